This is an optimization exercise on Yosys and OpenROAD, whose aim is small area, not a production implementation.
The RTL was checked by simulation tests, not by an equivalence proof against the original design.
Order is by start time. A run may have started before the one above it ended, and the first run may already hold edits.
Some runs may be left out. An edit can pass the tests and still lose a function that they never use.
Power figures rest on the tool's default switching activity, not on a simulated workload.

### flow/design.v
package dac_cond_pkg;
  typedef enum logic [1:0] {
    ENV_OFF       = 2'b00,
    ENV_RAMP_UP   = 2'b01,
    ENV_ON        = 2'b10,
    ENV_RAMP_DOWN = 2'b11
  } env_state_e;
  localparam int GAIN_FRAC_BITS = 14;
  localparam int ENV_W          = 15;
  localparam logic [ENV_W-1:0] ENV_ONE = 15'd16384;
  localparam int SAT_CNT_W      = 16;
  function automatic integer sat_max(input integer dac_w);
    sat_max = (1 << (dac_w - 1)) - 1;
  endfunction
  function automatic integer sat_min(input integer dac_w);
    sat_min = -(1 << (dac_w - 1));
  endfunction
endpackage
module dac_cond_channel
#(
  parameter int DAC_DATA_WIDTH = 14,
  parameter int IN_DATA_WIDTH  = 16,
  parameter int GAIN_WIDTH     = 16
) (
  input  logic                             clk_i,
  input  logic                             rst_i,
  input  logic signed [IN_DATA_WIDTH-1:0]  in_i,
  input  logic signed [GAIN_WIDTH-1:0]     gain_i,
  input  logic signed [DAC_DATA_WIDTH-1:0] offset_i,
  input  logic                             enable_i,
  input  logic [dac_cond_pkg::ENV_W-1:0]   ramp_step_i,
  input  logic                             sat_clr_i,
  output logic signed [DAC_DATA_WIDTH-1:0] dat_o,
  output logic [1:0]                       state_o,
  output logic [dac_cond_pkg::SAT_CNT_W-1:0] sat_cnt_o
);
  localparam int ENV_W          = dac_cond_pkg::ENV_W;
  localparam int SAT_CNT_W      = dac_cond_pkg::SAT_CNT_W;
  localparam int GAIN_FRAC_BITS = dac_cond_pkg::GAIN_FRAC_BITS;
  localparam logic [ENV_W-1:0] ENV_ONE = dac_cond_pkg::ENV_ONE;
  localparam int PROD1_W = IN_DATA_WIDTH + GAIN_WIDTH;
  localparam int P1_W    = PROD1_W - GAIN_FRAC_BITS + 1;
  localparam int P2_W    = ((P1_W > DAC_DATA_WIDTH) ? P1_W : DAC_DATA_WIDTH) + 1;
  localparam int PROD3_W = P2_W + ENV_W + 1;
  localparam int P3_W    = P2_W;
  localparam logic signed [P3_W-1:0] SAT_HI = P3_W'(dac_cond_pkg::sat_max(DAC_DATA_WIDTH));
  localparam logic signed [P3_W-1:0] SAT_LO = P3_W'(dac_cond_pkg::sat_min(DAC_DATA_WIDTH));
  dac_cond_pkg::env_state_e             state_q, state_d;
  dac_cond_pkg::env_state_e             up_state, dn_state;
  logic [ENV_W-1:0]       env_q, env_d;
  logic [ENV_W:0]         env_sum;
  logic [ENV_W-1:0]       env_up, env_dn;
  logic                   step_zero;
  logic signed [PROD1_W-1:0]        prod1;
  logic signed [P1_W-1:0]           p1_d, p1_q;
  logic signed [DAC_DATA_WIDTH-1:0] off_q;
  logic signed [P2_W-1:0]           p2_d, p2_q;
  logic signed [PROD3_W-1:0]        prod3;
  logic signed [P3_W-1:0]           p3_d, p3_q;
  logic signed [DAC_DATA_WIDTH-1:0] dat_d, dat_q;
  logic                             sat_hi, sat_lo, sat_evt;
  assign step_zero = (ramp_step_i == '0);
  assign env_sum   = {1'b0, env_q} + {1'b0, ramp_step_i};
  assign env_up    = (step_zero || env_sum >= {1'b0, ENV_ONE}) ? ENV_ONE : env_sum[ENV_W-1:0];
  assign env_dn    = (step_zero || ramp_step_i >= env_q) ? '0 : env_q - ramp_step_i;
  assign up_state  = (env_up == ENV_ONE) ? dac_cond_pkg::ENV_ON : dac_cond_pkg::ENV_RAMP_UP;
  assign dn_state  = (env_dn == '0) ? dac_cond_pkg::ENV_OFF : dac_cond_pkg::ENV_RAMP_DOWN;
  always_comb begin
    state_d = state_q;
    env_d   = env_q;
    case (state_q)
      dac_cond_pkg::ENV_OFF: begin
        if (enable_i) begin
          state_d = up_state;
          env_d   = env_up;
        end
      end
      dac_cond_pkg::ENV_RAMP_UP, dac_cond_pkg::ENV_RAMP_DOWN: begin
        if (enable_i) begin
          state_d = up_state;
          env_d   = env_up;
        end else begin
          state_d = dn_state;
          env_d   = env_dn;
        end
      end
      dac_cond_pkg::ENV_ON: begin
        if (!enable_i) begin
          state_d = dn_state;
          env_d   = env_dn;
        end
      end
      default: begin
        state_d = dac_cond_pkg::ENV_OFF;
        env_d   = '0;
      end
    endcase
  end
  always_ff @(posedge clk_i) begin
    if (rst_i) begin
      state_q <= dac_cond_pkg::ENV_OFF;
      env_q   <= '0;
    end else begin
      state_q <= state_d;
      env_q   <= env_d;
    end
  end
  assign prod1 = PROD1_W'(in_i) * PROD1_W'(gain_i);
  assign p1_d  = P1_W'(prod1 >>> GAIN_FRAC_BITS);
  assign p2_d  = P2_W'(p1_q) + P2_W'(off_q);
  assign prod3 = PROD3_W'(p2_q) * PROD3_W'($signed({1'b0, env_q}));
  assign p3_d  = P3_W'(prod3 >>> GAIN_FRAC_BITS);
  assign sat_hi  = (p3_q > SAT_HI);
  assign sat_lo  = (p3_q < SAT_LO);
  assign sat_evt = sat_hi | sat_lo;
  always_comb begin
    dat_d = p3_q[DAC_DATA_WIDTH-1:0];
    if (sat_hi) begin
      dat_d = SAT_HI[DAC_DATA_WIDTH-1:0];
    end else if (sat_lo) begin
      dat_d = SAT_LO[DAC_DATA_WIDTH-1:0];
    end
  end
  always_ff @(posedge clk_i) begin
    if (rst_i) begin
      p1_q  <= '0;
      off_q <= '0;
      p2_q  <= '0;
      p3_q  <= '0;
      dat_q <= '0;
    end else begin
      p1_q  <= p1_d;
      off_q <= offset_i;
      p2_q  <= p2_d;
      p3_q  <= p3_d;
      dat_q <= dat_d;
    end
  end
  assign dat_o   = dat_q;
  assign state_o = state_q;
  logic [SAT_CNT_W-1:0] sat_cnt_q, sat_cnt_d;
  always_comb begin
    sat_cnt_d = sat_cnt_q;
    if (sat_clr_i) begin
      sat_cnt_d = '0;
    end else if (sat_evt && (sat_cnt_q != '1)) begin
      sat_cnt_d = sat_cnt_q + 1'b1;
    end
  end
  always_ff @(posedge clk_i) begin
    if (rst_i) begin
      sat_cnt_q <= '0;
    end else begin
      sat_cnt_q <= sat_cnt_d;
    end
  end
  assign sat_cnt_o = sat_cnt_q;
endmodule
module dac_output_conditioner
#(
  parameter int DAC_DATA_WIDTH = 14,
  parameter int IN_DATA_WIDTH  = 16,
  parameter int GAIN_WIDTH     = 16
) (
  input  logic                             aclk,
  input  logic                             rst,
  input  logic signed [IN_DATA_WIDTH-1:0]  in_a,
  input  logic signed [IN_DATA_WIDTH-1:0]  in_b,
  input  logic signed [GAIN_WIDTH-1:0]     gain_a,
  input  logic signed [GAIN_WIDTH-1:0]     gain_b,
  input  logic signed [DAC_DATA_WIDTH-1:0] offset_a,
  input  logic signed [DAC_DATA_WIDTH-1:0] offset_b,
  input  logic                             enable_a,
  input  logic                             enable_b,
  input  logic [dac_cond_pkg::ENV_W-1:0]   ramp_step,
  input  logic                             sat_clr,
  output logic signed [DAC_DATA_WIDTH-1:0] dat_a_o,
  output logic signed [DAC_DATA_WIDTH-1:0] dat_b_o,
  output logic [1:0]                       state_a,
  output logic [1:0]                       state_b,
  output logic [dac_cond_pkg::SAT_CNT_W-1:0] sat_cnt_a,
  output logic [dac_cond_pkg::SAT_CNT_W-1:0] sat_cnt_b
);
  dac_cond_channel #(
    .DAC_DATA_WIDTH(DAC_DATA_WIDTH),
    .IN_DATA_WIDTH (IN_DATA_WIDTH),
    .GAIN_WIDTH    (GAIN_WIDTH)
  ) u_ch_a (
    .clk_i      (aclk),
    .rst_i      (rst),
    .in_i       (in_a),
    .gain_i     (gain_a),
    .offset_i   (offset_a),
    .enable_i   (enable_a),
    .ramp_step_i(ramp_step),
    .sat_clr_i  (sat_clr),
    .dat_o      (dat_a_o),
    .state_o    (state_a),
    .sat_cnt_o  (sat_cnt_a)
  );
  dac_cond_channel #(
    .DAC_DATA_WIDTH(DAC_DATA_WIDTH),
    .IN_DATA_WIDTH (IN_DATA_WIDTH),
    .GAIN_WIDTH    (GAIN_WIDTH)
  ) u_ch_b (
    .clk_i      (aclk),
    .rst_i      (rst),
    .in_i       (in_b),
    .gain_i     (gain_b),
    .offset_i   (offset_b),
    .enable_i   (enable_b),
    .ramp_step_i(ramp_step),
    .sat_clr_i  (sat_clr),
    .dat_o      (dat_b_o),
    .state_o    (state_b),
    .sat_cnt_o  (sat_cnt_b)
  );
endmodule
### flow/constraint.sdc
create_clock -name core_clock -period 8.0 [get_ports {aclk}]
set_input_delay 1.6000 -clock core_clock [delete_from_list [all_inputs] [get_ports {aclk}]]
set_output_delay 1.6000 -clock core_clock [all_outputs]
set_load 0.01 [all_outputs]
### flow/config.mk
export PLATFORM = sky130hd
export DESIGN_NAME = dac_output_conditioner
export DESIGN_NICKNAME = dac_output_conditioner
export VERILOG_FILES = /design/flow/design.v
export SDC_FILE = /design/flow/constraint.sdc
export NUM_CORES = 4
export LEC_CHECK = 0
export CAP_MARGIN = 20
export CORE_MARGIN = 2
export CORE_UTILIZATION = 40
export SLEW_MARGIN = 20
### flow/run.sh
#!/bin/bash
# synth_recipe.tcl (not shown) runs the flow's synth.tcl, then flattens the netlist and writes it again
# the make line also repeats each setting of config.mk as NAME=value (left out here)
make -C /OpenROAD-flow-scripts/flow DESIGN_CONFIG=/design/flow/config.mk WORK_HOME=/design/flow/orfs CLKGATE_MAP_FILE= SYNTH_SCRIPT=/design/flow/synth_recipe.tcl finish
==> flow_metrics.env, run 1 <==
export IMPL_yosysUniqueCellTypes=90
export IMPL_fmax_mhz=134
export IMPL_synthTopCellsByCount="inv_1, fa_1, nand2_1"
export IMPL_core_area_sq_mm=0.126
export IMPL_ys_flop_type="dfxtp_1"
export IMPL_route_detailed_drc=0
export IMPL_yosysSeqAreaShare=0.0929
export IMPL_r2r_start="u_ch_a.env_q[4]"
export IMPL_yosysTopAreaCellShare=0.427
export IMPL_nNetsFinal=7424
export IMPL_io_buffers=175
export IMPL_dieArea_sq_mm=0.130
export IMPL_fin_crit_sh=0.930
export IMPL_ant_nets=0
export IMPL_drive_gt1_frac=0.0499
export IMPL_cts_root_buf="clkbuf_16"
export IMPL_r2r_end="u_ch_a.p3_q[19]"
export IMPL_dieWidth_um=361
export IMPL_cts_setup_buffers=0
export IMPL_initial_core_util=0.404
export IMPL_critPathSlowestCell="clkdlybuf4s50_1"
export IMPL_grt_total_usage=0.200
export IMPL_synth_avg_cell_area_sq_um=9.02
export IMPL_path_clk_slew_ns=0.06
export IMPL_numCtsBuffers=30
export IMPL_reg2regPathDepth=22
export IMPL_overflow=0
export IMPL_startpoint="gain_b[1]"
export IMPL_critPathLaunchType="input pin"
export IMPL_rsz0062_at_grt="false"
export IMPL_area_growth_pct=10.6
export IMPL_dieHeight_um=361
export IMPL_grt_pass1_wl_mm=211
export IMPL_grt_antenna_before_repair=3
export IMPL_synth_edff_count=0
export IMPL_crit_path_max_fanout=5
export IMPL_fillers=12300
export IMPL_htreeDepth=1
export IMPL_viasPerCell=4.97
export IMPL_grt_pass1_vias=39800
export IMPL_max_clock_path_buffers=3
export IMPL_cp_end_kind="register"
export IMPL_crit_buf_inv=6
export IMPL_crit_path_end="u_ch_b.p1_q[17]"
export IMPL_drv_cap=0
export IMPL_report_final_slew_viol_count=0
export IMPL_worst_setup_path_type="in -> reg"
export IMPL_cp_top_family="adder cells"
export IMPL_final_hold_viol_count=0
export IMPL_num_vias=37200
export IMPL_syn_inst=5638
export IMPL_drt_pass1_iterations=6
export IMPL_timing_final_ws_setup_ns=0.562
export IMPL_async_flop_share=0
export IMPL_wl_per_cell_um=16.9
export IMPL_cts_resized=0
export IMPL_synth_area_leaders="fa_1, ha_1, inv_1"
export IMPL_slowest_delay_ns=0.57
export IMPL_crit_required_ns=8.49
export IMPL_final_setup_skew_ns=0.0405
export IMPL_tightest_slew_ns=1.19
export IMPL_setup_viol=0
export IMPL_clock_sinks=236
export IMPL_gp_congestion=0.910
export IMPL_layout_min_cycle_time_ns=7.44
export IMPL_hold_path_class="reg -> reg"
export IMPL_hold_depth=2
export IMPL_cp_cell_sequence="clkdlybuf4s50_1, buf_4, nand2_1, fa_1, fa_1, fa_1, inv_1, fa_1, fa_1, inv_1, fa_1, inv_1, ha_1, nand4_1, o31ai_1, a221oi_2, buf_4, a211oi_1, o211ai_1, a31oi_1, xnor2_1, nor2_1"
export IMPL_yosys_warnings=1
export IMPL_placementRows=130
export IMPL_max_slew_margin_rel=0.206
export IMPL_insertion_delay_ns=0.62
export IMPL_grt_max_degree=74
export IMPL_yosysMostFrequentCell="inv_1"
export IMPL_synth_area_sq_mm=0.0509
export IMPL_place_ws_ns=-0.205
export IMPL_synth_area_leader_cell="fa_1"
export IMPL_drt_iter0_markers=2173
export IMPL_place_area_sq_mm=0.0552
export IMPL_cts_tree="done"
export IMPL_io_pins=176
export IMPL_rrSetupSlack_ns=0.94
export IMPL_routed_wirelength_mm=127
export IMPL_synth_seq_cells=236
export IMPL_cp_depth=22
export IMPL_hold_buffers=0
export IMPL_dp_hpwl_mm=106
export IMPL_status="timing/DRC/antenna clean"
export IMPL_cp_arrival_ns=7.92
export IMPL_stdcell_area_sq_mm=0.0563
export IMPL_crit_top_cell="fa_1"
==> cells in the final DEF, fill, tap and decap left out, drive strengths merged, types with 7 or more instances in the layout <==
cell / netlist / routed
xor2: 64 / 64
nand2: 606 / 606
a221oi: 16 / 16
o31ai: 9 / 9
inv: 1274 / 1277
buf: 14 / 185
nor4b: 7 / 7
nand2b: 38 / 38
nor2b: 53 / 53
o21a: 28 / 28
a2111oi: 8 / 8
clkdlybuf4s50: 0 / 174
and2: 510 / 510
ha: 420 / 420
xnor2: 105 / 105
a311oi: 10 / 10
o31a: 9 / 9
clkbuf: 209 / 39
o21bai: 24 / 24
or3: 23 / 23
a31oi: 10 / 10
dfxtp: 236 / 236
or4: 8 / 8
nor3: 79 / 79
and4: 9 / 9
clkinv: 0 / 8
a21o: 39 / 39
o41ai: 7 / 7
a211o: 8 / 8
nand4: 26 / 26
a21oi: 120 / 120
nand3: 47 / 47
a211oi: 23 / 23
o21ai: 70 / 70
and3: 28 / 28
nor4: 22 / 22
o211ai: 11 / 11
or2: 13 / 13
nor2: 294 / 294
fa: 1086 / 1086
==> per-layer routing <==
metal / GRT usage / vias up / share of wire
met1: 0.283 / 18900 / 0.46
met3: 0.0264 / 129 / 0.060
met4: 0.0372 / 0 / 0.018
met2: 0.331 / 840 / 0.46
met5: 0 / - / 0
li1: - / 17300 / -
==> cell families after synthesis <==
logic type,synth area share
AOI/OAI and AO/OA,0.0619
buffers and inverters,0.111
xor gates and xnor gates,0.0291
adders and majority gates,0.531
DFF,0.0929
and+or+nand+nor,0.173
muxes,0.00184
==> per-stage QoR <==
step	hold WS (ns)	utilization	TNS, ns	cells
global placement	0.443	0.439	-0.498	7424
global route	0.480	0.447	0	7479
floorplan	0.416	-	0	5638
detailed placement	0.443	0.439	-1.17	7424
CTS	0.453	0.447	0	7479
finish	0.446	0.447	0	7480
==> worst min-delay path by stage <==
| stage | slack, ns | startpoint | end |
|---|---|---|---|
| after floorplan | 0.42 | u_ch_a.p3_q[0] | u_ch_a.dat_q[0] |
| after global routing | 0.48 | u_ch_a.p3_q[10] | u_ch_a.dat_q[10] |
| after global placement | 0.44 | u_ch_a.p3_q[10] | u_ch_a.dat_q[10] |
| after detailed placement | 0.44 | u_ch_a.p3_q[10] | u_ch_a.dat_q[10] |
| after CTS | 0.45 | u_ch_a.p3_q[3] | u_ch_a.dat_q[3] |
| final | 0.45 | u_ch_a.p3_q[10] | u_ch_a.dat_q[10] |
==> worst min-delay path: stages, from the launching register on <==
cell and delay (ns):
dfxtp_1 0.30, nor2_1 0.04, nor2_1 0.07
==> registers in the layout, indices dropped and copies added (netlist names) <==
register / flops
u_ch_a.dat_q: 14
u_ch_a.env_q: 15
u_ch_a.off_q: 14
u_ch_a.p1_q: 18
u_ch_a.p2_q: 19
u_ch_a.p3_q: 20
u_ch_a.sat_cnt_q: 16
u_ch_a.state_q: 2
u_ch_b.dat_q: 14
u_ch_b.env_q: 15
u_ch_b.off_q: 14
u_ch_b.p1_q: 18
u_ch_b.p2_q: 19
u_ch_b.p3_q: 20
u_ch_b.sat_cnt_q: 16
u_ch_b.state_q: 2
==> area by class of cell <==
cell class                 count  area (sq um)  share of cell area
antenna                        1          2.50           0.0000445
clock buffer                  39           845              0.0150
clock inverter                16           190             0.00338
inverter                    1274          4780              0.0850
multi-input combinational   3905         40500               0.720
sequential                   236          4730              0.0840
tap                         1650          2060              0.0367
timing repair buffer         359          3170              0.0564
Power of run 1 is not shown: the default activity estimate is doubtful for this run.
==> inputs of run 2 (changes only) <==
==> flow/design.v (replaced) <==
package dac_cond_pkg;
  typedef enum logic [1:0] {
    ENV_OFF       = 2'b00,
    ENV_RAMP_UP   = 2'b01,
    ENV_ON        = 2'b10,
    ENV_RAMP_DOWN = 2'b11
  } env_state_e;
  localparam int GAIN_FRAC_BITS = 14;
  localparam int ENV_W          = 15;
  localparam logic [ENV_W-1:0] ENV_ONE = 15'd16384;
  localparam int SAT_CNT_W      = 16;
  function automatic integer sat_max(input integer dac_w);
    sat_max = (1 << (dac_w - 1)) - 1;
  endfunction
  function automatic integer sat_min(input integer dac_w);
    sat_min = -(1 << (dac_w - 1));
  endfunction
endpackage
module dac_cond_channel
#(
  parameter int DAC_DATA_WIDTH = 14,
  parameter int IN_DATA_WIDTH  = 16,
  parameter int GAIN_WIDTH     = 16
) (
  input  logic                             clk_i,
  input  logic                             rst_i,
  input  logic                             kill_i,
  input  logic                             step_zero_i,
  input  logic signed [IN_DATA_WIDTH-1:0]  in_i,
  input  logic signed [GAIN_WIDTH-1:0]     gain_i,
  input  logic signed [DAC_DATA_WIDTH-1:0] offset_i,
  input  logic                             enable_i,
  input  logic [dac_cond_pkg::ENV_W-1:0]   ramp_step_i,
  input  logic                             sat_clr_i,
  output logic signed [DAC_DATA_WIDTH-1:0] dat_o,
  output logic [1:0]                       state_o,
  output logic [dac_cond_pkg::SAT_CNT_W-1:0] sat_cnt_o
);
  logic [1:0]        state_q;
  logic [13:0]       env_q;
  logic              on;
  logic [15:0]       env_x, step_x, env_r;
  logic              done;
  assign on     = state_q[1] & ~state_q[0];
  assign env_x  = {1'b0, on, env_q};
  assign step_x = {1'b0, ramp_step_i};
  assign env_r  = enable_i ? env_x + step_x : env_x - step_x;
  assign done   = step_zero_i | (enable_i ? (env_r[15:14] != 2'b00)
                                          : (env_r[15] | (env_r == 16'd0)));
  always_ff @(posedge clk_i) begin
    if (rst_i) begin
      state_q <= 2'b00;
      env_q   <= '0;
    end else begin
      state_q <= {enable_i == done, ~done};
      env_q   <= done ? 14'd0 : env_r[13:0];
    end
  end
    logic        [17:0] p2n_q, p2nd_q;    
  logic        [17:0] p2n_d;
  dac_cond_mul_a u_mul_a (.a(in_i), .b(gain_i), .o(offset_i), .yn(p2n_d));
  logic signed [17:0] m3;
  logic signed [17:0] p3;
  logic               sat;
  logic signed [13:0] c_q;
  logic               sat_q;
  logic signed [13:0] dat_q;
  dac_cond_mul_c u_mul_c (.pn(p2nd_q), .e(env_q), .y(m3));
  assign p3  = on ? $signed(~p2nd_q) : m3;
  assign sat = (p3[17:13] != 5'b00000) & (p3[17:13] != 5'b11111);
  always_ff @(posedge clk_i) begin
    p2n_q  <= p2n_d;
    p2nd_q <= p2n_q;
    c_q   <= sat ? {p3[17], {13{~p3[17]}}} : p3[13:0];
    sat_q <= sat;
  end
  always_ff @(posedge clk_i) begin
    if (rst_i | kill_i) begin
      dat_q <= '0;
    end else begin
      dat_q <= c_q;
    end
  end
  assign dat_o   = dat_q;
  assign state_o = state_q;
  logic [15:0] sat_cnt_q;
  always_ff @(posedge clk_i) begin
    if (rst_i | sat_clr_i) begin
      sat_cnt_q <= '0;
    end else if (sat_q & ~kill_i & ~&sat_cnt_q) begin
      sat_cnt_q <= sat_cnt_q + 1'b1;
    end
  end
  assign sat_cnt_o = sat_cnt_q;
endmodule
module dac_cond_fa (input logic a, input logic b, input logic c, output logic s, output logic co);
  assign s  = a ^ b ^ c;
  assign co = (a & b) | (a & c) | (b & c);
endmodule
module dac_cond_ha (input logic a, input logic b, output logic s, output logic co);
  assign s  = a ^ b;
  assign co = a & b;
endmodule
module dac_cond_mul_a (
  input  logic [15:0] a,
  input  logic [15:0] b,
  input  logic [13:0] o,
  output logic [17:0] yn
);
  wire p0 = ~(a[0] & b[0]);
  wire p1 = ~(a[0] & b[1]);
  wire p2 = ~(a[0] & b[2]);
  wire p3 = ~(a[0] & b[3]);
  wire p4 = ~(a[0] & b[4]);
  wire p5 = ~(a[0] & b[5]);
  wire p6 = ~(a[0] & b[6]);
  wire p7 = ~(a[0] & b[7]);
  wire p8 = ~(a[0] & b[8]);
  wire p9 = ~(a[0] & b[9]);
  wire p10 = ~(a[0] & b[10]);
  wire p11 = ~(a[0] & b[11]);
  wire p12 = ~(a[0] & b[12]);
  wire p13 = ~(a[0] & b[13]);
  wire p14 = ~(a[0] & b[14]);
  wire p15 = ~(~(a[0] & b[15]));
  wire p16 = ~(a[1] & b[0]);
  wire p17 = ~(a[1] & b[1]);
  wire p18 = ~(a[1] & b[2]);
  wire p19 = ~(a[1] & b[3]);
  wire p20 = ~(a[1] & b[4]);
  wire p21 = ~(a[1] & b[5]);
  wire p22 = ~(a[1] & b[6]);
  wire p23 = ~(a[1] & b[7]);
  wire p24 = ~(a[1] & b[8]);
  wire p25 = ~(a[1] & b[9]);
  wire p26 = ~(a[1] & b[10]);
  wire p27 = ~(a[1] & b[11]);
  wire p28 = ~(a[1] & b[12]);
  wire p29 = ~(a[1] & b[13]);
  wire p30 = ~(a[1] & b[14]);
  wire p31 = ~(~(a[1] & b[15]));
  wire p32 = ~(a[2] & b[0]);
  wire p33 = ~(a[2] & b[1]);
  wire p34 = ~(a[2] & b[2]);
  wire p35 = ~(a[2] & b[3]);
  wire p36 = ~(a[2] & b[4]);
  wire p37 = ~(a[2] & b[5]);
  wire p38 = ~(a[2] & b[6]);
  wire p39 = ~(a[2] & b[7]);
  wire p40 = ~(a[2] & b[8]);
  wire p41 = ~(a[2] & b[9]);
  wire p42 = ~(a[2] & b[10]);
  wire p43 = ~(a[2] & b[11]);
  wire p44 = ~(a[2] & b[12]);
  wire p45 = ~(a[2] & b[13]);
  wire p46 = ~(a[2] & b[14]);
  wire p47 = ~(~(a[2] & b[15]));
  wire p48 = ~(a[3] & b[0]);
  wire p49 = ~(a[3] & b[1]);
  wire p50 = ~(a[3] & b[2]);
  wire p51 = ~(a[3] & b[3]);
  wire p52 = ~(a[3] & b[4]);
  wire p53 = ~(a[3] & b[5]);
  wire p54 = ~(a[3] & b[6]);
  wire p55 = ~(a[3] & b[7]);
  wire p56 = ~(a[3] & b[8]);
  wire p57 = ~(a[3] & b[9]);
  wire p58 = ~(a[3] & b[10]);
  wire p59 = ~(a[3] & b[11]);
  wire p60 = ~(a[3] & b[12]);
  wire p61 = ~(a[3] & b[13]);
  wire p62 = ~(a[3] & b[14]);
  wire p63 = ~(~(a[3] & b[15]));
  wire p64 = ~(a[4] & b[0]);
  wire p65 = ~(a[4] & b[1]);
  wire p66 = ~(a[4] & b[2]);
  wire p67 = ~(a[4] & b[3]);
  wire p68 = ~(a[4] & b[4]);
  wire p69 = ~(a[4] & b[5]);
  wire p70 = ~(a[4] & b[6]);
  wire p71 = ~(a[4] & b[7]);
  wire p72 = ~(a[4] & b[8]);
  wire p73 = ~(a[4] & b[9]);
  wire p74 = ~(a[4] & b[10]);
  wire p75 = ~(a[4] & b[11]);
  wire p76 = ~(a[4] & b[12]);
  wire p77 = ~(a[4] & b[13]);
  wire p78 = ~(a[4] & b[14]);
  wire p79 = ~(~(a[4] & b[15]));
  wire p80 = ~(a[5] & b[0]);
  wire p81 = ~(a[5] & b[1]);
  wire p82 = ~(a[5] & b[2]);
  wire p83 = ~(a[5] & b[3]);
  wire p84 = ~(a[5] & b[4]);
  wire p85 = ~(a[5] & b[5]);
  wire p86 = ~(a[5] & b[6]);
  wire p87 = ~(a[5] & b[7]);
  wire p88 = ~(a[5] & b[8]);
  wire p89 = ~(a[5] & b[9]);
  wire p90 = ~(a[5] & b[10]);
  wire p91 = ~(a[5] & b[11]);
  wire p92 = ~(a[5] & b[12]);
  wire p93 = ~(a[5] & b[13]);
  wire p94 = ~(a[5] & b[14]);
  wire p95 = ~(~(a[5] & b[15]));
  wire p96 = ~(a[6] & b[0]);
  wire p97 = ~(a[6] & b[1]);
  wire p98 = ~(a[6] & b[2]);
  wire p99 = ~(a[6] & b[3]);
  wire p100 = ~(a[6] & b[4]);
  wire p101 = ~(a[6] & b[5]);
  wire p102 = ~(a[6] & b[6]);
  wire p103 = ~(a[6] & b[7]);
  wire p104 = ~(a[6] & b[8]);
  wire p105 = ~(a[6] & b[9]);
  wire p106 = ~(a[6] & b[10]);
  wire p107 = ~(a[6] & b[11]);
  wire p108 = ~(a[6] & b[12]);
  wire p109 = ~(a[6] & b[13]);
  wire p110 = ~(a[6] & b[14]);
  wire p111 = ~(~(a[6] & b[15]));
  wire p112 = ~(a[7] & b[0]);
  wire p113 = ~(a[7] & b[1]);
  wire p114 = ~(a[7] & b[2]);
  wire p115 = ~(a[7] & b[3]);
  wire p116 = ~(a[7] & b[4]);
  wire p117 = ~(a[7] & b[5]);
  wire p118 = ~(a[7] & b[6]);
  wire p119 = ~(a[7] & b[7]);
  wire p120 = ~(a[7] & b[8]);
  wire p121 = ~(a[7] & b[9]);
  wire p122 = ~(a[7] & b[10]);
  wire p123 = ~(a[7] & b[11]);
  wire p124 = ~(a[7] & b[12]);
  wire p125 = ~(a[7] & b[13]);
  wire p126 = ~(a[7] & b[14]);
  wire p127 = ~(~(a[7] & b[15]));
  wire p128 = ~(a[8] & b[0]);
  wire p129 = ~(a[8] & b[1]);
  wire p130 = ~(a[8] & b[2]);
  wire p131 = ~(a[8] & b[3]);
  wire p132 = ~(a[8] & b[4]);
  wire p133 = ~(a[8] & b[5]);
  wire p134 = ~(a[8] & b[6]);
  wire p135 = ~(a[8] & b[7]);
  wire p136 = ~(a[8] & b[8]);
  wire p137 = ~(a[8] & b[9]);
  wire p138 = ~(a[8] & b[10]);
  wire p139 = ~(a[8] & b[11]);
  wire p140 = ~(a[8] & b[12]);
  wire p141 = ~(a[8] & b[13]);
  wire p142 = ~(a[8] & b[14]);
  wire p143 = ~(~(a[8] & b[15]));
  wire p144 = ~(a[9] & b[0]);
  wire p145 = ~(a[9] & b[1]);
  wire p146 = ~(a[9] & b[2]);
  wire p147 = ~(a[9] & b[3]);
  wire p148 = ~(a[9] & b[4]);
  wire p149 = ~(a[9] & b[5]);
  wire p150 = ~(a[9] & b[6]);
  wire p151 = ~(a[9] & b[7]);
  wire p152 = ~(a[9] & b[8]);
  wire p153 = ~(a[9] & b[9]);
  wire p154 = ~(a[9] & b[10]);
  wire p155 = ~(a[9] & b[11]);
  wire p156 = ~(a[9] & b[12]);
  wire p157 = ~(a[9] & b[13]);
  wire p158 = ~(a[9] & b[14]);
  wire p159 = ~(~(a[9] & b[15]));
  wire p160 = ~(a[10] & b[0]);
  wire p161 = ~(a[10] & b[1]);
  wire p162 = ~(a[10] & b[2]);
  wire p163 = ~(a[10] & b[3]);
  wire p164 = ~(a[10] & b[4]);
  wire p165 = ~(a[10] & b[5]);
  wire p166 = ~(a[10] & b[6]);
  wire p167 = ~(a[10] & b[7]);
  wire p168 = ~(a[10] & b[8]);
  wire p169 = ~(a[10] & b[9]);
  wire p170 = ~(a[10] & b[10]);
  wire p171 = ~(a[10] & b[11]);
  wire p172 = ~(a[10] & b[12]);
  wire p173 = ~(a[10] & b[13]);
  wire p174 = ~(a[10] & b[14]);
  wire p175 = ~(~(a[10] & b[15]));
  wire p176 = ~(a[11] & b[0]);
  wire p177 = ~(a[11] & b[1]);
  wire p178 = ~(a[11] & b[2]);
  wire p179 = ~(a[11] & b[3]);
  wire p180 = ~(a[11] & b[4]);
  wire p181 = ~(a[11] & b[5]);
  wire p182 = ~(a[11] & b[6]);
  wire p183 = ~(a[11] & b[7]);
  wire p184 = ~(a[11] & b[8]);
  wire p185 = ~(a[11] & b[9]);
  wire p186 = ~(a[11] & b[10]);
  wire p187 = ~(a[11] & b[11]);
  wire p188 = ~(a[11] & b[12]);
  wire p189 = ~(a[11] & b[13]);
  wire p190 = ~(a[11] & b[14]);
  wire p191 = ~(~(a[11] & b[15]));
  wire p192 = ~(a[12] & b[0]);
  wire p193 = ~(a[12] & b[1]);
  wire p194 = ~(a[12] & b[2]);
  wire p195 = ~(a[12] & b[3]);
  wire p196 = ~(a[12] & b[4]);
  wire p197 = ~(a[12] & b[5]);
  wire p198 = ~(a[12] & b[6]);
  wire p199 = ~(a[12] & b[7]);
  wire p200 = ~(a[12] & b[8]);
  wire p201 = ~(a[12] & b[9]);
  wire p202 = ~(a[12] & b[10]);
  wire p203 = ~(a[12] & b[11]);
  wire p204 = ~(a[12] & b[12]);
  wire p205 = ~(a[12] & b[13]);
  wire p206 = ~(a[12] & b[14]);
  wire p207 = ~(~(a[12] & b[15]));
  wire p208 = ~(a[13] & b[0]);
  wire p209 = ~(a[13] & b[1]);
  wire p210 = ~(a[13] & b[2]);
  wire p211 = ~(a[13] & b[3]);
  wire p212 = ~(a[13] & b[4]);
  wire p213 = ~(a[13] & b[5]);
  wire p214 = ~(a[13] & b[6]);
  wire p215 = ~(a[13] & b[7]);
  wire p216 = ~(a[13] & b[8]);
  wire p217 = ~(a[13] & b[9]);
  wire p218 = ~(a[13] & b[10]);
  wire p219 = ~(a[13] & b[11]);
  wire p220 = ~(a[13] & b[12]);
  wire p221 = ~(a[13] & b[13]);
  wire p222 = ~(a[13] & b[14]);
  wire p223 = ~(~(a[13] & b[15]));
  wire p224 = ~(a[14] & b[0]);
  wire p225 = ~(a[14] & b[1]);
  wire p226 = ~(a[14] & b[2]);
  wire p227 = ~(a[14] & b[3]);
  wire p228 = ~(a[14] & b[4]);
  wire p229 = ~(a[14] & b[5]);
  wire p230 = ~(a[14] & b[6]);
  wire p231 = ~(a[14] & b[7]);
  wire p232 = ~(a[14] & b[8]);
  wire p233 = ~(a[14] & b[9]);
  wire p234 = ~(a[14] & b[10]);
  wire p235 = ~(a[14] & b[11]);
  wire p236 = ~(a[14] & b[12]);
  wire p237 = ~(a[14] & b[13]);
  wire p238 = ~(a[14] & b[14]);
  wire p239 = ~(~(a[14] & b[15]));
  wire p240 = ~(~(a[15] & b[0]));
  wire p241 = ~(~(a[15] & b[1]));
  wire p242 = ~(~(a[15] & b[2]));
  wire p243 = ~(~(a[15] & b[3]));
  wire p244 = ~(~(a[15] & b[4]));
  wire p245 = ~(~(a[15] & b[5]));
  wire p246 = ~(~(a[15] & b[6]));
  wire p247 = ~(~(a[15] & b[7]));
  wire p248 = ~(~(a[15] & b[8]));
  wire p249 = ~(~(a[15] & b[9]));
  wire p250 = ~(~(a[15] & b[10]));
  wire p251 = ~(~(a[15] & b[11]));
  wire p252 = ~(~(a[15] & b[12]));
  wire p253 = ~(~(a[15] & b[13]));
  wire p254 = ~(~(a[15] & b[14]));
  wire p255 = ~(a[15] & b[15]);
  wire p256 = ~(o[0]);
  wire p257 = ~(o[1]);
  wire p258 = ~(o[2]);
  wire p259 = ~(o[3]);
  wire p260 = ~(o[4]);
  wire p261 = ~(o[5]);
  wire p262 = ~(o[6]);
  wire p263 = ~(o[7]);
  wire p264 = ~(o[8]);
  wire p265 = ~(o[9]);
  wire p266 = ~(o[10]);
  wire p267 = ~(o[11]);
  wire p268 = ~(o[12]);
  wire p269 = ~(~o[13]);
  wire w270 = ~(p2 ^ p17);
  wire w271 = p2 | p17;
  wire s272, c272;
  dac_cond_fa u272 (.a(p3), .b(p18), .c(p33), .s(s272), .co(c272));
  wire w273 = ~(p48 ^ w271);
  wire w274 = p48 | w271;
  wire s275, c275;
  dac_cond_fa u275 (.a(p4), .b(p19), .c(p34), .s(s275), .co(c275));
  wire s276, c276;
  dac_cond_fa u276 (.a(p49), .b(p64), .c(w274), .s(s276), .co(c276));
  wire w277 = ~(c272 ^ s275);
  wire w278 = c272 | s275;
  wire s279, c279;
  dac_cond_fa u279 (.a(p5), .b(p20), .c(p35), .s(s279), .co(c279));
  wire s280, c280;
  dac_cond_fa u280 (.a(p50), .b(p65), .c(p80), .s(s280), .co(c280));
  wire s281, c281;
  dac_cond_fa u281 (.a(c275), .b(s279), .c(s280), .s(s281), .co(c281));
  wire w282 = ~(w278 ^ c276);
  wire w283 = w278 | c276;
  wire s284, c284;
  dac_cond_fa u284 (.a(p6), .b(p21), .c(p36), .s(s284), .co(c284));
  wire s285, c285;
  dac_cond_fa u285 (.a(p51), .b(p66), .c(p81), .s(s285), .co(c285));
  wire s286, c286;
  dac_cond_fa u286 (.a(p96), .b(c279), .c(c280), .s(s286), .co(c286));
  wire s287, c287;
  dac_cond_fa u287 (.a(s284), .b(s285), .c(c281), .s(s287), .co(c287));
  wire w288 = ~(s286 ^ w283);
  wire w289 = s286 | w283;
  wire s290, c290;
  dac_cond_fa u290 (.a(p7), .b(p22), .c(p37), .s(s290), .co(c290));
  wire s291, c291;
  dac_cond_fa u291 (.a(p52), .b(p67), .c(p82), .s(s291), .co(c291));
  wire s292, c292;
  dac_cond_fa u292 (.a(p97), .b(p112), .c(c284), .s(s292), .co(c292));
  wire s293, c293;
  dac_cond_fa u293 (.a(c285), .b(s290), .c(s291), .s(s293), .co(c293));
  wire s294, c294;
  dac_cond_fa u294 (.a(c286), .b(s292), .c(s293), .s(s294), .co(c294));
  wire w295 = ~(w289 ^ c287);
  wire w296 = w289 | c287;
  wire s297, c297;
  dac_cond_fa u297 (.a(p8), .b(p23), .c(p38), .s(s297), .co(c297));
  wire s298, c298;
  dac_cond_fa u298 (.a(p53), .b(p68), .c(p83), .s(s298), .co(c298));
  wire s299, c299;
  dac_cond_fa u299 (.a(p98), .b(p113), .c(p128), .s(s299), .co(c299));
  wire s300, c300;
  dac_cond_fa u300 (.a(c290), .b(c291), .c(s297), .s(s300), .co(c300));
  wire s301, c301;
  dac_cond_fa u301 (.a(s298), .b(s299), .c(c292), .s(s301), .co(c301));
  wire s302, c302;
  dac_cond_fa u302 (.a(c293), .b(s300), .c(s301), .s(s302), .co(c302));
  wire w303 = ~(c294 ^ w296);
  wire w304 = c294 | w296;
  wire s305, c305;
  dac_cond_fa u305 (.a(p9), .b(p24), .c(p39), .s(s305), .co(c305));
  wire s306, c306;
  dac_cond_fa u306 (.a(p54), .b(p69), .c(p84), .s(s306), .co(c306));
  wire s307, c307;
  dac_cond_fa u307 (.a(p99), .b(p114), .c(p129), .s(s307), .co(c307));
  wire s308, c308;
  dac_cond_fa u308 (.a(p144), .b(c297), .c(c298), .s(s308), .co(c308));
  wire s309, c309;
  dac_cond_fa u309 (.a(c299), .b(s305), .c(s306), .s(s309), .co(c309));
  wire s310, c310;
  dac_cond_fa u310 (.a(s307), .b(c300), .c(s308), .s(s310), .co(c310));
  wire s311, c311;
  dac_cond_fa u311 (.a(s309), .b(c301), .c(s310), .s(s311), .co(c311));
  wire w312 = ~(w304 ^ c302);
  wire w313 = w304 | c302;
  wire s314, c314;
  dac_cond_fa u314 (.a(p10), .b(p25), .c(p40), .s(s314), .co(c314));
  wire s315, c315;
  dac_cond_fa u315 (.a(p55), .b(p70), .c(p85), .s(s315), .co(c315));
  wire s316, c316;
  dac_cond_fa u316 (.a(p100), .b(p115), .c(p130), .s(s316), .co(c316));
  wire s317, c317;
  dac_cond_fa u317 (.a(p145), .b(p160), .c(c305), .s(s317), .co(c317));
  wire s318, c318;
  dac_cond_fa u318 (.a(c306), .b(c307), .c(s314), .s(s318), .co(c318));
  wire s319, c319;
  dac_cond_fa u319 (.a(s315), .b(s316), .c(c308), .s(s319), .co(c319));
  wire s320, c320;
  dac_cond_fa u320 (.a(c309), .b(s317), .c(s318), .s(s320), .co(c320));
  wire s321, c321;
  dac_cond_fa u321 (.a(c310), .b(s319), .c(s320), .s(s321), .co(c321));
  wire w322 = ~(c311 ^ w313);
  wire w323 = c311 | w313;
  wire s324, c324;
  dac_cond_fa u324 (.a(p11), .b(p26), .c(p41), .s(s324), .co(c324));
  wire s325, c325;
  dac_cond_fa u325 (.a(p56), .b(p71), .c(p86), .s(s325), .co(c325));
  wire s326, c326;
  dac_cond_fa u326 (.a(p101), .b(p116), .c(p131), .s(s326), .co(c326));
  wire s327, c327;
  dac_cond_fa u327 (.a(p146), .b(p161), .c(p176), .s(s327), .co(c327));
  wire s328, c328;
  dac_cond_fa u328 (.a(c314), .b(c315), .c(c316), .s(s328), .co(c328));
  wire s329, c329;
  dac_cond_fa u329 (.a(s324), .b(s325), .c(s326), .s(s329), .co(c329));
  wire s330, c330;
  dac_cond_fa u330 (.a(s327), .b(c317), .c(c318), .s(s330), .co(c330));
  wire s331, c331;
  dac_cond_fa u331 (.a(s328), .b(s329), .c(c319), .s(s331), .co(c331));
  wire s332, c332;
  dac_cond_fa u332 (.a(c320), .b(s330), .c(s331), .s(s332), .co(c332));
  wire w333 = ~(c321 ^ w323);
  wire w334 = c321 | w323;
  wire s335, c335;
  dac_cond_fa u335 (.a(p12), .b(p27), .c(p42), .s(s335), .co(c335));
  wire s336, c336;
  dac_cond_fa u336 (.a(p57), .b(p72), .c(p87), .s(s336), .co(c336));
  wire s337, c337;
  dac_cond_fa u337 (.a(p102), .b(p117), .c(p132), .s(s337), .co(c337));
  wire s338, c338;
  dac_cond_fa u338 (.a(p147), .b(p162), .c(p177), .s(s338), .co(c338));
  wire s339, c339;
  dac_cond_fa u339 (.a(p192), .b(c324), .c(c325), .s(s339), .co(c339));
  wire s340, c340;
  dac_cond_fa u340 (.a(c326), .b(c327), .c(s335), .s(s340), .co(c340));
  wire s341, c341;
  dac_cond_fa u341 (.a(s336), .b(s337), .c(s338), .s(s341), .co(c341));
  wire s342, c342;
  dac_cond_fa u342 (.a(c328), .b(c329), .c(s339), .s(s342), .co(c342));
  wire s343, c343;
  dac_cond_fa u343 (.a(s340), .b(s341), .c(c330), .s(s343), .co(c343));
  wire s344, c344;
  dac_cond_fa u344 (.a(s342), .b(c331), .c(s343), .s(s344), .co(c344));
  wire w345 = ~(c332 ^ s344);
  wire w346 = c332 | s344;
  wire s347, c347;
  dac_cond_fa u347 (.a(p13), .b(p28), .c(p43), .s(s347), .co(c347));
  wire s348, c348;
  dac_cond_fa u348 (.a(p58), .b(p73), .c(p88), .s(s348), .co(c348));
  wire s349, c349;
  dac_cond_fa u349 (.a(p103), .b(p118), .c(p133), .s(s349), .co(c349));
  wire s350, c350;
  dac_cond_fa u350 (.a(p148), .b(p163), .c(p178), .s(s350), .co(c350));
  wire s351, c351;
  dac_cond_fa u351 (.a(p193), .b(p208), .c(c335), .s(s351), .co(c351));
  wire s352, c352;
  dac_cond_fa u352 (.a(c336), .b(c337), .c(c338), .s(s352), .co(c352));
  wire s353, c353;
  dac_cond_fa u353 (.a(s347), .b(s348), .c(s349), .s(s353), .co(c353));
  wire s354, c354;
  dac_cond_fa u354 (.a(s350), .b(c339), .c(c340), .s(s354), .co(c354));
  wire s355, c355;
  dac_cond_fa u355 (.a(c341), .b(s351), .c(s352), .s(s355), .co(c355));
  wire s356, c356;
  dac_cond_fa u356 (.a(s353), .b(c342), .c(s354), .s(s356), .co(c356));
  wire s357, c357;
  dac_cond_fa u357 (.a(s355), .b(c343), .c(s356), .s(s357), .co(c357));
  wire w358 = ~(c344 ^ s357);
  wire w359 = c344 | s357;
  wire s360, c360;
  dac_cond_fa u360 (.a(p256), .b(p14), .c(p29), .s(s360), .co(c360));
  wire s361, c361;
  dac_cond_fa u361 (.a(p44), .b(p59), .c(p74), .s(s361), .co(c361));
  wire s362, c362;
  dac_cond_fa u362 (.a(p89), .b(p104), .c(p119), .s(s362), .co(c362));
  wire s363, c363;
  dac_cond_fa u363 (.a(p134), .b(p149), .c(p164), .s(s363), .co(c363));
  wire s364, c364;
  dac_cond_fa u364 (.a(p179), .b(p194), .c(p209), .s(s364), .co(c364));
  wire s365, c365;
  dac_cond_fa u365 (.a(p224), .b(c347), .c(c348), .s(s365), .co(c365));
  wire s366, c366;
  dac_cond_fa u366 (.a(c349), .b(c350), .c(s360), .s(s366), .co(c366));
  wire s367, c367;
  dac_cond_fa u367 (.a(s361), .b(s362), .c(s363), .s(s367), .co(c367));
  wire s368, c368;
  dac_cond_fa u368 (.a(s364), .b(c351), .c(c352), .s(s368), .co(c368));
  wire s369, c369;
  dac_cond_fa u369 (.a(c353), .b(s365), .c(s366), .s(s369), .co(c369));
  wire s370, c370;
  dac_cond_fa u370 (.a(s367), .b(c354), .c(c355), .s(s370), .co(c370));
  wire s371, c371;
  dac_cond_fa u371 (.a(s368), .b(s369), .c(s370), .s(s371), .co(c371));
  wire s372, c372;
  dac_cond_fa u372 (.a(c356), .b(c357), .c(s371), .s(s372), .co(c372));
  wire s373, c373;
  dac_cond_fa u373 (.a(p257), .b(p15), .c(p30), .s(s373), .co(c373));
  wire s374, c374;
  dac_cond_fa u374 (.a(p45), .b(p60), .c(p75), .s(s374), .co(c374));
  wire s375, c375;
  dac_cond_fa u375 (.a(p90), .b(p105), .c(p120), .s(s375), .co(c375));
  wire s376, c376;
  dac_cond_fa u376 (.a(p135), .b(p150), .c(p165), .s(s376), .co(c376));
  wire s377, c377;
  dac_cond_fa u377 (.a(p180), .b(p195), .c(p210), .s(s377), .co(c377));
  wire s378, c378;
  dac_cond_fa u378 (.a(p225), .b(p240), .c(c360), .s(s378), .co(c378));
  wire s379, c379;
  dac_cond_fa u379 (.a(c361), .b(c362), .c(c363), .s(s379), .co(c379));
  wire s380, c380;
  dac_cond_fa u380 (.a(c364), .b(s373), .c(s374), .s(s380), .co(c380));
  wire s381, c381;
  dac_cond_fa u381 (.a(s375), .b(s376), .c(s377), .s(s381), .co(c381));
  wire s382, c382;
  dac_cond_fa u382 (.a(c365), .b(c366), .c(c367), .s(s382), .co(c382));
  wire s383, c383;
  dac_cond_fa u383 (.a(s378), .b(s379), .c(s380), .s(s383), .co(c383));
  wire s384, c384;
  dac_cond_fa u384 (.a(s381), .b(c368), .c(c369), .s(s384), .co(c384));
  wire s385, c385;
  dac_cond_fa u385 (.a(s382), .b(s383), .c(c370), .s(s385), .co(c385));
  wire s386, c386;
  dac_cond_fa u386 (.a(s384), .b(c371), .c(s385), .s(s386), .co(c386));
  wire s387, c387;
  dac_cond_ha u387 (.a(p258), .b(p31), .s(s387), .co(c387));
  wire s388, c388;
  dac_cond_fa u388 (.a(p46), .b(p61), .c(p76), .s(s388), .co(c388));
  wire s389, c389;
  dac_cond_fa u389 (.a(p91), .b(p106), .c(p121), .s(s389), .co(c389));
  wire s390, c390;
  dac_cond_fa u390 (.a(p136), .b(p151), .c(p166), .s(s390), .co(c390));
  wire s391, c391;
  dac_cond_fa u391 (.a(p181), .b(p196), .c(p211), .s(s391), .co(c391));
  wire s392, c392;
  dac_cond_fa u392 (.a(p226), .b(p241), .c(s387), .s(s392), .co(c392));
  wire s393, c393;
  dac_cond_fa u393 (.a(c373), .b(c374), .c(c375), .s(s393), .co(c393));
  wire s394, c394;
  dac_cond_fa u394 (.a(c376), .b(c377), .c(s388), .s(s394), .co(c394));
  wire s395, c395;
  dac_cond_fa u395 (.a(s389), .b(s390), .c(s391), .s(s395), .co(c395));
  wire s396, c396;
  dac_cond_fa u396 (.a(s392), .b(c378), .c(c379), .s(s396), .co(c396));
  wire s397, c397;
  dac_cond_fa u397 (.a(c380), .b(c381), .c(s393), .s(s397), .co(c397));
  wire s398, c398;
  dac_cond_fa u398 (.a(s394), .b(s395), .c(c382), .s(s398), .co(c398));
  wire s399, c399;
  dac_cond_fa u399 (.a(s396), .b(c383), .c(s397), .s(s399), .co(c399));
  wire s400, c400;
  dac_cond_fa u400 (.a(s398), .b(c384), .c(s399), .s(s400), .co(c400));
  wire w401 = ~(c385 ^ s400);
  wire w402 = c385 | s400;
  wire s403, c403;
  dac_cond_fa u403 (.a(p259), .b(p47), .c(p62), .s(s403), .co(c403));
  wire s404, c404;
  dac_cond_fa u404 (.a(p77), .b(p92), .c(p107), .s(s404), .co(c404));
  wire s405, c405;
  dac_cond_fa u405 (.a(p122), .b(p137), .c(p152), .s(s405), .co(c405));
  wire s406, c406;
  dac_cond_fa u406 (.a(p167), .b(p182), .c(p197), .s(s406), .co(c406));
  wire s407, c407;
  dac_cond_fa u407 (.a(p212), .b(p227), .c(p242), .s(s407), .co(c407));
  wire s408, c408;
  dac_cond_fa u408 (.a(c387), .b(c388), .c(c389), .s(s408), .co(c408));
  wire s409, c409;
  dac_cond_fa u409 (.a(c390), .b(c391), .c(s403), .s(s409), .co(c409));
  wire s410, c410;
  dac_cond_fa u410 (.a(s404), .b(s405), .c(s406), .s(s410), .co(c410));
  wire s411, c411;
  dac_cond_fa u411 (.a(s407), .b(c392), .c(c393), .s(s411), .co(c411));
  wire s412, c412;
  dac_cond_fa u412 (.a(c394), .b(c395), .c(s408), .s(s412), .co(c412));
  wire s413, c413;
  dac_cond_fa u413 (.a(s409), .b(s410), .c(c396), .s(s413), .co(c413));
  wire s414, c414;
  dac_cond_fa u414 (.a(c397), .b(s411), .c(s412), .s(s414), .co(c414));
  wire s415, c415;
  dac_cond_fa u415 (.a(s413), .b(c398), .c(c399), .s(s415), .co(c415));
  wire s416, c416;
  dac_cond_fa u416 (.a(s414), .b(c400), .c(s415), .s(s416), .co(c416));
  wire s417, c417;
  dac_cond_fa u417 (.a(p260), .b(p63), .c(p78), .s(s417), .co(c417));
  wire s418, c418;
  dac_cond_fa u418 (.a(p93), .b(p108), .c(p123), .s(s418), .co(c418));
  wire s419, c419;
  dac_cond_fa u419 (.a(p138), .b(p153), .c(p168), .s(s419), .co(c419));
  wire s420, c420;
  dac_cond_fa u420 (.a(p183), .b(p198), .c(p213), .s(s420), .co(c420));
  wire s421, c421;
  dac_cond_fa u421 (.a(p228), .b(p243), .c(c403), .s(s421), .co(c421));
  wire s422, c422;
  dac_cond_fa u422 (.a(c404), .b(c405), .c(c406), .s(s422), .co(c422));
  wire s423, c423;
  dac_cond_fa u423 (.a(c407), .b(s417), .c(s418), .s(s423), .co(c423));
  wire s424, c424;
  dac_cond_fa u424 (.a(s419), .b(s420), .c(c408), .s(s424), .co(c424));
  wire s425, c425;
  dac_cond_fa u425 (.a(c409), .b(c410), .c(s421), .s(s425), .co(c425));
  wire s426, c426;
  dac_cond_fa u426 (.a(s422), .b(s423), .c(c411), .s(s426), .co(c426));
  wire s427, c427;
  dac_cond_fa u427 (.a(c412), .b(s424), .c(s425), .s(s427), .co(c427));
  wire s428, c428;
  dac_cond_fa u428 (.a(c413), .b(s426), .c(c414), .s(s428), .co(c428));
  wire s429, c429;
  dac_cond_fa u429 (.a(s427), .b(c415), .c(s428), .s(s429), .co(c429));
  wire s430, c430;
  dac_cond_fa u430 (.a(p261), .b(p79), .c(p94), .s(s430), .co(c430));
  wire s431, c431;
  dac_cond_fa u431 (.a(p109), .b(p124), .c(p139), .s(s431), .co(c431));
  wire s432, c432;
  dac_cond_fa u432 (.a(p154), .b(p169), .c(p184), .s(s432), .co(c432));
  wire s433, c433;
  dac_cond_fa u433 (.a(p199), .b(p214), .c(p229), .s(s433), .co(c433));
  wire s434, c434;
  dac_cond_fa u434 (.a(p244), .b(c417), .c(c418), .s(s434), .co(c434));
  wire s435, c435;
  dac_cond_fa u435 (.a(c419), .b(c420), .c(s430), .s(s435), .co(c435));
  wire s436, c436;
  dac_cond_fa u436 (.a(s431), .b(s432), .c(s433), .s(s436), .co(c436));
  wire s437, c437;
  dac_cond_fa u437 (.a(c421), .b(c422), .c(c423), .s(s437), .co(c437));
  wire s438, c438;
  dac_cond_fa u438 (.a(s434), .b(s435), .c(s436), .s(s438), .co(c438));
  wire s439, c439;
  dac_cond_fa u439 (.a(c424), .b(c425), .c(s437), .s(s439), .co(c439));
  wire s440, c440;
  dac_cond_fa u440 (.a(s438), .b(c426), .c(c427), .s(s440), .co(c440));
  wire s441, c441;
  dac_cond_fa u441 (.a(s439), .b(c428), .c(s440), .s(s441), .co(c441));
  wire s442, c442;
  dac_cond_fa u442 (.a(p262), .b(p95), .c(p110), .s(s442), .co(c442));
  wire s443, c443;
  dac_cond_fa u443 (.a(p125), .b(p140), .c(p155), .s(s443), .co(c443));
  wire s444, c444;
  dac_cond_fa u444 (.a(p170), .b(p185), .c(p200), .s(s444), .co(c444));
  wire s445, c445;
  dac_cond_fa u445 (.a(p215), .b(p230), .c(p245), .s(s445), .co(c445));
  wire s446, c446;
  dac_cond_fa u446 (.a(c430), .b(c431), .c(c432), .s(s446), .co(c446));
  wire s447, c447;
  dac_cond_fa u447 (.a(c433), .b(s442), .c(s443), .s(s447), .co(c447));
  wire s448, c448;
  dac_cond_fa u448 (.a(s444), .b(s445), .c(c434), .s(s448), .co(c448));
  wire s449, c449;
  dac_cond_fa u449 (.a(c435), .b(c436), .c(s446), .s(s449), .co(c449));
  wire s450, c450;
  dac_cond_fa u450 (.a(s447), .b(c437), .c(s448), .s(s450), .co(c450));
  wire s451, c451;
  dac_cond_fa u451 (.a(c438), .b(s449), .c(s450), .s(s451), .co(c451));
  wire s452, c452;
  dac_cond_fa u452 (.a(c439), .b(c440), .c(s451), .s(s452), .co(c452));
  wire s453, c453;
  dac_cond_fa u453 (.a(p263), .b(p111), .c(p126), .s(s453), .co(c453));
  wire s454, c454;
  dac_cond_fa u454 (.a(p141), .b(p156), .c(p171), .s(s454), .co(c454));
  wire s455, c455;
  dac_cond_fa u455 (.a(p186), .b(p201), .c(p216), .s(s455), .co(c455));
  wire s456, c456;
  dac_cond_fa u456 (.a(p231), .b(p246), .c(c442), .s(s456), .co(c456));
  wire s457, c457;
  dac_cond_fa u457 (.a(c443), .b(c444), .c(c445), .s(s457), .co(c457));
  wire s458, c458;
  dac_cond_fa u458 (.a(s453), .b(s454), .c(s455), .s(s458), .co(c458));
  wire s459, c459;
  dac_cond_fa u459 (.a(c446), .b(c447), .c(s456), .s(s459), .co(c459));
  wire s460, c460;
  dac_cond_fa u460 (.a(s457), .b(s458), .c(c448), .s(s460), .co(c460));
  wire s461, c461;
  dac_cond_fa u461 (.a(c449), .b(s459), .c(s460), .s(s461), .co(c461));
  wire s462, c462;
  dac_cond_fa u462 (.a(c450), .b(c451), .c(s461), .s(s462), .co(c462));
  wire s463, c463;
  dac_cond_fa u463 (.a(p264), .b(p127), .c(p142), .s(s463), .co(c463));
  wire s464, c464;
  dac_cond_fa u464 (.a(p157), .b(p172), .c(p187), .s(s464), .co(c464));
  wire s465, c465;
  dac_cond_fa u465 (.a(p202), .b(p217), .c(p232), .s(s465), .co(c465));
  wire s466, c466;
  dac_cond_fa u466 (.a(p247), .b(c453), .c(c454), .s(s466), .co(c466));
  wire s467, c467;
  dac_cond_fa u467 (.a(c455), .b(s463), .c(s464), .s(s467), .co(c467));
  wire s468, c468;
  dac_cond_fa u468 (.a(s465), .b(c456), .c(c457), .s(s468), .co(c468));
  wire s469, c469;
  dac_cond_fa u469 (.a(c458), .b(s466), .c(s467), .s(s469), .co(c469));
  wire s470, c470;
  dac_cond_fa u470 (.a(c459), .b(s468), .c(s469), .s(s470), .co(c470));
  wire s471, c471;
  dac_cond_fa u471 (.a(c460), .b(s470), .c(c461), .s(s471), .co(c471));
  wire s472, c472;
  dac_cond_fa u472 (.a(p265), .b(p143), .c(p158), .s(s472), .co(c472));
  wire s473, c473;
  dac_cond_fa u473 (.a(p173), .b(p188), .c(p203), .s(s473), .co(c473));
  wire s474, c474;
  dac_cond_fa u474 (.a(p218), .b(p233), .c(p248), .s(s474), .co(c474));
  wire s475, c475;
  dac_cond_fa u475 (.a(c463), .b(c464), .c(c465), .s(s475), .co(c475));
  wire s476, c476;
  dac_cond_fa u476 (.a(s472), .b(s473), .c(s474), .s(s476), .co(c476));
  wire s477, c477;
  dac_cond_fa u477 (.a(c466), .b(c467), .c(s475), .s(s477), .co(c477));
  wire s478, c478;
  dac_cond_fa u478 (.a(s476), .b(c468), .c(c469), .s(s478), .co(c478));
  wire s479, c479;
  dac_cond_fa u479 (.a(s477), .b(s478), .c(c470), .s(s479), .co(c479));
  wire s480, c480;
  dac_cond_fa u480 (.a(p266), .b(p159), .c(p174), .s(s480), .co(c480));
  wire s481, c481;
  dac_cond_fa u481 (.a(p189), .b(p204), .c(p219), .s(s481), .co(c481));
  wire s482, c482;
  dac_cond_fa u482 (.a(p234), .b(p249), .c(c472), .s(s482), .co(c482));
  wire s483, c483;
  dac_cond_fa u483 (.a(c473), .b(c474), .c(s480), .s(s483), .co(c483));
  wire s484, c484;
  dac_cond_fa u484 (.a(s481), .b(c475), .c(c476), .s(s484), .co(c484));
  wire s485, c485;
  dac_cond_fa u485 (.a(s482), .b(s483), .c(c477), .s(s485), .co(c485));
  wire s486, c486;
  dac_cond_fa u486 (.a(s484), .b(s485), .c(c478), .s(s486), .co(c486));
  wire s487, c487;
  dac_cond_fa u487 (.a(p267), .b(p175), .c(p190), .s(s487), .co(c487));
  wire s488, c488;
  dac_cond_fa u488 (.a(p205), .b(p220), .c(p235), .s(s488), .co(c488));
  wire s489, c489;
  dac_cond_fa u489 (.a(p250), .b(c480), .c(c481), .s(s489), .co(c489));
  wire s490, c490;
  dac_cond_fa u490 (.a(s487), .b(s488), .c(c482), .s(s490), .co(c490));
  wire s491, c491;
  dac_cond_fa u491 (.a(c483), .b(s489), .c(c484), .s(s491), .co(c491));
  wire s492, c492;
  dac_cond_fa u492 (.a(s490), .b(c485), .c(s491), .s(s492), .co(c492));
  wire s493, c493;
  dac_cond_fa u493 (.a(p268), .b(p191), .c(p206), .s(s493), .co(c493));
  wire s494, c494;
  dac_cond_fa u494 (.a(p221), .b(p236), .c(p251), .s(s494), .co(c494));
  wire s495, c495;
  dac_cond_fa u495 (.a(c487), .b(c488), .c(s493), .s(s495), .co(c495));
  wire s496, c496;
  dac_cond_fa u496 (.a(s494), .b(c489), .c(s495), .s(s496), .co(c496));
  wire s497, c497;
  dac_cond_fa u497 (.a(c490), .b(s496), .c(c491), .s(s497), .co(c497));
  wire s498, c498;
  dac_cond_ha u498 (.a(p269), .b(p207), .s(s498), .co(c498));
  wire s499, c499;
  dac_cond_fa u499 (.a(p222), .b(p237), .c(p252), .s(s499), .co(c499));
  wire s500, c500;
  dac_cond_fa u500 (.a(s498), .b(c493), .c(c494), .s(s500), .co(c500));
  wire s501, c501;
  dac_cond_fa u501 (.a(s499), .b(c495), .c(s500), .s(s501), .co(c501));
  wire w502 = ~(c496 ^ s501);
  wire w503 = c496 | s501;
  wire s504, c504;
  dac_cond_ha u504 (.a(p223), .b(p238), .s(s504), .co(c504));
  wire s505, c505;
  dac_cond_fa u505 (.a(p253), .b(c498), .c(s504), .s(s505), .co(c505));
  wire s506, c506;
  dac_cond_fa u506 (.a(c499), .b(s505), .c(c500), .s(s506), .co(c506));
  wire w507 = ~(c501 ^ s506);
  wire w508 = c501 | s506;
  wire s509, c509;
  dac_cond_ha u509 (.a(p239), .b(p254), .s(s509), .co(c509));
  wire s510, c510;
  dac_cond_fa u510 (.a(c504), .b(s509), .c(c505), .s(s510), .co(c510));
  wire w511 = ~(s510 ^ c506);
  wire w512 = s510 | c506;
  wire s513, c513;
  dac_cond_ha u513 (.a(p255), .b(c509), .s(s513), .co(c513));
  wire w514 = ~(s513 ^ c510);
  wire w515 = s513 | c510;
  wire w516 = p1 | p16;
  wire k517 = (p32 & w270) | (p32 & w516) | (w270 & w516);
  wire k518 = (s272 & w273) | (s272 & k517) | (w273 & k517);
  wire k519 = (s276 & w277) | (s276 & k518) | (w277 & k518);
  wire k520 = (s281 & w282) | (s281 & k519) | (w282 & k519);
  wire k521 = (s287 & w288) | (s287 & k520) | (w288 & k520);
  wire k522 = (s294 & w295) | (s294 & k521) | (w295 & k521);
  wire k523 = (s302 & w303) | (s302 & k522) | (w303 & k522);
  wire k524 = (s311 & w312) | (s311 & k523) | (w312 & k523);
  wire k525 = (s321 & w322) | (s321 & k524) | (w322 & k524);
  wire k526 = (s332 & w333) | (s332 & k525) | (w333 & k525);
  wire k527 = (w334 & w345) | (w334 & k526) | (w345 & k526);
  wire k528 = (w346 & w358) | (w346 & k527) | (w358 & k527);
  wire [17:0] ra = {c513, w512, w508, w503, c497, c492, c486, c479, c471, c462, c452, c441, c429, c416, w402, c386, c372, w359};
  wire [17:0] rb = {w515, w514, w511, w507, w502, s497, s492, s486, s479, s471, s462, s452, s441, s429, s416, w401, s386, s372};
  wire [17:0] rs = ~((~ra) + (~rb) + {17'b0, ~k528});
  assign yn = {rs[17], rs[16], rs[15], rs[14], rs[13], rs[12], rs[11], rs[10], rs[9], rs[8], rs[7], rs[6], rs[5], rs[4], rs[3], rs[2], rs[1], rs[0]};
endmodule
module dac_cond_mul_c (
  input  logic [17:0] pn,
  input  logic [13:0] e,
  output logic [17:0] y
);
  wire p0 = ~pn[0] & e[0];
  wire p1 = ~pn[0] & e[1];
  wire p2 = ~pn[0] & e[2];
  wire p3 = ~pn[0] & e[3];
  wire p4 = ~pn[0] & e[4];
  wire p5 = ~pn[0] & e[5];
  wire p6 = ~pn[0] & e[6];
  wire p7 = ~pn[0] & e[7];
  wire p8 = ~pn[0] & e[8];
  wire p9 = ~pn[0] & e[9];
  wire p10 = ~pn[0] & e[10];
  wire p11 = ~pn[0] & e[11];
  wire p12 = ~pn[0] & e[12];
  wire p13 = ~pn[0] & e[13];
  wire p14 = ~pn[1] & e[0];
  wire p15 = ~pn[1] & e[1];
  wire p16 = ~pn[1] & e[2];
  wire p17 = ~pn[1] & e[3];
  wire p18 = ~pn[1] & e[4];
  wire p19 = ~pn[1] & e[5];
  wire p20 = ~pn[1] & e[6];
  wire p21 = ~pn[1] & e[7];
  wire p22 = ~pn[1] & e[8];
  wire p23 = ~pn[1] & e[9];
  wire p24 = ~pn[1] & e[10];
  wire p25 = ~pn[1] & e[11];
  wire p26 = ~pn[1] & e[12];
  wire p27 = ~pn[1] & e[13];
  wire p28 = ~pn[2] & e[0];
  wire p29 = ~pn[2] & e[1];
  wire p30 = ~pn[2] & e[2];
  wire p31 = ~pn[2] & e[3];
  wire p32 = ~pn[2] & e[4];
  wire p33 = ~pn[2] & e[5];
  wire p34 = ~pn[2] & e[6];
  wire p35 = ~pn[2] & e[7];
  wire p36 = ~pn[2] & e[8];
  wire p37 = ~pn[2] & e[9];
  wire p38 = ~pn[2] & e[10];
  wire p39 = ~pn[2] & e[11];
  wire p40 = ~pn[2] & e[12];
  wire p41 = ~pn[2] & e[13];
  wire p42 = ~pn[3] & e[0];
  wire p43 = ~pn[3] & e[1];
  wire p44 = ~pn[3] & e[2];
  wire p45 = ~pn[3] & e[3];
  wire p46 = ~pn[3] & e[4];
  wire p47 = ~pn[3] & e[5];
  wire p48 = ~pn[3] & e[6];
  wire p49 = ~pn[3] & e[7];
  wire p50 = ~pn[3] & e[8];
  wire p51 = ~pn[3] & e[9];
  wire p52 = ~pn[3] & e[10];
  wire p53 = ~pn[3] & e[11];
  wire p54 = ~pn[3] & e[12];
  wire p55 = ~pn[3] & e[13];
  wire p56 = ~pn[4] & e[0];
  wire p57 = ~pn[4] & e[1];
  wire p58 = ~pn[4] & e[2];
  wire p59 = ~pn[4] & e[3];
  wire p60 = ~pn[4] & e[4];
  wire p61 = ~pn[4] & e[5];
  wire p62 = ~pn[4] & e[6];
  wire p63 = ~pn[4] & e[7];
  wire p64 = ~pn[4] & e[8];
  wire p65 = ~pn[4] & e[9];
  wire p66 = ~pn[4] & e[10];
  wire p67 = ~pn[4] & e[11];
  wire p68 = ~pn[4] & e[12];
  wire p69 = ~pn[4] & e[13];
  wire p70 = ~pn[5] & e[0];
  wire p71 = ~pn[5] & e[1];
  wire p72 = ~pn[5] & e[2];
  wire p73 = ~pn[5] & e[3];
  wire p74 = ~pn[5] & e[4];
  wire p75 = ~pn[5] & e[5];
  wire p76 = ~pn[5] & e[6];
  wire p77 = ~pn[5] & e[7];
  wire p78 = ~pn[5] & e[8];
  wire p79 = ~pn[5] & e[9];
  wire p80 = ~pn[5] & e[10];
  wire p81 = ~pn[5] & e[11];
  wire p82 = ~pn[5] & e[12];
  wire p83 = ~pn[5] & e[13];
  wire p84 = ~pn[6] & e[0];
  wire p85 = ~pn[6] & e[1];
  wire p86 = ~pn[6] & e[2];
  wire p87 = ~pn[6] & e[3];
  wire p88 = ~pn[6] & e[4];
  wire p89 = ~pn[6] & e[5];
  wire p90 = ~pn[6] & e[6];
  wire p91 = ~pn[6] & e[7];
  wire p92 = ~pn[6] & e[8];
  wire p93 = ~pn[6] & e[9];
  wire p94 = ~pn[6] & e[10];
  wire p95 = ~pn[6] & e[11];
  wire p96 = ~pn[6] & e[12];
  wire p97 = ~pn[6] & e[13];
  wire p98 = ~pn[7] & e[0];
  wire p99 = ~pn[7] & e[1];
  wire p100 = ~pn[7] & e[2];
  wire p101 = ~pn[7] & e[3];
  wire p102 = ~pn[7] & e[4];
  wire p103 = ~pn[7] & e[5];
  wire p104 = ~pn[7] & e[6];
  wire p105 = ~pn[7] & e[7];
  wire p106 = ~pn[7] & e[8];
  wire p107 = ~pn[7] & e[9];
  wire p108 = ~pn[7] & e[10];
  wire p109 = ~pn[7] & e[11];
  wire p110 = ~pn[7] & e[12];
  wire p111 = ~pn[7] & e[13];
  wire p112 = ~pn[8] & e[0];
  wire p113 = ~pn[8] & e[1];
  wire p114 = ~pn[8] & e[2];
  wire p115 = ~pn[8] & e[3];
  wire p116 = ~pn[8] & e[4];
  wire p117 = ~pn[8] & e[5];
  wire p118 = ~pn[8] & e[6];
  wire p119 = ~pn[8] & e[7];
  wire p120 = ~pn[8] & e[8];
  wire p121 = ~pn[8] & e[9];
  wire p122 = ~pn[8] & e[10];
  wire p123 = ~pn[8] & e[11];
  wire p124 = ~pn[8] & e[12];
  wire p125 = ~pn[8] & e[13];
  wire p126 = ~pn[9] & e[0];
  wire p127 = ~pn[9] & e[1];
  wire p128 = ~pn[9] & e[2];
  wire p129 = ~pn[9] & e[3];
  wire p130 = ~pn[9] & e[4];
  wire p131 = ~pn[9] & e[5];
  wire p132 = ~pn[9] & e[6];
  wire p133 = ~pn[9] & e[7];
  wire p134 = ~pn[9] & e[8];
  wire p135 = ~pn[9] & e[9];
  wire p136 = ~pn[9] & e[10];
  wire p137 = ~pn[9] & e[11];
  wire p138 = ~pn[9] & e[12];
  wire p139 = ~pn[9] & e[13];
  wire p140 = ~pn[10] & e[0];
  wire p141 = ~pn[10] & e[1];
  wire p142 = ~pn[10] & e[2];
  wire p143 = ~pn[10] & e[3];
  wire p144 = ~pn[10] & e[4];
  wire p145 = ~pn[10] & e[5];
  wire p146 = ~pn[10] & e[6];
  wire p147 = ~pn[10] & e[7];
  wire p148 = ~pn[10] & e[8];
  wire p149 = ~pn[10] & e[9];
  wire p150 = ~pn[10] & e[10];
  wire p151 = ~pn[10] & e[11];
  wire p152 = ~pn[10] & e[12];
  wire p153 = ~pn[10] & e[13];
  wire p154 = ~pn[11] & e[0];
  wire p155 = ~pn[11] & e[1];
  wire p156 = ~pn[11] & e[2];
  wire p157 = ~pn[11] & e[3];
  wire p158 = ~pn[11] & e[4];
  wire p159 = ~pn[11] & e[5];
  wire p160 = ~pn[11] & e[6];
  wire p161 = ~pn[11] & e[7];
  wire p162 = ~pn[11] & e[8];
  wire p163 = ~pn[11] & e[9];
  wire p164 = ~pn[11] & e[10];
  wire p165 = ~pn[11] & e[11];
  wire p166 = ~pn[11] & e[12];
  wire p167 = ~pn[11] & e[13];
  wire p168 = ~pn[12] & e[0];
  wire p169 = ~pn[12] & e[1];
  wire p170 = ~pn[12] & e[2];
  wire p171 = ~pn[12] & e[3];
  wire p172 = ~pn[12] & e[4];
  wire p173 = ~pn[12] & e[5];
  wire p174 = ~pn[12] & e[6];
  wire p175 = ~pn[12] & e[7];
  wire p176 = ~pn[12] & e[8];
  wire p177 = ~pn[12] & e[9];
  wire p178 = ~pn[12] & e[10];
  wire p179 = ~pn[12] & e[11];
  wire p180 = ~pn[12] & e[12];
  wire p181 = ~pn[12] & e[13];
  wire p182 = ~pn[13] & e[0];
  wire p183 = ~pn[13] & e[1];
  wire p184 = ~pn[13] & e[2];
  wire p185 = ~pn[13] & e[3];
  wire p186 = ~pn[13] & e[4];
  wire p187 = ~pn[13] & e[5];
  wire p188 = ~pn[13] & e[6];
  wire p189 = ~pn[13] & e[7];
  wire p190 = ~pn[13] & e[8];
  wire p191 = ~pn[13] & e[9];
  wire p192 = ~pn[13] & e[10];
  wire p193 = ~pn[13] & e[11];
  wire p194 = ~pn[13] & e[12];
  wire p195 = ~pn[13] & e[13];
  wire p196 = ~pn[14] & e[0];
  wire p197 = ~pn[14] & e[1];
  wire p198 = ~pn[14] & e[2];
  wire p199 = ~pn[14] & e[3];
  wire p200 = ~pn[14] & e[4];
  wire p201 = ~pn[14] & e[5];
  wire p202 = ~pn[14] & e[6];
  wire p203 = ~pn[14] & e[7];
  wire p204 = ~pn[14] & e[8];
  wire p205 = ~pn[14] & e[9];
  wire p206 = ~pn[14] & e[10];
  wire p207 = ~pn[14] & e[11];
  wire p208 = ~pn[14] & e[12];
  wire p209 = ~pn[14] & e[13];
  wire p210 = ~pn[15] & e[0];
  wire p211 = ~pn[15] & e[1];
  wire p212 = ~pn[15] & e[2];
  wire p213 = ~pn[15] & e[3];
  wire p214 = ~pn[15] & e[4];
  wire p215 = ~pn[15] & e[5];
  wire p216 = ~pn[15] & e[6];
  wire p217 = ~pn[15] & e[7];
  wire p218 = ~pn[15] & e[8];
  wire p219 = ~pn[15] & e[9];
  wire p220 = ~pn[15] & e[10];
  wire p221 = ~pn[15] & e[11];
  wire p222 = ~pn[15] & e[12];
  wire p223 = ~pn[15] & e[13];
  wire p224 = ~pn[16] & e[0];
  wire p225 = ~pn[16] & e[1];
  wire p226 = ~pn[16] & e[2];
  wire p227 = ~pn[16] & e[3];
  wire p228 = ~pn[16] & e[4];
  wire p229 = ~pn[16] & e[5];
  wire p230 = ~pn[16] & e[6];
  wire p231 = ~pn[16] & e[7];
  wire p232 = ~pn[16] & e[8];
  wire p233 = ~pn[16] & e[9];
  wire p234 = ~pn[16] & e[10];
  wire p235 = ~pn[16] & e[11];
  wire p236 = ~pn[16] & e[12];
  wire p237 = ~pn[16] & e[13];
  wire p238 = ~(~pn[17] & e[0]);
  wire p239 = ~(~pn[17] & e[1]);
  wire p240 = ~(~pn[17] & e[2]);
  wire p241 = ~(~pn[17] & e[3]);
  wire p242 = ~(~pn[17] & e[4]);
  wire p243 = ~(~pn[17] & e[5]);
  wire p244 = ~(~pn[17] & e[6]);
  wire p245 = ~(~pn[17] & e[7]);
  wire p246 = ~(~pn[17] & e[8]);
  wire p247 = ~(~pn[17] & e[9]);
  wire p248 = ~(~pn[17] & e[10]);
  wire p249 = ~(~pn[17] & e[11]);
  wire p250 = ~(~pn[17] & e[12]);
  wire p251 = ~(~pn[17] & e[13]);
  wire s252, c252;
  dac_cond_ha u252 (.a(p2), .b(p15), .s(s252), .co(c252));
  wire s253, c253;
  dac_cond_fa u253 (.a(p3), .b(p16), .c(p29), .s(s253), .co(c253));
  wire s254, c254;
  dac_cond_ha u254 (.a(p42), .b(c252), .s(s254), .co(c254));
  wire s255, c255;
  dac_cond_fa u255 (.a(p4), .b(p17), .c(p30), .s(s255), .co(c255));
  wire s256, c256;
  dac_cond_fa u256 (.a(p43), .b(p56), .c(c253), .s(s256), .co(c256));
  wire s257, c257;
  dac_cond_ha u257 (.a(c254), .b(s255), .s(s257), .co(c257));
  wire s258, c258;
  dac_cond_fa u258 (.a(p5), .b(p18), .c(p31), .s(s258), .co(c258));
  wire s259, c259;
  dac_cond_fa u259 (.a(p44), .b(p57), .c(p70), .s(s259), .co(c259));
  wire s260, c260;
  dac_cond_fa u260 (.a(c255), .b(s258), .c(s259), .s(s260), .co(c260));
  wire s261, c261;
  dac_cond_ha u261 (.a(c257), .b(c256), .s(s261), .co(c261));
  wire s262, c262;
  dac_cond_fa u262 (.a(p6), .b(p19), .c(p32), .s(s262), .co(c262));
  wire s263, c263;
  dac_cond_fa u263 (.a(p45), .b(p58), .c(p71), .s(s263), .co(c263));
  wire s264, c264;
  dac_cond_fa u264 (.a(p84), .b(c258), .c(c259), .s(s264), .co(c264));
  wire s265, c265;
  dac_cond_fa u265 (.a(s262), .b(s263), .c(c260), .s(s265), .co(c265));
  wire s266, c266;
  dac_cond_ha u266 (.a(s264), .b(c261), .s(s266), .co(c266));
  wire s267, c267;
  dac_cond_fa u267 (.a(p7), .b(p20), .c(p33), .s(s267), .co(c267));
  wire s268, c268;
  dac_cond_fa u268 (.a(p46), .b(p59), .c(p72), .s(s268), .co(c268));
  wire s269, c269;
  dac_cond_fa u269 (.a(p85), .b(p98), .c(c262), .s(s269), .co(c269));
  wire s270, c270;
  dac_cond_fa u270 (.a(c263), .b(s267), .c(s268), .s(s270), .co(c270));
  wire s271, c271;
  dac_cond_fa u271 (.a(c264), .b(s269), .c(s270), .s(s271), .co(c271));
  wire s272, c272;
  dac_cond_ha u272 (.a(c265), .b(c266), .s(s272), .co(c272));
  wire s273, c273;
  dac_cond_fa u273 (.a(p8), .b(p21), .c(p34), .s(s273), .co(c273));
  wire s274, c274;
  dac_cond_fa u274 (.a(p47), .b(p60), .c(p73), .s(s274), .co(c274));
  wire s275, c275;
  dac_cond_fa u275 (.a(p86), .b(p99), .c(p112), .s(s275), .co(c275));
  wire s276, c276;
  dac_cond_fa u276 (.a(c267), .b(c268), .c(s273), .s(s276), .co(c276));
  wire s277, c277;
  dac_cond_fa u277 (.a(s274), .b(s275), .c(c269), .s(s277), .co(c277));
  wire s278, c278;
  dac_cond_fa u278 (.a(c270), .b(s276), .c(s277), .s(s278), .co(c278));
  wire s279, c279;
  dac_cond_ha u279 (.a(c271), .b(c272), .s(s279), .co(c279));
  wire s280, c280;
  dac_cond_fa u280 (.a(p9), .b(p22), .c(p35), .s(s280), .co(c280));
  wire s281, c281;
  dac_cond_fa u281 (.a(p48), .b(p61), .c(p74), .s(s281), .co(c281));
  wire s282, c282;
  dac_cond_fa u282 (.a(p87), .b(p100), .c(p113), .s(s282), .co(c282));
  wire s283, c283;
  dac_cond_fa u283 (.a(p126), .b(c273), .c(c274), .s(s283), .co(c283));
  wire s284, c284;
  dac_cond_fa u284 (.a(c275), .b(s280), .c(s281), .s(s284), .co(c284));
  wire s285, c285;
  dac_cond_fa u285 (.a(s282), .b(c276), .c(s283), .s(s285), .co(c285));
  wire s286, c286;
  dac_cond_fa u286 (.a(s284), .b(c277), .c(s285), .s(s286), .co(c286));
  wire s287, c287;
  dac_cond_ha u287 (.a(c278), .b(c279), .s(s287), .co(c287));
  wire s288, c288;
  dac_cond_fa u288 (.a(p10), .b(p23), .c(p36), .s(s288), .co(c288));
  wire s289, c289;
  dac_cond_fa u289 (.a(p49), .b(p62), .c(p75), .s(s289), .co(c289));
  wire s290, c290;
  dac_cond_fa u290 (.a(p88), .b(p101), .c(p114), .s(s290), .co(c290));
  wire s291, c291;
  dac_cond_fa u291 (.a(p127), .b(p140), .c(c280), .s(s291), .co(c291));
  wire s292, c292;
  dac_cond_fa u292 (.a(c281), .b(c282), .c(s288), .s(s292), .co(c292));
  wire s293, c293;
  dac_cond_fa u293 (.a(s289), .b(s290), .c(c283), .s(s293), .co(c293));
  wire s294, c294;
  dac_cond_fa u294 (.a(c284), .b(s291), .c(s292), .s(s294), .co(c294));
  wire s295, c295;
  dac_cond_fa u295 (.a(c285), .b(s293), .c(s294), .s(s295), .co(c295));
  wire s296, c296;
  dac_cond_ha u296 (.a(c286), .b(s295), .s(s296), .co(c296));
  wire s297, c297;
  dac_cond_fa u297 (.a(p11), .b(p24), .c(p37), .s(s297), .co(c297));
  wire s298, c298;
  dac_cond_fa u298 (.a(p50), .b(p63), .c(p76), .s(s298), .co(c298));
  wire s299, c299;
  dac_cond_fa u299 (.a(p89), .b(p102), .c(p115), .s(s299), .co(c299));
  wire s300, c300;
  dac_cond_fa u300 (.a(p128), .b(p141), .c(p154), .s(s300), .co(c300));
  wire s301, c301;
  dac_cond_fa u301 (.a(c288), .b(c289), .c(c290), .s(s301), .co(c301));
  wire s302, c302;
  dac_cond_fa u302 (.a(s297), .b(s298), .c(s299), .s(s302), .co(c302));
  wire s303, c303;
  dac_cond_fa u303 (.a(s300), .b(c291), .c(c292), .s(s303), .co(c303));
  wire s304, c304;
  dac_cond_fa u304 (.a(s301), .b(s302), .c(c293), .s(s304), .co(c304));
  wire s305, c305;
  dac_cond_fa u305 (.a(c294), .b(s303), .c(s304), .s(s305), .co(c305));
  wire s306, c306;
  dac_cond_ha u306 (.a(c295), .b(c296), .s(s306), .co(c306));
  wire s307, c307;
  dac_cond_fa u307 (.a(p12), .b(p25), .c(p38), .s(s307), .co(c307));
  wire s308, c308;
  dac_cond_fa u308 (.a(p51), .b(p64), .c(p77), .s(s308), .co(c308));
  wire s309, c309;
  dac_cond_fa u309 (.a(p90), .b(p103), .c(p116), .s(s309), .co(c309));
  wire s310, c310;
  dac_cond_fa u310 (.a(p129), .b(p142), .c(p155), .s(s310), .co(c310));
  wire s311, c311;
  dac_cond_fa u311 (.a(p168), .b(c297), .c(c298), .s(s311), .co(c311));
  wire s312, c312;
  dac_cond_fa u312 (.a(c299), .b(c300), .c(s307), .s(s312), .co(c312));
  wire s313, c313;
  dac_cond_fa u313 (.a(s308), .b(s309), .c(s310), .s(s313), .co(c313));
  wire s314, c314;
  dac_cond_fa u314 (.a(c301), .b(c302), .c(s311), .s(s314), .co(c314));
  wire s315, c315;
  dac_cond_fa u315 (.a(s312), .b(s313), .c(c303), .s(s315), .co(c315));
  wire s316, c316;
  dac_cond_fa u316 (.a(s314), .b(c304), .c(s315), .s(s316), .co(c316));
  wire s317, c317;
  dac_cond_ha u317 (.a(c305), .b(s316), .s(s317), .co(c317));
  wire s318, c318;
  dac_cond_fa u318 (.a(p13), .b(p26), .c(p39), .s(s318), .co(c318));
  wire s319, c319;
  dac_cond_fa u319 (.a(p52), .b(p65), .c(p78), .s(s319), .co(c319));
  wire s320, c320;
  dac_cond_fa u320 (.a(p91), .b(p104), .c(p117), .s(s320), .co(c320));
  wire s321, c321;
  dac_cond_fa u321 (.a(p130), .b(p143), .c(p156), .s(s321), .co(c321));
  wire s322, c322;
  dac_cond_fa u322 (.a(p169), .b(p182), .c(c307), .s(s322), .co(c322));
  wire s323, c323;
  dac_cond_fa u323 (.a(c308), .b(c309), .c(c310), .s(s323), .co(c323));
  wire s324, c324;
  dac_cond_fa u324 (.a(s318), .b(s319), .c(s320), .s(s324), .co(c324));
  wire s325, c325;
  dac_cond_fa u325 (.a(s321), .b(c311), .c(c312), .s(s325), .co(c325));
  wire s326, c326;
  dac_cond_fa u326 (.a(c313), .b(s322), .c(s323), .s(s326), .co(c326));
  wire s327, c327;
  dac_cond_fa u327 (.a(s324), .b(c314), .c(s325), .s(s327), .co(c327));
  wire s328, c328;
  dac_cond_fa u328 (.a(s326), .b(c315), .c(s327), .s(s328), .co(c328));
  wire s329, c329;
  dac_cond_ha u329 (.a(c316), .b(s328), .s(s329), .co(c329));
  wire s330, c330;
  dac_cond_fa u330 (.a(p27), .b(p40), .c(p53), .s(s330), .co(c330));
  wire s331, c331;
  dac_cond_fa u331 (.a(p66), .b(p79), .c(p92), .s(s331), .co(c331));
  wire s332, c332;
  dac_cond_fa u332 (.a(p105), .b(p118), .c(p131), .s(s332), .co(c332));
  wire s333, c333;
  dac_cond_fa u333 (.a(p144), .b(p157), .c(p170), .s(s333), .co(c333));
  wire s334, c334;
  dac_cond_fa u334 (.a(p183), .b(p196), .c(c318), .s(s334), .co(c334));
  wire s335, c335;
  dac_cond_fa u335 (.a(c319), .b(c320), .c(c321), .s(s335), .co(c335));
  wire s336, c336;
  dac_cond_fa u336 (.a(s330), .b(s331), .c(s332), .s(s336), .co(c336));
  wire s337, c337;
  dac_cond_fa u337 (.a(s333), .b(c322), .c(c323), .s(s337), .co(c337));
  wire s338, c338;
  dac_cond_fa u338 (.a(c324), .b(s334), .c(s335), .s(s338), .co(c338));
  wire s339, c339;
  dac_cond_fa u339 (.a(s336), .b(c325), .c(c326), .s(s339), .co(c339));
  wire s340, c340;
  dac_cond_fa u340 (.a(s337), .b(s338), .c(c327), .s(s340), .co(c340));
  wire s341, c341;
  dac_cond_fa u341 (.a(s339), .b(c328), .c(s340), .s(s341), .co(c341));
  wire s342, c342;
  dac_cond_fa u342 (.a(p41), .b(p54), .c(p67), .s(s342), .co(c342));
  wire s343, c343;
  dac_cond_fa u343 (.a(p80), .b(p93), .c(p106), .s(s343), .co(c343));
  wire s344, c344;
  dac_cond_fa u344 (.a(p119), .b(p132), .c(p145), .s(s344), .co(c344));
  wire s345, c345;
  dac_cond_fa u345 (.a(p158), .b(p171), .c(p184), .s(s345), .co(c345));
  wire s346, c346;
  dac_cond_fa u346 (.a(p197), .b(p210), .c(c330), .s(s346), .co(c346));
  wire s347, c347;
  dac_cond_fa u347 (.a(c331), .b(c332), .c(c333), .s(s347), .co(c347));
  wire s348, c348;
  dac_cond_fa u348 (.a(s342), .b(s343), .c(s344), .s(s348), .co(c348));
  wire s349, c349;
  dac_cond_fa u349 (.a(s345), .b(c334), .c(c335), .s(s349), .co(c349));
  wire s350, c350;
  dac_cond_fa u350 (.a(c336), .b(s346), .c(s347), .s(s350), .co(c350));
  wire s351, c351;
  dac_cond_fa u351 (.a(s348), .b(c337), .c(c338), .s(s351), .co(c351));
  wire s352, c352;
  dac_cond_fa u352 (.a(s349), .b(s350), .c(c339), .s(s352), .co(c352));
  wire s353, c353;
  dac_cond_fa u353 (.a(s351), .b(c340), .c(s352), .s(s353), .co(c353));
  wire s354, c354;
  dac_cond_fa u354 (.a(p55), .b(p68), .c(p81), .s(s354), .co(c354));
  wire s355, c355;
  dac_cond_fa u355 (.a(p94), .b(p107), .c(p120), .s(s355), .co(c355));
  wire s356, c356;
  dac_cond_fa u356 (.a(p133), .b(p146), .c(p159), .s(s356), .co(c356));
  wire s357, c357;
  dac_cond_fa u357 (.a(p172), .b(p185), .c(p198), .s(s357), .co(c357));
  wire s358, c358;
  dac_cond_fa u358 (.a(p211), .b(p224), .c(c342), .s(s358), .co(c358));
  wire s359, c359;
  dac_cond_fa u359 (.a(c343), .b(c344), .c(c345), .s(s359), .co(c359));
  wire s360, c360;
  dac_cond_fa u360 (.a(s354), .b(s355), .c(s356), .s(s360), .co(c360));
  wire s361, c361;
  dac_cond_fa u361 (.a(s357), .b(c346), .c(c347), .s(s361), .co(c361));
  wire s362, c362;
  dac_cond_fa u362 (.a(c348), .b(s358), .c(s359), .s(s362), .co(c362));
  wire s363, c363;
  dac_cond_fa u363 (.a(s360), .b(c349), .c(c350), .s(s363), .co(c363));
  wire s364, c364;
  dac_cond_fa u364 (.a(s361), .b(s362), .c(c351), .s(s364), .co(c364));
  wire s365, c365;
  dac_cond_fa u365 (.a(s363), .b(c352), .c(s364), .s(s365), .co(c365));
  wire w366 = ~(p69 ^ p82);
  wire w367 = p69 | p82;
  wire s368, c368;
  dac_cond_fa u368 (.a(p95), .b(p108), .c(p121), .s(s368), .co(c368));
  wire s369, c369;
  dac_cond_fa u369 (.a(p134), .b(p147), .c(p160), .s(s369), .co(c369));
  wire s370, c370;
  dac_cond_fa u370 (.a(p173), .b(p186), .c(p199), .s(s370), .co(c370));
  wire s371, c371;
  dac_cond_fa u371 (.a(p212), .b(p225), .c(p238), .s(s371), .co(c371));
  wire s372, c372;
  dac_cond_fa u372 (.a(w366), .b(c354), .c(c355), .s(s372), .co(c372));
  wire s373, c373;
  dac_cond_fa u373 (.a(c356), .b(c357), .c(s368), .s(s373), .co(c373));
  wire s374, c374;
  dac_cond_fa u374 (.a(s369), .b(s370), .c(s371), .s(s374), .co(c374));
  wire s375, c375;
  dac_cond_fa u375 (.a(c358), .b(c359), .c(c360), .s(s375), .co(c375));
  wire s376, c376;
  dac_cond_fa u376 (.a(s372), .b(s373), .c(s374), .s(s376), .co(c376));
  wire s377, c377;
  dac_cond_fa u377 (.a(c361), .b(c362), .c(s375), .s(s377), .co(c377));
  wire s378, c378;
  dac_cond_fa u378 (.a(s376), .b(c363), .c(s377), .s(s378), .co(c378));
  wire s379, c379;
  dac_cond_ha u379 (.a(c364), .b(s378), .s(s379), .co(c379));
  wire s380, c380;
  dac_cond_fa u380 (.a(p83), .b(p96), .c(p109), .s(s380), .co(c380));
  wire s381, c381;
  dac_cond_fa u381 (.a(p122), .b(p135), .c(p148), .s(s381), .co(c381));
  wire s382, c382;
  dac_cond_fa u382 (.a(p161), .b(p174), .c(p187), .s(s382), .co(c382));
  wire s383, c383;
  dac_cond_fa u383 (.a(p200), .b(p213), .c(p226), .s(s383), .co(c383));
  wire s384, c384;
  dac_cond_fa u384 (.a(p239), .b(w367), .c(c368), .s(s384), .co(c384));
  wire s385, c385;
  dac_cond_fa u385 (.a(c369), .b(c370), .c(c371), .s(s385), .co(c385));
  wire s386, c386;
  dac_cond_fa u386 (.a(s380), .b(s381), .c(s382), .s(s386), .co(c386));
  wire s387, c387;
  dac_cond_fa u387 (.a(s383), .b(c372), .c(c373), .s(s387), .co(c387));
  wire s388, c388;
  dac_cond_fa u388 (.a(c374), .b(s384), .c(s385), .s(s388), .co(c388));
  wire s389, c389;
  dac_cond_fa u389 (.a(s386), .b(c375), .c(c376), .s(s389), .co(c389));
  wire s390, c390;
  dac_cond_fa u390 (.a(s387), .b(s388), .c(c377), .s(s390), .co(c390));
  wire s391, c391;
  dac_cond_fa u391 (.a(s389), .b(c378), .c(s390), .s(s391), .co(c391));
  wire s392, c392;
  dac_cond_fa u392 (.a(p97), .b(p110), .c(p123), .s(s392), .co(c392));
  wire s393, c393;
  dac_cond_fa u393 (.a(p136), .b(p149), .c(p162), .s(s393), .co(c393));
  wire s394, c394;
  dac_cond_fa u394 (.a(p175), .b(p188), .c(p201), .s(s394), .co(c394));
  wire s395, c395;
  dac_cond_fa u395 (.a(p214), .b(p227), .c(p240), .s(s395), .co(c395));
  wire s396, c396;
  dac_cond_fa u396 (.a(c380), .b(c381), .c(c382), .s(s396), .co(c396));
  wire s397, c397;
  dac_cond_fa u397 (.a(c383), .b(s392), .c(s393), .s(s397), .co(c397));
  wire s398, c398;
  dac_cond_fa u398 (.a(s394), .b(s395), .c(c384), .s(s398), .co(c398));
  wire s399, c399;
  dac_cond_fa u399 (.a(c385), .b(c386), .c(s396), .s(s399), .co(c399));
  wire s400, c400;
  dac_cond_fa u400 (.a(s397), .b(c387), .c(c388), .s(s400), .co(c400));
  wire s401, c401;
  dac_cond_fa u401 (.a(s398), .b(s399), .c(c389), .s(s401), .co(c401));
  wire s402, c402;
  dac_cond_fa u402 (.a(s400), .b(c390), .c(s401), .s(s402), .co(c402));
  wire s403, c403;
  dac_cond_fa u403 (.a(p111), .b(p124), .c(p137), .s(s403), .co(c403));
  wire s404, c404;
  dac_cond_fa u404 (.a(p150), .b(p163), .c(p176), .s(s404), .co(c404));
  wire s405, c405;
  dac_cond_fa u405 (.a(p189), .b(p202), .c(p215), .s(s405), .co(c405));
  wire s406, c406;
  dac_cond_fa u406 (.a(p228), .b(p241), .c(c392), .s(s406), .co(c406));
  wire s407, c407;
  dac_cond_fa u407 (.a(c393), .b(c394), .c(c395), .s(s407), .co(c407));
  wire s408, c408;
  dac_cond_fa u408 (.a(s403), .b(s404), .c(s405), .s(s408), .co(c408));
  wire s409, c409;
  dac_cond_fa u409 (.a(c396), .b(c397), .c(s406), .s(s409), .co(c409));
  wire s410, c410;
  dac_cond_fa u410 (.a(s407), .b(s408), .c(c398), .s(s410), .co(c410));
  wire s411, c411;
  dac_cond_fa u411 (.a(c399), .b(s409), .c(c400), .s(s411), .co(c411));
  wire s412, c412;
  dac_cond_fa u412 (.a(s410), .b(c401), .c(s411), .s(s412), .co(c412));
  wire s413, c413;
  dac_cond_fa u413 (.a(p125), .b(p138), .c(p151), .s(s413), .co(c413));
  wire s414, c414;
  dac_cond_fa u414 (.a(p164), .b(p177), .c(p190), .s(s414), .co(c414));
  wire s415, c415;
  dac_cond_fa u415 (.a(p203), .b(p216), .c(p229), .s(s415), .co(c415));
  wire s416, c416;
  dac_cond_fa u416 (.a(p242), .b(c403), .c(c404), .s(s416), .co(c416));
  wire s417, c417;
  dac_cond_fa u417 (.a(c405), .b(s413), .c(s414), .s(s417), .co(c417));
  wire s418, c418;
  dac_cond_fa u418 (.a(s415), .b(c406), .c(c407), .s(s418), .co(c418));
  wire s419, c419;
  dac_cond_fa u419 (.a(c408), .b(s416), .c(s417), .s(s419), .co(c419));
  wire s420, c420;
  dac_cond_fa u420 (.a(c409), .b(s418), .c(s419), .s(s420), .co(c420));
  wire s421, c421;
  dac_cond_fa u421 (.a(c410), .b(s420), .c(c411), .s(s421), .co(c421));
  wire s422, c422;
  dac_cond_fa u422 (.a(p139), .b(p152), .c(p165), .s(s422), .co(c422));
  wire s423, c423;
  dac_cond_fa u423 (.a(p178), .b(p191), .c(p204), .s(s423), .co(c423));
  wire s424, c424;
  dac_cond_fa u424 (.a(p217), .b(p230), .c(p243), .s(s424), .co(c424));
  wire s425, c425;
  dac_cond_fa u425 (.a(c413), .b(c414), .c(c415), .s(s425), .co(c425));
  wire s426, c426;
  dac_cond_fa u426 (.a(s422), .b(s423), .c(s424), .s(s426), .co(c426));
  wire s427, c427;
  dac_cond_fa u427 (.a(c416), .b(c417), .c(s425), .s(s427), .co(c427));
  wire s428, c428;
  dac_cond_fa u428 (.a(s426), .b(c418), .c(c419), .s(s428), .co(c428));
  wire s429, c429;
  dac_cond_fa u429 (.a(s427), .b(c420), .c(s428), .s(s429), .co(c429));
  wire s430, c430;
  dac_cond_fa u430 (.a(p153), .b(p166), .c(p179), .s(s430), .co(c430));
  wire s431, c431;
  dac_cond_fa u431 (.a(p192), .b(p205), .c(p218), .s(s431), .co(c431));
  wire s432, c432;
  dac_cond_fa u432 (.a(p231), .b(p244), .c(c422), .s(s432), .co(c432));
  wire s433, c433;
  dac_cond_fa u433 (.a(c423), .b(c424), .c(s430), .s(s433), .co(c433));
  wire s434, c434;
  dac_cond_fa u434 (.a(s431), .b(c425), .c(c426), .s(s434), .co(c434));
  wire s435, c435;
  dac_cond_fa u435 (.a(s432), .b(s433), .c(c427), .s(s435), .co(c435));
  wire s436, c436;
  dac_cond_fa u436 (.a(s434), .b(c428), .c(s435), .s(s436), .co(c436));
  wire s437, c437;
  dac_cond_fa u437 (.a(p167), .b(p180), .c(p193), .s(s437), .co(c437));
  wire s438, c438;
  dac_cond_fa u438 (.a(p206), .b(p219), .c(p232), .s(s438), .co(c438));
  wire s439, c439;
  dac_cond_fa u439 (.a(p245), .b(c430), .c(c431), .s(s439), .co(c439));
  wire s440, c440;
  dac_cond_fa u440 (.a(s437), .b(s438), .c(c432), .s(s440), .co(c440));
  wire s441, c441;
  dac_cond_fa u441 (.a(c433), .b(s439), .c(c434), .s(s441), .co(c441));
  wire s442, c442;
  dac_cond_fa u442 (.a(s440), .b(c435), .c(s441), .s(s442), .co(c442));
  wire s443, c443;
  dac_cond_fa u443 (.a(p181), .b(p194), .c(p207), .s(s443), .co(c443));
  wire s444, c444;
  dac_cond_fa u444 (.a(p220), .b(p233), .c(p246), .s(s444), .co(c444));
  wire s445, c445;
  dac_cond_fa u445 (.a(c437), .b(c438), .c(s443), .s(s445), .co(c445));
  wire s446, c446;
  dac_cond_fa u446 (.a(s444), .b(c439), .c(s445), .s(s446), .co(c446));
  wire s447, c447;
  dac_cond_fa u447 (.a(c440), .b(s446), .c(c441), .s(s447), .co(c447));
  wire s448, c448;
  dac_cond_fa u448 (.a(p195), .b(p208), .c(p221), .s(s448), .co(c448));
  wire s449, c449;
  dac_cond_fa u449 (.a(p234), .b(p247), .c(c443), .s(s449), .co(c449));
  wire s450, c450;
  dac_cond_fa u450 (.a(c444), .b(s448), .c(c445), .s(s450), .co(c450));
  wire s451, c451;
  dac_cond_fa u451 (.a(s449), .b(c446), .c(s450), .s(s451), .co(c451));
  wire s452, c452;
  dac_cond_fa u452 (.a(p209), .b(p222), .c(p235), .s(s452), .co(c452));
  wire s453, c453;
  dac_cond_fa u453 (.a(p248), .b(c448), .c(s452), .s(s453), .co(c453));
  wire s454, c454;
  dac_cond_fa u454 (.a(c449), .b(s453), .c(c450), .s(s454), .co(c454));
  wire s455, c455;
  dac_cond_fa u455 (.a(p223), .b(p236), .c(p249), .s(s455), .co(c455));
  wire s456, c456;
  dac_cond_fa u456 (.a(c452), .b(s455), .c(c453), .s(s456), .co(c456));
  wire s457, c457;
  dac_cond_fa u457 (.a(p237), .b(p250), .c(c455), .s(s457), .co(c457));
  wire w458 = p1 & p14;
  wire k459 = (p28 & s252) | (p28 & w458) | (s252 & w458);
  wire k460 = (s253 & s254) | (s253 & k459) | (s254 & k459);
  wire k461 = (s256 & s257) | (s256 & k460) | (s257 & k460);
  wire k462 = (s260 & s261) | (s260 & k461) | (s261 & k461);
  wire k463 = (s265 & s266) | (s265 & k462) | (s266 & k462);
  wire k464 = (s271 & s272) | (s271 & k463) | (s272 & k463);
  wire k465 = (s278 & s279) | (s278 & k464) | (s279 & k464);
  wire k466 = (s286 & s287) | (s286 & k465) | (s287 & k465);
  wire k467 = (c287 & s296) | (c287 & k466) | (s296 & k466);
  wire k468 = (s305 & s306) | (s305 & k467) | (s306 & k467);
  wire k469 = (c306 & s317) | (c306 & k468) | (s317 & k468);
  wire k470 = (c317 & s329) | (c317 & k469) | (s329 & k469);
  wire [17:0] ra = {1'b1, p251, c456, c454, c451, c447, c442, c436, c429, c421, c412, c402, c391, c379, c365, c353, c341, c329};
  wire [17:0] rb = {1'b0, c457, s457, s456, s454, s451, s447, s442, s436, s429, s421, s412, s402, s391, s379, s365, s353, s341};
  wire [17:0] rs = ra + rb + k470;
  assign y = {rs[17], rs[16], rs[15], rs[14], rs[13], rs[12], rs[11], rs[10], rs[9], rs[8], rs[7], rs[6], rs[5], rs[4], rs[3], rs[2], rs[1], rs[0]};
endmodule
module dac_output_conditioner
#(
  parameter int DAC_DATA_WIDTH = 14,
  parameter int IN_DATA_WIDTH  = 16,
  parameter int GAIN_WIDTH     = 16
) (
  input  logic                             aclk,
  input  logic                             rst,
  input  logic signed [IN_DATA_WIDTH-1:0]  in_a,
  input  logic signed [IN_DATA_WIDTH-1:0]  in_b,
  input  logic signed [GAIN_WIDTH-1:0]     gain_a,
  input  logic signed [GAIN_WIDTH-1:0]     gain_b,
  input  logic signed [DAC_DATA_WIDTH-1:0] offset_a,
  input  logic signed [DAC_DATA_WIDTH-1:0] offset_b,
  input  logic                             enable_a,
  input  logic                             enable_b,
  input  logic [dac_cond_pkg::ENV_W-1:0]   ramp_step,
  input  logic                             sat_clr,
  output logic signed [DAC_DATA_WIDTH-1:0] dat_a_o,
  output logic signed [DAC_DATA_WIDTH-1:0] dat_b_o,
  output logic [1:0]                       state_a,
  output logic [1:0]                       state_b,
  output logic [dac_cond_pkg::SAT_CNT_W-1:0] sat_cnt_a,
  output logic [dac_cond_pkg::SAT_CNT_W-1:0] sat_cnt_b
);
  logic [1:0] rst_age_q;
  logic       kill;
  logic       step_zero;
  always_ff @(posedge aclk) begin
    if (rst) begin
      rst_age_q <= 2'd3;
    end else if (rst_age_q != 2'd0) begin
      rst_age_q <= rst_age_q - 2'd1;
    end
  end
  assign kill      = (rst_age_q != 2'd0);
  assign step_zero = (ramp_step == '0);
  dac_cond_channel #(
    .DAC_DATA_WIDTH(DAC_DATA_WIDTH),
    .IN_DATA_WIDTH (IN_DATA_WIDTH),
    .GAIN_WIDTH    (GAIN_WIDTH)
  ) u_ch_a (
    .clk_i      (aclk),
    .rst_i      (rst),
    .kill_i     (kill),
    .step_zero_i(step_zero),
    .in_i       (in_a),
    .gain_i     (gain_a),
    .offset_i   (offset_a),
    .enable_i   (enable_a),
    .ramp_step_i(ramp_step),
    .sat_clr_i  (sat_clr),
    .dat_o      (dat_a_o),
    .state_o    (state_a),
    .sat_cnt_o  (sat_cnt_a)
  );
  dac_cond_channel #(
    .DAC_DATA_WIDTH(DAC_DATA_WIDTH),
    .IN_DATA_WIDTH (IN_DATA_WIDTH),
    .GAIN_WIDTH    (GAIN_WIDTH)
  ) u_ch_b (
    .clk_i      (aclk),
    .rst_i      (rst),
    .kill_i     (kill),
    .step_zero_i(step_zero),
    .in_i       (in_b),
    .gain_i     (gain_b),
    .offset_i   (offset_b),
    .enable_i   (enable_b),
    .ramp_step_i(ramp_step),
    .sat_clr_i  (sat_clr),
    .dat_o      (dat_b_o),
    .state_o    (state_b),
    .sat_cnt_o  (sat_cnt_b)
  );
endmodule
--- a/flow/config.mk
+++ b/flow/config.mk
@@ -9,3 +9,4 @@
 export CORE_MARGIN = 2
 export CORE_UTILIZATION = 40
 export SLEW_MARGIN = 20
+export SYNTH_HIERARCHICAL = 1
==> run 2 against run 1 <==
Still clean on timing, DRC and antenna. Highest routed layer unchanged. Non-clock buffer count fell by 46. Synthesized cell count decreased by 38%. Clock skew shrank 0.016 ns.
==> flow_metrics.env, run 2 <==
export IMPL_status="timing/DRC/antenna clean"
export IMPL_regArea_sq_mm=0.00393
export IMPL_drt_pass1_iterations=5
export IMPL_cellLeakagePower_uw=0.0170
export IMPL_placementRows=108
export IMPL_synth_area_sq_mm=0.0351
export IMPL_fin_crit_sh=0.958
export IMPL_cp_end_kind="register"
export IMPL_final_setup_skew_ns=0.0242
export IMPL_crit_buf_inv=1
export IMPL_grt_max_degree=31
export IMPL_syn_inst=3510
export IMPL_route_detailed_drc=0
export IMPL_ys_flop_type="dfxtp_1"
export IMPL_yosys_warnings=8
export IMPL_setup_viol=0
export IMPL_dp_hpwl_mm=75.8
export IMPL_io_buffers=175
export IMPL_drt_iter0_markers=1612
export IMPL_yosysSeqAreaShare=0.112
export IMPL_synth_area_leader_cell="fa_1"
export IMPL_place_ws_ns=0.126
export IMPL_hold_buffers=0
export IMPL_yosysMostFrequentCell="fa_1"
export IMPL_routed_wirelength_mm=94.5
export IMPL_grt_pass1_wl_mm=152
export IMPL_power_density_mw_per_mm2=368
export IMPL_path_clk_slew_ns=0.08
export IMPL_wl_per_cell_um=19.5
export IMPL_crit_path_max_fanout=13
export IMPL_setup_tns_ns=0
export IMPL_initial_core_util=0.405
export IMPL_clock_sinks=196
export IMPL_layout_min_cycle_time_ns=7.66
export IMPL_cp_arrival_ns=8.03
export IMPL_grt_antenna_before_repair=1
export IMPL_max_clock_path_buffers=2
export IMPL_ant_nets=0
export IMPL_overflow=0
export IMPL_yosysUniqueCellTypes=83
export IMPL_rsz0062_at_grt="false"
export IMPL_synth_seq_cells=196
export IMPL_final_hold_viol_count=0
export IMPL_cts_root_buf="clkbuf_16"
export IMPL_reg2regPathDepth=25
export IMPL_fillers=8339
export IMPL_crit_required_ns=8.37
export IMPL_insertion_delay_ns=0.51
export IMPL_timing_final_ws_setup_ns=0.339
export IMPL_synth_area_leaders="fa_1, dfxtp_1, nor2b_1"
export IMPL_report_final_slew_viol_count=0
export IMPL_tightest_slew_ns=0.816
export IMPL_slowest_delay_ns=0.57
export IMPL_crit_top_cell="fa_1"
export IMPL_io_pins=176
export IMPL_area_growth_pct=12.0
export IMPL_layout_commonest_cell="fa_1"
export IMPL_async_flop_share=0
export IMPL_synth_edff_count=0
export IMPL_grt_pass1_vias=27100
export IMPL_multi_input_area_sq_mm=0.0299
export IMPL_grt_total_usage=0.216
export IMPL_synthTopCellsByCount="fa_1, nand2_1, nor2b_1"
export IMPL_hold_depth=0
export IMPL_critPathSlowestCell="dfxtp_1"
export IMPL_drive_gt1_frac=0.0704
export IMPL_dieArea_sq_mm=0.0903
export IMPL_gp_congestion=0.883
export IMPL_dieHeight_um=300
export IMPL_critPathLaunchType="register"
export IMPL_num_vias=25300
export IMPL_vdd_drop_max_mv=0.309
export IMPL_yosysTopAreaCellShare=0.459
export IMPL_cp_top_family="adder cells"
export IMPL_nNetsFinal=4773
export IMPL_worst_setup_path_type="reg -> reg"
export IMPL_drv_cap=0
export IMPL_htreeDepth=4
export IMPL_fmax_mhz=131
export IMPL_hold_path_class="reg -> reg"
export IMPL_cts_tree="done"
export IMPL_whs_ns=0.312
export IMPL_cts_setup_buffers=0
export IMPL_cp_depth=25
export IMPL_max_slew_margin_rel=0.455
export IMPL_viasPerCell=5.22
export IMPL_final_cell_mix="fa_1, nand2_1, nor2b_1"
export IMPL_antenna_cells=0
export IMPL_numCtsBuffers=17
export IMPL_dieWidth_um=300
export IMPL_synth_avg_cell_area_sq_um=10.0
export IMPL_core_area_sq_mm=0.0869
run 2: path summary, 6_finish.rpt:
path	from	end	slack, ns
worst max-delay path	u_ch_a.env_q[5]	u_ch_a.c_q[3]	0.34
worst min register to register	u_ch_a.p2n_q[1]	u_ch_a.p2nd_q[1]	0.31
worst min-delay path	u_ch_a.p2n_q[1]	u_ch_a.p2nd_q[1]	0.31
worst max register to register	u_ch_a.env_q[5]	u_ch_a.c_q[3]	0.34
run 2: modules after synthesis (local to each module, per instance), excerpt:
module | flip-flops and latches | cell area (sq um) | cells inside
dac_cond_fa | 0 | 20.0 | 1
dac_cond_ha | 0 | 12.5 | 1
dac_cond_mul_a | 0 | 2600 | 495
dac_cond_mul_c | 0 | 2650 | 410
dac_output_conditioner | 2 | 131 | 16
run 2: layer usage:
layer / up-vias / share of wire / track usage / routed length (um)
met2: 713 / 0.46 / 0.340 / 43200
met1: 13000 / 0.47 / 0.311 / 44400
met4: 0 / 0.018 / 0.0538 / 1700
met3: 95 / 0.056 / 0.0339 / 5280
met5: - / 0 / 0 / 0
li1: 11500 / - / - / -
run 2: cell type report:
cell class,count,area share
Sequential cell,196,0.0999
Tap cell,1155,0.0367
Clock buffer,18,0.0109
Timing Repair Buffer,313,0.0708
Clock inverter,14,0.00470
Inverter,181,0.0173
Multi-Input combinational cell,2973,0.760
run 2: through the flow:
stage / area (sq um) / utilization / cells / power, uW
floorplan: 35100 / - / 3510 / 10600
global placement: 38700 / 0.446 / 4818 / 13500
detailed placement: 38700 / 0.446 / 4818 / 13600
CTS: 39400 / 0.453 / 4850 / 14600
global route: 39400 / 0.453 / 4850 / 16300
finish: 39400 / 0.453 / 4850 / 14500
run 2: worst register-to-register path, delay by kind of cell (launching register included):
kind | cells | cell delay [ns]
adder cells (fa/ha/maj) | 8 | 3.53
AO/OA/AOI/OAI | 10 | 1.84
AND/OR/NAND/NOR | 5 | 0.96
flip-flops | 1 | 0.57
multiplexers | 1 | 0.50
buffers and inverters | 1 | 0.11
run 2: cell families (layout without fill, tap and decap cells):
family                     count (synthesis)  count (layout)  share of synthesized area
and+or+nand+nor                         1486            1486                      0.220
adders and majority gates                991             991                      0.524
AOI/OAI and AO/OA                        359             359                     0.0713
buffers and inverters                    341             526                     0.0376
DFF                                      196             196                      0.112
xor gates and xnor gates                 127             127                     0.0316
muxes                                     10              10                    0.00370
run 2: what timing repair did:
item / 4_1_cts / 5_1_grt
endpoints found under the setup margin: 0 / 13
resized for setup: 0 / 8
endpoints found under the hold margin: 0 / 0
run 2: power by group:
part           internal, uW  switching, uW
Sequential             1440            384
Combinational          5140           6630
Clock                   450            455
Total                  7030           7470
==> inputs of run 3 (changes only) <==
--- a/flow/design.v
+++ b/flow/design.v
@@ -65,7 +65,7 @@
   logic signed [13:0] c_q;
   logic               sat_q;
   logic signed [13:0] dat_q;
-  dac_cond_mul_c u_mul_c (.pn(p2nd_q), .e(env_q), .y(m3));
+  dac_cond_mul_c u_mul_c (.pn(p2nd_q), .en(~env_q), .y(m3));
   assign p3  = on ? $signed(~p2nd_q) : m3;
   assign sat = (p3[17:13] != 5'b00000) & (p3[17:13] != 5'b11111);
   always_ff @(posedge clk_i) begin
@@ -855,261 +855,261 @@
 endmodule
 module dac_cond_mul_c (
   input  logic [17:0] pn,
-  input  logic [13:0] e,
+  input  logic [13:0] en,
   output logic [17:0] y
 );
-  wire p0 = ~pn[0] & e[0];
-  wire p1 = ~pn[0] & e[1];
-  wire p2 = ~pn[0] & e[2];
-  wire p3 = ~pn[0] & e[3];
-  wire p4 = ~pn[0] & e[4];
-  wire p5 = ~pn[0] & e[5];
-  wire p6 = ~pn[0] & e[6];
-  wire p7 = ~pn[0] & e[7];
-  wire p8 = ~pn[0] & e[8];
-  wire p9 = ~pn[0] & e[9];
-  wire p10 = ~pn[0] & e[10];
-  wire p11 = ~pn[0] & e[11];
-  wire p12 = ~pn[0] & e[12];
-  wire p13 = ~pn[0] & e[13];
-  wire p14 = ~pn[1] & e[0];
-  wire p15 = ~pn[1] & e[1];
-  wire p16 = ~pn[1] & e[2];
-  wire p17 = ~pn[1] & e[3];
-  wire p18 = ~pn[1] & e[4];
-  wire p19 = ~pn[1] & e[5];
-  wire p20 = ~pn[1] & e[6];
-  wire p21 = ~pn[1] & e[7];
-  wire p22 = ~pn[1] & e[8];
-  wire p23 = ~pn[1] & e[9];
-  wire p24 = ~pn[1] & e[10];
-  wire p25 = ~pn[1] & e[11];
-  wire p26 = ~pn[1] & e[12];
-  wire p27 = ~pn[1] & e[13];
-  wire p28 = ~pn[2] & e[0];
-  wire p29 = ~pn[2] & e[1];
-  wire p30 = ~pn[2] & e[2];
-  wire p31 = ~pn[2] & e[3];
-  wire p32 = ~pn[2] & e[4];
-  wire p33 = ~pn[2] & e[5];
-  wire p34 = ~pn[2] & e[6];
-  wire p35 = ~pn[2] & e[7];
-  wire p36 = ~pn[2] & e[8];
-  wire p37 = ~pn[2] & e[9];
-  wire p38 = ~pn[2] & e[10];
-  wire p39 = ~pn[2] & e[11];
-  wire p40 = ~pn[2] & e[12];
-  wire p41 = ~pn[2] & e[13];
-  wire p42 = ~pn[3] & e[0];
-  wire p43 = ~pn[3] & e[1];
-  wire p44 = ~pn[3] & e[2];
-  wire p45 = ~pn[3] & e[3];
-  wire p46 = ~pn[3] & e[4];
-  wire p47 = ~pn[3] & e[5];
-  wire p48 = ~pn[3] & e[6];
-  wire p49 = ~pn[3] & e[7];
-  wire p50 = ~pn[3] & e[8];
-  wire p51 = ~pn[3] & e[9];
-  wire p52 = ~pn[3] & e[10];
-  wire p53 = ~pn[3] & e[11];
-  wire p54 = ~pn[3] & e[12];
-  wire p55 = ~pn[3] & e[13];
-  wire p56 = ~pn[4] & e[0];
-  wire p57 = ~pn[4] & e[1];
-  wire p58 = ~pn[4] & e[2];
-  wire p59 = ~pn[4] & e[3];
-  wire p60 = ~pn[4] & e[4];
-  wire p61 = ~pn[4] & e[5];
-  wire p62 = ~pn[4] & e[6];
-  wire p63 = ~pn[4] & e[7];
-  wire p64 = ~pn[4] & e[8];
-  wire p65 = ~pn[4] & e[9];
-  wire p66 = ~pn[4] & e[10];
-  wire p67 = ~pn[4] & e[11];
-  wire p68 = ~pn[4] & e[12];
-  wire p69 = ~pn[4] & e[13];
-  wire p70 = ~pn[5] & e[0];
-  wire p71 = ~pn[5] & e[1];
-  wire p72 = ~pn[5] & e[2];
-  wire p73 = ~pn[5] & e[3];
-  wire p74 = ~pn[5] & e[4];
-  wire p75 = ~pn[5] & e[5];
-  wire p76 = ~pn[5] & e[6];
-  wire p77 = ~pn[5] & e[7];
-  wire p78 = ~pn[5] & e[8];
-  wire p79 = ~pn[5] & e[9];
-  wire p80 = ~pn[5] & e[10];
-  wire p81 = ~pn[5] & e[11];
-  wire p82 = ~pn[5] & e[12];
-  wire p83 = ~pn[5] & e[13];
-  wire p84 = ~pn[6] & e[0];
-  wire p85 = ~pn[6] & e[1];
-  wire p86 = ~pn[6] & e[2];
-  wire p87 = ~pn[6] & e[3];
-  wire p88 = ~pn[6] & e[4];
-  wire p89 = ~pn[6] & e[5];
-  wire p90 = ~pn[6] & e[6];
-  wire p91 = ~pn[6] & e[7];
-  wire p92 = ~pn[6] & e[8];
-  wire p93 = ~pn[6] & e[9];
-  wire p94 = ~pn[6] & e[10];
-  wire p95 = ~pn[6] & e[11];
-  wire p96 = ~pn[6] & e[12];
-  wire p97 = ~pn[6] & e[13];
-  wire p98 = ~pn[7] & e[0];
-  wire p99 = ~pn[7] & e[1];
-  wire p100 = ~pn[7] & e[2];
-  wire p101 = ~pn[7] & e[3];
-  wire p102 = ~pn[7] & e[4];
-  wire p103 = ~pn[7] & e[5];
-  wire p104 = ~pn[7] & e[6];
-  wire p105 = ~pn[7] & e[7];
-  wire p106 = ~pn[7] & e[8];
-  wire p107 = ~pn[7] & e[9];
-  wire p108 = ~pn[7] & e[10];
-  wire p109 = ~pn[7] & e[11];
-  wire p110 = ~pn[7] & e[12];
-  wire p111 = ~pn[7] & e[13];
-  wire p112 = ~pn[8] & e[0];
-  wire p113 = ~pn[8] & e[1];
-  wire p114 = ~pn[8] & e[2];
-  wire p115 = ~pn[8] & e[3];
-  wire p116 = ~pn[8] & e[4];
-  wire p117 = ~pn[8] & e[5];
-  wire p118 = ~pn[8] & e[6];
-  wire p119 = ~pn[8] & e[7];
-  wire p120 = ~pn[8] & e[8];
-  wire p121 = ~pn[8] & e[9];
-  wire p122 = ~pn[8] & e[10];
-  wire p123 = ~pn[8] & e[11];
-  wire p124 = ~pn[8] & e[12];
-  wire p125 = ~pn[8] & e[13];
-  wire p126 = ~pn[9] & e[0];
-  wire p127 = ~pn[9] & e[1];
-  wire p128 = ~pn[9] & e[2];
-  wire p129 = ~pn[9] & e[3];
-  wire p130 = ~pn[9] & e[4];
-  wire p131 = ~pn[9] & e[5];
-  wire p132 = ~pn[9] & e[6];
-  wire p133 = ~pn[9] & e[7];
-  wire p134 = ~pn[9] & e[8];
-  wire p135 = ~pn[9] & e[9];
-  wire p136 = ~pn[9] & e[10];
-  wire p137 = ~pn[9] & e[11];
-  wire p138 = ~pn[9] & e[12];
-  wire p139 = ~pn[9] & e[13];
-  wire p140 = ~pn[10] & e[0];
-  wire p141 = ~pn[10] & e[1];
-  wire p142 = ~pn[10] & e[2];
-  wire p143 = ~pn[10] & e[3];
-  wire p144 = ~pn[10] & e[4];
-  wire p145 = ~pn[10] & e[5];
-  wire p146 = ~pn[10] & e[6];
-  wire p147 = ~pn[10] & e[7];
-  wire p148 = ~pn[10] & e[8];
-  wire p149 = ~pn[10] & e[9];
-  wire p150 = ~pn[10] & e[10];
-  wire p151 = ~pn[10] & e[11];
-  wire p152 = ~pn[10] & e[12];
-  wire p153 = ~pn[10] & e[13];
-  wire p154 = ~pn[11] & e[0];
-  wire p155 = ~pn[11] & e[1];
-  wire p156 = ~pn[11] & e[2];
-  wire p157 = ~pn[11] & e[3];
-  wire p158 = ~pn[11] & e[4];
-  wire p159 = ~pn[11] & e[5];
-  wire p160 = ~pn[11] & e[6];
-  wire p161 = ~pn[11] & e[7];
-  wire p162 = ~pn[11] & e[8];
-  wire p163 = ~pn[11] & e[9];
-  wire p164 = ~pn[11] & e[10];
-  wire p165 = ~pn[11] & e[11];
-  wire p166 = ~pn[11] & e[12];
-  wire p167 = ~pn[11] & e[13];
-  wire p168 = ~pn[12] & e[0];
-  wire p169 = ~pn[12] & e[1];
-  wire p170 = ~pn[12] & e[2];
-  wire p171 = ~pn[12] & e[3];
-  wire p172 = ~pn[12] & e[4];
-  wire p173 = ~pn[12] & e[5];
-  wire p174 = ~pn[12] & e[6];
-  wire p175 = ~pn[12] & e[7];
-  wire p176 = ~pn[12] & e[8];
-  wire p177 = ~pn[12] & e[9];
-  wire p178 = ~pn[12] & e[10];
-  wire p179 = ~pn[12] & e[11];
-  wire p180 = ~pn[12] & e[12];
-  wire p181 = ~pn[12] & e[13];
-  wire p182 = ~pn[13] & e[0];
-  wire p183 = ~pn[13] & e[1];
-  wire p184 = ~pn[13] & e[2];
-  wire p185 = ~pn[13] & e[3];
-  wire p186 = ~pn[13] & e[4];
-  wire p187 = ~pn[13] & e[5];
-  wire p188 = ~pn[13] & e[6];
-  wire p189 = ~pn[13] & e[7];
-  wire p190 = ~pn[13] & e[8];
-  wire p191 = ~pn[13] & e[9];
-  wire p192 = ~pn[13] & e[10];
-  wire p193 = ~pn[13] & e[11];
-  wire p194 = ~pn[13] & e[12];
-  wire p195 = ~pn[13] & e[13];
-  wire p196 = ~pn[14] & e[0];
-  wire p197 = ~pn[14] & e[1];
-  wire p198 = ~pn[14] & e[2];
-  wire p199 = ~pn[14] & e[3];
-  wire p200 = ~pn[14] & e[4];
-  wire p201 = ~pn[14] & e[5];
-  wire p202 = ~pn[14] & e[6];
-  wire p203 = ~pn[14] & e[7];
-  wire p204 = ~pn[14] & e[8];
-  wire p205 = ~pn[14] & e[9];
-  wire p206 = ~pn[14] & e[10];
-  wire p207 = ~pn[14] & e[11];
-  wire p208 = ~pn[14] & e[12];
-  wire p209 = ~pn[14] & e[13];
-  wire p210 = ~pn[15] & e[0];
-  wire p211 = ~pn[15] & e[1];
-  wire p212 = ~pn[15] & e[2];
-  wire p213 = ~pn[15] & e[3];
-  wire p214 = ~pn[15] & e[4];
-  wire p215 = ~pn[15] & e[5];
-  wire p216 = ~pn[15] & e[6];
-  wire p217 = ~pn[15] & e[7];
-  wire p218 = ~pn[15] & e[8];
-  wire p219 = ~pn[15] & e[9];
-  wire p220 = ~pn[15] & e[10];
-  wire p221 = ~pn[15] & e[11];
-  wire p222 = ~pn[15] & e[12];
-  wire p223 = ~pn[15] & e[13];
-  wire p224 = ~pn[16] & e[0];
-  wire p225 = ~pn[16] & e[1];
-  wire p226 = ~pn[16] & e[2];
-  wire p227 = ~pn[16] & e[3];
-  wire p228 = ~pn[16] & e[4];
-  wire p229 = ~pn[16] & e[5];
-  wire p230 = ~pn[16] & e[6];
-  wire p231 = ~pn[16] & e[7];
-  wire p232 = ~pn[16] & e[8];
-  wire p233 = ~pn[16] & e[9];
-  wire p234 = ~pn[16] & e[10];
-  wire p235 = ~pn[16] & e[11];
-  wire p236 = ~pn[16] & e[12];
-  wire p237 = ~pn[16] & e[13];
-  wire p238 = ~(~pn[17] & e[0]);
-  wire p239 = ~(~pn[17] & e[1]);
-  wire p240 = ~(~pn[17] & e[2]);
-  wire p241 = ~(~pn[17] & e[3]);
-  wire p242 = ~(~pn[17] & e[4]);
-  wire p243 = ~(~pn[17] & e[5]);
-  wire p244 = ~(~pn[17] & e[6]);
-  wire p245 = ~(~pn[17] & e[7]);
-  wire p246 = ~(~pn[17] & e[8]);
-  wire p247 = ~(~pn[17] & e[9]);
-  wire p248 = ~(~pn[17] & e[10]);
-  wire p249 = ~(~pn[17] & e[11]);
-  wire p250 = ~(~pn[17] & e[12]);
-  wire p251 = ~(~pn[17] & e[13]);
+  wire p0 = ~pn[0] & ~en[0];
+  wire p1 = ~pn[0] & ~en[1];
+  wire p2 = ~pn[0] & ~en[2];
+  wire p3 = ~pn[0] & ~en[3];
+  wire p4 = ~pn[0] & ~en[4];
+  wire p5 = ~pn[0] & ~en[5];
+  wire p6 = ~pn[0] & ~en[6];
+  wire p7 = ~pn[0] & ~en[7];
+  wire p8 = ~pn[0] & ~en[8];
+  wire p9 = ~pn[0] & ~en[9];
+  wire p10 = ~pn[0] & ~en[10];
+  wire p11 = ~pn[0] & ~en[11];
+  wire p12 = ~pn[0] & ~en[12];
+  wire p13 = ~pn[0] & ~en[13];
+  wire p14 = ~pn[1] & ~en[0];
+  wire p15 = ~pn[1] & ~en[1];
+  wire p16 = ~pn[1] & ~en[2];
+  wire p17 = ~pn[1] & ~en[3];
+  wire p18 = ~pn[1] & ~en[4];
+  wire p19 = ~pn[1] & ~en[5];
+  wire p20 = ~pn[1] & ~en[6];
+  wire p21 = ~pn[1] & ~en[7];
+  wire p22 = ~pn[1] & ~en[8];
+  wire p23 = ~pn[1] & ~en[9];
+  wire p24 = ~pn[1] & ~en[10];
+  wire p25 = ~pn[1] & ~en[11];
+  wire p26 = ~pn[1] & ~en[12];
+  wire p27 = ~pn[1] & ~en[13];
+  wire p28 = ~pn[2] & ~en[0];
+  wire p29 = ~pn[2] & ~en[1];
+  wire p30 = ~pn[2] & ~en[2];
+  wire p31 = ~pn[2] & ~en[3];
+  wire p32 = ~pn[2] & ~en[4];
+  wire p33 = ~pn[2] & ~en[5];
+  wire p34 = ~pn[2] & ~en[6];
+  wire p35 = ~pn[2] & ~en[7];
+  wire p36 = ~pn[2] & ~en[8];
+  wire p37 = ~pn[2] & ~en[9];
+  wire p38 = ~pn[2] & ~en[10];
+  wire p39 = ~pn[2] & ~en[11];
+  wire p40 = ~pn[2] & ~en[12];
+  wire p41 = ~pn[2] & ~en[13];
+  wire p42 = ~pn[3] & ~en[0];
+  wire p43 = ~pn[3] & ~en[1];
+  wire p44 = ~pn[3] & ~en[2];
+  wire p45 = ~pn[3] & ~en[3];
+  wire p46 = ~pn[3] & ~en[4];
+  wire p47 = ~pn[3] & ~en[5];
+  wire p48 = ~pn[3] & ~en[6];
+  wire p49 = ~pn[3] & ~en[7];
+  wire p50 = ~pn[3] & ~en[8];
+  wire p51 = ~pn[3] & ~en[9];
+  wire p52 = ~pn[3] & ~en[10];
+  wire p53 = ~pn[3] & ~en[11];
+  wire p54 = ~pn[3] & ~en[12];
+  wire p55 = ~pn[3] & ~en[13];
+  wire p56 = ~pn[4] & ~en[0];
+  wire p57 = ~pn[4] & ~en[1];
+  wire p58 = ~pn[4] & ~en[2];
+  wire p59 = ~pn[4] & ~en[3];
+  wire p60 = ~pn[4] & ~en[4];
+  wire p61 = ~pn[4] & ~en[5];
+  wire p62 = ~pn[4] & ~en[6];
+  wire p63 = ~pn[4] & ~en[7];
+  wire p64 = ~pn[4] & ~en[8];
+  wire p65 = ~pn[4] & ~en[9];
+  wire p66 = ~pn[4] & ~en[10];
+  wire p67 = ~pn[4] & ~en[11];
+  wire p68 = ~pn[4] & ~en[12];
+  wire p69 = ~pn[4] & ~en[13];
+  wire p70 = ~pn[5] & ~en[0];
+  wire p71 = ~pn[5] & ~en[1];
+  wire p72 = ~pn[5] & ~en[2];
+  wire p73 = ~pn[5] & ~en[3];
+  wire p74 = ~pn[5] & ~en[4];
+  wire p75 = ~pn[5] & ~en[5];
+  wire p76 = ~pn[5] & ~en[6];
+  wire p77 = ~pn[5] & ~en[7];
+  wire p78 = ~pn[5] & ~en[8];
+  wire p79 = ~pn[5] & ~en[9];
+  wire p80 = ~pn[5] & ~en[10];
+  wire p81 = ~pn[5] & ~en[11];
+  wire p82 = ~pn[5] & ~en[12];
+  wire p83 = ~pn[5] & ~en[13];
+  wire p84 = ~pn[6] & ~en[0];
+  wire p85 = ~pn[6] & ~en[1];
+  wire p86 = ~pn[6] & ~en[2];
+  wire p87 = ~pn[6] & ~en[3];
+  wire p88 = ~pn[6] & ~en[4];
+  wire p89 = ~pn[6] & ~en[5];
+  wire p90 = ~pn[6] & ~en[6];
+  wire p91 = ~pn[6] & ~en[7];
+  wire p92 = ~pn[6] & ~en[8];
+  wire p93 = ~pn[6] & ~en[9];
+  wire p94 = ~pn[6] & ~en[10];
+  wire p95 = ~pn[6] & ~en[11];
+  wire p96 = ~pn[6] & ~en[12];
+  wire p97 = ~pn[6] & ~en[13];
+  wire p98 = ~pn[7] & ~en[0];
+  wire p99 = ~pn[7] & ~en[1];
+  wire p100 = ~pn[7] & ~en[2];
+  wire p101 = ~pn[7] & ~en[3];
+  wire p102 = ~pn[7] & ~en[4];
+  wire p103 = ~pn[7] & ~en[5];
+  wire p104 = ~pn[7] & ~en[6];
+  wire p105 = ~pn[7] & ~en[7];
+  wire p106 = ~pn[7] & ~en[8];
+  wire p107 = ~pn[7] & ~en[9];
+  wire p108 = ~pn[7] & ~en[10];
+  wire p109 = ~pn[7] & ~en[11];
+  wire p110 = ~pn[7] & ~en[12];
+  wire p111 = ~pn[7] & ~en[13];
+  wire p112 = ~pn[8] & ~en[0];
+  wire p113 = ~pn[8] & ~en[1];
+  wire p114 = ~pn[8] & ~en[2];
+  wire p115 = ~pn[8] & ~en[3];
+  wire p116 = ~pn[8] & ~en[4];
+  wire p117 = ~pn[8] & ~en[5];
+  wire p118 = ~pn[8] & ~en[6];
+  wire p119 = ~pn[8] & ~en[7];
+  wire p120 = ~pn[8] & ~en[8];
+  wire p121 = ~pn[8] & ~en[9];
+  wire p122 = ~pn[8] & ~en[10];
+  wire p123 = ~pn[8] & ~en[11];
+  wire p124 = ~pn[8] & ~en[12];
+  wire p125 = ~pn[8] & ~en[13];
+  wire p126 = ~pn[9] & ~en[0];
+  wire p127 = ~pn[9] & ~en[1];
+  wire p128 = ~pn[9] & ~en[2];
+  wire p129 = ~pn[9] & ~en[3];
+  wire p130 = ~pn[9] & ~en[4];
+  wire p131 = ~pn[9] & ~en[5];
+  wire p132 = ~pn[9] & ~en[6];
+  wire p133 = ~pn[9] & ~en[7];
+  wire p134 = ~pn[9] & ~en[8];
+  wire p135 = ~pn[9] & ~en[9];
+  wire p136 = ~pn[9] & ~en[10];
+  wire p137 = ~pn[9] & ~en[11];
+  wire p138 = ~pn[9] & ~en[12];
+  wire p139 = ~pn[9] & ~en[13];
+  wire p140 = ~pn[10] & ~en[0];
+  wire p141 = ~pn[10] & ~en[1];
+  wire p142 = ~pn[10] & ~en[2];
+  wire p143 = ~pn[10] & ~en[3];
+  wire p144 = ~pn[10] & ~en[4];
+  wire p145 = ~pn[10] & ~en[5];
+  wire p146 = ~pn[10] & ~en[6];
+  wire p147 = ~pn[10] & ~en[7];
+  wire p148 = ~pn[10] & ~en[8];
+  wire p149 = ~pn[10] & ~en[9];
+  wire p150 = ~pn[10] & ~en[10];
+  wire p151 = ~pn[10] & ~en[11];
+  wire p152 = ~pn[10] & ~en[12];
+  wire p153 = ~pn[10] & ~en[13];
+  wire p154 = ~pn[11] & ~en[0];
+  wire p155 = ~pn[11] & ~en[1];
+  wire p156 = ~pn[11] & ~en[2];
+  wire p157 = ~pn[11] & ~en[3];
+  wire p158 = ~pn[11] & ~en[4];
+  wire p159 = ~pn[11] & ~en[5];
+  wire p160 = ~pn[11] & ~en[6];
+  wire p161 = ~pn[11] & ~en[7];
+  wire p162 = ~pn[11] & ~en[8];
+  wire p163 = ~pn[11] & ~en[9];
+  wire p164 = ~pn[11] & ~en[10];
+  wire p165 = ~pn[11] & ~en[11];
+  wire p166 = ~pn[11] & ~en[12];
+  wire p167 = ~pn[11] & ~en[13];
+  wire p168 = ~pn[12] & ~en[0];
+  wire p169 = ~pn[12] & ~en[1];
+  wire p170 = ~pn[12] & ~en[2];
+  wire p171 = ~pn[12] & ~en[3];
+  wire p172 = ~pn[12] & ~en[4];
+  wire p173 = ~pn[12] & ~en[5];
+  wire p174 = ~pn[12] & ~en[6];
+  wire p175 = ~pn[12] & ~en[7];
+  wire p176 = ~pn[12] & ~en[8];
+  wire p177 = ~pn[12] & ~en[9];
+  wire p178 = ~pn[12] & ~en[10];
+  wire p179 = ~pn[12] & ~en[11];
+  wire p180 = ~pn[12] & ~en[12];
+  wire p181 = ~pn[12] & ~en[13];
+  wire p182 = ~pn[13] & ~en[0];
+  wire p183 = ~pn[13] & ~en[1];
+  wire p184 = ~pn[13] & ~en[2];
+  wire p185 = ~pn[13] & ~en[3];
+  wire p186 = ~pn[13] & ~en[4];
+  wire p187 = ~pn[13] & ~en[5];
+  wire p188 = ~pn[13] & ~en[6];
+  wire p189 = ~pn[13] & ~en[7];
+  wire p190 = ~pn[13] & ~en[8];
+  wire p191 = ~pn[13] & ~en[9];
+  wire p192 = ~pn[13] & ~en[10];
+  wire p193 = ~pn[13] & ~en[11];
+  wire p194 = ~pn[13] & ~en[12];
+  wire p195 = ~pn[13] & ~en[13];
+  wire p196 = ~pn[14] & ~en[0];
+  wire p197 = ~pn[14] & ~en[1];
+  wire p198 = ~pn[14] & ~en[2];
+  wire p199 = ~pn[14] & ~en[3];
+  wire p200 = ~pn[14] & ~en[4];
+  wire p201 = ~pn[14] & ~en[5];
+  wire p202 = ~pn[14] & ~en[6];
+  wire p203 = ~pn[14] & ~en[7];
+  wire p204 = ~pn[14] & ~en[8];
+  wire p205 = ~pn[14] & ~en[9];
+  wire p206 = ~pn[14] & ~en[10];
+  wire p207 = ~pn[14] & ~en[11];
+  wire p208 = ~pn[14] & ~en[12];
+  wire p209 = ~pn[14] & ~en[13];
+  wire p210 = ~pn[15] & ~en[0];
+  wire p211 = ~pn[15] & ~en[1];
+  wire p212 = ~pn[15] & ~en[2];
+  wire p213 = ~pn[15] & ~en[3];
+  wire p214 = ~pn[15] & ~en[4];
+  wire p215 = ~pn[15] & ~en[5];
+  wire p216 = ~pn[15] & ~en[6];
+  wire p217 = ~pn[15] & ~en[7];
+  wire p218 = ~pn[15] & ~en[8];
+  wire p219 = ~pn[15] & ~en[9];
+  wire p220 = ~pn[15] & ~en[10];
+  wire p221 = ~pn[15] & ~en[11];
+  wire p222 = ~pn[15] & ~en[12];
+  wire p223 = ~pn[15] & ~en[13];
+  wire p224 = ~pn[16] & ~en[0];
+  wire p225 = ~pn[16] & ~en[1];
+  wire p226 = ~pn[16] & ~en[2];
+  wire p227 = ~pn[16] & ~en[3];
+  wire p228 = ~pn[16] & ~en[4];
+  wire p229 = ~pn[16] & ~en[5];
+  wire p230 = ~pn[16] & ~en[6];
+  wire p231 = ~pn[16] & ~en[7];
+  wire p232 = ~pn[16] & ~en[8];
+  wire p233 = ~pn[16] & ~en[9];
+  wire p234 = ~pn[16] & ~en[10];
+  wire p235 = ~pn[16] & ~en[11];
+  wire p236 = ~pn[16] & ~en[12];
+  wire p237 = ~pn[16] & ~en[13];
+  wire p238 = ~(~pn[17] & ~en[0]);
+  wire p239 = ~(~pn[17] & ~en[1]);
+  wire p240 = ~(~pn[17] & ~en[2]);
+  wire p241 = ~(~pn[17] & ~en[3]);
+  wire p242 = ~(~pn[17] & ~en[4]);
+  wire p243 = ~(~pn[17] & ~en[5]);
+  wire p244 = ~(~pn[17] & ~en[6]);
+  wire p245 = ~(~pn[17] & ~en[7]);
+  wire p246 = ~(~pn[17] & ~en[8]);
+  wire p247 = ~(~pn[17] & ~en[9]);
+  wire p248 = ~(~pn[17] & ~en[10]);
+  wire p249 = ~(~pn[17] & ~en[11]);
+  wire p250 = ~(~pn[17] & ~en[12]);
+  wire p251 = ~(~pn[17] & ~en[13]);
   wire s252, c252;
   dac_cond_ha u252 (.a(p2), .b(p15), .s(s252), .co(c252));
   wire s253, c253;
==> run 3 against run 2 <==
Worst hold slack better by 0.0056 ns. Non-clock buffer count up 40. Die area down 2.5%. Sequential share of layout area up 0.18 points. Critical endpoint is now u_ch_b.c_q[0]. Highest routed layer is now met5. Still clean on timing, DRC and antenna. Largest cell class unchanged. Via count up 2.9%.
==> flow_metrics.env, run 3 <==
export IMPL_status="timing/DRC/antenna clean"
export IMPL_layout_min_cycle_time_ns=7.48
export IMPL_dp_cells=4890
export IMPL_clock_sinks=196
export IMPL_ant_nets=0
export IMPL_synth_area_sq_mm=0.0343
export IMPL_final_cell_mix="fa_1, nor2_1, nand2_1"
export IMPL_tightest_slew_ns=0.748
export IMPL_ys_flop_type="dfxtp_1"
export IMPL_yosysUniqueCellTypes=78
export IMPL_report_final_slew_viol_count=0
export IMPL_final_setup_skew_ns=0.0259
export IMPL_drive_gt1_frac=0.0893
export IMPL_grt_pass1_wl_mm=154
export IMPL_place_ws_ns=-0.0672
export IMPL_synth_seq_cells=196
export IMPL_synth_edff_count=0
export IMPL_num_vias=26000
export IMPL_area_growth_pct=13.1
export IMPL_core_area_sq_mm=0.0850
export IMPL_dieArea_sq_mm=0.0880
export IMPL_timing_final_ws_setup_ns=0.524
export IMPL_hold_path_class="reg -> reg"
export IMPL_wl_per_cell_um=19.6
export IMPL_overflow=0
export IMPL_yosysTopAreaCellShare=0.471
export IMPL_layout_commonest_cell="fa_1"
export IMPL_hold_depth=0
export IMPL_drt_pass1_iterations=7
export IMPL_synthTopCellsByCount="fa_1, nor2_1, nand2_1"
export IMPL_nNetsFinal=4873
export IMPL_drt_iter0_markers=1922
export IMPL_max_clock_path_buffers=2
export IMPL_grt_antenna_before_repair=6
export IMPL_setup_viol=0
export IMPL_critPathSlowestCell="fa_1"
export IMPL_reg2regPathDepth=28
export IMPL_yosys_warnings=8
export IMPL_yosysMostFrequentCell="fa_1"
export IMPL_cts_tree="done"
export IMPL_grt_total_usage=0.225
export IMPL_routed_wirelength_mm=96.6
export IMPL_syn_inst=3604
export IMPL_stdcell_count=4941
export IMPL_io_buffers=175
export IMPL_htreeDepth=4
export IMPL_placementRows=107
export IMPL_cts_root_buf="clkbuf_16"
export IMPL_dieWidth_um=297
export IMPL_synth_area_leader_cell="fa_1"
export IMPL_grt_max_degree=31
export IMPL_cp_arrival_ns=7.80
export IMPL_numCtsBuffers=17
export IMPL_final_hold_viol_count=0
export IMPL_synth_area_leaders="fa_1, dfxtp_1, nor2_1"
export IMPL_async_flop_share=0
export IMPL_dieHeight_um=297
export IMPL_path_clk_slew_ns=0.11
export IMPL_slowest_delay_ns=0.54
export IMPL_initial_core_util=0.403
export IMPL_io_pins=176
export IMPL_worst_setup_path_type="reg -> reg"
export IMPL_crit_path_max_fanout=13
export IMPL_crit_top_cell="fa_1"
export IMPL_fmax_mhz=134
export IMPL_drv_cap=0
export IMPL_gp_congestion=0.915
export IMPL_viasPerCell=5.27
export IMPL_fin_crit_sh=0.934
export IMPL_fillers=8152
export IMPL_grt_pass1_vias=27700
export IMPL_max_slew_margin_rel=0.501
export IMPL_dp_hpwl_mm=77.7
export IMPL_route_detailed_drc=0
export IMPL_critPathLaunchType="register"
export IMPL_yosysSeqAreaShare=0.115
export IMPL_crit_required_ns=8.32
export IMPL_cp_end_kind="register"
export IMPL_synth_avg_cell_area_sq_um=9.51
export IMPL_insertion_delay_ns=0.49
-- run 3: changes by cell type in the layout (fill, tap and decap cells not counted), moves of 26 or more --
cell / previous run / this run
inv_1: 181 / 229
nor2_1: 111 / 606
nor2b_1: 480 / 20
or2_2: 8 / 34
nand2b_1: 71 / 41
buf_4: 138 / 173
-- run 3: final timing paths --
path	from	to	slack, ns
worst max-delay path	u_ch_b.env_q[7]	u_ch_b.c_q[0]	0.52
worst min-delay path	u_ch_a.p2n_q[4]	u_ch_a.p2nd_q[4]	0.32
worst max register to register	u_ch_b.env_q[7]	u_ch_b.c_q[0]	0.52
worst min register to register	u_ch_a.p2n_q[4]	u_ch_a.p2nd_q[4]	0.32
-- run 3: layout make-up --
class	count	area (sq um)	share of cell area
multi-input combinational	2973	28700	0.740
sequential	196	3940	0.102
timing repair buffer	353	3150	0.0813
tap	1144	1430	0.0369
inverter	241	935	0.0241
clock buffer	17	425	0.0110
clock inverter	15	189	0.00488
antenna	2	5.00	0.000129
-- run 3: logic make-up (layout without fill, tap and decap cells) --
kind of cell | Yosys count | after routing | synth area share
DFF | 196 | 196 | 0.115
xor gates and xnor gates | 109 | 109 | 0.0279
other | 0 | 2 | 0
AOI/OAI and AO/OA | 343 | 343 | 0.0689
adders and majority gates | 995 | 995 | 0.539
and+or+nand+nor | 1512 | 1512 | 0.195
muxes | 14 | 14 | 0.00511
buffers and inverters | 435 | 626 | 0.0493
-- run 3: through the flow --
| step | hold slack [ns] | instance area [sq um] | setup TNS [ns] | util |
|---|---|---|---|---|
| finish | 0.318 | 38700 | 0 | 0.456 |
| global route | 0.319 | 38700 | -0.00911 | 0.456 |
| CTS | 0.321 | 38600 | 0 | 0.454 |
| detailed placement | 0.312 | 37900 | -0.193 | 0.446 |
| global placement | 0.310 | 37900 | 0 | 0.446 |
| floorplan | 0.310 | 34300 | 0 | - |
-- run 3: per-module statistics from Yosys (local to each module, per instance), excerpt --
module | area (sq um) | copies in the design | cells
dac_cond_mul_a | 2600 | 2 | 495
dac_cond_mul_c | 2180 | 2 | 442
dac_output_conditioner | 131 | 1 | 16
dac_cond_fa | 20.0 | 796 | 1
dac_cond_ha | 12.5 | 36 | 1
-- run 3: critical path: cells and delay by family (launching register included) --
kind                       cells  cell delay [ns]
AOI/OAI and AO/OA             12             1.78
adders and majority gates      8             3.49
buffers and inverters          3             0.44
DFF                            1             0.46
muxes                          1             0.49
and+or+nand+nor                4             0.64
-- run 3: timing repair --
| item | CTS | global route |
|---|---|---|
| setup buffers | 0 | 17 |
| gates resized for setup | 3 | 31 |
| hold buffers | 0 | 0 |
| pin swaps | 0 | 6 |
| setup endpoints to repair | 13 | 27 |
-- run 3: layer usage --
metal	wire, um	up-vias	share of wire	GRT usage
met5	45	-	0.00047	0
met4	2510	6	0.026	0.0661
met3	7560	150	0.078	0.0490
met2	43300	1000	0.45	0.349
met1	43200	13100	0.45	0.317
li1	-	11800	-	-
Power of run 3 is not shown: the default activity estimate is doubtful for this run.
==> inputs of run 4 (changes only) <==
==> flow/design.v (replaced) <==
package dac_cond_pkg;
  typedef enum logic [1:0] {
    ENV_OFF       = 2'b00,
    ENV_RAMP_UP   = 2'b01,
    ENV_ON        = 2'b10,
    ENV_RAMP_DOWN = 2'b11
  } env_state_e;
  localparam int GAIN_FRAC_BITS = 14;
  localparam int ENV_W          = 15;
  localparam logic [ENV_W-1:0] ENV_ONE = 15'd16384;
  localparam int SAT_CNT_W      = 16;
  function automatic integer sat_max(input integer dac_w);
    sat_max = (1 << (dac_w - 1)) - 1;
  endfunction
  function automatic integer sat_min(input integer dac_w);
    sat_min = -(1 << (dac_w - 1));
  endfunction
endpackage
module dac_cond_channel
#(
  parameter int DAC_DATA_WIDTH = 14,
  parameter int IN_DATA_WIDTH  = 16,
  parameter int GAIN_WIDTH     = 16
) (
  input  logic                             clk_i,
  input  logic                             rst_i,
  input  logic                             kill_i,
  input  logic                             step_zero_i,
  input  logic signed [IN_DATA_WIDTH-1:0]  in_i,
  input  logic signed [GAIN_WIDTH-1:0]     gain_i,
  input  logic signed [DAC_DATA_WIDTH-1:0] offset_i,
  input  logic                             enable_i,
  input  logic [dac_cond_pkg::ENV_W-1:0]   ramp_step_i,
  input  logic                             sat_clr_i,
  output logic signed [DAC_DATA_WIDTH-1:0] dat_o,
  output logic [1:0]                       state_o,
  output logic [dac_cond_pkg::SAT_CNT_W-1:0] sat_cnt_o
);
  logic [1:0]        state_q;
  logic [13:0]       env_q;
  logic              on;
  logic [15:0]       env_x, step_x, env_r;
  logic              done;
  assign on     = state_q[1] & ~state_q[0];
  assign env_x  = {1'b0, on, env_q};
  assign step_x = {1'b0, ramp_step_i};
  assign env_r  = enable_i ? env_x + step_x : env_x - step_x;
  assign done   = step_zero_i | (enable_i ? (env_r[15:14] != 2'b00)
                                          : (env_r[15] | (env_r == 16'd0)));
  always_ff @(posedge clk_i) begin
    if (rst_i) begin
      state_q <= 2'b00;
      env_q   <= '0;
    end else begin
      state_q <= {enable_i == done, ~done};
      env_q   <= done ? 14'd0 : env_r[13:0];
    end
  end
    logic signed [17:0] p2_q, p2d_q;
  logic signed [17:0] p2_d;
  dac_cond_mul_a u_mul_a (.a(in_i), .b(gain_i), .o(offset_i), .y(p2_d));
  logic        [17:0] m3;    
  logic signed [17:0] p3;
  logic               sat;
  logic signed [13:0] c_q;
  logic               sat_q;
  logic signed [13:0] dat_q;
  dac_cond_mul_c u_mul_c (.p(p2d_q), .e(env_q), .yn(m3));
  assign p3  = on ? p2d_q : $signed(~m3);
  assign sat = (p3[17:13] != 5'b00000) & (p3[17:13] != 5'b11111);
  always_ff @(posedge clk_i) begin
    p2_q  <= p2_d;
    p2d_q <= p2_q;
    c_q   <= sat ? {p3[17], {13{~p3[17]}}} : p3[13:0];
    sat_q <= sat;
  end
  always_ff @(posedge clk_i) begin
    if (rst_i | kill_i) begin
      dat_q <= '0;
    end else begin
      dat_q <= c_q;
    end
  end
  assign dat_o   = dat_q;
  assign state_o = state_q;
  logic [15:0] sat_cnt_q;
  always_ff @(posedge clk_i) begin
    if (rst_i | sat_clr_i) begin
      sat_cnt_q <= '0;
    end else if (sat_q & ~kill_i & ~&sat_cnt_q) begin
      sat_cnt_q <= sat_cnt_q + 1'b1;
    end
  end
  assign sat_cnt_o = sat_cnt_q;
endmodule
module dac_cond_fa (input logic a, input logic b, input logic c, output logic s, output logic co);
  assign s  = a ^ b ^ c;
  assign co = (a & b) | (a & c) | (b & c);
endmodule
module dac_cond_ha (input logic a, input logic b, output logic s, output logic co);
  assign s  = a ^ b;
  assign co = a & b;
endmodule
module dac_cond_bsel (input logic one, input logic two, input logic x1, input logic x0, input logic neg, output logic y);
  assign y = ((one & x1) | (two & x0)) ^ neg;
endmodule
module dac_cond_bseln (input logic one, input logic two, input logic x1, input logic x0, input logic neg, output logic y);
  assign y = ~(((one & x1) | (two & x0)) ^ neg);
endmodule
module dac_cond_bsel0 (input logic one, input logic x1, input logic neg, output logic y);
  assign y = (one & x1) ^ neg;
endmodule
module dac_cond_bseln0 (input logic one, input logic x1, input logic neg, output logic y);
  assign y = ~((one & x1) ^ neg);
endmodule
module dac_cond_mul_a (
  input  logic [15:0] a,
  input  logic [15:0] b,
  input  logic [13:0] o,
  output logic [17:0] y
);
  wire one0 = b[0] ^ 1'b0;
  wire two1 = (b[1] & ~b[0] & ~1'b0) | (~b[1] & b[0] & 1'b0);
  wire q2;
  dac_cond_bsel0 uq2 (.one(one0), .x1(a[0]), .neg(b[1]), .y(q2));
  wire q3;
  dac_cond_bsel uq3 (.one(one0), .two(two1), .x1(a[1]), .x0(a[0]), .neg(b[1]), .y(q3));
  wire q4;
  dac_cond_bsel uq4 (.one(one0), .two(two1), .x1(a[2]), .x0(a[1]), .neg(b[1]), .y(q4));
  wire q5;
  dac_cond_bsel uq5 (.one(one0), .two(two1), .x1(a[3]), .x0(a[2]), .neg(b[1]), .y(q5));
  wire q6;
  dac_cond_bsel uq6 (.one(one0), .two(two1), .x1(a[4]), .x0(a[3]), .neg(b[1]), .y(q6));
  wire q7;
  dac_cond_bsel uq7 (.one(one0), .two(two1), .x1(a[5]), .x0(a[4]), .neg(b[1]), .y(q7));
  wire q8;
  dac_cond_bsel uq8 (.one(one0), .two(two1), .x1(a[6]), .x0(a[5]), .neg(b[1]), .y(q8));
  wire q9;
  dac_cond_bsel uq9 (.one(one0), .two(two1), .x1(a[7]), .x0(a[6]), .neg(b[1]), .y(q9));
  wire q10;
  dac_cond_bsel uq10 (.one(one0), .two(two1), .x1(a[8]), .x0(a[7]), .neg(b[1]), .y(q10));
  wire q11;
  dac_cond_bsel uq11 (.one(one0), .two(two1), .x1(a[9]), .x0(a[8]), .neg(b[1]), .y(q11));
  wire q12;
  dac_cond_bsel uq12 (.one(one0), .two(two1), .x1(a[10]), .x0(a[9]), .neg(b[1]), .y(q12));
  wire q13;
  dac_cond_bsel uq13 (.one(one0), .two(two1), .x1(a[11]), .x0(a[10]), .neg(b[1]), .y(q13));
  wire q14;
  dac_cond_bsel uq14 (.one(one0), .two(two1), .x1(a[12]), .x0(a[11]), .neg(b[1]), .y(q14));
  wire q15;
  dac_cond_bsel uq15 (.one(one0), .two(two1), .x1(a[13]), .x0(a[12]), .neg(b[1]), .y(q15));
  wire q16;
  dac_cond_bsel uq16 (.one(one0), .two(two1), .x1(a[14]), .x0(a[13]), .neg(b[1]), .y(q16));
  wire q17;
  dac_cond_bsel uq17 (.one(one0), .two(two1), .x1(a[15]), .x0(a[14]), .neg(b[1]), .y(q17));
  wire q18;
  dac_cond_bseln uq18 (.one(one0), .two(two1), .x1(a[15]), .x0(a[15]), .neg(b[1]), .y(q18));
  wire p19 = b[1];
  wire one20 = b[2] ^ b[1];
  wire two21 = (b[3] & ~b[2] & ~b[1]) | (~b[3] & b[2] & b[1]);
  wire q22;
  dac_cond_bsel0 uq22 (.one(one20), .x1(a[0]), .neg(b[3]), .y(q22));
  wire q23;
  dac_cond_bsel uq23 (.one(one20), .two(two21), .x1(a[1]), .x0(a[0]), .neg(b[3]), .y(q23));
  wire q24;
  dac_cond_bsel uq24 (.one(one20), .two(two21), .x1(a[2]), .x0(a[1]), .neg(b[3]), .y(q24));
  wire q25;
  dac_cond_bsel uq25 (.one(one20), .two(two21), .x1(a[3]), .x0(a[2]), .neg(b[3]), .y(q25));
  wire q26;
  dac_cond_bsel uq26 (.one(one20), .two(two21), .x1(a[4]), .x0(a[3]), .neg(b[3]), .y(q26));
  wire q27;
  dac_cond_bsel uq27 (.one(one20), .two(two21), .x1(a[5]), .x0(a[4]), .neg(b[3]), .y(q27));
  wire q28;
  dac_cond_bsel uq28 (.one(one20), .two(two21), .x1(a[6]), .x0(a[5]), .neg(b[3]), .y(q28));
  wire q29;
  dac_cond_bsel uq29 (.one(one20), .two(two21), .x1(a[7]), .x0(a[6]), .neg(b[3]), .y(q29));
  wire q30;
  dac_cond_bsel uq30 (.one(one20), .two(two21), .x1(a[8]), .x0(a[7]), .neg(b[3]), .y(q30));
  wire q31;
  dac_cond_bsel uq31 (.one(one20), .two(two21), .x1(a[9]), .x0(a[8]), .neg(b[3]), .y(q31));
  wire q32;
  dac_cond_bsel uq32 (.one(one20), .two(two21), .x1(a[10]), .x0(a[9]), .neg(b[3]), .y(q32));
  wire q33;
  dac_cond_bsel uq33 (.one(one20), .two(two21), .x1(a[11]), .x0(a[10]), .neg(b[3]), .y(q33));
  wire q34;
  dac_cond_bsel uq34 (.one(one20), .two(two21), .x1(a[12]), .x0(a[11]), .neg(b[3]), .y(q34));
  wire q35;
  dac_cond_bsel uq35 (.one(one20), .two(two21), .x1(a[13]), .x0(a[12]), .neg(b[3]), .y(q35));
  wire q36;
  dac_cond_bsel uq36 (.one(one20), .two(two21), .x1(a[14]), .x0(a[13]), .neg(b[3]), .y(q36));
  wire q37;
  dac_cond_bsel uq37 (.one(one20), .two(two21), .x1(a[15]), .x0(a[14]), .neg(b[3]), .y(q37));
  wire q38;
  dac_cond_bseln uq38 (.one(one20), .two(two21), .x1(a[15]), .x0(a[15]), .neg(b[3]), .y(q38));
  wire p39 = b[3];
  wire one40 = b[4] ^ b[3];
  wire two41 = (b[5] & ~b[4] & ~b[3]) | (~b[5] & b[4] & b[3]);
  wire q42;
  dac_cond_bsel0 uq42 (.one(one40), .x1(a[0]), .neg(b[5]), .y(q42));
  wire q43;
  dac_cond_bsel uq43 (.one(one40), .two(two41), .x1(a[1]), .x0(a[0]), .neg(b[5]), .y(q43));
  wire q44;
  dac_cond_bsel uq44 (.one(one40), .two(two41), .x1(a[2]), .x0(a[1]), .neg(b[5]), .y(q44));
  wire q45;
  dac_cond_bsel uq45 (.one(one40), .two(two41), .x1(a[3]), .x0(a[2]), .neg(b[5]), .y(q45));
  wire q46;
  dac_cond_bsel uq46 (.one(one40), .two(two41), .x1(a[4]), .x0(a[3]), .neg(b[5]), .y(q46));
  wire q47;
  dac_cond_bsel uq47 (.one(one40), .two(two41), .x1(a[5]), .x0(a[4]), .neg(b[5]), .y(q47));
  wire q48;
  dac_cond_bsel uq48 (.one(one40), .two(two41), .x1(a[6]), .x0(a[5]), .neg(b[5]), .y(q48));
  wire q49;
  dac_cond_bsel uq49 (.one(one40), .two(two41), .x1(a[7]), .x0(a[6]), .neg(b[5]), .y(q49));
  wire q50;
  dac_cond_bsel uq50 (.one(one40), .two(two41), .x1(a[8]), .x0(a[7]), .neg(b[5]), .y(q50));
  wire q51;
  dac_cond_bsel uq51 (.one(one40), .two(two41), .x1(a[9]), .x0(a[8]), .neg(b[5]), .y(q51));
  wire q52;
  dac_cond_bsel uq52 (.one(one40), .two(two41), .x1(a[10]), .x0(a[9]), .neg(b[5]), .y(q52));
  wire q53;
  dac_cond_bsel uq53 (.one(one40), .two(two41), .x1(a[11]), .x0(a[10]), .neg(b[5]), .y(q53));
  wire q54;
  dac_cond_bsel uq54 (.one(one40), .two(two41), .x1(a[12]), .x0(a[11]), .neg(b[5]), .y(q54));
  wire q55;
  dac_cond_bsel uq55 (.one(one40), .two(two41), .x1(a[13]), .x0(a[12]), .neg(b[5]), .y(q55));
  wire q56;
  dac_cond_bsel uq56 (.one(one40), .two(two41), .x1(a[14]), .x0(a[13]), .neg(b[5]), .y(q56));
  wire q57;
  dac_cond_bsel uq57 (.one(one40), .two(two41), .x1(a[15]), .x0(a[14]), .neg(b[5]), .y(q57));
  wire q58;
  dac_cond_bseln uq58 (.one(one40), .two(two41), .x1(a[15]), .x0(a[15]), .neg(b[5]), .y(q58));
  wire p59 = b[5];
  wire one60 = b[6] ^ b[5];
  wire two61 = (b[7] & ~b[6] & ~b[5]) | (~b[7] & b[6] & b[5]);
  wire q62;
  dac_cond_bsel0 uq62 (.one(one60), .x1(a[0]), .neg(b[7]), .y(q62));
  wire q63;
  dac_cond_bsel uq63 (.one(one60), .two(two61), .x1(a[1]), .x0(a[0]), .neg(b[7]), .y(q63));
  wire q64;
  dac_cond_bsel uq64 (.one(one60), .two(two61), .x1(a[2]), .x0(a[1]), .neg(b[7]), .y(q64));
  wire q65;
  dac_cond_bsel uq65 (.one(one60), .two(two61), .x1(a[3]), .x0(a[2]), .neg(b[7]), .y(q65));
  wire q66;
  dac_cond_bsel uq66 (.one(one60), .two(two61), .x1(a[4]), .x0(a[3]), .neg(b[7]), .y(q66));
  wire q67;
  dac_cond_bsel uq67 (.one(one60), .two(two61), .x1(a[5]), .x0(a[4]), .neg(b[7]), .y(q67));
  wire q68;
  dac_cond_bsel uq68 (.one(one60), .two(two61), .x1(a[6]), .x0(a[5]), .neg(b[7]), .y(q68));
  wire q69;
  dac_cond_bsel uq69 (.one(one60), .two(two61), .x1(a[7]), .x0(a[6]), .neg(b[7]), .y(q69));
  wire q70;
  dac_cond_bsel uq70 (.one(one60), .two(two61), .x1(a[8]), .x0(a[7]), .neg(b[7]), .y(q70));
  wire q71;
  dac_cond_bsel uq71 (.one(one60), .two(two61), .x1(a[9]), .x0(a[8]), .neg(b[7]), .y(q71));
  wire q72;
  dac_cond_bsel uq72 (.one(one60), .two(two61), .x1(a[10]), .x0(a[9]), .neg(b[7]), .y(q72));
  wire q73;
  dac_cond_bsel uq73 (.one(one60), .two(two61), .x1(a[11]), .x0(a[10]), .neg(b[7]), .y(q73));
  wire q74;
  dac_cond_bsel uq74 (.one(one60), .two(two61), .x1(a[12]), .x0(a[11]), .neg(b[7]), .y(q74));
  wire q75;
  dac_cond_bsel uq75 (.one(one60), .two(two61), .x1(a[13]), .x0(a[12]), .neg(b[7]), .y(q75));
  wire q76;
  dac_cond_bsel uq76 (.one(one60), .two(two61), .x1(a[14]), .x0(a[13]), .neg(b[7]), .y(q76));
  wire q77;
  dac_cond_bsel uq77 (.one(one60), .two(two61), .x1(a[15]), .x0(a[14]), .neg(b[7]), .y(q77));
  wire q78;
  dac_cond_bseln uq78 (.one(one60), .two(two61), .x1(a[15]), .x0(a[15]), .neg(b[7]), .y(q78));
  wire p79 = b[7];
  wire one80 = b[8] ^ b[7];
  wire two81 = (b[9] & ~b[8] & ~b[7]) | (~b[9] & b[8] & b[7]);
  wire q82;
  dac_cond_bsel0 uq82 (.one(one80), .x1(a[0]), .neg(b[9]), .y(q82));
  wire q83;
  dac_cond_bsel uq83 (.one(one80), .two(two81), .x1(a[1]), .x0(a[0]), .neg(b[9]), .y(q83));
  wire q84;
  dac_cond_bsel uq84 (.one(one80), .two(two81), .x1(a[2]), .x0(a[1]), .neg(b[9]), .y(q84));
  wire q85;
  dac_cond_bsel uq85 (.one(one80), .two(two81), .x1(a[3]), .x0(a[2]), .neg(b[9]), .y(q85));
  wire q86;
  dac_cond_bsel uq86 (.one(one80), .two(two81), .x1(a[4]), .x0(a[3]), .neg(b[9]), .y(q86));
  wire q87;
  dac_cond_bsel uq87 (.one(one80), .two(two81), .x1(a[5]), .x0(a[4]), .neg(b[9]), .y(q87));
  wire q88;
  dac_cond_bsel uq88 (.one(one80), .two(two81), .x1(a[6]), .x0(a[5]), .neg(b[9]), .y(q88));
  wire q89;
  dac_cond_bsel uq89 (.one(one80), .two(two81), .x1(a[7]), .x0(a[6]), .neg(b[9]), .y(q89));
  wire q90;
  dac_cond_bsel uq90 (.one(one80), .two(two81), .x1(a[8]), .x0(a[7]), .neg(b[9]), .y(q90));
  wire q91;
  dac_cond_bsel uq91 (.one(one80), .two(two81), .x1(a[9]), .x0(a[8]), .neg(b[9]), .y(q91));
  wire q92;
  dac_cond_bsel uq92 (.one(one80), .two(two81), .x1(a[10]), .x0(a[9]), .neg(b[9]), .y(q92));
  wire q93;
  dac_cond_bsel uq93 (.one(one80), .two(two81), .x1(a[11]), .x0(a[10]), .neg(b[9]), .y(q93));
  wire q94;
  dac_cond_bsel uq94 (.one(one80), .two(two81), .x1(a[12]), .x0(a[11]), .neg(b[9]), .y(q94));
  wire q95;
  dac_cond_bsel uq95 (.one(one80), .two(two81), .x1(a[13]), .x0(a[12]), .neg(b[9]), .y(q95));
  wire q96;
  dac_cond_bsel uq96 (.one(one80), .two(two81), .x1(a[14]), .x0(a[13]), .neg(b[9]), .y(q96));
  wire q97;
  dac_cond_bsel uq97 (.one(one80), .two(two81), .x1(a[15]), .x0(a[14]), .neg(b[9]), .y(q97));
  wire q98;
  dac_cond_bseln uq98 (.one(one80), .two(two81), .x1(a[15]), .x0(a[15]), .neg(b[9]), .y(q98));
  wire p99 = b[9];
  wire one100 = b[10] ^ b[9];
  wire two101 = (b[11] & ~b[10] & ~b[9]) | (~b[11] & b[10] & b[9]);
  wire q102;
  dac_cond_bsel0 uq102 (.one(one100), .x1(a[0]), .neg(b[11]), .y(q102));
  wire q103;
  dac_cond_bsel uq103 (.one(one100), .two(two101), .x1(a[1]), .x0(a[0]), .neg(b[11]), .y(q103));
  wire q104;
  dac_cond_bsel uq104 (.one(one100), .two(two101), .x1(a[2]), .x0(a[1]), .neg(b[11]), .y(q104));
  wire q105;
  dac_cond_bsel uq105 (.one(one100), .two(two101), .x1(a[3]), .x0(a[2]), .neg(b[11]), .y(q105));
  wire q106;
  dac_cond_bsel uq106 (.one(one100), .two(two101), .x1(a[4]), .x0(a[3]), .neg(b[11]), .y(q106));
  wire q107;
  dac_cond_bsel uq107 (.one(one100), .two(two101), .x1(a[5]), .x0(a[4]), .neg(b[11]), .y(q107));
  wire q108;
  dac_cond_bsel uq108 (.one(one100), .two(two101), .x1(a[6]), .x0(a[5]), .neg(b[11]), .y(q108));
  wire q109;
  dac_cond_bsel uq109 (.one(one100), .two(two101), .x1(a[7]), .x0(a[6]), .neg(b[11]), .y(q109));
  wire q110;
  dac_cond_bsel uq110 (.one(one100), .two(two101), .x1(a[8]), .x0(a[7]), .neg(b[11]), .y(q110));
  wire q111;
  dac_cond_bsel uq111 (.one(one100), .two(two101), .x1(a[9]), .x0(a[8]), .neg(b[11]), .y(q111));
  wire q112;
  dac_cond_bsel uq112 (.one(one100), .two(two101), .x1(a[10]), .x0(a[9]), .neg(b[11]), .y(q112));
  wire q113;
  dac_cond_bsel uq113 (.one(one100), .two(two101), .x1(a[11]), .x0(a[10]), .neg(b[11]), .y(q113));
  wire q114;
  dac_cond_bsel uq114 (.one(one100), .two(two101), .x1(a[12]), .x0(a[11]), .neg(b[11]), .y(q114));
  wire q115;
  dac_cond_bsel uq115 (.one(one100), .two(two101), .x1(a[13]), .x0(a[12]), .neg(b[11]), .y(q115));
  wire q116;
  dac_cond_bsel uq116 (.one(one100), .two(two101), .x1(a[14]), .x0(a[13]), .neg(b[11]), .y(q116));
  wire q117;
  dac_cond_bsel uq117 (.one(one100), .two(two101), .x1(a[15]), .x0(a[14]), .neg(b[11]), .y(q117));
  wire q118;
  dac_cond_bseln uq118 (.one(one100), .two(two101), .x1(a[15]), .x0(a[15]), .neg(b[11]), .y(q118));
  wire p119 = b[11];
  wire one120 = b[12] ^ b[11];
  wire two121 = (b[13] & ~b[12] & ~b[11]) | (~b[13] & b[12] & b[11]);
  wire q122;
  dac_cond_bsel0 uq122 (.one(one120), .x1(a[0]), .neg(b[13]), .y(q122));
  wire q123;
  dac_cond_bsel uq123 (.one(one120), .two(two121), .x1(a[1]), .x0(a[0]), .neg(b[13]), .y(q123));
  wire q124;
  dac_cond_bsel uq124 (.one(one120), .two(two121), .x1(a[2]), .x0(a[1]), .neg(b[13]), .y(q124));
  wire q125;
  dac_cond_bsel uq125 (.one(one120), .two(two121), .x1(a[3]), .x0(a[2]), .neg(b[13]), .y(q125));
  wire q126;
  dac_cond_bsel uq126 (.one(one120), .two(two121), .x1(a[4]), .x0(a[3]), .neg(b[13]), .y(q126));
  wire q127;
  dac_cond_bsel uq127 (.one(one120), .two(two121), .x1(a[5]), .x0(a[4]), .neg(b[13]), .y(q127));
  wire q128;
  dac_cond_bsel uq128 (.one(one120), .two(two121), .x1(a[6]), .x0(a[5]), .neg(b[13]), .y(q128));
  wire q129;
  dac_cond_bsel uq129 (.one(one120), .two(two121), .x1(a[7]), .x0(a[6]), .neg(b[13]), .y(q129));
  wire q130;
  dac_cond_bsel uq130 (.one(one120), .two(two121), .x1(a[8]), .x0(a[7]), .neg(b[13]), .y(q130));
  wire q131;
  dac_cond_bsel uq131 (.one(one120), .two(two121), .x1(a[9]), .x0(a[8]), .neg(b[13]), .y(q131));
  wire q132;
  dac_cond_bsel uq132 (.one(one120), .two(two121), .x1(a[10]), .x0(a[9]), .neg(b[13]), .y(q132));
  wire q133;
  dac_cond_bsel uq133 (.one(one120), .two(two121), .x1(a[11]), .x0(a[10]), .neg(b[13]), .y(q133));
  wire q134;
  dac_cond_bsel uq134 (.one(one120), .two(two121), .x1(a[12]), .x0(a[11]), .neg(b[13]), .y(q134));
  wire q135;
  dac_cond_bsel uq135 (.one(one120), .two(two121), .x1(a[13]), .x0(a[12]), .neg(b[13]), .y(q135));
  wire q136;
  dac_cond_bsel uq136 (.one(one120), .two(two121), .x1(a[14]), .x0(a[13]), .neg(b[13]), .y(q136));
  wire q137;
  dac_cond_bsel uq137 (.one(one120), .two(two121), .x1(a[15]), .x0(a[14]), .neg(b[13]), .y(q137));
  wire q138;
  dac_cond_bseln uq138 (.one(one120), .two(two121), .x1(a[15]), .x0(a[15]), .neg(b[13]), .y(q138));
  wire p139 = b[13];
  wire one140 = b[14] ^ b[13];
  wire two141 = (b[15] & ~b[14] & ~b[13]) | (~b[15] & b[14] & b[13]);
  wire q142;
  dac_cond_bsel0 uq142 (.one(one140), .x1(a[0]), .neg(b[15]), .y(q142));
  wire q143;
  dac_cond_bsel uq143 (.one(one140), .two(two141), .x1(a[1]), .x0(a[0]), .neg(b[15]), .y(q143));
  wire q144;
  dac_cond_bsel uq144 (.one(one140), .two(two141), .x1(a[2]), .x0(a[1]), .neg(b[15]), .y(q144));
  wire q145;
  dac_cond_bsel uq145 (.one(one140), .two(two141), .x1(a[3]), .x0(a[2]), .neg(b[15]), .y(q145));
  wire q146;
  dac_cond_bsel uq146 (.one(one140), .two(two141), .x1(a[4]), .x0(a[3]), .neg(b[15]), .y(q146));
  wire q147;
  dac_cond_bsel uq147 (.one(one140), .two(two141), .x1(a[5]), .x0(a[4]), .neg(b[15]), .y(q147));
  wire q148;
  dac_cond_bsel uq148 (.one(one140), .two(two141), .x1(a[6]), .x0(a[5]), .neg(b[15]), .y(q148));
  wire q149;
  dac_cond_bsel uq149 (.one(one140), .two(two141), .x1(a[7]), .x0(a[6]), .neg(b[15]), .y(q149));
  wire q150;
  dac_cond_bsel uq150 (.one(one140), .two(two141), .x1(a[8]), .x0(a[7]), .neg(b[15]), .y(q150));
  wire q151;
  dac_cond_bsel uq151 (.one(one140), .two(two141), .x1(a[9]), .x0(a[8]), .neg(b[15]), .y(q151));
  wire q152;
  dac_cond_bsel uq152 (.one(one140), .two(two141), .x1(a[10]), .x0(a[9]), .neg(b[15]), .y(q152));
  wire q153;
  dac_cond_bsel uq153 (.one(one140), .two(two141), .x1(a[11]), .x0(a[10]), .neg(b[15]), .y(q153));
  wire q154;
  dac_cond_bsel uq154 (.one(one140), .two(two141), .x1(a[12]), .x0(a[11]), .neg(b[15]), .y(q154));
  wire q155;
  dac_cond_bsel uq155 (.one(one140), .two(two141), .x1(a[13]), .x0(a[12]), .neg(b[15]), .y(q155));
  wire q156;
  dac_cond_bsel uq156 (.one(one140), .two(two141), .x1(a[14]), .x0(a[13]), .neg(b[15]), .y(q156));
  wire q157;
  dac_cond_bsel uq157 (.one(one140), .two(two141), .x1(a[15]), .x0(a[14]), .neg(b[15]), .y(q157));
  wire q158;
  dac_cond_bseln uq158 (.one(one140), .two(two141), .x1(a[15]), .x0(a[15]), .neg(b[15]), .y(q158));
  wire p159 = b[15];
  wire p160 = o[0];
  wire p161 = o[1];
  wire p162 = o[2];
  wire p163 = o[3];
  wire p164 = o[4];
  wire p165 = o[5];
  wire p166 = o[6];
  wire p167 = o[7];
  wire p168 = o[8];
  wire p169 = o[9];
  wire p170 = o[10];
  wire p171 = o[11];
  wire p172 = o[12];
  wire p173 = ~o[13];
  wire s174, c174;
  dac_cond_ha u174 (.a(p39), .b(q4), .s(s174), .co(c174));
  wire s175, c175;
  dac_cond_ha u175 (.a(q5), .b(q23), .s(s175), .co(c175));
  wire s176, c176;
  dac_cond_fa u176 (.a(p59), .b(q6), .c(q24), .s(s176), .co(c176));
  wire s177, c177;
  dac_cond_ha u177 (.a(q42), .b(c175), .s(s177), .co(c177));
  wire s178, c178;
  dac_cond_fa u178 (.a(q7), .b(q25), .c(q43), .s(s178), .co(c178));
  wire s179, c179;
  dac_cond_ha u179 (.a(c176), .b(c177), .s(s179), .co(c179));
  wire s180, c180;
  dac_cond_fa u180 (.a(p79), .b(q8), .c(q26), .s(s180), .co(c180));
  wire s181, c181;
  dac_cond_fa u181 (.a(q44), .b(q62), .c(c178), .s(s181), .co(c181));
  wire s182, c182;
  dac_cond_ha u182 (.a(s180), .b(c179), .s(s182), .co(c182));
  wire s183, c183;
  dac_cond_fa u183 (.a(q9), .b(q27), .c(q45), .s(s183), .co(c183));
  wire s184, c184;
  dac_cond_fa u184 (.a(q63), .b(c180), .c(s183), .s(s184), .co(c184));
  wire s185, c185;
  dac_cond_ha u185 (.a(c181), .b(c182), .s(s185), .co(c185));
  wire s186, c186;
  dac_cond_fa u186 (.a(p99), .b(q10), .c(q28), .s(s186), .co(c186));
  wire s187, c187;
  dac_cond_fa u187 (.a(q46), .b(q64), .c(q82), .s(s187), .co(c187));
  wire s188, c188;
  dac_cond_fa u188 (.a(c183), .b(s186), .c(s187), .s(s188), .co(c188));
  wire s189, c189;
  dac_cond_ha u189 (.a(c184), .b(s188), .s(s189), .co(c189));
  wire s190, c190;
  dac_cond_fa u190 (.a(q11), .b(q29), .c(q47), .s(s190), .co(c190));
  wire s191, c191;
  dac_cond_fa u191 (.a(q65), .b(q83), .c(c186), .s(s191), .co(c191));
  wire s192, c192;
  dac_cond_fa u192 (.a(c187), .b(s190), .c(c188), .s(s192), .co(c192));
  wire s193, c193;
  dac_cond_ha u193 (.a(s191), .b(c189), .s(s193), .co(c193));
  wire s194, c194;
  dac_cond_fa u194 (.a(p119), .b(q12), .c(q30), .s(s194), .co(c194));
  wire s195, c195;
  dac_cond_fa u195 (.a(q48), .b(q66), .c(q84), .s(s195), .co(c195));
  wire s196, c196;
  dac_cond_fa u196 (.a(q102), .b(c190), .c(s194), .s(s196), .co(c196));
  wire s197, c197;
  dac_cond_fa u197 (.a(s195), .b(c191), .c(s196), .s(s197), .co(c197));
  wire s198, c198;
  dac_cond_ha u198 (.a(c192), .b(c193), .s(s198), .co(c198));
  wire s199, c199;
  dac_cond_fa u199 (.a(q13), .b(q31), .c(q49), .s(s199), .co(c199));
  wire s200, c200;
  dac_cond_fa u200 (.a(q67), .b(q85), .c(q103), .s(s200), .co(c200));
  wire s201, c201;
  dac_cond_fa u201 (.a(c194), .b(c195), .c(s199), .s(s201), .co(c201));
  wire s202, c202;
  dac_cond_fa u202 (.a(s200), .b(c196), .c(s201), .s(s202), .co(c202));
  wire s203, c203;
  dac_cond_ha u203 (.a(c197), .b(s202), .s(s203), .co(c203));
  wire s204, c204;
  dac_cond_fa u204 (.a(p139), .b(q14), .c(q32), .s(s204), .co(c204));
  wire s205, c205;
  dac_cond_fa u205 (.a(q50), .b(q68), .c(q86), .s(s205), .co(c205));
  wire s206, c206;
  dac_cond_fa u206 (.a(q104), .b(q122), .c(c199), .s(s206), .co(c206));
  wire s207, c207;
  dac_cond_fa u207 (.a(c200), .b(s204), .c(s205), .s(s207), .co(c207));
  wire s208, c208;
  dac_cond_fa u208 (.a(c201), .b(s206), .c(s207), .s(s208), .co(c208));
  wire s209, c209;
  dac_cond_ha u209 (.a(c202), .b(s208), .s(s209), .co(c209));
  wire s210, c210;
  dac_cond_fa u210 (.a(q15), .b(q33), .c(q51), .s(s210), .co(c210));
  wire s211, c211;
  dac_cond_fa u211 (.a(q69), .b(q87), .c(q105), .s(s211), .co(c211));
  wire s212, c212;
  dac_cond_fa u212 (.a(q123), .b(c204), .c(c205), .s(s212), .co(c212));
  wire s213, c213;
  dac_cond_fa u213 (.a(s210), .b(s211), .c(c206), .s(s213), .co(c213));
  wire s214, c214;
  dac_cond_fa u214 (.a(c207), .b(s212), .c(s213), .s(s214), .co(c214));
  wire s215, c215;
  dac_cond_ha u215 (.a(c208), .b(c209), .s(s215), .co(c215));
  wire s216, c216;
  dac_cond_fa u216 (.a(p159), .b(p160), .c(q16), .s(s216), .co(c216));
  wire s217, c217;
  dac_cond_fa u217 (.a(q34), .b(q52), .c(q70), .s(s217), .co(c217));
  wire s218, c218;
  dac_cond_fa u218 (.a(q88), .b(q106), .c(q124), .s(s218), .co(c218));
  wire s219, c219;
  dac_cond_fa u219 (.a(q142), .b(c210), .c(c211), .s(s219), .co(c219));
  wire s220, c220;
  dac_cond_fa u220 (.a(s216), .b(s217), .c(s218), .s(s220), .co(c220));
  wire s221, c221;
  dac_cond_fa u221 (.a(c212), .b(s219), .c(s220), .s(s221), .co(c221));
  wire s222, c222;
  dac_cond_fa u222 (.a(c213), .b(s221), .c(c214), .s(s222), .co(c222));
  wire s223, c223;
  dac_cond_fa u223 (.a(p161), .b(q17), .c(q35), .s(s223), .co(c223));
  wire s224, c224;
  dac_cond_fa u224 (.a(q53), .b(q71), .c(q89), .s(s224), .co(c224));
  wire s225, c225;
  dac_cond_fa u225 (.a(q107), .b(q125), .c(q143), .s(s225), .co(c225));
  wire s226, c226;
  dac_cond_fa u226 (.a(c216), .b(c217), .c(c218), .s(s226), .co(c226));
  wire s227, c227;
  dac_cond_fa u227 (.a(s223), .b(s224), .c(s225), .s(s227), .co(c227));
  wire s228, c228;
  dac_cond_fa u228 (.a(c219), .b(c220), .c(s226), .s(s228), .co(c228));
  wire s229, c229;
  dac_cond_fa u229 (.a(s227), .b(c221), .c(s228), .s(s229), .co(c229));
  wire w230 = ~(p162 ^ q18);
  wire w231 = p162 | q18;
  wire s232, c232;
  dac_cond_fa u232 (.a(q36), .b(q54), .c(q72), .s(s232), .co(c232));
  wire s233, c233;
  dac_cond_fa u233 (.a(q90), .b(q108), .c(q126), .s(s233), .co(c233));
  wire s234, c234;
  dac_cond_fa u234 (.a(q144), .b(w230), .c(c223), .s(s234), .co(c234));
  wire s235, c235;
  dac_cond_fa u235 (.a(c224), .b(c225), .c(s232), .s(s235), .co(c235));
  wire s236, c236;
  dac_cond_fa u236 (.a(s233), .b(c226), .c(c227), .s(s236), .co(c236));
  wire s237, c237;
  dac_cond_fa u237 (.a(s234), .b(s235), .c(c228), .s(s237), .co(c237));
  wire s238, c238;
  dac_cond_ha u238 (.a(s236), .b(c229), .s(s238), .co(c238));
  wire w239 = ~(p163 ^ q37);
  wire w240 = p163 | q37;
  wire s241, c241;
  dac_cond_fa u241 (.a(q55), .b(q73), .c(q91), .s(s241), .co(c241));
  wire s242, c242;
  dac_cond_fa u242 (.a(q109), .b(q127), .c(q145), .s(s242), .co(c242));
  wire s243, c243;
  dac_cond_fa u243 (.a(w231), .b(w239), .c(c232), .s(s243), .co(c243));
  wire s244, c244;
  dac_cond_fa u244 (.a(c233), .b(s241), .c(s242), .s(s244), .co(c244));
  wire s245, c245;
  dac_cond_fa u245 (.a(c234), .b(c235), .c(s243), .s(s245), .co(c245));
  wire s246, c246;
  dac_cond_fa u246 (.a(s244), .b(c236), .c(s245), .s(s246), .co(c246));
  wire s247, c247;
  dac_cond_ha u247 (.a(c237), .b(s246), .s(s247), .co(c247));
  wire s248, c248;
  dac_cond_fa u248 (.a(p164), .b(q38), .c(q56), .s(s248), .co(c248));
  wire s249, c249;
  dac_cond_fa u249 (.a(q74), .b(q92), .c(q110), .s(s249), .co(c249));
  wire s250, c250;
  dac_cond_fa u250 (.a(q128), .b(q146), .c(w240), .s(s250), .co(c250));
  wire s251, c251;
  dac_cond_fa u251 (.a(c241), .b(c242), .c(s248), .s(s251), .co(c251));
  wire s252, c252;
  dac_cond_fa u252 (.a(s249), .b(s250), .c(c243), .s(s252), .co(c252));
  wire s253, c253;
  dac_cond_fa u253 (.a(c244), .b(s251), .c(c245), .s(s253), .co(c253));
  wire s254, c254;
  dac_cond_fa u254 (.a(s252), .b(c246), .c(s253), .s(s254), .co(c254));
  wire w255 = ~(p165 ^ q57);
  wire w256 = p165 | q57;
  wire s257, c257;
  dac_cond_fa u257 (.a(q75), .b(q93), .c(q111), .s(s257), .co(c257));
  wire s258, c258;
  dac_cond_fa u258 (.a(q129), .b(q147), .c(w255), .s(s258), .co(c258));
  wire s259, c259;
  dac_cond_fa u259 (.a(c248), .b(c249), .c(s257), .s(s259), .co(c259));
  wire s260, c260;
  dac_cond_fa u260 (.a(c250), .b(s258), .c(c251), .s(s260), .co(c260));
  wire s261, c261;
  dac_cond_fa u261 (.a(s259), .b(c252), .c(s260), .s(s261), .co(c261));
  wire s262, c262;
  dac_cond_ha u262 (.a(c253), .b(s261), .s(s262), .co(c262));
  wire s263, c263;
  dac_cond_fa u263 (.a(p166), .b(q58), .c(q76), .s(s263), .co(c263));
  wire s264, c264;
  dac_cond_fa u264 (.a(q94), .b(q112), .c(q130), .s(s264), .co(c264));
  wire s265, c265;
  dac_cond_fa u265 (.a(q148), .b(w256), .c(c257), .s(s265), .co(c265));
  wire s266, c266;
  dac_cond_fa u266 (.a(s263), .b(s264), .c(c258), .s(s266), .co(c266));
  wire s267, c267;
  dac_cond_fa u267 (.a(c259), .b(s265), .c(s266), .s(s267), .co(c267));
  wire s268, c268;
  dac_cond_fa u268 (.a(c260), .b(s267), .c(c261), .s(s268), .co(c268));
  wire w269 = ~(p167 ^ q77);
  wire w270 = p167 | q77;
  wire s271, c271;
  dac_cond_fa u271 (.a(q95), .b(q113), .c(q131), .s(s271), .co(c271));
  wire s272, c272;
  dac_cond_fa u272 (.a(q149), .b(w269), .c(c263), .s(s272), .co(c272));
  wire s273, c273;
  dac_cond_fa u273 (.a(c264), .b(s271), .c(c265), .s(s273), .co(c273));
  wire s274, c274;
  dac_cond_fa u274 (.a(s272), .b(c266), .c(s273), .s(s274), .co(c274));
  wire s275, c275;
  dac_cond_ha u275 (.a(c267), .b(s274), .s(s275), .co(c275));
  wire s276, c276;
  dac_cond_fa u276 (.a(p168), .b(q78), .c(q96), .s(s276), .co(c276));
  wire s277, c277;
  dac_cond_fa u277 (.a(q114), .b(q132), .c(q150), .s(s277), .co(c277));
  wire s278, c278;
  dac_cond_fa u278 (.a(w270), .b(c271), .c(s276), .s(s278), .co(c278));
  wire s279, c279;
  dac_cond_fa u279 (.a(s277), .b(c272), .c(s278), .s(s279), .co(c279));
  wire s280, c280;
  dac_cond_fa u280 (.a(c273), .b(s279), .c(c274), .s(s280), .co(c280));
  wire w281 = ~(p169 ^ q97);
  wire w282 = p169 | q97;
  wire s283, c283;
  dac_cond_fa u283 (.a(q115), .b(q133), .c(q151), .s(s283), .co(c283));
  wire s284, c284;
  dac_cond_fa u284 (.a(w281), .b(c276), .c(c277), .s(s284), .co(c284));
  wire s285, c285;
  dac_cond_fa u285 (.a(s283), .b(c278), .c(s284), .s(s285), .co(c285));
  wire s286, c286;
  dac_cond_ha u286 (.a(c279), .b(s285), .s(s286), .co(c286));
  wire s287, c287;
  dac_cond_fa u287 (.a(p170), .b(q98), .c(q116), .s(s287), .co(c287));
  wire s288, c288;
  dac_cond_fa u288 (.a(q134), .b(q152), .c(w282), .s(s288), .co(c288));
  wire s289, c289;
  dac_cond_fa u289 (.a(c283), .b(s287), .c(s288), .s(s289), .co(c289));
  wire s290, c290;
  dac_cond_fa u290 (.a(c284), .b(s289), .c(c285), .s(s290), .co(c290));
  wire w291 = ~(p171 ^ q117);
  wire w292 = p171 | q117;
  wire s293, c293;
  dac_cond_fa u293 (.a(q135), .b(q153), .c(w291), .s(s293), .co(c293));
  wire s294, c294;
  dac_cond_fa u294 (.a(c287), .b(c288), .c(s293), .s(s294), .co(c294));
  wire s295, c295;
  dac_cond_ha u295 (.a(c289), .b(s294), .s(s295), .co(c295));
  wire s296, c296;
  dac_cond_fa u296 (.a(p172), .b(q118), .c(q136), .s(s296), .co(c296));
  wire s297, c297;
  dac_cond_fa u297 (.a(q154), .b(w292), .c(s296), .s(s297), .co(c297));
  wire s298, c298;
  dac_cond_fa u298 (.a(c293), .b(s297), .c(c294), .s(s298), .co(c298));
  wire s299, c299;
  dac_cond_fa u299 (.a(p173), .b(q137), .c(q155), .s(s299), .co(c299));
  wire s300, c300;
  dac_cond_fa u300 (.a(c296), .b(s299), .c(c297), .s(s300), .co(c300));
  wire s301, c301;
  dac_cond_fa u301 (.a(q138), .b(q156), .c(c299), .s(s301), .co(c301));
  wire w302 = ~(q157 ^ c301);
  wire w303 = q157 | c301;
  wire w304 = q2 & p19;
  wire w305 = q3 & w304;
  wire k306 = (q22 & s174) | (q22 & w305) | (s174 & w305);
  wire k307 = (c174 & s175) | (c174 & k306) | (s175 & k306);
  wire k308 = (s176 & s177) | (s176 & k307) | (s177 & k307);
  wire k309 = (s178 & s179) | (s178 & k308) | (s179 & k308);
  wire k310 = (s181 & s182) | (s181 & k309) | (s182 & k309);
  wire k311 = (s184 & s185) | (s184 & k310) | (s185 & k310);
  wire k312 = (c185 & s189) | (c185 & k311) | (s189 & k311);
  wire k313 = (s192 & s193) | (s192 & k312) | (s193 & k312);
  wire k314 = (s197 & s198) | (s197 & k313) | (s198 & k313);
  wire k315 = (c198 & s203) | (c198 & k314) | (s203 & k314);
  wire k316 = (c203 & s209) | (c203 & k315) | (s209 & k315);
  wire k317 = (s214 & s215) | (s214 & k316) | (s215 & k316);
  wire [17:0] ra = {1'b1, q158, w302, c300, c298, c295, c290, c286, c280, c275, c268, c262, c254, c247, c238, s237, c222, c215};
  wire [17:0] rb = {1'b0, w303, 1'b0, s301, s300, s298, s295, s290, s286, s280, s275, s268, s262, s254, s247, s238, s229, s222};
  wire [17:0] rs = ra + rb + k317;
  assign y = {rs[17], rs[16], rs[15], rs[14], rs[13], rs[12], rs[11], rs[10], rs[9], rs[8], rs[7], rs[6], rs[5], rs[4], rs[3], rs[2], rs[1], rs[0]};
endmodule
module dac_cond_mul_c (
  input  logic [17:0] p,
  input  logic [13:0] e,
  output logic [17:0] yn
);
  wire p0 = ~(p[0] & e[0]);
  wire p1 = ~(p[0] & e[1]);
  wire p2 = ~(p[0] & e[2]);
  wire p3 = ~(p[0] & e[3]);
  wire p4 = ~(p[0] & e[4]);
  wire p5 = ~(p[0] & e[5]);
  wire p6 = ~(p[0] & e[6]);
  wire p7 = ~(p[0] & e[7]);
  wire p8 = ~(p[0] & e[8]);
  wire p9 = ~(p[0] & e[9]);
  wire p10 = ~(p[0] & e[10]);
  wire p11 = ~(p[0] & e[11]);
  wire p12 = ~(p[0] & e[12]);
  wire p13 = ~(p[0] & e[13]);
  wire p14 = ~(p[1] & e[0]);
  wire p15 = ~(p[1] & e[1]);
  wire p16 = ~(p[1] & e[2]);
  wire p17 = ~(p[1] & e[3]);
  wire p18 = ~(p[1] & e[4]);
  wire p19 = ~(p[1] & e[5]);
  wire p20 = ~(p[1] & e[6]);
  wire p21 = ~(p[1] & e[7]);
  wire p22 = ~(p[1] & e[8]);
  wire p23 = ~(p[1] & e[9]);
  wire p24 = ~(p[1] & e[10]);
  wire p25 = ~(p[1] & e[11]);
  wire p26 = ~(p[1] & e[12]);
  wire p27 = ~(p[1] & e[13]);
  wire p28 = ~(p[2] & e[0]);
  wire p29 = ~(p[2] & e[1]);
  wire p30 = ~(p[2] & e[2]);
  wire p31 = ~(p[2] & e[3]);
  wire p32 = ~(p[2] & e[4]);
  wire p33 = ~(p[2] & e[5]);
  wire p34 = ~(p[2] & e[6]);
  wire p35 = ~(p[2] & e[7]);
  wire p36 = ~(p[2] & e[8]);
  wire p37 = ~(p[2] & e[9]);
  wire p38 = ~(p[2] & e[10]);
  wire p39 = ~(p[2] & e[11]);
  wire p40 = ~(p[2] & e[12]);
  wire p41 = ~(p[2] & e[13]);
  wire p42 = ~(p[3] & e[0]);
  wire p43 = ~(p[3] & e[1]);
  wire p44 = ~(p[3] & e[2]);
  wire p45 = ~(p[3] & e[3]);
  wire p46 = ~(p[3] & e[4]);
  wire p47 = ~(p[3] & e[5]);
  wire p48 = ~(p[3] & e[6]);
  wire p49 = ~(p[3] & e[7]);
  wire p50 = ~(p[3] & e[8]);
  wire p51 = ~(p[3] & e[9]);
  wire p52 = ~(p[3] & e[10]);
  wire p53 = ~(p[3] & e[11]);
  wire p54 = ~(p[3] & e[12]);
  wire p55 = ~(p[3] & e[13]);
  wire p56 = ~(p[4] & e[0]);
  wire p57 = ~(p[4] & e[1]);
  wire p58 = ~(p[4] & e[2]);
  wire p59 = ~(p[4] & e[3]);
  wire p60 = ~(p[4] & e[4]);
  wire p61 = ~(p[4] & e[5]);
  wire p62 = ~(p[4] & e[6]);
  wire p63 = ~(p[4] & e[7]);
  wire p64 = ~(p[4] & e[8]);
  wire p65 = ~(p[4] & e[9]);
  wire p66 = ~(p[4] & e[10]);
  wire p67 = ~(p[4] & e[11]);
  wire p68 = ~(p[4] & e[12]);
  wire p69 = ~(p[4] & e[13]);
  wire p70 = ~(p[5] & e[0]);
  wire p71 = ~(p[5] & e[1]);
  wire p72 = ~(p[5] & e[2]);
  wire p73 = ~(p[5] & e[3]);
  wire p74 = ~(p[5] & e[4]);
  wire p75 = ~(p[5] & e[5]);
  wire p76 = ~(p[5] & e[6]);
  wire p77 = ~(p[5] & e[7]);
  wire p78 = ~(p[5] & e[8]);
  wire p79 = ~(p[5] & e[9]);
  wire p80 = ~(p[5] & e[10]);
  wire p81 = ~(p[5] & e[11]);
  wire p82 = ~(p[5] & e[12]);
  wire p83 = ~(p[5] & e[13]);
  wire p84 = ~(p[6] & e[0]);
  wire p85 = ~(p[6] & e[1]);
  wire p86 = ~(p[6] & e[2]);
  wire p87 = ~(p[6] & e[3]);
  wire p88 = ~(p[6] & e[4]);
  wire p89 = ~(p[6] & e[5]);
  wire p90 = ~(p[6] & e[6]);
  wire p91 = ~(p[6] & e[7]);
  wire p92 = ~(p[6] & e[8]);
  wire p93 = ~(p[6] & e[9]);
  wire p94 = ~(p[6] & e[10]);
  wire p95 = ~(p[6] & e[11]);
  wire p96 = ~(p[6] & e[12]);
  wire p97 = ~(p[6] & e[13]);
  wire p98 = ~(p[7] & e[0]);
  wire p99 = ~(p[7] & e[1]);
  wire p100 = ~(p[7] & e[2]);
  wire p101 = ~(p[7] & e[3]);
  wire p102 = ~(p[7] & e[4]);
  wire p103 = ~(p[7] & e[5]);
  wire p104 = ~(p[7] & e[6]);
  wire p105 = ~(p[7] & e[7]);
  wire p106 = ~(p[7] & e[8]);
  wire p107 = ~(p[7] & e[9]);
  wire p108 = ~(p[7] & e[10]);
  wire p109 = ~(p[7] & e[11]);
  wire p110 = ~(p[7] & e[12]);
  wire p111 = ~(p[7] & e[13]);
  wire p112 = ~(p[8] & e[0]);
  wire p113 = ~(p[8] & e[1]);
  wire p114 = ~(p[8] & e[2]);
  wire p115 = ~(p[8] & e[3]);
  wire p116 = ~(p[8] & e[4]);
  wire p117 = ~(p[8] & e[5]);
  wire p118 = ~(p[8] & e[6]);
  wire p119 = ~(p[8] & e[7]);
  wire p120 = ~(p[8] & e[8]);
  wire p121 = ~(p[8] & e[9]);
  wire p122 = ~(p[8] & e[10]);
  wire p123 = ~(p[8] & e[11]);
  wire p124 = ~(p[8] & e[12]);
  wire p125 = ~(p[8] & e[13]);
  wire p126 = ~(p[9] & e[0]);
  wire p127 = ~(p[9] & e[1]);
  wire p128 = ~(p[9] & e[2]);
  wire p129 = ~(p[9] & e[3]);
  wire p130 = ~(p[9] & e[4]);
  wire p131 = ~(p[9] & e[5]);
  wire p132 = ~(p[9] & e[6]);
  wire p133 = ~(p[9] & e[7]);
  wire p134 = ~(p[9] & e[8]);
  wire p135 = ~(p[9] & e[9]);
  wire p136 = ~(p[9] & e[10]);
  wire p137 = ~(p[9] & e[11]);
  wire p138 = ~(p[9] & e[12]);
  wire p139 = ~(p[9] & e[13]);
  wire p140 = ~(p[10] & e[0]);
  wire p141 = ~(p[10] & e[1]);
  wire p142 = ~(p[10] & e[2]);
  wire p143 = ~(p[10] & e[3]);
  wire p144 = ~(p[10] & e[4]);
  wire p145 = ~(p[10] & e[5]);
  wire p146 = ~(p[10] & e[6]);
  wire p147 = ~(p[10] & e[7]);
  wire p148 = ~(p[10] & e[8]);
  wire p149 = ~(p[10] & e[9]);
  wire p150 = ~(p[10] & e[10]);
  wire p151 = ~(p[10] & e[11]);
  wire p152 = ~(p[10] & e[12]);
  wire p153 = ~(p[10] & e[13]);
  wire p154 = ~(p[11] & e[0]);
  wire p155 = ~(p[11] & e[1]);
  wire p156 = ~(p[11] & e[2]);
  wire p157 = ~(p[11] & e[3]);
  wire p158 = ~(p[11] & e[4]);
  wire p159 = ~(p[11] & e[5]);
  wire p160 = ~(p[11] & e[6]);
  wire p161 = ~(p[11] & e[7]);
  wire p162 = ~(p[11] & e[8]);
  wire p163 = ~(p[11] & e[9]);
  wire p164 = ~(p[11] & e[10]);
  wire p165 = ~(p[11] & e[11]);
  wire p166 = ~(p[11] & e[12]);
  wire p167 = ~(p[11] & e[13]);
  wire p168 = ~(p[12] & e[0]);
  wire p169 = ~(p[12] & e[1]);
  wire p170 = ~(p[12] & e[2]);
  wire p171 = ~(p[12] & e[3]);
  wire p172 = ~(p[12] & e[4]);
  wire p173 = ~(p[12] & e[5]);
  wire p174 = ~(p[12] & e[6]);
  wire p175 = ~(p[12] & e[7]);
  wire p176 = ~(p[12] & e[8]);
  wire p177 = ~(p[12] & e[9]);
  wire p178 = ~(p[12] & e[10]);
  wire p179 = ~(p[12] & e[11]);
  wire p180 = ~(p[12] & e[12]);
  wire p181 = ~(p[12] & e[13]);
  wire p182 = ~(p[13] & e[0]);
  wire p183 = ~(p[13] & e[1]);
  wire p184 = ~(p[13] & e[2]);
  wire p185 = ~(p[13] & e[3]);
  wire p186 = ~(p[13] & e[4]);
  wire p187 = ~(p[13] & e[5]);
  wire p188 = ~(p[13] & e[6]);
  wire p189 = ~(p[13] & e[7]);
  wire p190 = ~(p[13] & e[8]);
  wire p191 = ~(p[13] & e[9]);
  wire p192 = ~(p[13] & e[10]);
  wire p193 = ~(p[13] & e[11]);
  wire p194 = ~(p[13] & e[12]);
  wire p195 = ~(p[13] & e[13]);
  wire p196 = ~(p[14] & e[0]);
  wire p197 = ~(p[14] & e[1]);
  wire p198 = ~(p[14] & e[2]);
  wire p199 = ~(p[14] & e[3]);
  wire p200 = ~(p[14] & e[4]);
  wire p201 = ~(p[14] & e[5]);
  wire p202 = ~(p[14] & e[6]);
  wire p203 = ~(p[14] & e[7]);
  wire p204 = ~(p[14] & e[8]);
  wire p205 = ~(p[14] & e[9]);
  wire p206 = ~(p[14] & e[10]);
  wire p207 = ~(p[14] & e[11]);
  wire p208 = ~(p[14] & e[12]);
  wire p209 = ~(p[14] & e[13]);
  wire p210 = ~(p[15] & e[0]);
  wire p211 = ~(p[15] & e[1]);
  wire p212 = ~(p[15] & e[2]);
  wire p213 = ~(p[15] & e[3]);
  wire p214 = ~(p[15] & e[4]);
  wire p215 = ~(p[15] & e[5]);
  wire p216 = ~(p[15] & e[6]);
  wire p217 = ~(p[15] & e[7]);
  wire p218 = ~(p[15] & e[8]);
  wire p219 = ~(p[15] & e[9]);
  wire p220 = ~(p[15] & e[10]);
  wire p221 = ~(p[15] & e[11]);
  wire p222 = ~(p[15] & e[12]);
  wire p223 = ~(p[15] & e[13]);
  wire p224 = ~(p[16] & e[0]);
  wire p225 = ~(p[16] & e[1]);
  wire p226 = ~(p[16] & e[2]);
  wire p227 = ~(p[16] & e[3]);
  wire p228 = ~(p[16] & e[4]);
  wire p229 = ~(p[16] & e[5]);
  wire p230 = ~(p[16] & e[6]);
  wire p231 = ~(p[16] & e[7]);
  wire p232 = ~(p[16] & e[8]);
  wire p233 = ~(p[16] & e[9]);
  wire p234 = ~(p[16] & e[10]);
  wire p235 = ~(p[16] & e[11]);
  wire p236 = ~(p[16] & e[12]);
  wire p237 = ~(p[16] & e[13]);
  wire p238 = ~(~(p[17] & e[0]));
  wire p239 = ~(~(p[17] & e[1]));
  wire p240 = ~(~(p[17] & e[2]));
  wire p241 = ~(~(p[17] & e[3]));
  wire p242 = ~(~(p[17] & e[4]));
  wire p243 = ~(~(p[17] & e[5]));
  wire p244 = ~(~(p[17] & e[6]));
  wire p245 = ~(~(p[17] & e[7]));
  wire p246 = ~(~(p[17] & e[8]));
  wire p247 = ~(~(p[17] & e[9]));
  wire p248 = ~(~(p[17] & e[10]));
  wire p249 = ~(~(p[17] & e[11]));
  wire p250 = ~(~(p[17] & e[12]));
  wire p251 = ~(~(p[17] & e[13]));
  wire w252 = ~(p2 ^ p15);
  wire w253 = p2 | p15;
  wire s254, c254;
  dac_cond_fa u254 (.a(p3), .b(p16), .c(p29), .s(s254), .co(c254));
  wire w255 = ~(p42 ^ w253);
  wire w256 = p42 | w253;
  wire s257, c257;
  dac_cond_fa u257 (.a(p4), .b(p17), .c(p30), .s(s257), .co(c257));
  wire s258, c258;
  dac_cond_fa u258 (.a(p43), .b(p56), .c(w256), .s(s258), .co(c258));
  wire w259 = ~(c254 ^ s257);
  wire w260 = c254 | s257;
  wire s261, c261;
  dac_cond_fa u261 (.a(p5), .b(p18), .c(p31), .s(s261), .co(c261));
  wire s262, c262;
  dac_cond_fa u262 (.a(p44), .b(p57), .c(p70), .s(s262), .co(c262));
  wire s263, c263;
  dac_cond_fa u263 (.a(c257), .b(s261), .c(s262), .s(s263), .co(c263));
  wire w264 = ~(w260 ^ c258);
  wire w265 = w260 | c258;
  wire s266, c266;
  dac_cond_fa u266 (.a(p6), .b(p19), .c(p32), .s(s266), .co(c266));
  wire s267, c267;
  dac_cond_fa u267 (.a(p45), .b(p58), .c(p71), .s(s267), .co(c267));
  wire s268, c268;
  dac_cond_fa u268 (.a(p84), .b(c261), .c(c262), .s(s268), .co(c268));
  wire s269, c269;
  dac_cond_fa u269 (.a(s266), .b(s267), .c(c263), .s(s269), .co(c269));
  wire w270 = ~(s268 ^ w265);
  wire w271 = s268 | w265;
  wire s272, c272;
  dac_cond_fa u272 (.a(p7), .b(p20), .c(p33), .s(s272), .co(c272));
  wire s273, c273;
  dac_cond_fa u273 (.a(p46), .b(p59), .c(p72), .s(s273), .co(c273));
  wire s274, c274;
  dac_cond_fa u274 (.a(p85), .b(p98), .c(c266), .s(s274), .co(c274));
  wire s275, c275;
  dac_cond_fa u275 (.a(c267), .b(s272), .c(s273), .s(s275), .co(c275));
  wire s276, c276;
  dac_cond_fa u276 (.a(c268), .b(s274), .c(s275), .s(s276), .co(c276));
  wire w277 = ~(w271 ^ c269);
  wire w278 = w271 | c269;
  wire s279, c279;
  dac_cond_fa u279 (.a(p8), .b(p21), .c(p34), .s(s279), .co(c279));
  wire s280, c280;
  dac_cond_fa u280 (.a(p47), .b(p60), .c(p73), .s(s280), .co(c280));
  wire s281, c281;
  dac_cond_fa u281 (.a(p86), .b(p99), .c(p112), .s(s281), .co(c281));
  wire s282, c282;
  dac_cond_fa u282 (.a(c272), .b(c273), .c(s279), .s(s282), .co(c282));
  wire s283, c283;
  dac_cond_fa u283 (.a(s280), .b(s281), .c(c274), .s(s283), .co(c283));
  wire s284, c284;
  dac_cond_fa u284 (.a(c275), .b(s282), .c(s283), .s(s284), .co(c284));
  wire w285 = ~(c276 ^ w278);
  wire w286 = c276 | w278;
  wire s287, c287;
  dac_cond_fa u287 (.a(p9), .b(p22), .c(p35), .s(s287), .co(c287));
  wire s288, c288;
  dac_cond_fa u288 (.a(p48), .b(p61), .c(p74), .s(s288), .co(c288));
  wire s289, c289;
  dac_cond_fa u289 (.a(p87), .b(p100), .c(p113), .s(s289), .co(c289));
  wire s290, c290;
  dac_cond_fa u290 (.a(p126), .b(c279), .c(c280), .s(s290), .co(c290));
  wire s291, c291;
  dac_cond_fa u291 (.a(c281), .b(s287), .c(s288), .s(s291), .co(c291));
  wire s292, c292;
  dac_cond_fa u292 (.a(s289), .b(c282), .c(s290), .s(s292), .co(c292));
  wire s293, c293;
  dac_cond_fa u293 (.a(s291), .b(c283), .c(s292), .s(s293), .co(c293));
  wire w294 = ~(w286 ^ c284);
  wire w295 = w286 | c284;
  wire s296, c296;
  dac_cond_fa u296 (.a(p10), .b(p23), .c(p36), .s(s296), .co(c296));
  wire s297, c297;
  dac_cond_fa u297 (.a(p49), .b(p62), .c(p75), .s(s297), .co(c297));
  wire s298, c298;
  dac_cond_fa u298 (.a(p88), .b(p101), .c(p114), .s(s298), .co(c298));
  wire s299, c299;
  dac_cond_fa u299 (.a(p127), .b(p140), .c(c287), .s(s299), .co(c299));
  wire s300, c300;
  dac_cond_fa u300 (.a(c288), .b(c289), .c(s296), .s(s300), .co(c300));
  wire s301, c301;
  dac_cond_fa u301 (.a(s297), .b(s298), .c(c290), .s(s301), .co(c301));
  wire s302, c302;
  dac_cond_fa u302 (.a(c291), .b(s299), .c(s300), .s(s302), .co(c302));
  wire s303, c303;
  dac_cond_fa u303 (.a(c292), .b(s301), .c(s302), .s(s303), .co(c303));
  wire w304 = ~(c293 ^ w295);
  wire w305 = c293 | w295;
  wire s306, c306;
  dac_cond_fa u306 (.a(p11), .b(p24), .c(p37), .s(s306), .co(c306));
  wire s307, c307;
  dac_cond_fa u307 (.a(p50), .b(p63), .c(p76), .s(s307), .co(c307));
  wire s308, c308;
  dac_cond_fa u308 (.a(p89), .b(p102), .c(p115), .s(s308), .co(c308));
  wire s309, c309;
  dac_cond_fa u309 (.a(p128), .b(p141), .c(p154), .s(s309), .co(c309));
  wire s310, c310;
  dac_cond_fa u310 (.a(c296), .b(c297), .c(c298), .s(s310), .co(c310));
  wire s311, c311;
  dac_cond_fa u311 (.a(s306), .b(s307), .c(s308), .s(s311), .co(c311));
  wire s312, c312;
  dac_cond_fa u312 (.a(s309), .b(c299), .c(c300), .s(s312), .co(c312));
  wire s313, c313;
  dac_cond_fa u313 (.a(s310), .b(s311), .c(c301), .s(s313), .co(c313));
  wire s314, c314;
  dac_cond_fa u314 (.a(c302), .b(s312), .c(s313), .s(s314), .co(c314));
  wire w315 = ~(c303 ^ w305);
  wire w316 = c303 | w305;
  wire s317, c317;
  dac_cond_fa u317 (.a(p12), .b(p25), .c(p38), .s(s317), .co(c317));
  wire s318, c318;
  dac_cond_fa u318 (.a(p51), .b(p64), .c(p77), .s(s318), .co(c318));
  wire s319, c319;
  dac_cond_fa u319 (.a(p90), .b(p103), .c(p116), .s(s319), .co(c319));
  wire s320, c320;
  dac_cond_fa u320 (.a(p129), .b(p142), .c(p155), .s(s320), .co(c320));
  wire s321, c321;
  dac_cond_fa u321 (.a(p168), .b(c306), .c(c307), .s(s321), .co(c321));
  wire s322, c322;
  dac_cond_fa u322 (.a(c308), .b(c309), .c(s317), .s(s322), .co(c322));
  wire s323, c323;
  dac_cond_fa u323 (.a(s318), .b(s319), .c(s320), .s(s323), .co(c323));
  wire s324, c324;
  dac_cond_fa u324 (.a(c310), .b(c311), .c(s321), .s(s324), .co(c324));
  wire s325, c325;
  dac_cond_fa u325 (.a(s322), .b(s323), .c(c312), .s(s325), .co(c325));
  wire s326, c326;
  dac_cond_fa u326 (.a(s324), .b(c313), .c(s325), .s(s326), .co(c326));
  wire w327 = ~(c314 ^ s326);
  wire w328 = c314 | s326;
  wire s329, c329;
  dac_cond_fa u329 (.a(p13), .b(p26), .c(p39), .s(s329), .co(c329));
  wire s330, c330;
  dac_cond_fa u330 (.a(p52), .b(p65), .c(p78), .s(s330), .co(c330));
  wire s331, c331;
  dac_cond_fa u331 (.a(p91), .b(p104), .c(p117), .s(s331), .co(c331));
  wire s332, c332;
  dac_cond_fa u332 (.a(p130), .b(p143), .c(p156), .s(s332), .co(c332));
  wire s333, c333;
  dac_cond_fa u333 (.a(p169), .b(p182), .c(c317), .s(s333), .co(c333));
  wire s334, c334;
  dac_cond_fa u334 (.a(c318), .b(c319), .c(c320), .s(s334), .co(c334));
  wire s335, c335;
  dac_cond_fa u335 (.a(s329), .b(s330), .c(s331), .s(s335), .co(c335));
  wire s336, c336;
  dac_cond_fa u336 (.a(s332), .b(c321), .c(c322), .s(s336), .co(c336));
  wire s337, c337;
  dac_cond_fa u337 (.a(c323), .b(s333), .c(s334), .s(s337), .co(c337));
  wire s338, c338;
  dac_cond_fa u338 (.a(s335), .b(c324), .c(s336), .s(s338), .co(c338));
  wire s339, c339;
  dac_cond_fa u339 (.a(s337), .b(c325), .c(s338), .s(s339), .co(c339));
  wire w340 = ~(c326 ^ s339);
  wire w341 = c326 | s339;
  wire s342, c342;
  dac_cond_fa u342 (.a(p27), .b(p40), .c(p53), .s(s342), .co(c342));
  wire s343, c343;
  dac_cond_fa u343 (.a(p66), .b(p79), .c(p92), .s(s343), .co(c343));
  wire s344, c344;
  dac_cond_fa u344 (.a(p105), .b(p118), .c(p131), .s(s344), .co(c344));
  wire s345, c345;
  dac_cond_fa u345 (.a(p144), .b(p157), .c(p170), .s(s345), .co(c345));
  wire s346, c346;
  dac_cond_fa u346 (.a(p183), .b(p196), .c(c329), .s(s346), .co(c346));
  wire s347, c347;
  dac_cond_fa u347 (.a(c330), .b(c331), .c(c332), .s(s347), .co(c347));
  wire s348, c348;
  dac_cond_fa u348 (.a(s342), .b(s343), .c(s344), .s(s348), .co(c348));
  wire s349, c349;
  dac_cond_fa u349 (.a(s345), .b(c333), .c(c334), .s(s349), .co(c349));
  wire s350, c350;
  dac_cond_fa u350 (.a(c335), .b(s346), .c(s347), .s(s350), .co(c350));
  wire s351, c351;
  dac_cond_fa u351 (.a(s348), .b(c336), .c(c337), .s(s351), .co(c351));
  wire s352, c352;
  dac_cond_fa u352 (.a(s349), .b(s350), .c(c338), .s(s352), .co(c352));
  wire s353, c353;
  dac_cond_fa u353 (.a(s351), .b(c339), .c(s352), .s(s353), .co(c353));
  wire s354, c354;
  dac_cond_fa u354 (.a(p41), .b(p54), .c(p67), .s(s354), .co(c354));
  wire s355, c355;
  dac_cond_fa u355 (.a(p80), .b(p93), .c(p106), .s(s355), .co(c355));
  wire s356, c356;
  dac_cond_fa u356 (.a(p119), .b(p132), .c(p145), .s(s356), .co(c356));
  wire s357, c357;
  dac_cond_fa u357 (.a(p158), .b(p171), .c(p184), .s(s357), .co(c357));
  wire s358, c358;
  dac_cond_fa u358 (.a(p197), .b(p210), .c(c342), .s(s358), .co(c358));
  wire s359, c359;
  dac_cond_fa u359 (.a(c343), .b(c344), .c(c345), .s(s359), .co(c359));
  wire s360, c360;
  dac_cond_fa u360 (.a(s354), .b(s355), .c(s356), .s(s360), .co(c360));
  wire s361, c361;
  dac_cond_fa u361 (.a(s357), .b(c346), .c(c347), .s(s361), .co(c361));
  wire s362, c362;
  dac_cond_fa u362 (.a(c348), .b(s358), .c(s359), .s(s362), .co(c362));
  wire s363, c363;
  dac_cond_fa u363 (.a(s360), .b(c349), .c(c350), .s(s363), .co(c363));
  wire s364, c364;
  dac_cond_fa u364 (.a(s361), .b(s362), .c(c351), .s(s364), .co(c364));
  wire s365, c365;
  dac_cond_fa u365 (.a(s363), .b(c352), .c(s364), .s(s365), .co(c365));
  wire s366, c366;
  dac_cond_fa u366 (.a(p55), .b(p68), .c(p81), .s(s366), .co(c366));
  wire s367, c367;
  dac_cond_fa u367 (.a(p94), .b(p107), .c(p120), .s(s367), .co(c367));
  wire s368, c368;
  dac_cond_fa u368 (.a(p133), .b(p146), .c(p159), .s(s368), .co(c368));
  wire s369, c369;
  dac_cond_fa u369 (.a(p172), .b(p185), .c(p198), .s(s369), .co(c369));
  wire s370, c370;
  dac_cond_fa u370 (.a(p211), .b(p224), .c(c354), .s(s370), .co(c370));
  wire s371, c371;
  dac_cond_fa u371 (.a(c355), .b(c356), .c(c357), .s(s371), .co(c371));
  wire s372, c372;
  dac_cond_fa u372 (.a(s366), .b(s367), .c(s368), .s(s372), .co(c372));
  wire s373, c373;
  dac_cond_fa u373 (.a(s369), .b(c358), .c(c359), .s(s373), .co(c373));
  wire s374, c374;
  dac_cond_fa u374 (.a(c360), .b(s370), .c(s371), .s(s374), .co(c374));
  wire s375, c375;
  dac_cond_fa u375 (.a(s372), .b(c361), .c(c362), .s(s375), .co(c375));
  wire s376, c376;
  dac_cond_fa u376 (.a(s373), .b(s374), .c(c363), .s(s376), .co(c376));
  wire s377, c377;
  dac_cond_fa u377 (.a(s375), .b(c364), .c(s376), .s(s377), .co(c377));
  wire s378, c378;
  dac_cond_ha u378 (.a(p69), .b(p82), .s(s378), .co(c378));
  wire s379, c379;
  dac_cond_fa u379 (.a(p95), .b(p108), .c(p121), .s(s379), .co(c379));
  wire s380, c380;
  dac_cond_fa u380 (.a(p134), .b(p147), .c(p160), .s(s380), .co(c380));
  wire s381, c381;
  dac_cond_fa u381 (.a(p173), .b(p186), .c(p199), .s(s381), .co(c381));
  wire s382, c382;
  dac_cond_fa u382 (.a(p212), .b(p225), .c(p238), .s(s382), .co(c382));
  wire s383, c383;
  dac_cond_fa u383 (.a(s378), .b(c366), .c(c367), .s(s383), .co(c383));
  wire s384, c384;
  dac_cond_fa u384 (.a(c368), .b(c369), .c(s379), .s(s384), .co(c384));
  wire s385, c385;
  dac_cond_fa u385 (.a(s380), .b(s381), .c(s382), .s(s385), .co(c385));
  wire s386, c386;
  dac_cond_fa u386 (.a(c370), .b(c371), .c(c372), .s(s386), .co(c386));
  wire s387, c387;
  dac_cond_fa u387 (.a(s383), .b(s384), .c(s385), .s(s387), .co(c387));
  wire s388, c388;
  dac_cond_fa u388 (.a(c373), .b(c374), .c(s386), .s(s388), .co(c388));
  wire s389, c389;
  dac_cond_fa u389 (.a(s387), .b(c375), .c(s388), .s(s389), .co(c389));
  wire w390 = ~(c376 ^ s389);
  wire w391 = c376 | s389;
  wire s392, c392;
  dac_cond_fa u392 (.a(p83), .b(p96), .c(p109), .s(s392), .co(c392));
  wire s393, c393;
  dac_cond_fa u393 (.a(p122), .b(p135), .c(p148), .s(s393), .co(c393));
  wire s394, c394;
  dac_cond_fa u394 (.a(p161), .b(p174), .c(p187), .s(s394), .co(c394));
  wire s395, c395;
  dac_cond_fa u395 (.a(p200), .b(p213), .c(p226), .s(s395), .co(c395));
  wire s396, c396;
  dac_cond_fa u396 (.a(p239), .b(c378), .c(c379), .s(s396), .co(c396));
  wire s397, c397;
  dac_cond_fa u397 (.a(c380), .b(c381), .c(c382), .s(s397), .co(c397));
  wire s398, c398;
  dac_cond_fa u398 (.a(s392), .b(s393), .c(s394), .s(s398), .co(c398));
  wire s399, c399;
  dac_cond_fa u399 (.a(s395), .b(c383), .c(c384), .s(s399), .co(c399));
  wire s400, c400;
  dac_cond_fa u400 (.a(c385), .b(s396), .c(s397), .s(s400), .co(c400));
  wire s401, c401;
  dac_cond_fa u401 (.a(s398), .b(c386), .c(c387), .s(s401), .co(c401));
  wire s402, c402;
  dac_cond_fa u402 (.a(s399), .b(s400), .c(c388), .s(s402), .co(c402));
  wire s403, c403;
  dac_cond_fa u403 (.a(s401), .b(c389), .c(s402), .s(s403), .co(c403));
  wire s404, c404;
  dac_cond_fa u404 (.a(p97), .b(p110), .c(p123), .s(s404), .co(c404));
  wire s405, c405;
  dac_cond_fa u405 (.a(p136), .b(p149), .c(p162), .s(s405), .co(c405));
  wire s406, c406;
  dac_cond_fa u406 (.a(p175), .b(p188), .c(p201), .s(s406), .co(c406));
  wire s407, c407;
  dac_cond_fa u407 (.a(p214), .b(p227), .c(p240), .s(s407), .co(c407));
  wire s408, c408;
  dac_cond_fa u408 (.a(c392), .b(c393), .c(c394), .s(s408), .co(c408));
  wire s409, c409;
  dac_cond_fa u409 (.a(c395), .b(s404), .c(s405), .s(s409), .co(c409));
  wire s410, c410;
  dac_cond_fa u410 (.a(s406), .b(s407), .c(c396), .s(s410), .co(c410));
  wire s411, c411;
  dac_cond_fa u411 (.a(c397), .b(c398), .c(s408), .s(s411), .co(c411));
  wire s412, c412;
  dac_cond_fa u412 (.a(s409), .b(c399), .c(c400), .s(s412), .co(c412));
  wire s413, c413;
  dac_cond_fa u413 (.a(s410), .b(s411), .c(c401), .s(s413), .co(c413));
  wire s414, c414;
  dac_cond_fa u414 (.a(s412), .b(c402), .c(s413), .s(s414), .co(c414));
  wire s415, c415;
  dac_cond_fa u415 (.a(p111), .b(p124), .c(p137), .s(s415), .co(c415));
  wire s416, c416;
  dac_cond_fa u416 (.a(p150), .b(p163), .c(p176), .s(s416), .co(c416));
  wire s417, c417;
  dac_cond_fa u417 (.a(p189), .b(p202), .c(p215), .s(s417), .co(c417));
  wire s418, c418;
  dac_cond_fa u418 (.a(p228), .b(p241), .c(c404), .s(s418), .co(c418));
  wire s419, c419;
  dac_cond_fa u419 (.a(c405), .b(c406), .c(c407), .s(s419), .co(c419));
  wire s420, c420;
  dac_cond_fa u420 (.a(s415), .b(s416), .c(s417), .s(s420), .co(c420));
  wire s421, c421;
  dac_cond_fa u421 (.a(c408), .b(c409), .c(s418), .s(s421), .co(c421));
  wire s422, c422;
  dac_cond_fa u422 (.a(s419), .b(s420), .c(c410), .s(s422), .co(c422));
  wire s423, c423;
  dac_cond_fa u423 (.a(c411), .b(s421), .c(c412), .s(s423), .co(c423));
  wire s424, c424;
  dac_cond_fa u424 (.a(s422), .b(c413), .c(s423), .s(s424), .co(c424));
  wire s425, c425;
  dac_cond_fa u425 (.a(p125), .b(p138), .c(p151), .s(s425), .co(c425));
  wire s426, c426;
  dac_cond_fa u426 (.a(p164), .b(p177), .c(p190), .s(s426), .co(c426));
  wire s427, c427;
  dac_cond_fa u427 (.a(p203), .b(p216), .c(p229), .s(s427), .co(c427));
  wire s428, c428;
  dac_cond_fa u428 (.a(p242), .b(c415), .c(c416), .s(s428), .co(c428));
  wire s429, c429;
  dac_cond_fa u429 (.a(c417), .b(s425), .c(s426), .s(s429), .co(c429));
  wire s430, c430;
  dac_cond_fa u430 (.a(s427), .b(c418), .c(c419), .s(s430), .co(c430));
  wire s431, c431;
  dac_cond_fa u431 (.a(c420), .b(s428), .c(s429), .s(s431), .co(c431));
  wire s432, c432;
  dac_cond_fa u432 (.a(c421), .b(s430), .c(s431), .s(s432), .co(c432));
  wire s433, c433;
  dac_cond_fa u433 (.a(c422), .b(s432), .c(c423), .s(s433), .co(c433));
  wire s434, c434;
  dac_cond_fa u434 (.a(p139), .b(p152), .c(p165), .s(s434), .co(c434));
  wire s435, c435;
  dac_cond_fa u435 (.a(p178), .b(p191), .c(p204), .s(s435), .co(c435));
  wire s436, c436;
  dac_cond_fa u436 (.a(p217), .b(p230), .c(p243), .s(s436), .co(c436));
  wire s437, c437;
  dac_cond_fa u437 (.a(c425), .b(c426), .c(c427), .s(s437), .co(c437));
  wire s438, c438;
  dac_cond_fa u438 (.a(s434), .b(s435), .c(s436), .s(s438), .co(c438));
  wire s439, c439;
  dac_cond_fa u439 (.a(c428), .b(c429), .c(s437), .s(s439), .co(c439));
  wire s440, c440;
  dac_cond_fa u440 (.a(s438), .b(c430), .c(c431), .s(s440), .co(c440));
  wire s441, c441;
  dac_cond_fa u441 (.a(s439), .b(c432), .c(s440), .s(s441), .co(c441));
  wire s442, c442;
  dac_cond_fa u442 (.a(p153), .b(p166), .c(p179), .s(s442), .co(c442));
  wire s443, c443;
  dac_cond_fa u443 (.a(p192), .b(p205), .c(p218), .s(s443), .co(c443));
  wire s444, c444;
  dac_cond_fa u444 (.a(p231), .b(p244), .c(c434), .s(s444), .co(c444));
  wire s445, c445;
  dac_cond_fa u445 (.a(c435), .b(c436), .c(s442), .s(s445), .co(c445));
  wire s446, c446;
  dac_cond_fa u446 (.a(s443), .b(c437), .c(c438), .s(s446), .co(c446));
  wire s447, c447;
  dac_cond_fa u447 (.a(s444), .b(s445), .c(c439), .s(s447), .co(c447));
  wire s448, c448;
  dac_cond_fa u448 (.a(s446), .b(c440), .c(s447), .s(s448), .co(c448));
  wire s449, c449;
  dac_cond_fa u449 (.a(p167), .b(p180), .c(p193), .s(s449), .co(c449));
  wire s450, c450;
  dac_cond_fa u450 (.a(p206), .b(p219), .c(p232), .s(s450), .co(c450));
  wire s451, c451;
  dac_cond_fa u451 (.a(p245), .b(c442), .c(c443), .s(s451), .co(c451));
  wire s452, c452;
  dac_cond_fa u452 (.a(s449), .b(s450), .c(c444), .s(s452), .co(c452));
  wire s453, c453;
  dac_cond_fa u453 (.a(c445), .b(s451), .c(c446), .s(s453), .co(c453));
  wire s454, c454;
  dac_cond_fa u454 (.a(s452), .b(c447), .c(s453), .s(s454), .co(c454));
  wire s455, c455;
  dac_cond_fa u455 (.a(p181), .b(p194), .c(p207), .s(s455), .co(c455));
  wire s456, c456;
  dac_cond_fa u456 (.a(p220), .b(p233), .c(p246), .s(s456), .co(c456));
  wire s457, c457;
  dac_cond_fa u457 (.a(c449), .b(c450), .c(s455), .s(s457), .co(c457));
  wire s458, c458;
  dac_cond_fa u458 (.a(s456), .b(c451), .c(s457), .s(s458), .co(c458));
  wire s459, c459;
  dac_cond_fa u459 (.a(c452), .b(s458), .c(c453), .s(s459), .co(c459));
  wire s460, c460;
  dac_cond_fa u460 (.a(p195), .b(p208), .c(p221), .s(s460), .co(c460));
  wire s461, c461;
  dac_cond_fa u461 (.a(p234), .b(p247), .c(c455), .s(s461), .co(c461));
  wire s462, c462;
  dac_cond_fa u462 (.a(c456), .b(s460), .c(c457), .s(s462), .co(c462));
  wire s463, c463;
  dac_cond_fa u463 (.a(s461), .b(c458), .c(s462), .s(s463), .co(c463));
  wire s464, c464;
  dac_cond_fa u464 (.a(p209), .b(p222), .c(p235), .s(s464), .co(c464));
  wire s465, c465;
  dac_cond_fa u465 (.a(p248), .b(c460), .c(s464), .s(s465), .co(c465));
  wire s466, c466;
  dac_cond_fa u466 (.a(c461), .b(s465), .c(c462), .s(s466), .co(c466));
  wire s467, c467;
  dac_cond_fa u467 (.a(p223), .b(p236), .c(p249), .s(s467), .co(c467));
  wire s468, c468;
  dac_cond_fa u468 (.a(c464), .b(s467), .c(c465), .s(s468), .co(c468));
  wire s469, c469;
  dac_cond_fa u469 (.a(p237), .b(p250), .c(c467), .s(s469), .co(c469));
  wire w470 = p1 | p14;
  wire k471 = (p28 & w252) | (p28 & w470) | (w252 & w470);
  wire k472 = (s254 & w255) | (s254 & k471) | (w255 & k471);
  wire k473 = (s258 & w259) | (s258 & k472) | (w259 & k472);
  wire k474 = (s263 & w264) | (s263 & k473) | (w264 & k473);
  wire k475 = (s269 & w270) | (s269 & k474) | (w270 & k474);
  wire k476 = (s276 & w277) | (s276 & k475) | (w277 & k475);
  wire k477 = (s284 & w285) | (s284 & k476) | (w285 & k476);
  wire k478 = (s293 & w294) | (s293 & k477) | (w294 & k477);
  wire k479 = (s303 & w304) | (s303 & k478) | (w304 & k478);
  wire k480 = (s314 & w315) | (s314 & k479) | (w315 & k479);
  wire k481 = (w316 & w327) | (w316 & k480) | (w327 & k480);
  wire k482 = (w328 & w340) | (w328 & k481) | (w340 & k481);
  wire [17:0] ra = {1'b0, p251, c468, c466, c463, c459, c454, c448, c441, c433, c424, c414, c403, w391, c377, c365, c353, w341};
  wire [17:0] rb = {1'b1, c469, s469, s468, s466, s463, s459, s454, s448, s441, s433, s424, s414, s403, w390, s377, s365, s353};
  wire [17:0] rs = ra + rb + k482;
  assign yn = {rs[17], rs[16], rs[15], rs[14], rs[13], rs[12], rs[11], rs[10], rs[9], rs[8], rs[7], rs[6], rs[5], rs[4], rs[3], rs[2], rs[1], rs[0]};
endmodule
module dac_output_conditioner
#(
  parameter int DAC_DATA_WIDTH = 14,
  parameter int IN_DATA_WIDTH  = 16,
  parameter int GAIN_WIDTH     = 16
) (
  input  logic                             aclk,
  input  logic                             rst,
  input  logic signed [IN_DATA_WIDTH-1:0]  in_a,
  input  logic signed [IN_DATA_WIDTH-1:0]  in_b,
  input  logic signed [GAIN_WIDTH-1:0]     gain_a,
  input  logic signed [GAIN_WIDTH-1:0]     gain_b,
  input  logic signed [DAC_DATA_WIDTH-1:0] offset_a,
  input  logic signed [DAC_DATA_WIDTH-1:0] offset_b,
  input  logic                             enable_a,
  input  logic                             enable_b,
  input  logic [dac_cond_pkg::ENV_W-1:0]   ramp_step,
  input  logic                             sat_clr,
  output logic signed [DAC_DATA_WIDTH-1:0] dat_a_o,
  output logic signed [DAC_DATA_WIDTH-1:0] dat_b_o,
  output logic [1:0]                       state_a,
  output logic [1:0]                       state_b,
  output logic [dac_cond_pkg::SAT_CNT_W-1:0] sat_cnt_a,
  output logic [dac_cond_pkg::SAT_CNT_W-1:0] sat_cnt_b
);
  logic [1:0] rst_age_q;
  logic       kill;
  logic       step_zero;
  always_ff @(posedge aclk) begin
    if (rst) begin
      rst_age_q <= 2'd3;
    end else if (rst_age_q != 2'd0) begin
      rst_age_q <= rst_age_q - 2'd1;
    end
  end
  assign kill      = (rst_age_q != 2'd0);
  assign step_zero = (ramp_step == '0);
  dac_cond_channel #(
    .DAC_DATA_WIDTH(DAC_DATA_WIDTH),
    .IN_DATA_WIDTH (IN_DATA_WIDTH),
    .GAIN_WIDTH    (GAIN_WIDTH)
  ) u_ch_a (
    .clk_i      (aclk),
    .rst_i      (rst),
    .kill_i     (kill),
    .step_zero_i(step_zero),
    .in_i       (in_a),
    .gain_i     (gain_a),
    .offset_i   (offset_a),
    .enable_i   (enable_a),
    .ramp_step_i(ramp_step),
    .sat_clr_i  (sat_clr),
    .dat_o      (dat_a_o),
    .state_o    (state_a),
    .sat_cnt_o  (sat_cnt_a)
  );
  dac_cond_channel #(
    .DAC_DATA_WIDTH(DAC_DATA_WIDTH),
    .IN_DATA_WIDTH (IN_DATA_WIDTH),
    .GAIN_WIDTH    (GAIN_WIDTH)
  ) u_ch_b (
    .clk_i      (aclk),
    .rst_i      (rst),
    .kill_i     (kill),
    .step_zero_i(step_zero),
    .in_i       (in_b),
    .gain_i     (gain_b),
    .offset_i   (offset_b),
    .enable_i   (enable_b),
    .ramp_step_i(ramp_step),
    .sat_clr_i  (sat_clr),
    .dat_o      (dat_b_o),
    .state_o    (state_b),
    .sat_cnt_o  (sat_cnt_b)
  );
endmodule
==> run 4 against run 3 <==
Still clean on timing, DRC and antenna. Non-clock buffer count shrank 10. Routed wire length fell by 4.6%. Die area shrank 2.8%.
==> flow_metrics.env, run 4 <==
export IMPL_r2r_end="u_ch_a.c_q[12]"
export IMPL_synth_area_leader_cell="fa_1"
export IMPL_yosys_warnings=8
export IMPL_cts_setup_buffers=0
export IMPL_yosysMostFrequentCell="fa_1"
export IMPL_overflow=0
export IMPL_grt_met3_usage=0.0326
export IMPL_htreeDepth=4
export IMPL_drt_iter0_markers=1657
export IMPL_setup_viol=0
export IMPL_antenna_cells=0
export IMPL_cp_top_family="adder cells"
export IMPL_layout_commonest_cell="fa_1"
export IMPL_worst_setup_path_type="reg -> reg"
export IMPL_crit_required_ns=8.35
export IMPL_reg2regPathDepth=29
export IMPL_cts_root_buf="clkbuf_16"
export IMPL_synthTopCellsByCount="fa_1, nand2_1, xnor2_1"
export IMPL_setup_tns_ns=0
export IMPL_yosysSeqAreaShare=0.118
export IMPL_rrSetupSlack_ns=0.53
export IMPL_grt_pass1_wl_mm=148
export IMPL_hold_buffers=0
export IMPL_fmax_mhz=134
export IMPL_final_setup_skew_ns=0.0144
export IMPL_area_growth_pct=13.8
export IMPL_initial_core_util=0.405
export IMPL_io_pins=176
export IMPL_status="timing/DRC/antenna clean"
export IMPL_gp_congestion=0.885
export IMPL_synth_avg_cell_area_sq_um=10.0
export IMPL_tightest_slew_ns=0.933
export IMPL_wl_per_cell_um=19.8
export IMPL_placementRows=105
export IMPL_route_detailed_drc=0
export IMPL_ys_flop_type="dfxtp_1"
export IMPL_synth_edff_count=0
export IMPL_grt_pass1_vias=26800
export IMPL_dieHeight_um=292
export IMPL_met2_usage=0.358
export IMPL_syn_inst=3326
export IMPL_grt_antenna_before_repair=1
export IMPL_ant_nets=0
export IMPL_cts_tree="done"
export IMPL_cts_resized=0
export IMPL_crit_top_cell="fa_1"
export IMPL_clock_sinks=196
export IMPL_hold_path_end="u_ch_a.p2d_q[3]"
export IMPL_final_cell_mix="fa_1, nand2_1, xnor2_1"
export IMPL_report_final_slew_viol_count=0
export IMPL_hold_start="u_ch_a.p2_q[3]"
export IMPL_viasPerCell=5.50
export IMPL_critPathSlowestCell="dfxtp_1"
export IMPL_synth_area_leaders="fa_1, dfxtp_1, a22oi_2"
export IMPL_busiest_layer="met2"
export IMPL_core_area_sq_mm=0.0822
export IMPL_cp_end_kind="register"
export IMPL_io_buffers=175
export IMPL_final_hold_viol_count=0
export IMPL_layout_min_cycle_time_ns=7.47
export IMPL_yosysUniqueCellTypes=78
export IMPL_critPathLaunchType="register"
export IMPL_dp_hpwl_mm=72.9
export IMPL_async_flop_share=0
export IMPL_hold_depth=0
export IMPL_numCtsBuffers=17
export IMPL_dieArea_sq_mm=0.0856
export IMPL_yosysTopAreaCellShare=0.354
export IMPL_rsz0062_at_grt="false"
export IMPL_num_vias=25600
export IMPL_drt_pass1_iterations=5
export IMPL_grt_total_usage=0.219
export IMPL_drv_cap=0
export IMPL_cp_arrival_ns=7.82
export IMPL_drive_gt1_frac=0.155
export IMPL_synth_area_sq_mm=0.0333
export IMPL_insertion_delay_ns=0.49
export IMPL_grt_max_degree=33
export IMPL_routed_wirelength_mm=92.2
export IMPL_max_slew_margin_rel=0.376
export IMPL_crit_path_max_fanout=14
export IMPL_nNetsFinal=4445
export IMPL_startpoint="u_ch_a.env_q[8]"
export IMPL_synth_seq_cells=196
export IMPL_slowest_delay_ns=0.69
export IMPL_r2r_start="u_ch_a.env_q[8]"
export IMPL_crit_buf_inv=3
export IMPL_fin_crit_sh=0.933
export IMPL_dieWidth_um=292
export IMPL_max_clock_path_buffers=2
export IMPL_path_clk_slew_ns=0.08
export IMPL_hold_path_class="reg -> reg"
export IMPL_grt_use_met1=0.302
run 4: logic make-up after synthesis:
| family | Yosys count | share of synthesized area |
|---|---|---|
| and+or+nand+nor | 1028 | 0.141 |
| muxes | 12 | 0.00376 |
| adders and majority gates | 777 | 0.424 |
| xor gates and xnor gates | 407 | 0.107 |
| AOI/OAI and AO/OA | 635 | 0.173 |
| buffers and inverters | 271 | 0.0337 |
| DFF | 196 | 0.118 |
run 4: final cells by class:
| cell class | count | area, sq um |
|---|---|---|
| fill | 7806 | 44400 |
| multi-input combinational | 2859 | 28400 |
| sequential | 196 | 3920 |
| timing repair buffer | 343 | 3010 |
| tap | 1070 | 1340 |
| inverter | 151 | 594 |
| clock buffer | 18 | 429 |
| clock inverter | 14 | 165 |
run 4: worst max-delay path by stage:
stage / end / depth (start not counted) / slack [ns]
6_report: u_ch_a.c_q[12] / 29 / 0.53
3_3_place_gp: u_ch_b.p2_q[16] / 23 / 0.29
2_1_floorplan: u_ch_a.p2_q[16] / 22 / 0.19
3_5_place_dp: u_ch_b.p2_q[16] / 24 / 0.22
4_1_cts: u_ch_a.c_q[12] / 29 / 0.55
5_1_grt: u_ch_a.c_q[12] / 29 / 0.08
run 4: per-stage QoR:
stage          instance area (sq um)  setup WS (ns)  cells  utilization  hold slack [ns]
3_3_place_gp                   37300          0.293   4619        0.453            0.311
5_1_grt                        37900         0.0815   4651        0.460            0.333
3_5_place_dp                   37300          0.216   4619        0.453            0.312
4_1_cts                        37900          0.554   4651        0.460            0.321
6_report                       37900          0.535   4651        0.460            0.319
2_1_floorplan                  33300          0.194   3326            -            0.310
run 4: layer usage:
metal  share of wire  wire (um)  vias up
li1                -          -    11700
met4           0.022       2070        2
met1            0.45      41500    12900
met5         0.00013         12        -
met3           0.059       5400      119
met2            0.47      43200      793
run 4: Yosys stat by module (local to each module, per instance), a selection:
module / cells inside / area, sq um / copies in the design
dac_output_conditioner: 16 / 131 / 1
dac_cond_ha: 1 / 12.5 / 38
dac_cond_bsel0: 2 / 12.5 / 16
dac_cond_bsel: 2 / 21.3 / 240
dac_cond_fa: 1 / 20.0 / 578
dac_cond_mul_a: 181 / 1270 / 2
dac_cond_mul_c: 460 / 2400 / 2
dac_cond_bseln: 2 / 21.3 / 16
Power of run 4 is not shown: the default activity estimate is doubtful for this run.
==> inputs of run 5 (changes only) <==
--- a/flow/config.mk
+++ b/flow/config.mk
@@ -5,8 +5,8 @@
 export SDC_FILE = /design/flow/constraint.sdc
 export NUM_CORES = 4
 export LEC_CHECK = 0
-export CAP_MARGIN = 20
+export CAP_MARGIN = 0
 export CORE_MARGIN = 2
-export CORE_UTILIZATION = 40
-export SLEW_MARGIN = 20
+export CORE_UTILIZATION = 55
+export SLEW_MARGIN = 0
 export SYNTH_HIERARCHICAL = 1
==> run 5 against run 4 <==
Still clean. Critical path depth down 6. Global-route usage is 9.0 points higher. Sequential cell count unchanged. Cell area shrank 0.46%. Non-clock buffer count is 17 higher. Critical endpoint is now u_ch_a.p2_q[16]. Highest routed layer unchanged.
==> flow_metrics.env, run 5 <==
export IMPL_status="timing/DRC/antenna clean"
export IMPL_hold_depth=0
export IMPL_yosys_warnings=8
export IMPL_hold_start="u_ch_b.p2_q[10]"
export IMPL_route_detailed_drc=0
export IMPL_synth_seq_cells=196
export IMPL_dieWidth_um=250
export IMPL_fin_crit_sh=0.934
export IMPL_setup_tns_ns=0
export IMPL_io_pins=176
export IMPL_yosysSeqAreaShare=0.118
export IMPL_dp_hpwl_mm=75.3
export IMPL_hold_path_class="reg -> reg"
export IMPL_yosysUniqueCellTypes=78
export IMPL_report_final_slew_viol_count=0
export IMPL_initial_core_util=0.554
export IMPL_final_cell_mix="fa_1, nand2_1, xnor2_1"
export IMPL_yosysTopAreaCellShare=0.354
export IMPL_dieHeight_um=250
export IMPL_final_setup_skew_ns=0.0131
export IMPL_viasPerCell=6.02
export IMPL_core_area_sq_mm=0.0601
export IMPL_async_flop_share=0
export IMPL_placementRows=90
export IMPL_dieArea_sq_mm=0.0625
export IMPL_hold_path_end="u_ch_b.p2d_q[10]"
export IMPL_fmax_mhz=134
export IMPL_grt_antenna_before_repair=1
export IMPL_layout_commonest_cell="fa_1"
export IMPL_synth_avg_cell_area_sq_um=10.0
export IMPL_drt_iter0_markers=1877
export IMPL_grt_total_usage=0.308
export IMPL_synth_area_leaders="fa_1, dfxtp_1, a22oi_2"
export IMPL_max_clock_path_buffers=2
export IMPL_fillers=5047
export IMPL_critPathLaunchType="input pin"
export IMPL_grt_pass1_vias=28300
export IMPL_crit_path_max_fanout=7
export IMPL_crit_buf_inv=2
export IMPL_hold_buffers=0
export IMPL_rrSetupSlack_ns=0.54
export IMPL_insertion_delay_ns=0.48
export IMPL_setup_viol=0
export IMPL_htreeDepth=4
export IMPL_r2r_start="u_ch_b.p2d_q[0]"
export IMPL_numCtsBuffers=17
export IMPL_cp_end_kind="register"
export IMPL_gp_congestion=0.932
export IMPL_critPathSlowestCell="o21ai_1"
export IMPL_drv_cap=0
export IMPL_num_vias=26400
export IMPL_worst_setup_path_type="in -> reg"
export IMPL_crit_top_cell="fa_1"
export IMPL_clock_sinks=196
export IMPL_grt_max_degree=33
export IMPL_rsz0062_at_grt="false"
export IMPL_multi_input_area_sq_mm=0.0284
export IMPL_cp_top_family="adder cells"
export IMPL_overflow=0
export IMPL_synth_area_leader_cell="fa_1"
export IMPL_crit_required_ns=8.36
export IMPL_drt_pass1_iterations=6
export IMPL_grt_pass1_wl_mm=152
export IMPL_ant_nets=0
export IMPL_ys_flop_type="dfxtp_1"
export IMPL_cp_cell_sequence="clkdlybuf4s50_1, nand2b_1, o21ai_1, buf_4, a22oi_2, xnor2_1, fa_1, fa_1, fa_1, ha_1, a222oi_1, nand2_1, nand2_1, nand3_1, fa_1, fa_1, a21o_1, nand4_1, a31oi_1, o221ai_1, nor3b_2, o31ai_1, xor2_1"
export IMPL_synthTopCellsByCount="fa_1, nand2_1, xnor2_1"
export IMPL_max_slew_margin_rel=0.320
export IMPL_synth_area_sq_mm=0.0333
export IMPL_nNetsFinal=4462
export IMPL_path_clk_slew_ns=0.08
export IMPL_routed_wirelength_mm=94.8
export IMPL_tightest_slew_ns=1.02
export IMPL_r2r_end="u_ch_b.c_q[6]"
export IMPL_cts_root_buf="clkbuf_16"
export IMPL_wl_per_cell_um=21.6
export IMPL_regArea_sq_mm=0.00393
export IMPL_area_growth_pct=13.2
export IMPL_io_buffers=175
export IMPL_yosysMostFrequentCell="fa_1"
export IMPL_slowest_delay_ns=0.68
export IMPL_synth_edff_count=0
export IMPL_syn_inst=3326
export IMPL_cp_arrival_ns=7.83
export IMPL_reg2regPathDepth=29
export IMPL_drive_gt1_frac=0.160
export IMPL_layout_min_cycle_time_ns=7.47
export IMPL_cts_tree="done"
export IMPL_final_hold_viol_count=0
run 5: metal layers:
metal / up-vias / track usage / part of all wire
met1: 13300 / 0.398 / 0.41
met4: 2 / 0.113 / 0.035
met5: - / 0 / 0.000074
met3: 213 / 0.0367 / 0.060
li1: 11800 / - / -
met2: 1098 / 0.534 / 0.49
run 5: final cells by class:
cell class | instances | share of cell area
Tap cell | 782 | 0.0260
Inverter | 151 | 0.0158
Timing Repair Buffer | 360 | 0.0833
Sequential cell | 196 | 0.104
Antenna cell | 1 | 0.0000664
Clock inverter | 15 | 0.00611
Multi-Input combinational cell | 2859 | 0.753
Clock buffer | 17 | 0.0113
run 5: modules after synthesis (local to each module, per instance), excerpt:
module,copies in the design,flip-flops and latches
dac_cond_fa,578,0
dac_cond_mul_a,2,0
dac_output_conditioner,1,2
dac_cond_bsel,240,0
dac_cond_bseln,16,0
dac_cond_bsel0,16,0
dac_cond_ha,38,0
run 5: metrics by stage:
| step | setup WS, ns | hold WS (ns) | utilization | instance area, sq um | cells |
|---|---|---|---|---|---|
| 6_report | 0.531 | 0.326 | 0.627 | 37700 | 4381 |
| 5_1_grt | 0.0222 | 0.330 | 0.627 | 37700 | 4380 |
| 4_1_cts | 0.447 | 0.328 | 0.627 | 37700 | 4380 |
| 3_5_place_dp | 0.118 | 0.312 | 0.616 | 37000 | 4348 |
| 3_3_place_gp | 0.153 | 0.311 | 0.616 | 37000 | 4348 |
| 2_1_floorplan | 0.194 | 0.310 | - | 33300 | 3326 |
run 5: worst max path at each step:
stage                    start              end  slack, ns  depth (start not counted)
4_1_cts        u_ch_a.p2d_q[3]    u_ch_a.c_q[9]       0.45                         29
3_3_place_gp         gain_b[2]  u_ch_b.p2_q[16]       0.15                         23
2_1_floorplan        gain_a[6]  u_ch_a.p2_q[16]       0.19                         22
5_1_grt        u_ch_b.p2d_q[0]    u_ch_b.c_q[6]       0.02                         29
3_5_place_dp         gain_b[2]  u_ch_b.p2_q[16]       0.12                         23
6_report             gain_a[2]  u_ch_a.p2_q[16]       0.53                         23
run 5: timing repair:
| item | 4_1_cts | 5_1_grt |
|---|---|---|
| setup endpoints to repair | 0 | 14 |
| gates resized for setup | 0 | 7 |
| setup buffers | 0 | 0 |
run 5: logic make-up after synthesis:
kind of cell | Yosys count | synth area share
multiplexers | 12 | 0.00376
adder cells (fa/ha/maj) | 777 | 0.424
buffers and inverters | 271 | 0.0337
AND/OR/NAND/NOR | 1028 | 0.141
XOR/XNOR | 407 | 0.107
AO/OA/AOI/OAI | 635 | 0.173
flip-flops | 196 | 0.118
Power of run 5 is not shown: the default activity estimate is doubtful for this run.
--- run 6: outline of the changes from run 5 ---
flow/design.v: 1457 -> 1730 lines; modules unchanged: 5
  dac_cond_sel: new, 3 lines
  dac_cond_sel0: new, 3 lines
  dac_cond_x: new, 3 lines
  dac_cond_xn: new, 3 lines
  dac_cond_mul_a: edited, 581 -> 854 lines, shown in part
  removed: dac_cond_bsel, dac_cond_bseln, dac_cond_bsel0, dac_cond_bseln0
==> module dac_cond_sel as of run 6 <==
module dac_cond_sel (input logic onen, input logic twon, input logic x1n, input logic x0n, output logic y);
  assign y = ~((onen | x1n) & (twon | x0n));
endmodule
==> module dac_cond_sel0 as of run 6 <==
module dac_cond_sel0 (input logic onen, input logic x1n, output logic y);
  assign y = ~(onen | x1n);
endmodule
==> module dac_cond_x as of run 6 <==
module dac_cond_x (input logic a, input logic b, output logic y);
  assign y = a ^ b;
endmodule
==> module dac_cond_xn as of run 6 <==
module dac_cond_xn (input logic a, input logic b, output logic y);
  assign y = ~(a ^ b);
endmodule
==> module dac_cond_mul_a, changes in run 6, first 40 of 1363 lines <==
@@ -4,578 +4,851 @@
   input  logic [13:0] o,
   output logic [17:0] y
 );
-  wire one0 = b[0] ^ 1'b0;
-  wire two1 = (b[1] & ~b[0] & ~1'b0) | (~b[1] & b[0] & 1'b0);
-  wire q2;
-  dac_cond_bsel0 uq2 (.one(one0), .x1(a[0]), .neg(b[1]), .y(q2));
+  wire [15:0] an = ~a;
+  wire onen0 = ~(b[0] ^ 1'b0);
+  wire twon1 = ~((b[1] & ~b[0] & ~1'b0) | (~b[1] & b[0] & 1'b0));
+  wire sl2;
+  dac_cond_sel0 usl2 (.onen(onen0), .x1n(an[0]), .y(sl2));
   wire q3;
-  dac_cond_bsel uq3 (.one(one0), .two(two1), .x1(a[1]), .x0(a[0]), .neg(b[1]), .y(q3));
-  wire q4;
-  dac_cond_bsel uq4 (.one(one0), .two(two1), .x1(a[2]), .x0(a[1]), .neg(b[1]), .y(q4));
+  dac_cond_x uq3 (.a(sl2), .b(b[1]), .y(q3));
+  wire sl4;
+  dac_cond_sel usl4 (.onen(onen0), .twon(twon1), .x1n(an[1]), .x0n(an[0]), .y(sl4));
   wire q5;
-  dac_cond_bsel uq5 (.one(one0), .two(two1), .x1(a[3]), .x0(a[2]), .neg(b[1]), .y(q5));
-  wire q6;
-  dac_cond_bsel uq6 (.one(one0), .two(two1), .x1(a[4]), .x0(a[3]), .neg(b[1]), .y(q6));
+  dac_cond_x uq5 (.a(sl4), .b(b[1]), .y(q5));
+  wire sl6;
+  dac_cond_sel usl6 (.onen(onen0), .twon(twon1), .x1n(an[2]), .x0n(an[1]), .y(sl6));
   wire q7;
-  dac_cond_bsel uq7 (.one(one0), .two(two1), .x1(a[5]), .x0(a[4]), .neg(b[1]), .y(q7));
-  wire q8;
-  dac_cond_bsel uq8 (.one(one0), .two(two1), .x1(a[6]), .x0(a[5]), .neg(b[1]), .y(q8));
+  dac_cond_x uq7 (.a(sl6), .b(b[1]), .y(q7));
+  wire sl8;
+  dac_cond_sel usl8 (.onen(onen0), .twon(twon1), .x1n(an[3]), .x0n(an[2]), .y(sl8));
   wire q9;
-  dac_cond_bsel uq9 (.one(one0), .two(two1), .x1(a[7]), .x0(a[6]), .neg(b[1]), .y(q9));
-  wire q10;
-  dac_cond_bsel uq10 (.one(one0), .two(two1), .x1(a[8]), .x0(a[7]), .neg(b[1]), .y(q10));
+  dac_cond_x uq9 (.a(sl8), .b(b[1]), .y(q9));
+  wire sl10;
--- a/flow/config.mk
+++ b/flow/config.mk
@@ -5,8 +5,8 @@
 export SDC_FILE = /design/flow/constraint.sdc
 export NUM_CORES = 4
 export LEC_CHECK = 0
-export CAP_MARGIN = 0
+export CAP_MARGIN = 20
 export CORE_MARGIN = 2
-export CORE_UTILIZATION = 55
-export SLEW_MARGIN = 0
+export CORE_UTILIZATION = 40
+export SLEW_MARGIN = 20
 export SYNTH_HIERARCHICAL = 1
==> run 6 against run 5 <==
Worst hold slack about the same. Critical path depth is 2 higher. Critical path type unchanged. Non-clock buffer count is 10 lower. Synthesized area shrank 4.2%. Cell area fell by 3.6%. Largest cell class unchanged.
==> flow_metrics.env, run 6 <==
export IMPL_initial_core_util=0.404
export IMPL_io_pins=176
export IMPL_final_hold_viol_count=0
export IMPL_dieWidth_um=286
export IMPL_cts_setup_buffers=0
export IMPL_whs_ns=0.326
export IMPL_placementRows=103
export IMPL_max_slew_margin_rel=0.364
export IMPL_grt_pass1_vias=26800
export IMPL_setup_tns_ns=0
export IMPL_async_flop_share=0
export IMPL_drt_pass1_iterations=8
export IMPL_slowest_delay_ns=0.66
export IMPL_fmax_mhz=130
export IMPL_status="timing/DRC/antenna clean"
export IMPL_yosysTopAreaCellShare=0.369
export IMPL_report_final_slew_viol_count=0
export IMPL_crit_top_cell="fa_1"
export IMPL_synthTopCellsByCount="fa_1, nand2_1, xor2_1"
export IMPL_ys_flop_type="dfxtp_1"
export IMPL_critPathSlowestCell="clkdlybuf4s50_1"
export IMPL_synth_edff_count=0
export IMPL_insertion_delay_ns=0.48
export IMPL_wl_met1_mm=40.2
export IMPL_routed_wirelength_mm=91.1
export IMPL_syn_inst=3392
export IMPL_hold_path_class="reg -> reg"
export IMPL_crit_path_max_fanout=11
export IMPL_route_detailed_drc=0
export IMPL_cp_end_kind="register"
export IMPL_yosysMostFrequentCell="fa_1"
export IMPL_grt_max_degree=33
export IMPL_htreeDepth=4
export IMPL_synth_seq_cells=196
export IMPL_drive_gt1_frac=0.0742
export IMPL_synth_avg_cell_area_sq_um=9.40
export IMPL_dieHeight_um=286
export IMPL_finish_utilization=0.460
export IMPL_area_growth_pct=14.0
export IMPL_crit_required_ns=8.41
export IMPL_viasPerCell=5.51
export IMPL_max_clock_path_buffers=2
export IMPL_yosysSeqAreaShare=0.123
export IMPL_synth_area_sq_mm=0.0319
export IMPL_io_buffers=175
export IMPL_num_vias=25900
export IMPL_wl_per_cell_um=19.4
export IMPL_synth_area_leader_cell="fa_1"
export IMPL_grt_pass1_wl_mm=146
export IMPL_wl_met2_mm=43.9
export IMPL_yosysUniqueCellTypes=79
export IMPL_layout_commonest_cell="fa_1"
export IMPL_grt_total_usage=0.223
export IMPL_tightest_slew_ns=0.951
export IMPL_layout_min_cycle_time_ns=7.67
export IMPL_nNetsFinal=4518
export IMPL_path_clk_slew_ns=0.09
export IMPL_fin_crit_sh=0.959
export IMPL_cts_root_buf="clkbuf_16"
export IMPL_core_area_sq_mm=0.0790
export IMPL_highest_layer="met4"
export IMPL_hold_buffers=0
export IMPL_overflow=0
export IMPL_grt_antenna_before_repair=1
export IMPL_rsz0062_at_grt="false"
export IMPL_critPathLaunchType="input pin"
export IMPL_final_setup_skew_ns=0.0119
export IMPL_gp_congestion=0.875
export IMPL_dp_hpwl_mm=71.4
export IMPL_dieArea_sq_mm=0.0820
export IMPL_drv_cap=0
export IMPL_yosys_warnings=8
export IMPL_cts_resized=0
export IMPL_ant_nets=0
export IMPL_clock_sinks=196
export IMPL_numCtsBuffers=17
export IMPL_synth_area_leaders="fa_1, dfxtp_1, xor2_1"
export IMPL_cp_arrival_ns=8.08
export IMPL_cts_tree="done"
export IMPL_route_met3_wl_mm=5.00
export IMPL_final_cell_mix="fa_1, nand2_1, xor2_1"
export IMPL_drt_iter0_markers=2100
export IMPL_worst_setup_path_type="in -> reg"
export IMPL_setup_viol=0
==> run 6: cell count changes after synthesis, sizes merged, moves of 8 or more <==
| cell | before | now |
|---|---|---|
| inv | 149 | 191 |
| nand2 | 548 | 540 |
| o21ai | 96 | 86 |
| xnor2 | 308 | 84 |
| xor2 | 99 | 325 |
| o22ai | 12 | 264 |
| nor2 | 170 | 212 |
| nand3b | 18 | 2 |
| a22oi | 260 | 0 |
| nand2b | 37 | 19 |
| a21oi | 110 | 136 |
==> run 6: through the flow <==
step           setup slack, ns  instances  cell area [sq um]
2_1_floorplan            0.673       3392              31900
5_1_grt                 0.0221       4704              36300
3_3_place_gp            0.0297       4672              35800
3_5_place_dp            -0.126       4672              35800
4_1_cts                  0.360       4704              36300
6_report                 0.331       4705              36300
==> run 6: layout make-up <==
| type | instances | area (sq um) |
|---|---|---|
| Clock inverter | 14 | 144 |
| Sequential cell | 196 | 3920 |
| Timing Repair Buffer | 350 | 3080 |
| Antenna cell | 1 | 2.50 |
| Inverter | 193 | 752 |
| Fill cell | 7597 | 42700 |
| Clock buffer | 18 | 429 |
| Multi-Input combinational cell | 2883 | 26700 |
| Tap cell | 1050 | 1310 |
==> run 6: Yosys stat by module (local to each module, per instance), a selection <==
module / flip-flops and latches / cells inside
dac_cond_ha: 0 / 1
dac_cond_mul_c: 0 / 460
dac_cond_sel: 0 / 1
dac_cond_sel0: 0 / 1
dac_cond_xn: 0 / 1
dac_output_conditioner: 2 / 16
==> run 6: cell families (layout without fill, tap and decap cells) <==
kind of cell / Yosys count / count (layout) / share of synthesized area
flops: 196 / 196 / 0.123
buf+inv: 313 / 575 / 0.0401
simple gates: 1022 / 1022 / 0.142
xor+xnor: 409 / 409 / 0.112
mux: 12 / 12 / 0.00392
other cells: 0 / 1 / 0
compound gates: 661 / 661 / 0.135
fa+ha+maj: 779 / 779 / 0.443
==> run 6: worst paths after layout <==
path | slack [ns] | endpoint | cells after the start | start
worst min register to register | 0.33 | u_ch_a.p2d_q[16] | 0 | u_ch_a.p2_q[16]
worst max register to register | 0.55 | u_ch_b.c_q[6] | 29 | u_ch_b.p2d_q[1]
worst max-delay path | 0.33 | u_ch_b.p2_q[10] | 25 | gain_b[3]
worst min-delay path | 0.33 | u_ch_a.p2d_q[16] | 0 | u_ch_a.p2_q[16]
==> run 6: critical path, delay by kind of cell <==
| family | cells | cell delay (ns) |
|---|---|---|
| adders and majority gates | 7 | 2.43 |
| AOI/OAI and AO/OA | 12 | 2.54 |
| and+or+nand+nor | 2 | 0.26 |
| buffers and inverters | 2 | 0.90 |
| xor gates and xnor gates | 2 | 0.33 |
==> run 6: metal layers <==
metal | vias up | GRT usage
met5 | - | 0
met3 | 128 | 0.0243
met1 | 13000 | 0.307
li1 | 12000 | -
met2 | 862 | 0.374
met4 | 0 | 0.0571
Power of run 6 is not shown: the default activity estimate is doubtful for this run.
--- run 7: outline of the changes from run 6 ---
flow/design.v: 1730 -> 1886 lines; modules unchanged: 9
  dac_cond_mul_c: edited, 685 -> 841 lines, shown in part
==> module dac_cond_mul_c as of run 7, first 48 of 841 lines <==
module dac_cond_mul_c (
  input  logic [17:0] p,
  input  logic [13:0] e,
  output logic [17:0] yn
);
  wire [13:0] en = ~e;
  wire onen0 = ~(p[0] ^ 1'b0);
  wire twon1 = ~((p[1] & ~p[0] & ~1'b0) | (~p[1] & p[0] & 1'b0));
  wire sl2;
  dac_cond_sel0 usl2 (.onen(onen0), .x1n(en[0]), .y(sl2));
  wire q3;
  dac_cond_xn uq3 (.a(sl2), .b(p[1]), .y(q3));
  wire sl4;
  dac_cond_sel usl4 (.onen(onen0), .twon(twon1), .x1n(en[1]), .x0n(en[0]), .y(sl4));
  wire q5;
  dac_cond_xn uq5 (.a(sl4), .b(p[1]), .y(q5));
  wire sl6;
  dac_cond_sel usl6 (.onen(onen0), .twon(twon1), .x1n(en[2]), .x0n(en[1]), .y(sl6));
  wire q7;
  dac_cond_xn uq7 (.a(sl6), .b(p[1]), .y(q7));
  wire sl8;
  dac_cond_sel usl8 (.onen(onen0), .twon(twon1), .x1n(en[3]), .x0n(en[2]), .y(sl8));
  wire q9;
  dac_cond_xn uq9 (.a(sl8), .b(p[1]), .y(q9));
  wire sl10;
  dac_cond_sel usl10 (.onen(onen0), .twon(twon1), .x1n(en[4]), .x0n(en[3]), .y(sl10));
  wire q11;
  dac_cond_xn uq11 (.a(sl10), .b(p[1]), .y(q11));
  wire sl12;
  dac_cond_sel usl12 (.onen(onen0), .twon(twon1), .x1n(en[5]), .x0n(en[4]), .y(sl12));
  wire q13;
  dac_cond_xn uq13 (.a(sl12), .b(p[1]), .y(q13));
  wire sl14;
  dac_cond_sel usl14 (.onen(onen0), .twon(twon1), .x1n(en[6]), .x0n(en[5]), .y(sl14));
  wire q15;
  dac_cond_xn uq15 (.a(sl14), .b(p[1]), .y(q15));
  wire sl16;
  dac_cond_sel usl16 (.onen(onen0), .twon(twon1), .x1n(en[7]), .x0n(en[6]), .y(sl16));
  wire q17;
  dac_cond_xn uq17 (.a(sl16), .b(p[1]), .y(q17));
  wire sl18;
  dac_cond_sel usl18 (.onen(onen0), .twon(twon1), .x1n(en[8]), .x0n(en[7]), .y(sl18));
  wire q19;
  dac_cond_xn uq19 (.a(sl18), .b(p[1]), .y(q19));
  wire sl20;
  dac_cond_sel usl20 (.onen(onen0), .twon(twon1), .x1n(en[9]), .x0n(en[8]), .y(sl20));
  wire q21;
  dac_cond_xn uq21 (.a(sl20), .b(p[1]), .y(q21));
==> run 7 against run 6 <==
Via count rose by 1.6%. Synthesized cell count fell by 1.1%. Utilization up 0.95 points. Maximum frequency up 0.62%. Sequential cell count unchanged. Worst hold slack about the same. Critical path depth is 1 lower. Synthesized area shrank 3.4%.
==> flow_metrics.env, run 7 <==
export IMPL_hold_buffers=0
export IMPL_nNetsFinal=4414
export IMPL_grt_max_degree=33
export IMPL_dieArea_sq_mm=0.0792
export IMPL_synth_area_sq_mm=0.0308
export IMPL_ant_nets=0
export IMPL_route_detailed_drc=0
export IMPL_grt_pass1_wl_mm=139
export IMPL_rsz0062_at_grt="false"
export IMPL_ys_flop_type="dfxtp_1"
export IMPL_hold_start="u_ch_a.p2_q[13]"
export IMPL_synth_area_leader_cell="fa_1"
export IMPL_fmax_mhz=131
export IMPL_grt_antenna_before_repair=1
export IMPL_rrSetupSlack_ns=0.57
export IMPL_synth_edff_count=0
export IMPL_area_growth_pct=16.0
export IMPL_core_area_sq_mm=0.0761
export IMPL_r2r_end="u_ch_a.c_q[11]"
export IMPL_gp_congestion=0.902
export IMPL_drive_gt1_frac=0.0768
export IMPL_tightest_slew_ns=0.971
export IMPL_dieHeight_um=281
export IMPL_synth_seq_cells=196
export IMPL_layout_commonest_cell="o22ai_1"
export IMPL_yosys_warnings=8
export IMPL_final_setup_skew_ns=0.0130
export IMPL_hold_path_class="reg -> reg"
export IMPL_wl_per_cell_um=18.1
export IMPL_clock_sinks=196
export IMPL_antenna_cells=0
export IMPL_synth_avg_cell_area_sq_um=9.18
export IMPL_stdcell_area_sq_mm=0.0357
export IMPL_setup_tns_ns=0
export IMPL_viasPerCell=5.54
export IMPL_finish_utilization=0.470
export IMPL_crit_path_max_fanout=8
export IMPL_yosysSeqAreaShare=0.127
export IMPL_layout_min_cycle_time_ns=7.62
export IMPL_syn_inst=3354
export IMPL_htreeDepth=4
export IMPL_grt_total_usage=0.216
export IMPL_max_slew_margin_rel=0.348
export IMPL_yosysMostFrequentCell="o22ai_1"
export IMPL_insertion_delay_ns=0.47
export IMPL_cts_tree="done"
export IMPL_final_hold_viol_count=0
export IMPL_cp_arrival_ns=8.01
export IMPL_drv_cap=0
export IMPL_timing_final_ws_setup_ns=0.378
export IMPL_io_pins=176
export IMPL_synth_area_leaders="fa_1, dfxtp_1, xnor2_1"
export IMPL_worst_setup_path_type="in -> reg"
export IMPL_hold_depth=0
export IMPL_yosysUniqueCellTypes=81
export IMPL_drt_pass1_iterations=7
export IMPL_setup_viol=0
export IMPL_hold_path_end="u_ch_a.p2d_q[13]"
export IMPL_report_final_slew_viol_count=0
export IMPL_final_cell_mix="o22ai_1, fa_1, xnor2_1"
export IMPL_routed_wirelength_mm=86.0
export IMPL_max_clock_path_buffers=2
export IMPL_dp_hpwl_mm=69.1
export IMPL_numCtsBuffers=17
export IMPL_path_clk_slew_ns=0.08
export IMPL_io_buffers=175
export IMPL_fin_crit_sh=0.953
export IMPL_critPathLaunchType="input pin"
export IMPL_yosysTopAreaCellShare=0.252
export IMPL_place_area_sq_mm=0.0351
export IMPL_dieWidth_um=281
export IMPL_crit_required_ns=8.39
export IMPL_num_vias=26300
export IMPL_synthTopCellsByCount="o22ai_1, fa_1, xnor2_1"
export IMPL_place_ws_ns=-0.0372
export IMPL_grt_pass1_vias=25300
export IMPL_startpoint="gain_b[3]"
export IMPL_r2r_start="u_ch_a.p2d_q[2]"
export IMPL_cts_root_buf="clkbuf_16"
export IMPL_reg2regPathDepth=32
export IMPL_initial_core_util=0.405
export IMPL_drt_iter0_markers=2027
export IMPL_async_flop_share=0
export IMPL_placementRows=101
export IMPL_cp_end_kind="register"
export IMPL_status="timing/DRC/antenna clean"
export IMPL_overflow=0
[run 7: logic make-up after synthesis]
kind of cell | Yosys count | share of synthesized area
AOI/OAI and AO/OA | 921 | 0.193
xor gates and xnor gates | 697 | 0.198
and+or+nand+nor | 618 | 0.0994
adders and majority gates | 601 | 0.338
buffers and inverters | 313 | 0.0408
DFF | 196 | 0.127
muxes | 8 | 0.00268
[run 7: metrics by stage]
| step | hold WS [ns] | instances |
|---|---|---|
| 2_1_floorplan | 0.310 | 3354 |
| 3_3_place_gp | 0.310 | 4719 |
| 3_5_place_dp | 0.312 | 4719 |
| 4_1_cts | 0.326 | 4751 |
| 5_1_grt | 0.327 | 4752 |
| 6_report | 0.326 | 4752 |
[run 7: worst max path at each step]
stage / end / slack [ns] / cells after the start
after floorplan: u_ch_a.c_q[11] / 0.51 / 33
after global placement: u_ch_b.p2_q[10] / 0.09 / 23
after detailed placement: u_ch_b.p2_q[10] / -0.04 / 23
after CTS: u_ch_a.c_q[11] / 0.31 / 33
after global routing: u_ch_b.p2_q[10] / 0.01 / 23
final: u_ch_b.p2_q[10] / 0.38 / 24
[run 7: metal layers]
layer,global-route usage,part of all wire,up-vias
li1,-,-,12600
met1,0.312,0.47,12800
met2,0.340,0.45,838
met3,0.0326,0.066,80
met4,0.0483,0.016,2
met5,0,0.000081,-
[run 7: cell type report]
type | instances | area [sq um]
multi-input cells | 2845 | 25600
fillers | 7453 | 40300
repair buffers | 366 | 3190
inverters | 283 | 1060
flip-flops and latches | 196 | 3920
clock inverters | 15 | 184
clock buffers | 17 | 425
well taps | 1030 | 1290
[run 7: Yosys stat by module, one instance, submodules excluded, excerpt]
module / area [sq um] / times used / cells / flip-flops and latches
dac_cond_x: 8.76 / 256 / 1 / 0
dac_cond_mul_c: 1770 / 2 / 263 / 0
dac_cond_fa: 20.0 / 378 / 1 / 0
dac_output_conditioner: 131 / 1 / 16 / 2
dac_cond_mul_a: 1370 / 2 / 214 / 0
dac_cond_ha: 12.5 / 54 / 1 / 0
[run 7: critical path, cell delays in order]
cell	delay, ns
clkdlybuf4s50_1	0.65
nor2_1	0.09
a21oi_1	0.40
o22ai_1	0.15
xor2_1	0.19
fa_1	0.57
fa_1	0.42
ha_1	0.19
ha_1	0.18
ha_1	0.29
o22a_1	0.25
and3_1	0.18
a221o_1	0.26
a2bb2oi_1	0.13
o22ai_1	0.10
o2bb2ai_1	0.18
fa_1	0.42
fa_1	0.41
a21o_1	0.17
a21o_1	0.21
a211oi_1	0.29
o21ai_0	0.16
o41ai_1	0.33
xnor2_1	0.17
[run 7: repair_timing]
| action | 4_1_cts | 5_1_grt |
|---|---|---|
| resized for setup | 0 | 6 |
| endpoints found under the hold margin | 0 | 0 |
| setup endpoints to repair | 0 | 27 |
| setup buffers | 0 | 1 |
Power of run 7 is not shown: default switching activity piles up to over one toggle a cycle in this logic, so the estimate is an artifact.
==> inputs of run 8 (changes only) <==
--- a/flow/config.mk
+++ b/flow/config.mk
@@ -8,5 +8,6 @@
 export CAP_MARGIN = 20
 export CORE_MARGIN = 2
 export CORE_UTILIZATION = 40
+export GPL_TIMING_DRIVEN = 0
 export SLEW_MARGIN = 20
 export SYNTH_HIERARCHICAL = 1
==> run 8 against run 7 <==
Maximum frequency decreased by 0.85%. Non-clock buffer count shrank 69. Via count is 0.39% higher. Utilization is 0.32 points higher. Clock skew barely moved.
==> flow_metrics.env, run 8 <==
export IMPL_status="timing/DRC/antenna clean"
export IMPL_drt_pass1_iterations=6
export IMPL_cts_tree="done"
export IMPL_yosysUniqueCellTypes=81
export IMPL_wl_per_cell_um=18.9
export IMPL_hold_path_class="reg -> reg"
export IMPL_synthTopCellsByCount="o22ai_1, fa_1, xnor2_1"
export IMPL_numCtsBuffers=17
export IMPL_setup_viol=0
export IMPL_tightest_slew_ns=1.16
export IMPL_regArea_sq_mm=0.00398
export IMPL_placementRows=101
export IMPL_drt_iter0_markers=2211
export IMPL_drv_cap=0
export IMPL_viasPerCell=5.65
export IMPL_yosys_warnings=8
export IMPL_dieHeight_um=281
export IMPL_yosysMostFrequentCell="o22ai_1"
export IMPL_layout_min_cycle_time_ns=7.69
export IMPL_synth_area_leader_cell="fa_1"
export IMPL_synth_area_leaders="fa_1, dfxtp_1, xnor2_1"
export IMPL_grt_total_usage=0.222
export IMPL_fin_crit_sh=0.961
export IMPL_grt_max_degree=25
export IMPL_initial_core_util=0.405
export IMPL_syn_inst=3354
export IMPL_whs_ns=0.317
export IMPL_report_final_slew_viol_count=0
export IMPL_dieWidth_um=281
export IMPL_grt_antenna_before_repair=0
export IMPL_nNetsFinal=4345
export IMPL_max_clock_path_buffers=2
export IMPL_cp_end_kind="register"
export IMPL_fillers=7328
export IMPL_route_detailed_drc=0
export IMPL_max_slew_margin_rel=0.226
export IMPL_hold_buffers=0
export IMPL_critPathLaunchType="register"
export IMPL_area_growth_pct=16.8
export IMPL_grt_pass1_vias=26100
export IMPL_cp_arrival_ns=8.08
export IMPL_multi_input_area_sq_mm=0.0263
export IMPL_crit_path_max_fanout=19
export IMPL_synth_edff_count=0
export IMPL_overflow=0
export IMPL_final_hold_viol_count=0
export IMPL_final_cell_mix="o22ai_1, fa_1, xnor2_1"
export IMPL_num_vias=26400
export IMPL_cts_root_buf="clkbuf_16"
export IMPL_final_setup_skew_ns=0.0126
export IMPL_grt_pass1_wl_mm=142
export IMPL_routed_wirelength_mm=88.4
export IMPL_dp_hpwl_mm=64.1
export IMPL_antenna_cells=0
export IMPL_worst_setup_path_type="reg -> reg"
export IMPL_io_pins=176
export IMPL_drive_gt1_frac=0.0868
export IMPL_core_area_sq_mm=0.0761
export IMPL_gp_congestion=0.861
export IMPL_clock_sinks=196
export IMPL_synth_seq_cells=196
export IMPL_dieArea_sq_mm=0.0792
export IMPL_yosysTopAreaCellShare=0.252
export IMPL_io_buffers=173
export IMPL_ant_nets=0
export IMPL_layout_commonest_cell="o22ai_1"
export IMPL_path_clk_slew_ns=0.08
export IMPL_htreeDepth=4
export IMPL_synth_avg_cell_area_sq_um=9.18
export IMPL_insertion_delay_ns=0.47
export IMPL_yosysSeqAreaShare=0.127
export IMPL_synth_area_sq_mm=0.0308
export IMPL_ys_flop_type="dfxtp_1"
export IMPL_async_flop_share=0
export IMPL_crit_required_ns=8.39
export IMPL_fmax_mhz=130
==> run 8: critical path, stage by stage, from the launching register on <==
cell and delay (ns):
dfxtp_1 1.09, inv_1 0.15, and3_1 0.21, a21oi_2 0.65
o22ai_1 0.20, xnor2_1 0.27, fa_1 0.48, fa_1 0.52
fa_1 0.44, fa_1 0.48, ha_1 0.35, o21ai_2 0.10
a21boi_2 0.10, o211ai_2 0.20, a21oi_2 0.10, or4_4 0.43
a31o_1 0.23, o41ai_2 0.24, xor2_1 0.24, nand4_1 0.14
o211ai_1 0.32, o21ai_1 0.23, clkbuf_2 0.25, o21ai_0 0.21
==> run 8: cell families (layout without fill, tap and decap cells) <==
family,count (synthesis),count (layout),synth area share
compound gates,921,921,0.193
xor+xnor,697,697,0.198
simple gates,618,618,0.0994
fa+ha+maj,601,601,0.338
buf+inv,313,612,0.0408
flops,196,196,0.127
mux,8,8,0.00268
==> run 8: per-module statistics from Yosys, one instance, submodules excluded, excerpt <==
module / area, sq um / times used / flops+latches / cells inside
dac_cond_sel0: 3.75 / 52 / 0 / 1
dac_cond_xn: 8.76 / 286 / 0 / 1
dac_cond_ha: 12.5 / 54 / 0 / 1
dac_cond_mul_a: 1370 / 2 / 0 / 214
dac_cond_x: 8.76 / 256 / 0 / 1
dac_cond_mul_c: 1770 / 2 / 0 / 263
dac_cond_sel: 6.26 / 490 / 0 / 1
dac_output_conditioner: 131 / 1 / 2 / 16
dac_cond_fa: 20.0 / 378 / 0 / 1
==> run 8: path summary, 6_finish.rpt <==
kind / end / cells past startpoint / slack, ns / from
worst max-delay path: u_ch_b.c_q[5] / 23 / 0.31 / u_ch_b.p2d_q[17]
worst min-delay path: u_ch_b.p2d_q[12] / 0 / 0.32 / u_ch_b.p2_q[12]
worst min register to register: u_ch_b.p2d_q[12] / 0 / 0.32 / u_ch_b.p2_q[12]
worst max register to register: u_ch_b.c_q[5] / 23 / 0.31 / u_ch_b.p2d_q[17]
==> run 8: metrics by stage <==
stage	utilization	setup WS [ns]	instances	area [sq um]	setup TNS [ns]
floorplan	-	0.514	3354	30800	0
global route	0.473	-0.000194	4683	36000	-0.000194
finish	0.473	0.313	4683	36000	0
detailed placement	0.451	-1.08	4576	34300	-29.16
CTS	0.462	0.00410	4614	35100	0
global placement	0.445	-1.99	4557	33800	-87.51
==> run 8: final cells by class <==
type                            count  area share
Buffer                             30     0.00536
Clock buffer                       18      0.0122
Clock inverter                     14     0.00431
Inverter                          283      0.0309
Multi-Input combinational cell   2845       0.731
Sequential cell                   196       0.111
Tap cell                         1030      0.0358
Timing Repair Buffer              267      0.0702
==> run 8: per-layer routing <==
layer / GRT usage / wire length (um)
met4: 0.0551 / 1540
met1: 0.317 / 40300
met3: 0.0379 / 7030
met5: 0 / 0
met2: 0.348 / 39600
==> run 8: timing repair <==
item                       4_1_cts  5_1_grt
setup buffers                    6       69
resized for setup               32       58
setup endpoints to repair       41       44
pin swaps                        3       12
hold endpoints to repair         0        0
Power of run 8 is left out for the same reason.
==> inputs of run 9 (changes only) <==
--- a/flow/design.v
+++ b/flow/design.v
@@ -44,7 +44,22 @@
   assign on     = state_q[1] & ~state_q[0];
   assign env_x  = {1'b0, on, env_q};
   assign step_x = {1'b0, ramp_step_i};
-  assign env_r  = enable_i ? env_x + step_x : env_x - step_x;
+  logic [15:0] env_b;
+  logic [10:0] env_c;
+  logic [15:10] env_r0, env_r1;
+  logic [16:10] env_c0, env_c1;
+  assign env_b    = step_x ^ {16{~enable_i}};
+  assign env_c[0] = ~enable_i;
+  for (genvar k = 0; k < 10; k++) begin : g_env_lo
+    dac_cond_fa u_fa (.a(env_x[k]), .b(env_b[k]), .c(env_c[k]), .s(env_r[k]), .co(env_c[k+1]));
+  end
+  assign env_c0[10] = 1'b0;
+  assign env_c1[10] = 1'b1;
+  for (genvar k = 10; k < 16; k++) begin : g_env_hi
+    dac_cond_fa u_fa0 (.a(env_x[k]), .b(env_b[k]), .c(env_c0[k]), .s(env_r0[k]), .co(env_c0[k+1]));
+    dac_cond_fa u_fa1 (.a(env_x[k]), .b(env_b[k]), .c(env_c1[k]), .s(env_r1[k]), .co(env_c1[k+1]));
+  end
+  assign env_r[15:10] = env_c[10] ? env_r1 : env_r0;
   assign done   = step_zero_i | (enable_i ? (env_r[15:14] != 2'b00)
                                           : (env_r[15] | (env_r == 16'd0)));
   always_ff @(posedge clk_i) begin
@@ -83,12 +98,17 @@
   end
   assign dat_o   = dat_q;
   assign state_o = state_q;
-  logic [15:0] sat_cnt_q;
+  logic [15:0] sat_cnt_q, sat_cnt_s;
+  logic [16:0] sat_cnt_c;
+  assign sat_cnt_c[0] = sat_q & ~kill_i & ~&sat_cnt_q;
+  for (genvar k = 0; k < 16; k++) begin : g_cnt_inc
+    dac_cond_ha u_ha (.a(sat_cnt_q[k]), .b(sat_cnt_c[k]), .s(sat_cnt_s[k]), .co(sat_cnt_c[k+1]));
+  end
   always_ff @(posedge clk_i) begin
     if (rst_i | sat_clr_i) begin
       sat_cnt_q <= '0;
-    end else if (sat_q & ~kill_i & ~&sat_cnt_q) begin
-      sat_cnt_q <= sat_cnt_q + 1'b1;
+    end else begin
+      sat_cnt_q <= sat_cnt_s;
     end
   end
   assign sat_cnt_o = sat_cnt_q;
--- a/flow/config.mk
+++ b/flow/config.mk
@@ -8,6 +8,5 @@
 export CAP_MARGIN = 20
 export CORE_MARGIN = 2
 export CORE_UTILIZATION = 40
-export GPL_TIMING_DRIVEN = 0
 export SLEW_MARGIN = 20
 export SYNTH_HIERARCHICAL = 1
==> run 9 against run 8 <==
Clock-buffer cell count shrank 1. Still clean. Via count decreased by 7.8%. Worst hold slack improved by 0.0063 ns. Global-route usage is 0.67 points lower. Cell count is 5.9% lower. Routed wire length shrank 6.3%. Sequential share of layout area rose by 0.20 points. Largest cell class unchanged. Die area decreased by 3.6%. Synthesized cell count down 9.5%. Clock skew about the same. Critical path depth is 2 higher. Maximum frequency increased by 0.69%.
==> flow_metrics.env, run 9 <==
export IMPL_yosysMostFrequentCell="o22ai_1"
export IMPL_status="timing/DRC/antenna clean"
export IMPL_cts_setup_buffers=0
export IMPL_crit_buf_inv=2
export IMPL_drt_iter0_markers=2100
export IMPL_startpoint="gain_b[1]"
export IMPL_rsz0062_at_grt="false"
export IMPL_fin_crit_sh=0.954
export IMPL_synth_seq_cells=196
export IMPL_initial_core_util=0.405
export IMPL_grt_total_usage=0.215
export IMPL_placementRows=99
export IMPL_yosysTopAreaCellShare=0.290
export IMPL_worst_setup_path_type="in -> reg"
export IMPL_crit_path_max_fanout=8
export IMPL_r2r_start="u_ch_b.p2d_q[4]"
export IMPL_final_cell_mix="o22ai_1, fa_1, xnor2_1"
export IMPL_cts_root_buf="clkbuf_16"
export IMPL_synth_edff_count=0
export IMPL_critPathLaunchType="input pin"
export IMPL_io_pins=176
export IMPL_max_clock_path_buffers=2
export IMPL_num_vias=24400
export IMPL_synth_avg_cell_area_sq_um=9.77
export IMPL_synth_area_sq_mm=0.0297
export IMPL_wl_per_cell_um=18.8
export IMPL_yosysUniqueCellTypes=74
export IMPL_drt_pass1_iterations=6
export IMPL_ant_nets=0
export IMPL_grt_pass1_wl_mm=134
export IMPL_stdcell_area_sq_mm=0.0349
export IMPL_drv_cap=0
export IMPL_ys_flop_type="dfxtp_1"
export IMPL_yosys_warnings=8
export IMPL_slowest_delay_ns=0.55
export IMPL_syn_inst=3036
export IMPL_insertion_delay_ns=0.47
export IMPL_core_area_sq_mm=0.0732
export IMPL_htreeDepth=4
export IMPL_dieHeight_um=276
export IMPL_io_buffers=175
export IMPL_synth_area_leaders="fa_1, dfxtp_1, xnor2_1"
export IMPL_stdcell_count=4406
export IMPL_grt_pass1_vias=24200
export IMPL_place_area_sq_mm=0.0342
export IMPL_numCtsBuffers=17
export IMPL_critPathSlowestCell="clkdlybuf4s50_1"
export IMPL_viasPerCell=5.53
export IMPL_hold_start="u_ch_b.p2_q[9]"
export IMPL_layout_min_cycle_time_ns=7.63
export IMPL_yosysSeqAreaShare=0.132
export IMPL_crit_top_cell="fa_1"
export IMPL_final_setup_skew_ns=0.0126
export IMPL_dp_hpwl_mm=65.9
export IMPL_grt_max_degree=32
export IMPL_area_growth_pct=17.5
export IMPL_clock_sinks=196
export IMPL_antenna_cells=0
export IMPL_routed_wirelength_mm=82.8
export IMPL_report_final_slew_viol_count=0
export IMPL_nNetsFinal=4177
export IMPL_hold_path_class="reg -> reg"
export IMPL_async_flop_share=0
export IMPL_overflow=0
export IMPL_fmax_mhz=131
export IMPL_cp_top_family="adder cells"
export IMPL_crit_required_ns=8.36
export IMPL_drive_gt1_frac=0.0952
export IMPL_cts_tree="done"
export IMPL_max_slew_margin_rel=0.404
export IMPL_dp_cells=4374
export IMPL_cp_end_kind="register"
export IMPL_gp_congestion=0.911
export IMPL_route_detailed_drc=0
export IMPL_path_clk_slew_ns=0.08
export IMPL_setup_viol=0
export IMPL_grt_antenna_before_repair=0
export IMPL_layout_commonest_cell="o22ai_1"
export IMPL_synth_area_leader_cell="fa_1"
export IMPL_cp_arrival_ns=7.99
export IMPL_synthTopCellsByCount="o22ai_1, fa_1, xnor2_1"
export IMPL_dieWidth_um=276
export IMPL_dieArea_sq_mm=0.0764
export IMPL_tightest_slew_ns=0.893
export IMPL_final_hold_viol_count=0
## run 9: timing repair
action / in CTS / in global routing
setup endpoints to repair: 0 / 25
resized for setup: 0 / 9
hold buffers: 0 / 0
## run 9: cells by family after synthesis
logic type                 synth area share
buffers and inverters                0.0367
muxes                               0.00751
other                              0.000506
adders and majority gates             0.379
xor gates and xnor gates              0.193
DFF                                   0.132
and+or+nand+nor                      0.0832
AOI/OAI and AO/OA                     0.167
## run 9: routing by layer
layer	routed length (um)	global-route usage
met5	0	0
met4	1570	0.0507
met3	6530	0.0343
met2	36700	0.332
met1	38000	0.314
## run 9: modules after synthesis, one instance, submodules excluded, excerpt
module | flip-flops and latches | times used | cells inside
dac_cond_ha | 0 | 86 | 1
dac_cond_mul_a | 0 | 2 | 203
dac_cond_mul_c | 0 | 2 | 263
dac_cond_sel | 0 | 490 | 1
dac_cond_sel0 | 0 | 52 | 1
dac_cond_x | 0 | 256 | 1
dac_cond_xn | 0 | 286 | 1
dac_output_conditioner | 2 | 1 | 16
## run 9: per-stage QoR
stage,setup TNS (ns),util,hold WS [ns],setup WS [ns]
2_1_floorplan,0,-,0.310,0.303
3_3_place_gp,-0.109,0.467,0.311,-0.0557
3_5_place_dp,-0.367,0.467,0.312,-0.118
4_1_cts,0,0.476,0.326,0.247
5_1_grt,0,0.476,0.332,0.00403
6_report,0,0.476,0.323,0.365
## run 9: area by class of cell
type                    instances  area [sq um]
repair buffers                397          3430
clock inverters                15           201
fillers                      6974         38300
multi-input cells            2567         24700
flip-flops and latches        196          3930
clock buffers                  17           425
inverters                     255           960
well taps                     959          1200
## run 9: final timing paths
kind	to	slack [ns]	cells past startpoint
hold / removal	u_ch_b.p2d_q[9]	0.32	0
setup / recovery	u_ch_b.p2_q[16]	0.37	25
setup reg to reg	u_ch_b.c_q[1]	0.51	33
hold reg to reg	u_ch_b.p2d_q[9]	0.32	0
Power of run 9 is left out for the same reason.
==> inputs of run 10 (changes only) <==
--- a/flow/design.v
+++ b/flow/design.v
@@ -75,32 +75,28 @@
   logic signed [17:0] p2_d;
   dac_cond_mul_a u_mul_a (.a(in_i), .b(gain_i), .o(offset_i), .y(p2_d));
   logic        [17:0] m3;    
-  logic signed [17:0] p3;
+  logic signed [17:0] p3_q;
   logic               sat;
-  logic signed [13:0] c_q;
-  logic               sat_q;
   logic signed [13:0] dat_q;
   dac_cond_mul_c u_mul_c (.p(p2d_q), .e(env_q), .yn(m3));
-  assign p3  = on ? p2d_q : $signed(~m3);
-  assign sat = (p3[17:13] != 5'b00000) & (p3[17:13] != 5'b11111);
   always_ff @(posedge clk_i) begin
     p2_q  <= p2_d;
     p2d_q <= p2_q;
-    c_q   <= sat ? {p3[17], {13{~p3[17]}}} : p3[13:0];
-    sat_q <= sat;
+    p3_q  <= on ? p2d_q : $signed(~m3);
   end
+  assign sat = (p3_q[17:13] != 5'b00000) & (p3_q[17:13] != 5'b11111);
   always_ff @(posedge clk_i) begin
     if (rst_i | kill_i) begin
       dat_q <= '0;
     end else begin
-      dat_q <= c_q;
+      dat_q <= sat ? {p3_q[17], {13{~p3_q[17]}}} : p3_q[13:0];
     end
   end
   assign dat_o   = dat_q;
   assign state_o = state_q;
   logic [15:0] sat_cnt_q, sat_cnt_s;
   logic [16:0] sat_cnt_c;
-  assign sat_cnt_c[0] = sat_q & ~kill_i & ~&sat_cnt_q;
+  assign sat_cnt_c[0] = sat & ~kill_i & ~&sat_cnt_q;
   for (genvar k = 0; k < 16; k++) begin : g_cnt_inc
     dac_cond_ha u_ha (.a(sat_cnt_q[k]), .b(sat_cnt_c[k]), .s(sat_cnt_s[k]), .co(sat_cnt_c[k+1]));
   end
==> run 10 against run 9 <==
Still clean. Worst setup slack better by 0.0068 ns. Maximum frequency hardly changed. Non-clock buffer count is 22 lower. Via count hardly changed. Worst hold slack better by 0.0023 ns. Synthesized area is 0.30% higher.
==> flow_metrics.env, run 10 <==
export IMPL_grt_antenna_before_repair=0
export IMPL_grt_total_usage=0.218
export IMPL_cts_resized=0
export IMPL_fmax_mhz=131
export IMPL_synthTopCellsByCount="o22ai_1, fa_1, xnor2_1"
export IMPL_async_flop_share=0
export IMPL_numCtsBuffers=22
export IMPL_max_slew_margin_rel=0.412
export IMPL_drive_gt1_frac=0.0899
export IMPL_path_clk_slew_ns=0.06
export IMPL_status="timing/DRC/antenna clean"
export IMPL_dieWidth_um=277
export IMPL_crit_buf_inv=1
export IMPL_route_detailed_drc=0
export IMPL_cts_setup_buffers=0
export IMPL_num_vias=24400
export IMPL_final_cell_mix="o22ai_1, fa_1, xnor2_1"
export IMPL_yosysTopAreaCellShare=0.289
export IMPL_drt_iter0_markers=1709
export IMPL_insertion_delay_ns=0.54
export IMPL_rsz0062_at_grt="false"
export IMPL_cp_arrival_ns=8.03
export IMPL_cts_tree="done"
export IMPL_grt_max_degree=38
export IMPL_hold_path_class="reg -> reg"
export IMPL_synth_avg_cell_area_sq_um=9.73
export IMPL_yosysUniqueCellTypes=75
export IMPL_yosysMostFrequentCell="o22ai_1"
export IMPL_layout_min_cycle_time_ns=7.63
export IMPL_overflow=0
export IMPL_synth_seq_cells=202
export IMPL_max_clock_path_buffers=3
export IMPL_gp_congestion=0.910
export IMPL_crit_required_ns=8.40
export IMPL_cp_cell_sequence="clkdlybuf4s50_1, xnor2_1, o22ai_1, xor2_1, fa_1, fa_1, ha_1, ha_1, a31oi_1, nor2_1, maj3_4, a211o_1, o22ai_2, nor3_1, o32a_1, fa_1, fa_1, a211o_1, a21oi_1, o21a_1, o21ai_1, o41ai_2, o22ai_1, xor2_1"
export IMPL_wl_per_cell_um=19.1
export IMPL_initial_core_util=0.402
export IMPL_dieArea_sq_mm=0.0766
export IMPL_place_area_sq_mm=0.0341
export IMPL_io_buffers=175
export IMPL_viasPerCell=5.52
export IMPL_placementRows=100
export IMPL_htreeDepth=1
export IMPL_slowest_delay_ns=0.56
export IMPL_worst_setup_path_type="in -> reg"
export IMPL_report_final_slew_viol_count=0
export IMPL_cp_top_family="adder cells"
export IMPL_clock_sinks=202
export IMPL_final_setup_skew_ns=0.0257
export IMPL_fillers=7124
export IMPL_stdcell_area_sq_mm=0.0349
export IMPL_ys_flop_type="dfxtp_1"
export IMPL_grt_pass1_vias=24900
export IMPL_syn_inst=3058
export IMPL_core_area_sq_mm=0.0741
export IMPL_setup_viol=0
export IMPL_area_growth_pct=17.4
export IMPL_crit_top_cell="fa_1"
export IMPL_dieHeight_um=277
export IMPL_crit_path_max_fanout=6
export IMPL_layout_commonest_cell="o22ai_1"
export IMPL_fin_crit_sh=0.953
export IMPL_synth_area_sq_mm=0.0298
export IMPL_nNetsFinal=4178
export IMPL_yosys_warnings=8
export IMPL_synth_edff_count=0
export IMPL_cts_root_buf="clkbuf_16"
export IMPL_final_hold_viol_count=0
export IMPL_finish_utilization=0.472
export IMPL_io_pins=176
export IMPL_grt_pass1_wl_mm=136
export IMPL_antenna_cells=0
export IMPL_synth_area_leaders="fa_1, dfxtp_1, xnor2_1"
export IMPL_routed_wirelength_mm=84.3
export IMPL_ant_nets=0
export IMPL_critPathLaunchType="input pin"
export IMPL_synth_area_leader_cell="fa_1"
export IMPL_cp_end_kind="register"
export IMPL_drt_pass1_iterations=6
export IMPL_drv_cap=0
export IMPL_hold_buffers=0
export IMPL_tightest_slew_ns=0.880
export IMPL_critPathSlowestCell="fa_1"
export IMPL_dp_hpwl_mm=65.0
export IMPL_yosysSeqAreaShare=0.136
-- run 10: cell types whose count changed in the layout (fill, tap and decap cells not counted), sizes merged, moves of 3 or more --
cell / previous run / this run
mux2i: 20 / 14
inv: 260 / 256
a21oi: 108 / 144
o21ai: 54 / 28
clkbuf: 17 / 27
dfxtp: 196 / 202
nor2: 160 / 170
and2: 80 / 52
clkinv: 10 / 7
nand2: 48 / 76
bufinv: 0 / 4
buf: 222 / 200
-- run 10: metrics by stage --
step | cells | setup WS, ns | hold WS, ns | setup TNS (ns)
after global placement | 4380 | -0.143 | 0.310 | -0.391
after detailed placement | 4380 | -0.208 | 0.312 | -0.696
after CTS | 4419 | 0.332 | 0.327 | 0
final | 4419 | 0.372 | 0.325 | 0
after floorplan | 3062 | 0.305 | 0.310 | 0
after global routing | 4419 | 0.0696 | 0.329 | 0
-- run 10: modules after synthesis, one instance, submodules excluded, a selection --
module                  copies in the design  flops+latches  cells inside
dac_cond_mul_a                             2              0           203
dac_cond_fa                              422              0             1
dac_cond_x                               256              0             1
dac_output_conditioner                     1              2            16
dac_cond_mul_c                             2              0           263
dac_cond_sel0                             52              0             1
dac_cond_sel                             490              0             1
dac_cond_xn                              286              0             1
dac_cond_ha                               86              0             1
-- run 10: logic make-up after synthesis --
kind of cell               after synthesis  synth area share
DFF                                    202             0.136
buffers and inverters                  283            0.0373
xor gates and xnor gates               655             0.193
adders and majority gates              643             0.378
other                                    4          0.000504
AOI/OAI and AO/OA                      787             0.168
muxes                                   16           0.00631
and+or+nand+nor                        468            0.0807
-- run 10: path summary, 6_finish.rpt --
kind,startpoint,to,slack (ns),depth (start not counted)
worst max-delay path,gain_a[3],u_ch_a.p2_q[16],0.37,24
worst min-delay path,u_ch_b.p2_q[14],u_ch_b.p2d_q[14],0.33,0
worst max register to register,u_ch_b.p2d_q[1],u_ch_b.p3_q[16],0.96,28
worst min register to register,u_ch_b.p2_q[14],u_ch_b.p2d_q[14],0.33,0
-- run 10: cell type report --
class,instances,area [sq um],share of cell area
clock buffers,27,631,0.0180
clock inverters,12,179,0.00512
inverters,257,967,0.0277
multi-input cells,2577,24600,0.705
flip-flops and latches,202,4040,0.116
well taps,969,1210,0.0347
repair buffers,375,3270,0.0935
-- run 10: layer usage --
layer / global-route usage / vias to the layer above / part of all wire
li1: - / 11500 / -
met1: 0.309 / 12000 / 0.45
met2: 0.356 / 868 / 0.46
met3: 0.0220 / 111 / 0.061
met4: 0.0523 / 0 / 0.021
met5: 0 / - / 0
-- run 10: worst reg2reg max path: cells and delay by family (launching register included) --
family,cells,cell delay (ns)
fa+ha+maj,5,2.34
flops,1,0.74
simple gates,7,1.04
xor+xnor,2,0.43
compound gates,13,2.41
buf+inv,1,0.04
Power of run 10 is left out for the same reason.
==> inputs of run 11 (changes only) <==
--- a/flow/design.v
+++ b/flow/design.v
@@ -75,28 +75,32 @@
   logic signed [17:0] p2_d;
   dac_cond_mul_a u_mul_a (.a(in_i), .b(gain_i), .o(offset_i), .y(p2_d));
   logic        [17:0] m3;    
-  logic signed [17:0] p3_q;
+  logic signed [17:0] p3;
   logic               sat;
+  logic signed [13:0] c_q;
+  logic               sat_q;
   logic signed [13:0] dat_q;
   dac_cond_mul_c u_mul_c (.p(p2d_q), .e(env_q), .yn(m3));
+  assign p3  = on ? p2d_q : $signed(~m3);
+  assign sat = (p3[17:13] != 5'b00000) & (p3[17:13] != 5'b11111);
   always_ff @(posedge clk_i) begin
     p2_q  <= p2_d;
     p2d_q <= p2_q;
-    p3_q  <= on ? p2d_q : $signed(~m3);
+    c_q   <= sat ? {p3[17], {13{~p3[17]}}} : p3[13:0];
+    sat_q <= sat;
   end
-  assign sat = (p3_q[17:13] != 5'b00000) & (p3_q[17:13] != 5'b11111);
   always_ff @(posedge clk_i) begin
     if (rst_i | kill_i) begin
       dat_q <= '0;
     end else begin
-      dat_q <= sat ? {p3_q[17], {13{~p3_q[17]}}} : p3_q[13:0];
+      dat_q <= c_q;
     end
   end
   assign dat_o   = dat_q;
   assign state_o = state_q;
   logic [15:0] sat_cnt_q, sat_cnt_s;
   logic [16:0] sat_cnt_c;
-  assign sat_cnt_c[0] = sat & ~kill_i & ~&sat_cnt_q;
+  assign sat_cnt_c[0] = sat_q & ~kill_i & ~&sat_cnt_q;
   for (genvar k = 0; k < 16; k++) begin : g_cnt_inc
     dac_cond_ha u_ha (.a(sat_cnt_q[k]), .b(sat_cnt_c[k]), .s(sat_cnt_s[k]), .co(sat_cnt_c[k+1]));
   end
--- a/flow/config.mk
+++ b/flow/config.mk
@@ -5,8 +5,8 @@
 export SDC_FILE = /design/flow/constraint.sdc
 export NUM_CORES = 4
 export LEC_CHECK = 0
-export CAP_MARGIN = 20
+export CAP_MARGIN = 0
 export CORE_MARGIN = 2
 export CORE_UTILIZATION = 40
-export SLEW_MARGIN = 20
+export SLEW_MARGIN = 0
 export SYNTH_HIERARCHICAL = 1
==> run 11 against run 10 <==
Sequential share of layout area down 0.31 points. Critical path depth increased by 1. Highest routed layer unchanged. Worst setup slack got worse by 0.0068 ns. Synthesized cell count decreased by 0.72%. Routed wire length fell by 1.8%. Largest cell class unchanged. Cell count is 0.29% lower. Register-to-register slack worse by 0.45 ns. Cell area fell by 0.24%. Utilization rose by 0.44 points. Worst hold slack got worse by 0.0023 ns.
==> flow_metrics.env, run 11 <==
export IMPL_status="timing/DRC/antenna clean"
export IMPL_synth_compound_area_frac=0.167
export IMPL_grt_total_usage=0.215
export IMPL_crit_required_ns=8.36
export IMPL_insertion_delay_ns=0.47
export IMPL_met2_usage=0.332
export IMPL_synth_edff_count=0
export IMPL_cts_root_buf="clkbuf_16"
export IMPL_muxShareOfSynthArea=0.00751
export IMPL_setup_viol=0
export IMPL_drive_gt1_frac=0.0952
export IMPL_dp_hpwl_mm=65.9
export IMPL_async_flop_share=0
export IMPL_rsz0062_at_grt="false"
export IMPL_overflow=0
export IMPL_synth_seq_cells=196
export IMPL_yosysUniqueCellTypes=74
export IMPL_cp_arrival_ns=7.99
export IMPL_cp_end_kind="register"
export IMPL_initial_core_util=0.405
export IMPL_hold_path_class="reg -> reg"
export IMPL_routed_wirelength_mm=82.8
export IMPL_path_clk_slew_ns=0.08
export IMPL_synth_adder_area_share=0.379
export IMPL_grt_met3_usage=0.0343
export IMPL_synth_area_leader_cell="fa_1"
export IMPL_place_area_sq_mm=0.0342
export IMPL_syn_inst=3036
export IMPL_stdcell_count=4406
export IMPL_dieWidth_um=276
export IMPL_report_final_slew_viol_count=0
export IMPL_io_pins=176
export IMPL_worst_setup_path_type="in -> reg"
export IMPL_synth_xor_area_frac=0.193
export IMPL_yosysSeqAreaShare=0.132
export IMPL_drt_iter0_markers=2100
export IMPL_grt_use_met1=0.314
export IMPL_route_detailed_drc=0
export IMPL_nNetsFinal=4177
export IMPL_layout_commonest_cell="o22ai_1"
export IMPL_ant_nets=0
export IMPL_synth_area_leaders="fa_1, dfxtp_1, xnor2_1"
export IMPL_final_hold_viol_count=0
export IMPL_synth_area_sq_mm=0.0297
export IMPL_synthSimpleGateAreaFrac=0.0832
export IMPL_place_ws_ns=-0.118
export IMPL_synth_avg_cell_area_sq_um=9.77
export IMPL_dieHeight_um=276
export IMPL_grt_pass1_wl_mm=134
export IMPL_io_buffers=175
export IMPL_max_slew_margin_rel=0.404
export IMPL_multi_input_area_sq_mm=0.0247
export IMPL_dieArea_sq_mm=0.0764
export IMPL_yosysMostFrequentCell="o22ai_1"
export IMPL_antenna_cells=0
export IMPL_grt_max_degree=32
export IMPL_crit_path_max_fanout=8
export IMPL_cts_tree="done"
export IMPL_timing_final_ws_setup_ns=0.365
export IMPL_yosysTopAreaCellShare=0.290
export IMPL_stdcell_area_sq_mm=0.0349
export IMPL_regArea_sq_mm=0.00393
export IMPL_layout_min_cycle_time_ns=7.63
export IMPL_num_vias=24400
export IMPL_drt_pass1_iterations=6
export IMPL_placementRows=99
export IMPL_htreeDepth=4
export IMPL_viasPerCell=5.53
export IMPL_setup_tns_ns=0
export IMPL_synth_comb_area_leader="adder cells"
export IMPL_tightest_slew_ns=0.893
export IMPL_fillers=6974
export IMPL_core_area_sq_mm=0.0732
export IMPL_numCtsBuffers=17
export IMPL_drv_cap=0
export IMPL_area_growth_pct=17.5
export IMPL_gp_congestion=0.911
export IMPL_yosys_warnings=8
export IMPL_wl_per_cell_um=18.8
export IMPL_grt_pass1_vias=24200
export IMPL_max_clock_path_buffers=2
export IMPL_fmax_mhz=131
export IMPL_final_cell_mix="o22ai_1, fa_1, xnor2_1"
export IMPL_ys_flop_type="dfxtp_1"
export IMPL_final_setup_skew_ns=0.0126
export IMPL_synthTopCellsByCount="o22ai_1, fa_1, xnor2_1"
export IMPL_dp_cells=4374
export IMPL_fin_crit_sh=0.954
export IMPL_busiest_layer="met2"
export IMPL_clock_sinks=196
export IMPL_critPathLaunchType="input pin"
export IMPL_grt_antenna_before_repair=0
[run 11: cell types whose count changed in the layout (fill, tap and decap cells not counted), sizes merged, moves of 10 or more]
| cell | before | now |
|---|---|---|
| a21oi | 144 | 108 |
| nor2 | 170 | 160 |
| buf | 200 | 222 |
| o21ai | 28 | 54 |
| nand2 | 76 | 48 |
| and2 | 52 | 80 |
| clkbuf | 27 | 17 |
[run 11: per-layer routing]
layer / up-vias / wire length (um) / share of wire
li1: 11500 / - / -
met1: 11800 / 38000 / 0.46
met2: 1000 / 36700 / 0.44
met3: 78 / 6530 / 0.079
met4: 0 / 1570 / 0.019
met5: - / 0 / 0
[run 11: cell type report]
class / instances / share of cell area
clock buffers: 17 / 0.0122
clock inverters: 15 / 0.00578
inverters: 255 / 0.0275
multi-input cells: 2567 / 0.709
flip-flops and latches: 196 / 0.113
well taps: 959 / 0.0344
repair buffers: 397 / 0.0985
[run 11: worst max-delay path, stage by stage]
cell             delay [ns]
clkdlybuf4s50_1        0.55
buf_4                  0.21
nand2_1                0.13
o22ai_1                0.17
xor2_1                 0.22
fa_1                   0.47
fa_1                   0.47
ha_1                   0.21
ha_1                   0.29
a31oi_1                0.15
nor2_1                 0.07
maj3_4                 0.33
a211o_1                0.28
o22ai_2                0.12
nor3_1                 0.07
o32a_1                 0.36
fa_1                   0.41
fa_1                   0.42
a211o_1                0.29
a21oi_1                0.18
o21a_1                 0.19
o21ai_1                0.08
o41ai_1                0.39
o22ai_1                0.17
xor2_1                 0.16
[run 11: cells by family after synthesis]
| logic type | count (synthesis) |
|---|---|
| flip-flops | 196 |
| other | 4 |
| AND/OR/NAND/NOR | 462 |
| XOR/XNOR | 655 |
| AO/OA/AOI/OAI | 777 |
| multiplexers | 22 |
| buffers and inverters | 277 |
| adder cells (fa/ha/maj) | 643 |
[run 11: final timing paths]
check,from,end,slack [ns],depth (start not counted)
worst max-delay path,gain_b[1],u_ch_b.p2_q[16],0.37,25
worst min-delay path,u_ch_b.p2_q[9],u_ch_b.p2d_q[9],0.32,0
worst max register to register,u_ch_b.p2d_q[4],u_ch_b.c_q[1],0.51,33
worst min register to register,u_ch_b.p2_q[9],u_ch_b.p2d_q[9],0.32,0
[run 11: timing repair]
item,4_1_cts,5_1_grt
setup buffers,0,0
hold buffers,0,0
endpoints found under the setup margin,0,25
endpoints found under the hold margin,0,0
gates resized for setup,0,9
[run 11: modules after synthesis, one instance, submodules excluded, a selection]
module / times used / flip-flops and latches
dac_cond_fa: 422 / 0
dac_cond_x: 256 / 0
dac_cond_ha: 86 / 0
dac_cond_mul_c: 2 / 0
dac_cond_mul_a: 2 / 0
dac_output_conditioner: 1 / 2
dac_cond_sel0: 52 / 0
dac_cond_xn: 286 / 0
dac_cond_sel: 490 / 0
[run 11: metrics by stage]
stage	hold WS, ns	util
floorplan	0.310	-
global placement	0.311	0.467
detailed placement	0.312	0.467
CTS	0.326	0.476
global route	0.332	0.476
finish	0.323	0.476
Power of run 11 is left out for the same reason.
==> inputs of run 12 (changes only) <==
--- a/flow/config.mk
+++ b/flow/config.mk
@@ -5,8 +5,8 @@
 export SDC_FILE = /design/flow/constraint.sdc
 export NUM_CORES = 4
 export LEC_CHECK = 0
-export CAP_MARGIN = 0
+export CAP_MARGIN = 10
 export CORE_MARGIN = 2
 export CORE_UTILIZATION = 40
-export SLEW_MARGIN = 0
+export SLEW_MARGIN = 10
 export SYNTH_HIERARCHICAL = 1
==> run 12 against run 11 <==
Sequential share of layout area is the same. Utilization is the same. First-iteration DRC count is the same. Via count is the same. Worst hold slack is the same. Cell area is the same. Die area is the same. Sequential cell count is the same. Cell count is the same. Non-clock buffer count is the same. Clock skew is the same. Largest cell class unchanged. Global-route usage is the same.
==> flow_metrics.env, run 12 <==
export IMPL_clock_sinks=196
export IMPL_yosysSeqAreaShare=0.132
export IMPL_drt_iter0_markers=2100
export IMPL_core_area_sq_mm=0.0732
export IMPL_route_detailed_drc=0
export IMPL_rrSetupSlack_ns=0.51
export IMPL_htreeDepth=4
export IMPL_cp_arrival_ns=7.99
export IMPL_async_flop_share=0
export IMPL_insertion_delay_ns=0.47
export IMPL_drive_gt1_frac=0.0952
export IMPL_rsz0062_at_grt="false"
export IMPL_grt_total_usage=0.215
export IMPL_num_vias=24400
export IMPL_layout_commonest_cell="o22ai_1"
export IMPL_numCtsBuffers=17
export IMPL_cts_root_buf="clkbuf_16"
export IMPL_synthTopCellsByCount="o22ai_1, fa_1, xnor2_1"
export IMPL_report_final_slew_viol_count=0
export IMPL_critPathLaunchType="input pin"
export IMPL_hold_path_class="reg -> reg"
export IMPL_wl_met1_mm=38.0
export IMPL_antenna_cells=0
export IMPL_syn_inst=3036
export IMPL_crit_required_ns=8.36
export IMPL_crit_buf_inv=2
export IMPL_placementRows=99
export IMPL_ys_flop_type="dfxtp_1"
export IMPL_grt_max_degree=32
export IMPL_nNetsFinal=4177
export IMPL_crit_top_cell="fa_1"
export IMPL_synth_seq_cells=196
export IMPL_hold_buffers=0
export IMPL_cp_top_family="adder cells"
export IMPL_path_clk_slew_ns=0.08
export IMPL_yosysMostFrequentCell="o22ai_1"
export IMPL_overflow=0
export IMPL_dp_hpwl_mm=65.9
export IMPL_slowest_delay_ns=0.55
export IMPL_grt_antenna_before_repair=0
export IMPL_setup_viol=0
export IMPL_wl_met2_mm=36.7
export IMPL_drt_pass1_iterations=6
export IMPL_cp_end_kind="register"
export IMPL_highest_layer="met4"
export IMPL_wl_per_cell_um=18.8
export IMPL_io_buffers=175
export IMPL_yosysUniqueCellTypes=74
export IMPL_synth_area_sq_mm=0.0297
export IMPL_viasPerCell=5.53
export IMPL_yosysTopAreaCellShare=0.290
export IMPL_drv_cap=0
export IMPL_worst_setup_path_type="in -> reg"
export IMPL_max_slew_margin_rel=0.404
export IMPL_fmax_mhz=131
export IMPL_area_growth_pct=17.5
export IMPL_fillers=6974
export IMPL_dieArea_sq_mm=0.0764
export IMPL_crit_path_max_fanout=8
export IMPL_grt_pass1_wl_mm=134
export IMPL_gp_congestion=0.911
export IMPL_ant_nets=0
export IMPL_routed_wirelength_mm=82.8
export IMPL_route_met3_wl_mm=6.53
export IMPL_critPathSlowestCell="clkdlybuf4s50_1"
export IMPL_setup_tns_ns=0
export IMPL_synth_avg_cell_area_sq_um=9.77
export IMPL_tightest_slew_ns=0.893
export IMPL_cts_tree="done"
export IMPL_status="timing/DRC/antenna clean"
export IMPL_dieHeight_um=276
export IMPL_synth_area_leaders="fa_1, dfxtp_1, xnor2_1"
export IMPL_io_pins=176
export IMPL_final_cell_mix="o22ai_1, fa_1, xnor2_1"
export IMPL_synth_edff_count=0
export IMPL_final_hold_viol_count=0
export IMPL_initial_core_util=0.405
export IMPL_dieWidth_um=276
export IMPL_fin_crit_sh=0.954
export IMPL_grt_pass1_vias=24200
export IMPL_synth_area_leader_cell="fa_1"
export IMPL_yosys_warnings=8
export IMPL_layout_min_cycle_time_ns=7.63
export IMPL_final_setup_skew_ns=0.0126
export IMPL_max_clock_path_buffers=2
run 12: cell counts after synthesis:
No cell type changed its count.
run 12: logic make-up after synthesis:
family,synth area share
adder cells (fa/ha/maj),0.379
AO/OA/AOI/OAI,0.167
flip-flops,0.132
AND/OR/NAND/NOR,0.0832
other,0.000506
XOR/XNOR,0.193
buffers and inverters,0.0367
multiplexers,0.00751
run 12: timing repair:
action	4_1_cts	5_1_grt
endpoints found under the setup margin	0	25
setup buffers	0	0
gates resized for setup	0	9
run 12: worst reg2reg max path, delay by kind of cell, from the launching register on:
family / cells / cell delay (ns)
XOR/XNOR: 2 / 0.38
multiplexers: 2 / 0.23
AO/OA/AOI/OAI: 12 / 1.95
AND/OR/NAND/NOR: 9 / 1.76
flip-flops: 1 / 0.42
adder cells (fa/ha/maj): 5 / 2.20
buffers and inverters: 3 / 0.49
run 12: layer usage:
layer,vias up,GRT usage
met3,78,0.0343
met2,1000,0.332
li1,11500,-
met4,0,0.0507
met5,-,0
met1,11800,0.314
run 12: final timing paths:
path              startpoint               to  cells after the start
max reg2reg  u_ch_b.p2d_q[4]    u_ch_b.c_q[1]                     33
min           u_ch_b.p2_q[9]  u_ch_b.p2d_q[9]                      0
min reg2reg   u_ch_b.p2_q[9]  u_ch_b.p2d_q[9]                      0
max                gain_b[1]  u_ch_b.p2_q[16]                     25
run 12: final cells by class:
cell class | count | area (sq um) | area share
clock buffers | 17 | 425 | 0.0122
clock inverters | 15 | 201 | 0.00578
inverters | 255 | 960 | 0.0275
multi-input cells | 2567 | 24700 | 0.709
flip-flops and latches | 196 | 3930 | 0.113
well taps | 959 | 1200 | 0.0344
repair buffers | 397 | 3430 | 0.0985
run 12: Yosys stat by module, one instance, submodules excluded, a selection:
module | flops+latches | area (sq um)
dac_output_conditioner | 2 | 131
dac_cond_ha | 0 | 12.5
dac_cond_sel0 | 0 | 3.75
dac_cond_mul_a | 0 | 1310
dac_cond_x | 0 | 8.76
dac_cond_sel | 0 | 6.26
dac_cond_xn | 0 | 8.76
dac_cond_mul_c | 0 | 1770
dac_cond_fa | 0 | 20.0
run 12: per-stage QoR:
stage	hold WS, ns	worst slack, ns	instance area [sq um]	cells	util
final	0.323	0.365	34900	4406	0.476
after global routing	0.332	0.00403	34900	4406	0.476
after CTS	0.326	0.247	34800	4406	0.476
after detailed placement	0.312	-0.118	34200	4374	0.467
after global placement	0.311	-0.0557	34200	4374	0.467
after floorplan	0.310	0.303	29700	3040	-
Power of run 12 is left out for the same reason.
==> inputs of run 13 (changes only) <==
--- a/flow/design.v
+++ b/flow/design.v
@@ -37,38 +37,38 @@
   output logic [dac_cond_pkg::SAT_CNT_W-1:0] sat_cnt_o
 );
   logic [1:0]        state_q;
-  logic [13:0]       env_q;
+  logic [13:0]       envn_q;
   logic              on;
-  logic [15:0]       env_x, step_x, env_r;
+  logic [15:0]       envn_x, step_x, envn_r;
   logic              done;
   assign on     = state_q[1] & ~state_q[0];
-  assign env_x  = {1'b0, on, env_q};
+  assign envn_x = {1'b1, ~on, envn_q};
   assign step_x = {1'b0, ramp_step_i};
   logic [15:0] env_b;
   logic [10:0] env_c;
   logic [15:10] env_r0, env_r1;
   logic [16:10] env_c0, env_c1;
-  assign env_b    = step_x ^ {16{~enable_i}};
-  assign env_c[0] = ~enable_i;
+  assign env_b    = step_x ^ {16{enable_i}};
+  assign env_c[0] = enable_i;
   for (genvar k = 0; k < 10; k++) begin : g_env_lo
-    dac_cond_fa u_fa (.a(env_x[k]), .b(env_b[k]), .c(env_c[k]), .s(env_r[k]), .co(env_c[k+1]));
+    dac_cond_fa u_fa (.a(envn_x[k]), .b(env_b[k]), .c(env_c[k]), .s(envn_r[k]), .co(env_c[k+1]));
   end
   assign env_c0[10] = 1'b0;
   assign env_c1[10] = 1'b1;
   for (genvar k = 10; k < 16; k++) begin : g_env_hi
-    dac_cond_fa u_fa0 (.a(env_x[k]), .b(env_b[k]), .c(env_c0[k]), .s(env_r0[k]), .co(env_c0[k+1]));
-    dac_cond_fa u_fa1 (.a(env_x[k]), .b(env_b[k]), .c(env_c1[k]), .s(env_r1[k]), .co(env_c1[k+1]));
+    dac_cond_fa u_fa0 (.a(envn_x[k]), .b(env_b[k]), .c(env_c0[k]), .s(env_r0[k]), .co(env_c0[k+1]));
+    dac_cond_fa u_fa1 (.a(envn_x[k]), .b(env_b[k]), .c(env_c1[k]), .s(env_r1[k]), .co(env_c1[k+1]));
   end
-  assign env_r[15:10] = env_c[10] ? env_r1 : env_r0;
-  assign done   = step_zero_i | (enable_i ? (env_r[15:14] != 2'b00)
-                                          : (env_r[15] | (env_r == 16'd0)));
+  assign envn_r[15:10] = env_c[10] ? env_r1 : env_r0;
+  assign done   = step_zero_i | (enable_i ? (envn_r[15:14] != 2'b11)
+                                          : (~envn_r[15] | (envn_r == 16'hFFFF)));
   always_ff @(posedge clk_i) begin
     if (rst_i) begin
       state_q <= 2'b00;
-      env_q   <= '0;
+      envn_q  <= '1;
     end else begin
       state_q <= {enable_i == done, ~done};
-      env_q   <= done ? 14'd0 : env_r[13:0];
+      envn_q  <= done ? 14'h3FFF : envn_r[13:0];
     end
   end
     logic signed [17:0] p2_q, p2d_q;
@@ -80,7 +80,7 @@
   logic signed [13:0] c_q;
   logic               sat_q;
   logic signed [13:0] dat_q;
-  dac_cond_mul_c u_mul_c (.p(p2d_q), .e(env_q), .yn(m3));
+  dac_cond_mul_c u_mul_c (.p(p2d_q), .en(envn_q), .yn(m3));
   assign p3  = on ? p2d_q : $signed(~m3);
   assign sat = (p3[17:13] != 5'b00000) & (p3[17:13] != 5'b11111);
   always_ff @(posedge clk_i) begin
@@ -968,31 +968,80 @@
   dac_cond_fa u437 (.a(q257), .b(q290), .c(c435), .s(s437), .co(c437));
   wire w438 = ~(q292 ^ c437);
   wire w439 = q292 | c437;
-  wire w440 = q3 & p36;
-  wire w441 = q5 & w440;
-  wire k442 = (q40 & s310) | (q40 & w441) | (s310 & w441);
-  wire k443 = (c310 & s311) | (c310 & k442) | (s311 & k442);
-  wire k444 = (s312 & s313) | (s312 & k443) | (s313 & k443);
-  wire k445 = (s314 & s315) | (s314 & k444) | (s315 & k444);
-  wire k446 = (s317 & s318) | (s317 & k445) | (s318 & k445);
-  wire k447 = (s320 & s321) | (s320 & k446) | (s321 & k446);
-  wire k448 = (c321 & s325) | (c321 & k447) | (s325 & k447);
-  wire k449 = (s328 & s329) | (s328 & k448) | (s329 & k448);
-  wire k450 = (s333 & s334) | (s333 & k449) | (s334 & k449);
-  wire k451 = (c334 & s339) | (c334 & k450) | (s339 & k450);
-  wire k452 = (c339 & s345) | (c339 & k451) | (s345 & k451);
-  wire k453 = (s350 & s351) | (s350 & k452) | (s351 & k452);
+  wire lt440 = q3 & p36;
+  wire lg441 = q3 | p36;
+  wire lt442 = q40 & s310;
+  wire lg443 = q40 | s310;
+  wire lt444 = c310 & s311;
+  wire lg445 = c310 | s311;
+  wire lt446 = s312 & s313;
+  wire lg447 = s312 | s313;
+  wire lt448 = s314 & s315;
+  wire lg449 = s314 | s315;
+  wire lt450 = s317 & s318;
+  wire lg451 = s317 | s318;
+  wire lt452 = s320 & s321;
+  wire lg453 = s320 | s321;
+  wire lt454 = c321 & s325;
+  wire lg455 = c321 | s325;
+  wire lt456 = s328 & s329;
+  wire lg457 = s328 | s329;
+  wire lt458 = s333 & s334;
+  wire lg459 = s333 | s334;
+  wire lt460 = c334 & s339;
+  wire lg461 = c334 | s339;
+  wire lt462 = c339 & s345;
+  wire lg463 = c339 | s345;
+  wire lt464 = s350 & s351;
+  wire lg465 = s350 | s351;
+  wire lt466 = q5 & lt440;
+  wire lt467 = q5 & lg441;
+  wire lt468 = lg445 & lt442;
+  wire lg469 = lt444 | lt468;
+  wire lt470 = lg445 & lg443;
+  wire lt471 = lg449 & lt446;
+  wire lg472 = lt448 | lt471;
+  wire lt473 = lg449 & lg447;
+  wire lt474 = lg453 & lt450;
+  wire lg475 = lt452 | lt474;
+  wire lt476 = lg453 & lg451;
+  wire lt477 = lg457 & lt454;
+  wire lg478 = lt456 | lt477;
+  wire lt479 = lg457 & lg455;
+  wire lt480 = lg461 & lt458;
+  wire lg481 = lt460 | lt480;
+  wire lt482 = lg461 & lg459;
+  wire lt483 = lg465 & lt462;
+  wire lg484 = lt464 | lt483;
+  wire lt485 = lg465 & lg463;
+  wire lt486 = lt470 & lt466;
+  wire lg487 = lg469 | lt486;
+  wire lt488 = lt470 & lt467;
+  wire lt489 = lt476 & lg472;
+  wire lg490 = lg475 | lt489;
+  wire lt491 = lt476 & lt473;
+  wire lt492 = lt482 & lg478;
+  wire lg493 = lg481 | lt492;
+  wire lt494 = lt482 & lt479;
+  wire lt495 = lt491 & lg487;
+  wire lg496 = lg490 | lt495;
+  wire lt497 = lt491 & lt488;
+  wire lt498 = lt485 & lg493;
+  wire lg499 = lg484 | lt498;
+  wire lt500 = lt485 & lt494;
+  wire lt501 = lt500 & lg496;
+  wire lg502 = lg499 | lt501;
+  wire lt503 = lt500 & lt497;
   wire [17:0] ra = {1'b1, q294, w438, c436, c434, c431, c426, c422, c416, c411, c404, c398, c390, c383, c374, s373, c358, c351};
   wire [17:0] rb = {1'b0, w439, 1'b0, s437, s436, s434, s431, s426, s422, s416, s411, s404, s398, s390, s383, s374, s365, s358};
-  wire [17:0] rs = ra + rb + k453;
+  wire [17:0] rs = ra + rb + lg502;
   assign y = {rs[17], rs[16], rs[15], rs[14], rs[13], rs[12], rs[11], rs[10], rs[9], rs[8], rs[7], rs[6], rs[5], rs[4], rs[3], rs[2], rs[1], rs[0]};
 endmodule
 module dac_cond_mul_c (
   input  logic [17:0] p,
-  input  logic [13:0] e,
+  input  logic [13:0] en,
   output logic [17:0] yn
 );
-  wire [13:0] en = ~e;
   wire onen0 = ~(p[0] ^ 1'b0);
   wire twon1 = ~((p[1] & ~p[0] & ~1'b0) | (~p[1] & p[0] & 1'b0));
   wire sl2;
@@ -1809,23 +1858,73 @@
   dac_cond_fa u444 (.a(p270), .b(q301), .c(c441), .s(s444), .co(c444));
   wire s445, c445;
   dac_cond_ha u445 (.a(q303), .b(c444), .s(s445), .co(c445));
-  wire w446 = q3 | p33;
-  wire w447 = q5 | w446;
-  wire k448 = (q37 & w306) | (q37 & w447) | (w306 & w447);
-  wire k449 = (w307 & w308) | (w307 & k448) | (w308 & k448);
-  wire k450 = (s310 & w311) | (s310 & k449) | (w311 & k449);
-  wire k451 = (s313 & w314) | (s313 & k450) | (w314 & k450);
-  wire k452 = (s317 & w318) | (s317 & k451) | (w318 & k451);
-  wire k453 = (s321 & w322) | (s321 & k452) | (w322 & k452);
-  wire k454 = (w323 & w327) | (w323 & k453) | (w327 & k453);
-  wire k455 = (s331 & w332) | (s331 & k454) | (w332 & k454);
-  wire k456 = (s337 & w338) | (s337 & k455) | (w338 & k455);
-  wire k457 = (w339 & w344) | (w339 & k456) | (w344 & k456);
-  wire k458 = (w345 & w351) | (w345 & k457) | (w351 & k457);
-  wire k459 = (s357 & w358) | (s357 & k458) | (w358 & k458);
+  wire lt446 = q3 & p33;
+  wire lg447 = q3 | p33;
+  wire lt448 = q37 & w306;
+  wire lg449 = q37 | w306;
+  wire lt450 = w307 & w308;
+  wire lg451 = w307 | w308;
+  wire lt452 = s310 & w311;
+  wire lg453 = s310 | w311;
+  wire lt454 = s313 & w314;
+  wire lg455 = s313 | w314;
+  wire lt456 = s317 & w318;
+  wire lg457 = s317 | w318;
+  wire lt458 = s321 & w322;
+  wire lg459 = s321 | w322;
+  wire lt460 = w323 & w327;
+  wire lg461 = w323 | w327;
+  wire lt462 = s331 & w332;
+  wire lg463 = s331 | w332;
+  wire lt464 = s337 & w338;
+  wire lg465 = s337 | w338;
+  wire lt466 = w339 & w344;
+  wire lg467 = w339 | w344;
+  wire lt468 = w345 & w351;
+  wire lg469 = w345 | w351;
+  wire lt470 = s357 & w358;
+  wire lg471 = s357 | w358;
+  wire lg472 = q5 | lt446;
+  wire lt473 = lg451 & lt448;
+  wire lg474 = lt450 | lt473;
+  wire lt475 = lg451 & lg449;
+  wire lt476 = lg455 & lt452;
+  wire lg477 = lt454 | lt476;
+  wire lt478 = lg455 & lg453;
+  wire lt479 = lg459 & lt456;
+  wire lg480 = lt458 | lt479;
+  wire lt481 = lg459 & lg457;
+  wire lt482 = lg463 & lt460;
+  wire lg483 = lt462 | lt482;
+  wire lt484 = lg463 & lg461;
+  wire lt485 = lg467 & lt464;
+  wire lg486 = lt466 | lt485;
+  wire lt487 = lg467 & lg465;
+  wire lt488 = lg471 & lt468;
+  wire lg489 = lt470 | lt488;
+  wire lt490 = lg471 & lg469;
+  wire lt491 = lt475 & lg472;
+  wire lg492 = lg474 | lt491;
+  wire lt493 = lt475 & lg447;
+  wire lt494 = lt481 & lg477;
+  wire lg495 = lg480 | lt494;
+  wire lt496 = lt481 & lt478;
+  wire lt497 = lt487 & lg483;
+  wire lg498 = lg486 | lt497;
+  wire lt499 = lt487 & lt484;
+  wire lt500 = lt496 & lg492;
+  wire lg501 = lg495 | lt500;
+  wire lt502 = lt496 & lt493;
+  wire lt503 = lt490 & lg498;
+  wire lg504 = lg489 | lt503;
+  wire lt505 = lt490 & lt499;
+  wire lt506 = lt505 & lg501;
+  wire lg507 = lg504 | lt506;
+  wire lt508 = lt505 & lt502;
+  wire lg509 = lg507 | lt508;
   wire [17:0] ra = {p304, s445, w443, c440, w438, c434, w431, c426, w422, c416, w411, c404, w398, c390, w383, c374, w367, w359};
   wire [17:0] rb = {c445, 1'b1, s444, w442, s440, w437, s434, w430, s426, w421, s416, w410, s404, w397, s390, w382, s374, w366};
-  wire [17:0] rs = ra + rb + k459;
+  wire [17:0] rs = ra + rb + lg509;
   assign yn = {rs[17], rs[16], rs[15], rs[14], rs[13], rs[12], rs[11], rs[10], rs[9], rs[8], rs[7], rs[6], rs[5], rs[4], rs[3], rs[2], rs[1], rs[0]};
 endmodule
 module dac_output_conditioner
--- a/flow/config.mk
+++ b/flow/config.mk
@@ -5,8 +5,8 @@
 export SDC_FILE = /design/flow/constraint.sdc
 export NUM_CORES = 4
 export LEC_CHECK = 0
-export CAP_MARGIN = 10
+export CAP_MARGIN = 20
 export CORE_MARGIN = 2
 export CORE_UTILIZATION = 40
-export SLEW_MARGIN = 10
+export SLEW_MARGIN = 20
 export SYNTH_HIERARCHICAL = 1
==> run 13 against run 12 <==
Still clean on timing, DRC and antenna. Critical path depth is 2 higher. Worst hold slack lost 0.00057 ns. First-iteration DRC count increased by 12%. Cell count down 1.5%. Global-route usage grew 0.80 points. Synthesized area fell by 0.43%. Maximum frequency grew 1.2%. Via count is 0.61% lower.
==> flow_metrics.env, run 13 <==
export IMPL_status="timing/DRC/antenna clean"
export IMPL_final_cell_mix="o22ai_1, fa_1, xnor2_1"
export IMPL_synth_avg_cell_area_sq_um=9.77
export IMPL_slowest_delay_ns=0.94
export IMPL_hold_buffers=0
export IMPL_ant_nets=0
export IMPL_cts_resized=0
export IMPL_nNetsFinal=4111
export IMPL_setup_viol=0
export IMPL_critPathLaunchType="register"
export IMPL_grt_total_usage=0.223
export IMPL_max_slew_margin_rel=0.224
export IMPL_cts_root_buf="clkbuf_16"
export IMPL_cts_tree="done"
export IMPL_crit_path_end="u_ch_a.c_q[12]"
export IMPL_overflow=0
export IMPL_crit_top_cell="fa_1"
export IMPL_report_final_slew_viol_count=0
export IMPL_insertion_delay_ns=0.45
export IMPL_timing_final_ws_setup_ns=0.456
export IMPL_startpoint="u_ch_a.p2d_q[4]"
export IMPL_viasPerCell=5.59
export IMPL_yosysMostFrequentCell="o22ai_1"
export IMPL_final_setup_skew_ns=0.0121
export IMPL_grt_antenna_before_repair=9
export IMPL_dp_hpwl_mm=66.5
export IMPL_area_growth_pct=15.9
export IMPL_synth_edff_count=0
export IMPL_synth_area_sq_mm=0.0295
export IMPL_r2r_end="u_ch_a.c_q[12]"
export IMPL_layout_commonest_cell="o22ai_1"
export IMPL_drv_cap=0
export IMPL_r2r_start="u_ch_a.p2d_q[4]"
export IMPL_synth_area_leader_cell="fa_1"
export IMPL_initial_core_util=0.404
export IMPL_drt_iter0_markers=2357
export IMPL_rrSetupSlack_ns=0.46
export IMPL_wl_per_cell_um=19.6
export IMPL_grt_pass1_vias=23900
export IMPL_final_hold_viol_count=0
export IMPL_routed_wirelength_mm=84.9
export IMPL_ys_flop_type="dfxtp_1"
export IMPL_drive_gt1_frac=0.0746
export IMPL_cp_end_kind="register"
export IMPL_dieWidth_um=276
export IMPL_htreeDepth=4
export IMPL_grt_max_degree=29
export IMPL_gp_congestion=0.897
export IMPL_yosys_warnings=8
export IMPL_rsz0062_at_grt="false"
export IMPL_cp_top_family="adder cells"
export IMPL_placementRows=99
export IMPL_fin_crit_sh=0.943
export IMPL_yosysSeqAreaShare=0.133
export IMPL_drt_pass1_iterations=25
export IMPL_dieHeight_um=276
export IMPL_stdcell_area_sq_mm=0.0342
export IMPL_synthTopCellsByCount="o22ai_1, fa_1, xnor2_1"
export IMPL_syn_inst=3024
export IMPL_crit_buf_inv=2
export IMPL_cts_setup_buffers=0
export IMPL_hold_path_class="reg -> reg"
export IMPL_max_clock_path_buffers=2
export IMPL_async_flop_share=0
export IMPL_fmax_mhz=133
export IMPL_place_ws_ns=0.162
export IMPL_place_area_sq_mm=0.0337
export IMPL_io_pins=176
export IMPL_synth_area_leaders="fa_1, dfxtp_1, o22ai_1"
export IMPL_cp_arrival_ns=7.86
export IMPL_num_vias=24200
export IMPL_layout_min_cycle_time_ns=7.54
export IMPL_dieArea_sq_mm=0.0761
export IMPL_path_clk_slew_ns=0.07
export IMPL_synth_seq_cells=196
export IMPL_reg2regPathDepth=27
export IMPL_yosysTopAreaCellShare=0.291
export IMPL_clock_sinks=196
export IMPL_grt_pass1_wl_mm=134
export IMPL_crit_required_ns=8.31
export IMPL_worst_setup_path_type="reg -> reg"
export IMPL_route_detailed_drc=0
export IMPL_crit_path_max_fanout=14
export IMPL_setup_tns_ns=0
export IMPL_io_buffers=175
export IMPL_numCtsBuffers=17
export IMPL_yosysUniqueCellTypes=67
export IMPL_critPathSlowestCell="xnor2_1"
export IMPL_cp_depth=27
export IMPL_tightest_slew_ns=1.15
export IMPL_core_area_sq_mm=0.0731
## run 13: metrics by stage
step	hold slack [ns]	util	cells
2_1_floorplan	0.310	-	3028
3_3_place_gp	0.311	0.461	4308
3_5_place_dp	0.312	0.461	4308
4_1_cts	0.318	0.469	4337
5_1_grt	0.332	0.469	4337
6_report	0.323	0.469	4338
## run 13: worst min-delay path by stage
stage,slack [ns],endpoint,depth (start not counted),start
6_report,0.32,u_ch_a.p2d_q[1],0,u_ch_a.p2_q[1]
5_1_grt,0.33,u_ch_a.p2d_q[6],0,u_ch_a.p2_q[6]
4_1_cts,0.32,u_ch_a.p2d_q[1],0,u_ch_a.p2_q[1]
3_5_place_dp,0.31,u_ch_a.p2d_q[2],0,u_ch_a.p2_q[2]
3_3_place_gp,0.31,u_ch_a.p2d_q[13],0,u_ch_a.p2_q[13]
2_1_floorplan,0.31,u_ch_a.p2d_q[0],0,u_ch_a.p2_q[0]
## run 13: logic make-up after synthesis
kind of cell / Yosys count / share of synthesized area
AO/OA/AOI/OAI: 803 / 0.174
XOR/XNOR: 665 / 0.197
adder cells (fa/ha/maj): 639 / 0.379
buffers and inverters: 253 / 0.0338
flip-flops: 196 / 0.133
multiplexers: 16 / 0.00576
other: 4 / 0.000508
AND/OR/NAND/NOR: 448 / 0.0770
## run 13: metal layers
metal / wire (um) / vias up / GRT usage
met3: 6530 / 105 / 0.0340
met5: 98 / - / 0
met4: 1630 / 18 / 0.0593
li1: - / 11300 / -
met2: 37500 / 1007 / 0.343
met1: 39100 / 11800 / 0.326
## run 13: area by class of cell
class	instances	area, sq um
multi-input combinational	2579	24600
sequential	196	3920
tap	959	1200
timing repair buffer	345	3030
clock inverter	11	154
fill	7052	38800
antenna	1	2.50
inverter	229	862
clock buffer	18	429
## run 13: Yosys stat by module, one instance, submodules excluded, a selection
| module | flip-flops and latches | copies in the design | cells inside |
|---|---|---|---|
| dac_cond_sel | 0 | 490 | 1 |
| dac_output_conditioner | 2 | 1 | 16 |
| dac_cond_sel0 | 0 | 52 | 1 |
| dac_cond_mul_c | 0 | 2 | 243 |
| dac_cond_mul_a | 0 | 2 | 214 |
| dac_cond_ha | 0 | 86 | 1 |
| dac_cond_x | 0 | 256 | 1 |
| dac_cond_fa | 0 | 422 | 1 |
| dac_cond_xn | 0 | 286 | 1 |
Power of run 13 is left out for the same reason.
==> inputs of run 14 (changes only) <==
--- a/flow/config.mk
+++ b/flow/config.mk
@@ -8,5 +8,6 @@
 export CAP_MARGIN = 20
 export CORE_MARGIN = 2
 export CORE_UTILIZATION = 40
+export CTS_BUF_LIST = sky130_fd_sc_hd__clkbuf_4 sky130_fd_sc_hd__clkbuf_8
 export SLEW_MARGIN = 20
 export SYNTH_HIERARCHICAL = 1
==> run 14 against run 13 <==
Die area stayed put. Critical path depth unchanged. Routed wire length shrank 0.35%. Global-route usage is essentially flat. Worst hold slack worse by 0.0020 ns. Clock skew grew 0.0060 ns. Register-to-register slack lost 0.04 ns. Non-clock buffer count unchanged. First-iteration DRC count is 6.0% lower. Worst setup slack got worse by 0.039 ns. Cell area fell by 0.55%. Critical endpoint unchanged.
==> flow_metrics.env, run 14 <==
export IMPL_layout_min_cycle_time_ns=7.58
export IMPL_hold_path_class="reg -> reg"
export IMPL_synth_edff_count=0
export IMPL_rrSetupSlack_ns=0.42
export IMPL_fillers=7074
export IMPL_yosysUniqueCellTypes=67
export IMPL_grt_pass1_wl_mm=134
export IMPL_max_slew_margin_rel=0.178
export IMPL_cts_tree="done"
export IMPL_drt_pass1_iterations=24
export IMPL_initial_core_util=0.404
export IMPL_r2r_start="u_ch_a.p2d_q[4]"
export IMPL_routed_wirelength_mm=84.6
export IMPL_crit_path_max_fanout=14
export IMPL_grt_max_degree=29
export IMPL_gp_congestion=0.897
export IMPL_dp_hpwl_mm=66.5
export IMPL_worst_setup_path_type="reg -> reg"
export IMPL_dp_cells=4308
export IMPL_dieHeight_um=276
export IMPL_fin_crit_sh=0.948
export IMPL_dieArea_sq_mm=0.0761
export IMPL_synth_area_leader_cell="fa_1"
export IMPL_critPathLaunchType="register"
export IMPL_tightest_slew_ns=1.22
export IMPL_yosysTopAreaCellShare=0.291
export IMPL_hold_depth=0
export IMPL_grt_pass1_vias=23900
export IMPL_hold_path_end="u_ch_a.p2d_q[1]"
export IMPL_htreeDepth=4
export IMPL_cts_setup_buffers=0
export IMPL_yosys_warnings=8
export IMPL_cts_resized=0
export IMPL_cts_root_buf="clkbuf_8"
export IMPL_crit_required_ns=8.37
export IMPL_yosysMostFrequentCell="o22ai_1"
export IMPL_io_pins=176
export IMPL_num_vias=24100
export IMPL_placementRows=99
export IMPL_grt_antenna_before_repair=11
export IMPL_drv_cap=0
export IMPL_cp_end_kind="register"
export IMPL_r2r_end="u_ch_a.c_q[12]"
export IMPL_ys_flop_type="dfxtp_1"
export IMPL_drive_gt1_frac=0.0749
export IMPL_fmax_mhz=132
export IMPL_clock_sinks=196
export IMPL_viasPerCell=5.56
export IMPL_cp_arrival_ns=7.95
export IMPL_area_growth_pct=15.3
export IMPL_status="timing/DRC/antenna clean"
export IMPL_insertion_delay_ns=0.50
export IMPL_final_cell_mix="o22ai_1, fa_1, xnor2_1"
export IMPL_route_detailed_drc=0
export IMPL_synth_seq_cells=196
export IMPL_rsz0062_at_grt="false"
export IMPL_regArea_sq_mm=0.00392
export IMPL_async_flop_share=0
export IMPL_max_clock_path_buffers=2
export IMPL_numCtsBuffers=17
export IMPL_synth_avg_cell_area_sq_um=9.77
export IMPL_dieWidth_um=276
export IMPL_hold_start="u_ch_a.p2_q[1]"
export IMPL_multi_input_area_sq_mm=0.0246
export IMPL_overflow=0
export IMPL_synth_area_leaders="fa_1, dfxtp_1, o22ai_1"
export IMPL_path_clk_slew_ns=0.10
export IMPL_layout_commonest_cell="o22ai_1"
export IMPL_reg2regPathDepth=27
export IMPL_final_setup_skew_ns=0.0181
export IMPL_ant_nets=0
export IMPL_final_hold_viol_count=0
export IMPL_nNetsFinal=4111
export IMPL_synth_area_sq_mm=0.0295
export IMPL_syn_inst=3024
export IMPL_report_final_slew_viol_count=0
export IMPL_core_area_sq_mm=0.0731
export IMPL_synthTopCellsByCount="o22ai_1, fa_1, xnor2_1"
export IMPL_setup_tns_ns=0
export IMPL_hold_buffers=0
export IMPL_stdcell_count=4338
export IMPL_finish_utilization=0.466
export IMPL_grt_total_usage=0.223
export IMPL_yosysSeqAreaShare=0.133
export IMPL_setup_viol=0
export IMPL_wl_per_cell_um=19.5
export IMPL_io_buffers=175
export IMPL_drt_iter0_markers=2215
run 14: cell types whose count changed in the layout (fill, tap and decap cells not counted):
cell       change
clkbuf_16     -17
clkbuf_4       +1
clkbuf_1       -1
clkbuf_8      +17
run 14: worst max-delay path by stage:
stage | depth (start not counted) | end | start | slack, ns
after detailed placement | 16 | u_ch_a.envn_q[11] | ramp_step[0] | 0.16
after floorplan | 30 | u_ch_a.c_q[11] | u_ch_a.p2d_q[5] | 0.82
final | 27 | u_ch_a.c_q[12] | u_ch_a.p2d_q[4] | 0.42
after global placement | 16 | u_ch_a.envn_q[13] | ramp_step[0] | 0.26
after global routing | 27 | u_ch_a.c_q[1] | u_ch_a.p2d_q[4] | 0.006
after CTS | 27 | u_ch_a.c_q[12] | u_ch_a.p2d_q[4] | 0.55
run 14: metal layers:
| layer | global-route usage | share of wire | vias up |
|---|---|---|---|
| met5 | 0 | 0.0010 | - |
| met4 | 0.0618 | 0.020 | 16 |
| met3 | 0.0344 | 0.070 | 105 |
| met2 | 0.341 | 0.44 | 925 |
| met1 | 0.325 | 0.47 | 11700 |
| li1 | - | - | 11300 |
run 14: cell families (layout without fill, tap and decap cells):
family	count (synthesis)	in the layout	share of synthesized area
AOI/OAI and AO/OA	803	803	0.174
xor gates and xnor gates	665	665	0.197
adders and majority gates	639	639	0.379
and+or+nand+nor	448	448	0.0770
buffers and inverters	253	603	0.0338
DFF	196	196	0.133
muxes	16	16	0.00576
other	4	9	0.000508
run 14: stage by stage:
stage	hold slack, ns	area (sq um)	setup slack [ns]
after floorplan	0.310	29600	0.819
after global placement	0.311	33700	0.261
after detailed placement	0.312	33700	0.162
after CTS	0.316	34100	0.549
after global routing	0.335	34100	0.00577
final	0.321	34100	0.417
run 14: modules after synthesis, one instance, submodules excluded, excerpt:
| module | flops+latches | cells inside | times used |
|---|---|---|---|
| dac_cond_sel | 0 | 1 | 490 |
| dac_cond_xn | 0 | 1 | 286 |
| dac_output_conditioner | 2 | 16 | 1 |
| dac_cond_sel0 | 0 | 1 | 52 |
| dac_cond_fa | 0 | 1 | 422 |
| dac_cond_x | 0 | 1 | 256 |
| dac_cond_mul_a | 0 | 214 | 2 |
| dac_cond_mul_c | 0 | 243 | 2 |
| dac_cond_ha | 0 | 1 | 86 |
run 14: layout make-up:
class	count	area share
Antenna cell	1	0.0000735
Clock buffer	18	0.00709
Clock inverter	11	0.00452
Inverter	229	0.0253
Multi-Input combinational cell	2579	0.724
Sequential cell	196	0.115
Tap cell	959	0.0352
Timing Repair Buffer	345	0.0889
run 14: worst max-delay path: stages, from the launching register on:
cell      delay [ns]
dfxtp_1         0.41
xnor2_1         0.98
buf_4           0.28
o22ai_1         0.09
xnor2_1         0.18
fa_1            0.40
fa_1            0.43
fa_1            0.51
inv_1           0.04
ha_1            0.32
a222oi_1        0.35
nand2_1         0.09
nand2_1         0.07
a31o_1          0.14
a21oi_2         0.08
fa_1            0.47
fa_1            0.44
nand2b_1        0.20
a21oi_2         0.25
nor4_4          0.09
nor4_2          0.35
a31oi_1         0.15
xor2_1          0.19
nor4_1          0.08
nand2_1         0.07
o21ai_0         0.10
o21ai_2         0.54
o21ai_1         0.16
Power of run 14 is left out for the same reason.
==> inputs of run 15 (changes only) <==
--- a/flow/config.mk
+++ b/flow/config.mk
@@ -9,5 +9,6 @@
 export CORE_MARGIN = 2
 export CORE_UTILIZATION = 40
 export CTS_BUF_LIST = sky130_fd_sc_hd__clkbuf_4 sky130_fd_sc_hd__clkbuf_8
+export GPL_TIMING_DRIVEN = 0
 export SLEW_MARGIN = 20
 export SYNTH_HIERARCHICAL = 1
==> run 15 against run 14 <==
Clock skew is essentially flat. Worst hold slack improved by 0.0087 ns. Maximum frequency down 0.70%. Still clean. Non-clock buffer count down 126. Register-to-register slack about the same. Worst setup slack lost 0.054 ns. Cell area shrank 1.4%. Cell count decreased by 2.8%.
==> flow_metrics.env, run 15 <==
export IMPL_rrSetupSlack_ns=0.41
export IMPL_ant_nets=0
export IMPL_worst_setup_path_type="in -> reg"
export IMPL_max_clock_path_buffers=2
export IMPL_dp_hpwl_mm=61.8
export IMPL_placementRows=99
export IMPL_clock_sinks=196
export IMPL_nNetsFinal=3985
export IMPL_final_setup_skew_ns=0.0180
export IMPL_cts_root_buf="clkbuf_8"
export IMPL_fin_crit_sh=0.955
export IMPL_status="timing/DRC/antenna clean"
export IMPL_grt_pass1_vias=23700
export IMPL_numCtsBuffers=17
export IMPL_layout_commonest_cell="o22ai_1"
export IMPL_syn_inst=3024
export IMPL_hold_path_class="reg -> reg"
export IMPL_synthTopCellsByCount="o22ai_1, fa_1, xnor2_1"
export IMPL_reg2regPathDepth=26
export IMPL_finish_utilization=0.459
export IMPL_cp_arrival_ns=8.01
export IMPL_grt_total_usage=0.218
export IMPL_yosysUniqueCellTypes=67
export IMPL_drive_gt1_frac=0.0648
export IMPL_synth_area_sq_mm=0.0295
export IMPL_final_cell_mix="o22ai_1, fa_1, xnor2_1"
export IMPL_drt_iter0_markers=2300
export IMPL_drt_pass1_iterations=17
export IMPL_synth_avg_cell_area_sq_um=9.77
export IMPL_hold_start="u_ch_a.p2_q[9]"
export IMPL_dieWidth_um=276
export IMPL_yosys_warnings=8
export IMPL_overflow=0
export IMPL_r2r_end="u_ch_a.c_q[11]"
export IMPL_drv_cap=0
export IMPL_grt_max_degree=25
export IMPL_critPathLaunchType="input pin"
export IMPL_synth_area_leaders="fa_1, dfxtp_1, o22ai_1"
export IMPL_route_detailed_drc=0
export IMPL_setup_viol=0
export IMPL_gp_congestion=0.891
export IMPL_hold_path_end="u_ch_a.p2d_q[9]"
export IMPL_dieHeight_um=276
export IMPL_crit_required_ns=8.38
export IMPL_grt_antenna_before_repair=11
export IMPL_cts_tree="done"
export IMPL_core_area_sq_mm=0.0731
export IMPL_max_slew_margin_rel=0.229
export IMPL_dieArea_sq_mm=0.0761
export IMPL_fillers=7121
export IMPL_yosysMostFrequentCell="o22ai_1"
export IMPL_rsz0062_at_grt="false"
export IMPL_ys_flop_type="dfxtp_1"
export IMPL_hold_depth=0
export IMPL_wl_per_cell_um=19.7
export IMPL_hold_buffers=0
export IMPL_final_hold_viol_count=0
export IMPL_insertion_delay_ns=0.51
export IMPL_area_growth_pct=13.6
export IMPL_cp_end_kind="register"
export IMPL_path_clk_slew_ns=0.10
export IMPL_grt_pass1_wl_mm=132
export IMPL_num_vias=23800
export IMPL_fmax_mhz=131
export IMPL_yosysSeqAreaShare=0.133
export IMPL_tightest_slew_ns=1.16
export IMPL_synth_edff_count=0
export IMPL_r2r_start="u_ch_a.p2d_q[11]"
export IMPL_async_flop_share=0
export IMPL_io_pins=176
export IMPL_synth_seq_cells=196
export IMPL_viasPerCell=5.65
export IMPL_report_final_slew_viol_count=0
export IMPL_crit_path_max_fanout=23
export IMPL_htreeDepth=4
export IMPL_io_buffers=175
export IMPL_initial_core_util=0.404
export IMPL_synth_area_leader_cell="fa_1"
export IMPL_yosysTopAreaCellShare=0.291
export IMPL_layout_min_cycle_time_ns=7.64
export IMPL_routed_wirelength_mm=82.9
run 15: critical path: stages:
cell     delay, ns
buf_2         0.58
nor2_1        0.15
a21oi_2       0.36
buf_8         0.21
o22ai_1       0.08
xor2_1        0.20
fa_1          0.42
fa_1          0.53
fa_1          0.43
ha_1          0.30
o21ai_0       0.44
o22ai_1       0.26
a221o_1       0.31
a22o_1        0.23
fa_1          0.44
fa_1          0.45
a21oi_1       0.22
nor3_1        0.10
nor3b_2       0.31
o21ai_1       0.12
mux2i_1       0.15
nand2_1       0.09
run 15: how the worst max path moves through the flow:
stage / from / endpoint / depth (start not counted)
detailed placement: gain_b[1] / u_ch_b.p2_q[16] / 21
global placement: gain_a[7] / u_ch_a.p2_q[16] / 20
CTS: gain_b[1] / u_ch_b.p2_q[14] / 21
finish: gain_a[9] / u_ch_a.p2_q[16] / 22
floorplan: u_ch_a.p2d_q[5] / u_ch_a.c_q[11] / 30
global route: gain_a[9] / u_ch_a.p2_q[16] / 22
run 15: layout make-up:
class                      count  area (sq um)  area share
inverter                     229           866      0.0258
multi-input combinational   2579         25100       0.747
timing repair buffer         195          1930      0.0575
clock buffer                  19           262     0.00779
buffer                        24           138     0.00410
tap                          959          1200      0.0358
sequential                   196          3970       0.118
antenna                        4          10.0    0.000298
clock inverter                13           116     0.00347
run 15: modules after synthesis (local to each module, per instance), excerpt:
module / copies in the design / area (sq um)
dac_cond_fa: 422 / 20.0
dac_cond_ha: 86 / 12.5
dac_cond_mul_a: 2 / 1390
dac_cond_mul_c: 2 / 1650
dac_cond_sel: 490 / 6.26
dac_cond_sel0: 52 / 3.75
dac_cond_x: 256 / 8.76
dac_cond_xn: 286 / 8.76
dac_output_conditioner: 1 / 131
run 15: through the flow:
stage / worst slack, ns / setup TNS [ns] / std cells / hold slack (ns) / area [sq um]
5_1_grt: 0.00323 / 0 / 4216 / 0.333 / 33600
2_1_floorplan: 0.819 / 0 / 3028 / 0.310 / 29600
4_1_cts: 0.00824 / 0 / 4212 / 0.331 / 33400
3_5_place_dp: -1.21 / -15.88 / 4180 / 0.312 / 33000
3_3_place_gp: -1.86 / -65.02 / 4162 / 0.311 / 32500
6_report: 0.363 / 0 / 4218 / 0.329 / 33600
run 15: routing by layer:
metal / track usage / part of all wire
met4: 0.0603 / 0.022
met3: 0.0391 / 0.074
met2: 0.343 / 0.45
met5: 0 / 0.0012
met1: 0.308 / 0.45
run 15: what timing repair did:
action | in CTS | in global routing
setup buffers | 0 | 2
gates resized for setup | 4 | 32
endpoints found under the setup margin | 26 | 39
endpoints found under the hold margin | 0 | 0
run 15: kinds of logic after synthesis:
kind of cell    share of synthesized area
buf+inv                            0.0338
other cells                      0.000508
flops                               0.133
fa+ha+maj                           0.379
compound gates                      0.174
mux                               0.00576
simple gates                       0.0770
xor+xnor                            0.197
Power of run 15 is left out for the same reason.
==> inputs of run 16 (changes only) <==
--- a/flow/design.v
+++ b/flow/design.v
@@ -121,6 +121,13 @@
   assign s  = a ^ b;
   assign co = a & b;
 endmodule
+module dac_cond_inv (input logic a, output logic y);
+  assign y = ~a;
+endmodule
+module dac_cond_enc (input logic b1, input logic b0, input logic bm1, output logic onen, output logic twon);
+  assign onen = ~(b0 ^ bm1);
+  assign twon = ~((b1 & ~b0 & ~bm1) | (~b1 & b0 & bm1));
+endmodule
 module dac_cond_sel (input logic onen, input logic twon, input logic x1n, input logic x0n, output logic y);
   assign y = ~((onen | x1n) & (twon | x0n));
 endmodule
@@ -139,572 +146,604 @@
   input  logic [13:0] o,
   output logic [17:0] y
 );
-  wire [15:0] an = ~a;
+  wire [15:0] an0, an1;
+  dac_cond_inv uan0_0 (.a(a[0]), .y(an0[0]));
+  dac_cond_inv uan1_0 (.a(a[0]), .y(an1[0]));
+  dac_cond_inv uan0_1 (.a(a[1]), .y(an0[1]));
+  dac_cond_inv uan1_1 (.a(a[1]), .y(an1[1]));
+  dac_cond_inv uan0_2 (.a(a[2]), .y(an0[2]));
+  dac_cond_inv uan1_2 (.a(a[2]), .y(an1[2]));
+  dac_cond_inv uan0_3 (.a(a[3]), .y(an0[3]));
+  dac_cond_inv uan1_3 (.a(a[3]), .y(an1[3]));
+  dac_cond_inv uan0_4 (.a(a[4]), .y(an0[4]));
+  dac_cond_inv uan1_4 (.a(a[4]), .y(an1[4]));
+  dac_cond_inv uan0_5 (.a(a[5]), .y(an0[5]));
+  dac_cond_inv uan1_5 (.a(a[5]), .y(an1[5]));
+  dac_cond_inv uan0_6 (.a(a[6]), .y(an0[6]));
+  dac_cond_inv uan1_6 (.a(a[6]), .y(an1[6]));
+  dac_cond_inv uan0_7 (.a(a[7]), .y(an0[7]));
+  dac_cond_inv uan1_7 (.a(a[7]), .y(an1[7]));
+  dac_cond_inv uan0_8 (.a(a[8]), .y(an0[8]));
+  dac_cond_inv uan1_8 (.a(a[8]), .y(an1[8]));
+  dac_cond_inv uan0_9 (.a(a[9]), .y(an0[9]));
+  dac_cond_inv uan1_9 (.a(a[9]), .y(an1[9]));
+  dac_cond_inv uan0_10 (.a(a[10]), .y(an0[10]));
+  dac_cond_inv uan1_10 (.a(a[10]), .y(an1[10]));
+  dac_cond_inv uan0_11 (.a(a[11]), .y(an0[11]));
+  dac_cond_inv uan1_11 (.a(a[11]), .y(an1[11]));
+  dac_cond_inv uan0_12 (.a(a[12]), .y(an0[12]));
+  dac_cond_inv uan1_12 (.a(a[12]), .y(an1[12]));
+  dac_cond_inv uan0_13 (.a(a[13]), .y(an0[13]));
+  dac_cond_inv uan1_13 (.a(a[13]), .y(an1[13]));
+  dac_cond_inv uan0_14 (.a(a[14]), .y(an0[14]));
+  dac_cond_inv uan1_14 (.a(a[14]), .y(an1[14]));
+  dac_cond_inv uan0_15 (.a(a[15]), .y(an0[15]));
+  dac_cond_inv uan1_15 (.a(a[15]), .y(an1[15]));
   wire onen0 = ~(b[0] ^ 1'b0);
   wire twon1 = ~((b[1] & ~b[0] & ~1'b0) | (~b[1] & b[0] & 1'b0));
   wire sl2;
-  dac_cond_sel0 usl2 (.onen(onen0), .x1n(an[0]), .y(sl2));
+  dac_cond_sel0 usl2 (.onen(onen0), .x1n(an0[0]), .y(sl2));
   wire q3;
   dac_cond_x uq3 (.a(sl2), .b(b[1]), .y(q3));
   wire sl4;
-  dac_cond_sel usl4 (.onen(onen0), .twon(twon1), .x1n(an[1]), .x0n(an[0]), .y(sl4));
+  dac_cond_sel usl4 (.onen(onen0), .twon(twon1), .x1n(an0[1]), .x0n(an0[0]), .y(sl4));
   wire q5;
   dac_cond_x uq5 (.a(sl4), .b(b[1]), .y(q5));
   wire sl6;
-  dac_cond_sel usl6 (.onen(onen0), .twon(twon1), .x1n(an[2]), .x0n(an[1]), .y(sl6));
+  dac_cond_sel usl6 (.onen(onen0), .twon(twon1), .x1n(an0[2]), .x0n(an0[1]), .y(sl6));
   wire q7;
   dac_cond_x uq7 (.a(sl6), .b(b[1]), .y(q7));
   wire sl8;
-  dac_cond_sel usl8 (.onen(onen0), .twon(twon1), .x1n(an[3]), .x0n(an[2]), .y(sl8));
+  dac_cond_sel usl8 (.onen(onen0), .twon(twon1), .x1n(an0[3]), .x0n(an0[2]), .y(sl8));
   wire q9;
   dac_cond_x uq9 (.a(sl8), .b(b[1]), .y(q9));
   wire sl10;
-  dac_cond_sel usl10 (.onen(onen0), .twon(twon1), .x1n(an[4]), .x0n(an[3]), .y(sl10));
+  dac_cond_sel usl10 (.onen(onen0), .twon(twon1), .x1n(an0[4]), .x0n(an0[3]), .y(sl10));
   wire q11;
   dac_cond_x uq11 (.a(sl10), .b(b[1]), .y(q11));
   wire sl12;
-  dac_cond_sel usl12 (.onen(onen0), .twon(twon1), .x1n(an[5]), .x0n(an[4]), .y(sl12));
+  dac_cond_sel usl12 (.onen(onen0), .twon(twon1), .x1n(an0[5]), .x0n(an0[4]), .y(sl12));
   wire q13;
   dac_cond_x uq13 (.a(sl12), .b(b[1]), .y(q13));
   wire sl14;
-  dac_cond_sel usl14 (.onen(onen0), .twon(twon1), .x1n(an[6]), .x0n(an[5]), .y(sl14));
+  dac_cond_sel usl14 (.onen(onen0), .twon(twon1), .x1n(an0[6]), .x0n(an0[5]), .y(sl14));
   wire q15;
   dac_cond_x uq15 (.a(sl14), .b(b[1]), .y(q15));
   wire sl16;
-  dac_cond_sel usl16 (.onen(onen0), .twon(twon1), .x1n(an[7]), .x0n(an[6]), .y(sl16));
+  dac_cond_sel usl16 (.onen(onen0), .twon(twon1), .x1n(an0[7]), .x0n(an0[6]), .y(sl16));
   wire q17;
   dac_cond_x uq17 (.a(sl16), .b(b[1]), .y(q17));
   wire sl18;
-  dac_cond_sel usl18 (.onen(onen0), .twon(twon1), .x1n(an[8]), .x0n(an[7]), .y(sl18));
+  dac_cond_sel usl18 (.onen(onen0), .twon(twon1), .x1n(an0[8]), .x0n(an0[7]), .y(sl18));
   wire q19;
   dac_cond_x uq19 (.a(sl18), .b(b[1]), .y(q19));
   wire sl20;
-  dac_cond_sel usl20 (.onen(onen0), .twon(twon1), .x1n(an[9]), .x0n(an[8]), .y(sl20));
+  dac_cond_sel usl20 (.onen(onen0), .twon(twon1), .x1n(an0[9]), .x0n(an0[8]), .y(sl20));
   wire q21;
   dac_cond_x uq21 (.a(sl20), .b(b[1]), .y(q21));
   wire sl22;
-  dac_cond_sel usl22 (.onen(onen0), .twon(twon1), .x1n(an[10]), .x0n(an[9]), .y(sl22));
+  dac_cond_sel usl22 (.onen(onen0), .twon(twon1), .x1n(an0[10]), .x0n(an0[9]), .y(sl22));
   wire q23;
   dac_cond_x uq23 (.a(sl22), .b(b[1]), .y(q23));
   wire sl24;
-  dac_cond_sel usl24 (.onen(onen0), .twon(twon1), .x1n(an[11]), .x0n(an[10]), .y(sl24));
+  dac_cond_sel usl24 (.onen(onen0), .twon(twon1), .x1n(an0[11]), .x0n(an0[10]), .y(sl24));
   wire q25;
   dac_cond_x uq25 (.a(sl24), .b(b[1]), .y(q25));
   wire sl26;
-  dac_cond_sel usl26 (.onen(onen0), .twon(twon1), .x1n(an[12]), .x0n(an[11]), .y(sl26));
+  dac_cond_sel usl26 (.onen(onen0), .twon(twon1), .x1n(an0[12]), .x0n(an0[11]), .y(sl26));
   wire q27;
   dac_cond_x uq27 (.a(sl26), .b(b[1]), .y(q27));
   wire sl28;
-  dac_cond_sel usl28 (.onen(onen0), .twon(twon1), .x1n(an[13]), .x0n(an[12]), .y(sl28));
+  dac_cond_sel usl28 (.onen(onen0), .twon(twon1), .x1n(an0[13]), .x0n(an0[12]), .y(sl28));
   wire q29;
   dac_cond_x uq29 (.a(sl28), .b(b[1]), .y(q29));
   wire sl30;
-  dac_cond_sel usl30 (.onen(onen0), .twon(twon1), .x1n(an[14]), .x0n(an[13]), .y(sl30));
+  dac_cond_sel usl30 (.onen(onen0), .twon(twon1), .x1n(an0[14]), .x0n(an0[13]), .y(sl30));
   wire q31;
   dac_cond_x uq31 (.a(sl30), .b(b[1]), .y(q31));
   wire sl32;
-  dac_cond_sel usl32 (.onen(onen0), .twon(twon1), .x1n(an[15]), .x0n(an[14]), .y(sl32));
+  dac_cond_sel usl32 (.onen(onen0), .twon(twon1), .x1n(an0[15]), .x0n(an0[14]), .y(sl32));
   wire q33;
   dac_cond_x uq33 (.a(sl32), .b(b[1]), .y(q33));
   wire sl34;
-  dac_cond_sel usl34 (.onen(onen0), .twon(twon1), .x1n(an[15]), .x0n(an[15]), .y(sl34));
+  dac_cond_sel usl34 (.onen(onen0), .twon(twon1), .x1n(an0[15]), .x0n(an0[15]), .y(sl34));
   wire q35;
   dac_cond_xn uq35 (.a(sl34), .b(b[1]), .y(q35));
   wire p36 = b[1];
   wire onen37 = ~(b[2] ^ b[1]);
   wire twon38 = ~((b[3] & ~b[2] & ~b[1]) | (~b[3] & b[2] & b[1]));
   wire sl39;
-  dac_cond_sel0 usl39 (.onen(onen37), .x1n(an[0]), .y(sl39));
+  dac_cond_sel0 usl39 (.onen(onen37), .x1n(an0[0]), .y(sl39));
   wire q40;
   dac_cond_x uq40 (.a(sl39), .b(b[3]), .y(q40));
   wire sl41;
-  dac_cond_sel usl41 (.onen(onen37), .twon(twon38), .x1n(an[1]), .x0n(an[0]), .y(sl41));
+  dac_cond_sel usl41 (.onen(onen37), .twon(twon38), .x1n(an0[1]), .x0n(an0[0]), .y(sl41));
   wire q42;
   dac_cond_x uq42 (.a(sl41), .b(b[3]), .y(q42));
   wire sl43;
-  dac_cond_sel usl43 (.onen(onen37), .twon(twon38), .x1n(an[2]), .x0n(an[1]), .y(sl43));
+  dac_cond_sel usl43 (.onen(onen37), .twon(twon38), .x1n(an0[2]), .x0n(an0[1]), .y(sl43));
   wire q44;
   dac_cond_x uq44 (.a(sl43), .b(b[3]), .y(q44));
   wire sl45;
-  dac_cond_sel usl45 (.onen(onen37), .twon(twon38), .x1n(an[3]), .x0n(an[2]), .y(sl45));
+  dac_cond_sel usl45 (.onen(onen37), .twon(twon38), .x1n(an0[3]), .x0n(an0[2]), .y(sl45));
   wire q46;
   dac_cond_x uq46 (.a(sl45), .b(b[3]), .y(q46));
   wire sl47;
-  dac_cond_sel usl47 (.onen(onen37), .twon(twon38), .x1n(an[4]), .x0n(an[3]), .y(sl47));
+  dac_cond_sel usl47 (.onen(onen37), .twon(twon38), .x1n(an0[4]), .x0n(an0[3]), .y(sl47));
   wire q48;
   dac_cond_x uq48 (.a(sl47), .b(b[3]), .y(q48));
   wire sl49;
-  dac_cond_sel usl49 (.onen(onen37), .twon(twon38), .x1n(an[5]), .x0n(an[4]), .y(sl49));
+  dac_cond_sel usl49 (.onen(onen37), .twon(twon38), .x1n(an0[5]), .x0n(an0[4]), .y(sl49));
   wire q50;
   dac_cond_x uq50 (.a(sl49), .b(b[3]), .y(q50));
   wire sl51;
-  dac_cond_sel usl51 (.onen(onen37), .twon(twon38), .x1n(an[6]), .x0n(an[5]), .y(sl51));
+  dac_cond_sel usl51 (.onen(onen37), .twon(twon38), .x1n(an0[6]), .x0n(an0[5]), .y(sl51));
   wire q52;
   dac_cond_x uq52 (.a(sl51), .b(b[3]), .y(q52));
   wire sl53;
-  dac_cond_sel usl53 (.onen(onen37), .twon(twon38), .x1n(an[7]), .x0n(an[6]), .y(sl53));
+  dac_cond_sel usl53 (.onen(onen37), .twon(twon38), .x1n(an0[7]), .x0n(an0[6]), .y(sl53));
   wire q54;
   dac_cond_x uq54 (.a(sl53), .b(b[3]), .y(q54));
   wire sl55;
-  dac_cond_sel usl55 (.onen(onen37), .twon(twon38), .x1n(an[8]), .x0n(an[7]), .y(sl55));
+  dac_cond_sel usl55 (.onen(onen37), .twon(twon38), .x1n(an0[8]), .x0n(an0[7]), .y(sl55));
   wire q56;
   dac_cond_x uq56 (.a(sl55), .b(b[3]), .y(q56));
   wire sl57;
-  dac_cond_sel usl57 (.onen(onen37), .twon(twon38), .x1n(an[9]), .x0n(an[8]), .y(sl57));
+  dac_cond_sel usl57 (.onen(onen37), .twon(twon38), .x1n(an0[9]), .x0n(an0[8]), .y(sl57));
   wire q58;
   dac_cond_x uq58 (.a(sl57), .b(b[3]), .y(q58));
   wire sl59;
-  dac_cond_sel usl59 (.onen(onen37), .twon(twon38), .x1n(an[10]), .x0n(an[9]), .y(sl59));
+  dac_cond_sel usl59 (.onen(onen37), .twon(twon38), .x1n(an0[10]), .x0n(an0[9]), .y(sl59));
   wire q60;
   dac_cond_x uq60 (.a(sl59), .b(b[3]), .y(q60));
   wire sl61;
-  dac_cond_sel usl61 (.onen(onen37), .twon(twon38), .x1n(an[11]), .x0n(an[10]), .y(sl61));
+  dac_cond_sel usl61 (.onen(onen37), .twon(twon38), .x1n(an0[11]), .x0n(an0[10]), .y(sl61));
   wire q62;
   dac_cond_x uq62 (.a(sl61), .b(b[3]), .y(q62));
   wire sl63;
-  dac_cond_sel usl63 (.onen(onen37), .twon(twon38), .x1n(an[12]), .x0n(an[11]), .y(sl63));
+  dac_cond_sel usl63 (.onen(onen37), .twon(twon38), .x1n(an0[12]), .x0n(an0[11]), .y(sl63));
   wire q64;
   dac_cond_x uq64 (.a(sl63), .b(b[3]), .y(q64));
   wire sl65;
-  dac_cond_sel usl65 (.onen(onen37), .twon(twon38), .x1n(an[13]), .x0n(an[12]), .y(sl65));
+  dac_cond_sel usl65 (.onen(onen37), .twon(twon38), .x1n(an0[13]), .x0n(an0[12]), .y(sl65));
   wire q66;
   dac_cond_x uq66 (.a(sl65), .b(b[3]), .y(q66));
   wire sl67;
-  dac_cond_sel usl67 (.onen(onen37), .twon(twon38), .x1n(an[14]), .x0n(an[13]), .y(sl67));
+  dac_cond_sel usl67 (.onen(onen37), .twon(twon38), .x1n(an0[14]), .x0n(an0[13]), .y(sl67));
   wire q68;
   dac_cond_x uq68 (.a(sl67), .b(b[3]), .y(q68));
   wire sl69;
-  dac_cond_sel usl69 (.onen(onen37), .twon(twon38), .x1n(an[15]), .x0n(an[14]), .y(sl69));
+  dac_cond_sel usl69 (.onen(onen37), .twon(twon38), .x1n(an0[15]), .x0n(an0[14]), .y(sl69));
   wire q70;
   dac_cond_x uq70 (.a(sl69), .b(b[3]), .y(q70));
   wire sl71;
-  dac_cond_sel usl71 (.onen(onen37), .twon(twon38), .x1n(an[15]), .x0n(an[15]), .y(sl71));
+  dac_cond_sel usl71 (.onen(onen37), .twon(twon38), .x1n(an0[15]), .x0n(an0[15]), .y(sl71));
   wire q72;
   dac_cond_xn uq72 (.a(sl71), .b(b[3]), .y(q72));
   wire p73 = b[3];
   wire onen74 = ~(b[4] ^ b[3]);
   wire twon75 = ~((b[5] & ~b[4] & ~b[3]) | (~b[5] & b[4] & b[3]));
   wire sl76;
-  dac_cond_sel0 usl76 (.onen(onen74), .x1n(an[0]), .y(sl76));
+  dac_cond_sel0 usl76 (.onen(onen74), .x1n(an0[0]), .y(sl76));
   wire q77;
   dac_cond_x uq77 (.a(sl76), .b(b[5]), .y(q77));
   wire sl78;
-  dac_cond_sel usl78 (.onen(onen74), .twon(twon75), .x1n(an[1]), .x0n(an[0]), .y(sl78));
+  dac_cond_sel usl78 (.onen(onen74), .twon(twon75), .x1n(an0[1]), .x0n(an0[0]), .y(sl78));
   wire q79;
   dac_cond_x uq79 (.a(sl78), .b(b[5]), .y(q79));
   wire sl80;
-  dac_cond_sel usl80 (.onen(onen74), .twon(twon75), .x1n(an[2]), .x0n(an[1]), .y(sl80));
+  dac_cond_sel usl80 (.onen(onen74), .twon(twon75), .x1n(an0[2]), .x0n(an0[1]), .y(sl80));
   wire q81;
   dac_cond_x uq81 (.a(sl80), .b(b[5]), .y(q81));
   wire sl82;
-  dac_cond_sel usl82 (.onen(onen74), .twon(twon75), .x1n(an[3]), .x0n(an[2]), .y(sl82));
+  dac_cond_sel usl82 (.onen(onen74), .twon(twon75), .x1n(an0[3]), .x0n(an0[2]), .y(sl82));
   wire q83;
   dac_cond_x uq83 (.a(sl82), .b(b[5]), .y(q83));
   wire sl84;
-  dac_cond_sel usl84 (.onen(onen74), .twon(twon75), .x1n(an[4]), .x0n(an[3]), .y(sl84));
+  dac_cond_sel usl84 (.onen(onen74), .twon(twon75), .x1n(an0[4]), .x0n(an0[3]), .y(sl84));
   wire q85;
   dac_cond_x uq85 (.a(sl84), .b(b[5]), .y(q85));
   wire sl86;
-  dac_cond_sel usl86 (.onen(onen74), .twon(twon75), .x1n(an[5]), .x0n(an[4]), .y(sl86));
+  dac_cond_sel usl86 (.onen(onen74), .twon(twon75), .x1n(an0[5]), .x0n(an0[4]), .y(sl86));
   wire q87;
   dac_cond_x uq87 (.a(sl86), .b(b[5]), .y(q87));
   wire sl88;
-  dac_cond_sel usl88 (.onen(onen74), .twon(twon75), .x1n(an[6]), .x0n(an[5]), .y(sl88));
+  dac_cond_sel usl88 (.onen(onen74), .twon(twon75), .x1n(an0[6]), .x0n(an0[5]), .y(sl88));
   wire q89;
   dac_cond_x uq89 (.a(sl88), .b(b[5]), .y(q89));
   wire sl90;
-  dac_cond_sel usl90 (.onen(onen74), .twon(twon75), .x1n(an[7]), .x0n(an[6]), .y(sl90));
+  dac_cond_sel usl90 (.onen(onen74), .twon(twon75), .x1n(an0[7]), .x0n(an0[6]), .y(sl90));
   wire q91;
   dac_cond_x uq91 (.a(sl90), .b(b[5]), .y(q91));
   wire sl92;
-  dac_cond_sel usl92 (.onen(onen74), .twon(twon75), .x1n(an[8]), .x0n(an[7]), .y(sl92));
+  dac_cond_sel usl92 (.onen(onen74), .twon(twon75), .x1n(an0[8]), .x0n(an0[7]), .y(sl92));
   wire q93;
   dac_cond_x uq93 (.a(sl92), .b(b[5]), .y(q93));
   wire sl94;
-  dac_cond_sel usl94 (.onen(onen74), .twon(twon75), .x1n(an[9]), .x0n(an[8]), .y(sl94));
+  dac_cond_sel usl94 (.onen(onen74), .twon(twon75), .x1n(an0[9]), .x0n(an0[8]), .y(sl94));
   wire q95;
   dac_cond_x uq95 (.a(sl94), .b(b[5]), .y(q95));
   wire sl96;
-  dac_cond_sel usl96 (.onen(onen74), .twon(twon75), .x1n(an[10]), .x0n(an[9]), .y(sl96));
+  dac_cond_sel usl96 (.onen(onen74), .twon(twon75), .x1n(an0[10]), .x0n(an0[9]), .y(sl96));
   wire q97;
   dac_cond_x uq97 (.a(sl96), .b(b[5]), .y(q97));
   wire sl98;
-  dac_cond_sel usl98 (.onen(onen74), .twon(twon75), .x1n(an[11]), .x0n(an[10]), .y(sl98));
+  dac_cond_sel usl98 (.onen(onen74), .twon(twon75), .x1n(an0[11]), .x0n(an0[10]), .y(sl98));
   wire q99;
   dac_cond_x uq99 (.a(sl98), .b(b[5]), .y(q99));
   wire sl100;
-  dac_cond_sel usl100 (.onen(onen74), .twon(twon75), .x1n(an[12]), .x0n(an[11]), .y(sl100));
+  dac_cond_sel usl100 (.onen(onen74), .twon(twon75), .x1n(an0[12]), .x0n(an0[11]), .y(sl100));
   wire q101;
   dac_cond_x uq101 (.a(sl100), .b(b[5]), .y(q101));
   wire sl102;
-  dac_cond_sel usl102 (.onen(onen74), .twon(twon75), .x1n(an[13]), .x0n(an[12]), .y(sl102));
+  dac_cond_sel usl102 (.onen(onen74), .twon(twon75), .x1n(an0[13]), .x0n(an0[12]), .y(sl102));
   wire q103;
   dac_cond_x uq103 (.a(sl102), .b(b[5]), .y(q103));
   wire sl104;
-  dac_cond_sel usl104 (.onen(onen74), .twon(twon75), .x1n(an[14]), .x0n(an[13]), .y(sl104));
+  dac_cond_sel usl104 (.onen(onen74), .twon(twon75), .x1n(an0[14]), .x0n(an0[13]), .y(sl104));
   wire q105;
   dac_cond_x uq105 (.a(sl104), .b(b[5]), .y(q105));
   wire sl106;
-  dac_cond_sel usl106 (.onen(onen74), .twon(twon75), .x1n(an[15]), .x0n(an[14]), .y(sl106));
+  dac_cond_sel usl106 (.onen(onen74), .twon(twon75), .x1n(an0[15]), .x0n(an0[14]), .y(sl106));
   wire q107;
   dac_cond_x uq107 (.a(sl106), .b(b[5]), .y(q107));
   wire sl108;
-  dac_cond_sel usl108 (.onen(onen74), .twon(twon75), .x1n(an[15]), .x0n(an[15]), .y(sl108));
+  dac_cond_sel usl108 (.onen(onen74), .twon(twon75), .x1n(an0[15]), .x0n(an0[15]), .y(sl108));
   wire q109;
   dac_cond_xn uq109 (.a(sl108), .b(b[5]), .y(q109));
   wire p110 = b[5];
   wire onen111 = ~(b[6] ^ b[5]);
   wire twon112 = ~((b[7] & ~b[6] & ~b[5]) | (~b[7] & b[6] & b[5]));
   wire sl113;
-  dac_cond_sel0 usl113 (.onen(onen111), .x1n(an[0]), .y(sl113));
+  dac_cond_sel0 usl113 (.onen(onen111), .x1n(an0[0]), .y(sl113));
   wire q114;
   dac_cond_x uq114 (.a(sl113), .b(b[7]), .y(q114));
   wire sl115;
-  dac_cond_sel usl115 (.onen(onen111), .twon(twon112), .x1n(an[1]), .x0n(an[0]), .y(sl115));
+  dac_cond_sel usl115 (.onen(onen111), .twon(twon112), .x1n(an0[1]), .x0n(an0[0]), .y(sl115));
   wire q116;
   dac_cond_x uq116 (.a(sl115), .b(b[7]), .y(q116));
   wire sl117;
-  dac_cond_sel usl117 (.onen(onen111), .twon(twon112), .x1n(an[2]), .x0n(an[1]), .y(sl117));
+  dac_cond_sel usl117 (.onen(onen111), .twon(twon112), .x1n(an0[2]), .x0n(an0[1]), .y(sl117));
   wire q118;
   dac_cond_x uq118 (.a(sl117), .b(b[7]), .y(q118));
   wire sl119;
-  dac_cond_sel usl119 (.onen(onen111), .twon(twon112), .x1n(an[3]), .x0n(an[2]), .y(sl119));
+  dac_cond_sel usl119 (.onen(onen111), .twon(twon112), .x1n(an0[3]), .x0n(an0[2]), .y(sl119));
   wire q120;
   dac_cond_x uq120 (.a(sl119), .b(b[7]), .y(q120));
   wire sl121;
-  dac_cond_sel usl121 (.onen(onen111), .twon(twon112), .x1n(an[4]), .x0n(an[3]), .y(sl121));
+  dac_cond_sel usl121 (.onen(onen111), .twon(twon112), .x1n(an0[4]), .x0n(an0[3]), .y(sl121));
   wire q122;
   dac_cond_x uq122 (.a(sl121), .b(b[7]), .y(q122));
   wire sl123;
-  dac_cond_sel usl123 (.onen(onen111), .twon(twon112), .x1n(an[5]), .x0n(an[4]), .y(sl123));
+  dac_cond_sel usl123 (.onen(onen111), .twon(twon112), .x1n(an0[5]), .x0n(an0[4]), .y(sl123));
   wire q124;
   dac_cond_x uq124 (.a(sl123), .b(b[7]), .y(q124));
   wire sl125;
-  dac_cond_sel usl125 (.onen(onen111), .twon(twon112), .x1n(an[6]), .x0n(an[5]), .y(sl125));
+  dac_cond_sel usl125 (.onen(onen111), .twon(twon112), .x1n(an0[6]), .x0n(an0[5]), .y(sl125));
   wire q126;
   dac_cond_x uq126 (.a(sl125), .b(b[7]), .y(q126));
   wire sl127;
-  dac_cond_sel usl127 (.onen(onen111), .twon(twon112), .x1n(an[7]), .x0n(an[6]), .y(sl127));
+  dac_cond_sel usl127 (.onen(onen111), .twon(twon112), .x1n(an0[7]), .x0n(an0[6]), .y(sl127));
   wire q128;
   dac_cond_x uq128 (.a(sl127), .b(b[7]), .y(q128));
   wire sl129;
-  dac_cond_sel usl129 (.onen(onen111), .twon(twon112), .x1n(an[8]), .x0n(an[7]), .y(sl129));
+  dac_cond_sel usl129 (.onen(onen111), .twon(twon112), .x1n(an0[8]), .x0n(an0[7]), .y(sl129));
   wire q130;
   dac_cond_x uq130 (.a(sl129), .b(b[7]), .y(q130));
   wire sl131;
-  dac_cond_sel usl131 (.onen(onen111), .twon(twon112), .x1n(an[9]), .x0n(an[8]), .y(sl131));
+  dac_cond_sel usl131 (.onen(onen111), .twon(twon112), .x1n(an0[9]), .x0n(an0[8]), .y(sl131));
   wire q132;
   dac_cond_x uq132 (.a(sl131), .b(b[7]), .y(q132));
   wire sl133;
-  dac_cond_sel usl133 (.onen(onen111), .twon(twon112), .x1n(an[10]), .x0n(an[9]), .y(sl133));
+  dac_cond_sel usl133 (.onen(onen111), .twon(twon112), .x1n(an0[10]), .x0n(an0[9]), .y(sl133));
   wire q134;
   dac_cond_x uq134 (.a(sl133), .b(b[7]), .y(q134));
   wire sl135;
-  dac_cond_sel usl135 (.onen(onen111), .twon(twon112), .x1n(an[11]), .x0n(an[10]), .y(sl135));
+  dac_cond_sel usl135 (.onen(onen111), .twon(twon112), .x1n(an0[11]), .x0n(an0[10]), .y(sl135));
   wire q136;
   dac_cond_x uq136 (.a(sl135), .b(b[7]), .y(q136));
   wire sl137;
-  dac_cond_sel usl137 (.onen(onen111), .twon(twon112), .x1n(an[12]), .x0n(an[11]), .y(sl137));
+  dac_cond_sel usl137 (.onen(onen111), .twon(twon112), .x1n(an0[12]), .x0n(an0[11]), .y(sl137));
   wire q138;
   dac_cond_x uq138 (.a(sl137), .b(b[7]), .y(q138));
   wire sl139;
-  dac_cond_sel usl139 (.onen(onen111), .twon(twon112), .x1n(an[13]), .x0n(an[12]), .y(sl139));
+  dac_cond_sel usl139 (.onen(onen111), .twon(twon112), .x1n(an0[13]), .x0n(an0[12]), .y(sl139));
   wire q140;
   dac_cond_x uq140 (.a(sl139), .b(b[7]), .y(q140));
   wire sl141;
-  dac_cond_sel usl141 (.onen(onen111), .twon(twon112), .x1n(an[14]), .x0n(an[13]), .y(sl141));
+  dac_cond_sel usl141 (.onen(onen111), .twon(twon112), .x1n(an0[14]), .x0n(an0[13]), .y(sl141));
   wire q142;
   dac_cond_x uq142 (.a(sl141), .b(b[7]), .y(q142));
   wire sl143;
-  dac_cond_sel usl143 (.onen(onen111), .twon(twon112), .x1n(an[15]), .x0n(an[14]), .y(sl143));
+  dac_cond_sel usl143 (.onen(onen111), .twon(twon112), .x1n(an0[15]), .x0n(an0[14]), .y(sl143));
   wire q144;
   dac_cond_x uq144 (.a(sl143), .b(b[7]), .y(q144));
   wire sl145;
-  dac_cond_sel usl145 (.onen(onen111), .twon(twon112), .x1n(an[15]), .x0n(an[15]), .y(sl145));
+  dac_cond_sel usl145 (.onen(onen111), .twon(twon112), .x1n(an0[15]), .x0n(an0[15]), .y(sl145));
   wire q146;
   dac_cond_xn uq146 (.a(sl145), .b(b[7]), .y(q146));
   wire p147 = b[7];
   wire onen148 = ~(b[8] ^ b[7]);
   wire twon149 = ~((b[9] & ~b[8] & ~b[7]) | (~b[9] & b[8] & b[7]));
   wire sl150;
-  dac_cond_sel0 usl150 (.onen(onen148), .x1n(an[0]), .y(sl150));
+  dac_cond_sel0 usl150 (.onen(onen148), .x1n(an1[0]), .y(sl150));
   wire q151;
   dac_cond_x uq151 (.a(sl150), .b(b[9]), .y(q151));
   wire sl152;
-  dac_cond_sel usl152 (.onen(onen148), .twon(twon149), .x1n(an[1]), .x0n(an[0]), .y(sl152));
+  dac_cond_sel usl152 (.onen(onen148), .twon(twon149), .x1n(an1[1]), .x0n(an1[0]), .y(sl152));
   wire q153;
   dac_cond_x uq153 (.a(sl152), .b(b[9]), .y(q153));
   wire sl154;
-  dac_cond_sel usl154 (.onen(onen148), .twon(twon149), .x1n(an[2]), .x0n(an[1]), .y(sl154));
+  dac_cond_sel usl154 (.onen(onen148), .twon(twon149), .x1n(an1[2]), .x0n(an1[1]), .y(sl154));
   wire q155;
   dac_cond_x uq155 (.a(sl154), .b(b[9]), .y(q155));
   wire sl156;
-  dac_cond_sel usl156 (.onen(onen148), .twon(twon149), .x1n(an[3]), .x0n(an[2]), .y(sl156));
+  dac_cond_sel usl156 (.onen(onen148), .twon(twon149), .x1n(an1[3]), .x0n(an1[2]), .y(sl156));
   wire q157;
   dac_cond_x uq157 (.a(sl156), .b(b[9]), .y(q157));
   wire sl158;
-  dac_cond_sel usl158 (.onen(onen148), .twon(twon149), .x1n(an[4]), .x0n(an[3]), .y(sl158));
+  dac_cond_sel usl158 (.onen(onen148), .twon(twon149), .x1n(an1[4]), .x0n(an1[3]), .y(sl158));
   wire q159;
   dac_cond_x uq159 (.a(sl158), .b(b[9]), .y(q159));
   wire sl160;
-  dac_cond_sel usl160 (.onen(onen148), .twon(twon149), .x1n(an[5]), .x0n(an[4]), .y(sl160));
+  dac_cond_sel usl160 (.onen(onen148), .twon(twon149), .x1n(an1[5]), .x0n(an1[4]), .y(sl160));
   wire q161;
   dac_cond_x uq161 (.a(sl160), .b(b[9]), .y(q161));
   wire sl162;
-  dac_cond_sel usl162 (.onen(onen148), .twon(twon149), .x1n(an[6]), .x0n(an[5]), .y(sl162));
+  dac_cond_sel usl162 (.onen(onen148), .twon(twon149), .x1n(an1[6]), .x0n(an1[5]), .y(sl162));
   wire q163;
   dac_cond_x uq163 (.a(sl162), .b(b[9]), .y(q163));
   wire sl164;
-  dac_cond_sel usl164 (.onen(onen148), .twon(twon149), .x1n(an[7]), .x0n(an[6]), .y(sl164));
+  dac_cond_sel usl164 (.onen(onen148), .twon(twon149), .x1n(an1[7]), .x0n(an1[6]), .y(sl164));
   wire q165;
   dac_cond_x uq165 (.a(sl164), .b(b[9]), .y(q165));
   wire sl166;
-  dac_cond_sel usl166 (.onen(onen148), .twon(twon149), .x1n(an[8]), .x0n(an[7]), .y(sl166));
+  dac_cond_sel usl166 (.onen(onen148), .twon(twon149), .x1n(an1[8]), .x0n(an1[7]), .y(sl166));
   wire q167;
   dac_cond_x uq167 (.a(sl166), .b(b[9]), .y(q167));
   wire sl168;
-  dac_cond_sel usl168 (.onen(onen148), .twon(twon149), .x1n(an[9]), .x0n(an[8]), .y(sl168));
+  dac_cond_sel usl168 (.onen(onen148), .twon(twon149), .x1n(an1[9]), .x0n(an1[8]), .y(sl168));
   wire q169;
   dac_cond_x uq169 (.a(sl168), .b(b[9]), .y(q169));
   wire sl170;
-  dac_cond_sel usl170 (.onen(onen148), .twon(twon149), .x1n(an[10]), .x0n(an[9]), .y(sl170));
+  dac_cond_sel usl170 (.onen(onen148), .twon(twon149), .x1n(an1[10]), .x0n(an1[9]), .y(sl170));
   wire q171;
   dac_cond_x uq171 (.a(sl170), .b(b[9]), .y(q171));
   wire sl172;
-  dac_cond_sel usl172 (.onen(onen148), .twon(twon149), .x1n(an[11]), .x0n(an[10]), .y(sl172));
+  dac_cond_sel usl172 (.onen(onen148), .twon(twon149), .x1n(an1[11]), .x0n(an1[10]), .y(sl172));
   wire q173;
   dac_cond_x uq173 (.a(sl172), .b(b[9]), .y(q173));
   wire sl174;
-  dac_cond_sel usl174 (.onen(onen148), .twon(twon149), .x1n(an[12]), .x0n(an[11]), .y(sl174));
+  dac_cond_sel usl174 (.onen(onen148), .twon(twon149), .x1n(an1[12]), .x0n(an1[11]), .y(sl174));
   wire q175;
   dac_cond_x uq175 (.a(sl174), .b(b[9]), .y(q175));
   wire sl176;
-  dac_cond_sel usl176 (.onen(onen148), .twon(twon149), .x1n(an[13]), .x0n(an[12]), .y(sl176));
+  dac_cond_sel usl176 (.onen(onen148), .twon(twon149), .x1n(an1[13]), .x0n(an1[12]), .y(sl176));
   wire q177;
   dac_cond_x uq177 (.a(sl176), .b(b[9]), .y(q177));
   wire sl178;
-  dac_cond_sel usl178 (.onen(onen148), .twon(twon149), .x1n(an[14]), .x0n(an[13]), .y(sl178));
+  dac_cond_sel usl178 (.onen(onen148), .twon(twon149), .x1n(an1[14]), .x0n(an1[13]), .y(sl178));
   wire q179;
   dac_cond_x uq179 (.a(sl178), .b(b[9]), .y(q179));
   wire sl180;
-  dac_cond_sel usl180 (.onen(onen148), .twon(twon149), .x1n(an[15]), .x0n(an[14]), .y(sl180));
+  dac_cond_sel usl180 (.onen(onen148), .twon(twon149), .x1n(an1[15]), .x0n(an1[14]), .y(sl180));
   wire q181;
   dac_cond_x uq181 (.a(sl180), .b(b[9]), .y(q181));
   wire sl182;
-  dac_cond_sel usl182 (.onen(onen148), .twon(twon149), .x1n(an[15]), .x0n(an[15]), .y(sl182));
+  dac_cond_sel usl182 (.onen(onen148), .twon(twon149), .x1n(an1[15]), .x0n(an1[15]), .y(sl182));
   wire q183;
   dac_cond_xn uq183 (.a(sl182), .b(b[9]), .y(q183));
   wire p184 = b[9];
   wire onen185 = ~(b[10] ^ b[9]);
   wire twon186 = ~((b[11] & ~b[10] & ~b[9]) | (~b[11] & b[10] & b[9]));
   wire sl187;
-  dac_cond_sel0 usl187 (.onen(onen185), .x1n(an[0]), .y(sl187));
+  dac_cond_sel0 usl187 (.onen(onen185), .x1n(an1[0]), .y(sl187));
   wire q188;
   dac_cond_x uq188 (.a(sl187), .b(b[11]), .y(q188));
   wire sl189;
-  dac_cond_sel usl189 (.onen(onen185), .twon(twon186), .x1n(an[1]), .x0n(an[0]), .y(sl189));
+  dac_cond_sel usl189 (.onen(onen185), .twon(twon186), .x1n(an1[1]), .x0n(an1[0]), .y(sl189));
   wire q190;
   dac_cond_x uq190 (.a(sl189), .b(b[11]), .y(q190));
   wire sl191;
-  dac_cond_sel usl191 (.onen(onen185), .twon(twon186), .x1n(an[2]), .x0n(an[1]), .y(sl191));
+  dac_cond_sel usl191 (.onen(onen185), .twon(twon186), .x1n(an1[2]), .x0n(an1[1]), .y(sl191));
   wire q192;
   dac_cond_x uq192 (.a(sl191), .b(b[11]), .y(q192));
   wire sl193;
-  dac_cond_sel usl193 (.onen(onen185), .twon(twon186), .x1n(an[3]), .x0n(an[2]), .y(sl193));
+  dac_cond_sel usl193 (.onen(onen185), .twon(twon186), .x1n(an1[3]), .x0n(an1[2]), .y(sl193));
   wire q194;
   dac_cond_x uq194 (.a(sl193), .b(b[11]), .y(q194));
   wire sl195;
-  dac_cond_sel usl195 (.onen(onen185), .twon(twon186), .x1n(an[4]), .x0n(an[3]), .y(sl195));
+  dac_cond_sel usl195 (.onen(onen185), .twon(twon186), .x1n(an1[4]), .x0n(an1[3]), .y(sl195));
   wire q196;
   dac_cond_x uq196 (.a(sl195), .b(b[11]), .y(q196));
   wire sl197;
-  dac_cond_sel usl197 (.onen(onen185), .twon(twon186), .x1n(an[5]), .x0n(an[4]), .y(sl197));
+  dac_cond_sel usl197 (.onen(onen185), .twon(twon186), .x1n(an1[5]), .x0n(an1[4]), .y(sl197));
   wire q198;
   dac_cond_x uq198 (.a(sl197), .b(b[11]), .y(q198));
   wire sl199;
-  dac_cond_sel usl199 (.onen(onen185), .twon(twon186), .x1n(an[6]), .x0n(an[5]), .y(sl199));
+  dac_cond_sel usl199 (.onen(onen185), .twon(twon186), .x1n(an1[6]), .x0n(an1[5]), .y(sl199));
   wire q200;
   dac_cond_x uq200 (.a(sl199), .b(b[11]), .y(q200));
   wire sl201;
-  dac_cond_sel usl201 (.onen(onen185), .twon(twon186), .x1n(an[7]), .x0n(an[6]), .y(sl201));
+  dac_cond_sel usl201 (.onen(onen185), .twon(twon186), .x1n(an1[7]), .x0n(an1[6]), .y(sl201));
   wire q202;
   dac_cond_x uq202 (.a(sl201), .b(b[11]), .y(q202));
   wire sl203;
-  dac_cond_sel usl203 (.onen(onen185), .twon(twon186), .x1n(an[8]), .x0n(an[7]), .y(sl203));
+  dac_cond_sel usl203 (.onen(onen185), .twon(twon186), .x1n(an1[8]), .x0n(an1[7]), .y(sl203));
   wire q204;
   dac_cond_x uq204 (.a(sl203), .b(b[11]), .y(q204));
   wire sl205;
-  dac_cond_sel usl205 (.onen(onen185), .twon(twon186), .x1n(an[9]), .x0n(an[8]), .y(sl205));
+  dac_cond_sel usl205 (.onen(onen185), .twon(twon186), .x1n(an1[9]), .x0n(an1[8]), .y(sl205));
   wire q206;
   dac_cond_x uq206 (.a(sl205), .b(b[11]), .y(q206));
   wire sl207;
-  dac_cond_sel usl207 (.onen(onen185), .twon(twon186), .x1n(an[10]), .x0n(an[9]), .y(sl207));
+  dac_cond_sel usl207 (.onen(onen185), .twon(twon186), .x1n(an1[10]), .x0n(an1[9]), .y(sl207));
   wire q208;
   dac_cond_x uq208 (.a(sl207), .b(b[11]), .y(q208));
   wire sl209;
-  dac_cond_sel usl209 (.onen(onen185), .twon(twon186), .x1n(an[11]), .x0n(an[10]), .y(sl209));
+  dac_cond_sel usl209 (.onen(onen185), .twon(twon186), .x1n(an1[11]), .x0n(an1[10]), .y(sl209));
   wire q210;
   dac_cond_x uq210 (.a(sl209), .b(b[11]), .y(q210));
   wire sl211;
-  dac_cond_sel usl211 (.onen(onen185), .twon(twon186), .x1n(an[12]), .x0n(an[11]), .y(sl211));
+  dac_cond_sel usl211 (.onen(onen185), .twon(twon186), .x1n(an1[12]), .x0n(an1[11]), .y(sl211));
   wire q212;
   dac_cond_x uq212 (.a(sl211), .b(b[11]), .y(q212));
   wire sl213;
-  dac_cond_sel usl213 (.onen(onen185), .twon(twon186), .x1n(an[13]), .x0n(an[12]), .y(sl213));
+  dac_cond_sel usl213 (.onen(onen185), .twon(twon186), .x1n(an1[13]), .x0n(an1[12]), .y(sl213));
   wire q214;
   dac_cond_x uq214 (.a(sl213), .b(b[11]), .y(q214));
   wire sl215;
-  dac_cond_sel usl215 (.onen(onen185), .twon(twon186), .x1n(an[14]), .x0n(an[13]), .y(sl215));
+  dac_cond_sel usl215 (.onen(onen185), .twon(twon186), .x1n(an1[14]), .x0n(an1[13]), .y(sl215));
   wire q216;
   dac_cond_x uq216 (.a(sl215), .b(b[11]), .y(q216));
   wire sl217;
-  dac_cond_sel usl217 (.onen(onen185), .twon(twon186), .x1n(an[15]), .x0n(an[14]), .y(sl217));
+  dac_cond_sel usl217 (.onen(onen185), .twon(twon186), .x1n(an1[15]), .x0n(an1[14]), .y(sl217));
   wire q218;
   dac_cond_x uq218 (.a(sl217), .b(b[11]), .y(q218));
   wire sl219;
-  dac_cond_sel usl219 (.onen(onen185), .twon(twon186), .x1n(an[15]), .x0n(an[15]), .y(sl219));
+  dac_cond_sel usl219 (.onen(onen185), .twon(twon186), .x1n(an1[15]), .x0n(an1[15]), .y(sl219));
   wire q220;
   dac_cond_xn uq220 (.a(sl219), .b(b[11]), .y(q220));
   wire p221 = b[11];
   wire onen222 = ~(b[12] ^ b[11]);
   wire twon223 = ~((b[13] & ~b[12] & ~b[11]) | (~b[13] & b[12] & b[11]));
   wire sl224;
-  dac_cond_sel0 usl224 (.onen(onen222), .x1n(an[0]), .y(sl224));
+  dac_cond_sel0 usl224 (.onen(onen222), .x1n(an1[0]), .y(sl224));
   wire q225;
   dac_cond_x uq225 (.a(sl224), .b(b[13]), .y(q225));
   wire sl226;
-  dac_cond_sel usl226 (.onen(onen222), .twon(twon223), .x1n(an[1]), .x0n(an[0]), .y(sl226));
+  dac_cond_sel usl226 (.onen(onen222), .twon(twon223), .x1n(an1[1]), .x0n(an1[0]), .y(sl226));
   wire q227;
   dac_cond_x uq227 (.a(sl226), .b(b[13]), .y(q227));
   wire sl228;
-  dac_cond_sel usl228 (.onen(onen222), .twon(twon223), .x1n(an[2]), .x0n(an[1]), .y(sl228));
+  dac_cond_sel usl228 (.onen(onen222), .twon(twon223), .x1n(an1[2]), .x0n(an1[1]), .y(sl228));
   wire q229;
   dac_cond_x uq229 (.a(sl228), .b(b[13]), .y(q229));
   wire sl230;
-  dac_cond_sel usl230 (.onen(onen222), .twon(twon223), .x1n(an[3]), .x0n(an[2]), .y(sl230));
+  dac_cond_sel usl230 (.onen(onen222), .twon(twon223), .x1n(an1[3]), .x0n(an1[2]), .y(sl230));
   wire q231;
   dac_cond_x uq231 (.a(sl230), .b(b[13]), .y(q231));
   wire sl232;
-  dac_cond_sel usl232 (.onen(onen222), .twon(twon223), .x1n(an[4]), .x0n(an[3]), .y(sl232));
+  dac_cond_sel usl232 (.onen(onen222), .twon(twon223), .x1n(an1[4]), .x0n(an1[3]), .y(sl232));
   wire q233;
   dac_cond_x uq233 (.a(sl232), .b(b[13]), .y(q233));
   wire sl234;
-  dac_cond_sel usl234 (.onen(onen222), .twon(twon223), .x1n(an[5]), .x0n(an[4]), .y(sl234));
+  dac_cond_sel usl234 (.onen(onen222), .twon(twon223), .x1n(an1[5]), .x0n(an1[4]), .y(sl234));
   wire q235;
   dac_cond_x uq235 (.a(sl234), .b(b[13]), .y(q235));
   wire sl236;
-  dac_cond_sel usl236 (.onen(onen222), .twon(twon223), .x1n(an[6]), .x0n(an[5]), .y(sl236));
+  dac_cond_sel usl236 (.onen(onen222), .twon(twon223), .x1n(an1[6]), .x0n(an1[5]), .y(sl236));
   wire q237;
   dac_cond_x uq237 (.a(sl236), .b(b[13]), .y(q237));
   wire sl238;
-  dac_cond_sel usl238 (.onen(onen222), .twon(twon223), .x1n(an[7]), .x0n(an[6]), .y(sl238));
+  dac_cond_sel usl238 (.onen(onen222), .twon(twon223), .x1n(an1[7]), .x0n(an1[6]), .y(sl238));
   wire q239;
   dac_cond_x uq239 (.a(sl238), .b(b[13]), .y(q239));
   wire sl240;
-  dac_cond_sel usl240 (.onen(onen222), .twon(twon223), .x1n(an[8]), .x0n(an[7]), .y(sl240));
+  dac_cond_sel usl240 (.onen(onen222), .twon(twon223), .x1n(an1[8]), .x0n(an1[7]), .y(sl240));
   wire q241;
   dac_cond_x uq241 (.a(sl240), .b(b[13]), .y(q241));
   wire sl242;
-  dac_cond_sel usl242 (.onen(onen222), .twon(twon223), .x1n(an[9]), .x0n(an[8]), .y(sl242));
+  dac_cond_sel usl242 (.onen(onen222), .twon(twon223), .x1n(an1[9]), .x0n(an1[8]), .y(sl242));
   wire q243;
   dac_cond_x uq243 (.a(sl242), .b(b[13]), .y(q243));
   wire sl244;
-  dac_cond_sel usl244 (.onen(onen222), .twon(twon223), .x1n(an[10]), .x0n(an[9]), .y(sl244));
+  dac_cond_sel usl244 (.onen(onen222), .twon(twon223), .x1n(an1[10]), .x0n(an1[9]), .y(sl244));
   wire q245;
   dac_cond_x uq245 (.a(sl244), .b(b[13]), .y(q245));
   wire sl246;
-  dac_cond_sel usl246 (.onen(onen222), .twon(twon223), .x1n(an[11]), .x0n(an[10]), .y(sl246));
+  dac_cond_sel usl246 (.onen(onen222), .twon(twon223), .x1n(an1[11]), .x0n(an1[10]), .y(sl246));
   wire q247;
   dac_cond_x uq247 (.a(sl246), .b(b[13]), .y(q247));
   wire sl248;
-  dac_cond_sel usl248 (.onen(onen222), .twon(twon223), .x1n(an[12]), .x0n(an[11]), .y(sl248));
+  dac_cond_sel usl248 (.onen(onen222), .twon(twon223), .x1n(an1[12]), .x0n(an1[11]), .y(sl248));
   wire q249;
   dac_cond_x uq249 (.a(sl248), .b(b[13]), .y(q249));
   wire sl250;
-  dac_cond_sel usl250 (.onen(onen222), .twon(twon223), .x1n(an[13]), .x0n(an[12]), .y(sl250));
+  dac_cond_sel usl250 (.onen(onen222), .twon(twon223), .x1n(an1[13]), .x0n(an1[12]), .y(sl250));
   wire q251;
   dac_cond_x uq251 (.a(sl250), .b(b[13]), .y(q251));
   wire sl252;
-  dac_cond_sel usl252 (.onen(onen222), .twon(twon223), .x1n(an[14]), .x0n(an[13]), .y(sl252));
+  dac_cond_sel usl252 (.onen(onen222), .twon(twon223), .x1n(an1[14]), .x0n(an1[13]), .y(sl252));
   wire q253;
   dac_cond_x uq253 (.a(sl252), .b(b[13]), .y(q253));
   wire sl254;
-  dac_cond_sel usl254 (.onen(onen222), .twon(twon223), .x1n(an[15]), .x0n(an[14]), .y(sl254));
+  dac_cond_sel usl254 (.onen(onen222), .twon(twon223), .x1n(an1[15]), .x0n(an1[14]), .y(sl254));
   wire q255;
   dac_cond_x uq255 (.a(sl254), .b(b[13]), .y(q255));
   wire sl256;
-  dac_cond_sel usl256 (.onen(onen222), .twon(twon223), .x1n(an[15]), .x0n(an[15]), .y(sl256));
+  dac_cond_sel usl256 (.onen(onen222), .twon(twon223), .x1n(an1[15]), .x0n(an1[15]), .y(sl256));
   wire q257;
   dac_cond_xn uq257 (.a(sl256), .b(b[13]), .y(q257));
   wire p258 = b[13];
   wire onen259 = ~(b[14] ^ b[13]);
   wire twon260 = ~((b[15] & ~b[14] & ~b[13]) | (~b[15] & b[14] & b[13]));
   wire sl261;
-  dac_cond_sel0 usl261 (.onen(onen259), .x1n(an[0]), .y(sl261));
+  dac_cond_sel0 usl261 (.onen(onen259), .x1n(an1[0]), .y(sl261));
   wire q262;
   dac_cond_x uq262 (.a(sl261), .b(b[15]), .y(q262));
   wire sl263;
-  dac_cond_sel usl263 (.onen(onen259), .twon(twon260), .x1n(an[1]), .x0n(an[0]), .y(sl263));
+  dac_cond_sel usl263 (.onen(onen259), .twon(twon260), .x1n(an1[1]), .x0n(an1[0]), .y(sl263));
   wire q264;
   dac_cond_x uq264 (.a(sl263), .b(b[15]), .y(q264));
   wire sl265;
-  dac_cond_sel usl265 (.onen(onen259), .twon(twon260), .x1n(an[2]), .x0n(an[1]), .y(sl265));
+  dac_cond_sel usl265 (.onen(onen259), .twon(twon260), .x1n(an1[2]), .x0n(an1[1]), .y(sl265));
   wire q266;
   dac_cond_x uq266 (.a(sl265), .b(b[15]), .y(q266));
   wire sl267;
-  dac_cond_sel usl267 (.onen(onen259), .twon(twon260), .x1n(an[3]), .x0n(an[2]), .y(sl267));
+  dac_cond_sel usl267 (.onen(onen259), .twon(twon260), .x1n(an1[3]), .x0n(an1[2]), .y(sl267));
   wire q268;
   dac_cond_x uq268 (.a(sl267), .b(b[15]), .y(q268));
   wire sl269;
-  dac_cond_sel usl269 (.onen(onen259), .twon(twon260), .x1n(an[4]), .x0n(an[3]), .y(sl269));
+  dac_cond_sel usl269 (.onen(onen259), .twon(twon260), .x1n(an1[4]), .x0n(an1[3]), .y(sl269));
   wire q270;
   dac_cond_x uq270 (.a(sl269), .b(b[15]), .y(q270));
   wire sl271;
-  dac_cond_sel usl271 (.onen(onen259), .twon(twon260), .x1n(an[5]), .x0n(an[4]), .y(sl271));
+  dac_cond_sel usl271 (.onen(onen259), .twon(twon260), .x1n(an1[5]), .x0n(an1[4]), .y(sl271));
   wire q272;
   dac_cond_x uq272 (.a(sl271), .b(b[15]), .y(q272));
   wire sl273;
-  dac_cond_sel usl273 (.onen(onen259), .twon(twon260), .x1n(an[6]), .x0n(an[5]), .y(sl273));
+  dac_cond_sel usl273 (.onen(onen259), .twon(twon260), .x1n(an1[6]), .x0n(an1[5]), .y(sl273));
   wire q274;
   dac_cond_x uq274 (.a(sl273), .b(b[15]), .y(q274));
   wire sl275;
-  dac_cond_sel usl275 (.onen(onen259), .twon(twon260), .x1n(an[7]), .x0n(an[6]), .y(sl275));
+  dac_cond_sel usl275 (.onen(onen259), .twon(twon260), .x1n(an1[7]), .x0n(an1[6]), .y(sl275));
   wire q276;
   dac_cond_x uq276 (.a(sl275), .b(b[15]), .y(q276));
   wire sl277;
-  dac_cond_sel usl277 (.onen(onen259), .twon(twon260), .x1n(an[8]), .x0n(an[7]), .y(sl277));
+  dac_cond_sel usl277 (.onen(onen259), .twon(twon260), .x1n(an1[8]), .x0n(an1[7]), .y(sl277));
   wire q278;
   dac_cond_x uq278 (.a(sl277), .b(b[15]), .y(q278));
   wire sl279;
-  dac_cond_sel usl279 (.onen(onen259), .twon(twon260), .x1n(an[9]), .x0n(an[8]), .y(sl279));
+  dac_cond_sel usl279 (.onen(onen259), .twon(twon260), .x1n(an1[9]), .x0n(an1[8]), .y(sl279));
   wire q280;
   dac_cond_x uq280 (.a(sl279), .b(b[15]), .y(q280));
   wire sl281;
-  dac_cond_sel usl281 (.onen(onen259), .twon(twon260), .x1n(an[10]), .x0n(an[9]), .y(sl281));
+  dac_cond_sel usl281 (.onen(onen259), .twon(twon260), .x1n(an1[10]), .x0n(an1[9]), .y(sl281));
   wire q282;
   dac_cond_x uq282 (.a(sl281), .b(b[15]), .y(q282));
   wire sl283;
-  dac_cond_sel usl283 (.onen(onen259), .twon(twon260), .x1n(an[11]), .x0n(an[10]), .y(sl283));
+  dac_cond_sel usl283 (.onen(onen259), .twon(twon260), .x1n(an1[11]), .x0n(an1[10]), .y(sl283));
   wire q284;
   dac_cond_x uq284 (.a(sl283), .b(b[15]), .y(q284));
   wire sl285;
-  dac_cond_sel usl285 (.onen(onen259), .twon(twon260), .x1n(an[12]), .x0n(an[11]), .y(sl285));
+  dac_cond_sel usl285 (.onen(onen259), .twon(twon260), .x1n(an1[12]), .x0n(an1[11]), .y(sl285));
   wire q286;
   dac_cond_x uq286 (.a(sl285), .b(b[15]), .y(q286));
   wire sl287;
-  dac_cond_sel usl287 (.onen(onen259), .twon(twon260), .x1n(an[13]), .x0n(an[12]), .y(sl287));
+  dac_cond_sel usl287 (.onen(onen259), .twon(twon260), .x1n(an1[13]), .x0n(an1[12]), .y(sl287));
   wire q288;
   dac_cond_x uq288 (.a(sl287), .b(b[15]), .y(q288));
   wire sl289;
-  dac_cond_sel usl289 (.onen(onen259), .twon(twon260), .x1n(an[14]), .x0n(an[13]), .y(sl289));
+  dac_cond_sel usl289 (.onen(onen259), .twon(twon260), .x1n(an1[14]), .x0n(an1[13]), .y(sl289));
   wire q290;
   dac_cond_x uq290 (.a(sl289), .b(b[15]), .y(q290));
   wire sl291;
-  dac_cond_sel usl291 (.onen(onen259), .twon(twon260), .x1n(an[15]), .x0n(an[14]), .y(sl291));
+  dac_cond_sel usl291 (.onen(onen259), .twon(twon260), .x1n(an1[15]), .x0n(an1[14]), .y(sl291));
   wire q292;
   dac_cond_x uq292 (.a(sl291), .b(b[15]), .y(q292));
   wire sl293;
-  dac_cond_sel usl293 (.onen(onen259), .twon(twon260), .x1n(an[15]), .x0n(an[15]), .y(sl293));
+  dac_cond_sel usl293 (.onen(onen259), .twon(twon260), .x1n(an1[15]), .x0n(an1[15]), .y(sl293));
   wire q294;
   dac_cond_xn uq294 (.a(sl293), .b(b[15]), .y(q294));
   wire p295 = b[15];
--- a/flow/config.mk
+++ b/flow/config.mk
@@ -9,6 +9,5 @@
 export CORE_MARGIN = 2
 export CORE_UTILIZATION = 40
 export CTS_BUF_LIST = sky130_fd_sc_hd__clkbuf_4 sky130_fd_sc_hd__clkbuf_8
-export GPL_TIMING_DRIVEN = 0
 export SLEW_MARGIN = 20
 export SYNTH_HIERARCHICAL = 1
==> run 16 against run 15 <==
Cell count is 2.8% higher. First-iteration DRC count down 2.9%. Largest cell class unchanged. Register-to-register slack gained 0.05 ns. Die area is 0.38% higher. Critical path type is now reg -> reg. Worst setup slack better by 0.099 ns. Clock-buffer cell count down 1.
==> flow_metrics.env, run 16 <==
export IMPL_status="timing/DRC/antenna clean"
export IMPL_overflow=0
export IMPL_nNetsFinal=4106
export IMPL_grt_use_met1=0.317
export IMPL_synth_xor_area_frac=0.196
export IMPL_drt_pass1_iterations=6
export IMPL_fillers=7033
export IMPL_synthSimpleGateAreaFrac=0.0769
export IMPL_synth_area_sq_mm=0.0297
export IMPL_synth_comb_area_leader="adder cells"
export IMPL_syn_inst=3062
export IMPL_synth_adder_area_share=0.378
export IMPL_slowest_delay_ns=0.87
export IMPL_drv_cap=0
export IMPL_crit_path_max_fanout=14
export IMPL_report_final_slew_viol_count=0
export IMPL_synth_edff_count=0
export IMPL_drt_iter0_markers=2234
export IMPL_grt_met3_usage=0.0319
export IMPL_cp_top_family="adder cells"
export IMPL_htreeDepth=4
export IMPL_regArea_sq_mm=0.00392
export IMPL_worst_setup_path_type="reg -> reg"
export IMPL_yosysTopAreaCellShare=0.290
export IMPL_synthTopCellsByCount="o22ai_1, fa_1, xnor2_1"
export IMPL_cts_setup_buffers=0
export IMPL_hold_path_class="reg -> reg"
export IMPL_synth_area_leader_cell="fa_1"
export IMPL_synth_avg_cell_area_sq_um=9.69
export IMPL_numCtsBuffers=17
export IMPL_num_vias=24000
export IMPL_busiest_layer="met2"
export IMPL_synth_compound_area_frac=0.172
export IMPL_async_flop_share=0
export IMPL_fmax_mhz=133
export IMPL_layout_commonest_cell="o22ai_1"
export IMPL_cp_arrival_ns=7.91
export IMPL_max_clock_path_buffers=2
export IMPL_placementRows=99
export IMPL_final_setup_skew_ns=0.0154
export IMPL_rsz0062_at_grt="false"
export IMPL_layout_min_cycle_time_ns=7.54
export IMPL_routed_wirelength_mm=82.6
export IMPL_clock_sinks=196
export IMPL_dieArea_sq_mm=0.0763
export IMPL_cts_resized=0
export IMPL_max_slew_margin_rel=0.229
export IMPL_io_pins=176
export IMPL_core_area_sq_mm=0.0732
export IMPL_grt_antenna_before_repair=5
export IMPL_dieWidth_um=276
export IMPL_muxShareOfSynthArea=0.00574
export IMPL_path_clk_slew_ns=0.09
export IMPL_crit_buf_inv=1
export IMPL_dieHeight_um=276
export IMPL_yosysMostFrequentCell="o22ai_1"
export IMPL_dp_hpwl_mm=66.4
export IMPL_tightest_slew_ns=1.15
export IMPL_fin_crit_sh=0.942
export IMPL_area_growth_pct=14.2
export IMPL_grt_total_usage=0.214
export IMPL_critPathSlowestCell="xnor2_1"
export IMPL_insertion_delay_ns=0.51
export IMPL_route_detailed_drc=0
export IMPL_setup_viol=0
export IMPL_cts_root_buf="clkbuf_8"
export IMPL_setup_tns_ns=0
export IMPL_synth_area_leaders="fa_1, dfxtp_1, o22ai_1"
export IMPL_met2_usage=0.331
export IMPL_viasPerCell=5.52
export IMPL_final_cell_mix="o22ai_1, fa_1, xnor2_1"
export IMPL_cts_tree="done"
export IMPL_drive_gt1_frac=0.0643
export IMPL_multi_input_area_sq_mm=0.0246
export IMPL_grt_pass1_wl_mm=133
export IMPL_hold_buffers=0
export IMPL_yosysUniqueCellTypes=65
export IMPL_yosysSeqAreaShare=0.132
export IMPL_initial_core_util=0.405
export IMPL_crit_required_ns=8.37
export IMPL_cp_end_kind="register"
export IMPL_ant_nets=0
export IMPL_wl_per_cell_um=19.1
export IMPL_critPathLaunchType="register"
export IMPL_yosys_warnings=8
export IMPL_crit_top_cell="fa_1"
export IMPL_gp_congestion=0.910
export IMPL_grt_max_degree=29
export IMPL_synth_seq_cells=196
export IMPL_final_hold_viol_count=0
export IMPL_io_buffers=175
export IMPL_ys_flop_type="dfxtp_1"
export IMPL_grt_pass1_vias=23700
[run 16: Yosys stat by module (local to each module, per instance), excerpt]
| module | cells | times used | cell area, sq um | flip-flops and latches |
|---|---|---|---|---|
| dac_cond_ha | 1 | 86 | 12.5 | 0 |
| dac_cond_sel | 1 | 490 | 6.26 | 0 |
| dac_cond_xn | 1 | 286 | 8.76 | 0 |
| dac_cond_inv | 1 | 64 | 3.75 | 0 |
| dac_cond_mul_c | 243 | 2 | 1650 | 0 |
| dac_cond_fa | 1 | 422 | 20.0 | 0 |
| dac_cond_mul_a | 201 | 2 | 1330 | 0 |
| dac_output_conditioner | 16 | 1 | 131 | 2 |
[run 16: worst paths after layout]
kind	startpoint	to	slack (ns)	cells after the start
worst min-delay path	u_ch_b.p2_q[16]	u_ch_b.p2d_q[16]	0.33	0
worst max register to register	u_ch_b.p2d_q[3]	u_ch_b.c_q[6]	0.46	26
worst max-delay path	u_ch_b.p2d_q[3]	u_ch_b.c_q[6]	0.46	26
worst min register to register	u_ch_b.p2_q[16]	u_ch_b.p2d_q[16]	0.33	0
[run 16: worst register-to-register path, stage by stage, from the launching register on]
cell and delay (ns):
dfxtp_1 0.49, xnor2_1 0.87, o22ai_1 0.21, xnor2_1 0.26
fa_1 0.50, fa_1 0.47, fa_1 0.49, inv_1 0.04
ha_1 0.29, a222oi_1 0.31, nand2_1 0.09, nand2_1 0.07
a31o_1 0.13, a21oi_2 0.08, fa_1 0.48, fa_1 0.46
nand2b_1 0.20, a21oi_2 0.22, nor4_4 0.09, nor4_2 0.40
a31oi_1 0.16, xor2_1 0.22, nor4_1 0.07, nand2_1 0.06
o21ai_0 0.13, o21ai_2 0.50, o21ai_1 0.16
[run 16: area by class of cell]
type / instances / area share
Inverter: 261 / 0.0290
Clock buffer: 18 / 0.00731
Tap cell: 959 / 0.0354
Timing Repair Buffer: 306 / 0.0807
Clock inverter: 14 / 0.00495
Antenna cell: 2 / 0.000148
Sequential cell: 196 / 0.116
Multi-Input combinational cell: 2581 / 0.727
[run 16: stage by stage]
step | cells | cell area (sq um) | hold slack, ns | util | setup WS [ns]
floorplan | 3066 | 29700 | 0.310 | - | 0.819
CTS | 4335 | 33900 | 0.335 | 0.463 | 0.478
finish | 4337 | 33900 | 0.333 | 0.463 | 0.462
global placement | 4303 | 33500 | 0.311 | 0.457 | 0.170
global route | 4336 | 33900 | 0.338 | 0.463 | 0.0232
detailed placement | 4303 | 33500 | 0.312 | 0.457 | 0.0988
[run 16: kinds of logic (layout without fill, tap and decap cells)]
logic type / after synthesis / after routing
AO/OA/AOI/OAI: 803 / 803
XOR/XNOR: 665 / 665
buffers and inverters: 289 / 599
flip-flops: 196 / 196
other: 4 / 10
AND/OR/NAND/NOR: 450 / 450
multiplexers: 16 / 16
adder cells (fa/ha/maj): 639 / 639
[run 16: layer usage]
layer / up-vias / wire (um)
met4: 6 / 1160
met3: 78 / 6140
li1: 11300 / -
met2: 952 / 36300
met5: - / 41
met1: 11600 / 39000
Power of run 16 is left out for the same reason.
==> inputs of run 17 (changes only) <==
--- a/flow/config.mk
+++ b/flow/config.mk
@@ -9,5 +9,6 @@
 export CORE_MARGIN = 2
 export CORE_UTILIZATION = 40
 export CTS_BUF_LIST = sky130_fd_sc_hd__clkbuf_4 sky130_fd_sc_hd__clkbuf_8
+export GPL_TIMING_DRIVEN = 0
 export SLEW_MARGIN = 20
 export SYNTH_HIERARCHICAL = 1
==> run 17 against run 16 <==
Synthesized cell count stayed put. Still clean. Routed wire length fell by 2.3%. Critical endpoint is now u_ch_b.p2_q[16]. Largest cell class unchanged. Non-clock buffer count down 90. Critical path depth down 4. Critical path type is now in -> reg. Sequential cell count did not move. Via count is 1.1% lower. Worst hold slack worse by 0.011 ns. Maximum frequency fell by 0.27%. Cell count fell by 2.0%. Register-to-register slack about the same. Clock skew increased by 0.0028 ns. Worst setup slack got worse by 0.020 ns.
==> flow_metrics.env, run 17 <==
export IMPL_status="timing/DRC/antenna clean"
export IMPL_fmax_mhz=132
export IMPL_final_cell_mix="o22ai_1, fa_1, xnor2_1"
export IMPL_area_growth_pct=13.1
export IMPL_overflow=0
export IMPL_placementRows=99
export IMPL_dieHeight_um=276
export IMPL_tightest_slew_ns=1.12
export IMPL_gp_congestion=0.868
export IMPL_synth_area_leaders="fa_1, dfxtp_1, o22ai_1"
export IMPL_drt_pass1_iterations=6
export IMPL_whs_ns=0.322
export IMPL_final_hold_viol_count=0
export IMPL_numCtsBuffers=17
export IMPL_insertion_delay_ns=0.51
export IMPL_crit_path_max_fanout=18
export IMPL_cts_root_buf="clkbuf_8"
export IMPL_async_flop_share=0
export IMPL_max_slew_margin_rel=0.250
export IMPL_crit_required_ns=8.39
export IMPL_yosysTopAreaCellShare=0.290
export IMPL_synthTopCellsByCount="o22ai_1, fa_1, xnor2_1"
export IMPL_clock_sinks=196
export IMPL_grt_pass1_vias=23400
export IMPL_ys_flop_type="dfxtp_1"
export IMPL_grt_pass1_wl_mm=130
export IMPL_htreeDepth=4
export IMPL_final_setup_skew_ns=0.0183
export IMPL_syn_inst=3062
export IMPL_max_clock_path_buffers=2
export IMPL_route_detailed_drc=0
export IMPL_ant_nets=0
export IMPL_grt_antenna_before_repair=16
export IMPL_fillers=7106
export IMPL_drive_gt1_frac=0.0615
export IMPL_finish_utilization=0.458
export IMPL_io_buffers=175
export IMPL_synth_seq_cells=196
export IMPL_synth_area_sq_mm=0.0297
export IMPL_layout_commonest_cell="o22ai_1"
export IMPL_yosysSeqAreaShare=0.132
export IMPL_report_final_slew_viol_count=0
export IMPL_worst_setup_path_type="in -> reg"
export IMPL_cp_end_kind="register"
export IMPL_yosysMostFrequentCell="o22ai_1"
export IMPL_synth_avg_cell_area_sq_um=9.69
export IMPL_hold_buffers=0
export IMPL_synth_area_leader_cell="fa_1"
export IMPL_routed_wirelength_mm=80.8
export IMPL_cts_tree="done"
export IMPL_grt_max_degree=24
export IMPL_grt_total_usage=0.210
export IMPL_path_clk_slew_ns=0.10
export IMPL_initial_core_util=0.405
export IMPL_core_area_sq_mm=0.0732
export IMPL_hold_path_class="reg -> reg"
export IMPL_viasPerCell=5.58
export IMPL_wl_per_cell_um=19.0
export IMPL_rrSetupSlack_ns=0.45
export IMPL_synth_edff_count=0
export IMPL_dp_hpwl_mm=61.9
export IMPL_setup_viol=0
export IMPL_yosysUniqueCellTypes=65
export IMPL_io_pins=176
export IMPL_critPathLaunchType="input pin"
export IMPL_nNetsFinal=4016
export IMPL_drv_cap=0
export IMPL_layout_min_cycle_time_ns=7.56
export IMPL_fin_crit_sh=0.945
export IMPL_drt_iter0_markers=1875
export IMPL_dieWidth_um=276
export IMPL_dieArea_sq_mm=0.0763
export IMPL_yosys_warnings=8
export IMPL_num_vias=23700
export IMPL_cp_arrival_ns=7.95
run 17: path summary, 6_finish.rpt:
kind                   start          endpoint  cells past startpoint
min reg2reg  u_ch_a.p2_q[15]  u_ch_a.p2d_q[15]                      0
max reg2reg  u_ch_b.p2d_q[7]     u_ch_b.c_q[7]                     29
min          u_ch_a.p2_q[15]  u_ch_a.p2d_q[15]                      0
max                gain_b[0]   u_ch_b.p2_q[16]                     22
run 17: cell type report:
| type | count | area (sq um) | share of cell area |
|---|---|---|---|
| Tap cell | 959 | 1200 | 0.0358 |
| Buffer | 28 | 155 | 0.00463 |
| Inverter | 261 | 982 | 0.0293 |
| Multi-Input combinational cell | 2581 | 25000 | 0.745 |
| Clock inverter | 13 | 175 | 0.00522 |
| Clock buffer | 18 | 241 | 0.00720 |
| Antenna cell | 6 | 15.0 | 0.000448 |
| Sequential cell | 196 | 3960 | 0.118 |
| Timing Repair Buffer | 188 | 1810 | 0.0541 |
run 17: kinds of logic (layout without fill, tap and decap cells):
logic type               after synthesis  count (layout)  share of synthesized area
other                                  4              14                   0.000506
AND/OR/NAND/NOR                      450             450                     0.0769
AO/OA/AOI/OAI                        803             803                      0.172
XOR/XNOR                             665             665                      0.196
flip-flops                           196             196                      0.132
multiplexers                          16              16                    0.00574
adder cells (fa/ha/maj)              639             639                      0.378
buffers and inverters                289             508                     0.0383
run 17: timing repair:
action / 4_1_cts / 5_1_grt
setup buffers: 0 / 0
cloned: 0 / 0
setup endpoints to repair: 16 / 32
gates resized for setup: 3 / 13
run 17: per-module statistics from Yosys, one instance, submodules excluded, excerpt:
module	cell area [sq um]	flip-flops and latches	cells
dac_output_conditioner	131	2	16
dac_cond_ha	12.5	0	1
dac_cond_x	8.76	0	1
dac_cond_mul_c	1650	0	243
dac_cond_mul_a	1330	0	201
dac_cond_sel	6.26	0	1
dac_cond_inv	3.75	0	1
dac_cond_fa	20.0	0	1
dac_cond_sel0	3.75	0	1
dac_cond_xn	8.76	0	1
run 17: worst max-delay path, cell delays in order:
cell and delay (ns):
clkdlybuf4s50_1 0.39, inv_1 0.41, nand2_1 0.47, o22ai_1 0.28
xor2_1 0.28, fa_1 0.50, fa_1 0.42, fa_1 0.39
ha_1 0.34, o22a_1 0.22, o21ai_0 0.10, o22ai_1 0.12
a221o_1 0.26, a22o_1 0.24, fa_1 0.45, fa_1 0.45
a21oi_1 0.22, nor3_1 0.09, nor3b_2 0.31, o21ai_1 0.15
mux2i_1 0.16, nand2_1 0.07
run 17: through the flow:
stage / setup slack (ns) / cell area, sq um / TNS, ns / instances
CTS: 0.0938 / 33500 / 0 / 4244
finish: 0.442 / 33500 / 0 / 4250
global placement: -1.43 / 32600 / -51.64 / 4200
global route: -0.0170 / 33500 / -0.0568 / 4250
floorplan: 0.819 / 29700 / 0 / 3066
detailed placement: -0.703 / 33000 / -9.98 / 4213
run 17: routing by layer:
layer | vias to the layer above | global-route usage | wire [um]
met3 | 73 | 0.0465 | 6570
met5 | - | 0 | 92
met4 | 18 | 0.0472 | 1120
li1 | 11200 | - | -
met1 | 11600 | 0.304 | 37500
met2 | 876 | 0.317 | 35400
Power of run 17 is left out for the same reason.
==> inputs of run 18 (changes only) <==
--- a/flow/config.mk
+++ b/flow/config.mk
@@ -5,10 +5,10 @@
 export SDC_FILE = /design/flow/constraint.sdc
 export NUM_CORES = 4
 export LEC_CHECK = 0
-export CAP_MARGIN = 20
+export CAP_MARGIN = 5
 export CORE_MARGIN = 2
 export CORE_UTILIZATION = 40
 export CTS_BUF_LIST = sky130_fd_sc_hd__clkbuf_4 sky130_fd_sc_hd__clkbuf_8
 export GPL_TIMING_DRIVEN = 0
-export SLEW_MARGIN = 20
+export SLEW_MARGIN = 5
 export SYNTH_HIERARCHICAL = 1
==> run 18 against run 17 <==
First-iteration DRC count grew 4.2%. Via count shrank 0.56%. Synthesized area is the same. Utilization shrank 0.063 points. Cell area shrank 0.14%. Die area is the same. Maximum frequency shrank 1.9%. Sequential cell count is the same. Clock-buffer cell count grew 1. Clock skew grew 0.0026 ns. Sequential share of layout area is essentially flat.
==> flow_metrics.env, run 18 <==
export IMPL_critPathSlowestCell="clkdlybuf4s50_1"
export IMPL_final_hold_viol_count=0
export IMPL_crit_buf_inv=1
export IMPL_ys_flop_type="dfxtp_1"
export IMPL_hold_depth=0
export IMPL_placementRows=99
export IMPL_timing_final_ws_setup_ns=0.295
export IMPL_core_area_sq_mm=0.0732
export IMPL_drv_cap=0
export IMPL_cts_root_buf="clkbuf_8"
export IMPL_yosys_warnings=8
export IMPL_initial_core_util=0.405
export IMPL_dp_hpwl_mm=61.6
export IMPL_critPathLaunchType="input pin"
export IMPL_tightest_slew_ns=1.37
export IMPL_dieWidth_um=276
export IMPL_rrSetupSlack_ns=0.42
export IMPL_drive_gt1_frac=0.0555
export IMPL_gp_congestion=0.868
export IMPL_routed_wirelength_mm=80.3
export IMPL_area_growth_pct=12.9
export IMPL_route_detailed_drc=0
export IMPL_rsz0062_at_grt="false"
export IMPL_synth_area_leader_cell="fa_1"
export IMPL_hold_buffers=0
export IMPL_synthTopCellsByCount="o22ai_1, fa_1, xnor2_1"
export IMPL_hold_start="u_ch_a.p2_q[15]"
export IMPL_synth_area_leaders="fa_1, dfxtp_1, o22ai_1"
export IMPL_grt_pass1_wl_mm=129
export IMPL_yosysSeqAreaShare=0.132
export IMPL_layout_min_cycle_time_ns=7.70
export IMPL_cp_cell_sequence="clkdlybuf4s50_1, nor2_1, a21oi_1, o22ai_1, xor2_1, fa_1, fa_1, fa_1, fa_1, fa_1, ha_1, a21oi_2, o31ai_2, a211o_1, a31oi_2, o21ai_2, xnor2_1"
export IMPL_clock_sinks=196
export IMPL_hold_path_end="u_ch_a.p2d_q[15]"
export IMPL_dieArea_sq_mm=0.0763
export IMPL_crit_path_max_fanout=20
export IMPL_syn_inst=3062
export IMPL_place_ws_ns=-1.34
export IMPL_max_slew_margin_rel=0.0791
export IMPL_stdcell_area_sq_mm=0.0335
export IMPL_yosysTopAreaCellShare=0.290
export IMPL_fin_crit_sh=0.963
export IMPL_layout_commonest_cell="o22ai_1"
export IMPL_yosysUniqueCellTypes=65
export IMPL_fmax_mhz=130
export IMPL_grt_total_usage=0.208
export IMPL_dp_cells=4204
export IMPL_synth_seq_cells=196
export IMPL_drt_iter0_markers=1954
export IMPL_overflow=0
export IMPL_grt_pass1_vias=23200
export IMPL_cp_top_family="adder cells"
export IMPL_synth_avg_cell_area_sq_um=9.69
export IMPL_r2r_end="u_ch_b.c_q[6]"
export IMPL_path_clk_slew_ns=0.10
export IMPL_reg2regPathDepth=22
export IMPL_insertion_delay_ns=0.51
export IMPL_viasPerCell=5.55
export IMPL_cp_arrival_ns=8.11
export IMPL_hold_path_class="reg -> reg"
export IMPL_dieHeight_um=276
export IMPL_report_final_slew_viol_count=0
export IMPL_drt_pass1_iterations=8
export IMPL_max_clock_path_buffers=2
export IMPL_worst_setup_path_type="in -> reg"
export IMPL_numCtsBuffers=17
export IMPL_grt_antenna_before_repair=16
export IMPL_r2r_start="u_ch_b.p2d_q[17]"
export IMPL_whs_ns=0.326
export IMPL_status="timing/DRC/antenna clean"
export IMPL_async_flop_share=0
export IMPL_htreeDepth=4
export IMPL_final_setup_skew_ns=0.0209
export IMPL_cts_tree="done"
export IMPL_final_cell_mix="o22ai_1, fa_1, xnor2_1"
export IMPL_cp_end_kind="register"
export IMPL_io_buffers=175
export IMPL_synth_area_sq_mm=0.0297
export IMPL_stdcell_count=4243
export IMPL_num_vias=23600
export IMPL_crit_required_ns=8.40
export IMPL_crit_top_cell="fa_1"
export IMPL_synth_edff_count=0
export IMPL_wl_per_cell_um=18.9
export IMPL_setup_viol=0
export IMPL_ant_nets=0
export IMPL_slowest_delay_ns=1.25
export IMPL_yosysMostFrequentCell="o22ai_1"
export IMPL_place_area_sq_mm=0.0328
export IMPL_io_pins=176
export IMPL_grt_max_degree=24
export IMPL_nNetsFinal=4010
run 18: layout make-up:
type	count	area [sq um]
multi-input combinational	2581	25000
fill	7134	39700
timing repair buffer	182	1770
antenna	4	10.0
clock buffer	19	255
sequential	196	3960
tap	959	1200
inverter	261	982
clock inverter	13	141
buffer	28	155
run 18: worst max-delay path by stage:
stage                          from         endpoint  slack (ns)  depth (start not counted)
floorplan           u_ch_a.p2d_q[5]   u_ch_a.c_q[11]        0.82                         30
global placement          gain_a[5]  u_ch_a.p2_q[14]       -1.43                         22
detailed placement        gain_a[5]  u_ch_a.p2_q[16]       -1.34                         23
CTS                       gain_a[7]  u_ch_a.p2_q[14]       0.003                         22
global route              gain_b[5]  u_ch_b.p2_q[14]       0.007                         23
finish                   gain_b[15]  u_ch_b.p2_q[15]        0.30                         17
run 18: per-stage QoR:
stage	util	setup TNS, ns
CTS	0.455	0
floorplan	-	0
finish	0.457	0
global route	0.457	0
global placement	0.446	-51.64
detailed placement	0.448	-48.52
run 18: modules after synthesis (local to each module, per instance), excerpt:
| module | flops+latches | cells inside | area, sq um | copies in the design |
|---|---|---|---|---|
| dac_cond_mul_c | 0 | 243 | 1650 | 2 |
| dac_cond_mul_a | 0 | 201 | 1330 | 2 |
| dac_output_conditioner | 2 | 16 | 131 | 1 |
| dac_cond_fa | 0 | 1 | 20.0 | 422 |
| dac_cond_ha | 0 | 1 | 12.5 | 86 |
| dac_cond_x | 0 | 1 | 8.76 | 256 |
| dac_cond_xn | 0 | 1 | 8.76 | 286 |
| dac_cond_sel0 | 0 | 1 | 3.75 | 52 |
run 18: cells by family after synthesis:
kind of cell / count (synthesis) / share of synthesized area
XOR/XNOR: 665 / 0.196
flip-flops: 196 / 0.132
AO/OA/AOI/OAI: 803 / 0.172
multiplexers: 16 / 0.00574
other: 4 / 0.000506
buffers and inverters: 289 / 0.0383
adder cells (fa/ha/maj): 639 / 0.378
AND/OR/NAND/NOR: 450 / 0.0769
run 18: what timing repair did:
action | CTS | global route
endpoints found under the hold margin | 0 | 0
pin swaps | 1 | 0
gates resized for setup | 52 | 31
setup buffers | 2 | 0
setup endpoints to repair | 54 | 41
run 18: metal layers:
metal	global-route usage	vias up	share of wire
met3	0.0468	111	0.083
met1	0.302	11400	0.46
met5	0	-	0.0015
met4	0.0434	22	0.015
li1	-	11200	-
met2	0.318	879	0.44
Power of run 18 is left out for the same reason.
==> inputs of run 19 (changes only) <==
--- a/flow/config.mk
+++ b/flow/config.mk
@@ -5,10 +5,11 @@
 export SDC_FILE = /design/flow/constraint.sdc
 export NUM_CORES = 4
 export LEC_CHECK = 0
-export CAP_MARGIN = 5
+export CAP_MARGIN = 20
 export CORE_MARGIN = 2
 export CORE_UTILIZATION = 40
 export CTS_BUF_LIST = sky130_fd_sc_hd__clkbuf_4 sky130_fd_sc_hd__clkbuf_8
 export GPL_TIMING_DRIVEN = 0
-export SLEW_MARGIN = 5
+export PLACE_DENSITY = 0.5
+export SLEW_MARGIN = 20
 export SYNTH_HIERARCHICAL = 1
==> run 19 against run 18 <==
Global-route usage is 1.6 points higher. Largest cell class unchanged. Worst hold slack better by 0.00098 ns. Cell area grew 0.38%. Via count up 1.9%. Sequential share of layout area hardly changed. Clock-buffer cell count down 2. Non-clock buffer count increased by 12. Still clean on timing, DRC and antenna. Cell count up 0.40%.
==> flow_metrics.env, run 19 <==
export IMPL_final_cell_mix="o22ai_1, fa_1, xnor2_1"
export IMPL_num_vias=24000
export IMPL_wl_per_cell_um=20.2
export IMPL_status="timing/DRC/antenna clean"
export IMPL_synth_compound_area_frac=0.172
export IMPL_max_clock_path_buffers=2
export IMPL_cts_root_buf="clkbuf_8"
export IMPL_placementRows=99
export IMPL_synth_adder_area_share=0.378
export IMPL_drive_gt1_frac=0.0635
export IMPL_drt_pass1_iterations=14
export IMPL_hold_path_class="reg -> reg"
export IMPL_yosys_warnings=8
export IMPL_dieWidth_um=276
export IMPL_worst_setup_path_type="in -> reg"
export IMPL_synth_comb_area_leader="adder cells"
export IMPL_area_growth_pct=13.3
export IMPL_max_slew_margin_rel=0.290
export IMPL_synth_seq_cells=196
export IMPL_viasPerCell=5.64
export IMPL_crit_required_ns=8.38
export IMPL_crit_path_max_fanout=18
export IMPL_grt_antenna_before_repair=16
export IMPL_critPathLaunchType="input pin"
export IMPL_gp_congestion=0.859
export IMPL_yosysSeqAreaShare=0.132
export IMPL_slowest_delay_ns=0.50
export IMPL_yosysUniqueCellTypes=65
export IMPL_setup_viol=0
export IMPL_route_detailed_drc=0
export IMPL_insertion_delay_ns=0.50
export IMPL_yosysTopAreaCellShare=0.290
export IMPL_grt_pass1_wl_mm=140
export IMPL_hold_buffers=0
export IMPL_fin_crit_sh=0.953
export IMPL_cp_cell_sequence="clkdlybuf4s50_1, inv_1, nand2_1, o22ai_1, xor2_1, fa_1, fa_1, fa_1, ha_1, o22a_1, o21ai_0, o22ai_1, a221o_1, a22o_1, fa_1, fa_1, a21oi_1, nor3_1, nor3b_2, o21ai_1, mux2i_1, nand2_1"
export IMPL_final_setup_skew_ns=0.0171
export IMPL_synthSimpleGateAreaFrac=0.0769
export IMPL_synthTopCellsByCount="o22ai_1, fa_1, xnor2_1"
export IMPL_synth_avg_cell_area_sq_um=9.69
export IMPL_syn_inst=3062
export IMPL_io_buffers=175
export IMPL_path_clk_slew_ns=0.11
export IMPL_synth_xor_area_frac=0.196
export IMPL_drt_iter0_markers=1958
export IMPL_dp_hpwl_mm=66.0
export IMPL_cts_setup_buffers=0
export IMPL_synth_edff_count=0
export IMPL_dieHeight_um=276
export IMPL_htreeDepth=4
export IMPL_report_final_slew_viol_count=0
export IMPL_cp_end_kind="register"
export IMPL_cts_tree="done"
export IMPL_nNetsFinal=4022
export IMPL_overflow=0
export IMPL_grt_max_degree=24
export IMPL_synth_area_sq_mm=0.0297
export IMPL_core_area_sq_mm=0.0732
export IMPL_layout_commonest_cell="o22ai_1"
export IMPL_initial_core_util=0.405
export IMPL_grt_total_usage=0.225
export IMPL_ant_nets=0
export IMPL_synth_area_leaders="fa_1, dfxtp_1, o22ai_1"
export IMPL_cp_arrival_ns=8.01
export IMPL_muxShareOfSynthArea=0.00574
export IMPL_grt_pass1_vias=25300
export IMPL_clock_sinks=196
export IMPL_drv_cap=0
export IMPL_fmax_mhz=131
export IMPL_dieArea_sq_mm=0.0763
export IMPL_synth_area_leader_cell="fa_1"
export IMPL_numCtsBuffers=17
export IMPL_critPathSlowestCell="nand2_1"
export IMPL_final_hold_viol_count=0
export IMPL_async_flop_share=0
export IMPL_rsz0062_at_grt="false"
export IMPL_io_pins=176
export IMPL_layout_min_cycle_time_ns=7.63
export IMPL_yosysMostFrequentCell="o22ai_1"
export IMPL_ys_flop_type="dfxtp_1"
export IMPL_stdcell_area_sq_mm=0.0336
export IMPL_place_area_sq_mm=0.0331
export IMPL_routed_wirelength_mm=85.9
export IMPL_crit_top_cell="fa_1"
export IMPL_whs_ns=0.327
export IMPL_tightest_slew_ns=1.06
[run 19: area by class of cell]
class                           instances  area (sq um)
Fill cell                            7048         39600
Multi-Input combinational cell       2581         25000
Sequential cell                       196          3970
Timing Repair Buffer                  194          1870
Tap cell                              959          1200
Inverter                              261           982
Clock buffer                           17           234
Clock inverter                         15           210
Buffer                                 28           155
Antenna cell                            9          22.5
[run 19: final timing paths]
kind / startpoint / endpoint / slack, ns / depth (start not counted)
worst max register to register: u_ch_b.p2d_q[7] / u_ch_b.c_q[9] / 0.56 / 28
worst min register to register: u_ch_a.p2_q[9] / u_ch_a.p2d_q[9] / 0.33 / 0
worst max-delay path: gain_a[0] / u_ch_a.p2_q[16] / 0.37 / 22
worst min-delay path: u_ch_a.p2_q[9] / u_ch_a.p2d_q[9] / 0.33 / 0
[run 19: logic make-up (layout without fill, tap and decap cells)]
kind of cell | after synthesis | count (layout)
AOI/OAI and AO/OA | 803 | 803
xor gates and xnor gates | 665 | 665
adders and majority gates | 639 | 639
and+or+nand+nor | 450 | 450
buffers and inverters | 289 | 515
DFF | 196 | 196
muxes | 16 | 16
other | 4 | 17
[run 19: per-layer routing]
layer	up-vias	wire [um]	global-route usage
met1	11900	40500	0.322
met3	91	5850	0.0392
met4	14	1160	0.0503
met2	868	38300	0.353
li1	11200	-	-
met5	-	82	0
[run 19: critical path: cells and delay by family]
| family | cells | cell delay (ns) |
|---|---|---|
| compound gates | 8 | 1.59 |
| xor+xnor | 1 | 0.26 |
| fa+ha+maj | 6 | 2.53 |
| buf+inv | 2 | 0.82 |
| mux | 1 | 0.17 |
| simple gates | 4 | 1.01 |
[run 19: stage by stage]
step	std cells	worst slack [ns]	util	TNS, ns
floorplan	3066	0.819	-	0
global placement	4200	-1.51	0.446	-50.88
detailed placement	4219	-0.823	0.452	-15.72
CTS	4251	0.00498	0.458	0
global route	4257	0.00956	0.459	0
finish	4260	0.372	0.459	0
[run 19: per-module statistics from Yosys, one instance, submodules excluded, a selection]
module / flip-flops and latches / cells inside / copies in the design / cell area (sq um)
dac_cond_x: 0 / 1 / 256 / 8.76
dac_cond_inv: 0 / 1 / 64 / 3.75
dac_output_conditioner: 2 / 16 / 1 / 131
dac_cond_fa: 0 / 1 / 422 / 20.0
dac_cond_sel: 0 / 1 / 490 / 6.26
dac_cond_ha: 0 / 1 / 86 / 12.5
dac_cond_mul_a: 0 / 201 / 2 / 1330
dac_cond_xn: 0 / 1 / 286 / 8.76
dac_cond_sel0: 0 / 1 / 52 / 3.75
dac_cond_mul_c: 0 / 243 / 2 / 1650
[run 19: repair_timing]
item,4_1_cts,5_1_grt
setup endpoints to repair,23,26
resized for setup,3,12
endpoints found under the hold margin,0,0
Power of run 19 is left out for the same reason.
==> inputs of run 20 (changes only) <==
--- a/flow/config.mk
+++ b/flow/config.mk
@@ -10,6 +10,6 @@
 export CORE_UTILIZATION = 40
 export CTS_BUF_LIST = sky130_fd_sc_hd__clkbuf_4 sky130_fd_sc_hd__clkbuf_8
 export GPL_TIMING_DRIVEN = 0
-export PLACE_DENSITY = 0.5
+export PLACE_DENSITY = 0.75
 export SLEW_MARGIN = 20
 export SYNTH_HIERARCHICAL = 1
==> run 20 against run 19 <==
Still clean. Routed wire length down 5.7%. Worst setup slack worse by 0.0064 ns. Via count up 1.8%. Largest cell class unchanged. Cell area down 0.35%. Die area unchanged.
==> flow_metrics.env, run 20 <==
export IMPL_status="timing/DRC/antenna clean"
export IMPL_fmax_mhz=131
export IMPL_gp_congestion=0.931
export IMPL_crit_buf_inv=2
export IMPL_synth_area_leaders="fa_1, dfxtp_1, o22ai_1"
export IMPL_final_cell_mix="o22ai_1, fa_1, xnor2_1"
export IMPL_slowest_delay_ns=0.51
export IMPL_insertion_delay_ns=0.50
export IMPL_setup_tns_ns=0
export IMPL_ys_flop_type="dfxtp_1"
export IMPL_area_growth_pct=12.9
export IMPL_grt_pass1_wl_mm=133
export IMPL_async_flop_share=0
export IMPL_synth_compound_area_frac=0.172
export IMPL_overflow=0
export IMPL_report_final_slew_viol_count=0
export IMPL_synth_avg_cell_area_sq_um=9.69
export IMPL_cts_tree="done"
export IMPL_worst_setup_path_type="in -> reg"
export IMPL_max_clock_path_buffers=2
export IMPL_cts_root_buf="clkbuf_8"
export IMPL_initial_core_util=0.405
export IMPL_grt_pass1_vias=25000
export IMPL_whs_ns=0.329
export IMPL_routed_wirelength_mm=81.0
export IMPL_num_vias=24500
export IMPL_synth_comb_area_leader="adder cells"
export IMPL_grt_max_degree=24
export IMPL_hold_path_class="reg -> reg"
export IMPL_io_buffers=175
export IMPL_synth_seq_cells=196
export IMPL_io_pins=176
export IMPL_cp_end_kind="register"
export IMPL_r2r_start="u_ch_b.p2d_q[11]"
export IMPL_syn_inst=3062
export IMPL_fin_crit_sh=0.954
export IMPL_nNetsFinal=4017
export IMPL_synth_area_sq_mm=0.0297
export IMPL_hold_start="u_ch_a.p2_q[5]"
export IMPL_yosysMostFrequentCell="o22ai_1"
export IMPL_placementRows=99
export IMPL_yosysSeqAreaShare=0.132
export IMPL_viasPerCell=5.76
export IMPL_cts_setup_buffers=0
export IMPL_rsz0062_at_grt="false"
export IMPL_grt_antenna_before_repair=16
export IMPL_dieWidth_um=276
export IMPL_hold_buffers=0
export IMPL_synth_adder_area_share=0.378
export IMPL_wl_per_cell_um=19.1
export IMPL_cp_cell_sequence="clkdlybuf4s50_1, inv_1, nand2_1, o22ai_1, xor2_1, fa_1, fa_1, fa_1, ha_1, o22a_1, o21ai_0, o22ai_1, a221o_1, a22o_1, fa_1, fa_1, a21oi_1, o21ai_0, a21oi_1, o21ai_0, a21oi_1, xnor2_1"
export IMPL_startpoint="gain_a[0]"
export IMPL_layout_min_cycle_time_ns=7.63
export IMPL_path_clk_slew_ns=0.09
export IMPL_grt_total_usage=0.211
export IMPL_drt_pass1_iterations=6
export IMPL_cp_top_family="adder cells"
export IMPL_drive_gt1_frac=0.0609
export IMPL_muxShareOfSynthArea=0.00574
export IMPL_dieHeight_um=276
export IMPL_numCtsBuffers=17
export IMPL_critPathLaunchType="input pin"
export IMPL_crit_top_cell="fa_1"
export IMPL_layout_commonest_cell="o22ai_1"
export IMPL_crit_required_ns=8.43
export IMPL_tightest_slew_ns=1.16
export IMPL_max_slew_margin_rel=0.228
export IMPL_yosys_warnings=8
export IMPL_setup_viol=0
export IMPL_yosysTopAreaCellShare=0.290
export IMPL_drt_iter0_markers=2486
export IMPL_core_area_sq_mm=0.0732
export IMPL_yosysUniqueCellTypes=65
export IMPL_critPathSlowestCell="nand2_1"
export IMPL_synth_edff_count=0
export IMPL_dp_hpwl_mm=61.7
export IMPL_finish_utilization=0.458
export IMPL_synth_xor_area_frac=0.196
export IMPL_drv_cap=0
export IMPL_final_setup_skew_ns=0.0147
export IMPL_route_detailed_drc=0
export IMPL_ant_nets=0
export IMPL_synthSimpleGateAreaFrac=0.0769
export IMPL_final_hold_viol_count=0
export IMPL_clock_sinks=196
export IMPL_htreeDepth=4
export IMPL_crit_path_max_fanout=18
export IMPL_dieArea_sq_mm=0.0763
export IMPL_synth_area_leader_cell="fa_1"
export IMPL_synthTopCellsByCount="o22ai_1, fa_1, xnor2_1"
export IMPL_cp_arrival_ns=8.06
[run 20: area by class of cell]
class                   count  area [sq um]
diodes                      6          15.0
plain buffers              28           155
clock buffers              19           255
clock inverters            11           129
fillers                  6792         39700
inverters                 261           982
multi-input cells        2581         25000
flip-flops and latches    196          3960
well taps                 959          1200
repair buffers            189          1820
[run 20: cell families (layout without fill, tap and decap cells)]
kind of cell | count (synthesis) | after routing
compound gates | 803 | 803
xor+xnor | 665 | 665
fa+ha+maj | 639 | 639
simple gates | 450 | 450
buf+inv | 289 | 508
flops | 196 | 196
mux | 16 | 16
other cells | 4 | 14
[run 20: worst paths after layout]
| path | end | slack (ns) | depth (start not counted) |
|---|---|---|---|
| setup / recovery | u_ch_a.p2_q[14] | 0.37 | 22 |
| hold / removal | u_ch_a.p2d_q[5] | 0.33 | 0 |
| setup reg to reg | u_ch_b.c_q[11] | 0.48 | 25 |
| hold reg to reg | u_ch_a.p2d_q[5] | 0.33 | 0 |
[run 20: routing by layer]
| metal | share of wire | vias up | GRT usage |
|---|---|---|---|
| li1 | - | 11200 | - |
| met5 | 0.0012 | - | 0 |
| met2 | 0.46 | 1290 | 0.339 |
| met3 | 0.095 | 196 | 0.0498 |
| met1 | 0.42 | 11800 | 0.281 |
| met4 | 0.026 | 18 | 0.0661 |
[run 20: worst reg2reg max path: cells and delay by family (launching register included)]
| kind | cells | cell delay (ns) |
|---|---|---|
| buffers and inverters | 3 | 0.41 |
| flip-flops | 1 | 0.85 |
| AND/OR/NAND/NOR | 3 | 0.42 |
| XOR/XNOR | 2 | 0.44 |
| adder cells (fa/ha/maj) | 7 | 2.78 |
| AO/OA/AOI/OAI | 10 | 2.48 |
[run 20: stage by stage]
step	instance area (sq um)	worst slack (ns)	std cells
finish	33500	0.366	4250
global route	33500	0.00384	4249
CTS	33400	0.00982	4242
detailed placement	33000	-0.813	4212
global placement	32600	-1.52	4200
floorplan	29700	0.819	3066
[run 20: per-module statistics from Yosys, one instance, submodules excluded, excerpt]
module	cells inside	area, sq um	flip-flops and latches
dac_output_conditioner	16	131	2
dac_cond_xn	1	8.76	0
dac_cond_fa	1	20.0	0
dac_cond_sel	1	6.26	0
dac_cond_sel0	1	3.75	0
dac_cond_ha	1	12.5	0
dac_cond_mul_a	201	1330	0
dac_cond_x	1	8.76	0
[run 20: what timing repair did]
item	in CTS	in global routing
setup endpoints to repair	20	31
pin swaps	0	0
endpoints found under the hold margin	0	0
gates resized for setup	3	14
Power of run 20 is left out for the same reason.

## re-timing with driven ports
Ports are ideal in the flow. The routed layouts listed here were re-timed in OpenROAD. Step 1: set_driving_cell puts a clkbuf_16 on aclk and a buf_2 on each other input, an assumption about the parent block. Step 2, shift: input delay + t, output delay - t, t = (earliest + latest rising clock arrival at the registers) / 2. This alone moves slack from input paths to output paths. Three values: ideal, step 1, step 2; two values: the first two.
run	t (ns)	setup WS [ns]	worst setup path after step 2	slew at the worst register clock pin (ns)	pins driven straight from the clock port
run 1	0.665	0.562 / 0.601 / -0.063	input to register	0.07 / 0.07	1
run 2	0.551	0.339 / 0.339 / 0.119	input to register	0.09 / 0.09	1
run 3	0.526	0.524 / 0.524 / 0.063	input to register	0.11 / 0.11	1
run 4	0.543	0.535 / 0.535 / 0.217	input to register	0.08 / 0.08	1
run 5	0.536	0.531 / 0.543 / 0.021	input to register	0.08 / 0.08	1
run 6	0.537	0.331 / 0.369 / -0.168	input to register	0.09 / 0.09	1
run 7	0.522	0.378 / 0.412 / -0.109	input to register	0.08 / 0.08	1
run 8	0.523	0.313 / 0.313 / -0.117	input to register	0.08 / 0.08	1
run 9	0.516	0.365 / 0.397 / -0.119	input to register	0.09 / 0.09	1
run 10	0.585	0.372 / 0.407 / -0.178	input to register	0.07 / 0.07	1
run 11	0.516	0.365 / 0.397 / -0.119	input to register	0.09 / 0.09	1
run 12	0.516	0.365 / 0.397 / -0.119	input to register	0.09 / 0.09	1
run 13	0.502	0.456 / 0.456 / 0.118	input to register	0.07 / 0.07	1
run 14	0.546	0.417 / 0.417 / 0.097	input to register	0.11 / 0.11	1
run 15	0.558	0.363 / 0.396 / -0.162	input to register	0.12 / 0.12	1
run 16	0.550	0.462 / 0.462 / 0.039	input to register	0.11 / 0.11	1
run 17	0.554	0.442 / 0.447 / -0.084	input to register	0.10 / 0.10	1
run 18	0.550	0.295 / 0.321 / -0.230	input to register	0.11 / 0.11	1
run 19	0.540	0.372 / 0.404 / -0.136	input to register	0.11 / 0.11	1
run 20	0.534	0.366 / 0.388 / -0.146	input to register	0.10 / 0.10	1
Met with ideal ports but missed after step 2: setup timing in 13 of these runs. The setup slack of run 1, which loses most, moves by +0.039 ns with the drivers and by -0.625 ns with both steps.
